What follows belongs to an exercise in optimizing a design on an open flow for small area; a production flow would make more cautious choices. RTL that was checked went through simulation tests only; none was proved equivalent to the original. The runs stand in the order in which they began. Some may have run side by side, so a run need not build on the results above it, and the first need not be the original design. Not every run is shown, and edits may drop behaviour that the tests do not exercise. No functional check of the RTL was part of runs 5 to 7, 9, 12 and 13.

File: flow/run.sh
#!/bin/bash
# synth_recipe.tcl (not shown) runs the flow's synth.tcl, then flattens the netlist and writes it again
# the make line also repeats each setting of config.mk as NAME=value (left out here)
make -C /OpenROAD-flow-scripts/flow DESIGN_CONFIG=/design/flow/config.mk WORK_HOME=/design/flow/orfs CLKGATE_MAP_FILE= SYNTH_SCRIPT=/design/flow/synth_recipe.tcl finish
File: flow/config.mk
export PLATFORM = sky130hd
export DESIGN_NAME = cmfs_top
export DESIGN_NICKNAME = cmfs_top
export VERILOG_FILES = /design/flow/design.v
export SDC_FILE = /design/flow/constraint.sdc
export NUM_CORES = 4
export LEC_CHECK = 0
export CAP_MARGIN = 20
export CORE_MARGIN = 2
export CORE_UTILIZATION = 40
export SLEW_MARGIN = 20
File: flow/constraint.sdc
create_clock -name core_clock -period 4.5 [get_ports {clk}]
set_input_delay 0.9000 -clock core_clock [delete_from_list [all_inputs] [get_ports {clk}]]
set_output_delay 0.9000 -clock core_clock [all_outputs]
set_load 0.01 [all_outputs]
File: flow/design.v
package cmfs_pkg;
	localparam int COMPONENT_BITS = 16;
	localparam int FRAC_BITS      = 12;
	localparam int MAG_W   = COMPONENT_BITS;      
	localparam int ACC_W   = COMPONENT_BITS + 1;  
	localparam int COORD_W = FRAC_BITS + 1;       
	localparam logic [COORD_W-1:0] COORD_HALF = COORD_W'(1) << (FRAC_BITS - 1);
	localparam logic [2:0] FACE_POS_X = 3'd0;
	localparam logic [2:0] FACE_NEG_X = 3'd1;
	localparam logic [2:0] FACE_POS_Y = 3'd2;
	localparam logic [2:0] FACE_NEG_Y = 3'd3;
	localparam logic [2:0] FACE_POS_Z = 3'd4;
	localparam logic [2:0] FACE_NEG_Z = 3'd5;
	typedef struct packed {
		logic signed [COMPONENT_BITS-1:0] dir_x;
		logic signed [COMPONENT_BITS-1:0] dir_y;
		logic signed [COMPONENT_BITS-1:0] dir_z;
	} cmfs_in_t;
	typedef struct packed {
		logic [2:0]         face;
		logic [COORD_W-1:0] coord_u;
		logic [COORD_W-1:0] coord_v;
		logic               zero_vector;
	} cmfs_out_t;
endpackage
import cmfs_pkg::*;
module cube_map_face_select_unit (
	input  logic                clk,
	input  logic                arst_n,
	input  logic                start,
	output logic                busy,
	input  cmfs_pkg::cmfs_in_t  dir,
	output logic                done,
	output cmfs_pkg::cmfs_out_t res
);
	function automatic logic [ACC_W:0] div_step(
		input logic [ACC_W-1:0] r,
		input logic [MAG_W-1:0] m,
		input logic             dbl,
		input logic             shl
	);
		logic [ACC_W-1:0] t;
		logic [ACC_W-1:0] d;
		t = shl ? {r[ACC_W-2:0], 1'b0} : r;
		d = dbl ? {m, 1'b0} : {1'b0, m};
		if (t >= d) begin
			div_step = {1'b1, t - d};
		end else begin
			div_step = {1'b0, t};
		end
	endfunction
	assign busy = 1'b0;
	logic                      vld_s1;
	logic signed [MAG_W-1:0]   x_s1, y_s1, z_s1;
	logic        [MAG_W-1:0]   ax_s1, ay_s1, az_s1;
	always_ff @(posedge clk or negedge arst_n) begin
		if (!arst_n) begin
			vld_s1 <= 1'b0;
		end else begin
			vld_s1 <= start & ~busy;
		end
	end
	always_ff @(posedge clk) begin
		x_s1  <= dir.dir_x;
		y_s1  <= dir.dir_y;
		z_s1  <= dir.dir_z;
		ax_s1 <= dir.dir_x[MAG_W-1] ? MAG_W'(-dir.dir_x) : MAG_W'(dir.dir_x);
		ay_s1 <= dir.dir_y[MAG_W-1] ? MAG_W'(-dir.dir_y) : MAG_W'(dir.dir_y);
		az_s1 <= dir.dir_z[MAG_W-1] ? MAG_W'(-dir.dir_z) : MAG_W'(dir.dir_z);
	end
	logic                      vld_s2;
	logic        [2:0]         face_s2;
	logic        [MAG_W-1:0]   m_s2;
	logic signed [ACC_W-1:0]   uc_s2, vc_s2;
	logic                      zero_s2;
	logic signed [ACC_W-1:0]   xe, ye, ze;
	logic                      z_major, y_major;
	logic        [2:0]         face_c;
	logic        [MAG_W-1:0]   m_c;
	logic signed [ACC_W-1:0]   uc_c, vc_c;
	always_comb begin
		xe      = ACC_W'(x_s1);
		ye      = ACC_W'(y_s1);
		ze      = ACC_W'(z_s1);
		z_major = (az_s1 >= ax_s1) && (az_s1 >= ay_s1);
		y_major = (ay_s1 >= ax_s1) && (ay_s1 >= az_s1);
		if (z_major) begin
			m_c  = az_s1;
			vc_c = ye;
			if (z_s1 > 0) begin
				face_c = FACE_POS_Z;
				uc_c   = xe;
			end else begin
				face_c = FACE_NEG_Z;
				uc_c   = -xe;
			end
		end else if (y_major) begin
			m_c  = ay_s1;
			uc_c = xe;
			if (y_s1 > 0) begin
				face_c = FACE_POS_Y;
				vc_c   = -ze;
			end else begin
				face_c = FACE_NEG_Y;
				vc_c   = ze;
			end
		end else begin
			m_c  = ax_s1;
			vc_c = ye;
			if (x_s1 > 0) begin
				face_c = FACE_POS_X;
				uc_c   = -ze;
			end else begin
				face_c = FACE_NEG_X;
				uc_c   = ze;
			end
		end
	end
	always_ff @(posedge clk or negedge arst_n) begin
		if (!arst_n) begin
			vld_s2 <= 1'b0;
		end else begin
			vld_s2 <= vld_s1;
		end
	end
	always_ff @(posedge clk) begin
		face_s2 <= face_c;
		m_s2    <= m_c;
		uc_s2   <= uc_c;
		vc_s2   <= vc_c;
		zero_s2 <= (ax_s1 == '0) && (ay_s1 == '0) && (az_s1 == '0);
	end
	logic                      vld_s3;
	logic        [2:0]         face_s3;
	logic        [MAG_W-1:0]   m_s3;
	logic        [ACC_W-1:0]   au_s3, av_s3;
	logic                      zero_s3;
	logic signed [ACC_W:0]     su, sv;
	always_comb begin
		su = (ACC_W+1)'(uc_s2) + $signed({2'b00, m_s2});
		sv = (ACC_W+1)'(vc_s2) + $signed({2'b00, m_s2});
	end
	always_ff @(posedge clk or negedge arst_n) begin
		if (!arst_n) begin
			vld_s3 <= 1'b0;
		end else begin
			vld_s3 <= vld_s2;
		end
	end
	always_ff @(posedge clk) begin
		face_s3 <= face_s2;
		m_s3    <= m_s2;
		au_s3   <= su[ACC_W-1:0];
		av_s3   <= sv[ACC_W-1:0];
		zero_s3 <= zero_s2;
	end
	logic               vld_sd  [0:FRAC_BITS];
	logic [2:0]         face_sd [0:FRAC_BITS];
	logic [MAG_W-1:0]   m_sd    [0:FRAC_BITS];
	logic               zero_sd [0:FRAC_BITS];
	logic [ACC_W-1:0]   ru_sd   [0:FRAC_BITS];
	logic [ACC_W-1:0]   rv_sd   [0:FRAC_BITS];
	logic [COORD_W-1:0] qu_sd   [0:FRAC_BITS];
	logic [COORD_W-1:0] qv_sd   [0:FRAC_BITS];
	for (genvar k = 0; k <= FRAC_BITS; k++) begin : g_div
		logic               vld_in;
		logic [2:0]         face_in;
		logic [MAG_W-1:0]   m_in;
		logic               zero_in;
		logic [ACC_W-1:0]   ru_in, rv_in;
		logic [COORD_W-1:0] qu_in, qv_in;
		logic [ACC_W:0]     stp_u, stp_v;
		if (k == 0) begin : g_head
			assign vld_in  = vld_s3;
			assign face_in = face_s3;
			assign m_in    = m_s3;
			assign zero_in = zero_s3;
			assign ru_in   = au_s3;
			assign rv_in   = av_s3;
			assign qu_in   = '0;
			assign qv_in   = '0;
		end else begin : g_body
			assign vld_in  = vld_sd[k-1];
			assign face_in = face_sd[k-1];
			assign m_in    = m_sd[k-1];
			assign zero_in = zero_sd[k-1];
			assign ru_in   = ru_sd[k-1];
			assign rv_in   = rv_sd[k-1];
			assign qu_in   = qu_sd[k-1];
			assign qv_in   = qv_sd[k-1];
		end
		assign stp_u = div_step(ru_in, m_in, k == 0, k >= 2);
		assign stp_v = div_step(rv_in, m_in, k == 0, k >= 2);
		always_ff @(posedge clk or negedge arst_n) begin
			if (!arst_n) begin
				vld_sd[k] <= 1'b0;
			end else begin
				vld_sd[k] <= vld_in;
			end
		end
		always_ff @(posedge clk) begin
			face_sd[k] <= face_in;
			m_sd[k]    <= m_in;
			zero_sd[k] <= zero_in;
			ru_sd[k]   <= stp_u[ACC_W-1:0];
			rv_sd[k]   <= stp_v[ACC_W-1:0];
			qu_sd[k]   <= {qu_in[COORD_W-2:0], stp_u[ACC_W]};
			qv_sd[k]   <= {qv_in[COORD_W-2:0], stp_v[ACC_W]};
		end
	end
	assign done            = vld_sd[FRAC_BITS];
	assign res.face        = face_sd[FRAC_BITS];
	assign res.coord_u     = zero_sd[FRAC_BITS] ? COORD_HALF : qu_sd[FRAC_BITS];
	assign res.coord_v     = zero_sd[FRAC_BITS] ? COORD_HALF : qv_sd[FRAC_BITS];
	assign res.zero_vector = zero_sd[FRAC_BITS];
endmodule
module cmfs_top (
	input  logic        clk,
	input  logic        arst_n,
	input  logic        start,
	output logic        busy,
	input  logic [15:0] dir_x,
	input  logic [15:0] dir_y,
	input  logic [15:0] dir_z,
	output logic        done,
	output logic [2:0]  face,
	output logic [12:0] coord_u,
	output logic [12:0] coord_v,
	output logic        zero_vector
);
	cmfs_pkg::cmfs_in_t  dir_w;
	cmfs_pkg::cmfs_out_t res_w;
	assign dir_w.dir_x = dir_x;
	assign dir_w.dir_y = dir_y;
	assign dir_w.dir_z = dir_z;
	cube_map_face_select_unit u_unit (
		.clk    (clk),
		.arst_n (arst_n),
		.start  (start),
		.busy   (busy),
		.dir    (dir_w),
		.done   (done),
		.res    (res_w)
	);
	assign face        = res_w.face;
	assign coord_u     = res_w.coord_u;
	assign coord_v     = res_w.coord_v;
	assign zero_vector = res_w.zero_vector;
endmodule
==> results of run 1 <==
## final cells by class
class / instances / area [µm²]
Fill cell: 11300 / 64900
Antenna cell: 1 / 2.50
Clock inverter: 46 / 727
Clock buffer: 149 / 3130
Tap cell: 1612 / 2020
Sequential cell: 1029 / 20700
Multi-Input combinational cell: 3430 / 26000
Inverter: 354 / 1330
Timing Repair Buffer: 109 / 1020
## flip-flops by register name, summed over array words and instances, names as in the netlist, 3 cells and up
name / flops
u_unit.x_s1: 16
u_unit.vld_sd: 13
u_unit.ax_s1: 15
u_unit.vc_s2: 17
u_unit.m_s3: 16
u_unit.ru_sd: 193
u_unit.z_s1: 16
u_unit.zero_sd: 13
u_unit.face_sd: 39
u_unit.y_s1: 16
u_unit.au_s3: 17
u_unit.az_s1: 15
u_unit.face_s3: 3
u_unit.face_s2: 3
u_unit.rv_sd: 193
u_unit.m_sd: 192
u_unit.m_s2: 16
u_unit.ay_s1: 15
u_unit.qu_sd: 91
u_unit.qv_sd: 91
u_unit.uc_s2: 17
u_unit.av_s3: 17
## layout by cell type, fill, tap and decap left out, types with 144 or more instances in the layout
master / n
sky130_fd_sc_hd__dfxtp_1: 1013
sky130_fd_sc_hd__ha_1: 501
sky130_fd_sc_hd__inv_1: 354
sky130_fd_sc_hd__nor2_1: 290
sky130_fd_sc_hd__xnor2_1: 284
sky130_fd_sc_hd__o21ai_0: 275
sky130_fd_sc_hd__nand2_1: 269
sky130_fd_sc_hd__a21oi_1: 250
sky130_fd_sc_hd__mux2_2: 245
sky130_fd_sc_hd__nor3_1: 144
## stage by stage
step | hold WS [ps] | setup slack, ps | cell area, µm² | instances | util (%)
floorplan | 310 | 965 | 48200 | 4878 | -
global placement | 310 | 612 | 51000 | 6534 | 42.6
detailed placement | 312 | 581 | 51000 | 6534 | 42.6
CTS | 316 | 564 | 54900 | 6729 | 45.8
global route | 315 | 246 | 54900 | 6729 | 45.8
finish | 310 | 535 | 54900 | 6730 | 45.8
## worst max path at each step
stage	endpoint	cells after the start	slack [ps]
after floorplan	u_unit.uc_s2[13]	17	960
after global placement	u_unit.uc_s2[13]	16	610
after detailed placement	u_unit.uc_s2[13]	16	580
after CTS	u_unit.uc_s2[13]	16	560
after global routing	u_unit.uc_s2[13]	16	250
final	u_unit.uc_s2[13]	16	540
## routing by layer
metal	routed length (µm)	part of all wire, %	vias to the layer above
met1	58400	48	16600
met3	5210	4.3	175
met5	0	0	-
li1	-	-	17600
met4	2860	2.4	0
met2	54600	45	724
## logic make-up (layout without fill, tap and decap cells)
kind of cell | after synthesis | after routing | synth area share [%]
AOI/OAI and AO/OA | 1041 | 1041 | 14.1
xor gates and xnor gates | 387 | 387 | 7.03
adders and majority gates | 527 | 527 | 14.1
buffers and inverters | 419 | 658 | 3.35
DFF | 1029 | 1029 | 42.9
muxes | 271 | 271 | 6.27
other | 1 | 2 | 0.00777
and+or+nand+nor | 1203 | 1203 | 12.3
==> run notes, run 1 <==
Global route
The wire length of the first global-routing pass is 188 mm. In the global route stage, met3 resource usage came out at 2.43%. The pin count of the biggest net entering global routing is 46. The number of antenna violations at the first check in global routing is 1. The via count of the first global-routing pass came to 33,600.

The remaining global-route overflow is 0. In the global route stage, overall resource usage came out at 19.4%. In the global route stage, met2 resource usage came out at 31.4%. The global routing stage identified its most utilized layer as met2. The met1 global-route usage is 26.9%.

Setup path
The largest individual stage delay along the critical path comes from the cell sky130_fd_sc_hd__or3b_4. The largest incremental delay on the critical path is 400 ps. Grouping stages by cell kind, the critical path spends the most delay in simple AND/OR/NAND/NOR gates. The worst setup path is captured at a flip-flop. The logic depth of the worst register-to-register path is 16. The maximum fanout count along the critical path is 8.

The worst reg2reg path startpoint is u_unit.z_s1[0]. Among the stages of the critical path, the cell type that occurs most often is sky130_fd_sc_hd__nand2_1. Together, buffers and inverters on the worst path number 2.

The endpoint of the worst-slack reg-to-reg timing path is u_unit.uc_s2[13]. The worst register-to-register path has a setup slack of 540 ps. Walking the worst path, the cells encountered are inv_1 > ha_1 > or3b_4 > or3_4 > or3_1 > nor2_1 > nand2_1 > or3_1 > ha_1 > inv_1 > o41ai_1 > o21ai_0 > nor2_1 > nand2_1 > nand2_1 > a221o_1.

The data arrival time at the worst-slack endpoint is 4550 ps. The critical path launch point type is a flip-flop. The required time of the critical path is 5090 ps.

The kind of critical path is flip-flop to flip-flop. In this run the worst setup path begins at u_unit.z_s1[0].

Synth
Of all flip-flops after synthesis, the portion carrying an async set or reset was 1.55%. Each instance of the synthesized netlist takes up on average 9.89 µm². After synthesis, the cell types taking the most area are sky130_fd_sc_hd__dfxtp_1 (42%), sky130_fd_sc_hd__ha_1 (13%), sky130_fd_sc_hd__mux2_2 (5.7%).

The leading cell type by number of instances after synthesis is sky130_fd_sc_hd__dfxtp_1. Yosys mapped a number of flops with a built-in enable equal to 0. The cell type with the highest aggregate area in the netlist is sky130_fd_sc_hd__dfxtp_1.

The count of distinct cell types in the synthesized netlist is 78. The commonest cells after synthesis are sky130_fd_sc_hd__dfxtp_1 (1,013), sky130_fd_sc_hd__ha_1 (501), sky130_fd_sc_hd__inv_1 (354). Counting every instance in the synthesized netlist gives 4,878. Sequential elements use 42.9% of the synthesized area. Counting flops and latches in the post-synthesis netlist gives 1,029. The post-synth net total is 5,456. The mapped cell area is 0.0482 mm². The number of synthesis warnings is 9. Summed over its instances, the top area cell type makes up 42.0% of the synthesized netlist area. The most used flip-flop cell after synthesis is sky130_fd_sc_hd__dfxtp_1.

STA
Setup repair after global routing left no endpoint under its margin. For the final routed database, the setup TNS stands at 0 ps. Headroom to the max-slew limit came out at 27.2%.

Clock skew on the completed layout was measured at 35.2 ps. The final number of max-transition violations came to 0. The slew of the pin with the lowest slew margin is 1090 ps. The number of endpoints with negative hold slack in the final report came to 0. The worst path uses 88.1% of the clock period.

Subtracting the final worst setup slack from the clock period gives 3960 ps. Setup violations remaining at the end of the flow were counted as 0. The timing-limited maximum frequency is 0.252 GHz.

Final layout
The proportion of layout cells with a drive suffix above 1 is 9.91%. The relative area change from synthesis to final layout is 13.8%. The post-layout net count is 5,608.

Clock network
The number of buffers between clock root and the deepest sink is 3. The clock tree root driver cell is sky130_fd_sc_hd__clkbuf_16. The number of clock buffers added by TritonCTS is 106. The post-cts resize count is 0. The deepest level of the CTS H-tree is 3.

The clock transition at the registers of the reported paths is 60 ps. The clock latency reported for the late side of the worst-skew pair is 700 ps. The buffer count from post-CTS setup fixing is 0. The number of hold-repair buffers added at the cts stage is 0. Counting every sink on the clock net gives 1,029. The TritonCTS clock tree is built.

Drt
Summed over all layers, the routed wires come to 121 mm. Dividing the detail-routed wire length by the instance count gives 18.0 µm. In the routed layout, each cell is associated on average with a via count of 5.21. The initial DRC count is 2,342. Before antenna repair, the detailed router went through 5 iterations.

The post-route antenna net violation count is 0. The overall via count from detail_route is 35,100. The DRC violation count after routing is 0.

Min path
The class of the tightest hold or removal check is flip-flop to flip-flop. The worst hold endpoint is u_unit.qv_sd[12][3]. The worst hold path was traced through 0 stages. The hold path startpoint is u_unit.qv_sd[11][2].

Die
83 I/O pins were placed. The floorplan core area is 0.120 mm². The floorplan step set the die height to 351 µm. After floorplanning, the core was divided into 127 placement rows. Once the floorplan was initialized, standard cells occupied 40.3% of the core.

The x dimension of the die is 351 µm. The floorplan step defined a die boundary enclosing 0.123 mm².

Place
The half-perimeter wire length after detailed placement is 95.7 mm. The congestion estimate from routability-driven global placement came to 0.909. The total of buffers placed on input and output ports is 81.

Run status
The run finished with no timing, DRC or antenna violations.

Flow run
The reported max-cap violation count is 0.
Power of run 1 is not shown: the default activity estimate is doubtful for this run.
==> run 2: too many edits to list; what changed since run 1 <==
flow/design.v: 249 -> 1666 lines; modules unchanged: 1
  cube_map_face_select_unit: edited, 190 -> 1610 lines, shown in part
  code outside the modules changed too, not shown
==> module cube_map_face_select_unit, changes in run 2, first 56 of 1762 lines <==
@@ -9,182 +9,1602 @@
 );
-	function automatic logic [ACC_W:0] div_step(
-		input logic [ACC_W-1:0] r,
-		input logic [MAG_W-1:0] m,
-		input logic             dbl,
-		input logic             shl
-	);
-		logic [ACC_W-1:0] t;
-		logic [ACC_W-1:0] d;
-		t = shl ? {r[ACC_W-2:0], 1'b0} : r;
-		d = dbl ? {m, 1'b0} : {1'b0, m};
-		if (t >= d) begin
-			div_step = {1'b1, t - d};
-		end else begin
-			div_step = {1'b0, t};
-		end
-	endfunction
 	assign busy = 1'b0;
-	logic                      vld_s1;
-	logic signed [MAG_W-1:0]   x_s1, y_s1, z_s1;
-	logic        [MAG_W-1:0]   ax_s1, ay_s1, az_s1;
-	always_ff @(posedge clk or negedge arst_n) begin
-		if (!arst_n) begin
-			vld_s1 <= 1'b0;
-		end else begin
-			vld_s1 <= start & ~busy;
-		end
-	end
-	always_ff @(posedge clk) begin
-		x_s1  <= dir.dir_x;
-		y_s1  <= dir.dir_y;
-		z_s1  <= dir.dir_z;
-		ax_s1 <= dir.dir_x[MAG_W-1] ? MAG_W'(-dir.dir_x) : MAG_W'(dir.dir_x);
-		ay_s1 <= dir.dir_y[MAG_W-1] ? MAG_W'(-dir.dir_y) : MAG_W'(dir.dir_y);
-		az_s1 <= dir.dir_z[MAG_W-1] ? MAG_W'(-dir.dir_z) : MAG_W'(dir.dir_z);
-	end
-	logic                      vld_s2;
-	logic        [2:0]         face_s2;
-	logic        [MAG_W-1:0]   m_s2;
-	logic signed [ACC_W-1:0]   uc_s2, vc_s2;
-	logic                      zero_s2;
-	logic signed [ACC_W-1:0]   xe, ye, ze;
-	logic                      z_major, y_major;
-	logic        [2:0]         face_c;
-	logic        [MAG_W-1:0]   m_c;
-	logic signed [ACC_W-1:0]   uc_c, vc_c;
+	logic [15:0] x, y, z, nx, ny, nz, ax, ay, az;
+	logic        z_ge_x, z_ge_y, y_ge_x, x_ge_y, x_ge_z, y_ge_z;
+	logic        z_major, y_major, zero_c;
+	logic [2:0]  face_c;
+	logic [15:0] m_c, uc_c, vc_c;
+	logic        equ_c, eqv_c;
 	always_comb begin
-		xe      = ACC_W'(x_s1);
-		ye      = ACC_W'(y_s1);
--- a/flow/config.mk
+++ b/flow/config.mk
@@ -7,5 +7,5 @@
 export LEC_CHECK = 0
-export CAP_MARGIN = 20
+export CAP_MARGIN = 5
 export CORE_MARGIN = 2
-export CORE_UTILIZATION = 40
-export SLEW_MARGIN = 20
+export CORE_UTILIZATION = 55
+export SLEW_MARGIN = 5
==> run 2 against run 1 <==
The layout now fails its checks (setup timing). Non-clock buffer count is 288 higher. Final cell count decreased by 33%. Sequential cell count down 649. Setup slack got worse by 640 ps. Die area fell by 54%. Critical endpoint is now u_unit.rv0r[15]. Routed wire length decreased by 29%. Final area is 34% lower. Critical path depth rose by 7. Largest cell class unchanged. Core utilization grew 21 points. Highest routed layer unchanged.
==> run notes, run 2 <==
Place
The total of buffers placed on input and output ports came to 81 (unchanged). The count of placed standard cells including taps is 4,432 (-32%). The half-perimeter wire length after detailed placement came to 70.4 mm (-26%). The placed standard-cell area is 0.0340 mm² (-33%). The final weighted congestion in routability-driven placement is 0.953 (+4.8%).

Clock network
The number of buffers between clock root and the deepest sink came to 3 (unchanged). The clock latency reported for the late side of the worst-skew pair is 580 ps (-120 ps). The deepest level of the CTS H-tree came to 2 (-1).

Clock tree synthesis selected as its root buffer the cell sky130_fd_sc_hd__clkbuf_16. The number of hold-repair buffers added at the cts stage is 0 (unchanged). The number of CTS-inserted buffers is 42 (-60%). The clock sink count came to 380 (-63%). The TritonCTS clock tree is built. The clock transition at the registers of the reported paths came to 60 ps (about the same).

Setup path
The critical path is of the input port to flip-flop type. The maximum fanout count along the critical path came to 6 (-2). The data arrival time at the worst-slack endpoint was 5060 ps (+510 ps). Walking the worst path, the cells encountered are buf_8 > nor3_4 > nand2_2 > or3_4 > nor3_4 > nand2_2 > or3_4 > nor3_4 > ha_2 > inv_4 > buf_12 > ha_4 > nand4_1 > nor2_4 > buf_6 > o2111ai_4 > nand4_1 > buf_4 > nand2_4 > or2_4 > buf_6 > o21ai_1 > o21ai_1. The largest incremental delay on the critical path came to 420 ps (+20 ps).

In this design, the critical path's most frequently occurring cell is sky130_fd_sc_hd__nor3_4. The required time of the critical path was 4950 ps (-140 ps). The worst setup path is launched from an input port. The kind of capture point of the worst setup path is a flip-flop. The largest individual stage delay along the critical path comes from the cell sky130_fd_sc_hd__or3_4.

Die
The floorplan die area is 0.0569 mm² (-54%). The floorplan core area came to 0.0541 mm² (-55%). The initial core utilization is 55.9% (+16 points).

The height of the die is 238 µm (-32%). The number of placed I/O pins is 83 (unchanged). The floorplan row count is 85 (-33%). The x dimension of the die is 238 µm (-32%).

Synth
The flip-flop and latch count after synthesis is 380 (-63%). The async set-or-reset flop fraction in the synthesized netlist was 1.58% (+0.024 points). By area, the combinational part of the netlist is dominated by adder cells. The count of distinct cell types in the synthesized netlist is 89 (+14%). The number of synthesis warnings is 1 (-8). The largest total area in the synthesized netlist belongs to sky130_fd_sc_hd__dfxtp_1. The number of enable flip-flop cells after synthesis is 0 (unchanged). The mean area per synthesized cell is 8.79 µm² (-11%). The top-area cell type share of the netlist area came to 24.8% (-17 points). The leading cell type by number of instances after synthesis is sky130_fd_sc_hd__ha_1.

The portion of the post-synthesis area used by sequential elements is 25.3% (-18 points). The fraction of the mapped netlist area in adder cells was 21.1% (+7.0 points). The post-synthesis compound-gate area fraction came to 17.0% (+2.9 points). Ranked by total cell area, the synthesized netlist is headed by sky130_fd_sc_hd__dfxtp_1 (25%), sky130_fd_sc_hd__ha_1 (20%), sky130_fd_sc_hd__xnor2_1 (12%).

The mux contribution to synthesized area was 3.81% (-2.5 points). The number of instances in the synthesized netlist is 3,440 (-29%). The post-synth net total is 3,995 (-27%). The post-synthesis share of cell area spent on xor and xnor gates is 15.9% (+8.9 points). The synthesized-area fraction occupied by and/or/nand/nor cells is 12.6% (+0.27 points).

The mapped cell area came to 0.0302 mm² (-37%). The most used flip-flop cell after synthesis is sky130_fd_sc_hd__dfxtp_1. By count the netlist is led by sky130_fd_sc_hd__ha_1 (494), sky130_fd_sc_hd__xnor2_1 (430), sky130_fd_sc_hd__dfxtp_1 (374).

Global route
The via count of the first global-routing pass came to 25,100 (-25%). The pin count of the biggest net entering global routing was 29 (-37%). The remaining global-route overflow was 0 (unchanged). The wire length of the first global-routing pass came to 134 mm (-28%). The overall routing resource usage is 29.8% (+10 points). The number of antenna violations at the first check in global routing is 0 (-1).

Drt
The post-route antenna net violation count is 0 (unchanged). The detail-routed via count per cell is 5.62 (+7.8%). The routed wirelength normalized by instance count is 19.1 µm (+6.1%). The total length of routed wires is 86.5 mm (-29%). The initial DRC count is 1,501 (-36%). The DRC violation count after routing is 0 (unchanged). The number of iterations in the first detailed-routing pass was 7 (+2). The overall via count from detail_route is 25,400 (-27%).

STA
The slew of the pin with the lowest slew margin came to 1150 ps (+59.0 ps). The worst clock skew on the final layout came to 23.5 ps (-11.7 ps). The timing-limited maximum frequency is 0.217 GHz (-14%). The shortest period the worst path allows is 4610 ps (+640 ps). The setup slack of the critical path after layout is -105 ps (-640 ps). The setup violation total in the final timing report is 27 (+27). The final critical-path share of the clock period is 102% (+14 points).

The number of endpoints with negative hold slack in the final report is 0 (unchanged). Setup repair after global routing could not meet its margin everywhere. The relative slew slack is 23.0% (-4.2 points). The final number of max-transition violations is 0 (unchanged).

Final layout
The sequential standard cell area is 0.00766 mm² (-63%). The post-layout net count is 4,357 (-22%). Relative to the synthesized area, the layout overhead comes to 20.1%.

Leaving out fill and tap cells, the most frequent cell in the layout is sky130_fd_sc_hd__ha_1. The proportion of layout cells with a drive suffix above 1 came to 15.4% (+5.5 points). The multi-input logic area is 0.0221 mm² (-15%). The post-route non-filler standard cell count is 4,529 (-33%). The top cell types in the final layout, fill and taps aside, are sky130_fd_sc_hd__ha_1 (486), sky130_fd_sc_hd__xnor2_1 (412), sky130_fd_sc_hd__dfxtp_1 (360).

The count of antenna diodes in the layout was 0 (-1). The filler cell count is 4,431 (-61%). The final cell area excluding filler cells is 0.0363 mm² (-34%).

Run status
The flow ran to the end, but the layout failed its checks. The reasons given for failing layout checks are setup timing.

Min path
The class of the tightest hold or removal check is flip-flop to flip-flop.

Flow run
The reported max-cap violation count is 0 (unchanged).
## run 2: cell types whose count changed in the layout (fill, tap and decap cells not counted), moves of 47 or more
cell,before,now
sky130_fd_sc_hd__a21o_1,64,111
sky130_fd_sc_hd__buf_4,28,299
sky130_fd_sc_hd__clkbuf_16,108,42
sky130_fd_sc_hd__dfxtp_1,1013,360
sky130_fd_sc_hd__inv_1,354,243
sky130_fd_sc_hd__mux2_2,245,2
sky130_fd_sc_hd__mux2i_1,23,113
sky130_fd_sc_hd__nand2_1,269,220
sky130_fd_sc_hd__nand3_1,101,41
sky130_fd_sc_hd__nor2_1,290,205
sky130_fd_sc_hd__nor3_1,144,53
sky130_fd_sc_hd__o21a_1,78,27
sky130_fd_sc_hd__o21ai_0,275,99
sky130_fd_sc_hd__xnor2_1,284,412
## run 2: cell families after synthesis
family          Yosys count
compound gates          778
xor+xnor                542
fa+ha+maj               504
buf+inv                 326
flops                   380
mux                     115
other cells               1
simple gates            794
## run 2: area by class of cell
cell class / instances / area share, %
Clock buffer: 51 / 3.10
Clock inverter: 24 / 1.01
Timing Repair Buffer: 397 / 9.09
Sequential cell: 380 / 21.1
Multi-Input combinational cell: 2734 / 60.7
Inverter: 247 / 2.57
Tap cell: 696 / 2.40
## run 2: worst paths after layout
| path | from | end | slack (ps) | cells after the start |
|---|---|---|---|---|
| hold / removal | u_unit.qv8r[4] | u_unit.qv10r[4] | 320 | 0 |
| min in group asynchronous | arst_n | u_unit.vld0r | 550 | 1 |
| setup / recovery | dir_z[1] | u_unit.rv0r[15] | -110 | 23 |
| hold reg to reg | u_unit.qv8r[4] | u_unit.qv10r[4] | 320 | 0 |
| max in group asynchronous | arst_n | u_unit.vld2r | 3740 | 1 |
| setup reg to reg | u_unit.rv0r[15] | u_unit.rv2r_h[15] | 120 | 21 |
## run 2: per-layer routing
layer | GRT usage, % | wire, µm | vias to the layer above
li1 | - | - | 12700
met1 | 37.1 | 38000 | 12100
met2 | 53.2 | 42200 | 504
met3 | 2.89 | 3020 | 150
met4 | 11.0 | 3270 | 0
met5 | 0 | 0 | -
## run 2: critical path, delay by kind of cell
family / cells / cell delay (ps)
and+or+nand+nor: 12 / 2650
buffers and inverters: 6 / 710
adders and majority gates: 2 / 460
AOI/OAI and AO/OA: 3 / 290
## run 2: per-stage QoR
step	setup TNS (ps)	setup WS, ps	hold WS, ps	utilization (%)
after floorplan	-3060	-178	310	-
after global placement	-37210	-850	310	62.8
after detailed placement	-40440	-896	312	62.8
after CTS	0	2.63	316	65.9
after global routing	-8240	-268	316	67.1
final	-1340	-105	317	67.1
## run 2: what timing repair did
action                                  in CTS  in global routing
cloned                                       0                  1
endpoints found under the setup margin      55                 82
resized for setup                           46                175
endpoints found under the hold margin        0                  0
setup buffers                                9                 13
pin swaps                                   21                 57
Power of run 2 is left out: the tool's default activity adds up to more than one toggle a clock period on the data nets, which glitch-free logic cannot reach.
==> inputs of run 3 (changes only) <==
--- a/flow/config.mk
+++ b/flow/config.mk
@@ -7,5 +7,5 @@
 export LEC_CHECK = 0
-export CAP_MARGIN = 5
+export CAP_MARGIN = 20
 export CORE_MARGIN = 2
-export CORE_UTILIZATION = 55
-export SLEW_MARGIN = 5
+export CORE_UTILIZATION = 40
+export SLEW_MARGIN = 20
==> run 3 against run 2 <==
The run now finishes clean. Critical path type unchanged. Final area increased by 0.92%. Clock skew decreased by 10 ps. Highest routed layer unchanged. Die area increased by 37%. First-iteration DRC count decreased by 12%. Synthesized cell count unchanged.
==> run notes, run 3 <==
Run status
The run finished with no timing, DRC or antenna violations.

Global route
The overall routing resource usage came to 20.5% (-9.3 points). The remaining global-route overflow is 0 (unchanged). The via count of the first global-routing pass is 24,200 (-3.5%). The wire length of the first global-routing pass is 128 mm (-4.4%).

The number of antenna violations at the first check in global routing is 3 (+3). The pin count of the biggest net entering global routing is 27 (-6.9%).

Setup path
The maximum fanout count along the critical path is 6 (unchanged). The kind of capture point of the worst setup path is a flip-flop. The largest incremental delay on the critical path came to 440 ps (+20 ps). The slowest stage of the critical path belongs to the cell sky130_fd_sc_hd__clkdlybuf4s50_1. The kind of critical path is input port to flip-flop. The data arrival time at the worst-slack endpoint is 4860 ps (-200 ps). The required time of the critical path is 4970 ps (+20 ps). The cell seen most often among critical-path stages is sky130_fd_sc_hd__nand4_1. The critical path buffer and inverter count is 3 (-3). Grouping stages by cell kind, the critical path spends the most delay in simple AND/OR/NAND/NOR gates. The critical path launch point type is an input port. Walking the worst path, the cells encountered are clkdlybuf4s50_1 > nor2_1 > nand4_1 > or3_1 > or3_4 > nor3_1 > ha_2 > buf_4 > ha_4 > nand4_1 > nor2_2 > and3_1 > a31oi_2 > nand4_1 > a21o_1 > nand2_1 > buf_6 > o21ai_1 > a211o_1.

Die
The floorplan core area is 0.0747 mm² (+38%). The number of placed I/O pins was 83 (unchanged). The initial core utilization was 40.5% (-15 points). The floorplan row count is 100 (+18%).

The height of the die is 279 µm (+17%). The floorplan die area is 0.0778 mm² (+37%). The x dimension of the die is 279 µm (+17%).

Synth
The post-synth net total is 3,995 (unchanged). The flip-flop and latch count after synthesis came to 380 (unchanged). The portion of the post-synthesis area used by sequential elements is 25.3% (unchanged).

The mapped cell area is 0.0302 mm² (unchanged). The number of instances in the synthesized netlist is 3,440 (unchanged). The post-synthesis compound-gate area fraction came to 17.0% (unchanged). The number of synthesis warnings is 1 (unchanged). The mean area per synthesized cell was 8.79 µm² (unchanged). After synthesis, the largest family of logic cells by area is adder cells. The fraction of the mapped netlist area in adder cells is 21.1% (unchanged). The async set-or-reset flop fraction in the synthesized netlist is 1.58% (unchanged).

The cell type with the highest aggregate area in the netlist is sky130_fd_sc_hd__dfxtp_1. The leading cell type by number of instances after synthesis is sky130_fd_sc_hd__ha_1. The count of distinct cell types in the synthesized netlist is 89 (unchanged). Among all flip-flop cells after synthesis, the most frequent one is sky130_fd_sc_hd__dfxtp_1. By count the netlist is led by sky130_fd_sc_hd__ha_1 (494), sky130_fd_sc_hd__xnor2_1 (430), sky130_fd_sc_hd__dfxtp_1 (374). The synthesized-area fraction occupied by and/or/nand/nor cells is 12.6% (unchanged).

The post-synthesis share of cell area spent on xor and xnor gates is 15.9% (unchanged). The top-area cell type share of the netlist area is 24.8% (unchanged). The number of enable flip-flop cells after synthesis is 0 (unchanged). Ranked by total cell area, the synthesized netlist is headed by sky130_fd_sc_hd__dfxtp_1 (25%), sky130_fd_sc_hd__ha_1 (20%), sky130_fd_sc_hd__xnor2_1 (12%).

The mux contribution to synthesized area is 3.81% (unchanged).

Clock network
The deepest level of the CTS H-tree was 2 (unchanged). The clock transition at the registers of the reported paths came to 60 ps (about the same). The TritonCTS clock tree is built. Clock tree synthesis selected as its root buffer the cell sky130_fd_sc_hd__clkbuf_16. The clock latency reported for the late side of the worst-skew pair is 580 ps (about the same). The number of CTS-inserted buffers is 45 (+7.1%).

The clock sink count is 380 (unchanged). The number of hold-repair buffers added at the cts stage is 0 (unchanged). The number of buffers between clock root and the deepest sink is 3 (unchanged).

Drt
The number of iterations in the first detailed-routing pass is 5 (-2). The post-route antenna net violation count is 0 (unchanged). The DRC violation count after routing came to 0 (unchanged).

The routed wirelength normalized by instance count is 16.8 µm (-12%). The overall via count from detail_route is 24,800 (-2.5%). The total length of routed wires is 81.3 mm (-6.0%). The detail-routed via count per cell is 5.13 (-8.7%).

The initial DRC count came to 1,327 (-12%).

STA
Setup repair after global routing could not meet its margin everywhere. The worst clock skew on the final layout was 13.5 ps (-10.0 ps). The setup slack of the critical path after layout is 113 ps (+218 ps).

The slew of the pin with the lowest slew margin is 1080 ps (-68.7 ps). The final critical-path share of the clock period is 97.5% (-4.9 points). The final number of max-transition violations came to 0 (unchanged). The timing-limited maximum frequency was 0.228 GHz (+5.0%). The relative slew slack is 27.6% (+4.6 points).

The shortest period the worst path allows is 4390 ps (-218 ps). The number of endpoints with negative hold slack in the final report is 0 (unchanged). The setup violation total in the final timing report is 0 (-100%).

Place
The placed standard-cell area was 0.0345 mm² (+1.6%). The half-perimeter wire length after detailed placement was 66.7 mm (-5.2%). The placement-stage worst setup slack was -804 ps (+92.4 ps). The total of buffers placed on input and output ports is 81 (unchanged).

The count of placed standard cells including taps is 4,739 (+6.9%). The final weighted congestion in routability-driven placement is 0.906 (-4.9%).

Final layout
The filler cell count is 7,165 (+62%). The final design utilization came to 49.1% (-18 points). The final cell area excluding filler cells is 0.0367 mm² (+0.92%).

The sequential standard cell area was 0.00766 mm² (about the same). The relative area change from synthesis to final layout is 21.2%. The post-route non-filler standard cell count came to 4,836 (+6.8%). The proportion of layout cells with a drive suffix above 1 is 15.4% (about the same).

The most common cell after layout, fill and taps aside is sky130_fd_sc_hd__ha_1. In the layout the commonest cells are sky130_fd_sc_hd__ha_1 (489), sky130_fd_sc_hd__xnor2_1 (416), sky130_fd_sc_hd__dfxtp_1 (363). The multi-input logic area was 0.0219 mm² (-0.62%). The post-layout net count is 4,389 (+0.73%).

Min path
The class of the tightest hold or removal check is flip-flop to flip-flop.

Flow run
The reported max-cap violation count came to 0 (unchanged).
## run 3: cell families after synthesis
family                   Yosys count
AO/OA/AOI/OAI                    778
buffers and inverters            326
adder cells (fa/ha/maj)          504
flip-flops                       380
multiplexers                     115
AND/OR/NAND/NOR                  794
other                              1
XOR/XNOR                         542
## run 3: area by class of cell
cell class              count  area share (%)
diodes                      1         0.00683
well taps                 969            3.31
flip-flops and latches    380            20.9
clock inverters            27           0.802
repair buffers            426            9.41
multi-input cells        2734            59.8
clock buffers              52            3.23
inverters                 247            2.54
## run 3: worst register-to-register path, cell delays in order, from the launching register on
cell and delay [ps]:
sky130_fd_sc_hd__dfxtp_1 330, sky130_fd_sc_hd__buf_12 150, sky130_fd_sc_hd__xnor2_2 180, sky130_fd_sc_hd__inv_1 80, sky130_fd_sc_hd__fa_1 450, sky130_fd_sc_hd__nor2b_1 120, sky130_fd_sc_hd__o21ai_0 100, sky130_fd_sc_hd__a21boi_1 190
sky130_fd_sc_hd__buf_4 140, sky130_fd_sc_hd__buf_4 90, sky130_fd_sc_hd__nor2_1 70, sky130_fd_sc_hd__ha_1 220, sky130_fd_sc_hd__or4_1 520, sky130_fd_sc_hd__a21oi_1 180, sky130_fd_sc_hd__o41ai_1 100, sky130_fd_sc_hd__buf_4 150
sky130_fd_sc_hd__a211o_1 310, sky130_fd_sc_hd__o31a_1 290, sky130_fd_sc_hd__inv_1 60, sky130_fd_sc_hd__mux2i_1 60, sky130_fd_sc_hd__a22oi_1 180, sky130_fd_sc_hd__xnor2_1 160, sky130_fd_sc_hd__buf_4 140
## run 3: worst paths after layout
kind,from,cells after the start,slack [ps],end
worst min-delay path,u_unit.qu8r[8],0,320,u_unit.qu10r[8]
worst min register to register,u_unit.qu8r[8],0,320,u_unit.qu10r[8]
worst max register to register,u_unit.rv0r[15],22,180,u_unit.rv2r_h[15]
min in group asynchronous,arst_n,1,550,u_unit.vld4r
max in group asynchronous,arst_n,1,3750,u_unit.vld6r
worst max-delay path,dir_x[1],19,110,u_unit.ru0r[8]
## run 3: timing repair
item                                    in CTS  in global routing
setup buffers                                7                 10
resized for setup                           41                119
pin swaps                                   21                 55
endpoints found under the setup margin      61                 80
## run 3: metal layers
| layer | wire [µm] | vias up | part of all wire [%] | track usage (%) |
|---|---|---|---|---|
| met3 | 2430 | 119 | 3.0 | 2.39 |
| met4 | 1970 | 0 | 2.4 | 5.38 |
| met1 | 36900 | 11600 | 45 | 25.6 |
| met5 | 0 | - | 0 | 0 |
| li1 | - | 12800 | - | - |
| met2 | 40000 | 341 | 49 | 37.2 |
## run 3: per-stage QoR
step                TNS, ps  hold WS [ps]
floorplan             -3060           310
global placement     -33610           310
detailed placement   -37410           312
CTS                       0           322
global route           -329           328
finish                    0           320
Power of run 3 is left out for the same reason.
==> inputs of run 4 (changes only) <==
--- a/flow/config.mk
+++ b/flow/config.mk
@@ -10,2 +10,3 @@
 export CORE_UTILIZATION = 40
+export GPL_TIMING_DRIVEN = 0
 export SLEW_MARGIN = 20
==> run 4 against run 3 <==
Now fails the layout checks on setup timing. Setup slack got worse by 190 ps. Clock skew up 22 ps. First-iteration DRC count up 7.5%. Worst hold slack got worse by 17 ps. Core utilization down 1.4 points. Final cell count shrank 4.2%. Critical endpoint is now u_unit.ru0r[10].
==> run notes, run 4 <==
Run status
The run finished, with violations left. The reasons given for failing layout checks are setup timing.

Setup path
The logic depth of the worst register-to-register path came to 20 (-9.1%). The maximum fanout count along the critical path is 5 (-1). The kind of critical path is input port to flip-flop. The required time of the critical path is 4930 ps (-40 ps). The critical path launch point type is an input port. The cell seen most often among critical-path stages is sky130_fd_sc_hd__buf_6. The slowest stage of the critical path is the sky130_fd_sc_hd__or3_4 cell. The largest incremental delay on the critical path was 360 ps (-80 ps). The kind of capture point of the worst setup path is a flip-flop.

The data arrival time at the worst-slack endpoint is 5010 ps (+150 ps).

Synth
The post-synth net total is 3,995 (unchanged). sky130_fd_sc_hd__ha_1 is the most common cell in the netlist. The top-area cell type share of the netlist area is 24.8% (unchanged). The mapped cell area is 0.0302 mm² (unchanged). By area the synthesized netlist is led by sky130_fd_sc_hd__dfxtp_1 (25%), sky130_fd_sc_hd__ha_1 (20%), sky130_fd_sc_hd__xnor2_1 (12%).

The async set-or-reset flop fraction in the synthesized netlist is 1.58% (unchanged). The number of enable flip-flop cells after synthesis is 0 (unchanged). The commonest cells after synthesis are sky130_fd_sc_hd__ha_1 (494), sky130_fd_sc_hd__xnor2_1 (430), sky130_fd_sc_hd__dfxtp_1 (374). The cell type with the highest aggregate area in the netlist is sky130_fd_sc_hd__dfxtp_1. The number of instances in the synthesized netlist is 3,440 (unchanged). For this run, the leading register cell type out of synthesis is sky130_fd_sc_hd__dfxtp_1.

The count of distinct cell types in the synthesized netlist is 89 (unchanged). The portion of the post-synthesis area used by sequential elements was 25.3% (unchanged). The number of synthesis warnings is 1 (unchanged). The mean area per synthesized cell is 8.79 µm² (unchanged). The flip-flop and latch count after synthesis was 380 (unchanged).

Global route
The pin count of the biggest net entering global routing is 14 (-48%). The met3 usage in global routing was 2.03% (-0.36 points). The wire length of the first global-routing pass is 125 mm (-2.8%). The overall routing resource usage is 20.0% (-0.54 points). The number of antenna violations at the first check in global routing is 1 (-2). The met2 demand-to-capacity share in global routing is 34.2% (-3.0 points). The remaining global-route overflow is 0 (unchanged). The via count of the first global-routing pass is 23,200 (-4.4%). The met1 global-route usage is 26.9% (+1.4 points). After global routing, the most crowded layer is met2.

STA
The timing-limited maximum frequency is 0.218 GHz (-4.2%). The final critical-path share of the clock period was 102% (+4.2 points). The slew of the pin with the lowest slew margin is 988 ps (-94.8 ps). The setup violation total in the final timing report is 5 (+5).

The shortest period the worst path allows is 4580 ps (+191 ps). The final number of max-transition violations came to 0 (unchanged). The hold slack is 303 ps (-17.1 ps). The worst clock skew on the final layout was 35.3 ps (+21.8 ps). Setup repair after global routing could not meet its margin everywhere. The number of endpoints with negative hold slack in the final report was 0 (unchanged). The setup slack of the critical path after layout is -77.6 ps (-191 ps). The relative slew slack is 33.7% (+6.1 points).

Drt
The post-route antenna net violation count is 0 (unchanged). The initial DRC count is 1,426 (+7.5%). The DRC violation count after routing is 0 (unchanged). The routed wirelength normalized by instance count came to 17.3 µm (+2.9%). The number of iterations in the first detailed-routing pass is 6 (+1). The detail-routed via count per cell was 5.21 (+1.6%). The overall via count from detail_route came to 24,200 (-2.6%). The total length of routed wires is 80.2 mm (-1.4%).

Die
The number of placed I/O pins is 83 (unchanged). The floorplan die area came to 0.0778 mm² (unchanged). The floorplan row count is 100 (unchanged). The x dimension of the die is 279 µm (unchanged). The height of the die came to 279 µm (unchanged). The initial core utilization is 40.5% (unchanged). The floorplan core area is 0.0747 mm² (unchanged).

Clock network
The number of buffers between clock root and the deepest sink is 3 (unchanged). Clock tree synthesis selected as its root buffer the cell sky130_fd_sc_hd__clkbuf_16. The number of hold-repair buffers added at the cts stage is 0 (unchanged).

The clock latency reported for the late side of the worst-skew pair came to 590 ps (about the same). The deepest level of the CTS H-tree is 2 (unchanged). The clock sink count is 380 (unchanged). The number of CTS-inserted buffers is 44 (-2.2%). The TritonCTS clock tree is built. The clock transition at the registers of the reported paths is 60 ps (about the same).

Final layout
Compared with the post-synthesis result, the final layout area differs by 17.7%. The sequential standard cell area was 0.00767 mm² (+0.23%). The multi-input logic area came to 0.0224 mm² (+2.2%). The proportion of layout cells with a drive suffix above 1 came to 12.5% (-2.9 points). The filler cell count is 7,212 (+0.66%).

The count of antenna diodes in the layout is 0 (-1). The final cell area excluding filler cells is 0.0356 mm² (-2.9%). Leaving out fill and tap cells, the most frequent cells in the layout are sky130_fd_sc_hd__ha_1 (482), sky130_fd_sc_hd__xnor2_1 (419), sky130_fd_sc_hd__dfxtp_1 (357).

The post-route non-filler standard cell count is 4,635 (-4.2%). The final design utilization was 47.7% (-1.4 points). The post-layout net count is 4,187 (-4.6%). Leaving out fill and tap cells, the most frequent cell in the layout is sky130_fd_sc_hd__ha_1.

Place
The total of buffers placed on input and output ports is 70 (-14%). The half-perimeter wire length after detailed placement came to 64.6 mm (-3.2%). The count of placed standard cells including taps is 4,479 (-5.5%). The final weighted congestion in routability-driven placement is 0.911 (+0.57%). The placed standard-cell area came to 0.0323 mm² (-6.4%).

Min path
The number of instances on the worst hold path is 0 (unchanged). The class of the tightest hold or removal check is flip-flop to flip-flop.

Flow run
The reported max-cap violation count was 0 (unchanged).
[run 4: final timing paths]
check,from,endpoint,slack [ps]
setup reg to reg,u_unit.ru6r_h[15],u_unit.ru8r_h[15],210
hold / removal,u_unit.qv8r[9],u_unit.qv10r[9],300
min in group asynchronous,arst_n,u_unit.vld2r,580
max in group asynchronous,arst_n,u_unit.vld0r,3680
hold reg to reg,u_unit.qv8r[9],u_unit.qv10r[9],300
setup / recovery,dir_z[4],u_unit.ru0r[10],-80
[run 4: cells by family after synthesis]
| kind of cell | Yosys count | share of synthesized area, % |
|---|---|---|
| AND/OR/NAND/NOR | 794 | 12.6 |
| other | 1 | 0.0124 |
| XOR/XNOR | 542 | 15.9 |
| AO/OA/AOI/OAI | 778 | 17.0 |
| buffers and inverters | 326 | 4.32 |
| multiplexers | 115 | 3.81 |
| flip-flops | 380 | 25.3 |
| adder cells (fa/ha/maj) | 504 | 21.1 |
[run 4: critical path: cells and delay by family]
kind / cells / cell delay [ps]
AO/OA/AOI/OAI: 5 / 900
adder cells (fa/ha/maj): 2 / 500
buffers and inverters: 7 / 880
AND/OR/NAND/NOR: 11 / 1810
[run 4: per-stage QoR]
stage,setup slack (ps),TNS [ps]
floorplan,-178,-3060
global placement,-1840,-113320
detailed placement,-1820,-109570
CTS,-2.03,-2.03
global route,-128,-1020
finish,-77.6,-289
[run 4: metal layers]
layer / share of wire, % / vias up
li1: - / 12300
met1: 48 / 11300
met2: 47 / 398
met3: 3.2 / 98
met4: 2.0 / 0
met5: 0 / -
[run 4: area by class of cell]
class                           count  share of cell area, %
Sequential cell                   380                   21.6
Buffer                             72                   1.55
Timing Repair Buffer              153                   3.75
Clock inverter                     24                  0.678
Tap cell                          969                   3.40
Clock buffer                       56                   3.50
Inverter                          247                   2.66
Multi-Input combinational cell   2734                   62.9
[run 4: repair_timing]
| item | 4_1_cts | 5_1_grt |
|---|---|---|
| pin swaps | 46 | 74 |
| setup buffers | 46 | 34 |
| setup endpoints to repair | 137 | 110 |
| gates resized for setup | 170 | 208 |
| cloned | 1 | 2 |
Power of run 4 is left out for the same reason.
==> inputs of run 5 (changes only) <==
==> flow/design.v (replaced) <==
package cmfs_pkg;
	localparam int COMPONENT_BITS = 16;
	localparam int FRAC_BITS      = 12;
	localparam int COORD_W        = FRAC_BITS + 1;
	localparam logic [2:0] FACE_POS_X = 3'd0;
	localparam logic [2:0] FACE_NEG_X = 3'd1;
	localparam logic [2:0] FACE_POS_Y = 3'd2;
	localparam logic [2:0] FACE_NEG_Y = 3'd3;
	localparam logic [2:0] FACE_POS_Z = 3'd4;
	localparam logic [2:0] FACE_NEG_Z = 3'd5;
	typedef struct packed {
		logic signed [COMPONENT_BITS-1:0] dir_x;
		logic signed [COMPONENT_BITS-1:0] dir_y;
		logic signed [COMPONENT_BITS-1:0] dir_z;
	} cmfs_in_t;
	typedef struct packed {
		logic [2:0]         face;
		logic [COORD_W-1:0] coord_u;
		logic [COORD_W-1:0] coord_v;
		logic               zero_vector;
	} cmfs_out_t;
endpackage
import cmfs_pkg::*;
module cube_map_face_select_unit (
	input  logic                clk,
	input  logic                arst_n,
	input  logic                start,
	output logic                busy,
	input  cmfs_pkg::cmfs_in_t  dir,
	output logic                done,
	output cmfs_pkg::cmfs_out_t res
);
	assign busy = 1'b0;
	function automatic logic [14:0] orpre(input logic [14:0] v);
		logic [14:0] o;
		o = v;
		for (int d = 1; d < 15; d = d * 2)
			for (int i = 14; i >= 0; i--)
				if ((i / d) % 2 == 1)
					o[i] = o[i] | o[(i / d) * d - 1];
		orpre = o;
	endfunction
	logic [15:0] x, y, z, ax, ay, az;
	logic        vld_a;
	logic        x_nz, y_nz, z_nz;
	logic        z_ge_x, z_ge_y, y_ge_x, z_eq_x, z_eq_y, y_eq_x;
	logic        z_major, y_major, zero_c;
	logic [2:0]  face_c;
	logic [15:0] m_c, cu_c, cv_c;
	logic        fu_c, fv_c, equ_c, eqv_c;
	logic [15:0] ax_c, ay_c, az_c;
	assign ax_c = dir.dir_x ^ ({orpre(dir.dir_x[14:0]), 1'b0} & {16{dir.dir_x[15]}});
	assign ay_c = dir.dir_y ^ ({orpre(dir.dir_y[14:0]), 1'b0} & {16{dir.dir_y[15]}});
	assign az_c = dir.dir_z ^ ({orpre(dir.dir_z[14:0]), 1'b0} & {16{dir.dir_z[15]}});
	always_ff @(posedge clk or negedge arst_n) begin
		if (!arst_n) vld_a <= 1'b0;
		else         vld_a <= start;
	end
	always_ff @(posedge clk) begin
		ax <= ax_c;
		ay <= ay_c;
		az <= az_c;
		x[15] <= dir.dir_x[15];
		y[15] <= dir.dir_y[15];
		z[15] <= dir.dir_z[15];
	end
	assign x[14:0] = '0;
	assign y[14:0] = '0;
	assign z[14:0] = '0;
	always_comb begin
		x_nz = ax != '0;
		y_nz = ay != '0;
		z_nz = az != '0;
		z_ge_x = az >= ax;
		z_ge_y = az >= ay;
		y_ge_x = ay >= ax;
		z_eq_x = az == ax;
		z_eq_y = az == ay;
		y_eq_x = ay == ax;
		z_major = z_ge_x && z_ge_y;
		y_major = y_ge_x && !(z_ge_y && !z_eq_y);
		zero_c  = !x_nz && !y_nz && !z_nz;
		if (z_major) begin
			m_c  = az;
			cu_c = ax;
			cv_c = ay;
			fv_c = y[15];
			eqv_c = z_eq_y;
			if (!z[15] && z_nz) begin
				face_c = 3'd4;    
				fu_c   = x[15];
			end else begin
				face_c = 3'd5;    
				fu_c   = !x[15] && x_nz;
			end
			equ_c = z_eq_x;
		end else if (y_major) begin
			m_c  = ay;
			cu_c = ax;
			cv_c = az;
			fu_c = x[15];
			equ_c = y_eq_x;
			if (!y[15] && y_nz) begin
				face_c = 3'd2;    
				fv_c   = !z[15] && z_nz;
			end else begin
				face_c = 3'd3;    
				fv_c   = z[15];
			end
			eqv_c = z_eq_y;
		end else begin
			m_c  = ax;
			cu_c = az;
			cv_c = ay;
			fv_c = y[15];
			eqv_c = y_eq_x;
			if (!x[15] && x_nz) begin
				face_c = 3'd0;    
				fu_c   = !z[15] && z_nz;
			end else begin
				face_c = 3'd1;    
				fu_c   = z[15];
			end
			equ_c = z_eq_x;
		end
		equ_c = equ_c && !fu_c;
		eqv_c = eqv_c && !fv_c;
		if (zero_c) begin
			m_c   = 16'd1;
			equ_c = 1'b0;
			eqv_c = 1'b0;
		end
	end
	logic        vld_0;
	logic        zero_0;
	logic        equ_0;
	logic        eqv_0;
	logic [2:0] face_0;
	logic [15:0] m_0;
	logic        fu_0;
	logic        fv_0;
	logic [14:0] ru_0, rv_0;
	assign vld_0  = vld_a;
	assign zero_0 = zero_c;
	assign equ_0  = equ_c;
	assign eqv_0  = eqv_c;
	assign face_0 = face_c;
	assign m_0    = m_c;
	assign fu_0   = fu_c;
	assign fv_0   = fv_c;
	assign ru_0   = cu_c[14:0];
	assign rv_0   = cv_c[14:0];
	logic        vld_0r;
	logic        zero_0r;
	logic        equ_0r;
	logic        eqv_0r;
	logic [2:0] face_0r;
	logic [15:0] m_0r;
	logic        fu_0r;
	logic        fv_0r;
	logic [14:0] ru_0r, rv_0r;
	always_ff @(posedge clk or negedge arst_n) begin
		if (!arst_n) vld_0r <= 1'b0;
		else         vld_0r <= vld_0;
	end
	always_ff @(posedge clk) begin
		zero_0r <= zero_0;
		equ_0r <= equ_0;
		eqv_0r <= eqv_0;
		face_0r <= face_0;
		m_0r <= m_0;
		fu_0r <= fu_0;
		fv_0r <= fv_0;
		ru_0r <= ru_0;
		rv_0r <= rv_0;
	end
	logic        vld_1;
	logic        zero_1;
	logic        equ_1;
	logic        eqv_1;
	logic [2:0] face_1;
	logic [15:0] m_1;
	logic        fu_1;
	logic        fv_1;
	logic [14:0] ru_1, rv_1;
	assign vld_1 = vld_0r;
	assign zero_1 = zero_0r;
	assign equ_1 = equ_0r;
	assign eqv_1 = eqv_0r;
	assign face_1 = face_0r;
	assign m_1 = m_0r;
	assign fu_1 = fu_0r;
	assign fv_1 = fv_0r;
	logic [15:0] su_1;
	assign su_1 = {ru_0r, 1'b0} + ~m_0r + 16'(!fu_0r);
	assign ru_1 = su_1[15:1];
	logic [15:0] sv_1;
	assign sv_1 = {rv_0r, 1'b0} + ~m_0r + 16'(!fv_0r);
	assign rv_1 = sv_1[15:1];
	logic        vld_2;
	logic        zero_2;
	logic        equ_2;
	logic        eqv_2;
	logic [2:0] face_2;
	logic [15:0] m_2;
	logic        fu_2;
	logic        fv_2;
	logic [14:0] ru_2, rv_2;
	logic [10:10] qu_2, qv_2;
	assign vld_2 = vld_1;
	assign zero_2 = zero_1;
	assign equ_2 = equ_1;
	assign eqv_2 = eqv_1;
	assign face_2 = face_1;
	assign m_2 = m_1;
	assign fu_2 = fu_1;
	assign fv_2 = fv_1;
	logic hu_2;
	logic [15:0] su_2;
	assign hu_2 = ru_1[14];
	assign qu_2 = !(hu_2 ^ fu_1);
	wire [15:0] au_2 = {ru_1[13:0], m_1[0] ^ fu_1, fu_1};
	wire [15:0] bu_2 = m_1 ^ {16{!hu_2}};
	wire [15:0] pu_2 = au_2 ^ bu_2;
	wire [15:0] gu_2 = au_2 & bu_2;
	wire tu_2_1_g = gu_2[0] | (pu_2[0] & !hu_2);
	wire tu_2_2_g = gu_2[2] | (pu_2[2] & gu_2[1]);
	wire tu_2_2_p = pu_2[2] & pu_2[1];
	wire tu_2_3_g = gu_2[4] | (pu_2[4] & gu_2[3]);
	wire tu_2_3_p = pu_2[4] & pu_2[3];
	wire tu_2_4_g = gu_2[6] | (pu_2[6] & gu_2[5]);
	wire tu_2_4_p = pu_2[6] & pu_2[5];
	wire tu_2_5_g = gu_2[8] | (pu_2[8] & gu_2[7]);
	wire tu_2_5_p = pu_2[8] & pu_2[7];
	wire tu_2_6_g = gu_2[10] | (pu_2[10] & gu_2[9]);
	wire tu_2_6_p = pu_2[10] & pu_2[9];
	wire tu_2_7_g = gu_2[12] | (pu_2[12] & gu_2[11]);
	wire tu_2_7_p = pu_2[12] & pu_2[11];
	wire tu_2_8_g = gu_2[14] | (pu_2[14] & gu_2[13]);
	wire tu_2_8_p = pu_2[14] & pu_2[13];
	wire tu_2_9_g = tu_2_2_g | (tu_2_2_p & tu_2_1_g);
	wire tu_2_10_g = tu_2_4_g | (tu_2_4_p & tu_2_3_g);
	wire tu_2_10_p = tu_2_4_p & tu_2_3_p;
	wire tu_2_11_g = tu_2_6_g | (tu_2_6_p & tu_2_5_g);
	wire tu_2_11_p = tu_2_6_p & tu_2_5_p;
	wire tu_2_12_g = tu_2_8_g | (tu_2_8_p & tu_2_7_g);
	wire tu_2_12_p = tu_2_8_p & tu_2_7_p;
	wire tu_2_13_g = tu_2_10_g | (tu_2_10_p & tu_2_9_g);
	wire tu_2_14_g = tu_2_12_g | (tu_2_12_p & tu_2_11_g);
	wire tu_2_14_p = tu_2_12_p & tu_2_11_p;
	wire tu_2_15_g = tu_2_14_g | (tu_2_14_p & tu_2_13_g);
	wire tu_2_16_g = tu_2_11_g | (tu_2_11_p & tu_2_13_g);
	wire tu_2_17_g = tu_2_3_g | (tu_2_3_p & tu_2_9_g);
	wire tu_2_18_g = tu_2_5_g | (tu_2_5_p & tu_2_13_g);
	wire tu_2_19_g = tu_2_7_g | (tu_2_7_p & tu_2_16_g);
	wire tu_2_20_g = gu_2[1] | (pu_2[1] & tu_2_1_g);
	wire tu_2_21_g = gu_2[3] | (pu_2[3] & tu_2_9_g);
	wire tu_2_22_g = gu_2[5] | (pu_2[5] & tu_2_17_g);
	wire tu_2_23_g = gu_2[7] | (pu_2[7] & tu_2_13_g);
	wire tu_2_24_g = gu_2[9] | (pu_2[9] & tu_2_18_g);
	wire tu_2_25_g = gu_2[11] | (pu_2[11] & tu_2_16_g);
	wire tu_2_26_g = gu_2[13] | (pu_2[13] & tu_2_19_g);
	wire [15:0] cu_2;
	assign cu_2[0] = !hu_2;
	assign cu_2[1] = tu_2_1_g;
	assign cu_2[2] = tu_2_20_g;
	assign cu_2[3] = tu_2_9_g;
	assign cu_2[4] = tu_2_21_g;
	assign cu_2[5] = tu_2_17_g;
	assign cu_2[6] = tu_2_22_g;
	assign cu_2[7] = tu_2_13_g;
	assign cu_2[8] = tu_2_23_g;
	assign cu_2[9] = tu_2_18_g;
	assign cu_2[10] = tu_2_24_g;
	assign cu_2[11] = tu_2_16_g;
	assign cu_2[12] = tu_2_25_g;
	assign cu_2[13] = tu_2_19_g;
	assign cu_2[14] = tu_2_26_g;
	assign cu_2[15] = tu_2_15_g;
	assign su_2 = pu_2 ^ cu_2;
	assign ru_2 = su_2[15:1];
	logic hv_2;
	logic [15:0] sv_2;
	assign hv_2 = rv_1[14];
	assign qv_2 = !(hv_2 ^ fv_1);
	wire [15:0] av_2 = {rv_1[13:0], m_1[0] ^ fv_1, fv_1};
	wire [15:0] bv_2 = m_1 ^ {16{!hv_2}};
	wire [15:0] pv_2 = av_2 ^ bv_2;
	wire [15:0] gv_2 = av_2 & bv_2;
	wire tv_2_27_g = gv_2[0] | (pv_2[0] & !hv_2);
	wire tv_2_28_g = gv_2[2] | (pv_2[2] & gv_2[1]);
	wire tv_2_28_p = pv_2[2] & pv_2[1];
	wire tv_2_29_g = gv_2[4] | (pv_2[4] & gv_2[3]);
	wire tv_2_29_p = pv_2[4] & pv_2[3];
	wire tv_2_30_g = gv_2[6] | (pv_2[6] & gv_2[5]);
	wire tv_2_30_p = pv_2[6] & pv_2[5];
	wire tv_2_31_g = gv_2[8] | (pv_2[8] & gv_2[7]);
	wire tv_2_31_p = pv_2[8] & pv_2[7];
	wire tv_2_32_g = gv_2[10] | (pv_2[10] & gv_2[9]);
	wire tv_2_32_p = pv_2[10] & pv_2[9];
	wire tv_2_33_g = gv_2[12] | (pv_2[12] & gv_2[11]);
	wire tv_2_33_p = pv_2[12] & pv_2[11];
	wire tv_2_34_g = gv_2[14] | (pv_2[14] & gv_2[13]);
	wire tv_2_34_p = pv_2[14] & pv_2[13];
	wire tv_2_35_g = tv_2_28_g | (tv_2_28_p & tv_2_27_g);
	wire tv_2_36_g = tv_2_30_g | (tv_2_30_p & tv_2_29_g);
	wire tv_2_36_p = tv_2_30_p & tv_2_29_p;
	wire tv_2_37_g = tv_2_32_g | (tv_2_32_p & tv_2_31_g);
	wire tv_2_37_p = tv_2_32_p & tv_2_31_p;
	wire tv_2_38_g = tv_2_34_g | (tv_2_34_p & tv_2_33_g);
	wire tv_2_38_p = tv_2_34_p & tv_2_33_p;
	wire tv_2_39_g = tv_2_36_g | (tv_2_36_p & tv_2_35_g);
	wire tv_2_40_g = tv_2_38_g | (tv_2_38_p & tv_2_37_g);
	wire tv_2_40_p = tv_2_38_p & tv_2_37_p;
	wire tv_2_41_g = tv_2_40_g | (tv_2_40_p & tv_2_39_g);
	wire tv_2_42_g = tv_2_37_g | (tv_2_37_p & tv_2_39_g);
	wire tv_2_43_g = tv_2_29_g | (tv_2_29_p & tv_2_35_g);
	wire tv_2_44_g = tv_2_31_g | (tv_2_31_p & tv_2_39_g);
	wire tv_2_45_g = tv_2_33_g | (tv_2_33_p & tv_2_42_g);
	wire tv_2_46_g = gv_2[1] | (pv_2[1] & tv_2_27_g);
	wire tv_2_47_g = gv_2[3] | (pv_2[3] & tv_2_35_g);
	wire tv_2_48_g = gv_2[5] | (pv_2[5] & tv_2_43_g);
	wire tv_2_49_g = gv_2[7] | (pv_2[7] & tv_2_39_g);
	wire tv_2_50_g = gv_2[9] | (pv_2[9] & tv_2_44_g);
	wire tv_2_51_g = gv_2[11] | (pv_2[11] & tv_2_42_g);
	wire tv_2_52_g = gv_2[13] | (pv_2[13] & tv_2_45_g);
	wire [15:0] cv_2;
	assign cv_2[0] = !hv_2;
	assign cv_2[1] = tv_2_27_g;
	assign cv_2[2] = tv_2_46_g;
	assign cv_2[3] = tv_2_35_g;
	assign cv_2[4] = tv_2_47_g;
	assign cv_2[5] = tv_2_43_g;
	assign cv_2[6] = tv_2_48_g;
	assign cv_2[7] = tv_2_39_g;
	assign cv_2[8] = tv_2_49_g;
	assign cv_2[9] = tv_2_44_g;
	assign cv_2[10] = tv_2_50_g;
	assign cv_2[11] = tv_2_42_g;
	assign cv_2[12] = tv_2_51_g;
	assign cv_2[13] = tv_2_45_g;
	assign cv_2[14] = tv_2_52_g;
	assign cv_2[15] = tv_2_41_g;
	assign sv_2 = pv_2 ^ cv_2;
	assign rv_2 = sv_2[15:1];
	logic        vld_2r;
	logic        zero_2r;
	logic        equ_2r;
	logic        eqv_2r;
	logic [2:0] face_2r;
	logic [15:0] m_2r;
	logic        fu_2r;
	logic        fv_2r;
	logic [14:0] ru_2r, rv_2r;
	logic [10:10] qu_2r, qv_2r;
	always_ff @(posedge clk or negedge arst_n) begin
		if (!arst_n) vld_2r <= 1'b0;
		else         vld_2r <= vld_2;
	end
	always_ff @(posedge clk) begin
		zero_2r <= zero_2;
		equ_2r <= equ_2;
		eqv_2r <= eqv_2;
		face_2r <= face_2;
		m_2r <= m_2;
		fu_2r <= fu_2;
		fv_2r <= fv_2;
		ru_2r <= ru_2;
		rv_2r <= rv_2;
		qu_2r <= qu_2;
		qv_2r <= qv_2;
	end
	logic        vld_3;
	logic        zero_3;
	logic        equ_3;
	logic        eqv_3;
	logic [2:0] face_3;
	logic [15:0] m_3;
	logic        fu_3;
	logic        fv_3;
	logic [14:0] ru_3, rv_3;
	logic [10:9] qu_3, qv_3;
	assign vld_3 = vld_2r;
	assign zero_3 = zero_2r;
	assign equ_3 = equ_2r;
	assign eqv_3 = eqv_2r;
	assign face_3 = face_2r;
	assign m_3 = m_2r;
	assign fu_3 = fu_2r;
	assign fv_3 = fv_2r;
	logic hu_3;
	logic [15:0] su_3;
	assign hu_3 = ru_2r[14];
	assign qu_3 = {qu_2r, !(hu_3 ^ fu_2r)};
	wire [15:0] au_3 = {ru_2r[13:0], m_2r[0] ^ fu_2r, fu_2r};
	wire [15:0] bu_3 = m_2r ^ {16{!hu_3}};
	wire [15:0] pu_3 = au_3 ^ bu_3;
	wire [15:0] gu_3 = au_3 & bu_3;
	wire tu_3_53_g = gu_3[0] | (pu_3[0] & !hu_3);
	wire tu_3_54_g = gu_3[2] | (pu_3[2] & gu_3[1]);
	wire tu_3_54_p = pu_3[2] & pu_3[1];
	wire tu_3_55_g = gu_3[4] | (pu_3[4] & gu_3[3]);
	wire tu_3_55_p = pu_3[4] & pu_3[3];
	wire tu_3_56_g = gu_3[6] | (pu_3[6] & gu_3[5]);
	wire tu_3_56_p = pu_3[6] & pu_3[5];
	wire tu_3_57_g = gu_3[8] | (pu_3[8] & gu_3[7]);
	wire tu_3_57_p = pu_3[8] & pu_3[7];
	wire tu_3_58_g = gu_3[10] | (pu_3[10] & gu_3[9]);
	wire tu_3_58_p = pu_3[10] & pu_3[9];
	wire tu_3_59_g = gu_3[12] | (pu_3[12] & gu_3[11]);
	wire tu_3_59_p = pu_3[12] & pu_3[11];
	wire tu_3_60_g = gu_3[14] | (pu_3[14] & gu_3[13]);
	wire tu_3_60_p = pu_3[14] & pu_3[13];
	wire tu_3_61_g = tu_3_54_g | (tu_3_54_p & tu_3_53_g);
	wire tu_3_62_g = tu_3_56_g | (tu_3_56_p & tu_3_55_g);
	wire tu_3_62_p = tu_3_56_p & tu_3_55_p;
	wire tu_3_63_g = tu_3_58_g | (tu_3_58_p & tu_3_57_g);
	wire tu_3_63_p = tu_3_58_p & tu_3_57_p;
	wire tu_3_64_g = tu_3_60_g | (tu_3_60_p & tu_3_59_g);
	wire tu_3_64_p = tu_3_60_p & tu_3_59_p;
	wire tu_3_65_g = tu_3_62_g | (tu_3_62_p & tu_3_61_g);
	wire tu_3_66_g = tu_3_64_g | (tu_3_64_p & tu_3_63_g);
	wire tu_3_66_p = tu_3_64_p & tu_3_63_p;
	wire tu_3_67_g = tu_3_66_g | (tu_3_66_p & tu_3_65_g);
	wire tu_3_68_g = tu_3_63_g | (tu_3_63_p & tu_3_65_g);
	wire tu_3_69_g = tu_3_55_g | (tu_3_55_p & tu_3_61_g);
	wire tu_3_70_g = tu_3_57_g | (tu_3_57_p & tu_3_65_g);
	wire tu_3_71_g = tu_3_59_g | (tu_3_59_p & tu_3_68_g);
	wire tu_3_72_g = gu_3[1] | (pu_3[1] & tu_3_53_g);
	wire tu_3_73_g = gu_3[3] | (pu_3[3] & tu_3_61_g);
	wire tu_3_74_g = gu_3[5] | (pu_3[5] & tu_3_69_g);
	wire tu_3_75_g = gu_3[7] | (pu_3[7] & tu_3_65_g);
	wire tu_3_76_g = gu_3[9] | (pu_3[9] & tu_3_70_g);
	wire tu_3_77_g = gu_3[11] | (pu_3[11] & tu_3_68_g);
	wire tu_3_78_g = gu_3[13] | (pu_3[13] & tu_3_71_g);
	wire [15:0] cu_3;
	assign cu_3[0] = !hu_3;
	assign cu_3[1] = tu_3_53_g;
	assign cu_3[2] = tu_3_72_g;
	assign cu_3[3] = tu_3_61_g;
	assign cu_3[4] = tu_3_73_g;
	assign cu_3[5] = tu_3_69_g;
	assign cu_3[6] = tu_3_74_g;
	assign cu_3[7] = tu_3_65_g;
	assign cu_3[8] = tu_3_75_g;
	assign cu_3[9] = tu_3_70_g;
	assign cu_3[10] = tu_3_76_g;
	assign cu_3[11] = tu_3_68_g;
	assign cu_3[12] = tu_3_77_g;
	assign cu_3[13] = tu_3_71_g;
	assign cu_3[14] = tu_3_78_g;
	assign cu_3[15] = tu_3_67_g;
	assign su_3 = pu_3 ^ cu_3;
	assign ru_3 = su_3[15:1];
	logic hv_3;
	logic [15:0] sv_3;
	assign hv_3 = rv_2r[14];
	assign qv_3 = {qv_2r, !(hv_3 ^ fv_2r)};
	wire [15:0] av_3 = {rv_2r[13:0], m_2r[0] ^ fv_2r, fv_2r};
	wire [15:0] bv_3 = m_2r ^ {16{!hv_3}};
	wire [15:0] pv_3 = av_3 ^ bv_3;
	wire [15:0] gv_3 = av_3 & bv_3;
	wire tv_3_79_g = gv_3[0] | (pv_3[0] & !hv_3);
	wire tv_3_80_g = gv_3[2] | (pv_3[2] & gv_3[1]);
	wire tv_3_80_p = pv_3[2] & pv_3[1];
	wire tv_3_81_g = gv_3[4] | (pv_3[4] & gv_3[3]);
	wire tv_3_81_p = pv_3[4] & pv_3[3];
	wire tv_3_82_g = gv_3[6] | (pv_3[6] & gv_3[5]);
	wire tv_3_82_p = pv_3[6] & pv_3[5];
	wire tv_3_83_g = gv_3[8] | (pv_3[8] & gv_3[7]);
	wire tv_3_83_p = pv_3[8] & pv_3[7];
	wire tv_3_84_g = gv_3[10] | (pv_3[10] & gv_3[9]);
	wire tv_3_84_p = pv_3[10] & pv_3[9];
	wire tv_3_85_g = gv_3[12] | (pv_3[12] & gv_3[11]);
	wire tv_3_85_p = pv_3[12] & pv_3[11];
	wire tv_3_86_g = gv_3[14] | (pv_3[14] & gv_3[13]);
	wire tv_3_86_p = pv_3[14] & pv_3[13];
	wire tv_3_87_g = tv_3_80_g | (tv_3_80_p & tv_3_79_g);
	wire tv_3_88_g = tv_3_82_g | (tv_3_82_p & tv_3_81_g);
	wire tv_3_88_p = tv_3_82_p & tv_3_81_p;
	wire tv_3_89_g = tv_3_84_g | (tv_3_84_p & tv_3_83_g);
	wire tv_3_89_p = tv_3_84_p & tv_3_83_p;
	wire tv_3_90_g = tv_3_86_g | (tv_3_86_p & tv_3_85_g);
	wire tv_3_90_p = tv_3_86_p & tv_3_85_p;
	wire tv_3_91_g = tv_3_88_g | (tv_3_88_p & tv_3_87_g);
	wire tv_3_92_g = tv_3_90_g | (tv_3_90_p & tv_3_89_g);
	wire tv_3_92_p = tv_3_90_p & tv_3_89_p;
	wire tv_3_93_g = tv_3_92_g | (tv_3_92_p & tv_3_91_g);
	wire tv_3_94_g = tv_3_89_g | (tv_3_89_p & tv_3_91_g);
	wire tv_3_95_g = tv_3_81_g | (tv_3_81_p & tv_3_87_g);
	wire tv_3_96_g = tv_3_83_g | (tv_3_83_p & tv_3_91_g);
	wire tv_3_97_g = tv_3_85_g | (tv_3_85_p & tv_3_94_g);
	wire tv_3_98_g = gv_3[1] | (pv_3[1] & tv_3_79_g);
	wire tv_3_99_g = gv_3[3] | (pv_3[3] & tv_3_87_g);
	wire tv_3_100_g = gv_3[5] | (pv_3[5] & tv_3_95_g);
	wire tv_3_101_g = gv_3[7] | (pv_3[7] & tv_3_91_g);
	wire tv_3_102_g = gv_3[9] | (pv_3[9] & tv_3_96_g);
	wire tv_3_103_g = gv_3[11] | (pv_3[11] & tv_3_94_g);
	wire tv_3_104_g = gv_3[13] | (pv_3[13] & tv_3_97_g);
	wire [15:0] cv_3;
	assign cv_3[0] = !hv_3;
	assign cv_3[1] = tv_3_79_g;
	assign cv_3[2] = tv_3_98_g;
	assign cv_3[3] = tv_3_87_g;
	assign cv_3[4] = tv_3_99_g;
	assign cv_3[5] = tv_3_95_g;
	assign cv_3[6] = tv_3_100_g;
	assign cv_3[7] = tv_3_91_g;
	assign cv_3[8] = tv_3_101_g;
	assign cv_3[9] = tv_3_96_g;
	assign cv_3[10] = tv_3_102_g;
	assign cv_3[11] = tv_3_94_g;
	assign cv_3[12] = tv_3_103_g;
	assign cv_3[13] = tv_3_97_g;
	assign cv_3[14] = tv_3_104_g;
	assign cv_3[15] = tv_3_93_g;
	assign sv_3 = pv_3 ^ cv_3;
	assign rv_3 = sv_3[15:1];
	logic        vld_4;
	logic        zero_4;
	logic        equ_4;
	logic        eqv_4;
	logic [2:0] face_4;
	logic [15:0] m_4;
	logic        fu_4;
	logic        fv_4;
	logic [14:0] ru_4, rv_4;
	logic [10:8] qu_4, qv_4;
	assign vld_4 = vld_3;
	assign zero_4 = zero_3;
	assign equ_4 = equ_3;
	assign eqv_4 = eqv_3;
	assign face_4 = face_3;
	assign m_4 = m_3;
	assign fu_4 = fu_3;
	assign fv_4 = fv_3;
	logic hu_4;
	logic [15:0] su_4;
	assign hu_4 = ru_3[14];
	assign qu_4 = {qu_3, !(hu_4 ^ fu_3)};
	wire [15:0] au_4 = {ru_3[13:0], m_3[0] ^ fu_3, fu_3};
	wire [15:0] bu_4 = m_3 ^ {16{!hu_4}};
	wire [15:0] pu_4 = au_4 ^ bu_4;
	wire [15:0] gu_4 = au_4 & bu_4;
	wire tu_4_105_g = gu_4[0] | (pu_4[0] & !hu_4);
	wire tu_4_106_g = gu_4[2] | (pu_4[2] & gu_4[1]);
	wire tu_4_106_p = pu_4[2] & pu_4[1];
	wire tu_4_107_g = gu_4[4] | (pu_4[4] & gu_4[3]);
	wire tu_4_107_p = pu_4[4] & pu_4[3];
	wire tu_4_108_g = gu_4[6] | (pu_4[6] & gu_4[5]);
	wire tu_4_108_p = pu_4[6] & pu_4[5];
	wire tu_4_109_g = gu_4[8] | (pu_4[8] & gu_4[7]);
	wire tu_4_109_p = pu_4[8] & pu_4[7];
	wire tu_4_110_g = gu_4[10] | (pu_4[10] & gu_4[9]);
	wire tu_4_110_p = pu_4[10] & pu_4[9];
	wire tu_4_111_g = gu_4[12] | (pu_4[12] & gu_4[11]);
	wire tu_4_111_p = pu_4[12] & pu_4[11];
	wire tu_4_112_g = gu_4[14] | (pu_4[14] & gu_4[13]);
	wire tu_4_112_p = pu_4[14] & pu_4[13];
	wire tu_4_113_g = tu_4_106_g | (tu_4_106_p & tu_4_105_g);
	wire tu_4_114_g = tu_4_108_g | (tu_4_108_p & tu_4_107_g);
	wire tu_4_114_p = tu_4_108_p & tu_4_107_p;
	wire tu_4_115_g = tu_4_110_g | (tu_4_110_p & tu_4_109_g);
	wire tu_4_115_p = tu_4_110_p & tu_4_109_p;
	wire tu_4_116_g = tu_4_112_g | (tu_4_112_p & tu_4_111_g);
	wire tu_4_116_p = tu_4_112_p & tu_4_111_p;
	wire tu_4_117_g = tu_4_114_g | (tu_4_114_p & tu_4_113_g);
	wire tu_4_118_g = tu_4_116_g | (tu_4_116_p & tu_4_115_g);
	wire tu_4_118_p = tu_4_116_p & tu_4_115_p;
	wire tu_4_119_g = tu_4_118_g | (tu_4_118_p & tu_4_117_g);
	wire tu_4_120_g = tu_4_115_g | (tu_4_115_p & tu_4_117_g);
	wire tu_4_121_g = tu_4_107_g | (tu_4_107_p & tu_4_113_g);
	wire tu_4_122_g = tu_4_109_g | (tu_4_109_p & tu_4_117_g);
	wire tu_4_123_g = tu_4_111_g | (tu_4_111_p & tu_4_120_g);
	wire tu_4_124_g = gu_4[1] | (pu_4[1] & tu_4_105_g);
	wire tu_4_125_g = gu_4[3] | (pu_4[3] & tu_4_113_g);
	wire tu_4_126_g = gu_4[5] | (pu_4[5] & tu_4_121_g);
	wire tu_4_127_g = gu_4[7] | (pu_4[7] & tu_4_117_g);
	wire tu_4_128_g = gu_4[9] | (pu_4[9] & tu_4_122_g);
	wire tu_4_129_g = gu_4[11] | (pu_4[11] & tu_4_120_g);
	wire tu_4_130_g = gu_4[13] | (pu_4[13] & tu_4_123_g);
	wire [15:0] cu_4;
	assign cu_4[0] = !hu_4;
	assign cu_4[1] = tu_4_105_g;
	assign cu_4[2] = tu_4_124_g;
	assign cu_4[3] = tu_4_113_g;
	assign cu_4[4] = tu_4_125_g;
	assign cu_4[5] = tu_4_121_g;
	assign cu_4[6] = tu_4_126_g;
	assign cu_4[7] = tu_4_117_g;
	assign cu_4[8] = tu_4_127_g;
	assign cu_4[9] = tu_4_122_g;
	assign cu_4[10] = tu_4_128_g;
	assign cu_4[11] = tu_4_120_g;
	assign cu_4[12] = tu_4_129_g;
	assign cu_4[13] = tu_4_123_g;
	assign cu_4[14] = tu_4_130_g;
	assign cu_4[15] = tu_4_119_g;
	assign su_4 = pu_4 ^ cu_4;
	assign ru_4 = su_4[15:1];
	logic hv_4;
	logic [15:0] sv_4;
	assign hv_4 = rv_3[14];
	assign qv_4 = {qv_3, !(hv_4 ^ fv_3)};
	wire [15:0] av_4 = {rv_3[13:0], m_3[0] ^ fv_3, fv_3};
	wire [15:0] bv_4 = m_3 ^ {16{!hv_4}};
	wire [15:0] pv_4 = av_4 ^ bv_4;
	wire [15:0] gv_4 = av_4 & bv_4;
	wire tv_4_131_g = gv_4[0] | (pv_4[0] & !hv_4);
	wire tv_4_132_g = gv_4[2] | (pv_4[2] & gv_4[1]);
	wire tv_4_132_p = pv_4[2] & pv_4[1];
	wire tv_4_133_g = gv_4[4] | (pv_4[4] & gv_4[3]);
	wire tv_4_133_p = pv_4[4] & pv_4[3];
	wire tv_4_134_g = gv_4[6] | (pv_4[6] & gv_4[5]);
	wire tv_4_134_p = pv_4[6] & pv_4[5];
	wire tv_4_135_g = gv_4[8] | (pv_4[8] & gv_4[7]);
	wire tv_4_135_p = pv_4[8] & pv_4[7];
	wire tv_4_136_g = gv_4[10] | (pv_4[10] & gv_4[9]);
	wire tv_4_136_p = pv_4[10] & pv_4[9];
	wire tv_4_137_g = gv_4[12] | (pv_4[12] & gv_4[11]);
	wire tv_4_137_p = pv_4[12] & pv_4[11];
	wire tv_4_138_g = gv_4[14] | (pv_4[14] & gv_4[13]);
	wire tv_4_138_p = pv_4[14] & pv_4[13];
	wire tv_4_139_g = tv_4_132_g | (tv_4_132_p & tv_4_131_g);
	wire tv_4_140_g = tv_4_134_g | (tv_4_134_p & tv_4_133_g);
	wire tv_4_140_p = tv_4_134_p & tv_4_133_p;
	wire tv_4_141_g = tv_4_136_g | (tv_4_136_p & tv_4_135_g);
	wire tv_4_141_p = tv_4_136_p & tv_4_135_p;
	wire tv_4_142_g = tv_4_138_g | (tv_4_138_p & tv_4_137_g);
	wire tv_4_142_p = tv_4_138_p & tv_4_137_p;
	wire tv_4_143_g = tv_4_140_g | (tv_4_140_p & tv_4_139_g);
	wire tv_4_144_g = tv_4_142_g | (tv_4_142_p & tv_4_141_g);
	wire tv_4_144_p = tv_4_142_p & tv_4_141_p;
	wire tv_4_145_g = tv_4_144_g | (tv_4_144_p & tv_4_143_g);
	wire tv_4_146_g = tv_4_141_g | (tv_4_141_p & tv_4_143_g);
	wire tv_4_147_g = tv_4_133_g | (tv_4_133_p & tv_4_139_g);
	wire tv_4_148_g = tv_4_135_g | (tv_4_135_p & tv_4_143_g);
	wire tv_4_149_g = tv_4_137_g | (tv_4_137_p & tv_4_146_g);
	wire tv_4_150_g = gv_4[1] | (pv_4[1] & tv_4_131_g);
	wire tv_4_151_g = gv_4[3] | (pv_4[3] & tv_4_139_g);
	wire tv_4_152_g = gv_4[5] | (pv_4[5] & tv_4_147_g);
	wire tv_4_153_g = gv_4[7] | (pv_4[7] & tv_4_143_g);
	wire tv_4_154_g = gv_4[9] | (pv_4[9] & tv_4_148_g);
	wire tv_4_155_g = gv_4[11] | (pv_4[11] & tv_4_146_g);
	wire tv_4_156_g = gv_4[13] | (pv_4[13] & tv_4_149_g);
	wire [15:0] cv_4;
	assign cv_4[0] = !hv_4;
	assign cv_4[1] = tv_4_131_g;
	assign cv_4[2] = tv_4_150_g;
	assign cv_4[3] = tv_4_139_g;
	assign cv_4[4] = tv_4_151_g;
	assign cv_4[5] = tv_4_147_g;
	assign cv_4[6] = tv_4_152_g;
	assign cv_4[7] = tv_4_143_g;
	assign cv_4[8] = tv_4_153_g;
	assign cv_4[9] = tv_4_148_g;
	assign cv_4[10] = tv_4_154_g;
	assign cv_4[11] = tv_4_146_g;
	assign cv_4[12] = tv_4_155_g;
	assign cv_4[13] = tv_4_149_g;
	assign cv_4[14] = tv_4_156_g;
	assign cv_4[15] = tv_4_145_g;
	assign sv_4 = pv_4 ^ cv_4;
	assign rv_4 = sv_4[15:1];
	logic        vld_4r;
	logic        zero_4r;
	logic        equ_4r;
	logic        eqv_4r;
	logic [2:0] face_4r;
	logic [15:0] m_4r;
	logic        fu_4r;
	logic        fv_4r;
	logic [14:0] ru_4r, rv_4r;
	logic [10:8] qu_4r, qv_4r;
	always_ff @(posedge clk or negedge arst_n) begin
		if (!arst_n) vld_4r <= 1'b0;
		else         vld_4r <= vld_4;
	end
	always_ff @(posedge clk) begin
		zero_4r <= zero_4;
		equ_4r <= equ_4;
		eqv_4r <= eqv_4;
		face_4r <= face_4;
		m_4r <= m_4;
		fu_4r <= fu_4;
		fv_4r <= fv_4;
		ru_4r <= ru_4;
		rv_4r <= rv_4;
		qu_4r <= qu_4;
		qv_4r <= qv_4;
	end
	logic        vld_5;
	logic        zero_5;
	logic        equ_5;
	logic        eqv_5;
	logic [2:0] face_5;
	logic [15:0] m_5;
	logic        fu_5;
	logic        fv_5;
	logic [14:0] ru_5, rv_5;
	logic [10:7] qu_5, qv_5;
	assign vld_5 = vld_4r;
	assign zero_5 = zero_4r;
	assign equ_5 = equ_4r;
	assign eqv_5 = eqv_4r;
	assign face_5 = face_4r;
	assign m_5 = m_4r;
	assign fu_5 = fu_4r;
	assign fv_5 = fv_4r;
	logic hu_5;
	logic [15:0] su_5;
	assign hu_5 = ru_4r[14];
	assign qu_5 = {qu_4r, !(hu_5 ^ fu_4r)};
	wire [15:0] au_5 = {ru_4r[13:0], m_4r[0] ^ fu_4r, fu_4r};
	wire [15:0] bu_5 = m_4r ^ {16{!hu_5}};
	wire [15:0] pu_5 = au_5 ^ bu_5;
	wire [15:0] gu_5 = au_5 & bu_5;
	wire tu_5_157_g = gu_5[0] | (pu_5[0] & !hu_5);
	wire tu_5_158_g = gu_5[2] | (pu_5[2] & gu_5[1]);
	wire tu_5_158_p = pu_5[2] & pu_5[1];
	wire tu_5_159_g = gu_5[4] | (pu_5[4] & gu_5[3]);
	wire tu_5_159_p = pu_5[4] & pu_5[3];
	wire tu_5_160_g = gu_5[6] | (pu_5[6] & gu_5[5]);
	wire tu_5_160_p = pu_5[6] & pu_5[5];
	wire tu_5_161_g = gu_5[8] | (pu_5[8] & gu_5[7]);
	wire tu_5_161_p = pu_5[8] & pu_5[7];
	wire tu_5_162_g = gu_5[10] | (pu_5[10] & gu_5[9]);
	wire tu_5_162_p = pu_5[10] & pu_5[9];
	wire tu_5_163_g = gu_5[12] | (pu_5[12] & gu_5[11]);
	wire tu_5_163_p = pu_5[12] & pu_5[11];
	wire tu_5_164_g = gu_5[14] | (pu_5[14] & gu_5[13]);
	wire tu_5_164_p = pu_5[14] & pu_5[13];
	wire tu_5_165_g = tu_5_158_g | (tu_5_158_p & tu_5_157_g);
	wire tu_5_166_g = tu_5_160_g | (tu_5_160_p & tu_5_159_g);
	wire tu_5_166_p = tu_5_160_p & tu_5_159_p;
	wire tu_5_167_g = tu_5_162_g | (tu_5_162_p & tu_5_161_g);
	wire tu_5_167_p = tu_5_162_p & tu_5_161_p;
	wire tu_5_168_g = tu_5_164_g | (tu_5_164_p & tu_5_163_g);
	wire tu_5_168_p = tu_5_164_p & tu_5_163_p;
	wire tu_5_169_g = tu_5_166_g | (tu_5_166_p & tu_5_165_g);
	wire tu_5_170_g = tu_5_168_g | (tu_5_168_p & tu_5_167_g);
	wire tu_5_170_p = tu_5_168_p & tu_5_167_p;
	wire tu_5_171_g = tu_5_170_g | (tu_5_170_p & tu_5_169_g);
	wire tu_5_172_g = tu_5_167_g | (tu_5_167_p & tu_5_169_g);
	wire tu_5_173_g = tu_5_159_g | (tu_5_159_p & tu_5_165_g);
	wire tu_5_174_g = tu_5_161_g | (tu_5_161_p & tu_5_169_g);
	wire tu_5_175_g = tu_5_163_g | (tu_5_163_p & tu_5_172_g);
	wire tu_5_176_g = gu_5[1] | (pu_5[1] & tu_5_157_g);
	wire tu_5_177_g = gu_5[3] | (pu_5[3] & tu_5_165_g);
	wire tu_5_178_g = gu_5[5] | (pu_5[5] & tu_5_173_g);
	wire tu_5_179_g = gu_5[7] | (pu_5[7] & tu_5_169_g);
	wire tu_5_180_g = gu_5[9] | (pu_5[9] & tu_5_174_g);
	wire tu_5_181_g = gu_5[11] | (pu_5[11] & tu_5_172_g);
	wire tu_5_182_g = gu_5[13] | (pu_5[13] & tu_5_175_g);
	wire [15:0] cu_5;
	assign cu_5[0] = !hu_5;
	assign cu_5[1] = tu_5_157_g;
	assign cu_5[2] = tu_5_176_g;
	assign cu_5[3] = tu_5_165_g;
	assign cu_5[4] = tu_5_177_g;
	assign cu_5[5] = tu_5_173_g;
	assign cu_5[6] = tu_5_178_g;
	assign cu_5[7] = tu_5_169_g;
	assign cu_5[8] = tu_5_179_g;
	assign cu_5[9] = tu_5_174_g;
	assign cu_5[10] = tu_5_180_g;
	assign cu_5[11] = tu_5_172_g;
	assign cu_5[12] = tu_5_181_g;
	assign cu_5[13] = tu_5_175_g;
	assign cu_5[14] = tu_5_182_g;
	assign cu_5[15] = tu_5_171_g;
	assign su_5 = pu_5 ^ cu_5;
	assign ru_5 = su_5[15:1];
	logic hv_5;
	logic [15:0] sv_5;
	assign hv_5 = rv_4r[14];
	assign qv_5 = {qv_4r, !(hv_5 ^ fv_4r)};
	wire [15:0] av_5 = {rv_4r[13:0], m_4r[0] ^ fv_4r, fv_4r};
	wire [15:0] bv_5 = m_4r ^ {16{!hv_5}};
	wire [15:0] pv_5 = av_5 ^ bv_5;
	wire [15:0] gv_5 = av_5 & bv_5;
	wire tv_5_183_g = gv_5[0] | (pv_5[0] & !hv_5);
	wire tv_5_184_g = gv_5[2] | (pv_5[2] & gv_5[1]);
	wire tv_5_184_p = pv_5[2] & pv_5[1];
	wire tv_5_185_g = gv_5[4] | (pv_5[4] & gv_5[3]);
	wire tv_5_185_p = pv_5[4] & pv_5[3];
	wire tv_5_186_g = gv_5[6] | (pv_5[6] & gv_5[5]);
	wire tv_5_186_p = pv_5[6] & pv_5[5];
	wire tv_5_187_g = gv_5[8] | (pv_5[8] & gv_5[7]);
	wire tv_5_187_p = pv_5[8] & pv_5[7];
	wire tv_5_188_g = gv_5[10] | (pv_5[10] & gv_5[9]);
	wire tv_5_188_p = pv_5[10] & pv_5[9];
	wire tv_5_189_g = gv_5[12] | (pv_5[12] & gv_5[11]);
	wire tv_5_189_p = pv_5[12] & pv_5[11];
	wire tv_5_190_g = gv_5[14] | (pv_5[14] & gv_5[13]);
	wire tv_5_190_p = pv_5[14] & pv_5[13];
	wire tv_5_191_g = tv_5_184_g | (tv_5_184_p & tv_5_183_g);
	wire tv_5_192_g = tv_5_186_g | (tv_5_186_p & tv_5_185_g);
	wire tv_5_192_p = tv_5_186_p & tv_5_185_p;
	wire tv_5_193_g = tv_5_188_g | (tv_5_188_p & tv_5_187_g);
	wire tv_5_193_p = tv_5_188_p & tv_5_187_p;
	wire tv_5_194_g = tv_5_190_g | (tv_5_190_p & tv_5_189_g);
	wire tv_5_194_p = tv_5_190_p & tv_5_189_p;
	wire tv_5_195_g = tv_5_192_g | (tv_5_192_p & tv_5_191_g);
	wire tv_5_196_g = tv_5_194_g | (tv_5_194_p & tv_5_193_g);
	wire tv_5_196_p = tv_5_194_p & tv_5_193_p;
	wire tv_5_197_g = tv_5_196_g | (tv_5_196_p & tv_5_195_g);
	wire tv_5_198_g = tv_5_193_g | (tv_5_193_p & tv_5_195_g);
	wire tv_5_199_g = tv_5_185_g | (tv_5_185_p & tv_5_191_g);
	wire tv_5_200_g = tv_5_187_g | (tv_5_187_p & tv_5_195_g);
	wire tv_5_201_g = tv_5_189_g | (tv_5_189_p & tv_5_198_g);
	wire tv_5_202_g = gv_5[1] | (pv_5[1] & tv_5_183_g);
	wire tv_5_203_g = gv_5[3] | (pv_5[3] & tv_5_191_g);
	wire tv_5_204_g = gv_5[5] | (pv_5[5] & tv_5_199_g);
	wire tv_5_205_g = gv_5[7] | (pv_5[7] & tv_5_195_g);
	wire tv_5_206_g = gv_5[9] | (pv_5[9] & tv_5_200_g);
	wire tv_5_207_g = gv_5[11] | (pv_5[11] & tv_5_198_g);
	wire tv_5_208_g = gv_5[13] | (pv_5[13] & tv_5_201_g);
	wire [15:0] cv_5;
	assign cv_5[0] = !hv_5;
	assign cv_5[1] = tv_5_183_g;
	assign cv_5[2] = tv_5_202_g;
	assign cv_5[3] = tv_5_191_g;
	assign cv_5[4] = tv_5_203_g;
	assign cv_5[5] = tv_5_199_g;
	assign cv_5[6] = tv_5_204_g;
	assign cv_5[7] = tv_5_195_g;
	assign cv_5[8] = tv_5_205_g;
	assign cv_5[9] = tv_5_200_g;
	assign cv_5[10] = tv_5_206_g;
	assign cv_5[11] = tv_5_198_g;
	assign cv_5[12] = tv_5_207_g;
	assign cv_5[13] = tv_5_201_g;
	assign cv_5[14] = tv_5_208_g;
	assign cv_5[15] = tv_5_197_g;
	assign sv_5 = pv_5 ^ cv_5;
	assign rv_5 = sv_5[15:1];
	logic        vld_6;
	logic        zero_6;
	logic        equ_6;
	logic        eqv_6;
	logic [2:0] face_6;
	logic [15:0] m_6;
	logic        fu_6;
	logic        fv_6;
	logic [14:0] ru_6, rv_6;
	logic [10:6] qu_6, qv_6;
	assign vld_6 = vld_5;
	assign zero_6 = zero_5;
	assign equ_6 = equ_5;
	assign eqv_6 = eqv_5;
	assign face_6 = face_5;
	assign m_6 = m_5;
	assign fu_6 = fu_5;
	assign fv_6 = fv_5;
	logic hu_6;
	logic [15:0] su_6;
	assign hu_6 = ru_5[14];
	assign qu_6 = {qu_5, !(hu_6 ^ fu_5)};
	wire [15:0] au_6 = {ru_5[13:0], m_5[0] ^ fu_5, fu_5};
	wire [15:0] bu_6 = m_5 ^ {16{!hu_6}};
	wire [15:0] pu_6 = au_6 ^ bu_6;
	wire [15:0] gu_6 = au_6 & bu_6;
	wire tu_6_209_g = gu_6[0] | (pu_6[0] & !hu_6);
	wire tu_6_210_g = gu_6[2] | (pu_6[2] & gu_6[1]);
	wire tu_6_210_p = pu_6[2] & pu_6[1];
	wire tu_6_211_g = gu_6[4] | (pu_6[4] & gu_6[3]);
	wire tu_6_211_p = pu_6[4] & pu_6[3];
	wire tu_6_212_g = gu_6[6] | (pu_6[6] & gu_6[5]);
	wire tu_6_212_p = pu_6[6] & pu_6[5];
	wire tu_6_213_g = gu_6[8] | (pu_6[8] & gu_6[7]);
	wire tu_6_213_p = pu_6[8] & pu_6[7];
	wire tu_6_214_g = gu_6[10] | (pu_6[10] & gu_6[9]);
	wire tu_6_214_p = pu_6[10] & pu_6[9];
	wire tu_6_215_g = gu_6[12] | (pu_6[12] & gu_6[11]);
	wire tu_6_215_p = pu_6[12] & pu_6[11];
	wire tu_6_216_g = gu_6[14] | (pu_6[14] & gu_6[13]);
	wire tu_6_216_p = pu_6[14] & pu_6[13];
	wire tu_6_217_g = tu_6_210_g | (tu_6_210_p & tu_6_209_g);
	wire tu_6_218_g = tu_6_212_g | (tu_6_212_p & tu_6_211_g);
	wire tu_6_218_p = tu_6_212_p & tu_6_211_p;
	wire tu_6_219_g = tu_6_214_g | (tu_6_214_p & tu_6_213_g);
	wire tu_6_219_p = tu_6_214_p & tu_6_213_p;
	wire tu_6_220_g = tu_6_216_g | (tu_6_216_p & tu_6_215_g);
	wire tu_6_220_p = tu_6_216_p & tu_6_215_p;
	wire tu_6_221_g = tu_6_218_g | (tu_6_218_p & tu_6_217_g);
	wire tu_6_222_g = tu_6_220_g | (tu_6_220_p & tu_6_219_g);
	wire tu_6_222_p = tu_6_220_p & tu_6_219_p;
	wire tu_6_223_g = tu_6_222_g | (tu_6_222_p & tu_6_221_g);
	wire tu_6_224_g = tu_6_219_g | (tu_6_219_p & tu_6_221_g);
	wire tu_6_225_g = tu_6_211_g | (tu_6_211_p & tu_6_217_g);
	wire tu_6_226_g = tu_6_213_g | (tu_6_213_p & tu_6_221_g);
	wire tu_6_227_g = tu_6_215_g | (tu_6_215_p & tu_6_224_g);
	wire tu_6_228_g = gu_6[1] | (pu_6[1] & tu_6_209_g);
	wire tu_6_229_g = gu_6[3] | (pu_6[3] & tu_6_217_g);
	wire tu_6_230_g = gu_6[5] | (pu_6[5] & tu_6_225_g);
	wire tu_6_231_g = gu_6[7] | (pu_6[7] & tu_6_221_g);
	wire tu_6_232_g = gu_6[9] | (pu_6[9] & tu_6_226_g);
	wire tu_6_233_g = gu_6[11] | (pu_6[11] & tu_6_224_g);
	wire tu_6_234_g = gu_6[13] | (pu_6[13] & tu_6_227_g);
	wire [15:0] cu_6;
	assign cu_6[0] = !hu_6;
	assign cu_6[1] = tu_6_209_g;
	assign cu_6[2] = tu_6_228_g;
	assign cu_6[3] = tu_6_217_g;
	assign cu_6[4] = tu_6_229_g;
	assign cu_6[5] = tu_6_225_g;
	assign cu_6[6] = tu_6_230_g;
	assign cu_6[7] = tu_6_221_g;
	assign cu_6[8] = tu_6_231_g;
	assign cu_6[9] = tu_6_226_g;
	assign cu_6[10] = tu_6_232_g;
	assign cu_6[11] = tu_6_224_g;
	assign cu_6[12] = tu_6_233_g;
	assign cu_6[13] = tu_6_227_g;
	assign cu_6[14] = tu_6_234_g;
	assign cu_6[15] = tu_6_223_g;
	assign su_6 = pu_6 ^ cu_6;
	assign ru_6 = su_6[15:1];
	logic hv_6;
	logic [15:0] sv_6;
	assign hv_6 = rv_5[14];
	assign qv_6 = {qv_5, !(hv_6 ^ fv_5)};
	wire [15:0] av_6 = {rv_5[13:0], m_5[0] ^ fv_5, fv_5};
	wire [15:0] bv_6 = m_5 ^ {16{!hv_6}};
	wire [15:0] pv_6 = av_6 ^ bv_6;
	wire [15:0] gv_6 = av_6 & bv_6;
	wire tv_6_235_g = gv_6[0] | (pv_6[0] & !hv_6);
	wire tv_6_236_g = gv_6[2] | (pv_6[2] & gv_6[1]);
	wire tv_6_236_p = pv_6[2] & pv_6[1];
	wire tv_6_237_g = gv_6[4] | (pv_6[4] & gv_6[3]);
	wire tv_6_237_p = pv_6[4] & pv_6[3];
	wire tv_6_238_g = gv_6[6] | (pv_6[6] & gv_6[5]);
	wire tv_6_238_p = pv_6[6] & pv_6[5];
	wire tv_6_239_g = gv_6[8] | (pv_6[8] & gv_6[7]);
	wire tv_6_239_p = pv_6[8] & pv_6[7];
	wire tv_6_240_g = gv_6[10] | (pv_6[10] & gv_6[9]);
	wire tv_6_240_p = pv_6[10] & pv_6[9];
	wire tv_6_241_g = gv_6[12] | (pv_6[12] & gv_6[11]);
	wire tv_6_241_p = pv_6[12] & pv_6[11];
	wire tv_6_242_g = gv_6[14] | (pv_6[14] & gv_6[13]);
	wire tv_6_242_p = pv_6[14] & pv_6[13];
	wire tv_6_243_g = tv_6_236_g | (tv_6_236_p & tv_6_235_g);
	wire tv_6_244_g = tv_6_238_g | (tv_6_238_p & tv_6_237_g);
	wire tv_6_244_p = tv_6_238_p & tv_6_237_p;
	wire tv_6_245_g = tv_6_240_g | (tv_6_240_p & tv_6_239_g);
	wire tv_6_245_p = tv_6_240_p & tv_6_239_p;
	wire tv_6_246_g = tv_6_242_g | (tv_6_242_p & tv_6_241_g);
	wire tv_6_246_p = tv_6_242_p & tv_6_241_p;
	wire tv_6_247_g = tv_6_244_g | (tv_6_244_p & tv_6_243_g);
	wire tv_6_248_g = tv_6_246_g | (tv_6_246_p & tv_6_245_g);
	wire tv_6_248_p = tv_6_246_p & tv_6_245_p;
	wire tv_6_249_g = tv_6_248_g | (tv_6_248_p & tv_6_247_g);
	wire tv_6_250_g = tv_6_245_g | (tv_6_245_p & tv_6_247_g);
	wire tv_6_251_g = tv_6_237_g | (tv_6_237_p & tv_6_243_g);
	wire tv_6_252_g = tv_6_239_g | (tv_6_239_p & tv_6_247_g);
	wire tv_6_253_g = tv_6_241_g | (tv_6_241_p & tv_6_250_g);
	wire tv_6_254_g = gv_6[1] | (pv_6[1] & tv_6_235_g);
	wire tv_6_255_g = gv_6[3] | (pv_6[3] & tv_6_243_g);
	wire tv_6_256_g = gv_6[5] | (pv_6[5] & tv_6_251_g);
	wire tv_6_257_g = gv_6[7] | (pv_6[7] & tv_6_247_g);
	wire tv_6_258_g = gv_6[9] | (pv_6[9] & tv_6_252_g);
	wire tv_6_259_g = gv_6[11] | (pv_6[11] & tv_6_250_g);
	wire tv_6_260_g = gv_6[13] | (pv_6[13] & tv_6_253_g);
	wire [15:0] cv_6;
	assign cv_6[0] = !hv_6;
	assign cv_6[1] = tv_6_235_g;
	assign cv_6[2] = tv_6_254_g;
	assign cv_6[3] = tv_6_243_g;
	assign cv_6[4] = tv_6_255_g;
	assign cv_6[5] = tv_6_251_g;
	assign cv_6[6] = tv_6_256_g;
	assign cv_6[7] = tv_6_247_g;
	assign cv_6[8] = tv_6_257_g;
	assign cv_6[9] = tv_6_252_g;
	assign cv_6[10] = tv_6_258_g;
	assign cv_6[11] = tv_6_250_g;
	assign cv_6[12] = tv_6_259_g;
	assign cv_6[13] = tv_6_253_g;
	assign cv_6[14] = tv_6_260_g;
	assign cv_6[15] = tv_6_249_g;
	assign sv_6 = pv_6 ^ cv_6;
	assign rv_6 = sv_6[15:1];
	logic        vld_6r;
	logic        zero_6r;
	logic        equ_6r;
	logic        eqv_6r;
	logic [2:0] face_6r;
	logic [15:0] m_6r;
	logic        fu_6r;
	logic        fv_6r;
	logic [14:0] ru_6r, rv_6r;
	logic [10:6] qu_6r, qv_6r;
	always_ff @(posedge clk or negedge arst_n) begin
		if (!arst_n) vld_6r <= 1'b0;
		else         vld_6r <= vld_6;
	end
	always_ff @(posedge clk) begin
		zero_6r <= zero_6;
		equ_6r <= equ_6;
		eqv_6r <= eqv_6;
		face_6r <= face_6;
		m_6r <= m_6;
		fu_6r <= fu_6;
		fv_6r <= fv_6;
		ru_6r <= ru_6;
		rv_6r <= rv_6;
		qu_6r <= qu_6;
		qv_6r <= qv_6;
	end
	logic        vld_7;
	logic        zero_7;
	logic        equ_7;
	logic        eqv_7;
	logic [2:0] face_7;
	logic [15:0] m_7;
	logic        fu_7;
	logic        fv_7;
	logic [14:0] ru_7, rv_7;
	logic [10:5] qu_7, qv_7;
	assign vld_7 = vld_6r;
	assign zero_7 = zero_6r;
	assign equ_7 = equ_6r;
	assign eqv_7 = eqv_6r;
	assign face_7 = face_6r;
	assign m_7 = m_6r;
	assign fu_7 = fu_6r;
	assign fv_7 = fv_6r;
	logic hu_7;
	logic [15:0] su_7;
	assign hu_7 = ru_6r[14];
	assign qu_7 = {qu_6r, !(hu_7 ^ fu_6r)};
	wire [15:0] au_7 = {ru_6r[13:0], m_6r[0] ^ fu_6r, fu_6r};
	wire [15:0] bu_7 = m_6r ^ {16{!hu_7}};
	wire [15:0] pu_7 = au_7 ^ bu_7;
	wire [15:0] gu_7 = au_7 & bu_7;
	wire tu_7_261_g = gu_7[0] | (pu_7[0] & !hu_7);
	wire tu_7_262_g = gu_7[2] | (pu_7[2] & gu_7[1]);
	wire tu_7_262_p = pu_7[2] & pu_7[1];
	wire tu_7_263_g = gu_7[4] | (pu_7[4] & gu_7[3]);
	wire tu_7_263_p = pu_7[4] & pu_7[3];
	wire tu_7_264_g = gu_7[6] | (pu_7[6] & gu_7[5]);
	wire tu_7_264_p = pu_7[6] & pu_7[5];
	wire tu_7_265_g = gu_7[8] | (pu_7[8] & gu_7[7]);
	wire tu_7_265_p = pu_7[8] & pu_7[7];
	wire tu_7_266_g = gu_7[10] | (pu_7[10] & gu_7[9]);
	wire tu_7_266_p = pu_7[10] & pu_7[9];
	wire tu_7_267_g = gu_7[12] | (pu_7[12] & gu_7[11]);
	wire tu_7_267_p = pu_7[12] & pu_7[11];
	wire tu_7_268_g = gu_7[14] | (pu_7[14] & gu_7[13]);
	wire tu_7_268_p = pu_7[14] & pu_7[13];
	wire tu_7_269_g = tu_7_262_g | (tu_7_262_p & tu_7_261_g);
	wire tu_7_270_g = tu_7_264_g | (tu_7_264_p & tu_7_263_g);
	wire tu_7_270_p = tu_7_264_p & tu_7_263_p;
	wire tu_7_271_g = tu_7_266_g | (tu_7_266_p & tu_7_265_g);
	wire tu_7_271_p = tu_7_266_p & tu_7_265_p;
	wire tu_7_272_g = tu_7_268_g | (tu_7_268_p & tu_7_267_g);
	wire tu_7_272_p = tu_7_268_p & tu_7_267_p;
	wire tu_7_273_g = tu_7_270_g | (tu_7_270_p & tu_7_269_g);
	wire tu_7_274_g = tu_7_272_g | (tu_7_272_p & tu_7_271_g);
	wire tu_7_274_p = tu_7_272_p & tu_7_271_p;
	wire tu_7_275_g = tu_7_274_g | (tu_7_274_p & tu_7_273_g);
	wire tu_7_276_g = tu_7_271_g | (tu_7_271_p & tu_7_273_g);
	wire tu_7_277_g = tu_7_263_g | (tu_7_263_p & tu_7_269_g);
	wire tu_7_278_g = tu_7_265_g | (tu_7_265_p & tu_7_273_g);
	wire tu_7_279_g = tu_7_267_g | (tu_7_267_p & tu_7_276_g);
	wire tu_7_280_g = gu_7[1] | (pu_7[1] & tu_7_261_g);
	wire tu_7_281_g = gu_7[3] | (pu_7[3] & tu_7_269_g);
	wire tu_7_282_g = gu_7[5] | (pu_7[5] & tu_7_277_g);
	wire tu_7_283_g = gu_7[7] | (pu_7[7] & tu_7_273_g);
	wire tu_7_284_g = gu_7[9] | (pu_7[9] & tu_7_278_g);
	wire tu_7_285_g = gu_7[11] | (pu_7[11] & tu_7_276_g);
	wire tu_7_286_g = gu_7[13] | (pu_7[13] & tu_7_279_g);
	wire [15:0] cu_7;
	assign cu_7[0] = !hu_7;
	assign cu_7[1] = tu_7_261_g;
	assign cu_7[2] = tu_7_280_g;
	assign cu_7[3] = tu_7_269_g;
	assign cu_7[4] = tu_7_281_g;
	assign cu_7[5] = tu_7_277_g;
	assign cu_7[6] = tu_7_282_g;
	assign cu_7[7] = tu_7_273_g;
	assign cu_7[8] = tu_7_283_g;
	assign cu_7[9] = tu_7_278_g;
	assign cu_7[10] = tu_7_284_g;
	assign cu_7[11] = tu_7_276_g;
	assign cu_7[12] = tu_7_285_g;
	assign cu_7[13] = tu_7_279_g;
	assign cu_7[14] = tu_7_286_g;
	assign cu_7[15] = tu_7_275_g;
	assign su_7 = pu_7 ^ cu_7;
	assign ru_7 = su_7[15:1];
	logic hv_7;
	logic [15:0] sv_7;
	assign hv_7 = rv_6r[14];
	assign qv_7 = {qv_6r, !(hv_7 ^ fv_6r)};
	wire [15:0] av_7 = {rv_6r[13:0], m_6r[0] ^ fv_6r, fv_6r};
	wire [15:0] bv_7 = m_6r ^ {16{!hv_7}};
	wire [15:0] pv_7 = av_7 ^ bv_7;
	wire [15:0] gv_7 = av_7 & bv_7;
	wire tv_7_287_g = gv_7[0] | (pv_7[0] & !hv_7);
	wire tv_7_288_g = gv_7[2] | (pv_7[2] & gv_7[1]);
	wire tv_7_288_p = pv_7[2] & pv_7[1];
	wire tv_7_289_g = gv_7[4] | (pv_7[4] & gv_7[3]);
	wire tv_7_289_p = pv_7[4] & pv_7[3];
	wire tv_7_290_g = gv_7[6] | (pv_7[6] & gv_7[5]);
	wire tv_7_290_p = pv_7[6] & pv_7[5];
	wire tv_7_291_g = gv_7[8] | (pv_7[8] & gv_7[7]);
	wire tv_7_291_p = pv_7[8] & pv_7[7];
	wire tv_7_292_g = gv_7[10] | (pv_7[10] & gv_7[9]);
	wire tv_7_292_p = pv_7[10] & pv_7[9];
	wire tv_7_293_g = gv_7[12] | (pv_7[12] & gv_7[11]);
	wire tv_7_293_p = pv_7[12] & pv_7[11];
	wire tv_7_294_g = gv_7[14] | (pv_7[14] & gv_7[13]);
	wire tv_7_294_p = pv_7[14] & pv_7[13];
	wire tv_7_295_g = tv_7_288_g | (tv_7_288_p & tv_7_287_g);
	wire tv_7_296_g = tv_7_290_g | (tv_7_290_p & tv_7_289_g);
	wire tv_7_296_p = tv_7_290_p & tv_7_289_p;
	wire tv_7_297_g = tv_7_292_g | (tv_7_292_p & tv_7_291_g);
	wire tv_7_297_p = tv_7_292_p & tv_7_291_p;
	wire tv_7_298_g = tv_7_294_g | (tv_7_294_p & tv_7_293_g);
	wire tv_7_298_p = tv_7_294_p & tv_7_293_p;
	wire tv_7_299_g = tv_7_296_g | (tv_7_296_p & tv_7_295_g);
	wire tv_7_300_g = tv_7_298_g | (tv_7_298_p & tv_7_297_g);
	wire tv_7_300_p = tv_7_298_p & tv_7_297_p;
	wire tv_7_301_g = tv_7_300_g | (tv_7_300_p & tv_7_299_g);
	wire tv_7_302_g = tv_7_297_g | (tv_7_297_p & tv_7_299_g);
	wire tv_7_303_g = tv_7_289_g | (tv_7_289_p & tv_7_295_g);
	wire tv_7_304_g = tv_7_291_g | (tv_7_291_p & tv_7_299_g);
	wire tv_7_305_g = tv_7_293_g | (tv_7_293_p & tv_7_302_g);
	wire tv_7_306_g = gv_7[1] | (pv_7[1] & tv_7_287_g);
	wire tv_7_307_g = gv_7[3] | (pv_7[3] & tv_7_295_g);
	wire tv_7_308_g = gv_7[5] | (pv_7[5] & tv_7_303_g);
	wire tv_7_309_g = gv_7[7] | (pv_7[7] & tv_7_299_g);
	wire tv_7_310_g = gv_7[9] | (pv_7[9] & tv_7_304_g);
	wire tv_7_311_g = gv_7[11] | (pv_7[11] & tv_7_302_g);
	wire tv_7_312_g = gv_7[13] | (pv_7[13] & tv_7_305_g);
	wire [15:0] cv_7;
	assign cv_7[0] = !hv_7;
	assign cv_7[1] = tv_7_287_g;
	assign cv_7[2] = tv_7_306_g;
	assign cv_7[3] = tv_7_295_g;
	assign cv_7[4] = tv_7_307_g;
	assign cv_7[5] = tv_7_303_g;
	assign cv_7[6] = tv_7_308_g;
	assign cv_7[7] = tv_7_299_g;
	assign cv_7[8] = tv_7_309_g;
	assign cv_7[9] = tv_7_304_g;
	assign cv_7[10] = tv_7_310_g;
	assign cv_7[11] = tv_7_302_g;
	assign cv_7[12] = tv_7_311_g;
	assign cv_7[13] = tv_7_305_g;
	assign cv_7[14] = tv_7_312_g;
	assign cv_7[15] = tv_7_301_g;
	assign sv_7 = pv_7 ^ cv_7;
	assign rv_7 = sv_7[15:1];
	logic        vld_8;
	logic        zero_8;
	logic        equ_8;
	logic        eqv_8;
	logic [2:0] face_8;
	logic [15:0] m_8;
	logic        fu_8;
	logic        fv_8;
	logic [14:0] ru_8, rv_8;
	logic [10:4] qu_8, qv_8;
	assign vld_8 = vld_7;
	assign zero_8 = zero_7;
	assign equ_8 = equ_7;
	assign eqv_8 = eqv_7;
	assign face_8 = face_7;
	assign m_8 = m_7;
	assign fu_8 = fu_7;
	assign fv_8 = fv_7;
	logic hu_8;
	logic [15:0] su_8;
	assign hu_8 = ru_7[14];
	assign qu_8 = {qu_7, !(hu_8 ^ fu_7)};
	wire [15:0] au_8 = {ru_7[13:0], m_7[0] ^ fu_7, fu_7};
	wire [15:0] bu_8 = m_7 ^ {16{!hu_8}};
	wire [15:0] pu_8 = au_8 ^ bu_8;
	wire [15:0] gu_8 = au_8 & bu_8;
	wire tu_8_313_g = gu_8[0] | (pu_8[0] & !hu_8);
	wire tu_8_314_g = gu_8[2] | (pu_8[2] & gu_8[1]);
	wire tu_8_314_p = pu_8[2] & pu_8[1];
	wire tu_8_315_g = gu_8[4] | (pu_8[4] & gu_8[3]);
	wire tu_8_315_p = pu_8[4] & pu_8[3];
	wire tu_8_316_g = gu_8[6] | (pu_8[6] & gu_8[5]);
	wire tu_8_316_p = pu_8[6] & pu_8[5];
	wire tu_8_317_g = gu_8[8] | (pu_8[8] & gu_8[7]);
	wire tu_8_317_p = pu_8[8] & pu_8[7];
	wire tu_8_318_g = gu_8[10] | (pu_8[10] & gu_8[9]);
	wire tu_8_318_p = pu_8[10] & pu_8[9];
	wire tu_8_319_g = gu_8[12] | (pu_8[12] & gu_8[11]);
	wire tu_8_319_p = pu_8[12] & pu_8[11];
	wire tu_8_320_g = gu_8[14] | (pu_8[14] & gu_8[13]);
	wire tu_8_320_p = pu_8[14] & pu_8[13];
	wire tu_8_321_g = tu_8_314_g | (tu_8_314_p & tu_8_313_g);
	wire tu_8_322_g = tu_8_316_g | (tu_8_316_p & tu_8_315_g);
	wire tu_8_322_p = tu_8_316_p & tu_8_315_p;
	wire tu_8_323_g = tu_8_318_g | (tu_8_318_p & tu_8_317_g);
	wire tu_8_323_p = tu_8_318_p & tu_8_317_p;
	wire tu_8_324_g = tu_8_320_g | (tu_8_320_p & tu_8_319_g);
	wire tu_8_324_p = tu_8_320_p & tu_8_319_p;
	wire tu_8_325_g = tu_8_322_g | (tu_8_322_p & tu_8_321_g);
	wire tu_8_326_g = tu_8_324_g | (tu_8_324_p & tu_8_323_g);
	wire tu_8_326_p = tu_8_324_p & tu_8_323_p;
	wire tu_8_327_g = tu_8_326_g | (tu_8_326_p & tu_8_325_g);
	wire tu_8_328_g = tu_8_323_g | (tu_8_323_p & tu_8_325_g);
	wire tu_8_329_g = tu_8_315_g | (tu_8_315_p & tu_8_321_g);
	wire tu_8_330_g = tu_8_317_g | (tu_8_317_p & tu_8_325_g);
	wire tu_8_331_g = tu_8_319_g | (tu_8_319_p & tu_8_328_g);
	wire tu_8_332_g = gu_8[1] | (pu_8[1] & tu_8_313_g);
	wire tu_8_333_g = gu_8[3] | (pu_8[3] & tu_8_321_g);
	wire tu_8_334_g = gu_8[5] | (pu_8[5] & tu_8_329_g);
	wire tu_8_335_g = gu_8[7] | (pu_8[7] & tu_8_325_g);
	wire tu_8_336_g = gu_8[9] | (pu_8[9] & tu_8_330_g);
	wire tu_8_337_g = gu_8[11] | (pu_8[11] & tu_8_328_g);
	wire tu_8_338_g = gu_8[13] | (pu_8[13] & tu_8_331_g);
	wire [15:0] cu_8;
	assign cu_8[0] = !hu_8;
	assign cu_8[1] = tu_8_313_g;
	assign cu_8[2] = tu_8_332_g;
	assign cu_8[3] = tu_8_321_g;
	assign cu_8[4] = tu_8_333_g;
	assign cu_8[5] = tu_8_329_g;
	assign cu_8[6] = tu_8_334_g;
	assign cu_8[7] = tu_8_325_g;
	assign cu_8[8] = tu_8_335_g;
	assign cu_8[9] = tu_8_330_g;
	assign cu_8[10] = tu_8_336_g;
	assign cu_8[11] = tu_8_328_g;
	assign cu_8[12] = tu_8_337_g;
	assign cu_8[13] = tu_8_331_g;
	assign cu_8[14] = tu_8_338_g;
	assign cu_8[15] = tu_8_327_g;
	assign su_8 = pu_8 ^ cu_8;
	assign ru_8 = su_8[15:1];
	logic hv_8;
	logic [15:0] sv_8;
	assign hv_8 = rv_7[14];
	assign qv_8 = {qv_7, !(hv_8 ^ fv_7)};
	wire [15:0] av_8 = {rv_7[13:0], m_7[0] ^ fv_7, fv_7};
	wire [15:0] bv_8 = m_7 ^ {16{!hv_8}};
	wire [15:0] pv_8 = av_8 ^ bv_8;
	wire [15:0] gv_8 = av_8 & bv_8;
	wire tv_8_339_g = gv_8[0] | (pv_8[0] & !hv_8);
	wire tv_8_340_g = gv_8[2] | (pv_8[2] & gv_8[1]);
	wire tv_8_340_p = pv_8[2] & pv_8[1];
	wire tv_8_341_g = gv_8[4] | (pv_8[4] & gv_8[3]);
	wire tv_8_341_p = pv_8[4] & pv_8[3];
	wire tv_8_342_g = gv_8[6] | (pv_8[6] & gv_8[5]);
	wire tv_8_342_p = pv_8[6] & pv_8[5];
	wire tv_8_343_g = gv_8[8] | (pv_8[8] & gv_8[7]);
	wire tv_8_343_p = pv_8[8] & pv_8[7];
	wire tv_8_344_g = gv_8[10] | (pv_8[10] & gv_8[9]);
	wire tv_8_344_p = pv_8[10] & pv_8[9];
	wire tv_8_345_g = gv_8[12] | (pv_8[12] & gv_8[11]);
	wire tv_8_345_p = pv_8[12] & pv_8[11];
	wire tv_8_346_g = gv_8[14] | (pv_8[14] & gv_8[13]);
	wire tv_8_346_p = pv_8[14] & pv_8[13];
	wire tv_8_347_g = tv_8_340_g | (tv_8_340_p & tv_8_339_g);
	wire tv_8_348_g = tv_8_342_g | (tv_8_342_p & tv_8_341_g);
	wire tv_8_348_p = tv_8_342_p & tv_8_341_p;
	wire tv_8_349_g = tv_8_344_g | (tv_8_344_p & tv_8_343_g);
	wire tv_8_349_p = tv_8_344_p & tv_8_343_p;
	wire tv_8_350_g = tv_8_346_g | (tv_8_346_p & tv_8_345_g);
	wire tv_8_350_p = tv_8_346_p & tv_8_345_p;
	wire tv_8_351_g = tv_8_348_g | (tv_8_348_p & tv_8_347_g);
	wire tv_8_352_g = tv_8_350_g | (tv_8_350_p & tv_8_349_g);
	wire tv_8_352_p = tv_8_350_p & tv_8_349_p;
	wire tv_8_353_g = tv_8_352_g | (tv_8_352_p & tv_8_351_g);
	wire tv_8_354_g = tv_8_349_g | (tv_8_349_p & tv_8_351_g);
	wire tv_8_355_g = tv_8_341_g | (tv_8_341_p & tv_8_347_g);
	wire tv_8_356_g = tv_8_343_g | (tv_8_343_p & tv_8_351_g);
	wire tv_8_357_g = tv_8_345_g | (tv_8_345_p & tv_8_354_g);
	wire tv_8_358_g = gv_8[1] | (pv_8[1] & tv_8_339_g);
	wire tv_8_359_g = gv_8[3] | (pv_8[3] & tv_8_347_g);
	wire tv_8_360_g = gv_8[5] | (pv_8[5] & tv_8_355_g);
	wire tv_8_361_g = gv_8[7] | (pv_8[7] & tv_8_351_g);
	wire tv_8_362_g = gv_8[9] | (pv_8[9] & tv_8_356_g);
	wire tv_8_363_g = gv_8[11] | (pv_8[11] & tv_8_354_g);
	wire tv_8_364_g = gv_8[13] | (pv_8[13] & tv_8_357_g);
	wire [15:0] cv_8;
	assign cv_8[0] = !hv_8;
	assign cv_8[1] = tv_8_339_g;
	assign cv_8[2] = tv_8_358_g;
	assign cv_8[3] = tv_8_347_g;
	assign cv_8[4] = tv_8_359_g;
	assign cv_8[5] = tv_8_355_g;
	assign cv_8[6] = tv_8_360_g;
	assign cv_8[7] = tv_8_351_g;
	assign cv_8[8] = tv_8_361_g;
	assign cv_8[9] = tv_8_356_g;
	assign cv_8[10] = tv_8_362_g;
	assign cv_8[11] = tv_8_354_g;
	assign cv_8[12] = tv_8_363_g;
	assign cv_8[13] = tv_8_357_g;
	assign cv_8[14] = tv_8_364_g;
	assign cv_8[15] = tv_8_353_g;
	assign sv_8 = pv_8 ^ cv_8;
	assign rv_8 = sv_8[15:1];
	logic        vld_8r;
	logic        zero_8r;
	logic        equ_8r;
	logic        eqv_8r;
	logic [2:0] face_8r;
	logic [15:0] m_8r;
	logic        fu_8r;
	logic        fv_8r;
	logic [14:0] ru_8r, rv_8r;
	logic [10:4] qu_8r, qv_8r;
	always_ff @(posedge clk or negedge arst_n) begin
		if (!arst_n) vld_8r <= 1'b0;
		else         vld_8r <= vld_8;
	end
	always_ff @(posedge clk) begin
		zero_8r <= zero_8;
		equ_8r <= equ_8;
		eqv_8r <= eqv_8;
		face_8r <= face_8;
		m_8r <= m_8;
		fu_8r <= fu_8;
		fv_8r <= fv_8;
		ru_8r <= ru_8;
		rv_8r <= rv_8;
		qu_8r <= qu_8;
		qv_8r <= qv_8;
	end
	logic        vld_9;
	logic        zero_9;
	logic        equ_9;
	logic        eqv_9;
	logic [2:0] face_9;
	logic [15:0] m_9;
	logic        fu_9;
	logic        fv_9;
	logic [14:0] ru_9, rv_9;
	logic [10:3] qu_9, qv_9;
	assign vld_9 = vld_8r;
	assign zero_9 = zero_8r;
	assign equ_9 = equ_8r;
	assign eqv_9 = eqv_8r;
	assign face_9 = face_8r;
	assign m_9 = m_8r;
	assign fu_9 = fu_8r;
	assign fv_9 = fv_8r;
	logic hu_9;
	logic [15:0] su_9;
	assign hu_9 = ru_8r[14];
	assign qu_9 = {qu_8r, !(hu_9 ^ fu_8r)};
	wire [15:0] au_9 = {ru_8r[13:0], m_8r[0] ^ fu_8r, fu_8r};
	wire [15:0] bu_9 = m_8r ^ {16{!hu_9}};
	wire [15:0] pu_9 = au_9 ^ bu_9;
	wire [15:0] gu_9 = au_9 & bu_9;
	wire tu_9_365_g = gu_9[0] | (pu_9[0] & !hu_9);
	wire tu_9_366_g = gu_9[2] | (pu_9[2] & gu_9[1]);
	wire tu_9_366_p = pu_9[2] & pu_9[1];
	wire tu_9_367_g = gu_9[4] | (pu_9[4] & gu_9[3]);
	wire tu_9_367_p = pu_9[4] & pu_9[3];
	wire tu_9_368_g = gu_9[6] | (pu_9[6] & gu_9[5]);
	wire tu_9_368_p = pu_9[6] & pu_9[5];
	wire tu_9_369_g = gu_9[8] | (pu_9[8] & gu_9[7]);
	wire tu_9_369_p = pu_9[8] & pu_9[7];
	wire tu_9_370_g = gu_9[10] | (pu_9[10] & gu_9[9]);
	wire tu_9_370_p = pu_9[10] & pu_9[9];
	wire tu_9_371_g = gu_9[12] | (pu_9[12] & gu_9[11]);
	wire tu_9_371_p = pu_9[12] & pu_9[11];
	wire tu_9_372_g = gu_9[14] | (pu_9[14] & gu_9[13]);
	wire tu_9_372_p = pu_9[14] & pu_9[13];
	wire tu_9_373_g = tu_9_366_g | (tu_9_366_p & tu_9_365_g);
	wire tu_9_374_g = tu_9_368_g | (tu_9_368_p & tu_9_367_g);
	wire tu_9_374_p = tu_9_368_p & tu_9_367_p;
	wire tu_9_375_g = tu_9_370_g | (tu_9_370_p & tu_9_369_g);
	wire tu_9_375_p = tu_9_370_p & tu_9_369_p;
	wire tu_9_376_g = tu_9_372_g | (tu_9_372_p & tu_9_371_g);
	wire tu_9_376_p = tu_9_372_p & tu_9_371_p;
	wire tu_9_377_g = tu_9_374_g | (tu_9_374_p & tu_9_373_g);
	wire tu_9_378_g = tu_9_376_g | (tu_9_376_p & tu_9_375_g);
	wire tu_9_378_p = tu_9_376_p & tu_9_375_p;
	wire tu_9_379_g = tu_9_378_g | (tu_9_378_p & tu_9_377_g);
	wire tu_9_380_g = tu_9_375_g | (tu_9_375_p & tu_9_377_g);
	wire tu_9_381_g = tu_9_367_g | (tu_9_367_p & tu_9_373_g);
	wire tu_9_382_g = tu_9_369_g | (tu_9_369_p & tu_9_377_g);
	wire tu_9_383_g = tu_9_371_g | (tu_9_371_p & tu_9_380_g);
	wire tu_9_384_g = gu_9[1] | (pu_9[1] & tu_9_365_g);
	wire tu_9_385_g = gu_9[3] | (pu_9[3] & tu_9_373_g);
	wire tu_9_386_g = gu_9[5] | (pu_9[5] & tu_9_381_g);
	wire tu_9_387_g = gu_9[7] | (pu_9[7] & tu_9_377_g);
	wire tu_9_388_g = gu_9[9] | (pu_9[9] & tu_9_382_g);
	wire tu_9_389_g = gu_9[11] | (pu_9[11] & tu_9_380_g);
	wire tu_9_390_g = gu_9[13] | (pu_9[13] & tu_9_383_g);
	wire [15:0] cu_9;
	assign cu_9[0] = !hu_9;
	assign cu_9[1] = tu_9_365_g;
	assign cu_9[2] = tu_9_384_g;
	assign cu_9[3] = tu_9_373_g;
	assign cu_9[4] = tu_9_385_g;
	assign cu_9[5] = tu_9_381_g;
	assign cu_9[6] = tu_9_386_g;
	assign cu_9[7] = tu_9_377_g;
	assign cu_9[8] = tu_9_387_g;
	assign cu_9[9] = tu_9_382_g;
	assign cu_9[10] = tu_9_388_g;
	assign cu_9[11] = tu_9_380_g;
	assign cu_9[12] = tu_9_389_g;
	assign cu_9[13] = tu_9_383_g;
	assign cu_9[14] = tu_9_390_g;
	assign cu_9[15] = tu_9_379_g;
	assign su_9 = pu_9 ^ cu_9;
	assign ru_9 = su_9[15:1];
	logic hv_9;
	logic [15:0] sv_9;
	assign hv_9 = rv_8r[14];
	assign qv_9 = {qv_8r, !(hv_9 ^ fv_8r)};
	wire [15:0] av_9 = {rv_8r[13:0], m_8r[0] ^ fv_8r, fv_8r};
	wire [15:0] bv_9 = m_8r ^ {16{!hv_9}};
	wire [15:0] pv_9 = av_9 ^ bv_9;
	wire [15:0] gv_9 = av_9 & bv_9;
	wire tv_9_391_g = gv_9[0] | (pv_9[0] & !hv_9);
	wire tv_9_392_g = gv_9[2] | (pv_9[2] & gv_9[1]);
	wire tv_9_392_p = pv_9[2] & pv_9[1];
	wire tv_9_393_g = gv_9[4] | (pv_9[4] & gv_9[3]);
	wire tv_9_393_p = pv_9[4] & pv_9[3];
	wire tv_9_394_g = gv_9[6] | (pv_9[6] & gv_9[5]);
	wire tv_9_394_p = pv_9[6] & pv_9[5];
	wire tv_9_395_g = gv_9[8] | (pv_9[8] & gv_9[7]);
	wire tv_9_395_p = pv_9[8] & pv_9[7];
	wire tv_9_396_g = gv_9[10] | (pv_9[10] & gv_9[9]);
	wire tv_9_396_p = pv_9[10] & pv_9[9];
	wire tv_9_397_g = gv_9[12] | (pv_9[12] & gv_9[11]);
	wire tv_9_397_p = pv_9[12] & pv_9[11];
	wire tv_9_398_g = gv_9[14] | (pv_9[14] & gv_9[13]);
	wire tv_9_398_p = pv_9[14] & pv_9[13];
	wire tv_9_399_g = tv_9_392_g | (tv_9_392_p & tv_9_391_g);
	wire tv_9_400_g = tv_9_394_g | (tv_9_394_p & tv_9_393_g);
	wire tv_9_400_p = tv_9_394_p & tv_9_393_p;
	wire tv_9_401_g = tv_9_396_g | (tv_9_396_p & tv_9_395_g);
	wire tv_9_401_p = tv_9_396_p & tv_9_395_p;
	wire tv_9_402_g = tv_9_398_g | (tv_9_398_p & tv_9_397_g);
	wire tv_9_402_p = tv_9_398_p & tv_9_397_p;
	wire tv_9_403_g = tv_9_400_g | (tv_9_400_p & tv_9_399_g);
	wire tv_9_404_g = tv_9_402_g | (tv_9_402_p & tv_9_401_g);
	wire tv_9_404_p = tv_9_402_p & tv_9_401_p;
	wire tv_9_405_g = tv_9_404_g | (tv_9_404_p & tv_9_403_g);
	wire tv_9_406_g = tv_9_401_g | (tv_9_401_p & tv_9_403_g);
	wire tv_9_407_g = tv_9_393_g | (tv_9_393_p & tv_9_399_g);
	wire tv_9_408_g = tv_9_395_g | (tv_9_395_p & tv_9_403_g);
	wire tv_9_409_g = tv_9_397_g | (tv_9_397_p & tv_9_406_g);
	wire tv_9_410_g = gv_9[1] | (pv_9[1] & tv_9_391_g);
	wire tv_9_411_g = gv_9[3] | (pv_9[3] & tv_9_399_g);
	wire tv_9_412_g = gv_9[5] | (pv_9[5] & tv_9_407_g);
	wire tv_9_413_g = gv_9[7] | (pv_9[7] & tv_9_403_g);
	wire tv_9_414_g = gv_9[9] | (pv_9[9] & tv_9_408_g);
	wire tv_9_415_g = gv_9[11] | (pv_9[11] & tv_9_406_g);
	wire tv_9_416_g = gv_9[13] | (pv_9[13] & tv_9_409_g);
	wire [15:0] cv_9;
	assign cv_9[0] = !hv_9;
	assign cv_9[1] = tv_9_391_g;
	assign cv_9[2] = tv_9_410_g;
	assign cv_9[3] = tv_9_399_g;
	assign cv_9[4] = tv_9_411_g;
	assign cv_9[5] = tv_9_407_g;
	assign cv_9[6] = tv_9_412_g;
	assign cv_9[7] = tv_9_403_g;
	assign cv_9[8] = tv_9_413_g;
	assign cv_9[9] = tv_9_408_g;
	assign cv_9[10] = tv_9_414_g;
	assign cv_9[11] = tv_9_406_g;
	assign cv_9[12] = tv_9_415_g;
	assign cv_9[13] = tv_9_409_g;
	assign cv_9[14] = tv_9_416_g;
	assign cv_9[15] = tv_9_405_g;
	assign sv_9 = pv_9 ^ cv_9;
	assign rv_9 = sv_9[15:1];
	logic        vld_10;
	logic        zero_10;
	logic        equ_10;
	logic        eqv_10;
	logic [2:0] face_10;
	logic [15:0] m_10;
	logic        fu_10;
	logic        fv_10;
	logic [14:0] ru_10, rv_10;
	logic [10:2] qu_10, qv_10;
	assign vld_10 = vld_9;
	assign zero_10 = zero_9;
	assign equ_10 = equ_9;
	assign eqv_10 = eqv_9;
	assign face_10 = face_9;
	assign m_10 = m_9;
	assign fu_10 = fu_9;
	assign fv_10 = fv_9;
	logic hu_10;
	logic [15:0] su_10;
	assign hu_10 = ru_9[14];
	assign qu_10 = {qu_9, !(hu_10 ^ fu_9)};
	wire [15:0] au_10 = {ru_9[13:0], m_9[0] ^ fu_9, fu_9};
	wire [15:0] bu_10 = m_9 ^ {16{!hu_10}};
	wire [15:0] pu_10 = au_10 ^ bu_10;
	wire [15:0] gu_10 = au_10 & bu_10;
	wire tu_10_417_g = gu_10[0] | (pu_10[0] & !hu_10);
	wire tu_10_418_g = gu_10[2] | (pu_10[2] & gu_10[1]);
	wire tu_10_418_p = pu_10[2] & pu_10[1];
	wire tu_10_419_g = gu_10[4] | (pu_10[4] & gu_10[3]);
	wire tu_10_419_p = pu_10[4] & pu_10[3];
	wire tu_10_420_g = gu_10[6] | (pu_10[6] & gu_10[5]);
	wire tu_10_420_p = pu_10[6] & pu_10[5];
	wire tu_10_421_g = gu_10[8] | (pu_10[8] & gu_10[7]);
	wire tu_10_421_p = pu_10[8] & pu_10[7];
	wire tu_10_422_g = gu_10[10] | (pu_10[10] & gu_10[9]);
	wire tu_10_422_p = pu_10[10] & pu_10[9];
	wire tu_10_423_g = gu_10[12] | (pu_10[12] & gu_10[11]);
	wire tu_10_423_p = pu_10[12] & pu_10[11];
	wire tu_10_424_g = gu_10[14] | (pu_10[14] & gu_10[13]);
	wire tu_10_424_p = pu_10[14] & pu_10[13];
	wire tu_10_425_g = tu_10_418_g | (tu_10_418_p & tu_10_417_g);
	wire tu_10_426_g = tu_10_420_g | (tu_10_420_p & tu_10_419_g);
	wire tu_10_426_p = tu_10_420_p & tu_10_419_p;
	wire tu_10_427_g = tu_10_422_g | (tu_10_422_p & tu_10_421_g);
	wire tu_10_427_p = tu_10_422_p & tu_10_421_p;
	wire tu_10_428_g = tu_10_424_g | (tu_10_424_p & tu_10_423_g);
	wire tu_10_428_p = tu_10_424_p & tu_10_423_p;
	wire tu_10_429_g = tu_10_426_g | (tu_10_426_p & tu_10_425_g);
	wire tu_10_430_g = tu_10_428_g | (tu_10_428_p & tu_10_427_g);
	wire tu_10_430_p = tu_10_428_p & tu_10_427_p;
	wire tu_10_431_g = tu_10_430_g | (tu_10_430_p & tu_10_429_g);
	wire tu_10_432_g = tu_10_427_g | (tu_10_427_p & tu_10_429_g);
	wire tu_10_433_g = tu_10_419_g | (tu_10_419_p & tu_10_425_g);
	wire tu_10_434_g = tu_10_421_g | (tu_10_421_p & tu_10_429_g);
	wire tu_10_435_g = tu_10_423_g | (tu_10_423_p & tu_10_432_g);
	wire tu_10_436_g = gu_10[1] | (pu_10[1] & tu_10_417_g);
	wire tu_10_437_g = gu_10[3] | (pu_10[3] & tu_10_425_g);
	wire tu_10_438_g = gu_10[5] | (pu_10[5] & tu_10_433_g);
	wire tu_10_439_g = gu_10[7] | (pu_10[7] & tu_10_429_g);
	wire tu_10_440_g = gu_10[9] | (pu_10[9] & tu_10_434_g);
	wire tu_10_441_g = gu_10[11] | (pu_10[11] & tu_10_432_g);
	wire tu_10_442_g = gu_10[13] | (pu_10[13] & tu_10_435_g);
	wire [15:0] cu_10;
	assign cu_10[0] = !hu_10;
	assign cu_10[1] = tu_10_417_g;
	assign cu_10[2] = tu_10_436_g;
	assign cu_10[3] = tu_10_425_g;
	assign cu_10[4] = tu_10_437_g;
	assign cu_10[5] = tu_10_433_g;
	assign cu_10[6] = tu_10_438_g;
	assign cu_10[7] = tu_10_429_g;
	assign cu_10[8] = tu_10_439_g;
	assign cu_10[9] = tu_10_434_g;
	assign cu_10[10] = tu_10_440_g;
	assign cu_10[11] = tu_10_432_g;
	assign cu_10[12] = tu_10_441_g;
	assign cu_10[13] = tu_10_435_g;
	assign cu_10[14] = tu_10_442_g;
	assign cu_10[15] = tu_10_431_g;
	assign su_10 = pu_10 ^ cu_10;
	assign ru_10 = su_10[15:1];
	logic hv_10;
	logic [15:0] sv_10;
	assign hv_10 = rv_9[14];
	assign qv_10 = {qv_9, !(hv_10 ^ fv_9)};
	wire [15:0] av_10 = {rv_9[13:0], m_9[0] ^ fv_9, fv_9};
	wire [15:0] bv_10 = m_9 ^ {16{!hv_10}};
	wire [15:0] pv_10 = av_10 ^ bv_10;
	wire [15:0] gv_10 = av_10 & bv_10;
	wire tv_10_443_g = gv_10[0] | (pv_10[0] & !hv_10);
	wire tv_10_444_g = gv_10[2] | (pv_10[2] & gv_10[1]);
	wire tv_10_444_p = pv_10[2] & pv_10[1];
	wire tv_10_445_g = gv_10[4] | (pv_10[4] & gv_10[3]);
	wire tv_10_445_p = pv_10[4] & pv_10[3];
	wire tv_10_446_g = gv_10[6] | (pv_10[6] & gv_10[5]);
	wire tv_10_446_p = pv_10[6] & pv_10[5];
	wire tv_10_447_g = gv_10[8] | (pv_10[8] & gv_10[7]);
	wire tv_10_447_p = pv_10[8] & pv_10[7];
	wire tv_10_448_g = gv_10[10] | (pv_10[10] & gv_10[9]);
	wire tv_10_448_p = pv_10[10] & pv_10[9];
	wire tv_10_449_g = gv_10[12] | (pv_10[12] & gv_10[11]);
	wire tv_10_449_p = pv_10[12] & pv_10[11];
	wire tv_10_450_g = gv_10[14] | (pv_10[14] & gv_10[13]);
	wire tv_10_450_p = pv_10[14] & pv_10[13];
	wire tv_10_451_g = tv_10_444_g | (tv_10_444_p & tv_10_443_g);
	wire tv_10_452_g = tv_10_446_g | (tv_10_446_p & tv_10_445_g);
	wire tv_10_452_p = tv_10_446_p & tv_10_445_p;
	wire tv_10_453_g = tv_10_448_g | (tv_10_448_p & tv_10_447_g);
	wire tv_10_453_p = tv_10_448_p & tv_10_447_p;
	wire tv_10_454_g = tv_10_450_g | (tv_10_450_p & tv_10_449_g);
	wire tv_10_454_p = tv_10_450_p & tv_10_449_p;
	wire tv_10_455_g = tv_10_452_g | (tv_10_452_p & tv_10_451_g);
	wire tv_10_456_g = tv_10_454_g | (tv_10_454_p & tv_10_453_g);
	wire tv_10_456_p = tv_10_454_p & tv_10_453_p;
	wire tv_10_457_g = tv_10_456_g | (tv_10_456_p & tv_10_455_g);
	wire tv_10_458_g = tv_10_453_g | (tv_10_453_p & tv_10_455_g);
	wire tv_10_459_g = tv_10_445_g | (tv_10_445_p & tv_10_451_g);
	wire tv_10_460_g = tv_10_447_g | (tv_10_447_p & tv_10_455_g);
	wire tv_10_461_g = tv_10_449_g | (tv_10_449_p & tv_10_458_g);
	wire tv_10_462_g = gv_10[1] | (pv_10[1] & tv_10_443_g);
	wire tv_10_463_g = gv_10[3] | (pv_10[3] & tv_10_451_g);
	wire tv_10_464_g = gv_10[5] | (pv_10[5] & tv_10_459_g);
	wire tv_10_465_g = gv_10[7] | (pv_10[7] & tv_10_455_g);
	wire tv_10_466_g = gv_10[9] | (pv_10[9] & tv_10_460_g);
	wire tv_10_467_g = gv_10[11] | (pv_10[11] & tv_10_458_g);
	wire tv_10_468_g = gv_10[13] | (pv_10[13] & tv_10_461_g);
	wire [15:0] cv_10;
	assign cv_10[0] = !hv_10;
	assign cv_10[1] = tv_10_443_g;
	assign cv_10[2] = tv_10_462_g;
	assign cv_10[3] = tv_10_451_g;
	assign cv_10[4] = tv_10_463_g;
	assign cv_10[5] = tv_10_459_g;
	assign cv_10[6] = tv_10_464_g;
	assign cv_10[7] = tv_10_455_g;
	assign cv_10[8] = tv_10_465_g;
	assign cv_10[9] = tv_10_460_g;
	assign cv_10[10] = tv_10_466_g;
	assign cv_10[11] = tv_10_458_g;
	assign cv_10[12] = tv_10_467_g;
	assign cv_10[13] = tv_10_461_g;
	assign cv_10[14] = tv_10_468_g;
	assign cv_10[15] = tv_10_457_g;
	assign sv_10 = pv_10 ^ cv_10;
	assign rv_10 = sv_10[15:1];
	logic        vld_10r;
	logic        zero_10r;
	logic        equ_10r;
	logic        eqv_10r;
	logic [2:0] face_10r;
	logic [15:0] m_10r;
	logic        fu_10r;
	logic        fv_10r;
	logic [14:0] ru_10r, rv_10r;
	logic [10:2] qu_10r, qv_10r;
	always_ff @(posedge clk or negedge arst_n) begin
		if (!arst_n) vld_10r <= 1'b0;
		else         vld_10r <= vld_10;
	end
	always_ff @(posedge clk) begin
		zero_10r <= zero_10;
		equ_10r <= equ_10;
		eqv_10r <= eqv_10;
		face_10r <= face_10;
		m_10r <= m_10;
		fu_10r <= fu_10;
		fv_10r <= fv_10;
		ru_10r <= ru_10;
		rv_10r <= rv_10;
		qu_10r <= qu_10;
		qv_10r <= qv_10;
	end
	logic        vld_11;
	logic        zero_11;
	logic        equ_11;
	logic        eqv_11;
	logic [2:0] face_11;
	logic [15:0] m_11;
	logic        fu_11;
	logic        fv_11;
	logic [14:0] ru_11, rv_11;
	logic [10:1] qu_11, qv_11;
	assign vld_11 = vld_10r;
	assign zero_11 = zero_10r;
	assign equ_11 = equ_10r;
	assign eqv_11 = eqv_10r;
	assign face_11 = face_10r;
	assign m_11 = m_10r;
	assign fu_11 = fu_10r;
	assign fv_11 = fv_10r;
	logic hu_11;
	logic [15:0] su_11;
	assign hu_11 = ru_10r[14];
	assign qu_11 = {qu_10r, !(hu_11 ^ fu_10r)};
	wire [15:0] au_11 = {ru_10r[13:0], m_10r[0] ^ fu_10r, fu_10r};
	wire [15:0] bu_11 = m_10r ^ {16{!hu_11}};
	wire [15:0] pu_11 = au_11 ^ bu_11;
	wire [15:0] gu_11 = au_11 & bu_11;
	wire tu_11_469_g = gu_11[0] | (pu_11[0] & !hu_11);
	wire tu_11_470_g = gu_11[2] | (pu_11[2] & gu_11[1]);
	wire tu_11_470_p = pu_11[2] & pu_11[1];
	wire tu_11_471_g = gu_11[4] | (pu_11[4] & gu_11[3]);
	wire tu_11_471_p = pu_11[4] & pu_11[3];
	wire tu_11_472_g = gu_11[6] | (pu_11[6] & gu_11[5]);
	wire tu_11_472_p = pu_11[6] & pu_11[5];
	wire tu_11_473_g = gu_11[8] | (pu_11[8] & gu_11[7]);
	wire tu_11_473_p = pu_11[8] & pu_11[7];
	wire tu_11_474_g = gu_11[10] | (pu_11[10] & gu_11[9]);
	wire tu_11_474_p = pu_11[10] & pu_11[9];
	wire tu_11_475_g = gu_11[12] | (pu_11[12] & gu_11[11]);
	wire tu_11_475_p = pu_11[12] & pu_11[11];
	wire tu_11_476_g = gu_11[14] | (pu_11[14] & gu_11[13]);
	wire tu_11_476_p = pu_11[14] & pu_11[13];
	wire tu_11_477_g = tu_11_470_g | (tu_11_470_p & tu_11_469_g);
	wire tu_11_478_g = tu_11_472_g | (tu_11_472_p & tu_11_471_g);
	wire tu_11_478_p = tu_11_472_p & tu_11_471_p;
	wire tu_11_479_g = tu_11_474_g | (tu_11_474_p & tu_11_473_g);
	wire tu_11_479_p = tu_11_474_p & tu_11_473_p;
	wire tu_11_480_g = tu_11_476_g | (tu_11_476_p & tu_11_475_g);
	wire tu_11_480_p = tu_11_476_p & tu_11_475_p;
	wire tu_11_481_g = tu_11_478_g | (tu_11_478_p & tu_11_477_g);
	wire tu_11_482_g = tu_11_480_g | (tu_11_480_p & tu_11_479_g);
	wire tu_11_482_p = tu_11_480_p & tu_11_479_p;
	wire tu_11_483_g = tu_11_482_g | (tu_11_482_p & tu_11_481_g);
	wire tu_11_484_g = tu_11_479_g | (tu_11_479_p & tu_11_481_g);
	wire tu_11_485_g = tu_11_471_g | (tu_11_471_p & tu_11_477_g);
	wire tu_11_486_g = tu_11_473_g | (tu_11_473_p & tu_11_481_g);
	wire tu_11_487_g = tu_11_475_g | (tu_11_475_p & tu_11_484_g);
	wire tu_11_488_g = gu_11[1] | (pu_11[1] & tu_11_469_g);
	wire tu_11_489_g = gu_11[3] | (pu_11[3] & tu_11_477_g);
	wire tu_11_490_g = gu_11[5] | (pu_11[5] & tu_11_485_g);
	wire tu_11_491_g = gu_11[7] | (pu_11[7] & tu_11_481_g);
	wire tu_11_492_g = gu_11[9] | (pu_11[9] & tu_11_486_g);
	wire tu_11_493_g = gu_11[11] | (pu_11[11] & tu_11_484_g);
	wire tu_11_494_g = gu_11[13] | (pu_11[13] & tu_11_487_g);
	wire [15:0] cu_11;
	assign cu_11[0] = !hu_11;
	assign cu_11[1] = tu_11_469_g;
	assign cu_11[2] = tu_11_488_g;
	assign cu_11[3] = tu_11_477_g;
	assign cu_11[4] = tu_11_489_g;
	assign cu_11[5] = tu_11_485_g;
	assign cu_11[6] = tu_11_490_g;
	assign cu_11[7] = tu_11_481_g;
	assign cu_11[8] = tu_11_491_g;
	assign cu_11[9] = tu_11_486_g;
	assign cu_11[10] = tu_11_492_g;
	assign cu_11[11] = tu_11_484_g;
	assign cu_11[12] = tu_11_493_g;
	assign cu_11[13] = tu_11_487_g;
	assign cu_11[14] = tu_11_494_g;
	assign cu_11[15] = tu_11_483_g;
	assign su_11 = pu_11 ^ cu_11;
	assign ru_11 = su_11[15:1];
	logic hv_11;
	logic [15:0] sv_11;
	assign hv_11 = rv_10r[14];
	assign qv_11 = {qv_10r, !(hv_11 ^ fv_10r)};
	wire [15:0] av_11 = {rv_10r[13:0], m_10r[0] ^ fv_10r, fv_10r};
	wire [15:0] bv_11 = m_10r ^ {16{!hv_11}};
	wire [15:0] pv_11 = av_11 ^ bv_11;
	wire [15:0] gv_11 = av_11 & bv_11;
	wire tv_11_495_g = gv_11[0] | (pv_11[0] & !hv_11);
	wire tv_11_496_g = gv_11[2] | (pv_11[2] & gv_11[1]);
	wire tv_11_496_p = pv_11[2] & pv_11[1];
	wire tv_11_497_g = gv_11[4] | (pv_11[4] & gv_11[3]);
	wire tv_11_497_p = pv_11[4] & pv_11[3];
	wire tv_11_498_g = gv_11[6] | (pv_11[6] & gv_11[5]);
	wire tv_11_498_p = pv_11[6] & pv_11[5];
	wire tv_11_499_g = gv_11[8] | (pv_11[8] & gv_11[7]);
	wire tv_11_499_p = pv_11[8] & pv_11[7];
	wire tv_11_500_g = gv_11[10] | (pv_11[10] & gv_11[9]);
	wire tv_11_500_p = pv_11[10] & pv_11[9];
	wire tv_11_501_g = gv_11[12] | (pv_11[12] & gv_11[11]);
	wire tv_11_501_p = pv_11[12] & pv_11[11];
	wire tv_11_502_g = gv_11[14] | (pv_11[14] & gv_11[13]);
	wire tv_11_502_p = pv_11[14] & pv_11[13];
	wire tv_11_503_g = tv_11_496_g | (tv_11_496_p & tv_11_495_g);
	wire tv_11_504_g = tv_11_498_g | (tv_11_498_p & tv_11_497_g);
	wire tv_11_504_p = tv_11_498_p & tv_11_497_p;
	wire tv_11_505_g = tv_11_500_g | (tv_11_500_p & tv_11_499_g);
	wire tv_11_505_p = tv_11_500_p & tv_11_499_p;
	wire tv_11_506_g = tv_11_502_g | (tv_11_502_p & tv_11_501_g);
	wire tv_11_506_p = tv_11_502_p & tv_11_501_p;
	wire tv_11_507_g = tv_11_504_g | (tv_11_504_p & tv_11_503_g);
	wire tv_11_508_g = tv_11_506_g | (tv_11_506_p & tv_11_505_g);
	wire tv_11_508_p = tv_11_506_p & tv_11_505_p;
	wire tv_11_509_g = tv_11_508_g | (tv_11_508_p & tv_11_507_g);
	wire tv_11_510_g = tv_11_505_g | (tv_11_505_p & tv_11_507_g);
	wire tv_11_511_g = tv_11_497_g | (tv_11_497_p & tv_11_503_g);
	wire tv_11_512_g = tv_11_499_g | (tv_11_499_p & tv_11_507_g);
	wire tv_11_513_g = tv_11_501_g | (tv_11_501_p & tv_11_510_g);
	wire tv_11_514_g = gv_11[1] | (pv_11[1] & tv_11_495_g);
	wire tv_11_515_g = gv_11[3] | (pv_11[3] & tv_11_503_g);
	wire tv_11_516_g = gv_11[5] | (pv_11[5] & tv_11_511_g);
	wire tv_11_517_g = gv_11[7] | (pv_11[7] & tv_11_507_g);
	wire tv_11_518_g = gv_11[9] | (pv_11[9] & tv_11_512_g);
	wire tv_11_519_g = gv_11[11] | (pv_11[11] & tv_11_510_g);
	wire tv_11_520_g = gv_11[13] | (pv_11[13] & tv_11_513_g);
	wire [15:0] cv_11;
	assign cv_11[0] = !hv_11;
	assign cv_11[1] = tv_11_495_g;
	assign cv_11[2] = tv_11_514_g;
	assign cv_11[3] = tv_11_503_g;
	assign cv_11[4] = tv_11_515_g;
	assign cv_11[5] = tv_11_511_g;
	assign cv_11[6] = tv_11_516_g;
	assign cv_11[7] = tv_11_507_g;
	assign cv_11[8] = tv_11_517_g;
	assign cv_11[9] = tv_11_512_g;
	assign cv_11[10] = tv_11_518_g;
	assign cv_11[11] = tv_11_510_g;
	assign cv_11[12] = tv_11_519_g;
	assign cv_11[13] = tv_11_513_g;
	assign cv_11[14] = tv_11_520_g;
	assign cv_11[15] = tv_11_509_g;
	assign sv_11 = pv_11 ^ cv_11;
	assign rv_11 = sv_11[15:1];
	logic [11:0] qu_f, qv_f;
	assign qu_f = {!fu_11, qu_11, !(ru_11[14] ^ fu_11)};
	assign qv_f = {!fv_11, qv_11, !(rv_11[14] ^ fv_11)};
	assign done            = vld_11;
	assign res.face        = face_11;
	assign res.zero_vector = zero_11;
	assign res.coord_u     = {equ_11, qu_f & {12{!equ_11}}};
	assign res.coord_v     = {eqv_11, qv_f & {12{!eqv_11}}};
endmodule
module cmfs_top (
	input  logic        clk,
	input  logic        arst_n,
	input  logic        start,
	output logic        busy,
	input  logic [15:0] dir_x,
	input  logic [15:0] dir_y,
	input  logic [15:0] dir_z,
	output logic        done,
	output logic [2:0]  face,
	output logic [12:0] coord_u,
	output logic [12:0] coord_v,
	output logic        zero_vector
);
	cmfs_pkg::cmfs_in_t  dir_w;
	cmfs_pkg::cmfs_out_t res_w;
	assign dir_w.dir_x = dir_x;
	assign dir_w.dir_y = dir_y;
	assign dir_w.dir_z = dir_z;
	cube_map_face_select_unit u_unit (
		.clk    (clk),
		.arst_n (arst_n),
		.start  (start),
		.busy   (busy),
		.dir    (dir_w),
		.done   (done),
		.res    (res_w)
	);
	assign face        = res_w.face;
	assign coord_u     = res_w.coord_u;
	assign coord_v     = res_w.coord_v;
	assign zero_vector = res_w.zero_vector;
endmodule
==> run 5 against run 4 <==
Still fails the layout checks on setup timing. Via count fell by 11%. Core utilization is 3.7 points higher. Maximum frequency fell by 1.4%. Non-clock buffer count grew 126. Synthesized cell count is 18% lower. Clock-buffer cell count grew 10. Die area shrank 6.8%. Register-to-register slack lost 350 ps. Final area is 0.83% higher. Sequential share of layout area is 3.0 points higher. Critical path depth fell by 4. Clock skew decreased by 5.2 ps.
==> run notes, run 5 <==
Synth
The cell type with the highest aggregate area in the netlist is sky130_fd_sc_hd__dfxtp_1. The number of synthesis warnings is 4 (+3). The count of distinct cell types in the synthesized netlist is 88 (-1.1%). The async set-or-reset flop fraction in the synthesized netlist was 1.62% (+0.041 points). The mean area per synthesized cell is 9.92 µm² (+13%).

The mapped cell area was 0.0282 mm² (-6.9%). The number of enable flip-flop cells after synthesis came to 0 (unchanged). The flip-flop and latch count after synthesis is 432 (+14%). After synthesis, the most frequently instantiated cells are sky130_fd_sc_hd__dfxtp_1 (425), sky130_fd_sc_hd__xnor2_1 (402), sky130_fd_sc_hd__ha_1 (358). In the post-synthesis netlist, the cell with the most instances is sky130_fd_sc_hd__dfxtp_1. The portion of the post-synthesis area used by sequential elements is 30.8% (+5.6 points). Yosys attributes the largest share of cell area to sky130_fd_sc_hd__dfxtp_1 (30%), sky130_fd_sc_hd__ha_1 (16%), sky130_fd_sc_hd__xnor2_1 (13%). The top-area cell type share of the netlist area is 30.2% (+5.5 points).

The post-synth net total was 3,359 (-16%). The number of instances in the synthesized netlist is 2,838 (-18%). The most used flip-flop cell after synthesis is sky130_fd_sc_hd__dfxtp_1.

Final layout
The count of antenna diodes in the layout came to 0 (unchanged). The library cell used most frequently in the layout, excluding fill and tap cells, is sky130_fd_sc_hd__dfxtp_1. In the layout the commonest cells are sky130_fd_sc_hd__dfxtp_1 (361), sky130_fd_sc_hd__xnor2_1 (355), sky130_fd_sc_hd__ha_1 (325). The post-route non-filler standard cell count is 4,151 (-10%). The filler cell count is 6,204 (-14%). The proportion of layout cells with a drive suffix above 1 is 21.6% (+9.1 points). The post-layout net count is 3,694 (-12%). Compared with the post-synthesis result, the final layout area differs by 27.5%.

Drt
The post-route antenna net violation count is 0 (unchanged). The initial DRC count is 1,196 (-16%). The total length of routed wires is 77.7 mm (-3.1%). The DRC violation count after routing was 0 (unchanged). The overall via count from detail_route came to 21,600 (-11%). The detail-routed via count per cell came to 5.20 (-0.19%). The number of iterations in the first detailed-routing pass is 7 (+1). The routed wirelength normalized by instance count was 18.7 µm (+8.2%).

Clock network
The number of buffers between clock root and the deepest sink was 3 (unchanged). The number of CTS-inserted buffers came to 50 (+14%). The TritonCTS clock tree is built.

The clock latency reported for the late side of the worst-skew pair is 620 ps (+30 ps). The clock transition at the registers of the reported paths is 60 ps (about the same). The clock sink count came to 432 (+14%). The clock tree root driver cell is sky130_fd_sc_hd__clkbuf_16. The deepest level of the CTS H-tree is 2 (unchanged).

Place
The placement-stage worst setup slack was -995 ps (+830 ps). The final weighted congestion in routability-driven placement is 0.926 (+1.7%). The half-perimeter wire length after detailed placement is 59.2 mm (-8.3%).

The count of placed standard cells including taps is 3,859 (-14%). The total of buffers placed on input and output ports came to 81 (+16%).

Die
The x dimension of the die was 269 µm (-3.4%). The number of placed I/O pins came to 83 (unchanged). The floorplan row count is 97 (-3.0%). The height of the die is 269 µm (-3.4%). The initial core utilization is 40.3% (-0.20 points). The floorplan core area is 0.0699 mm² (-6.4%). The floorplan die area is 0.0725 mm² (-6.8%).

Setup path
The worst setup path is of the flip-flop to flip-flop kind. The start point of the critical path is u_unit.ru_8r[14]. The maximum fanout count along the critical path is 6 (+1). The required time of the critical path is 5010 ps (+80 ps). The data arrival time at the worst-slack endpoint is 5150 ps (+140 ps). The worst setup path is launched from a flip-flop.

The register-to-register setup slack is -140 ps (-350 ps). The startpoint identified for the worst register-to-register timing path is u_unit.ru_8r[14]. The worst setup path is captured at a flip-flop.

Global route
The wire length of the first global-routing pass was 120 mm (-3.6%). The via count of the first global-routing pass came to 22,600 (-2.3%). The overall routing resource usage is 20.8% (+0.80 points). The pin count of the biggest net entering global routing came to 20 (+6). The remaining global-route overflow was 0 (unchanged). The number of antenna violations at the first check in global routing is 1 (unchanged).

STA
The setup slack of the critical path after layout is -144 ps (-66.7 ps). Setup repair after global routing could not meet its margin everywhere. The slew of the pin with the lowest slew margin is 1110 ps (+118 ps). The worst clock skew on the final layout is 30.1 ps (-5.19 ps). The final number of max-transition violations is 0 (unchanged). The timing-limited maximum frequency came to 0.215 GHz (-1.4%). The shortest period the worst path allows came to 4640 ps (+66.7 ps). The setup violation total in the final timing report is 6 (+1). The final critical-path share of the clock period came to 103% (+1.5 points). The setup total negative slack is -363 ps (-74.1 ps). The hold slack is 323 ps (+20.0 ps). The number of endpoints with negative hold slack in the final report is 0 (unchanged). The relative slew slack was 25.7% (-8.0 points).

Min path
In this run the most critical hold path is launched from u_unit.qu_6r[7]. The tightest min-delay check is of the flip-flop to flip-flop type.

Run status
The layout checks failed on setup timing. The run finished, with violations left.

Flow run
The reported max-cap violation count is 0 (unchanged).
## run 5: cell count changes in the layout (fill, tap and decap cells not counted), moves of 28 or more
cell	before	now
sky130_fd_sc_hd__ha_1	482	325
sky130_fd_sc_hd__nor2_1	201	54
sky130_fd_sc_hd__mux2i_1	113	4
sky130_fd_sc_hd__a21oi_1	206	99
sky130_fd_sc_hd__buf_4	88	188
sky130_fd_sc_hd__fa_1	8	90
sky130_fd_sc_hd__nand2_1	224	155
sky130_fd_sc_hd__xnor2_1	419	355
sky130_fd_sc_hd__xor2_1	99	162
sky130_fd_sc_hd__inv_1	236	191
sky130_fd_sc_hd__clkdlybuf4s50_1	46	81
sky130_fd_sc_hd__dfxtp_2	11	44
sky130_fd_sc_hd__nor3_1	52	19
sky130_fd_sc_hd__o21bai_1	38	10
## run 5: timing repair
action                                  4_1_cts  5_1_grt
hold buffers                                  0        0
gates resized for setup                     241      206
hold endpoints to repair                      0        0
setup buffers                               130       82
pin swaps                                   107      130
endpoints found under the setup margin      101       76
cloned                                        1        5
## run 5: worst max-delay path, cell delays in order, from the launching register on
cell and delay, ps:
sky130_fd_sc_hd__dfxtp_4 390, sky130_fd_sc_hd__buf_12 160, sky130_fd_sc_hd__xnor2_4 150, sky130_fd_sc_hd__ha_4 270, sky130_fd_sc_hd__inv_2 40, sky130_fd_sc_hd__a221oi_4 250
sky130_fd_sc_hd__o211ai_2 180, sky130_fd_sc_hd__o21ai_4 260, sky130_fd_sc_hd__a31oi_4 140, sky130_fd_sc_hd__xor2_4 190, sky130_fd_sc_hd__buf_8 170, sky130_fd_sc_hd__buf_4 150
sky130_fd_sc_hd__xor2_1 140, sky130_fd_sc_hd__ha_1 350, sky130_fd_sc_hd__a21o_1 200, sky130_fd_sc_hd__a21o_1 170, sky130_fd_sc_hd__a21oi_1 300, sky130_fd_sc_hd__o31ai_4 130
sky130_fd_sc_hd__a21o_1 210, sky130_fd_sc_hd__a21o_1 200, sky130_fd_sc_hd__fa_2 340, sky130_fd_sc_hd__xor2_1 140
## run 5: kinds of logic (layout without fill, tap and decap cells)
group / count (synthesis) / count (layout) / share of synthesized area [%]
muxes: 13 / 13 / 0.498
xor gates and xnor gates: 577 / 577 / 18.2
buffers and inverters: 276 / 649 / 3.89
AOI/OAI and AO/OA: 567 / 567 / 13.5
adders and majority gates: 470 / 470 / 23.9
and+or+nand+nor: 502 / 502 / 9.24
DFF: 432 / 432 / 30.8
other: 1 / 1 / 0.0133
## run 5: metal layers
metal,part of all wire [%],up-vias,GRT usage (%)
met1,40,10500,23.6
met4,5.2,0,9.94
met2,51,461,38.3
li1,-,10400,-
met3,3.6,212,2.50
met5,0,-,0
## run 5: worst paths after layout
kind / endpoint / cells past startpoint
worst max-delay path: u_unit.ru_10r[13] / 21
worst min-delay path: u_unit.qu_8r[7] / 0
worst max register to register: u_unit.ru_10r[13] / 21
worst min register to register: u_unit.qu_8r[7] / 0
max in group asynchronous: u_unit.vld_6r / 1
min in group asynchronous: u_unit.vld_a / 1
## run 5: layout make-up
cell class	instances	area [µm²]	area share (%)
timing repair buffer	289	2570	7.17
sequential	432	8810	24.5
tap	940	1180	3.28
clock inverter	24	358	0.997
clock buffer	66	1380	3.85
buffer	62	608	1.69
multi-input combinational	2130	20200	56.2
inverter	208	796	2.22
## run 5: metrics by stage
step / area, µm² / util, %
6_report: 35900 / 51.4
5_1_grt: 35900 / 51.4
4_1_cts: 34300 / 49.1
3_5_place_dp: 30600 / 43.7
3_3_place_gp: 30600 / 43.7
2_1_floorplan: 28600 / -
Power of run 5 is left out for the same reason.
==> inputs of run 6 (changes only) <==
--- a/flow/config.mk
+++ b/flow/config.mk
@@ -10,3 +10,2 @@
 export CORE_UTILIZATION = 40
-export GPL_TIMING_DRIVEN = 0
 export SLEW_MARGIN = 20
==> run 6 against run 5 <==
The layout still fails its checks (setup timing). Synthesized cell count stayed put. Clock skew is 5.8 ps lower. Maximum frequency is 3.0% higher. Register-to-register slack better by 140 ps. Non-clock buffer count is 17 higher. Routed wire length is 4.2% lower. Sequential share of layout area is 0.27 points higher. Critical path type unchanged. Die area stayed put. Via count is 1.6% lower.
==> run notes, run 6 <==
Run status
The run finished, with violations left. The reasons given for failing layout checks are setup timing.

Global route
The via count of the first global-routing pass is 22,300 (-1.5%). The overall routing resource usage is 20.0% (-0.80 points). The remaining global-route overflow was 0 (unchanged). The pin count of the biggest net entering global routing is 48 (+140%). The wire length of the first global-routing pass is 116 mm (-3.2%). The number of antenna violations at the first check in global routing came to 2 (+1).

Place
The placed standard-cell area is 0.0319 mm² (+4.4%). The total of buffers placed on input and output ports is 81 (unchanged). The count of placed standard cells including taps was 4,018 (+4.1%). The final weighted congestion in routability-driven placement came to 0.935 (+0.89%). The half-perimeter wire length after detailed placement is 60.1 mm (+1.5%).

Drt
The DRC violation count after routing is 0 (unchanged). The number of iterations in the first detailed-routing pass is 6 (-1). The post-route antenna net violation count is 0 (unchanged). The initial DRC count is 978 (-18%).

The overall via count from detail_route is 21,200 (-1.6%). The routed wirelength normalized by instance count is 17.9 µm (-4.6%). The detail-routed via count per cell is 5.09 (-2.1%). The total length of routed wires is 74.5 mm (-4.2%).

Synth
The largest total area in the synthesized netlist belongs to sky130_fd_sc_hd__dfxtp_1. The async set-or-reset flop fraction in the synthesized netlist is 1.62% (unchanged). The number of instances in the synthesized netlist is 2,838 (unchanged). Yosys attributes the largest share of cell area to sky130_fd_sc_hd__dfxtp_1 (30%), sky130_fd_sc_hd__ha_1 (16%), sky130_fd_sc_hd__xnor2_1 (13%). The flip-flop and latch count after synthesis was 432 (unchanged).

Ranked by instance count, the synthesized netlist is headed by sky130_fd_sc_hd__dfxtp_1 (425), sky130_fd_sc_hd__xnor2_1 (402), sky130_fd_sc_hd__ha_1 (358). The count of distinct cell types in the synthesized netlist is 88 (unchanged). The number of synthesis warnings was 4 (unchanged). The post-synth net total is 3,359 (unchanged). The portion of the post-synthesis area used by sequential elements is 30.8% (unchanged). The most used flip-flop cell after synthesis is sky130_fd_sc_hd__dfxtp_1.

The top-area cell type share of the netlist area was 30.2% (unchanged). The mean area per synthesized cell is 9.92 µm² (unchanged). The number of enable flip-flop cells after synthesis came to 0 (unchanged). Yosys instantiated no cell more often than sky130_fd_sc_hd__dfxtp_1. The mapped cell area was 0.0282 mm² (unchanged).

Final layout
The filler cell count is 6,335 (+2.1%). The proportion of layout cells with a drive suffix above 1 is 18.6% (-3.0 points). Leaving out fill and tap cells, the most frequent cell in the layout is sky130_fd_sc_hd__dfxtp_1. The post-layout net count is 3,711 (+0.46%).

The sequential standard cell area is 0.00872 mm² (-1.0%). The count of antenna diodes in the layout is 0 (unchanged). Leaving out fill and tap cells, the most frequent cells in the layout are sky130_fd_sc_hd__dfxtp_1 (404), sky130_fd_sc_hd__xnor2_1 (363), sky130_fd_sc_hd__ha_1 (338).

The post-route non-filler standard cell count is 4,171 (+0.48%). The multi-input logic area is 0.0195 mm² (-3.4%). The relative area change from synthesis to final layout is 24.8%. The final cell area excluding filler cells is 0.0351 mm² (-2.1%).

Clock network
The number of buffers between clock root and the deepest sink is 3 (unchanged). The TritonCTS clock tree is built. The clock latency reported for the late side of the worst-skew pair is 620 ps (about the same). The deepest level of the CTS H-tree is 2 (unchanged). The clock sink count was 432 (unchanged).

The clock transition at the registers of the reported paths is 60 ps (about the same). The number of hold-repair buffers added at the cts stage is 0 (unchanged). The tree is rooted in a sky130_fd_sc_hd__clkbuf_16.

The number of CTS-inserted buffers is 50 (unchanged).

Setup path
The slowest stage of the critical path is the sky130_fd_sc_hd__dfxtp_4 cell. The kind of critical path is flip-flop to flip-flop. The largest incremental delay on the critical path was 470 ps (+80 ps). The maximum fanout count along the critical path is 7 (+1). The data arrival time at the worst-slack endpoint was 5010 ps (-140 ps). The critical path launch point type is a flip-flop.

The critical path buffer and inverter count is 2 (-2). STA classifies the critical path endpoint as a flip-flop. The required time of the critical path is 5000 ps (about the same). Traced cell by cell, the critical path runs through buf_12 > xnor2_4 > ha_4 > and3_4 > a221o_1 > a21oi_2 > inv_2 > a31oi_4 > xor2_4 > xor2_1 > ha_1 > o21a_1 > o21ai_2 > nor2_2 > a31o_1 > a211oi_2 > o31ai_2 > a21o_1 > a21o_1 > fa_2 > xor2_1. In this design, the largest share of critical-path delay is due to compound AO/OA/AOI/OAI gates.

STA
Setup repair after global routing could not meet its margin everywhere. The final critical-path share of the clock period was 100% (-3.0 points). The shortest period the worst path allows is 4510 ps (-136 ps). The setup slack of the critical path after layout came to -8.37 ps (+136 ps). The worst clock skew on the final layout is 24.3 ps (-5.84 ps).

The relative slew slack is 28.1% (+2.4 points). The final number of max-transition violations is 0 (unchanged). The slew of the pin with the lowest slew margin is 1080 ps (-28.8 ps). The number of endpoints with negative hold slack in the final report is 0 (unchanged). The setup violation total in the final timing report was 1 (-5). The timing-limited maximum frequency is 0.222 GHz (+3.0%).

Flow run
The reported max-cap violation count is 0 (unchanged).

Min path
The class of the tightest hold or removal check is flip-flop to flip-flop.

Die
The floorplan core area is 0.0699 mm² (unchanged). The initial core utilization was 40.3% (unchanged). The floorplan die area is 0.0725 mm² (unchanged).

The floorplan row count is 97 (unchanged). The height of the die is 269 µm (unchanged). The number of placed I/O pins is 83 (unchanged).

The x dimension of the die is 269 µm (unchanged).
run 6: layout make-up:
cell class                      instances  share of cell area, %
Clock buffer                           68                   4.04
Clock inverter                         25                   1.06
Inverter                              208                   2.22
Multi-Input combinational cell       2130                   55.5
Sequential cell                       432                   24.8
Tap cell                              940                   3.35
Timing Repair Buffer                  368                   9.02
run 6: repair_timing:
| action | CTS | global route |
|---|---|---|
| gates resized for setup | 36 | 158 |
| cloned | 1 | 2 |
| endpoints found under the setup margin | 21 | 63 |
| endpoints found under the hold margin | 0 | 0 |
| pin swaps | 36 | 101 |
| setup buffers | 14 | 44 |
run 6: metrics by stage:
step                utilization, %  worst slack (ps)  hold WS (ps)  setup TNS [ps]
finish                        50.3             -8.37           323           -8.37
global route                  50.3              -208           330           -1790
CTS                           48.6             -44.4           323           -76.0
detailed placement            45.6              -161           312           -1070
global placement              45.6             -29.0           312           -52.8
floorplan                        -              -177           310            -929
run 6: per-layer routing:
| metal | vias to the layer above | track usage [%] | wire [µm] |
|---|---|---|---|
| met3 | 177 | 2.56 | 2350 |
| met1 | 10200 | 21.8 | 29200 |
| met5 | - | 0 | 26 |
| met2 | 379 | 38.4 | 39600 |
| li1 | 10500 | - | - |
| met4 | 4 | 8.32 | 3340 |
run 6: path summary, 6_finish.rpt:
check	cells past startpoint	start	slack (ps)	to
worst max register to register	21	u_unit.ru_8r[14]	-8	u_unit.ru_10r[13]
worst min register to register	0	u_unit.eqv_8r	320	u_unit.eqv_10r
worst max-delay path	21	u_unit.ru_8r[14]	-8	u_unit.ru_10r[13]
max in group asynchronous	1	arst_n	3730	u_unit.vld_6r
worst min-delay path	0	u_unit.eqv_8r	320	u_unit.eqv_10r
min in group asynchronous	1	arst_n	530	u_unit.vld_2r
run 6: cell families (layout without fill, tap and decap cells):
family	after synthesis	after routing	synth area share, %
xor+xnor	577	577	18.2
buf+inv	276	669	3.89
flops	432	432	30.8
other cells	1	1	0.0133
compound gates	567	567	13.5
mux	13	13	0.498
fa+ha+maj	470	470	23.9
simple gates	502	502	9.24
Power of run 6 is left out for the same reason.
==> inputs of run 7 (changes only) <==
--- a/flow/design.v
+++ b/flow/design.v
@@ -355,2 +355,3 @@
 	logic [10:10] qu_2r, qv_2r;
+	logic        su_2r, sv_2r;   
 	always_ff @(posedge clk or negedge arst_n) begin
@@ -371,2 +372,4 @@
 		qv_2r <= qv_2;
+		su_2r <= !ru_2[14];
+		sv_2r <= !rv_2[14];
 	end
@@ -395,6 +398,6 @@
 	wire [15:0] au_3 = {ru_2r[13:0], m_2r[0] ^ fu_2r, fu_2r};
-	wire [15:0] bu_3 = m_2r ^ {16{!hu_3}};
+	wire [15:0] bu_3 = m_2r ^ {{8{su_2r}}, {8{!hu_3}}};
 	wire [15:0] pu_3 = au_3 ^ bu_3;
 	wire [15:0] gu_3 = au_3 & bu_3;
-	wire tu_3_53_g = gu_3[0] | (pu_3[0] & !hu_3);
+	wire tu_3_53_g = gu_3[0] | (pu_3[0] & su_2r);
 	wire tu_3_54_g = gu_3[2] | (pu_3[2] & gu_3[1]);
@@ -436,3 +439,3 @@
 	wire [15:0] cu_3;
-	assign cu_3[0] = !hu_3;
+	assign cu_3[0] = su_2r;
 	assign cu_3[1] = tu_3_53_g;
@@ -459,6 +462,6 @@
 	wire [15:0] av_3 = {rv_2r[13:0], m_2r[0] ^ fv_2r, fv_2r};
-	wire [15:0] bv_3 = m_2r ^ {16{!hv_3}};
+	wire [15:0] bv_3 = m_2r ^ {{8{sv_2r}}, {8{!hv_3}}};
 	wire [15:0] pv_3 = av_3 ^ bv_3;
 	wire [15:0] gv_3 = av_3 & bv_3;
-	wire tv_3_79_g = gv_3[0] | (pv_3[0] & !hv_3);
+	wire tv_3_79_g = gv_3[0] | (pv_3[0] & sv_2r);
 	wire tv_3_80_g = gv_3[2] | (pv_3[2] & gv_3[1]);
@@ -500,3 +503,3 @@
 	wire [15:0] cv_3;
-	assign cv_3[0] = !hv_3;
+	assign cv_3[0] = sv_2r;
 	assign cv_3[1] = tv_3_79_g;
@@ -674,2 +677,3 @@
 	logic [10:8] qu_4r, qv_4r;
+	logic        su_4r, sv_4r;   
 	always_ff @(posedge clk or negedge arst_n) begin
@@ -690,2 +694,4 @@
 		qv_4r <= qv_4;
+		su_4r <= !ru_4[14];
+		sv_4r <= !rv_4[14];
 	end
@@ -714,6 +720,6 @@
 	wire [15:0] au_5 = {ru_4r[13:0], m_4r[0] ^ fu_4r, fu_4r};
-	wire [15:0] bu_5 = m_4r ^ {16{!hu_5}};
+	wire [15:0] bu_5 = m_4r ^ {{8{su_4r}}, {8{!hu_5}}};
 	wire [15:0] pu_5 = au_5 ^ bu_5;
 	wire [15:0] gu_5 = au_5 & bu_5;
-	wire tu_5_157_g = gu_5[0] | (pu_5[0] & !hu_5);
+	wire tu_5_157_g = gu_5[0] | (pu_5[0] & su_4r);
 	wire tu_5_158_g = gu_5[2] | (pu_5[2] & gu_5[1]);
@@ -755,3 +761,3 @@
 	wire [15:0] cu_5;
-	assign cu_5[0] = !hu_5;
+	assign cu_5[0] = su_4r;
 	assign cu_5[1] = tu_5_157_g;
@@ -778,6 +784,6 @@
 	wire [15:0] av_5 = {rv_4r[13:0], m_4r[0] ^ fv_4r, fv_4r};
-	wire [15:0] bv_5 = m_4r ^ {16{!hv_5}};
+	wire [15:0] bv_5 = m_4r ^ {{8{sv_4r}}, {8{!hv_5}}};
 	wire [15:0] pv_5 = av_5 ^ bv_5;
 	wire [15:0] gv_5 = av_5 & bv_5;
-	wire tv_5_183_g = gv_5[0] | (pv_5[0] & !hv_5);
+	wire tv_5_183_g = gv_5[0] | (pv_5[0] & sv_4r);
 	wire tv_5_184_g = gv_5[2] | (pv_5[2] & gv_5[1]);
@@ -819,3 +825,3 @@
 	wire [15:0] cv_5;
-	assign cv_5[0] = !hv_5;
+	assign cv_5[0] = sv_4r;
 	assign cv_5[1] = tv_5_183_g;
@@ -993,2 +999,3 @@
 	logic [10:6] qu_6r, qv_6r;
+	logic        su_6r, sv_6r;   
 	always_ff @(posedge clk or negedge arst_n) begin
@@ -1009,2 +1016,4 @@
 		qv_6r <= qv_6;
+		su_6r <= !ru_6[14];
+		sv_6r <= !rv_6[14];
 	end
@@ -1033,6 +1042,6 @@
 	wire [15:0] au_7 = {ru_6r[13:0], m_6r[0] ^ fu_6r, fu_6r};
-	wire [15:0] bu_7 = m_6r ^ {16{!hu_7}};
+	wire [15:0] bu_7 = m_6r ^ {{8{su_6r}}, {8{!hu_7}}};
 	wire [15:0] pu_7 = au_7 ^ bu_7;
 	wire [15:0] gu_7 = au_7 & bu_7;
-	wire tu_7_261_g = gu_7[0] | (pu_7[0] & !hu_7);
+	wire tu_7_261_g = gu_7[0] | (pu_7[0] & su_6r);
 	wire tu_7_262_g = gu_7[2] | (pu_7[2] & gu_7[1]);
@@ -1074,3 +1083,3 @@
 	wire [15:0] cu_7;
-	assign cu_7[0] = !hu_7;
+	assign cu_7[0] = su_6r;
 	assign cu_7[1] = tu_7_261_g;
@@ -1097,6 +1106,6 @@
 	wire [15:0] av_7 = {rv_6r[13:0], m_6r[0] ^ fv_6r, fv_6r};
-	wire [15:0] bv_7 = m_6r ^ {16{!hv_7}};
+	wire [15:0] bv_7 = m_6r ^ {{8{sv_6r}}, {8{!hv_7}}};
 	wire [15:0] pv_7 = av_7 ^ bv_7;
 	wire [15:0] gv_7 = av_7 & bv_7;
-	wire tv_7_287_g = gv_7[0] | (pv_7[0] & !hv_7);
+	wire tv_7_287_g = gv_7[0] | (pv_7[0] & sv_6r);
 	wire tv_7_288_g = gv_7[2] | (pv_7[2] & gv_7[1]);
@@ -1138,3 +1147,3 @@
 	wire [15:0] cv_7;
-	assign cv_7[0] = !hv_7;
+	assign cv_7[0] = sv_6r;
 	assign cv_7[1] = tv_7_287_g;
@@ -1312,2 +1321,3 @@
 	logic [10:4] qu_8r, qv_8r;
+	logic        su_8r, sv_8r;   
 	always_ff @(posedge clk or negedge arst_n) begin
@@ -1328,2 +1338,4 @@
 		qv_8r <= qv_8;
+		su_8r <= !ru_8[14];
+		sv_8r <= !rv_8[14];
 	end
@@ -1352,6 +1364,6 @@
 	wire [15:0] au_9 = {ru_8r[13:0], m_8r[0] ^ fu_8r, fu_8r};
-	wire [15:0] bu_9 = m_8r ^ {16{!hu_9}};
+	wire [15:0] bu_9 = m_8r ^ {{8{su_8r}}, {8{!hu_9}}};
 	wire [15:0] pu_9 = au_9 ^ bu_9;
 	wire [15:0] gu_9 = au_9 & bu_9;
-	wire tu_9_365_g = gu_9[0] | (pu_9[0] & !hu_9);
+	wire tu_9_365_g = gu_9[0] | (pu_9[0] & su_8r);
 	wire tu_9_366_g = gu_9[2] | (pu_9[2] & gu_9[1]);
@@ -1393,3 +1405,3 @@
 	wire [15:0] cu_9;
-	assign cu_9[0] = !hu_9;
+	assign cu_9[0] = su_8r;
 	assign cu_9[1] = tu_9_365_g;
@@ -1416,6 +1428,6 @@
 	wire [15:0] av_9 = {rv_8r[13:0], m_8r[0] ^ fv_8r, fv_8r};
-	wire [15:0] bv_9 = m_8r ^ {16{!hv_9}};
+	wire [15:0] bv_9 = m_8r ^ {{8{sv_8r}}, {8{!hv_9}}};
 	wire [15:0] pv_9 = av_9 ^ bv_9;
 	wire [15:0] gv_9 = av_9 & bv_9;
-	wire tv_9_391_g = gv_9[0] | (pv_9[0] & !hv_9);
+	wire tv_9_391_g = gv_9[0] | (pv_9[0] & sv_8r);
 	wire tv_9_392_g = gv_9[2] | (pv_9[2] & gv_9[1]);
@@ -1457,3 +1469,3 @@
 	wire [15:0] cv_9;
-	assign cv_9[0] = !hv_9;
+	assign cv_9[0] = sv_8r;
 	assign cv_9[1] = tv_9_391_g;
@@ -1631,2 +1643,3 @@
 	logic [10:2] qu_10r, qv_10r;
+	logic        su_10r, sv_10r;   
 	always_ff @(posedge clk or negedge arst_n) begin
@@ -1647,2 +1660,4 @@
 		qv_10r <= qv_10;
+		su_10r <= !ru_10[14];
+		sv_10r <= !rv_10[14];
 	end
@@ -1671,6 +1686,6 @@
 	wire [15:0] au_11 = {ru_10r[13:0], m_10r[0] ^ fu_10r, fu_10r};
-	wire [15:0] bu_11 = m_10r ^ {16{!hu_11}};
+	wire [15:0] bu_11 = m_10r ^ {{8{su_10r}}, {8{!hu_11}}};
 	wire [15:0] pu_11 = au_11 ^ bu_11;
 	wire [15:0] gu_11 = au_11 & bu_11;
-	wire tu_11_469_g = gu_11[0] | (pu_11[0] & !hu_11);
+	wire tu_11_469_g = gu_11[0] | (pu_11[0] & su_10r);
 	wire tu_11_470_g = gu_11[2] | (pu_11[2] & gu_11[1]);
@@ -1712,3 +1727,3 @@
 	wire [15:0] cu_11;
-	assign cu_11[0] = !hu_11;
+	assign cu_11[0] = su_10r;
 	assign cu_11[1] = tu_11_469_g;
@@ -1735,6 +1750,6 @@
 	wire [15:0] av_11 = {rv_10r[13:0], m_10r[0] ^ fv_10r, fv_10r};
-	wire [15:0] bv_11 = m_10r ^ {16{!hv_11}};
+	wire [15:0] bv_11 = m_10r ^ {{8{sv_10r}}, {8{!hv_11}}};
 	wire [15:0] pv_11 = av_11 ^ bv_11;
 	wire [15:0] gv_11 = av_11 & bv_11;
-	wire tv_11_495_g = gv_11[0] | (pv_11[0] & !hv_11);
+	wire tv_11_495_g = gv_11[0] | (pv_11[0] & sv_10r);
 	wire tv_11_496_g = gv_11[2] | (pv_11[2] & gv_11[1]);
@@ -1776,3 +1791,3 @@
 	wire [15:0] cv_11;
-	assign cv_11[0] = !hv_11;
+	assign cv_11[0] = sv_10r;
 	assign cv_11[1] = tv_11_495_g;
==> run 7 against run 6 <==
Still fails the layout checks on setup timing. Synthesized cell count up 4.9%. Critical path type unchanged. Area after synthesis grew 4.3%. Sequential share of layout area shrank 1.5 points. Non-clock buffer count is 241 higher. Critical endpoint is now u_unit.rv_2r[13]. Clock skew is 2.2 ps lower. Via count is 5.4% higher. Final area grew 9.2%. Die area up 4.3%. Register-to-register slack worse by 290 ps. First-iteration DRC count down 8.7%. Routed wire length rose by 0.86%.
==> run notes, run 7 <==
Run status
The run finished, with violations left. The violated checks flagged are setup timing.

Setup path
The data arrival time at the worst-slack endpoint is 5280 ps (+270 ps). Walking the worst path, the cells encountered are inv_4 > buf_4 > ha_4 > a21o_1 > a21oi_2 > o21a_1 > o31ai_2 > a21oi_2 > buf_4 > a211oi_4 > xnor2_2 > ha_1 > a31o_2 > a21o_1 > a21o_1 > a21o_1 > or3_4 > a31oi_4 > o31ai_4 > a21o_1 > a21o_1 > fa_2 > xor2_1. The worst setup path is captured at a flip-flop.

The critical path's top delay family is compound AO/OA/AOI/OAI gates. The required time of the critical path was 4980 ps (-20 ps). The worst reg2reg path startpoint is u_unit.m_0r[1]. The cell seen most often among critical-path stages is sky130_fd_sc_hd__a21o_1. The critical path launch point type is a flip-flop.

The largest incremental delay on the critical path is 350 ps (-120 ps). The critical path buffer and inverter count is 3 (+1). The maximum fanout count along the critical path is 4 (-3). The endpoint identified for the worst register-to-register timing path is u_unit.rv_2r[13].

The register-to-register setup slack came to -300 ps (-290 ps). The kind of critical path is flip-flop to flip-flop. For this design, the slowest cell found on the critical path is sky130_fd_sc_hd__dfxtp_2. The logic depth of the worst register-to-register path is 23 (+9.5%).

STA
The setup slack of the critical path after layout is -303 ps (-295 ps). Setup repair after global routing could not meet its margin everywhere. The setup violation total in the final timing report is 18 (+17). The shortest period the worst path allows came to 4800 ps (+295 ps). The final critical-path share of the clock period is 107% (+6.6 points). The final number of max-transition violations is 0 (unchanged). The number of endpoints with negative hold slack in the final report is 0 (unchanged). The timing-limited maximum frequency is 0.208 GHz (-6.1%). The slew of the pin with the lowest slew margin is 734 ps (-343 ps). The relative slew slack came to 51.0% (+23 points).

The hold slack is 322 ps (-0.942 ps). The worst clock skew on the final layout is 22.1 ps (-2.23 ps).

Final layout
The filler cell count is 6,558 (+3.5%). The area growth from synthesis to layout is 30.6%. The count of antenna diodes in the layout came to 0 (unchanged).

The final cell area excluding filler cells was 0.0384 mm² (+9.2%). The sequential standard cell area is 0.00895 mm² (+2.7%). The proportion of layout cells with a drive suffix above 1 came to 26.2% (+7.6 points).

The top cell types in the final layout, fill and taps aside, are sky130_fd_sc_hd__buf_4 (496), sky130_fd_sc_hd__dfxtp_1 (395), sky130_fd_sc_hd__ha_1 (351). The multi-input logic area was 0.0205 mm² (+5.3%). The most common cell after layout, fill and taps aside is sky130_fd_sc_hd__buf_4. The post-layout net count came to 4,082 (+10%). The final design utilization is 52.7% (+2.4 points).

Min path
The min-delay analysis places its worst path in the category flip-flop to flip-flop. The number of instances on the worst hold path is 0 (unchanged). The startpoint identified for the worst hold timing path is u_unit.equ_2r. The worst hold endpoint is u_unit.equ_4r.

Place
The final weighted congestion in routability-driven placement is 0.889 (-4.9%). The total of buffers placed on input and output ports is 81 (unchanged). The half-perimeter wire length after detailed placement came to 60.8 mm (+1.2%). The placed standard-cell area came to 0.0348 mm² (+9.0%).

Flow run
The reported max-cap violation count is 0 (unchanged).

Clock network
The clock sink count is 442 (+2.3%). The TritonCTS clock tree is built. The number of buffers between clock root and the deepest sink is 3 (unchanged). The clock transition at the registers of the reported paths is 60 ps (about the same).

The root buffer cell chosen for the clock tree is sky130_fd_sc_hd__clkbuf_16. The clock latency reported for the late side of the worst-skew pair is 590 ps (-30 ps). The number of CTS-inserted buffers is 47 (-6.0%). The deepest level of the CTS H-tree was 2 (unchanged).

Synth
Counting instances in the post-synthesis netlist gives the leading cell types as sky130_fd_sc_hd__dfxtp_1 (435), sky130_fd_sc_hd__xnor2_1 (387), sky130_fd_sc_hd__ha_1 (368). The count of distinct cell types in the synthesized netlist is 79 (-10%). The number of enable flip-flop cells after synthesis came to 0 (unchanged). The portion of the post-synthesis area used by sequential elements is 30.2% (-0.60 points). Yosys attributes the largest share of cell area to sky130_fd_sc_hd__dfxtp_1 (30%), sky130_fd_sc_hd__ha_1 (16%), sky130_fd_sc_hd__xnor2_1 (12%). The synthesized design spends more area on one cell type than any other, namely sky130_fd_sc_hd__dfxtp_1. The mean area per synthesized cell is 9.87 µm² (-0.58%). The most used flip-flop cell after synthesis is sky130_fd_sc_hd__dfxtp_1. The async set-or-reset flop fraction in the synthesized netlist is 1.58% (-0.037 points). The mapped cell area is 0.0294 mm² (+4.3%).

The flip-flop and latch count after synthesis is 442 (+2.3%). The number of synthesis warnings is 4 (unchanged). The number of instances in the synthesized netlist came to 2,978 (+4.9%). The top-area cell type share of the netlist area is 29.6% (-0.57 points). The post-synth net total was 3,509 (+4.5%). sky130_fd_sc_hd__dfxtp_1 is the most common cell in the netlist.

Global route
The wire length of the first global-routing pass is 116 mm (-0.56%). The remaining global-route overflow came to 0 (unchanged). The via count of the first global-routing pass is 22,300 (-0.040%). The number of antenna violations at the first check in global routing came to 4 (+2). The pin count of the biggest net entering global routing was 27 (-44%).

The overall routing resource usage came to 19.4% (-0.60 points).

Drt
The post-route antenna net violation count is 0 (unchanged). The number of iterations in the first detailed-routing pass is 5 (-1). The DRC violation count after routing came to 0 (unchanged). The initial DRC count is 893 (-8.7%).

The detail-routed via count per cell came to 4.93 (-3.3%). The total length of routed wires is 75.1 mm (+0.86%). The routed wirelength normalized by instance count is 16.5 µm (-7.5%). The overall via count from detail_route is 22,400 (+5.4%).

Die
The initial core utilization is 40.3% (+0.052 points). The floorplan row count is 99 (+2.1%). The number of placed I/O pins is 83 (unchanged).

The floorplan die area is 0.0756 mm² (+4.3%). The height of the die is 275 µm (+2.1%). The x dimension of the die came to 275 µm (+2.1%). The floorplan core area came to 0.0728 mm² (+4.2%).
==> run 7: cell count changes after synthesis, moves of 24 or more <==
cell	delta
sky130_fd_sc_hd__xor2_1	+26
sky130_fd_sc_hd__nor2_1	+39
sky130_fd_sc_hd__inv_1	+41
sky130_fd_sc_hd__mux2_2	+25
sky130_fd_sc_hd__a21o_1	+35
sky130_fd_sc_hd__nand2_1	-37
sky130_fd_sc_hd__nand2b_1	-24
sky130_fd_sc_hd__o21ai_0	-56
==> run 7: worst max path at each step <==
stage	from	end	slack (ps)	cells after the start
after detailed placement	u_unit.ru_0r[0]	u_unit.ru_2r[13]	-320	25
after global placement	u_unit.m_0r[1]	u_unit.ru_2r[13]	-210	26
after floorplan	u_unit.m_0r[0]	u_unit.ru_2r[13]	-220	26
after global routing	u_unit.m_0r[1]	u_unit.ru_2r[13]	-520	25
after CTS	u_unit.m_0r[1]	u_unit.ru_2r[13]	-290	25
final	u_unit.m_0r[1]	u_unit.rv_2r[13]	-300	23
==> run 7: area by class of cell <==
type	count	share of cell area, %
Multi-Input combinational cell	2201	53.6
Sequential cell	442	23.3
Timing Repair Buffer	609	13.0
Clock buffer	62	3.39
Tap cell	959	3.13
Inverter	250	2.47
Clock inverter	25	1.14
==> run 7: metrics by stage <==
step | setup TNS, ps | setup WS (ps) | instances
after floorplan | -802 | -223 | 2978
after global placement | -2070 | -213 | 4379
after detailed placement | -3680 | -322 | 4379
after CTS | -2120 | -285 | 4480
after global routing | -9410 | -523 | 4548
final | -2240 | -303 | 4548
==> run 7: what timing repair did <==
action / in CTS / in global routing
endpoints found under the hold margin: 0 / 0
setup endpoints to repair: 43 / 82
hold buffers: 0 / 0
setup buffers: 14 / 73
resized for setup: 62 / 214
pin swaps: 59 / 225
==> run 7: logic make-up (layout without fill, tap and decap cells) <==
family	Yosys count	count (layout)	share of synthesized area, %
muxes	40	40	1.49
buffers and inverters	335	946	4.69
DFF	442	442	30.2
and+or+nand+nor	516	516	9.04
xor gates and xnor gates	592	592	17.9
AOI/OAI and AO/OA	570	570	13.3
adders and majority gates	482	482	23.4
other	1	1	0.0128
==> run 7: layer usage <==
layer | wire length, µm | track usage (%)
met5 | 0 | 0
met2 | 36900 | 34.6
met3 | 2360 | 2.12
met4 | 2240 | 5.89
met1 | 33700 | 24.4
Power of run 7 is left out for the same reason.
==> inputs of run 8 (changes only) <==
--- a/flow/design.v
+++ b/flow/design.v
@@ -54,17 +54,9 @@
 	assign az_c = dir.dir_z ^ ({orpre(dir.dir_z[14:0]), 1'b0} & {16{dir.dir_z[15]}});
-	always_ff @(posedge clk or negedge arst_n) begin
-		if (!arst_n) vld_a <= 1'b0;
-		else         vld_a <= start;
-	end
-	always_ff @(posedge clk) begin
-		ax <= ax_c;
-		ay <= ay_c;
-		az <= az_c;
-		x[15] <= dir.dir_x[15];
-		y[15] <= dir.dir_y[15];
-		z[15] <= dir.dir_z[15];
-	end
-	assign x[14:0] = '0;
-	assign y[14:0] = '0;
-	assign z[14:0] = '0;
+	assign vld_a = start;
+	assign x  = dir.dir_x;
+	assign y  = dir.dir_y;
+	assign z  = dir.dir_z;
+	assign ax = ax_c;
+	assign ay = ay_c;
+	assign az = az_c;
 	always_comb begin
@@ -355,3 +347,2 @@
 	logic [10:10] qu_2r, qv_2r;
-	logic        su_2r, sv_2r;   
 	always_ff @(posedge clk or negedge arst_n) begin
@@ -372,4 +363,2 @@
 		qv_2r <= qv_2;
-		su_2r <= !ru_2[14];
-		sv_2r <= !rv_2[14];
 	end
@@ -398,6 +387,6 @@
 	wire [15:0] au_3 = {ru_2r[13:0], m_2r[0] ^ fu_2r, fu_2r};
-	wire [15:0] bu_3 = m_2r ^ {{8{su_2r}}, {8{!hu_3}}};
+	wire [15:0] bu_3 = m_2r ^ {16{!hu_3}};
 	wire [15:0] pu_3 = au_3 ^ bu_3;
 	wire [15:0] gu_3 = au_3 & bu_3;
-	wire tu_3_53_g = gu_3[0] | (pu_3[0] & su_2r);
+	wire tu_3_53_g = gu_3[0] | (pu_3[0] & !hu_3);
 	wire tu_3_54_g = gu_3[2] | (pu_3[2] & gu_3[1]);
@@ -439,3 +428,3 @@
 	wire [15:0] cu_3;
-	assign cu_3[0] = su_2r;
+	assign cu_3[0] = !hu_3;
 	assign cu_3[1] = tu_3_53_g;
@@ -462,6 +451,6 @@
 	wire [15:0] av_3 = {rv_2r[13:0], m_2r[0] ^ fv_2r, fv_2r};
-	wire [15:0] bv_3 = m_2r ^ {{8{sv_2r}}, {8{!hv_3}}};
+	wire [15:0] bv_3 = m_2r ^ {16{!hv_3}};
 	wire [15:0] pv_3 = av_3 ^ bv_3;
 	wire [15:0] gv_3 = av_3 & bv_3;
-	wire tv_3_79_g = gv_3[0] | (pv_3[0] & sv_2r);
+	wire tv_3_79_g = gv_3[0] | (pv_3[0] & !hv_3);
 	wire tv_3_80_g = gv_3[2] | (pv_3[2] & gv_3[1]);
@@ -503,3 +492,3 @@
 	wire [15:0] cv_3;
-	assign cv_3[0] = sv_2r;
+	assign cv_3[0] = !hv_3;
 	assign cv_3[1] = tv_3_79_g;
@@ -677,3 +666,2 @@
 	logic [10:8] qu_4r, qv_4r;
-	logic        su_4r, sv_4r;   
 	always_ff @(posedge clk or negedge arst_n) begin
@@ -694,4 +682,2 @@
 		qv_4r <= qv_4;
-		su_4r <= !ru_4[14];
-		sv_4r <= !rv_4[14];
 	end
@@ -720,6 +706,6 @@
 	wire [15:0] au_5 = {ru_4r[13:0], m_4r[0] ^ fu_4r, fu_4r};
-	wire [15:0] bu_5 = m_4r ^ {{8{su_4r}}, {8{!hu_5}}};
+	wire [15:0] bu_5 = m_4r ^ {16{!hu_5}};
 	wire [15:0] pu_5 = au_5 ^ bu_5;
 	wire [15:0] gu_5 = au_5 & bu_5;
-	wire tu_5_157_g = gu_5[0] | (pu_5[0] & su_4r);
+	wire tu_5_157_g = gu_5[0] | (pu_5[0] & !hu_5);
 	wire tu_5_158_g = gu_5[2] | (pu_5[2] & gu_5[1]);
@@ -761,3 +747,3 @@
 	wire [15:0] cu_5;
-	assign cu_5[0] = su_4r;
+	assign cu_5[0] = !hu_5;
 	assign cu_5[1] = tu_5_157_g;
@@ -784,6 +770,6 @@
 	wire [15:0] av_5 = {rv_4r[13:0], m_4r[0] ^ fv_4r, fv_4r};
-	wire [15:0] bv_5 = m_4r ^ {{8{sv_4r}}, {8{!hv_5}}};
+	wire [15:0] bv_5 = m_4r ^ {16{!hv_5}};
 	wire [15:0] pv_5 = av_5 ^ bv_5;
 	wire [15:0] gv_5 = av_5 & bv_5;
-	wire tv_5_183_g = gv_5[0] | (pv_5[0] & sv_4r);
+	wire tv_5_183_g = gv_5[0] | (pv_5[0] & !hv_5);
 	wire tv_5_184_g = gv_5[2] | (pv_5[2] & gv_5[1]);
@@ -825,3 +811,3 @@
 	wire [15:0] cv_5;
-	assign cv_5[0] = sv_4r;
+	assign cv_5[0] = !hv_5;
 	assign cv_5[1] = tv_5_183_g;
@@ -999,3 +985,2 @@
 	logic [10:6] qu_6r, qv_6r;
-	logic        su_6r, sv_6r;   
 	always_ff @(posedge clk or negedge arst_n) begin
@@ -1016,4 +1001,2 @@
 		qv_6r <= qv_6;
-		su_6r <= !ru_6[14];
-		sv_6r <= !rv_6[14];
 	end
@@ -1042,6 +1025,6 @@
 	wire [15:0] au_7 = {ru_6r[13:0], m_6r[0] ^ fu_6r, fu_6r};
-	wire [15:0] bu_7 = m_6r ^ {{8{su_6r}}, {8{!hu_7}}};
+	wire [15:0] bu_7 = m_6r ^ {16{!hu_7}};
 	wire [15:0] pu_7 = au_7 ^ bu_7;
 	wire [15:0] gu_7 = au_7 & bu_7;
-	wire tu_7_261_g = gu_7[0] | (pu_7[0] & su_6r);
+	wire tu_7_261_g = gu_7[0] | (pu_7[0] & !hu_7);
 	wire tu_7_262_g = gu_7[2] | (pu_7[2] & gu_7[1]);
@@ -1083,3 +1066,3 @@
 	wire [15:0] cu_7;
-	assign cu_7[0] = su_6r;
+	assign cu_7[0] = !hu_7;
 	assign cu_7[1] = tu_7_261_g;
@@ -1106,6 +1089,6 @@
 	wire [15:0] av_7 = {rv_6r[13:0], m_6r[0] ^ fv_6r, fv_6r};
-	wire [15:0] bv_7 = m_6r ^ {{8{sv_6r}}, {8{!hv_7}}};
+	wire [15:0] bv_7 = m_6r ^ {16{!hv_7}};
 	wire [15:0] pv_7 = av_7 ^ bv_7;
 	wire [15:0] gv_7 = av_7 & bv_7;
-	wire tv_7_287_g = gv_7[0] | (pv_7[0] & sv_6r);
+	wire tv_7_287_g = gv_7[0] | (pv_7[0] & !hv_7);
 	wire tv_7_288_g = gv_7[2] | (pv_7[2] & gv_7[1]);
@@ -1147,3 +1130,3 @@
 	wire [15:0] cv_7;
-	assign cv_7[0] = sv_6r;
+	assign cv_7[0] = !hv_7;
 	assign cv_7[1] = tv_7_287_g;
@@ -1321,3 +1304,2 @@
 	logic [10:4] qu_8r, qv_8r;
-	logic        su_8r, sv_8r;   
 	always_ff @(posedge clk or negedge arst_n) begin
@@ -1338,4 +1320,2 @@
 		qv_8r <= qv_8;
-		su_8r <= !ru_8[14];
-		sv_8r <= !rv_8[14];
 	end
@@ -1364,6 +1344,6 @@
 	wire [15:0] au_9 = {ru_8r[13:0], m_8r[0] ^ fu_8r, fu_8r};
-	wire [15:0] bu_9 = m_8r ^ {{8{su_8r}}, {8{!hu_9}}};
+	wire [15:0] bu_9 = m_8r ^ {16{!hu_9}};
 	wire [15:0] pu_9 = au_9 ^ bu_9;
 	wire [15:0] gu_9 = au_9 & bu_9;
-	wire tu_9_365_g = gu_9[0] | (pu_9[0] & su_8r);
+	wire tu_9_365_g = gu_9[0] | (pu_9[0] & !hu_9);
 	wire tu_9_366_g = gu_9[2] | (pu_9[2] & gu_9[1]);
@@ -1405,3 +1385,3 @@
 	wire [15:0] cu_9;
-	assign cu_9[0] = su_8r;
+	assign cu_9[0] = !hu_9;
 	assign cu_9[1] = tu_9_365_g;
@@ -1428,6 +1408,6 @@
 	wire [15:0] av_9 = {rv_8r[13:0], m_8r[0] ^ fv_8r, fv_8r};
-	wire [15:0] bv_9 = m_8r ^ {{8{sv_8r}}, {8{!hv_9}}};
+	wire [15:0] bv_9 = m_8r ^ {16{!hv_9}};
 	wire [15:0] pv_9 = av_9 ^ bv_9;
 	wire [15:0] gv_9 = av_9 & bv_9;
-	wire tv_9_391_g = gv_9[0] | (pv_9[0] & sv_8r);
+	wire tv_9_391_g = gv_9[0] | (pv_9[0] & !hv_9);
 	wire tv_9_392_g = gv_9[2] | (pv_9[2] & gv_9[1]);
@@ -1469,3 +1449,3 @@
 	wire [15:0] cv_9;
-	assign cv_9[0] = sv_8r;
+	assign cv_9[0] = !hv_9;
 	assign cv_9[1] = tv_9_391_g;
@@ -1643,3 +1623,2 @@
 	logic [10:2] qu_10r, qv_10r;
-	logic        su_10r, sv_10r;   
 	always_ff @(posedge clk or negedge arst_n) begin
@@ -1660,4 +1639,2 @@
 		qv_10r <= qv_10;
-		su_10r <= !ru_10[14];
-		sv_10r <= !rv_10[14];
 	end
@@ -1686,6 +1663,6 @@
 	wire [15:0] au_11 = {ru_10r[13:0], m_10r[0] ^ fu_10r, fu_10r};
-	wire [15:0] bu_11 = m_10r ^ {{8{su_10r}}, {8{!hu_11}}};
+	wire [15:0] bu_11 = m_10r ^ {16{!hu_11}};
 	wire [15:0] pu_11 = au_11 ^ bu_11;
 	wire [15:0] gu_11 = au_11 & bu_11;
-	wire tu_11_469_g = gu_11[0] | (pu_11[0] & su_10r);
+	wire tu_11_469_g = gu_11[0] | (pu_11[0] & !hu_11);
 	wire tu_11_470_g = gu_11[2] | (pu_11[2] & gu_11[1]);
@@ -1727,3 +1704,3 @@
 	wire [15:0] cu_11;
-	assign cu_11[0] = su_10r;
+	assign cu_11[0] = !hu_11;
 	assign cu_11[1] = tu_11_469_g;
@@ -1750,6 +1727,6 @@
 	wire [15:0] av_11 = {rv_10r[13:0], m_10r[0] ^ fv_10r, fv_10r};
-	wire [15:0] bv_11 = m_10r ^ {{8{sv_10r}}, {8{!hv_11}}};
+	wire [15:0] bv_11 = m_10r ^ {16{!hv_11}};
 	wire [15:0] pv_11 = av_11 ^ bv_11;
 	wire [15:0] gv_11 = av_11 & bv_11;
-	wire tv_11_495_g = gv_11[0] | (pv_11[0] & sv_10r);
+	wire tv_11_495_g = gv_11[0] | (pv_11[0] & !hv_11);
 	wire tv_11_496_g = gv_11[2] | (pv_11[2] & gv_11[1]);
@@ -1791,3 +1768,3 @@
 	wire [15:0] cv_11;
-	assign cv_11[0] = sv_10r;
+	assign cv_11[0] = !hv_11;
 	assign cv_11[1] = tv_11_495_g;
--- a/flow/config.mk
+++ b/flow/config.mk
@@ -7,2 +7,3 @@
 export LEC_CHECK = 0
+export ABC_AREA = 1
 export CAP_MARGIN = 20
==> run 8 against run 7 <==
Non-clock buffer count decreased by 338. Clock-buffer cell count down 10. Maximum frequency increased by 10%. Clock skew grew 9.5 ps. Final area down 17%. Core utilization fell by 5.0 points. Area after synthesis fell by 8.0%. The run now finishes clean. First-iteration DRC count fell by 24%. Routed wire length decreased by 18%.
==> run notes, run 8 <==
Run status
The flow ran to the end and the layout has no timing, DRC or antenna violations.

Die
The number of placed I/O pins is 83 (unchanged). The height of the die is 264 µm (-4.0%). The floorplan die area came to 0.0697 mm² (-7.9%). The floorplan core area is 0.0670 mm² (-8.0%). The x dimension of the die is 264 µm (-4.0%). The floorplan row count is 95 (-4.0%). The initial core utilization came to 40.3% (about the same).

Setup path
The kind of capture point of the worst setup path is an output pin. The endpoint of the worst-slack reg-to-reg timing path is u_unit.rv_6r[13]. The cell with the biggest individual delay on the critical path is sky130_fd_sc_hd__dfxtp_2. The worst reg2reg path startpoint is u_unit.m_4r[8]. The logic depth of the worst register-to-register path is 23 (unchanged).

The worst setup path is launched from a flip-flop. The largest incremental delay on the critical path came to 480 ps (+130 ps). The register-to-register setup slack is 280 ps (+580 ps). The critical path buffer and inverter count was 2 (-1). The critical path starts at u_unit.ru_10r[14]. The worst setup path endpoint is coord_u[0]. The data arrival time at the worst-slack endpoint is 3460 ps (-1820 ps). The kind of critical path is flip-flop to output pin. The required time of the critical path was 3600 ps (-1380 ps). The maximum fanout count along the critical path came to 8 (+4). Traced cell by cell, the critical path runs through xnor2_1 > ha_1 > nand4_1 > o21ai_0 > a21oi_1 > o311ai_0 > buf_4 > a21oi_1 > o21a_1 > clkdlybuf4s50_1. Grouping stages by cell kind, the critical path spends the most delay in compound AO/OA/AOI/OAI gates. The cell seen most often among critical-path stages is sky130_fd_sc_hd__a21oi_1.

The logic depth of the worst path, buffers included is 10 (-57%).

Clock network
The clock latency reported for the late side of the worst-skew pair came to 580 ps (about the same). The number of CTS-inserted buffers is 42 (-11%). The number of buffers between clock root and the deepest sink came to 3 (unchanged). The deepest level of the CTS H-tree is 2 (unchanged). The clock sink count is 380 (-14%).

TritonCTS built the clock tree. The number of hold-repair buffers added at the cts stage came to 0 (unchanged). The root buffer cell chosen for the clock tree is sky130_fd_sc_hd__clkbuf_16. The clock transition at the registers of the reported paths is 60 ps (about the same).

Synth
In the synthesized netlist, the cells that appear most often are sky130_fd_sc_hd__nand2_1 (531), sky130_fd_sc_hd__inv_1 (429), sky130_fd_sc_hd__dfxtp_1 (374). The count of distinct cell types in the synthesized netlist is 52 (-34%). The flip-flop and latch count after synthesis is 380 (-14%).

The number of instances in the synthesized netlist was 3,151 (+5.8%). The post-synth net total came to 3,672 (+4.6%). Summed over all instances, the cell type with the most area after synthesis is sky130_fd_sc_hd__dfxtp_1. Sorting the synthesized cells by area gives the leading types as sky130_fd_sc_hd__dfxtp_1 (28%), sky130_fd_sc_hd__ha_1 (17%), sky130_fd_sc_hd__xor2_1 (8.7%). The top-area cell type share of the netlist area is 27.7% (-1.9 points).

The most common cell in the synthesized netlist is sky130_fd_sc_hd__nand2_1. The portion of the post-synthesis area used by sequential elements is 28.2% (-2.0 points). The most used flip-flop cell after synthesis is sky130_fd_sc_hd__dfxtp_1. The async set-or-reset flop fraction in the synthesized netlist is 1.58% (-0.0048 points).

The mean area per synthesized cell is 8.58 µm² (-13%). The number of synthesis warnings was 1 (-3). The mapped cell area is 0.0270 mm² (-8.0%). The number of enable flip-flop cells after synthesis was 0 (unchanged).

Place
The total of buffers placed on input and output ports is 81 (unchanged). The final weighted congestion in routability-driven placement is 0.879 (-1.1%). The half-perimeter wire length after detailed placement is 51.1 mm (-16%).

The placement-stage worst setup slack came to -552 ps (-230 ps).

Final layout
The proportion of layout cells with a drive suffix above 1 is 11.9% (-14 points). The count of antenna diodes in the layout came to 0 (unchanged). The sequential standard cell area came to 0.00764 mm² (-15%).

In the layout the commonest cells are sky130_fd_sc_hd__nand2_1 (522), sky130_fd_sc_hd__inv_1 (428), sky130_fd_sc_hd__dfxtp_1 (371). The area growth from synthesis to layout is 18.3%. The multi-input logic area is 0.0178 mm² (-14%). The library cell used most frequently in the layout, excluding fill and tap cells, is sky130_fd_sc_hd__nand2_1. The filler cell count is 6,559 (+0.015%). The post-layout net count is 3,938 (-3.5%).

STA
The shortest period the worst path allows is 4360 ps (-444 ps). The setup slack of the critical path after layout was 140 ps (+444 ps). The worst clock skew on the final layout is 31.6 ps (+9.50 ps). The timing-limited maximum frequency is 0.229 GHz (+10%). The final number of max-transition violations was 0 (unchanged). The final critical-path share of the clock period is 96.9% (-9.9 points). The setup violation total in the final timing report is 0 (-18).

The number of endpoints with negative hold slack in the final report is 0 (unchanged). The relative slew slack is 50.4% (-0.56 points). The slew of the pin with the lowest slew margin is 742 ps (+8.39 ps).

Drt
The post-route antenna net violation count is 0 (unchanged). The detail-routed via count per cell was 4.69 (-4.8%). The number of iterations in the first detailed-routing pass is 5 (unchanged).

The DRC violation count after routing is 0 (unchanged). The overall via count from detail_route is 20,300 (-9.5%). The initial DRC count is 675 (-24%). The total length of routed wires is 61.7 mm (-18%). The routed wirelength normalized by instance count is 14.3 µm (-14%).

Global route
The overall routing resource usage is 17.6% (-1.8 points). The remaining global-route overflow is 0 (unchanged). The number of antenna violations at the first check in global routing is 0 (-4). The pin count of the biggest net entering global routing came to 20 (-26%).

The via count of the first global-routing pass is 20,000 (-10%). The wire length of the first global-routing pass is 99.4 mm (-14%).

Min path
The tightest min-delay check is of the flip-flop to flip-flop type.

Flow run
The reported max-cap violation count came to 0 (unchanged).
-- run 8: cell count changes after synthesis, sizes merged, moves of 48 or more --
cell / delta
xor2: +74
nor2: +48
dfxtp: -61
inv: +189
a21o: -128
nand2: +473
nand3: +92
xnor2: -147
-- run 8: kinds of logic after synthesis --
family | Yosys count | synth area share [%]
other cells | 1 | 0.0139
fa+ha+maj | 470 | 24.9
simple gates | 943 | 15.3
compound gates | 350 | 7.76
xor+xnor | 519 | 16.9
flops | 380 | 28.2
buf+inv | 488 | 6.99
-- run 8: worst min-delay path by stage --
stage / start / to / slack, ps / cells past startpoint
detailed placement: u_unit.face_8r[2] / u_unit.face_10r[2] / 310 / 0
CTS: u_unit.qv_6r[7] / u_unit.qv_8r[7] / 310 / 0
global placement: u_unit.equ_2r / u_unit.equ_4r / 310 / 0
global route: u_unit.qv_6r[7] / u_unit.qv_8r[7] / 320 / 0
finish: u_unit.qv_6r[7] / u_unit.qv_8r[7] / 310 / 0
floorplan: u_unit.equ_8r / u_unit.equ_10r / 310 / 0
-- run 8: final cells by class --
| cell class | instances | area share, % |
|---|---|---|
| clock inverters | 26 | 1.00 |
| flip-flops and latches | 380 | 23.9 |
| repair buffers | 271 | 7.45 |
| well taps | 873 | 3.42 |
| inverters | 439 | 5.16 |
| clock buffers | 52 | 3.53 |
| multi-input cells | 2283 | 55.5 |
-- run 8: routing by layer --
layer	wire length (µm)	global-route usage, %	up-vias
li1	-	-	10700
met5	0	0	-
met1	25200	19.3	9264
met2	33000	34.6	223
met3	1230	1.80	116
met4	2220	6.27	0
-- run 8: timing repair --
action,in CTS,in global routing
gates resized for setup,1,66
setup buffers,0,8
pin swaps,0,20
cloned,0,1
setup endpoints to repair,1,88
hold endpoints to repair,0,0
-- run 8: stage by stage --
step / instances / instance area (µm²) / TNS [ps] / util, % / hold WS, ps
2_1_floorplan: 3151 / 27000 / 0 / - / 310
3_3_place_gp: 4237 / 30200 / -21600 / 45.0 / 311
3_5_place_dp: 4237 / 30200 / -23840 / 45.0 / 312
4_1_cts: 4315 / 31600 / 0 / 47.2 / 309
5_1_grt: 4324 / 32000 / -241 / 47.7 / 317
6_report: 4324 / 32000 / 0 / 47.7 / 306
Power of run 8 is left out for the same reason.
==> inputs of run 9 (changes only) <==
--- a/flow/design.v
+++ b/flow/design.v
@@ -54,9 +54,17 @@
 	assign az_c = dir.dir_z ^ ({orpre(dir.dir_z[14:0]), 1'b0} & {16{dir.dir_z[15]}});
-	assign vld_a = start;
-	assign x  = dir.dir_x;
-	assign y  = dir.dir_y;
-	assign z  = dir.dir_z;
-	assign ax = ax_c;
-	assign ay = ay_c;
-	assign az = az_c;
+	always_ff @(posedge clk or negedge arst_n) begin
+		if (!arst_n) vld_a <= 1'b0;
+		else         vld_a <= start;
+	end
+	always_ff @(posedge clk) begin
+		ax <= ax_c;
+		ay <= ay_c;
+		az <= az_c;
+		x[15] <= dir.dir_x[15];
+		y[15] <= dir.dir_y[15];
+		z[15] <= dir.dir_z[15];
+	end
+	assign x[14:0] = '0;
+	assign y[14:0] = '0;
+	assign z[14:0] = '0;
 	always_comb begin
@@ -144,26 +152,2 @@
 	assign rv_0   = cv_c[14:0];
-	logic        vld_0r;
-	logic        zero_0r;
-	logic        equ_0r;
-	logic        eqv_0r;
-	logic [2:0] face_0r;
-	logic [15:0] m_0r;
-	logic        fu_0r;
-	logic        fv_0r;
-	logic [14:0] ru_0r, rv_0r;
-	always_ff @(posedge clk or negedge arst_n) begin
-		if (!arst_n) vld_0r <= 1'b0;
-		else         vld_0r <= vld_0;
-	end
-	always_ff @(posedge clk) begin
-		zero_0r <= zero_0;
-		equ_0r <= equ_0;
-		eqv_0r <= eqv_0;
-		face_0r <= face_0;
-		m_0r <= m_0;
-		fu_0r <= fu_0;
-		fv_0r <= fv_0;
-		ru_0r <= ru_0;
-		rv_0r <= rv_0;
-	end
 	logic        vld_1;
@@ -177,16 +161,40 @@
 	logic [14:0] ru_1, rv_1;
-	assign vld_1 = vld_0r;
-	assign zero_1 = zero_0r;
-	assign equ_1 = equ_0r;
-	assign eqv_1 = eqv_0r;
-	assign face_1 = face_0r;
-	assign m_1 = m_0r;
-	assign fu_1 = fu_0r;
-	assign fv_1 = fv_0r;
+	assign vld_1 = vld_0;
+	assign zero_1 = zero_0;
+	assign equ_1 = equ_0;
+	assign eqv_1 = eqv_0;
+	assign face_1 = face_0;
+	assign m_1 = m_0;
+	assign fu_1 = fu_0;
+	assign fv_1 = fv_0;
 	logic [15:0] su_1;
-	assign su_1 = {ru_0r, 1'b0} + ~m_0r + 16'(!fu_0r);
+	assign su_1 = {ru_0, 1'b0} + ~m_0 + 16'(!fu_0);
 	assign ru_1 = su_1[15:1];
 	logic [15:0] sv_1;
-	assign sv_1 = {rv_0r, 1'b0} + ~m_0r + 16'(!fv_0r);
+	assign sv_1 = {rv_0, 1'b0} + ~m_0 + 16'(!fv_0);
 	assign rv_1 = sv_1[15:1];
+	logic        vld_1r;
+	logic        zero_1r;
+	logic        equ_1r;
+	logic        eqv_1r;
+	logic [2:0] face_1r;
+	logic [15:0] m_1r;
+	logic        fu_1r;
+	logic        fv_1r;
+	logic [14:0] ru_1r, rv_1r;
+	always_ff @(posedge clk or negedge arst_n) begin
+		if (!arst_n) vld_1r <= 1'b0;
+		else         vld_1r <= vld_1;
+	end
+	always_ff @(posedge clk) begin
+		zero_1r <= zero_1;
+		equ_1r <= equ_1;
+		eqv_1r <= eqv_1;
+		face_1r <= face_1;
+		m_1r <= m_1;
+		fu_1r <= fu_1;
+		fv_1r <= fv_1;
+		ru_1r <= ru_1;
+		rv_1r <= rv_1;
+	end
 	logic        vld_2;
@@ -201,16 +209,16 @@
 	logic [10:10] qu_2, qv_2;
-	assign vld_2 = vld_1;
-	assign zero_2 = zero_1;
-	assign equ_2 = equ_1;
-	assign eqv_2 = eqv_1;
-	assign face_2 = face_1;
-	assign m_2 = m_1;
-	assign fu_2 = fu_1;
-	assign fv_2 = fv_1;
+	assign vld_2 = vld_1r;
+	assign zero_2 = zero_1r;
+	assign equ_2 = equ_1r;
+	assign eqv_2 = eqv_1r;
+	assign face_2 = face_1r;
+	assign m_2 = m_1r;
+	assign fu_2 = fu_1r;
+	assign fv_2 = fv_1r;
 	logic hu_2;
 	logic [15:0] su_2;
-	assign hu_2 = ru_1[14];
-	assign qu_2 = !(hu_2 ^ fu_1);
-	wire [15:0] au_2 = {ru_1[13:0], m_1[0] ^ fu_1, fu_1};
-	wire [15:0] bu_2 = m_1 ^ {16{!hu_2}};
+	assign hu_2 = ru_1r[14];
+	assign qu_2 = !(hu_2 ^ fu_1r);
+	wire [15:0] au_2 = {ru_1r[13:0], m_1r[0] ^ fu_1r, fu_1r};
+	wire [15:0] bu_2 = m_1r ^ {16{!hu_2}};
 	wire [15:0] pu_2 = au_2 ^ bu_2;
@@ -275,6 +283,6 @@
 	logic [15:0] sv_2;
-	assign hv_2 = rv_1[14];
-	assign qv_2 = !(hv_2 ^ fv_1);
-	wire [15:0] av_2 = {rv_1[13:0], m_1[0] ^ fv_1, fv_1};
-	wire [15:0] bv_2 = m_1 ^ {16{!hv_2}};
+	assign hv_2 = rv_1r[14];
+	assign qv_2 = !(hv_2 ^ fv_1r);
+	wire [15:0] av_2 = {rv_1r[13:0], m_1r[0] ^ fv_1r, fv_1r};
+	wire [15:0] bv_2 = m_1r ^ {16{!hv_2}};
 	wire [15:0] pv_2 = av_2 ^ bv_2;
@@ -337,29 +345,2 @@
 	assign rv_2 = sv_2[15:1];
-	logic        vld_2r;
-	logic        zero_2r;
-	logic        equ_2r;
-	logic        eqv_2r;
-	logic [2:0] face_2r;
-	logic [15:0] m_2r;
-	logic        fu_2r;
-	logic        fv_2r;
-	logic [14:0] ru_2r, rv_2r;
-	logic [10:10] qu_2r, qv_2r;
-	always_ff @(posedge clk or negedge arst_n) begin
-		if (!arst_n) vld_2r <= 1'b0;
-		else         vld_2r <= vld_2;
-	end
-	always_ff @(posedge clk) begin
-		zero_2r <= zero_2;
-		equ_2r <= equ_2;
-		eqv_2r <= eqv_2;
-		face_2r <= face_2;
-		m_2r <= m_2;
-		fu_2r <= fu_2;
-		fv_2r <= fv_2;
-		ru_2r <= ru_2;
-		rv_2r <= rv_2;
-		qu_2r <= qu_2;
-		qv_2r <= qv_2;
-	end
 	logic        vld_3;
@@ -374,16 +355,16 @@
 	logic [10:9] qu_3, qv_3;
-	assign vld_3 = vld_2r;
-	assign zero_3 = zero_2r;
-	assign equ_3 = equ_2r;
-	assign eqv_3 = eqv_2r;
-	assign face_3 = face_2r;
-	assign m_3 = m_2r;
-	assign fu_3 = fu_2r;
-	assign fv_3 = fv_2r;
+	assign vld_3 = vld_2;
+	assign zero_3 = zero_2;
+	assign equ_3 = equ_2;
+	assign eqv_3 = eqv_2;
+	assign face_3 = face_2;
+	assign m_3 = m_2;
+	assign fu_3 = fu_2;
+	assign fv_3 = fv_2;
 	logic hu_3;
 	logic [15:0] su_3;
-	assign hu_3 = ru_2r[14];
-	assign qu_3 = {qu_2r, !(hu_3 ^ fu_2r)};
-	wire [15:0] au_3 = {ru_2r[13:0], m_2r[0] ^ fu_2r, fu_2r};
-	wire [15:0] bu_3 = m_2r ^ {16{!hu_3}};
+	assign hu_3 = ru_2[14];
+	assign qu_3 = {qu_2, !(hu_3 ^ fu_2)};
+	wire [15:0] au_3 = {ru_2[13:0], m_2[0] ^ fu_2, fu_2};
+	wire [15:0] bu_3 = m_2 ^ {16{!hu_3}};
 	wire [15:0] pu_3 = au_3 ^ bu_3;
@@ -448,6 +429,6 @@
 	logic [15:0] sv_3;
-	assign hv_3 = rv_2r[14];
-	assign qv_3 = {qv_2r, !(hv_3 ^ fv_2r)};
-	wire [15:0] av_3 = {rv_2r[13:0], m_2r[0] ^ fv_2r, fv_2r};
-	wire [15:0] bv_3 = m_2r ^ {16{!hv_3}};
+	assign hv_3 = rv_2[14];
+	assign qv_3 = {qv_2, !(hv_3 ^ fv_2)};
+	wire [15:0] av_3 = {rv_2[13:0], m_2[0] ^ fv_2, fv_2};
+	wire [15:0] bv_3 = m_2 ^ {16{!hv_3}};
 	wire [15:0] pv_3 = av_3 ^ bv_3;
@@ -510,2 +491,29 @@
 	assign rv_3 = sv_3[15:1];
+	logic        vld_3r;
+	logic        zero_3r;
+	logic        equ_3r;
+	logic        eqv_3r;
+	logic [2:0] face_3r;
+	logic [15:0] m_3r;
+	logic        fu_3r;
+	logic        fv_3r;
+	logic [14:0] ru_3r, rv_3r;
+	logic [10:9] qu_3r, qv_3r;
+	always_ff @(posedge clk or negedge arst_n) begin
+		if (!arst_n) vld_3r <= 1'b0;
+		else         vld_3r <= vld_3;
+	end
+	always_ff @(posedge clk) begin
+		zero_3r <= zero_3;
+		equ_3r <= equ_3;
+		eqv_3r <= eqv_3;
+		face_3r <= face_3;
+		m_3r <= m_3;
+		fu_3r <= fu_3;
+		fv_3r <= fv_3;
+		ru_3r <= ru_3;
+		rv_3r <= rv_3;
+		qu_3r <= qu_3;
+		qv_3r <= qv_3;
+	end
 	logic        vld_4;
@@ -520,16 +528,16 @@
 	logic [10:8] qu_4, qv_4;
-	assign vld_4 = vld_3;
-	assign zero_4 = zero_3;
-	assign equ_4 = equ_3;
-	assign eqv_4 = eqv_3;
-	assign face_4 = face_3;
-	assign m_4 = m_3;
-	assign fu_4 = fu_3;
-	assign fv_4 = fv_3;
+	assign vld_4 = vld_3r;
+	assign zero_4 = zero_3r;
+	assign equ_4 = equ_3r;
+	assign eqv_4 = eqv_3r;
+	assign face_4 = face_3r;
+	assign m_4 = m_3r;
+	assign fu_4 = fu_3r;
+	assign fv_4 = fv_3r;
 	logic hu_4;
 	logic [15:0] su_4;
-	assign hu_4 = ru_3[14];
-	assign qu_4 = {qu_3, !(hu_4 ^ fu_3)};
-	wire [15:0] au_4 = {ru_3[13:0], m_3[0] ^ fu_3, fu_3};
-	wire [15:0] bu_4 = m_3 ^ {16{!hu_4}};
+	assign hu_4 = ru_3r[14];
+	assign qu_4 = {qu_3r, !(hu_4 ^ fu_3r)};
+	wire [15:0] au_4 = {ru_3r[13:0], m_3r[0] ^ fu_3r, fu_3r};
+	wire [15:0] bu_4 = m_3r ^ {16{!hu_4}};
 	wire [15:0] pu_4 = au_4 ^ bu_4;
@@ -594,6 +602,6 @@
 	logic [15:0] sv_4;
-	assign hv_4 = rv_3[14];
-	assign qv_4 = {qv_3, !(hv_4 ^ fv_3)};
-	wire [15:0] av_4 = {rv_3[13:0], m_3[0] ^ fv_3, fv_3};
-	wire [15:0] bv_4 = m_3 ^ {16{!hv_4}};
+	assign hv_4 = rv_3r[14];
+	assign qv_4 = {qv_3r, !(hv_4 ^ fv_3r)};
+	wire [15:0] av_4 = {rv_3r[13:0], m_3r[0] ^ fv_3r, fv_3r};
+	wire [15:0] bv_4 = m_3r ^ {16{!hv_4}};
 	wire [15:0] pv_4 = av_4 ^ bv_4;
@@ -656,29 +664,2 @@
 	assign rv_4 = sv_4[15:1];
-	logic        vld_4r;
-	logic        zero_4r;
-	logic        equ_4r;
-	logic        eqv_4r;
-	logic [2:0] face_4r;
-	logic [15:0] m_4r;
-	logic        fu_4r;
-	logic        fv_4r;
-	logic [14:0] ru_4r, rv_4r;
-	logic [10:8] qu_4r, qv_4r;
-	always_ff @(posedge clk or negedge arst_n) begin
-		if (!arst_n) vld_4r <= 1'b0;
-		else         vld_4r <= vld_4;
-	end
-	always_ff @(posedge clk) begin
-		zero_4r <= zero_4;
-		equ_4r <= equ_4;
-		eqv_4r <= eqv_4;
-		face_4r <= face_4;
-		m_4r <= m_4;
-		fu_4r <= fu_4;
-		fv_4r <= fv_4;
-		ru_4r <= ru_4;
-		rv_4r <= rv_4;
-		qu_4r <= qu_4;
-		qv_4r <= qv_4;
-	end
 	logic        vld_5;
@@ -693,16 +674,16 @@
 	logic [10:7] qu_5, qv_5;
-	assign vld_5 = vld_4r;
-	assign zero_5 = zero_4r;
-	assign equ_5 = equ_4r;
-	assign eqv_5 = eqv_4r;
-	assign face_5 = face_4r;
-	assign m_5 = m_4r;
-	assign fu_5 = fu_4r;
-	assign fv_5 = fv_4r;
+	assign vld_5 = vld_4;
+	assign zero_5 = zero_4;
+	assign equ_5 = equ_4;
+	assign eqv_5 = eqv_4;
+	assign face_5 = face_4;
+	assign m_5 = m_4;
+	assign fu_5 = fu_4;
+	assign fv_5 = fv_4;
 	logic hu_5;
 	logic [15:0] su_5;
-	assign hu_5 = ru_4r[14];
-	assign qu_5 = {qu_4r, !(hu_5 ^ fu_4r)};
-	wire [15:0] au_5 = {ru_4r[13:0], m_4r[0] ^ fu_4r, fu_4r};
-	wire [15:0] bu_5 = m_4r ^ {16{!hu_5}};
+	assign hu_5 = ru_4[14];
+	assign qu_5 = {qu_4, !(hu_5 ^ fu_4)};
+	wire [15:0] au_5 = {ru_4[13:0], m_4[0] ^ fu_4, fu_4};
+	wire [15:0] bu_5 = m_4 ^ {16{!hu_5}};
 	wire [15:0] pu_5 = au_5 ^ bu_5;
@@ -767,6 +748,6 @@
 	logic [15:0] sv_5;
-	assign hv_5 = rv_4r[14];
-	assign qv_5 = {qv_4r, !(hv_5 ^ fv_4r)};
-	wire [15:0] av_5 = {rv_4r[13:0], m_4r[0] ^ fv_4r, fv_4r};
-	wire [15:0] bv_5 = m_4r ^ {16{!hv_5}};
+	assign hv_5 = rv_4[14];
+	assign qv_5 = {qv_4, !(hv_5 ^ fv_4)};
+	wire [15:0] av_5 = {rv_4[13:0], m_4[0] ^ fv_4, fv_4};
+	wire [15:0] bv_5 = m_4 ^ {16{!hv_5}};
 	wire [15:0] pv_5 = av_5 ^ bv_5;
@@ -829,2 +810,29 @@
 	assign rv_5 = sv_5[15:1];
+	logic        vld_5r;
+	logic        zero_5r;
+	logic        equ_5r;
+	logic        eqv_5r;
+	logic [2:0] face_5r;
+	logic [15:0] m_5r;
+	logic        fu_5r;
+	logic        fv_5r;
+	logic [14:0] ru_5r, rv_5r;
+	logic [10:7] qu_5r, qv_5r;
+	always_ff @(posedge clk or negedge arst_n) begin
+		if (!arst_n) vld_5r <= 1'b0;
+		else         vld_5r <= vld_5;
+	end
+	always_ff @(posedge clk) begin
+		zero_5r <= zero_5;
+		equ_5r <= equ_5;
+		eqv_5r <= eqv_5;
+		face_5r <= face_5;
+		m_5r <= m_5;
+		fu_5r <= fu_5;
+		fv_5r <= fv_5;
+		ru_5r <= ru_5;
+		rv_5r <= rv_5;
+		qu_5r <= qu_5;
+		qv_5r <= qv_5;
+	end
 	logic        vld_6;
@@ -839,16 +847,16 @@
 	logic [10:6] qu_6, qv_6;
-	assign vld_6 = vld_5;
-	assign zero_6 = zero_5;
-	assign equ_6 = equ_5;
-	assign eqv_6 = eqv_5;
-	assign face_6 = face_5;
-	assign m_6 = m_5;
-	assign fu_6 = fu_5;
-	assign fv_6 = fv_5;
+	assign vld_6 = vld_5r;
+	assign zero_6 = zero_5r;
+	assign equ_6 = equ_5r;
+	assign eqv_6 = eqv_5r;
+	assign face_6 = face_5r;
+	assign m_6 = m_5r;
+	assign fu_6 = fu_5r;
+	assign fv_6 = fv_5r;
 	logic hu_6;
 	logic [15:0] su_6;
-	assign hu_6 = ru_5[14];
-	assign qu_6 = {qu_5, !(hu_6 ^ fu_5)};
-	wire [15:0] au_6 = {ru_5[13:0], m_5[0] ^ fu_5, fu_5};
-	wire [15:0] bu_6 = m_5 ^ {16{!hu_6}};
+	assign hu_6 = ru_5r[14];
+	assign qu_6 = {qu_5r, !(hu_6 ^ fu_5r)};
+	wire [15:0] au_6 = {ru_5r[13:0], m_5r[0] ^ fu_5r, fu_5r};
+	wire [15:0] bu_6 = m_5r ^ {16{!hu_6}};
 	wire [15:0] pu_6 = au_6 ^ bu_6;
@@ -913,6 +921,6 @@
 	logic [15:0] sv_6;
-	assign hv_6 = rv_5[14];
-	assign qv_6 = {qv_5, !(hv_6 ^ fv_5)};
-	wire [15:0] av_6 = {rv_5[13:0], m_5[0] ^ fv_5, fv_5};
-	wire [15:0] bv_6 = m_5 ^ {16{!hv_6}};
+	assign hv_6 = rv_5r[14];
+	assign qv_6 = {qv_5r, !(hv_6 ^ fv_5r)};
+	wire [15:0] av_6 = {rv_5r[13:0], m_5r[0] ^ fv_5r, fv_5r};
+	wire [15:0] bv_6 = m_5r ^ {16{!hv_6}};
 	wire [15:0] pv_6 = av_6 ^ bv_6;
@@ -975,29 +983,2 @@
 	assign rv_6 = sv_6[15:1];
-	logic        vld_6r;
-	logic        zero_6r;
-	logic        equ_6r;
-	logic        eqv_6r;
-	logic [2:0] face_6r;
-	logic [15:0] m_6r;
-	logic        fu_6r;
-	logic        fv_6r;
-	logic [14:0] ru_6r, rv_6r;
-	logic [10:6] qu_6r, qv_6r;
-	always_ff @(posedge clk or negedge arst_n) begin
-		if (!arst_n) vld_6r <= 1'b0;
-		else         vld_6r <= vld_6;
-	end
-	always_ff @(posedge clk) begin
-		zero_6r <= zero_6;
-		equ_6r <= equ_6;
-		eqv_6r <= eqv_6;
-		face_6r <= face_6;
-		m_6r <= m_6;
-		fu_6r <= fu_6;
-		fv_6r <= fv_6;
-		ru_6r <= ru_6;
-		rv_6r <= rv_6;
-		qu_6r <= qu_6;
-		qv_6r <= qv_6;
-	end
 	logic        vld_7;
@@ -1012,16 +993,16 @@
 	logic [10:5] qu_7, qv_7;
-	assign vld_7 = vld_6r;
-	assign zero_7 = zero_6r;
-	assign equ_7 = equ_6r;
-	assign eqv_7 = eqv_6r;
-	assign face_7 = face_6r;
-	assign m_7 = m_6r;
-	assign fu_7 = fu_6r;
-	assign fv_7 = fv_6r;
+	assign vld_7 = vld_6;
+	assign zero_7 = zero_6;
+	assign equ_7 = equ_6;
+	assign eqv_7 = eqv_6;
+	assign face_7 = face_6;
+	assign m_7 = m_6;
+	assign fu_7 = fu_6;
+	assign fv_7 = fv_6;
 	logic hu_7;
 	logic [15:0] su_7;
-	assign hu_7 = ru_6r[14];
-	assign qu_7 = {qu_6r, !(hu_7 ^ fu_6r)};
-	wire [15:0] au_7 = {ru_6r[13:0], m_6r[0] ^ fu_6r, fu_6r};
-	wire [15:0] bu_7 = m_6r ^ {16{!hu_7}};
+	assign hu_7 = ru_6[14];
+	assign qu_7 = {qu_6, !(hu_7 ^ fu_6)};
+	wire [15:0] au_7 = {ru_6[13:0], m_6[0] ^ fu_6, fu_6};
+	wire [15:0] bu_7 = m_6 ^ {16{!hu_7}};
 	wire [15:0] pu_7 = au_7 ^ bu_7;
@@ -1086,6 +1067,6 @@
 	logic [15:0] sv_7;
-	assign hv_7 = rv_6r[14];
-	assign qv_7 = {qv_6r, !(hv_7 ^ fv_6r)};
-	wire [15:0] av_7 = {rv_6r[13:0], m_6r[0] ^ fv_6r, fv_6r};
-	wire [15:0] bv_7 = m_6r ^ {16{!hv_7}};
+	assign hv_7 = rv_6[14];
+	assign qv_7 = {qv_6, !(hv_7 ^ fv_6)};
+	wire [15:0] av_7 = {rv_6[13:0], m_6[0] ^ fv_6, fv_6};
+	wire [15:0] bv_7 = m_6 ^ {16{!hv_7}};
 	wire [15:0] pv_7 = av_7 ^ bv_7;
@@ -1148,2 +1129,29 @@
 	assign rv_7 = sv_7[15:1];
+	logic        vld_7r;
+	logic        zero_7r;
+	logic        equ_7r;
+	logic        eqv_7r;
+	logic [2:0] face_7r;
+	logic [15:0] m_7r;
+	logic        fu_7r;
+	logic        fv_7r;
+	logic [14:0] ru_7r, rv_7r;
+	logic [10:5] qu_7r, qv_7r;
+	always_ff @(posedge clk or negedge arst_n) begin
+		if (!arst_n) vld_7r <= 1'b0;
+		else         vld_7r <= vld_7;
+	end
+	always_ff @(posedge clk) begin
+		zero_7r <= zero_7;
+		equ_7r <= equ_7;
+		eqv_7r <= eqv_7;
+		face_7r <= face_7;
+		m_7r <= m_7;
+		fu_7r <= fu_7;
+		fv_7r <= fv_7;
+		ru_7r <= ru_7;
+		rv_7r <= rv_7;
+		qu_7r <= qu_7;
+		qv_7r <= qv_7;
+	end
 	logic        vld_8;
@@ -1158,16 +1166,16 @@
 	logic [10:4] qu_8, qv_8;
-	assign vld_8 = vld_7;
-	assign zero_8 = zero_7;
-	assign equ_8 = equ_7;
-	assign eqv_8 = eqv_7;
-	assign face_8 = face_7;
-	assign m_8 = m_7;
-	assign fu_8 = fu_7;
-	assign fv_8 = fv_7;
+	assign vld_8 = vld_7r;
+	assign zero_8 = zero_7r;
+	assign equ_8 = equ_7r;
+	assign eqv_8 = eqv_7r;
+	assign face_8 = face_7r;
+	assign m_8 = m_7r;
+	assign fu_8 = fu_7r;
+	assign fv_8 = fv_7r;
 	logic hu_8;
 	logic [15:0] su_8;
-	assign hu_8 = ru_7[14];
-	assign qu_8 = {qu_7, !(hu_8 ^ fu_7)};
-	wire [15:0] au_8 = {ru_7[13:0], m_7[0] ^ fu_7, fu_7};
-	wire [15:0] bu_8 = m_7 ^ {16{!hu_8}};
+	assign hu_8 = ru_7r[14];
+	assign qu_8 = {qu_7r, !(hu_8 ^ fu_7r)};
+	wire [15:0] au_8 = {ru_7r[13:0], m_7r[0] ^ fu_7r, fu_7r};
+	wire [15:0] bu_8 = m_7r ^ {16{!hu_8}};
 	wire [15:0] pu_8 = au_8 ^ bu_8;
@@ -1232,6 +1240,6 @@
 	logic [15:0] sv_8;
-	assign hv_8 = rv_7[14];
-	assign qv_8 = {qv_7, !(hv_8 ^ fv_7)};
-	wire [15:0] av_8 = {rv_7[13:0], m_7[0] ^ fv_7, fv_7};
-	wire [15:0] bv_8 = m_7 ^ {16{!hv_8}};
+	assign hv_8 = rv_7r[14];
+	assign qv_8 = {qv_7r, !(hv_8 ^ fv_7r)};
+	wire [15:0] av_8 = {rv_7r[13:0], m_7r[0] ^ fv_7r, fv_7r};
+	wire [15:0] bv_8 = m_7r ^ {16{!hv_8}};
 	wire [15:0] pv_8 = av_8 ^ bv_8;
@@ -1294,29 +1302,2 @@
 	assign rv_8 = sv_8[15:1];
-	logic        vld_8r;
-	logic        zero_8r;
-	logic        equ_8r;
-	logic        eqv_8r;
-	logic [2:0] face_8r;
-	logic [15:0] m_8r;
-	logic        fu_8r;
-	logic        fv_8r;
-	logic [14:0] ru_8r, rv_8r;
-	logic [10:4] qu_8r, qv_8r;
-	always_ff @(posedge clk or negedge arst_n) begin
-		if (!arst_n) vld_8r <= 1'b0;
-		else         vld_8r <= vld_8;
-	end
-	always_ff @(posedge clk) begin
-		zero_8r <= zero_8;
-		equ_8r <= equ_8;
-		eqv_8r <= eqv_8;
-		face_8r <= face_8;
-		m_8r <= m_8;
-		fu_8r <= fu_8;
-		fv_8r <= fv_8;
-		ru_8r <= ru_8;
-		rv_8r <= rv_8;
-		qu_8r <= qu_8;
-		qv_8r <= qv_8;
-	end
 	logic        vld_9;
@@ -1331,16 +1312,16 @@
 	logic [10:3] qu_9, qv_9;
-	assign vld_9 = vld_8r;
-	assign zero_9 = zero_8r;
-	assign equ_9 = equ_8r;
-	assign eqv_9 = eqv_8r;
-	assign face_9 = face_8r;
-	assign m_9 = m_8r;
-	assign fu_9 = fu_8r;
-	assign fv_9 = fv_8r;
+	assign vld_9 = vld_8;
+	assign zero_9 = zero_8;
+	assign equ_9 = equ_8;
+	assign eqv_9 = eqv_8;
+	assign face_9 = face_8;
+	assign m_9 = m_8;
+	assign fu_9 = fu_8;
+	assign fv_9 = fv_8;
 	logic hu_9;
 	logic [15:0] su_9;
-	assign hu_9 = ru_8r[14];
-	assign qu_9 = {qu_8r, !(hu_9 ^ fu_8r)};
-	wire [15:0] au_9 = {ru_8r[13:0], m_8r[0] ^ fu_8r, fu_8r};
-	wire [15:0] bu_9 = m_8r ^ {16{!hu_9}};
+	assign hu_9 = ru_8[14];
+	assign qu_9 = {qu_8, !(hu_9 ^ fu_8)};
+	wire [15:0] au_9 = {ru_8[13:0], m_8[0] ^ fu_8, fu_8};
+	wire [15:0] bu_9 = m_8 ^ {16{!hu_9}};
 	wire [15:0] pu_9 = au_9 ^ bu_9;
@@ -1405,6 +1386,6 @@
 	logic [15:0] sv_9;
-	assign hv_9 = rv_8r[14];
-	assign qv_9 = {qv_8r, !(hv_9 ^ fv_8r)};
-	wire [15:0] av_9 = {rv_8r[13:0], m_8r[0] ^ fv_8r, fv_8r};
-	wire [15:0] bv_9 = m_8r ^ {16{!hv_9}};
+	assign hv_9 = rv_8[14];
+	assign qv_9 = {qv_8, !(hv_9 ^ fv_8)};
+	wire [15:0] av_9 = {rv_8[13:0], m_8[0] ^ fv_8, fv_8};
+	wire [15:0] bv_9 = m_8 ^ {16{!hv_9}};
 	wire [15:0] pv_9 = av_9 ^ bv_9;
@@ -1467,2 +1448,29 @@
 	assign rv_9 = sv_9[15:1];
+	logic        vld_9r;
+	logic        zero_9r;
+	logic        equ_9r;
+	logic        eqv_9r;
+	logic [2:0] face_9r;
+	logic [15:0] m_9r;
+	logic        fu_9r;
+	logic        fv_9r;
+	logic [14:0] ru_9r, rv_9r;
+	logic [10:3] qu_9r, qv_9r;
+	always_ff @(posedge clk or negedge arst_n) begin
+		if (!arst_n) vld_9r <= 1'b0;
+		else         vld_9r <= vld_9;
+	end
+	always_ff @(posedge clk) begin
+		zero_9r <= zero_9;
+		equ_9r <= equ_9;
+		eqv_9r <= eqv_9;
+		face_9r <= face_9;
+		m_9r <= m_9;
+		fu_9r <= fu_9;
+		fv_9r <= fv_9;
+		ru_9r <= ru_9;
+		rv_9r <= rv_9;
+		qu_9r <= qu_9;
+		qv_9r <= qv_9;
+	end
 	logic        vld_10;
@@ -1477,16 +1485,16 @@
 	logic [10:2] qu_10, qv_10;
-	assign vld_10 = vld_9;
-	assign zero_10 = zero_9;
-	assign equ_10 = equ_9;
-	assign eqv_10 = eqv_9;
-	assign face_10 = face_9;
-	assign m_10 = m_9;
-	assign fu_10 = fu_9;
-	assign fv_10 = fv_9;
+	assign vld_10 = vld_9r;
+	assign zero_10 = zero_9r;
+	assign equ_10 = equ_9r;
+	assign eqv_10 = eqv_9r;
+	assign face_10 = face_9r;
+	assign m_10 = m_9r;
+	assign fu_10 = fu_9r;
+	assign fv_10 = fv_9r;
 	logic hu_10;
 	logic [15:0] su_10;
-	assign hu_10 = ru_9[14];
-	assign qu_10 = {qu_9, !(hu_10 ^ fu_9)};
-	wire [15:0] au_10 = {ru_9[13:0], m_9[0] ^ fu_9, fu_9};
-	wire [15:0] bu_10 = m_9 ^ {16{!hu_10}};
+	assign hu_10 = ru_9r[14];
+	assign qu_10 = {qu_9r, !(hu_10 ^ fu_9r)};
+	wire [15:0] au_10 = {ru_9r[13:0], m_9r[0] ^ fu_9r, fu_9r};
+	wire [15:0] bu_10 = m_9r ^ {16{!hu_10}};
 	wire [15:0] pu_10 = au_10 ^ bu_10;
@@ -1551,6 +1559,6 @@
 	logic [15:0] sv_10;
-	assign hv_10 = rv_9[14];
-	assign qv_10 = {qv_9, !(hv_10 ^ fv_9)};
-	wire [15:0] av_10 = {rv_9[13:0], m_9[0] ^ fv_9, fv_9};
-	wire [15:0] bv_10 = m_9 ^ {16{!hv_10}};
+	assign hv_10 = rv_9r[14];
+	assign qv_10 = {qv_9r, !(hv_10 ^ fv_9r)};
+	wire [15:0] av_10 = {rv_9r[13:0], m_9r[0] ^ fv_9r, fv_9r};
+	wire [15:0] bv_10 = m_9r ^ {16{!hv_10}};
 	wire [15:0] pv_10 = av_10 ^ bv_10;
@@ -1613,29 +1621,2 @@
 	assign rv_10 = sv_10[15:1];
-	logic        vld_10r;
-	logic        zero_10r;
-	logic        equ_10r;
-	logic        eqv_10r;
-	logic [2:0] face_10r;
-	logic [15:0] m_10r;
-	logic        fu_10r;
-	logic        fv_10r;
-	logic [14:0] ru_10r, rv_10r;
-	logic [10:2] qu_10r, qv_10r;
-	always_ff @(posedge clk or negedge arst_n) begin
-		if (!arst_n) vld_10r <= 1'b0;
-		else         vld_10r <= vld_10;
-	end
-	always_ff @(posedge clk) begin
-		zero_10r <= zero_10;
-		equ_10r <= equ_10;
-		eqv_10r <= eqv_10;
-		face_10r <= face_10;
-		m_10r <= m_10;
-		fu_10r <= fu_10;
-		fv_10r <= fv_10;
-		ru_10r <= ru_10;
-		rv_10r <= rv_10;
-		qu_10r <= qu_10;
-		qv_10r <= qv_10;
-	end
 	logic        vld_11;
@@ -1650,16 +1631,16 @@
 	logic [10:1] qu_11, qv_11;
-	assign vld_11 = vld_10r;
-	assign zero_11 = zero_10r;
-	assign equ_11 = equ_10r;
-	assign eqv_11 = eqv_10r;
-	assign face_11 = face_10r;
-	assign m_11 = m_10r;
-	assign fu_11 = fu_10r;
-	assign fv_11 = fv_10r;
+	assign vld_11 = vld_10;
+	assign zero_11 = zero_10;
+	assign equ_11 = equ_10;
+	assign eqv_11 = eqv_10;
+	assign face_11 = face_10;
+	assign m_11 = m_10;
+	assign fu_11 = fu_10;
+	assign fv_11 = fv_10;
 	logic hu_11;
 	logic [15:0] su_11;
-	assign hu_11 = ru_10r[14];
-	assign qu_11 = {qu_10r, !(hu_11 ^ fu_10r)};
-	wire [15:0] au_11 = {ru_10r[13:0], m_10r[0] ^ fu_10r, fu_10r};
-	wire [15:0] bu_11 = m_10r ^ {16{!hu_11}};
+	assign hu_11 = ru_10[14];
+	assign qu_11 = {qu_10, !(hu_11 ^ fu_10)};
+	wire [15:0] au_11 = {ru_10[13:0], m_10[0] ^ fu_10, fu_10};
+	wire [15:0] bu_11 = m_10 ^ {16{!hu_11}};
 	wire [15:0] pu_11 = au_11 ^ bu_11;
@@ -1724,6 +1705,6 @@
 	logic [15:0] sv_11;
-	assign hv_11 = rv_10r[14];
-	assign qv_11 = {qv_10r, !(hv_11 ^ fv_10r)};
-	wire [15:0] av_11 = {rv_10r[13:0], m_10r[0] ^ fv_10r, fv_10r};
-	wire [15:0] bv_11 = m_10r ^ {16{!hv_11}};
+	assign hv_11 = rv_10[14];
+	assign qv_11 = {qv_10, !(hv_11 ^ fv_10)};
+	wire [15:0] av_11 = {rv_10[13:0], m_10[0] ^ fv_10, fv_10};
+	wire [15:0] bv_11 = m_10 ^ {16{!hv_11}};
 	wire [15:0] pv_11 = av_11 ^ bv_11;
==> run 9 against run 8 <==
Now fails the layout checks on setup timing. Critical path type unchanged. Clock skew fell by 12 ps. Sequential share of layout area fell by 1.5 points. Register-to-register slack about the same. Die area is 0.49% higher. Worst hold slack better by 12 ps. Global-route usage rose by 2.2 points. Routed wire length is 11% higher.
==> run notes, run 9 <==
Global route
The overall routing resource usage is 19.7% (+2.2 points). The number of antenna violations at the first check in global routing is 0 (unchanged). The pin count of the biggest net entering global routing is 33 (+65%). The remaining global-route overflow is 0 (unchanged). The wire length of the first global-routing pass is 110 mm (+10%). The via count of the first global-routing pass is 21,800 (+8.6%).

Clock network
The deepest level of the CTS H-tree came to 2 (unchanged). The clock sink count is 367 (-3.4%). The number of CTS-inserted buffers is 44 (+4.8%). The clock tree root driver cell is sky130_fd_sc_hd__clkbuf_16.

TritonCTS built the clock tree. The clock latency reported for the late side of the worst-skew pair was 590 ps (about the same). The clock transition at the registers of the reported paths was 60 ps (about the same). The number of buffers between clock root and the deepest sink is 3 (unchanged).

STA
The relative slew slack came to 51.8% (+1.3 points). The slew of the pin with the lowest slew margin is 718 ps (-24.7 ps). The shortest period the worst path allows was 5060 ps (+705 ps). The timing-limited maximum frequency was 0.197 GHz (-14%).

The worst clock skew on the final layout is 19.7 ps (-11.9 ps). The setup violation total in the final timing report is 2 (+2). The final critical-path share of the clock period was 113% (+16 points). The final number of max-transition violations was 0 (unchanged). The number of endpoints with negative hold slack in the final report is 0 (unchanged). The setup slack of the critical path after layout is -565 ps (-705 ps).

Setup repair after global routing could not meet its margin everywhere.

Die
The x dimension of the die came to 265 µm (+0.24%). The number of placed I/O pins is 83 (unchanged). The height of the die is 265 µm (+0.24%). The floorplan core area is 0.0672 mm² (+0.18%). The floorplan die area is 0.0700 mm² (+0.49%). The floorplan row count is 95 (unchanged). The initial core utilization is 40.5% (+0.13 points).

Drt
The post-route antenna net violation count is 0 (unchanged). The routed wirelength normalized by instance count is 15.3 µm (+7.6%). The initial DRC count is 856 (+27%). The DRC violation count after routing came to 0 (unchanged).

The detail-routed via count per cell was 4.82 (+2.9%). The total length of routed wires is 68.6 mm (+11%). The number of iterations in the first detailed-routing pass is 5 (unchanged). The overall via count from detail_route is 21,600 (+6.4%).

Place
The total of buffers placed on input and output ports is 81 (unchanged). The final weighted congestion in routability-driven placement came to 0.961 (+9.4%). The placed standard-cell area is 0.0306 mm² (+1.3%). The half-perimeter wire length after detailed placement was 56.4 mm (+10%).

Setup path
Among all stages on the critical path, the largest delay is contributed by sky130_fd_sc_hd__dfxtp_4. The logic depth of the worst register-to-register path is 25 (+8.7%). Traced cell by cell, the critical path runs through buf_12 > xnor2_2 > ha_1 > a21oi_2 > nor2_2 > a211oi_2 > o31ai_4 > buf_6 > nand2_4 > nand2_1 > nand2_1 > and2_4 > buf_4 > xor2_1 > ha_1 > a21oi_2 > nor2_1 > a211oi_1 > nand2_1 > nand2_2 > nand3_2 > nand2_1 > nor2_1 > buf_2. The required time of the critical path is 3600 ps (about the same). The worst setup path is captured at an output pin. The largest incremental delay on the critical path is 360 ps (-120 ps). The data arrival time at the worst-slack endpoint came to 4160 ps (+700 ps). The kind of critical path is flip-flop to output pin. The critical path launch point type is a flip-flop. The most numerous cell type found on the critical path is sky130_fd_sc_hd__nand2_1. The maximum fanout count along the critical path is 7 (-1).

Final layout
Leaving out fill and tap cells, the most frequent cells in the layout are sky130_fd_sc_hd__nand2_1 (508), sky130_fd_sc_hd__inv_1 (432), sky130_fd_sc_hd__ha_1 (350). The final design utilization is 49.3% (+1.6 points). The proportion of layout cells with a drive suffix above 1 is 16.0% (+4.1 points). From synthesis to final layout, the design area changed by 21.9%.

The final cell area excluding filler cells is 0.0331 mm² (+3.5%). The most common cell after layout, fill and taps aside is sky130_fd_sc_hd__nand2_1. The post-layout net count is 4,082 (+3.7%). The count of antenna diodes in the layout is 0 (unchanged).

Synth
By area the synthesized netlist is led by sky130_fd_sc_hd__dfxtp_1 (27%), sky130_fd_sc_hd__ha_1 (16%), sky130_fd_sc_hd__xnor2_1 (8.7%). The cell type with the highest aggregate area in the netlist is sky130_fd_sc_hd__dfxtp_1. The mean area per synthesized cell was 8.43 µm² (-1.8%). The portion of the post-synthesis area used by sequential elements is 27.2% (-1.1 points).

The count of distinct cell types in the synthesized netlist came to 48 (-7.7%). The number of synthesis warnings is 4 (+3). The flip-flop and latch count after synthesis is 367 (-3.4%). The post-synth net total came to 3,742 (+1.9%). The most used flip-flop cell after synthesis is sky130_fd_sc_hd__dfxtp_1. The top-area cell type share of the netlist area was 26.6% (-1.1 points). The mapped cell area is 0.0272 mm² (+0.49%). The number of enable flip-flop cells after synthesis is 0 (unchanged). Ranked by instance count, the synthesized netlist is headed by sky130_fd_sc_hd__nand2_1 (522), sky130_fd_sc_hd__inv_1 (435), sky130_fd_sc_hd__dfxtp_1 (361). The number of instances in the synthesized netlist is 3,223 (+2.3%). The async set-or-reset flop fraction in the synthesized netlist is 1.63% (+0.056 points). The leading cell type by number of instances after synthesis is sky130_fd_sc_hd__nand2_1.

Flow run
The reported max-cap violation count is 0 (unchanged).

Run status
The reasons given for failing layout checks are setup timing. The flow ran to the end, but the layout failed its checks.

Min path
The tightest min-delay check is of the flip-flop to flip-flop type. The number of instances on the worst hold path is 0 (unchanged).
## run 9: area by class of cell
type / instances / area, µm²
multi-input combinational: 2357 / 18400
timing repair buffer: 348 / 2970
sequential: 367 / 7420
tap: 873 / 1090
inverter: 445 / 1670
clock inverter: 22 / 273
clock buffer: 59 / 1250
fill: 6363 / 34100
## run 9: per-stage QoR
step,setup slack (ps),instances,hold WS (ps),TNS [ps]
after floorplan,-17.1,3223,310,-17.1
after global placement,-394,4345,311,-885
after detailed placement,-478,4345,312,-1090
after CTS,-490,4452,319,-966
after global routing,-745,4471,330,-1560
final,-565,4471,318,-1020
## run 9: final timing paths
check / from / end / slack, ps
max: u_unit.ru_9r[14] / coord_u[0] / -560
min in group asynchronous: arst_n / u_unit.vld_5r / 560
min reg2reg: u_unit.face_3r[0] / u_unit.face_5r[0] / 320
min: u_unit.face_3r[0] / u_unit.face_5r[0] / 320
max in group asynchronous: arst_n / u_unit.vld_a / 3730
max reg2reg: u_unit.ay[15] / u_unit.ru_1r[11] / 280
## run 9: critical path, delay by kind of cell, from the launching register on
kind                       cells  cell delay (ps)
AOI/OAI and AO/OA              5              930
and+or+nand+nor               11              890
adders and majority gates      2              590
buffers and inverters          4              540
DFF                            1              360
xor gates and xnor gates       2              260
## run 9: logic make-up (layout without fill, tap and decap cells)
logic type	Yosys count	after routing	synth area share [%]
other cells	1	1	0.0138
buf+inv	499	874	7.17
xor+xnor	522	522	16.9
fa+ha+maj	468	468	24.6
compound gates	379	379	8.30
simple gates	987	987	15.8
flops	367	367	27.2
## run 9: per-layer routing
layer,wire length [µm],vias up,global-route usage (%)
li1,-,11100,-
met1,26000,9968,20.0
met2,36800,323,39.0
met3,1800,178,2.27
met4,4010,0,10.7
met5,0,-,0
## run 9: what timing repair did
item	4_1_cts	5_1_grt
setup endpoints to repair	7	47
gates resized for setup	60	125
setup buffers	29	19
hold buffers	0	0
pin swaps	47	56
Power of run 9 is left out for the same reason.
==> inputs of run 10 (changes only) <==
==> flow/design.v: back to that of run 8 <==
--- a/flow/config.mk
+++ b/flow/config.mk
@@ -11,2 +11,3 @@
 export CORE_UTILIZATION = 40
+export GPL_TIMING_DRIVEN = 0
 export SLEW_MARGIN = 20
==> run 10 against run 9 <==
Now clean on timing, DRC and antenna. First-iteration DRC count decreased by 22%. Maximum frequency is 18% higher. Routed wire length is 7.0% lower. Sequential share of layout area up 1.8 points. Core utilization decreased by 2.2 points. Synthesized cell count is 2.2% lower. Via count down 6.6%. Global-route usage shrank 1.6 points. Final cell count is 5.4% lower. Register-to-register slack about the same.
==> run notes, run 10 <==
Run status
The flow ran to the end and the layout has no timing, DRC or antenna violations.

Synth
The most used flip-flop cell after synthesis is sky130_fd_sc_hd__dfxtp_1. The flip-flop and latch count after synthesis is 380 (+3.5%). The portion of the post-synthesis area used by sequential elements is 28.2% (+1.1 points). The number of enable flip-flop cells after synthesis is 0 (unchanged). The cell type with the highest aggregate area in the netlist is sky130_fd_sc_hd__dfxtp_1.

By instance count, the leading cell after synthesis is sky130_fd_sc_hd__nand2_1. The async set-or-reset flop fraction in the synthesized netlist was 1.58% (-0.056 points). The number of instances in the synthesized netlist is 3,151 (-2.2%).

In the post-synthesis netlist, the biggest area contributors are sky130_fd_sc_hd__dfxtp_1 (28%), sky130_fd_sc_hd__ha_1 (17%), sky130_fd_sc_hd__xor2_1 (8.7%). The count of distinct cell types in the synthesized netlist is 52 (+8.3%). The post-synth net total was 3,672 (-1.9%). The number of synthesis warnings was 1 (-3).

The mean area per synthesized cell is 8.58 µm² (+1.8%). The mapped cell area was 0.0270 mm² (-0.49%). Counting instances in the post-synthesis netlist gives the leading cell types as sky130_fd_sc_hd__nand2_1 (531), sky130_fd_sc_hd__inv_1 (429), sky130_fd_sc_hd__dfxtp_1 (374). The top-area cell type share of the netlist area is 27.7% (+1.1 points).

Final layout
The relative area change from synthesis to final layout is 16.7%. Leaving out fill and tap cells, the most frequent cell in the layout is sky130_fd_sc_hd__nand2_1. The top cell types in the final layout, fill and taps aside, are sky130_fd_sc_hd__nand2_1 (516), sky130_fd_sc_hd__inv_1 (426), sky130_fd_sc_hd__dfxtp_1 (370). The proportion of layout cells with a drive suffix above 1 is 11.0% (-5.0 points). The count of antenna diodes in the layout is 0 (unchanged). The post-layout net count is 3,843 (-5.9%).

Die
The floorplan core area is 0.0670 mm² (-0.18%). The x dimension of the die is 264 µm (-0.24%). The initial core utilization is 40.3% (-0.13 points). The floorplan die area came to 0.0697 mm² (-0.48%). The number of placed I/O pins is 83 (unchanged).

The height of the die is 264 µm (-0.24%). The floorplan row count was 95 (unchanged).

Clock network
The clock latency reported for the late side of the worst-skew pair is 570 ps (-20 ps). The clock sink count is 380 (+3.5%). The number of buffers between clock root and the deepest sink is 3 (unchanged). The clock tree root driver cell is sky130_fd_sc_hd__clkbuf_16. The number of CTS-inserted buffers was 42 (-4.5%). The number of hold-repair buffers added at the cts stage came to 0 (unchanged).

The deepest level of the CTS H-tree was 2 (unchanged). The clock transition at the registers of the reported paths came to 60 ps (about the same). The TritonCTS clock tree is built.

Global route
The remaining global-route overflow came to 0 (unchanged). The overall routing resource usage is 18.1% (-1.6 points). The via count of the first global-routing pass is 19,900 (-8.4%). The pin count of the biggest net entering global routing is 18 (-45%). The number of antenna violations at the first check in global routing is 0 (unchanged).

The wire length of the first global-routing pass is 101 mm (-8.0%).

Drt
The number of iterations in the first detailed-routing pass is 5 (unchanged). The total length of routed wires was 63.8 mm (-7.0%). The initial DRC count is 666 (-22%). The detail-routed via count per cell is 4.76 (-1.3%). The post-route antenna net violation count is 0 (unchanged). The length of routed met2 wiring is 33.3 mm (-9.6%).

The detailed route wirelength on metal3 is 1.57 mm (-13%). The met1 wire length is 26.4 mm (+1.5%). The overall via count from detail_route is 20,100 (-6.6%). The routed wirelength normalized by instance count is 15.1 µm (-1.6%). In this run the top signal layer used is met4. The DRC violation count after routing came to 0 (unchanged).

STA
The final number of max-transition violations is 0 (unchanged). The setup slack of the critical path after layout is 193 ps (+758 ps). The setup violation total in the final timing report came to 0 (-2). The setup total negative slack is 0 ps (+1020 ps).

The relative slew slack is 47.5% (-4.3 points). The worst clock skew on the final layout was 12.1 ps (-7.56 ps). The number of endpoints with negative hold slack in the final report is 0 (unchanged). The slew of the pin with the lowest slew margin is 788 ps (+70.3 ps). The timing-limited maximum frequency is 0.232 GHz (+18%).

The final critical-path share of the clock period is 95.7% (-17 points). The shortest period the worst path allows was 4310 ps (-758 ps). The hold slack came to 323 ps (+5.27 ps).

Setup path
The register-to-register setup slack is 270 ps (about the same). Among the stages of the critical path, the cell type that occurs most often is sky130_fd_sc_hd__inv_1. The worst setup path is captured at a flip-flop.

The largest incremental delay on the critical path is 470 ps (+110 ps). The most critical setup path has its startpoint at dir_x[3]. In this run the critical register-to-register path is launched from u_unit.m_0r[1]. The required time of the critical path is 5000 ps (+1400 ps). By startpoint and endpoint, the worst setup path is classified as input port to flip-flop. The logic depth of the worst register-to-register path was 23 (-8.0%). The endpoint identified for the worst register-to-register timing path is u_unit.ru_2r[13]. For this design, the slowest cell found on the critical path is sky130_fd_sc_hd__clkdlybuf4s50_1. The data arrival time at the worst-slack endpoint is 4810 ps (+650 ps). The critical path ends at u_unit.equ_0r.

The maximum fanout count along the critical path is 4 (-3). The critical path launch point type is an input port.

Place
The placement-stage worst setup slack is -1670 ps (-1190 ps). The final weighted congestion in routability-driven placement came to 0.860 (-11%). The half-perimeter wire length after detailed placement is 51.6 mm (-8.5%). The total of buffers placed on input and output ports was 80 (-1.2%).

Min path
The path class of the tightest hold or removal check is flip-flop to flip-flop.

Flow run
The reported max-cap violation count came to 0 (unchanged).
[run 10: changes by cell type in the layout (fill, tap and decap cells not counted), moves of 18 or more]
| cell | before | now |
|---|---|---|
| sky130_fd_sc_hd__buf_4 | 248 | 61 |
| sky130_fd_sc_hd__o21ai_0 | 97 | 76 |
| sky130_fd_sc_hd__nor2_1 | 163 | 129 |
| sky130_fd_sc_hd__dfxtp_2 | 22 | 4 |
| sky130_fd_sc_hd__xor2_1 | 243 | 261 |
| sky130_fd_sc_hd__dfxtp_1 | 334 | 370 |
[run 10: worst max-delay path: cells and delay by family]
family / cells / cell delay (ps)
simple gates: 17 / 2530
buf+inv: 6 / 830
compound gates: 1 / 310
fa+ha+maj: 1 / 230
[run 10: area by class of cell]
type	count	area, µm²
plain buffers	45	405
clock buffers	51	1160
clock inverters	26	317
fillers	6562	35500
inverters	439	1660
multi-input cells	2283	18100
flip-flops and latches	380	7640
well taps	873	1090
repair buffers	131	1210
[run 10: stage by stage]
stage | std cells | util (%) | area (µm²)
final | 4228 | 47.1 | 31500
after global routing | 4228 | 47.1 | 31500
after CTS | 4194 | 46.0 | 30800
after detailed placement | 4104 | 43.2 | 28900
after global placement | 4104 | 43.2 | 28900
after floorplan | 3151 | - | 27000
[run 10: logic make-up after synthesis]
family | Yosys count | synth area share [%]
simple gates | 943 | 15.3
xor+xnor | 519 | 16.9
buf+inv | 488 | 6.99
fa+ha+maj | 470 | 24.9
flops | 380 | 28.2
compound gates | 350 | 7.76
other cells | 1 | 0.0139
[run 10: worst min-delay path by stage]
| stage | startpoint | endpoint | depth (start not counted) |
|---|---|---|---|
| global placement | u_unit.qv_8r[10] | u_unit.qv_10r[10] | 0 |
| floorplan | u_unit.equ_8r | u_unit.equ_10r | 0 |
| finish | u_unit.qu_2r | u_unit.qu_4r[10] | 0 |
| CTS | u_unit.qu_2r | u_unit.qu_4r[10] | 0 |
| global route | u_unit.zero_6r | u_unit.zero_8r | 0 |
| detailed placement | u_unit.equ_0r | u_unit.equ_2r | 0 |
[run 10: repair_timing]
| item | CTS | global route |
|---|---|---|
| pin swaps | 7 | 35 |
| setup buffers | 15 | 36 |
| resized for setup | 105 | 112 |
| endpoints found under the setup margin | 155 | 110 |
[run 10: layer usage]
| metal | up-vias | track usage (%) |
|---|---|---|
| li1 | 10500 | - |
| met2 | 285 | 35.0 |
| met1 | 9260 | 20.1 |
| met4 | 0 | 7.39 |
| met3 | 120 | 1.97 |
| met5 | - | 0 |
Power of run 10 is left out for the same reason.
==> inputs of run 11 (changes only) <==
--- a/flow/config.mk
+++ b/flow/config.mk
@@ -11,3 +11,4 @@
 export CORE_UTILIZATION = 40
-export GPL_TIMING_DRIVEN = 0
+export CTS_CLUSTER_DIAMETER = 60
+export CTS_CLUSTER_SIZE = 30
 export SLEW_MARGIN = 20
==> run 11 against run 10 <==
Maximum frequency fell by 1.0%. Clock skew rose by 15 ps. Still clean on timing, DRC and antenna. Final cell count rose by 1.8%. Largest cell class unchanged.
==> run notes, run 11 <==
Run status
The flow ran to the end and the layout has no timing, DRC or antenna violations.

STA
The setup slack of the critical path after layout is 148 ps (-44.7 ps). The shortest period the worst path allows is 4350 ps (+44.7 ps). The setup violation total in the final timing report is 0 (unchanged). The final number of max-transition violations is 0 (unchanged). The relative slew slack is 50.3% (+2.8 points). The number of endpoints with negative hold slack in the final report is 0 (unchanged). The worst clock skew on the final layout came to 27.4 ps (+15.3 ps). The timing-limited maximum frequency is 0.230 GHz (-1.0%). The final critical-path share of the clock period is 96.7% (+0.99 points). The slew of the pin with the lowest slew margin is 745 ps (-43.0 ps).

Final layout
The post-layout net count came to 3,929 (+2.2%). The count of antenna diodes in the layout is 0 (unchanged). In the layout the commonest cells are sky130_fd_sc_hd__nand2_1 (521), sky130_fd_sc_hd__inv_1 (428), sky130_fd_sc_hd__dfxtp_1 (370). The proportion of layout cells with a drive suffix above 1 came to 11.7% (+0.71 points). The library cell used most frequently in the layout, excluding fill and tap cells, is sky130_fd_sc_hd__nand2_1. The relative area change from synthesis to final layout is 17.7%.

Drt
The post-route antenna net violation count is 0 (unchanged). The detail-routed via count per cell came to 4.70 (-1.4%). The total length of routed wires is 61.7 mm (-3.4%).

The number of iterations in the first detailed-routing pass came to 5 (unchanged). The DRC violation count after routing is 0 (unchanged). The initial DRC count is 670 (+0.60%). The overall via count from detail_route is 20,200 (+0.44%). The routed wirelength normalized by instance count is 14.3 µm (-5.1%).

Setup path
The worst reg2reg path startpoint is u_unit.m_4r[8]. The worst setup path endpoint is coord_u[0]. The logic depth of the worst register-to-register path came to 23 (unchanged). The endpoint of the worst-slack reg-to-reg timing path is u_unit.rv_6r[13]. The setup path with the least slack is of type flip-flop to output pin. The kind of capture point of the worst setup path is an output pin. The data arrival time at the worst-slack endpoint is 3450 ps (-1360 ps).

The register-to-register setup slack is 290 ps (+20 ps). The start point of the critical path is u_unit.ru_10r[14]. The required time of the critical path is 3600 ps (-1400 ps). The worst setup path is launched from a flip-flop.

The maximum fanout count along the critical path is 8 (+4).

Die
The floorplan row count is 95 (unchanged). The x dimension of the die is 264 µm (unchanged). The floorplan die area is 0.0697 mm² (unchanged). The height of the die was 264 µm (unchanged).

The floorplan core area is 0.0670 mm² (unchanged). The number of placed I/O pins is 83 (unchanged). The initial core utilization is 40.3% (unchanged).

Global route
The number of antenna violations at the first check in global routing is 0 (unchanged). The via count of the first global-routing pass was 20,000 (+0.24%). The pin count of the biggest net entering global routing is 31 (+13). The wire length of the first global-routing pass is 98.9 mm (-2.1%).

The overall routing resource usage came to 17.5% (-0.59 points). The remaining global-route overflow is 0 (unchanged).

Synth
The count of distinct cell types in the synthesized netlist is 52 (unchanged). The number of enable flip-flop cells after synthesis is 0 (unchanged). The number of synthesis warnings is 1 (unchanged). The number of instances in the synthesized netlist was 3,151 (unchanged). Among all flip-flop cells after synthesis, the most frequent one is sky130_fd_sc_hd__dfxtp_1. The cell type with the highest aggregate area in the netlist is sky130_fd_sc_hd__dfxtp_1. The portion of the post-synthesis area used by sequential elements is 28.2% (unchanged). The leading cell type by number of instances after synthesis is sky130_fd_sc_hd__nand2_1.

The post-synth net total is 3,672 (unchanged). The mapped cell area is 0.0270 mm² (unchanged). The mean area per synthesized cell came to 8.58 µm² (unchanged). Sorting the synthesized cells by how often they occur yields sky130_fd_sc_hd__nand2_1 (531), sky130_fd_sc_hd__inv_1 (429), sky130_fd_sc_hd__dfxtp_1 (374). The flip-flop and latch count after synthesis came to 380 (unchanged).

The top-area cell type share of the netlist area came to 27.7% (unchanged). After synthesis, the cell types taking the most area are sky130_fd_sc_hd__dfxtp_1 (28%), sky130_fd_sc_hd__ha_1 (17%), sky130_fd_sc_hd__xor2_1 (8.7%). The async set-or-reset flop fraction in the synthesized netlist is 1.58% (unchanged).

Clock network
The number of hold-repair buffers added at the cts stage was 0 (unchanged). The number of buffers between clock root and the deepest sink came to 3 (unchanged). The number of CTS-inserted buffers is 34 (-19%). The clock tree root driver cell is sky130_fd_sc_hd__clkbuf_16. The TritonCTS clock tree is built. The clock latency reported for the late side of the worst-skew pair is 580 ps (about the same). The clock transition at the registers of the reported paths is 70 ps (about the same).

The clock sink count is 380 (unchanged). The deepest level of the CTS H-tree is 2 (unchanged).

Place
The placement-stage worst setup slack was -552 ps (+1120 ps). The final weighted congestion in routability-driven placement is 0.879 (+2.2%). The total of buffers placed on input and output ports is 81 (+1.3%). The half-perimeter wire length after detailed placement came to 51.1 mm (-0.97%).

Min path
The tightest min-delay check is of the flip-flop to flip-flop type.

Flow run
The reported max-cap violation count is 0 (unchanged).
[run 11: final cells by class]
class                      count  area, µm²
clock inverter                23        330
tap                          873       1090
multi-input combinational   2283      17800
timing repair buffer         270       2400
sequential                   380       7640
clock buffer                  38        940
fill                        6573      35200
inverter                     439       1660
[run 11: worst min path at each step]
stage	to	slack (ps)	start	cells after the start
CTS	u_unit.qv_8r[6]	330	u_unit.qv_6r[6]	0
finish	u_unit.qu_10r[6]	330	u_unit.qu_8r[6]	0
global route	u_unit.face_10r[1]	330	u_unit.face_8r[1]	0
detailed placement	u_unit.face_10r[2]	310	u_unit.face_8r[2]	0
floorplan	u_unit.equ_10r	310	u_unit.equ_8r	0
global placement	u_unit.equ_4r	310	u_unit.equ_2r	0
[run 11: critical path, stage by stage, from the launching register on]
cell,delay (ps)
sky130_fd_sc_hd__dfxtp_2,480
sky130_fd_sc_hd__xnor2_1,140
sky130_fd_sc_hd__ha_1,330
sky130_fd_sc_hd__nand4_1,90
sky130_fd_sc_hd__o21ai_0,330
sky130_fd_sc_hd__a21oi_1,170
sky130_fd_sc_hd__o311ai_0,470
sky130_fd_sc_hd__buf_4,210
sky130_fd_sc_hd__a21oi_1,60
sky130_fd_sc_hd__o21a_1,140
sky130_fd_sc_hd__clkdlybuf4s50_1,470
[run 11: per-stage QoR]
| step | std cells | utilization, % | hold WS, ps | TNS (ps) | area, µm² |
|---|---|---|---|---|---|
| after floorplan | 3151 | - | 310 | 0 | 27000 |
| after global placement | 4237 | 45.0 | 311 | -21600 | 30200 |
| after detailed placement | 4237 | 45.0 | 312 | -23840 | 30200 |
| after CTS | 4298 | 46.9 | 330 | 0 | 31500 |
| after global routing | 4306 | 47.5 | 333 | -74.8 | 31800 |
| final | 4306 | 47.5 | 330 | 0 | 31800 |
[run 11: kinds of logic (layout without fill, tap and decap cells)]
logic type               Yosys count  in the layout  share of synthesized area (%)
buffers and inverters            488            770                           6.99
XOR/XNOR                         519            519                           16.9
AND/OR/NAND/NOR                  943            943                           15.3
AO/OA/AOI/OAI                    350            350                           7.76
adder cells (fa/ha/maj)          470            470                           24.9
other                              1              1                         0.0139
flip-flops                       380            380                           28.2
[run 11: what timing repair did]
item | CTS | global route
gates cloned | 0 | 1
resized for setup | 1 | 73
endpoints found under the setup margin | 1 | 87
pin swaps | 0 | 21
setup buffers | 0 | 7
[run 11: routing by layer]
metal	wire, µm	vias to the layer above	track usage (%)	part of all wire [%]
li1	-	10600	-	-
met1	25200	9257	19.1	41
met2	32800	221	34.3	53
met3	1380	110	2.07	2.2
met4	2320	0	6.79	3.8
met5	0	-	0	0
Power of run 11 is left out for the same reason.
==> inputs of run 12 (changes only) <==
--- a/flow/design.v
+++ b/flow/design.v
@@ -126,3 +126,2 @@
 	logic        vld_0;
-	logic        zero_0;
 	logic        equ_0;
@@ -135,6 +134,5 @@
 	assign vld_0  = vld_a;
-	assign zero_0 = zero_c;
 	assign equ_0  = equ_c;
 	assign eqv_0  = eqv_c;
-	assign face_0 = face_c;
+	assign face_0 = zero_c ? 3'd6 : face_c;
 	assign m_0    = m_c;
@@ -145,3 +143,2 @@
 	logic        vld_0r;
-	logic        zero_0r;
 	logic        equ_0r;
@@ -158,3 +155,2 @@
 	always_ff @(posedge clk) begin
-		zero_0r <= zero_0;
 		equ_0r <= equ_0;
@@ -169,3 +165,2 @@
 	logic        vld_1;
-	logic        zero_1;
 	logic        equ_1;
@@ -178,3 +173,2 @@
 	assign vld_1 = vld_0r;
-	assign zero_1 = zero_0r;
 	assign equ_1 = equ_0r;
@@ -192,3 +186,2 @@
 	logic        vld_2;
-	logic        zero_2;
 	logic        equ_2;
@@ -202,3 +195,2 @@
 	assign vld_2 = vld_1;
-	assign zero_2 = zero_1;
 	assign equ_2 = equ_1;
@@ -338,3 +330,2 @@
 	logic        vld_2r;
-	logic        zero_2r;
 	logic        equ_2r;
@@ -352,3 +343,2 @@
 	always_ff @(posedge clk) begin
-		zero_2r <= zero_2;
 		equ_2r <= equ_2;
@@ -365,3 +355,2 @@
 	logic        vld_3;
-	logic        zero_3;
 	logic        equ_3;
@@ -375,3 +364,2 @@
 	assign vld_3 = vld_2r;
-	assign zero_3 = zero_2r;
 	assign equ_3 = equ_2r;
@@ -511,3 +499,2 @@
 	logic        vld_4;
-	logic        zero_4;
 	logic        equ_4;
@@ -521,3 +508,2 @@
 	assign vld_4 = vld_3;
-	assign zero_4 = zero_3;
 	assign equ_4 = equ_3;
@@ -657,3 +643,2 @@
 	logic        vld_4r;
-	logic        zero_4r;
 	logic        equ_4r;
@@ -671,3 +656,2 @@
 	always_ff @(posedge clk) begin
-		zero_4r <= zero_4;
 		equ_4r <= equ_4;
@@ -684,3 +668,2 @@
 	logic        vld_5;
-	logic        zero_5;
 	logic        equ_5;
@@ -694,3 +677,2 @@
 	assign vld_5 = vld_4r;
-	assign zero_5 = zero_4r;
 	assign equ_5 = equ_4r;
@@ -830,3 +812,2 @@
 	logic        vld_6;
-	logic        zero_6;
 	logic        equ_6;
@@ -840,3 +821,2 @@
 	assign vld_6 = vld_5;
-	assign zero_6 = zero_5;
 	assign equ_6 = equ_5;
@@ -976,3 +956,2 @@
 	logic        vld_6r;
-	logic        zero_6r;
 	logic        equ_6r;
@@ -990,3 +969,2 @@
 	always_ff @(posedge clk) begin
-		zero_6r <= zero_6;
 		equ_6r <= equ_6;
@@ -1003,3 +981,2 @@
 	logic        vld_7;
-	logic        zero_7;
 	logic        equ_7;
@@ -1013,3 +990,2 @@
 	assign vld_7 = vld_6r;
-	assign zero_7 = zero_6r;
 	assign equ_7 = equ_6r;
@@ -1149,3 +1125,2 @@
 	logic        vld_8;
-	logic        zero_8;
 	logic        equ_8;
@@ -1159,3 +1134,2 @@
 	assign vld_8 = vld_7;
-	assign zero_8 = zero_7;
 	assign equ_8 = equ_7;
@@ -1295,3 +1269,2 @@
 	logic        vld_8r;
-	logic        zero_8r;
 	logic        equ_8r;
@@ -1309,3 +1282,2 @@
 	always_ff @(posedge clk) begin
-		zero_8r <= zero_8;
 		equ_8r <= equ_8;
@@ -1322,3 +1294,2 @@
 	logic        vld_9;
-	logic        zero_9;
 	logic        equ_9;
@@ -1332,3 +1303,2 @@
 	assign vld_9 = vld_8r;
-	assign zero_9 = zero_8r;
 	assign equ_9 = equ_8r;
@@ -1468,3 +1438,2 @@
 	logic        vld_10;
-	logic        zero_10;
 	logic        equ_10;
@@ -1478,3 +1447,2 @@
 	assign vld_10 = vld_9;
-	assign zero_10 = zero_9;
 	assign equ_10 = equ_9;
@@ -1614,3 +1582,2 @@
 	logic        vld_10r;
-	logic        zero_10r;
 	logic        equ_10r;
@@ -1628,3 +1595,2 @@
 	always_ff @(posedge clk) begin
-		zero_10r <= zero_10;
 		equ_10r <= equ_10;
@@ -1641,3 +1607,2 @@
 	logic        vld_11;
-	logic        zero_11;
 	logic        equ_11;
@@ -1651,3 +1616,2 @@
 	assign vld_11 = vld_10r;
-	assign zero_11 = zero_10r;
 	assign equ_11 = equ_10r;
@@ -1790,4 +1754,4 @@
 	assign done            = vld_11;
-	assign res.face        = face_11;
-	assign res.zero_vector = zero_11;
+	assign res.zero_vector = face_11 == 3'd6;
+	assign res.face        = res.zero_vector ? 3'd5 : face_11;
 	assign res.coord_u     = {equ_11, qu_f & {12{!equ_11}}};
--- a/flow/config.mk
+++ b/flow/config.mk
@@ -13,2 +13,3 @@
 export CTS_CLUSTER_SIZE = 30
+export GPL_TIMING_DRIVEN = 0
 export SLEW_MARGIN = 20
==> run 12 against run 11 <==
First-iteration DRC count up 23%. Synthesized cell count up 0.13%. Register-to-register slack got worse by 30 ps. Routed wire length up 1.4%. Final cell count is 2.6% lower. Final area down 2.1%. Clock-buffer cell count decreased by 7. Sequential share of layout area increased by 0.15 points. Sequential cell count decreased by 6. Global-route usage rose by 0.21 points. Non-clock buffer count shrank 111. Critical path depth is 14 higher. Critical path type is now input port to flip-flop.
==> run notes, run 12 <==
STA
The shortest period the worst path allows is 4340 ps (-8.72 ps). The timing-limited maximum frequency was 0.230 GHz (+0.20%). The hold slack is 326 ps (-4.19 ps).

The setup total negative slack came to 0 ps (unchanged). The relative slew slack is 35.3% (-15 points). The setup violation total in the final timing report is 0 (unchanged). The setup slack of the critical path after layout is 157 ps (+8.72 ps). The slew of the pin with the lowest slew margin is 970 ps (+225 ps). The worst clock skew on the final layout is 29.8 ps (+2.44 ps). The final number of max-transition violations is 0 (unchanged). The number of endpoints with negative hold slack in the final report came to 0 (unchanged). The final critical-path share of the clock period is 96.5% (-0.19 points). Setup repair after global routing could not meet its margin everywhere.

Drt
The post-route antenna net violation count is 0 (unchanged). The total length of routed wires is 62.6 mm (+1.4%). The detail-routed via count per cell is 4.75 (+1.2%). The routed wirelength normalized by instance count is 14.9 µm (+4.2%). The number of iterations in the first detailed-routing pass is 5 (unchanged). The overall via count from detail_route came to 19,900 (-1.5%). The initial DRC count is 822 (+23%). The DRC violation count after routing is 0 (unchanged).

Place
The half-perimeter wire length after detailed placement was 51.8 mm (+1.4%). The placed standard-cell area came to 0.0291 mm² (-3.7%). The final weighted congestion in routability-driven placement was 0.892 (+1.5%). The placement-stage worst setup slack is -1500 ps (-947 ps). The total of buffers placed on input and output ports was 79 (-2.5%).

Min path
The class of the tightest hold or removal check is flip-flop to flip-flop.

Synth
The post-synthesis compound-gate area fraction came to 7.83% (+0.075 points). The flip-flop and latch count after synthesis is 374 (-1.6%). The number of enable flip-flop cells after synthesis is 0 (unchanged). The portion of the post-synthesis area used by sequential elements was 27.7% (-0.59 points). The mapped cell area is 0.0272 mm² (+0.52%). sky130_fd_sc_hd__nand2_1 is the most common cell in the netlist. The async set-or-reset flop fraction in the synthesized netlist is 1.60% (+0.025 points). The number of instances in the synthesized netlist is 3,155 (+0.13%). The fraction of the mapped netlist area in adder cells is 24.7% (-0.13 points).

The post-synth net total came to 3,676 (+0.11%). The number of synthesis warnings is 1 (unchanged). The main combinational cell family by area after synthesis is adder cells. For this run, the leading register cell type out of synthesis is sky130_fd_sc_hd__dfxtp_1. The mean area per synthesized cell is 8.61 µm² (+0.39%). The top-area cell type share of the netlist area is 27.1% (-0.58 points). The post-synthesis share of cell area spent on xor and xnor gates was 16.9% (about the same). The mux contribution to synthesized area is 0% (unchanged). The cell type with the highest aggregate area in the netlist is sky130_fd_sc_hd__dfxtp_1.

The commonest cells after synthesis are sky130_fd_sc_hd__nand2_1 (502), sky130_fd_sc_hd__inv_1 (419), sky130_fd_sc_hd__dfxtp_1 (368). The count of distinct cell types in the synthesized netlist was 52 (unchanged). The synthesized-area fraction occupied by and/or/nand/nor cells was 15.8% (+0.57 points). After synthesis, the cell types taking the most area are sky130_fd_sc_hd__dfxtp_1 (27%), sky130_fd_sc_hd__ha_1 (16%), sky130_fd_sc_hd__xor2_1 (8.6%).

Final layout
The count of antenna diodes in the layout is 0 (unchanged). The filler cell count was 6,607 (+0.52%). The post-layout net count is 3,815 (-2.9%). The sequential standard cell area is 0.00753 mm² (-1.5%). The multi-input logic area was 0.0182 mm² (+2.4%). The proportion of layout cells with a drive suffix above 1 is 11.3% (-0.35 points). The library cell used most frequently in the layout, excluding fill and tap cells, is sky130_fd_sc_hd__nand2_1. In the layout the commonest cells are sky130_fd_sc_hd__nand2_1 (491), sky130_fd_sc_hd__inv_1 (416), sky130_fd_sc_hd__dfxtp_1 (359). The final cell area excluding filler cells is 0.0312 mm² (-2.1%). Relative to the synthesized area, the layout overhead comes to 14.6%.

Global route
The overall routing resource usage came to 17.8% (+0.21 points). The remaining global-route overflow came to 0 (unchanged). The pin count of the biggest net entering global routing is 31 (unchanged). The number of antenna violations at the first check in global routing is 0 (unchanged). The via count of the first global-routing pass is 19,700 (-1.3%). The wire length of the first global-routing pass is 100 mm (+1.6%).

Clock network
The cell sitting at the root of the clock tree is a sky130_fd_sc_hd__clkbuf_16. The number of CTS-inserted buffers is 31 (-8.8%). The number of hold-repair buffers added at the cts stage is 0 (unchanged). The number of buffers between clock root and the deepest sink is 3 (unchanged). The deepest level of the CTS H-tree is 1 (-1). The clock transition at the registers of the reported paths was 100 ps (+30 ps). The clock sink count was 374 (-1.6%).

The clock latency reported for the late side of the worst-skew pair is 610 ps (+30 ps). The TritonCTS clock tree is built.

Die
The floorplan core area is 0.0673 mm² (+0.35%). The floorplan die area is 0.0700 mm² (+0.51%). The floorplan row count was 95 (unchanged). The height of the die is 265 µm (+0.26%). The initial core utilization is 40.4% (+0.066 points).

The number of placed I/O pins was 83 (unchanged). The x dimension of the die is 265 µm (+0.26%).

Setup path
STA classifies the critical path startpoint as an input port. The maximum fanout count along the critical path is 10 (+2). The worst setup path is captured at a flip-flop. The data arrival time at the worst-slack endpoint is 4800 ps (+1350 ps).

The required time of the critical path is 4960 ps (+1360 ps). The critical path is of the input port to flip-flop type. The register-to-register setup slack was 260 ps (-30 ps).

Flow run
The reported max-cap violation count was 0 (unchanged).

Run status
The flow ran to the end and the layout has no timing, DRC or antenna violations.
[run 12: final cells by class]
class	instances	share of cell area [%]
Multi-Input combinational cell	2289	58.4
Clock inverter	27	1.55
Tap cell	873	3.51
Sequential cell	374	24.2
Timing Repair Buffer	114	3.43
Buffer	45	1.17
Inverter	439	5.30
Clock buffer	31	2.49
[run 12: per-layer routing]
metal / global-route usage (%) / share of wire, % / up-vias
met5: 0 / 0 / -
li1: - / - / 10400
met2: 34.0 / 52 / 235
met4: 5.07 / 3.2 / 0
met1: 21.0 / 43 / 9169
met3: 1.50 / 2.2 / 93
[run 12: kinds of logic (layout without fill, tap and decap cells)]
family | after synthesis | count (layout)
AND/OR/NAND/NOR | 943 | 943
XOR/XNOR | 522 | 522
buffers and inverters | 492 | 656
adder cells (fa/ha/maj) | 470 | 470
flip-flops | 374 | 374
AO/OA/AOI/OAI | 353 | 353
other | 1 | 1
[run 12: critical path: stages]
cell and delay (ps):
sky130_fd_sc_hd__clkdlybuf4s50_1 460, sky130_fd_sc_hd__nor2_2 150, sky130_fd_sc_hd__nand2_1 110, sky130_fd_sc_hd__nor3_2 190, sky130_fd_sc_hd__inv_2 60, sky130_fd_sc_hd__or3_4 350
sky130_fd_sc_hd__nor2_4 130, sky130_fd_sc_hd__nand2_1 90, sky130_fd_sc_hd__nor2_2 110, sky130_fd_sc_hd__nand2_1 110, sky130_fd_sc_hd__or3_4 380, sky130_fd_sc_hd__ha_1 310
sky130_fd_sc_hd__nand2_1 70, sky130_fd_sc_hd__inv_1 60, sky130_fd_sc_hd__nand3_2 90, sky130_fd_sc_hd__nor3_2 160, sky130_fd_sc_hd__nand2_1 140, sky130_fd_sc_hd__o2111ai_2 140
sky130_fd_sc_hd__nand2_4 110, sky130_fd_sc_hd__clkinv_4 110, sky130_fd_sc_hd__nor2_4 60, sky130_fd_sc_hd__inv_2 140, sky130_fd_sc_hd__clkbuf_8 220, sky130_fd_sc_hd__o221ai_1 140
[run 12: what timing repair did]
| item | in CTS | in global routing |
|---|---|---|
| hold endpoints to repair | 0 | 0 |
| setup endpoints to repair | 143 | 107 |
| pin swaps | 5 | 26 |
| setup buffers | 6 | 28 |
| gates resized for setup | 77 | 109 |
| gates cloned | 0 | 1 |
[run 12: path summary, 6_finish.rpt]
kind,start,end,cells after the start
hold reg to reg,u_unit.qu_8r[7],u_unit.qu_10r[7],0
setup reg to reg,u_unit.m_0r[2],u_unit.ru_2r[13],23
max in group asynchronous,arst_n,u_unit.vld_6r,1
min in group asynchronous,arst_n,u_unit.vld_2r,1
setup / recovery,dir_x[1],u_unit.m_0r[8],24
hold / removal,u_unit.qu_8r[7],u_unit.qu_10r[7],0
[run 12: metrics by stage]
step	util, %	std cells
2_1_floorplan	-	3155
3_3_place_gp	43.2	4107
3_5_place_dp	43.2	4107
5_1_grt	46.3	4192
4_1_cts	45.5	4167
6_report	46.3	4192
Power of run 12 is left out for the same reason.
==> inputs of run 13 (changes only) <==
--- a/flow/config.mk
+++ b/flow/config.mk
@@ -8,3 +8,3 @@
 export ABC_AREA = 1
-export CAP_MARGIN = 20
+export CAP_MARGIN = 10
 export CORE_MARGIN = 2
@@ -14,2 +14,2 @@
 export GPL_TIMING_DRIVEN = 0
-export SLEW_MARGIN = 20
+export SLEW_MARGIN = 10
==> run 13 against run 12 <==
Synthesized cell count unchanged. Register-to-register slack is essentially flat. Setup slack unchanged. Clock skew unchanged. Worst hold slack is the same. Via count did not move. Core utilization is the same. Maximum frequency is the same.
==> run notes, run 13 <==
Synth
The commonest cells after synthesis are sky130_fd_sc_hd__nand2_1 (502), sky130_fd_sc_hd__inv_1 (419), sky130_fd_sc_hd__dfxtp_1 (368). Among all cell types in the netlist, the one instantiated most often is sky130_fd_sc_hd__nand2_1. The count of distinct cell types in the synthesized netlist is 52 (unchanged). The number of synthesis warnings is 1 (unchanged). After synthesis, the cell types taking the most area are sky130_fd_sc_hd__dfxtp_1 (27%), sky130_fd_sc_hd__ha_1 (16%), sky130_fd_sc_hd__xor2_1 (8.6%). For this run, the leading register cell type out of synthesis is sky130_fd_sc_hd__dfxtp_1. The async set-or-reset flop fraction in the synthesized netlist is 1.60% (unchanged). The number of enable flip-flop cells after synthesis came to 0 (unchanged). The number of instances in the synthesized netlist is 3,155 (unchanged). The mean area per synthesized cell is 8.61 µm² (unchanged).

The top-area cell type share of the netlist area is 27.1% (unchanged). The portion of the post-synthesis area used by sequential elements is 27.7% (unchanged). The post-synth net total is 3,676 (unchanged). The cell type with the highest aggregate area in the netlist is sky130_fd_sc_hd__dfxtp_1.

The flip-flop and latch count after synthesis is 374 (unchanged). The mapped cell area is 0.0272 mm² (unchanged).

Drt
The routed wirelength normalized by instance count is 14.9 µm (unchanged). The initial DRC count came to 822 (unchanged). The post-route antenna net violation count came to 0 (unchanged).

The total length of routed wires is 62.6 mm (unchanged). The number of iterations in the first detailed-routing pass was 5 (unchanged). The DRC violation count after routing was 0 (unchanged).

The detail-routed via count per cell is 4.75 (unchanged). The overall via count from detail_route came to 19,900 (unchanged).

Final layout
The relative area change from synthesis to final layout is 14.6% (unchanged). The proportion of layout cells with a drive suffix above 1 is 11.3% (unchanged). The final design utilization is 46.3% (unchanged). The most common cell after layout, fill and taps aside is sky130_fd_sc_hd__nand2_1. The count of antenna diodes in the layout came to 0 (unchanged). The post-layout net count was 3,815 (unchanged).

The filler cell count was 6,607 (unchanged). The post-route non-filler standard cell count is 4,192 (unchanged). In the layout the commonest cells are sky130_fd_sc_hd__nand2_1 (491), sky130_fd_sc_hd__inv_1 (416), sky130_fd_sc_hd__dfxtp_1 (359).

Setup path
The maximum fanout count along the critical path is 10 (unchanged). The register-to-register setup slack is 260 ps (about the same). The worst setup path is of the input port to flip-flop kind.

The endpoint of the worst-slack reg-to-reg timing path is u_unit.ru_2r[13]. The worst reg2reg path startpoint is u_unit.m_0r[2]. The required time of the critical path is 4960 ps (about the same). The logic depth of the worst register-to-register path is 23 (unchanged). The data arrival time at the worst-slack endpoint came to 4800 ps (about the same). STA classifies the critical path endpoint as a flip-flop. The critical path launch point type is an input port.

Min path
The startpoint identified for the worst hold timing path is u_unit.qu_8r[7]. The path class of the tightest hold or removal check is flip-flop to flip-flop. The number of instances on the worst hold path is 0 (unchanged). The worst hold endpoint is u_unit.qu_10r[7].

Die
The floorplan row count is 95 (unchanged). The x dimension of the die came to 265 µm (unchanged). The initial core utilization is 40.4% (unchanged). The floorplan core area is 0.0673 mm² (unchanged). The height of the die is 265 µm (unchanged).

The floorplan die area is 0.0700 mm² (unchanged). The number of placed I/O pins was 83 (unchanged).

Clock network
The clock tree root driver cell is sky130_fd_sc_hd__clkbuf_16. The TritonCTS clock tree is built. The number of hold-repair buffers added at the cts stage is 0 (unchanged). The clock sink count is 374 (unchanged). The clock transition at the registers of the reported paths came to 100 ps (about the same). The deepest level of the CTS H-tree is 1 (unchanged). The clock latency reported for the late side of the worst-skew pair is 610 ps (about the same). The number of CTS-inserted buffers is 31 (unchanged).

The number of buffers between clock root and the deepest sink was 3 (unchanged).

Global route
The number of antenna violations at the first check in global routing is 0 (unchanged). The overall routing resource usage is 17.8% (unchanged). The wire length of the first global-routing pass is 100 mm (unchanged). The pin count of the biggest net entering global routing is 31 (unchanged).

The via count of the first global-routing pass is 19,700 (unchanged). The remaining global-route overflow is 0 (unchanged).

STA
The final number of max-transition violations came to 0 (unchanged). The shortest period the worst path allows was 4340 ps (unchanged). The relative slew slack was 35.3% (unchanged). The slew of the pin with the lowest slew margin is 970 ps (unchanged). The worst clock skew on the final layout is 29.8 ps (unchanged). Setup repair after global routing could not meet its margin everywhere. The final critical-path share of the clock period is 96.5% (unchanged). The number of endpoints with negative hold slack in the final report is 0 (unchanged).

The hold slack came to 326 ps (unchanged). The timing-limited maximum frequency was 0.230 GHz (unchanged). The setup total negative slack came to 0 ps (unchanged). The setup violation total in the final timing report is 0 (unchanged).

Place
The half-perimeter wire length after detailed placement is 51.8 mm (unchanged). The total of buffers placed on input and output ports came to 79 (unchanged). The final weighted congestion in routability-driven placement is 0.892 (unchanged). The count of placed standard cells including taps is 4,107 (unchanged).

Flow run
The reported max-cap violation count is 0 (unchanged).

Run status
The flow ran to the end and the layout has no timing, DRC or antenna violations.
==> run 13: worst max path at each step <==
stage               slack (ps)               from  depth (start not counted)          endpoint
finish                     160           dir_x[1]                         24    u_unit.m_0r[8]
global route               -90           dir_x[1]                         25     u_unit.eqv_0r
CTS                          1  u_unit.rv_10r[14]                          9        coord_v[0]
detailed placement       -1500           dir_y[0]                         29     u_unit.eqv_0r
global placement         -1500           dir_y[0]                         29     u_unit.eqv_0r
floorplan                   50   u_unit.ru_2r[14]                         22  u_unit.ru_4r[13]
==> run 13: what timing repair did <==
action | in CTS | in global routing
pin swaps | 5 | 26
setup buffers | 6 | 28
hold endpoints to repair | 0 | 0
gates cloned | 0 | 1
endpoints found under the setup margin | 143 | 107
resized for setup | 77 | 109
==> run 13: worst max-delay path, cell delays in order <==
cell and delay [ps]:
sky130_fd_sc_hd__clkdlybuf4s50_1 460, sky130_fd_sc_hd__nor2_2 150, sky130_fd_sc_hd__nand2_1 110, sky130_fd_sc_hd__nor3_2 190, sky130_fd_sc_hd__inv_2 60, sky130_fd_sc_hd__or3_4 350
sky130_fd_sc_hd__nor2_4 130, sky130_fd_sc_hd__nand2_1 90, sky130_fd_sc_hd__nor2_2 110, sky130_fd_sc_hd__nand2_1 110, sky130_fd_sc_hd__or3_4 380, sky130_fd_sc_hd__ha_1 310
sky130_fd_sc_hd__nand2_1 70, sky130_fd_sc_hd__inv_1 60, sky130_fd_sc_hd__nand3_2 90, sky130_fd_sc_hd__nor3_2 160, sky130_fd_sc_hd__nand2_1 140, sky130_fd_sc_hd__o2111ai_2 140
sky130_fd_sc_hd__nand2_4 110, sky130_fd_sc_hd__clkinv_4 110, sky130_fd_sc_hd__nor2_4 60, sky130_fd_sc_hd__inv_2 140, sky130_fd_sc_hd__clkbuf_8 220, sky130_fd_sc_hd__o221ai_1 140
==> run 13: logic make-up (layout without fill, tap and decap cells) <==
group           after synthesis  in the layout  share of synthesized area (%)
compound gates              353            353                           7.83
xor+xnor                    522            522                           16.9
fa+ha+maj                   470            470                           24.7
buf+inv                     492            656                           7.06
flops                       374            374                           27.7
other cells                   1              1                         0.0138
simple gates                943            943                           15.8
==> run 13: per-layer routing <==
metal,routed length (µm),vias to the layer above,part of all wire [%],GRT usage (%)
met5,0,-,0,0
met2,32500,235,52,34.0
met4,1980,0,3.2,5.07
met3,1360,93,2.2,1.50
li1,-,10400,-,-
met1,26700,9169,43,21.0
==> run 13: per-stage QoR <==
stage	cell area, µm²	setup slack, ps
detailed placement	29100	-1500
global placement	29100	-1500
CTS	30600	1.44
global route	31200	-88.0
floorplan	27200	45.6
finish	31200	157
==> run 13: cell type report <==
class                      instances  area (µm²)  area share, %
buffer                            45         365           1.17
clock buffer                      31         776           2.49
clock inverter                    27         483           1.55
inverter                         439        1650           5.30
multi-input combinational       2289       18200           58.4
sequential                       374        7530           24.2
tap                              873        1090           3.51
timing repair buffer             114        1070           3.43
Power of run 13 is left out for the same reason.
==> inputs of run 14 (changes only) <==
--- a/flow/design.v
+++ b/flow/design.v
@@ -124,2 +124,4 @@
 		end
+		fu_c  = fu_c || equ_c;
+		fv_c  = fv_c || eqv_c;
 	end
@@ -1756,4 +1758,4 @@
 	assign res.face        = res.zero_vector ? 3'd5 : face_11;
-	assign res.coord_u     = {equ_11, qu_f & {12{!equ_11}}};
-	assign res.coord_v     = {eqv_11, qv_f & {12{!eqv_11}}};
+	assign res.coord_u     = {equ_11, qu_f};
+	assign res.coord_v     = {eqv_11, qv_f};
 endmodule
--- a/flow/config.mk
+++ b/flow/config.mk
@@ -8,3 +8,3 @@
 export ABC_AREA = 1
-export CAP_MARGIN = 10
+export CAP_MARGIN = 20
 export CORE_MARGIN = 2
@@ -14,2 +14,2 @@
 export GPL_TIMING_DRIVEN = 0
-export SLEW_MARGIN = 10
+export SLEW_MARGIN = 20
==> run 14 against run 13 <==
Synthesized cell count shrank 1.3%. Final cell count decreased by 0.79%. Final area increased by 0.62%. Routed wire length down 1.8%. Critical path type unchanged.
==> run notes, run 14 <==
Setup path
The kind of capture point of the worst setup path is a flip-flop. The maximum fanout count along the critical path is 10 (unchanged). The data arrival time at the worst-slack endpoint is 4860 ps (+60 ps).

The largest incremental delay on the critical path was 500 ps (+40 ps). Traced cell by cell, the critical path runs through clkdlybuf4s50_1 > nor4_4 > nand2_1 > nor3_4 > nand2_1 > o31ai_2 > xnor2_2 > ha_4 > a21oi_1 > o21a_1 > o21a_1 > nor2_1 > a211oi_2 > nand3_1 > nand2_4 > inv_4 > nor2_4 > inv_4 > buf_8 > o211ai_1. The cell with the biggest individual delay on the critical path is sky130_fd_sc_hd__clkdlybuf4s50_1. The critical path launch point type is an input port.

The required time of the critical path is 4990 ps (+30 ps). The critical path is of the input port to flip-flop type.

Synth
The commonest cells after synthesis are sky130_fd_sc_hd__nand2_1 (512), sky130_fd_sc_hd__inv_1 (400), sky130_fd_sc_hd__dfxtp_1 (368). The top-area cell type share of the netlist area is 27.3% (+0.22 points). The mux contribution to synthesized area is 0% (unchanged).

The leading cell type by number of instances after synthesis is sky130_fd_sc_hd__nand2_1. The number of synthesis warnings is 1 (unchanged). The cell type with the highest aggregate area in the netlist is sky130_fd_sc_hd__dfxtp_1. The mapped cell area came to 0.0270 mm² (-0.81%). Yosys attributes the largest share of cell area to sky130_fd_sc_hd__dfxtp_1 (27%), sky130_fd_sc_hd__ha_1 (17%), sky130_fd_sc_hd__xnor2_1 (8.7%). The flip-flop and latch count after synthesis is 374 (unchanged).

The number of enable flip-flop cells after synthesis is 0 (unchanged). The mean area per synthesized cell is 8.66 µm² (+0.52%). The post-synthesis share of cell area spent on xor and xnor gates is 17.1% (+0.21 points).

The synthesized-area fraction occupied by and/or/nand/nor cells is 15.4% (-0.39 points). The count of distinct cell types in the synthesized netlist is 50 (-3.8%). The fraction of the mapped netlist area in adder cells is 24.9% (+0.20 points). The number of instances in the synthesized netlist is 3,113 (-1.3%).

The post-synth net total is 3,634 (-1.1%). The portion of the post-synthesis area used by sequential elements came to 27.9% (+0.23 points). The async set-or-reset flop fraction in the synthesized netlist is 1.60% (unchanged). The post-synthesis compound-gate area fraction is 7.74% (-0.093 points).

The main combinational cell family by area after synthesis is adder cells. In the synthesized netlist the dominant register cell turns out to be sky130_fd_sc_hd__dfxtp_1.

Global route
The wire length of the first global-routing pass is 99.1 mm (-1.3%). The number of antenna violations at the first check in global routing is 0 (unchanged). The met2 demand-to-capacity share in global routing is 35.0% (+0.97 points). The global routing stage identified its most utilized layer as met2. The pin count of the biggest net entering global routing was 31 (unchanged). The overall routing resource usage was 17.8% (about the same).

The via count of the first global-routing pass was 19,700 (-0.015%). The met1 global-route usage is 18.8% (-2.1 points). The met3 usage in global routing is 2.19% (+0.69 points). The remaining global-route overflow came to 0 (unchanged).

Clock network
The number of hold-repair buffers added at the cts stage is 0 (unchanged). The clock tree root driver cell is sky130_fd_sc_hd__clkbuf_16. The clock latency reported for the late side of the worst-skew pair is 600 ps (about the same). The deepest level of the CTS H-tree is 2 (+1). The clock transition at the registers of the reported paths was 90 ps (about the same). The number of buffers between clock root and the deepest sink is 3 (unchanged).

The number of CTS-inserted buffers is 36 (+16%). The clock sink count is 374 (unchanged). TritonCTS built the clock tree.

Final layout
The final cell area excluding filler cells is 0.0314 mm² (+0.62%). Compared with the post-synthesis result, the final layout area differs by 16.3%. The count of antenna diodes in the layout came to 0 (unchanged). The post-route non-filler standard cell count came to 4,159 (-0.79%). The library cells used most frequently in the layout, excluding fill and tap cells, are sky130_fd_sc_hd__nand2_1 (502), sky130_fd_sc_hd__inv_1 (399), sky130_fd_sc_hd__dfxtp_1 (359). The post-layout net count is 3,779 (-0.94%). The proportion of layout cells with a drive suffix above 1 was 11.5% (+0.14 points). Leaving out fill and tap cells, the most frequent cell in the layout is sky130_fd_sc_hd__nand2_1.

STA
The number of endpoints with negative hold slack in the final report is 0 (unchanged). The relative slew slack is 57.4% (+22 points). The final critical-path share of the clock period is 97.0% (+0.54 points).

Setup repair after global routing could not meet its margin everywhere. The timing-limited maximum frequency is 0.229 GHz (-0.55%). The hold slack came to 327 ps (+0.688 ps).

The setup violation total in the final timing report is 0 (unchanged). The shortest period the worst path allows came to 4370 ps (+24.1 ps). The slew of the pin with the lowest slew margin is 636 ps (-334 ps). The final number of max-transition violations is 0 (unchanged).

The worst clock skew on the final layout is 44.5 ps (+14.6 ps). The setup slack of the critical path after layout is 133 ps (-24.2 ps).

Die
The height of the die is 264 µm (-0.40%). The number of placed I/O pins was 83 (unchanged). The floorplan row count is 95 (unchanged). The floorplan core area is 0.0669 mm² (-0.53%).

The x dimension of the die came to 264 µm (-0.40%). The initial core utilization is 40.3% (-0.12 points). The floorplan die area is 0.0695 mm² (-0.80%).

Drt
The detail-routed via count per cell is 4.73 (-0.41%). The routed wirelength normalized by instance count is 14.8 µm (-1.1%). The total length of routed wires is 61.4 mm (-1.8%).

The overall via count from detail_route came to 19,700 (-1.2%). The post-route antenna net violation count came to 0 (unchanged). The initial DRC count is 569 (-31%). The DRC violation count after routing came to 0 (unchanged). The number of iterations in the first detailed-routing pass is 5 (unchanged).

Place
The total of buffers placed on input and output ports is 80 (+1.3%). The placement-stage worst setup slack is -1740 ps (-240 ps). The final weighted congestion in routability-driven placement came to 0.895 (+0.34%). The count of placed standard cells including taps is 4,066 (-1.0%). The placed standard-cell area came to 0.0289 mm² (-0.73%).

The half-perimeter wire length after detailed placement came to 51.1 mm (-1.4%).

Flow run
The reported max-cap violation count is 0 (unchanged).

Run status
The flow ran to the end and the layout has no timing, DRC or antenna violations.

Min path
The min-delay analysis places its worst path in the category flip-flop to flip-flop.
## run 14: cell count changes after synthesis, sizes merged, moves of 4 or more
cell | before | now
inv | 438 | 422
o21ai | 97 | 87
xnor2 | 253 | 268
nor2 | 150 | 120
a21o | 19 | 25
xor2 | 269 | 254
nand4 | 24 | 28
buf | 31 | 36
## run 14: cell families (layout without fill, tap and decap cells)
logic type               Yosys count  after routing
AND/OR/NAND/NOR                  921            921
XOR/XNOR                         522            522
buffers and inverters            480            653
adder cells (fa/ha/maj)          470            470
flip-flops                       374            374
AO/OA/AOI/OAI                    345            345
other                              1              1
## run 14: what timing repair did
action	4_1_cts	5_1_grt
pin swaps	20	34
cloned	0	0
setup buffers	12	25
resized for setup	99	102
endpoints found under the setup margin	157	114
## run 14: final timing paths
kind	end	from	slack, ps	cells after the start
worst max-delay path	u_unit.fu_0r	dir_z[2]	130	20
worst min-delay path	u_unit.qv_8r[6]	u_unit.qv_6r[6]	330	0
worst max register to register	u_unit.ru_4r[13]	u_unit.ru_2r[14]	220	26
worst min register to register	u_unit.qv_8r[6]	u_unit.qv_6r[6]	330	0
max in group asynchronous	u_unit.vld_2r	arst_n	3730	1
min in group asynchronous	u_unit.vld_10r	arst_n	570	1
## run 14: layout make-up
class / instances / area [µm²]
Tap cell: 873 / 1090
Inverter: 423 / 1590
Sequential cell: 374 / 7530
Fill cell: 6438 / 35600
Clock buffer: 37 / 915
Timing Repair Buffer: 117 / 1130
Buffer: 47 / 413
Clock inverter: 29 / 524
Multi-Input combinational cell: 2259 / 18200
## run 14: stage by stage
stage / util, % / TNS (ps)
final: 46.9 / 0
after global routing: 46.9 / -24.0
after CTS: 45.9 / 0
after detailed placement: 43.1 / -109510
after global placement: 43.1 / -106150
after floorplan: - / 0
## run 14: routing by layer
| metal | routed length [µm] | vias up |
|---|---|---|
| li1 | - | 10300 |
| met1 | 24400 | 8952 |
| met2 | 32900 | 274 |
| met3 | 1480 | 128 |
| met4 | 2670 | 0 |
| met5 | 0 | - |
## run 14: critical path, delay by kind of cell
kind,cells,cell delay (ps)
and+or+nand+nor,8,1460
adders and majority gates,1,270
buffers and inverters,4,860
xor gates and xnor gates,1,230
AOI/OAI and AO/OA,6,1130
Power of run 14 is left out for the same reason.
==> inputs of run 15 (changes only) <==
--- a/flow/config.mk
+++ b/flow/config.mk
@@ -11,4 +11,4 @@
 export CORE_UTILIZATION = 40
-export CTS_CLUSTER_DIAMETER = 60
-export CTS_CLUSTER_SIZE = 30
+export CTS_CLUSTER_DIAMETER = 80
+export CTS_CLUSTER_SIZE = 40
 export GPL_TIMING_DRIVEN = 0
==> run 15 against run 14 <==
Still clean. Sequential share of layout area is 0.28 points higher. Synthesized cell count stayed put. Clock skew is 16 ps higher. Core utilization is 0.59 points lower. Non-clock buffer count is 3 higher. Via count is 0.23% lower. Critical path depth is 5 higher. Register-to-register slack hardly changed. Maximum frequency is 0.35% higher. Sequential cell count stayed put. First-iteration DRC count is 5.8% higher. Highest routed layer unchanged.
==> run notes, run 15 <==
Min path
The number of instances on the worst hold path is 0 (unchanged). The worst hold endpoint is u_unit.m_2r[8]. The min-delay analysis places its worst path in the category flip-flop to flip-flop. In this run the most critical hold path is launched from u_unit.m_0r[8].

Setup path
The endpoint of the worst-slack reg-to-reg timing path is u_unit.ru_4r[13]. The largest incremental delay on the critical path came to 430 ps (-70 ps). The maximum fanout count along the critical path is 10 (unchanged). The kind of critical path is input port to flip-flop. On the critical path, the stage with the largest delay is an instance of sky130_fd_sc_hd__clkdlybuf4s50_1. The register-to-register setup slack was 210 ps (about the same). The critical path launch point type is an input port. The required time of the critical path is 5010 ps (+20 ps). The cell that appears most often on the critical path is sky130_fd_sc_hd__inv_1.

The data arrival time at the worst-slack endpoint came to 4860 ps (about the same). The kind of capture point of the worst setup path is a flip-flop. The logic depth of the worst register-to-register path is 26 (unchanged). The worst register-to-register path begins at u_unit.ru_2r[14].

Drt
The met1 wire length was 24.3 mm (-0.54%). The length of routed met2 wiring is 33.0 mm (+0.42%). The DRC violation count after routing came to 0 (unchanged).

The top layer used by detailed routing is met4. The detailed route wirelength on metal3 came to 1.48 mm (+0.20%). The detail-routed via count per cell came to 4.74 (+0.18%). The initial DRC count is 602 (+5.8%). The post-route antenna net violation count is 0 (unchanged). The number of iterations in the first detailed-routing pass is 5 (unchanged).

The routed wirelength normalized by instance count was 14.8 µm (+0.34%). The total length of routed wires is 61.4 mm (about the same). The overall via count from detail_route is 19,600 (-0.23%).

Clock network
The clock sink count came to 374 (unchanged). The clock tree root driver cell is sky130_fd_sc_hd__clkbuf_16. The clock transition at the registers of the reported paths is 120 ps (+30 ps).

The number of hold-repair buffers added at the cts stage was 0 (unchanged). The deepest level of the CTS H-tree is 1 (-1). The number of buffers between clock root and the deepest sink is 3 (unchanged). The clock latency reported for the late side of the worst-skew pair is 620 ps (+20 ps). The TritonCTS clock tree is built. The number of CTS-inserted buffers is 25 (-31%).

Synth
The number of synthesis warnings is 1 (unchanged). The most used flip-flop cell after synthesis is sky130_fd_sc_hd__dfxtp_1. The portion of the post-synthesis area used by sequential elements came to 27.9% (unchanged). The synthesized design spends more area on one cell type than any other, namely sky130_fd_sc_hd__dfxtp_1. The number of enable flip-flop cells after synthesis came to 0 (unchanged). The mapped cell area was 0.0270 mm² (unchanged). The number of instances in the synthesized netlist is 3,113 (unchanged). The flip-flop and latch count after synthesis is 374 (unchanged). Ranked by total cell area, the synthesized netlist is headed by sky130_fd_sc_hd__dfxtp_1 (27%), sky130_fd_sc_hd__ha_1 (17%), sky130_fd_sc_hd__xnor2_1 (8.7%).

The async set-or-reset flop fraction in the synthesized netlist came to 1.60% (unchanged). The commonest cells after synthesis are sky130_fd_sc_hd__nand2_1 (512), sky130_fd_sc_hd__inv_1 (400), sky130_fd_sc_hd__dfxtp_1 (368). The mean area per synthesized cell was 8.66 µm² (unchanged).

The top-area cell type share of the netlist area is 27.3% (unchanged). The count of distinct cell types in the synthesized netlist came to 50 (unchanged). The post-synth net total is 3,634 (unchanged). The leading cell type by number of instances after synthesis is sky130_fd_sc_hd__nand2_1.

Place
The half-perimeter wire length after detailed placement is 51.1 mm (unchanged). The total of buffers placed on input and output ports came to 80 (unchanged). The final weighted congestion in routability-driven placement is 0.895 (unchanged).

Die
The height of the die is 264 µm (unchanged). The number of placed I/O pins came to 83 (unchanged). The floorplan row count came to 95 (unchanged). The floorplan die area is 0.0695 mm² (unchanged). The x dimension of the die is 264 µm (unchanged). The floorplan core area is 0.0669 mm² (unchanged). The initial core utilization is 40.3% (unchanged).

STA
The worst clock skew on the final layout is 60.1 ps (+15.7 ps). The shortest period the worst path allows is 4350 ps (-15.4 ps). The timing-limited maximum frequency is 0.230 GHz (+0.35%).

The final critical-path share of the clock period is 96.7% (-0.34 points). The number of endpoints with negative hold slack in the final report is 0 (unchanged). The setup violation total in the final timing report is 0 (unchanged).

The slew of the pin with the lowest slew margin is 620 ps (-16.2 ps). The final number of max-transition violations is 0 (unchanged). The setup total negative slack was 0 ps (unchanged).

The relative slew slack is 58.5% (+1.1 points).

Flow run
The reported max-cap violation count was 0 (unchanged).

Final layout
The proportion of layout cells with a drive suffix above 1 is 11.0% (-0.49 points). The sequential standard cell area is 0.00752 mm² (about the same). The count of antenna diodes in the layout is 0 (unchanged). The post-layout net count is 3,771 (-0.21%). The filler cell count came to 6,476 (+0.59%). The relative area change from synthesis to final layout is 14.9%. The top cell types in the final layout, fill and taps aside, are sky130_fd_sc_hd__nand2_1 (502), sky130_fd_sc_hd__inv_1 (398), sky130_fd_sc_hd__dfxtp_1 (363).

The multi-input logic area came to 0.0181 mm² (about the same). The most common cell after layout, fill and taps aside is sky130_fd_sc_hd__nand2_1.

Global route
The number of antenna violations at the first check in global routing came to 0 (unchanged). The wire length of the first global-routing pass is 99.0 mm (-0.15%). The pin count of the biggest net entering global routing is 41 (+32%). The via count of the first global-routing pass is 19,700 (-0.17%). The remaining global-route overflow is 0 (unchanged). The overall routing resource usage is 17.6% (-0.12 points).

Run status
The flow ran to the end and the layout has no timing, DRC or antenna violations.
## run 15: how the worst max path moves through the flow
stage	end	depth (start not counted)	startpoint
final	u_unit.fu_0r	25	dir_y[2]
after global routing	u_unit.m_0r[0]	24	dir_x[1]
after CTS	u_unit.rv_4r[13]	20	u_unit.rv_2r[14]
after detailed placement	u_unit.fu_0r	23	dir_y[0]
after global placement	u_unit.fu_0r	23	dir_y[0]
after floorplan	u_unit.rv_4r[13]	20	u_unit.rv_2r[14]
## run 15: metrics by stage
step	instances	hold slack (ps)	utilization, %	setup slack, ps	instance area (µm²)
CTS	4124	331	45.4	-105	30400
global placement	4066	310	43.1	-1740	28900
floorplan	3113	310	-	20.5	27000
detailed placement	4066	312	43.1	-1740	28900
global route	4142	332	46.3	-34.4	31000
finish	4142	330	46.3	148	31000
## run 15: cell type report
cell class | instances | share of cell area, %
plain buffers | 46 | 1.33
repair buffers | 121 | 3.65
multi-input cells | 2259 | 58.6
flip-flops and latches | 374 | 24.3
inverters | 423 | 5.15
clock buffers | 26 | 2.03
well taps | 873 | 3.53
clock inverters | 20 | 1.40
## run 15: what timing repair did
action | CTS | global route
pin swaps | 20 | 40
hold endpoints to repair | 0 | 0
setup buffers | 18 | 23
endpoints found under the setup margin | 157 | 113
gates resized for setup | 98 | 108
## run 15: logic make-up (layout without fill, tap and decap cells)
| kind of cell | count (synthesis) | count (layout) | share of synthesized area, % |
|---|---|---|---|
| adders and majority gates | 470 | 470 | 24.9 |
| buffers and inverters | 480 | 636 | 6.90 |
| AOI/OAI and AO/OA | 345 | 345 | 7.74 |
| other | 1 | 1 | 0.0139 |
| and+or+nand+nor | 921 | 921 | 15.4 |
| DFF | 374 | 374 | 27.9 |
| xor gates and xnor gates | 522 | 522 | 17.1 |
## run 15: critical path, delay by kind of cell
| kind | cells | cell delay [ps] |
|---|---|---|
| AOI/OAI and AO/OA | 1 | 280 |
| xor gates and xnor gates | 1 | 170 |
| and+or+nand+nor | 15 | 2240 |
| buffers and inverters | 7 | 1000 |
| adders and majority gates | 1 | 270 |
## run 15: per-layer routing
metal | global-route usage [%] | vias to the layer above
li1 | - | 10300
met1 | 18.9 | 8953
met2 | 35.1 | 277
met3 | 1.66 | 115
met4 | 6.83 | 0
met5 | 0 | -
Power of run 15 is left out for the same reason.
==> inputs of run 16 (changes only) <==
--- a/flow/config.mk
+++ b/flow/config.mk
@@ -10,6 +10,7 @@
 export CORE_MARGIN = 2
-export CORE_UTILIZATION = 40
-export CTS_CLUSTER_DIAMETER = 80
-export CTS_CLUSTER_SIZE = 40
+export CORE_UTILIZATION = 55
+export CTS_CLUSTER_DIAMETER = 60
+export CTS_CLUSTER_SIZE = 30
 export GPL_TIMING_DRIVEN = 0
+export PLACE_DENSITY = 0.7
 export SLEW_MARGIN = 20
==> run 16 against run 15 <==
Global-route usage up 7.7 points. Largest cell class unchanged. Final cell count down 5.8%. Clock-buffer cell count up 15. Critical endpoint is now coord_u[0]. Via count rose by 5.1%. Still clean. Area after synthesis stayed put. Die area shrank 27%.
==> run notes, run 16 <==
Run status
The flow ran to the end and the layout has no timing, DRC or antenna violations.

Die
The floorplan die area is 0.0508 mm² (-27%). The initial core utilization came to 55.4% (+15 points). The floorplan row count is 81 (-15%). The x dimension of the die is 225 µm (-14%). The number of placed I/O pins is 83 (unchanged). The height of the die is 225 µm (-14%).

The floorplan core area came to 0.0486 mm² (-27%).

Synth
The number of instances in the synthesized netlist is 3,113 (unchanged). The portion of the post-synthesis area used by sequential elements is 27.9% (unchanged). In the post-synthesis netlist, the biggest area contributors are sky130_fd_sc_hd__dfxtp_1 (27%), sky130_fd_sc_hd__ha_1 (17%), sky130_fd_sc_hd__xnor2_1 (8.7%). The most used flip-flop cell after synthesis is sky130_fd_sc_hd__dfxtp_1. The flip-flop and latch count after synthesis is 374 (unchanged). The post-synth net total is 3,634 (unchanged). The number of synthesis warnings was 1 (unchanged). The async set-or-reset flop fraction in the synthesized netlist is 1.60% (unchanged). The mean area per synthesized cell is 8.66 µm² (unchanged). The mapped cell area is 0.0270 mm² (unchanged). The commonest cells after synthesis are sky130_fd_sc_hd__nand2_1 (512), sky130_fd_sc_hd__inv_1 (400), sky130_fd_sc_hd__dfxtp_1 (368).

The cell type with the highest aggregate area in the netlist is sky130_fd_sc_hd__dfxtp_1. The top-area cell type share of the netlist area came to 27.3% (unchanged). The number of enable flip-flop cells after synthesis was 0 (unchanged). The count of distinct cell types in the synthesized netlist is 50 (unchanged). Among all cell types in the netlist, the one instantiated most often is sky130_fd_sc_hd__nand2_1.

Clock network
The clock latency reported for the late side of the worst-skew pair came to 580 ps (-40 ps). The number of CTS-inserted buffers is 34 (+36%). TritonCTS built the clock tree.

The clock sink count is 374 (unchanged). The deepest level of the CTS H-tree was 2 (+1). In this run the clock root is driven by a sky130_fd_sc_hd__clkbuf_16. The number of buffers between clock root and the deepest sink is 3 (unchanged). The clock transition at the registers of the reported paths is 100 ps (-20 ps).

Final layout
The final design utilization is 63.3% (+17 points). The filler cell count is 4,053 (-37%). Leaving out fill and tap cells, the most frequent cell in the layout is sky130_fd_sc_hd__nand2_1.

The count of antenna diodes in the layout is 0 (unchanged). The proportion of layout cells with a drive suffix above 1 is 11.1% (+0.12 points). The post-layout net count is 3,774 (+0.080%). In the layout the commonest cells are sky130_fd_sc_hd__nand2_1 (496), sky130_fd_sc_hd__inv_1 (399), sky130_fd_sc_hd__dfxtp_1 (362). The relative area change from synthesis to final layout is 14.2%.

Drt
The initial DRC count is 1,003 (+67%). The post-route antenna net violation count is 0 (unchanged). The detail-routed via count per cell is 5.29 (+12%).

The total length of routed wires came to 65.2 mm (+6.2%). The overall via count from detail_route came to 20,600 (+5.1%). The DRC violation count after routing is 0 (unchanged). The routed wirelength normalized by instance count is 16.7 µm (+13%). The number of iterations in the first detailed-routing pass is 6 (+1).

STA
The setup slack of the critical path after layout is 160 ps (+12.2 ps). The setup violation total in the final timing report came to 0 (unchanged). The final critical-path share of the clock period is 96.4% (-0.27 points). The slew of the pin with the lowest slew margin came to 653 ps (+32.6 ps). The timing-limited maximum frequency is 0.230 GHz (+0.28%). The relative slew slack is 55.4% (-3.2 points). The shortest period the worst path allows came to 4340 ps (-12.2 ps). The final number of max-transition violations was 0 (unchanged). The setup total negative slack is 0 ps (unchanged).

The number of endpoints with negative hold slack in the final report came to 0 (unchanged). The worst clock skew on the final layout is 35.8 ps (-24.3 ps).

Global route
The overall routing resource usage is 25.3% (+7.7 points). The wire length of the first global-routing pass came to 102 mm (+2.9%). The pin count of the biggest net entering global routing was 31 (-24%). The via count of the first global-routing pass was 20,600 (+4.9%). The number of antenna violations at the first check in global routing is 0 (unchanged). The remaining global-route overflow was 0 (unchanged).

Setup path
The required time of the critical path is 3600 ps (-1410 ps). The critical path launch point type is a flip-flop. The maximum fanout count along the critical path came to 10 (unchanged).

The worst setup path is captured at an output pin. The setup path with the least slack is of type flip-flop to output pin. The data arrival time at the worst-slack endpoint is 3440 ps (-1420 ps).

Place
The placement-stage worst setup slack is -1370 ps (+365 ps). The total of buffers placed on input and output ports is 80 (unchanged). The final weighted congestion in routability-driven placement is 0.912 (+1.8%). The half-perimeter wire length after detailed placement is 53.6 mm (+5.0%).

Flow run
The reported max-cap violation count is 0 (unchanged).

Min path
The class of the tightest hold or removal check is flip-flop to flip-flop.
-- run 16: per-stage QoR --
stage / hold slack, ps / instances / instance area [µm²]
2_1_floorplan: 310 / 3113 / 27000
3_5_place_dp: 312 / 3815 / 28500
4_1_cts: 315 / 3881 / 30200
6_report: 313 / 3900 / 30800
3_3_place_gp: 310 / 3815 / 28500
5_1_grt: 314 / 3900 / 30800
-- run 16: area by class of cell --
type | instances | area [µm²] | share of cell area [%]
repair inverters | 1 | 5.00 | 0.0163
well taps | 622 | 778 | 2.53
clock buffers | 41 | 928 | 3.01
repair buffers | 114 | 1090 | 3.53
inverters | 423 | 1600 | 5.18
flip-flops and latches | 374 | 7520 | 24.4
clock inverters | 20 | 372 | 1.21
multi-input cells | 2259 | 18100 | 58.8
plain buffers | 46 | 387 | 1.26
-- run 16: logic make-up (layout without fill, tap and decap cells) --
group | after synthesis | after routing | share of synthesized area (%)
other cells | 1 | 1 | 0.0139
xor+xnor | 522 | 522 | 17.1
fa+ha+maj | 470 | 470 | 24.9
buf+inv | 480 | 645 | 6.90
flops | 374 | 374 | 27.9
compound gates | 345 | 345 | 7.74
simple gates | 921 | 921 | 15.4
-- run 16: final timing paths --
kind	start	end	slack, ps	cells after the start
setup / recovery	u_unit.ru_10r[14]	coord_u[0]	160	13
hold / removal	u_unit.eqv_0r	u_unit.eqv_2r	310	0
setup reg to reg	u_unit.ru_4r[14]	u_unit.ru_6r[13]	190	22
hold reg to reg	u_unit.eqv_0r	u_unit.eqv_2r	310	0
max in group asynchronous	arst_n	u_unit.vld_8r	3730	1
min in group asynchronous	arst_n	u_unit.vld_10r	550	1
-- run 16: timing repair --
action	4_1_cts	5_1_grt
pin swaps	8	32
endpoints found under the setup margin	155	107
gates resized for setup	78	119
hold buffers	0	0
setup buffers	12	21
gates cloned	0	2
-- run 16: routing by layer --
metal,wire length [µm],global-route usage (%),vias up
li1,-,-,10300
met1,25100,26.6,9726
met2,34600,49.3,435
met3,2180,3.25,170
met4,3380,12.3,0
met5,0,0,-
-- run 16: critical path, cell delays in order (launching register included) --
cell	delay, ps
sky130_fd_sc_hd__dfxtp_2	480
sky130_fd_sc_hd__buf_6	220
sky130_fd_sc_hd__xnor2_1	90
sky130_fd_sc_hd__ha_1	310
sky130_fd_sc_hd__a21oi_1	150
sky130_fd_sc_hd__nand2_1	80
sky130_fd_sc_hd__a21o_1	160
sky130_fd_sc_hd__a21oi_1	180
sky130_fd_sc_hd__o21ai_0	180
sky130_fd_sc_hd__nand4_1	120
sky130_fd_sc_hd__nand2_1	50
sky130_fd_sc_hd__a21oi_1	180
sky130_fd_sc_hd__xnor2_1	140
sky130_fd_sc_hd__clkdlybuf4s50_1	550
Power of run 16 is left out for the same reason.
==> inputs of run 17 (changes only) <==
--- a/flow/config.mk
+++ b/flow/config.mk
@@ -11,4 +11,4 @@
 export CORE_UTILIZATION = 55
-export CTS_CLUSTER_DIAMETER = 60
-export CTS_CLUSTER_SIZE = 30
+export CTS_CLUSTER_DIAMETER = 70
+export CTS_CLUSTER_SIZE = 35
 export GPL_TIMING_DRIVEN = 0
==> run 17 against run 16 <==
Still clean on timing, DRC and antenna. Synthesized cell count is the same. Sequential share of layout area rose by 0.15 points. Sequential cell count is the same. Non-clock buffer count is 2 lower. Die area did not move. Highest routed layer unchanged.
==> run notes, run 17 <==
Run status
The run finished with no timing, DRC or antenna violations.

Synth
The top-area cell type share of the netlist area was 27.3% (unchanged). The mean area per synthesized cell was 8.66 µm² (unchanged). The mapped cell area was 0.0270 mm² (unchanged). The async set-or-reset flop fraction in the synthesized netlist was 1.60% (unchanged).

By area the synthesized netlist is led by sky130_fd_sc_hd__dfxtp_1 (27%), sky130_fd_sc_hd__ha_1 (17%), sky130_fd_sc_hd__xnor2_1 (8.7%). The flip-flop and latch count after synthesis is 374 (unchanged). In the post-synthesis netlist, the cell with the most instances is sky130_fd_sc_hd__nand2_1. The number of synthesis warnings is 1 (unchanged). The post-synth net total is 3,634 (unchanged). The cell type with the highest aggregate area in the netlist is sky130_fd_sc_hd__dfxtp_1.

The number of enable flip-flop cells after synthesis is 0 (unchanged). The count of distinct cell types in the synthesized netlist is 50 (unchanged). The number of instances in the synthesized netlist came to 3,113 (unchanged). The portion of the post-synthesis area used by sequential elements is 27.9% (unchanged).

In the synthesized netlist, the cells that appear most often are sky130_fd_sc_hd__nand2_1 (512), sky130_fd_sc_hd__inv_1 (400), sky130_fd_sc_hd__dfxtp_1 (368). In the synthesized netlist the dominant register cell turns out to be sky130_fd_sc_hd__dfxtp_1.

STA
The slew of the pin with the lowest slew margin is 603 ps (-49.7 ps). The number of endpoints with negative hold slack in the final report is 0 (unchanged). The hold slack came to 306 ps (-6.95 ps). The final critical-path share of the clock period is 95.6% (-0.82 points). The timing-limited maximum frequency is 0.232 GHz (+0.86%). The final number of max-transition violations is 0 (unchanged). The setup violation total in the final timing report is 0 (unchanged). The shortest period the worst path allows is 4300 ps (-37.0 ps). The worst clock skew on the final layout is 26.5 ps (-9.34 ps). The relative slew slack was 58.8% (+3.4 points).

Setup path
The logic depth of the worst register-to-register path is 22 (unchanged). The cell seen most often among critical-path stages is sky130_fd_sc_hd__a21oi_1. The worst register-to-register path ends at u_unit.ru_6r[13]. The kind of capture point of the worst setup path is an output pin. On the critical path, the stage with the largest delay is an instance of sky130_fd_sc_hd__clkdlybuf4s50_1. The required time of the critical path is 3600 ps (about the same). The critical path goes through clkbuf_8 > xnor2_1 > ha_1 > a21oi_1 > nand2_1 > a21o_1 > a21oi_1 > o21ai_1 > nand4_1 > nand2_1 > a21oi_1 > xnor2_1 > clkdlybuf4s50_1.

The data arrival time at the worst-slack endpoint is 3400 ps (-40 ps). The maximum fanout count along the critical path is 10 (unchanged). The largest incremental delay on the critical path is 550 ps (about the same). The critical path is of the flip-flop to output pin type. The critical path buffer and inverter count was 2 (unchanged). The worst setup path is launched from a flip-flop. The worst reg2reg path startpoint is u_unit.ru_4r[14].

The register-to-register setup slack is 200 ps (about the same). The critical path's top delay family is compound AO/OA/AOI/OAI gates.

Global route
The wire length of the first global-routing pass is 102 mm (+0.50%). The overall routing resource usage was 25.3% (-0.047 points). The number of antenna violations at the first check in global routing is 0 (unchanged).

The remaining global-route overflow is 0 (unchanged). The via count of the first global-routing pass is 20,700 (+0.14%). The pin count of the biggest net entering global routing is 36 (+16%).

Drt
The detail-routed via count per cell is 5.30 (+0.15%). The overall via count from detail_route is 20,600 (-0.11%). The routed wirelength normalized by instance count is 16.7 µm (about the same). The post-route antenna net violation count was 0 (unchanged). The DRC violation count after routing is 0 (unchanged). The initial DRC count was 1,109 (+11%). The total length of routed wires is 65.0 mm (-0.34%). The number of iterations in the first detailed-routing pass is 6 (unchanged).

Die
The x dimension of the die is 225 µm (unchanged). The floorplan row count is 81 (unchanged). The number of placed I/O pins is 83 (unchanged). The initial core utilization came to 55.4% (unchanged). The floorplan die area is 0.0508 mm² (unchanged). The height of the die is 225 µm (unchanged).

The floorplan core area is 0.0486 mm² (unchanged).

Final layout
The top cell types in the final layout, fill and taps aside, are sky130_fd_sc_hd__nand2_1 (498), sky130_fd_sc_hd__inv_1 (398), sky130_fd_sc_hd__dfxtp_1 (362). The count of antenna diodes in the layout is 0 (unchanged). The filler cell count was 4,067 (+0.35%).

The most common cell after layout, fill and taps aside is sky130_fd_sc_hd__nand2_1. The proportion of layout cells with a drive suffix above 1 is 11.0% (-0.15 points). The post-layout net count is 3,766 (-0.21%). The multi-input logic area came to 0.0181 mm² (about the same).

The sequential standard cell area is 0.00753 mm² (about the same). Relative to the synthesized area, the layout overhead comes to 13.6%.

Clock network
The number of CTS-inserted buffers came to 29 (-15%). The clock sink count was 374 (unchanged). TritonCTS built the clock tree. The clock latency reported for the late side of the worst-skew pair is 620 ps (+40 ps).

The number of buffers between clock root and the deepest sink is 3 (unchanged). Clock tree synthesis selected as its root buffer the cell sky130_fd_sc_hd__clkbuf_16. The clock transition at the registers of the reported paths is 110 ps (about the same). The number of hold-repair buffers added at the cts stage came to 0 (unchanged). The deepest level of the CTS H-tree is 1 (-1).

Place
The half-perimeter wire length after detailed placement is 53.6 mm (unchanged). The total of buffers placed on input and output ports is 80 (unchanged). The final weighted congestion in routability-driven placement is 0.912 (unchanged).

Min path
The number of instances on the worst hold path is 0 (unchanged). The startpoint identified for the worst hold timing path is u_unit.eqv_0r. The tightest min-delay check is of the flip-flop to flip-flop type.

The path with the worst hold slack has its endpoint at u_unit.eqv_2r.

Flow run
The reported max-cap violation count is 0 (unchanged).
[run 17: metrics by stage]
step / setup WS (ps) / setup TNS (ps) / cells / area [µm²] / util [%]
2_1_floorplan: 20.5 / 0 / 3113 / 27000 / -
3_3_place_gp: -1360 / -82080 / 3815 / 28500 / 58.7
3_5_place_dp: -1370 / -95810 / 3815 / 28500 / 58.7
4_1_cts: 0.524 / 0 / 3869 / 29900 / 61.5
5_1_grt: -54.8 / -345 / 3890 / 30600 / 62.9
6_report: 197 / 0 / 3890 / 30600 / 62.9
[run 17: repair_timing]
| item | 4_1_cts | 5_1_grt |
|---|---|---|
| pin swaps | 3 | 38 |
| resized for setup | 73 | 121 |
| hold endpoints to repair | 0 | 0 |
| setup endpoints to repair | 154 | 111 |
| setup buffers | 7 | 25 |
| cloned | 0 | 0 |
[run 17: metal layers]
metal,track usage [%],routed length [µm],vias to the layer above,part of all wire (%)
met5,0,0,-,0
met4,11.9,3190,0,4.9
met3,2.62,2260,167,3.5
met2,49.5,34500,468,53
met1,26.9,25000,9696,38
li1,-,-,10300,-
[run 17: area by class of cell]
| class | count | share of cell area [%] |
|---|---|---|
| multi-input combinational | 2259 | 59.2 |
| sequential | 374 | 24.6 |
| inverter | 423 | 5.22 |
| timing repair buffer | 112 | 3.47 |
| tap | 622 | 2.54 |
| clock buffer | 29 | 2.37 |
| clock inverter | 25 | 1.39 |
| buffer | 46 | 1.24 |
[run 17: cells by family after synthesis]
logic type                 synth area share, %
and+or+nand+nor                           15.4
xor gates and xnor gates                  17.1
buffers and inverters                     6.90
adders and majority gates                 24.9
DFF                                       27.9
AOI/OAI and AO/OA                         7.74
other                                   0.0139
[run 17: worst max path at each step]
stage | from | end | slack [ps] | depth (start not counted)
after floorplan | u_unit.rv_2r[14] | u_unit.rv_4r[13] | 20 | 20
after global placement | dir_y[0] | u_unit.m_0r[11] | -1360 | 23
after detailed placement | dir_y[0] | u_unit.ru_0r[11] | -1370 | 23
after CTS | u_unit.ru_8r[14] | u_unit.ru_10r[13] | 0.5 | 23
after global routing | dir_y[2] | u_unit.fu_0r | -50 | 26
final | u_unit.ru_10r[14] | coord_u[0] | 200 | 13
Power of run 17 is left out for the same reason.
==> inputs of run 18 (changes only) <==
--- a/flow/config.mk
+++ b/flow/config.mk
@@ -10,3 +10,3 @@
 export CORE_MARGIN = 2
-export CORE_UTILIZATION = 55
+export CORE_UTILIZATION = 50
 export CTS_CLUSTER_DIAMETER = 70
@@ -14,3 +14,3 @@
 export GPL_TIMING_DRIVEN = 0
-export PLACE_DENSITY = 0.7
+export PLACE_DENSITY = 0.65
 export SLEW_MARGIN = 20
==> run 18 against run 17 <==
Final area increased by 1.1%. Final cell count grew 2.2%. Clock-buffer cell count is the same. Critical path depth up 10. Maximum frequency down 0.61%. First-iteration DRC count fell by 17%. Setup slack worse by 27 ps. Worst hold slack got worse by 11 ps. Register-to-register slack about the same. Area after synthesis unchanged. Synthesized cell count stayed put. Global-route usage down 1.3 points. Critical endpoint is now u_unit.m_0r[4]. Highest routed layer unchanged.
==> run notes, run 18 <==
Synth
The number of enable flip-flop cells after synthesis was 0 (unchanged). The count of distinct cell types in the synthesized netlist is 50 (unchanged). The async set-or-reset flop fraction in the synthesized netlist is 1.60% (unchanged).

The number of instances in the synthesized netlist is 3,113 (unchanged). By area the synthesized netlist is led by sky130_fd_sc_hd__dfxtp_1 (27%), sky130_fd_sc_hd__ha_1 (17%), sky130_fd_sc_hd__xnor2_1 (8.7%). In the synthesized netlist, the cells that appear most often are sky130_fd_sc_hd__nand2_1 (512), sky130_fd_sc_hd__inv_1 (400), sky130_fd_sc_hd__dfxtp_1 (368). The flip-flop and latch count after synthesis was 374 (unchanged). Among all cell types in the netlist, the one instantiated most often is sky130_fd_sc_hd__nand2_1.

The biggest area contributor in the post-synthesis netlist is sky130_fd_sc_hd__dfxtp_1. The mean area per synthesized cell is 8.66 µm² (unchanged). The number of synthesis warnings is 1 (unchanged). The top-area cell type share of the netlist area is 27.3% (unchanged). The post-synth net total is 3,634 (unchanged). The mapped cell area is 0.0270 mm² (unchanged). The portion of the post-synthesis area used by sequential elements is 27.9% (unchanged). The most used flip-flop cell after synthesis is sky130_fd_sc_hd__dfxtp_1.

Setup path
The kind of critical path is input port to flip-flop. The required time of the critical path is 4940 ps (+1340 ps). The kind of capture point of the worst setup path is a flip-flop.

The largest incremental delay on the critical path came to 450 ps (-100 ps). The worst setup path is launched from an input port. The maximum fanout count along the critical path is 10 (unchanged). Among all stages on the critical path, the largest delay is contributed by sky130_fd_sc_hd__clkdlybuf4s50_1. In this design, the largest share of critical-path delay is due to simple AND/OR/NAND/NOR gates. The data arrival time at the worst-slack endpoint is 4770 ps (+1370 ps). The critical path goes through clkdlybuf4s50_1 > or3_1 > nor2_1 > nand2_1 > nor2_2 > nand4_1 > nor2_1 > inv_1 > nor2_2 > nor2_1 > xnor2_2 > ha_1 > nand4_1 > nor3_4 > nand4_1 > o2111ai_2 > nand2_4 > inv_6 > nor2_4 > buf_12 > buf_4 > nand2_1 > o221ai_1.

The critical path buffer and inverter count is 5 (+3).

STA
The relative slew slack is 54.2% (-4.6 points). The final critical-path share of the clock period came to 96.2% (+0.59 points). The slew of the pin with the lowest slew margin was 670 ps (+67.3 ps). The setup violation total in the final timing report was 0 (unchanged).

The number of endpoints with negative hold slack in the final report came to 0 (unchanged). The shortest period the worst path allows is 4330 ps (+26.6 ps). The worst clock skew on the final layout is 46.5 ps (+20.0 ps). The final number of max-transition violations is 0 (unchanged). The timing-limited maximum frequency came to 0.231 GHz (-0.61%).

Clock network
The number of hold-repair buffers added at the cts stage came to 0 (unchanged). The clock transition at the registers of the reported paths is 110 ps (about the same). The number of CTS-inserted buffers came to 29 (unchanged). The deepest level of the CTS H-tree was 1 (unchanged). The TritonCTS clock tree is built. The clock latency reported for the late side of the worst-skew pair is 630 ps (about the same). The clock sink count came to 374 (unchanged). The number of buffers between clock root and the deepest sink is 3 (unchanged). The clock tree root driver cell is sky130_fd_sc_hd__clkbuf_16.

Final layout
The relative area change from synthesis to final layout is 14.8%. The most common cell after layout, fill and taps aside is sky130_fd_sc_hd__nand2_1. The count of antenna diodes in the layout came to 0 (unchanged). The library cells used most frequently in the layout, excluding fill and tap cells, are sky130_fd_sc_hd__nand2_1 (498), sky130_fd_sc_hd__inv_1 (400), sky130_fd_sc_hd__dfxtp_1 (362). The final design utilization came to 57.7% (-5.2 points).

The proportion of layout cells with a drive suffix above 1 came to 11.3% (+0.35 points). The post-layout net count is 3,779 (+0.35%). The multi-input logic area was 0.0181 mm² (about the same). The filler cell count is 4,677 (+15%). The sequential standard cell area is 0.00753 mm² (unchanged). The post-route non-filler standard cell count is 3,977 (+2.2%).

Global route
The via count of the first global-routing pass is 20,900 (+1.3%). The pin count of the biggest net entering global routing is 36 (unchanged). The number of antenna violations at the first check in global routing was 0 (unchanged).

The overall routing resource usage is 24.0% (-1.3 points). The remaining global-route overflow came to 0 (unchanged). The wire length of the first global-routing pass is 107 mm (+4.9%).

Place
The half-perimeter wire length after detailed placement is 55.4 mm (+3.3%). The count of placed standard cells including taps is 3,889 (+1.9%). The final weighted congestion in routability-driven placement was 0.904 (-0.83%). The total of buffers placed on input and output ports is 80 (unchanged).

Run status
The run finished with no timing, DRC or antenna violations.

Drt
The total length of routed wires is 67.2 mm (+3.4%). The DRC violation count after routing came to 0 (unchanged). The post-route antenna net violation count came to 0 (unchanged).

The routed wirelength normalized by instance count is 16.9 µm (+1.2%). The number of iterations in the first detailed-routing pass came to 5 (-1). The overall via count from detail_route is 20,600 (-0.21%). The detail-routed via count per cell is 5.17 (-2.4%). The initial DRC count is 916 (-17%).

Die
The initial core utilization is 50.3% (-5.1 points). The height of the die came to 236 µm (+4.8%). The number of placed I/O pins is 83 (unchanged). The floorplan die area is 0.0558 mm² (+9.8%). The floorplan core area is 0.0536 mm² (+10%). The floorplan row count is 85 (+4.9%). The x dimension of the die is 236 µm (+4.8%).

Min path
The tightest min-delay check is of the flip-flop to flip-flop type.

Flow run
The reported max-cap violation count is 0 (unchanged).
[run 18: cell types whose count changed in the layout (fill, tap and decap cells not counted), moves of 3 or more]
cell | before | now
sky130_fd_sc_hd__clkinvlp_4 | 4 | 1
sky130_fd_sc_hd__buf_4 | 41 | 53
sky130_fd_sc_hd__a21oi_2 | 14 | 8
sky130_fd_sc_hd__buf_6 | 15 | 19
sky130_fd_sc_hd__buf_12 | 1 | 4
sky130_fd_sc_hd__inv_16 | 2 | 7
sky130_fd_sc_hd__clkbuf_4 | 3 | 0
sky130_fd_sc_hd__nor2_4 | 5 | 2
sky130_fd_sc_hd__xnor2_2 | 6 | 11
sky130_fd_sc_hd__nor2_2 | 8 | 11
sky130_fd_sc_hd__a21oi_1 | 119 | 124
sky130_fd_sc_hd__xnor2_1 | 262 | 257
[run 18: what timing repair did]
item                                    CTS  global route
resized for setup                        89           123
setup buffers                            13            32
endpoints found under the setup margin  151           115
pin swaps                                 7            36
gates cloned                              0             0
[run 18: cell families (layout without fill, tap and decap cells)]
family	count (synthesis)	in the layout	share of synthesized area (%)
adders and majority gates	470	470	24.9
DFF	374	374	27.9
xor gates and xnor gates	522	522	17.1
other	1	1	0.0139
AOI/OAI and AO/OA	345	345	7.74
and+or+nand+nor	921	921	15.4
buffers and inverters	480	648	6.90
[run 18: through the flow]
step / hold slack [ps] / setup TNS (ps) / worst slack (ps) / cell area (µm²)
after floorplan: 310 / 0 / 20.5 / 27000
after global routing: 296 / -416 / -96.5 / 31000
after detailed placement: 312 / -105820 / -1510 / 28600
after global placement: 310 / -95600 / -1480 / 28600
after CTS: 297 / 0 / 3.49 / 30300
final: 295 / 0 / 171 / 31000
[run 18: area by class of cell]
class | count | share of cell area, %
Clock buffer | 29 | 2.34
Clock inverter | 25 | 1.71
Multi-Input combinational cell | 2259 | 58.5
Sequential cell | 374 | 24.3
Timing Repair Buffer | 125 | 3.80
Tap cell | 696 | 2.81
Buffer | 46 | 1.36
Inverter | 423 | 5.15
[run 18: per-layer routing]
metal	GRT usage (%)	part of all wire, %	vias up
met2	45.6	52	363
met5	0	0	-
met4	7.90	3.4	0
met3	2.09	3.0	115
met1	28.2	42	9761
li1	-	-	10300
[run 18: path summary, 6_finish.rpt]
kind                                  startpoint                to  slack (ps)  depth (start not counted)
max in group asynchronous                 arst_n     u_unit.vld_6r        3780                          1
min in group asynchronous                 arst_n     u_unit.vld_0r         500                          1
worst min register to register   u_unit.qu_4r[9]   u_unit.qu_6r[9]         290                          0
worst min-delay path             u_unit.qu_4r[9]   u_unit.qu_6r[9]         290                          0
worst max register to register  u_unit.rv_4r[14]  u_unit.rv_6r[12]         190                         26
worst max-delay path                    dir_x[1]    u_unit.m_0r[4]         170                         23
Power of run 18 is left out for the same reason.
==> inputs of run 19 (changes only) <==
--- a/flow/config.mk
+++ b/flow/config.mk
@@ -10,7 +10,8 @@
 export CORE_MARGIN = 2
-export CORE_UTILIZATION = 50
+export CORE_UTILIZATION = 55
 export CTS_CLUSTER_DIAMETER = 70
 export CTS_CLUSTER_SIZE = 35
+export GPL_ROUTABILITY_DRIVEN = 0
 export GPL_TIMING_DRIVEN = 0
-export PLACE_DENSITY = 0.65
+export PLACE_DENSITY = 0.7
 export SLEW_MARGIN = 20
==> run 19 against run 18 <==
Maximum frequency increased by 0.14%. Setup slack better by 6.2 ps. Final cell count fell by 2.5%. Critical endpoint is now u_unit.rv_0r[11].
==> run notes, run 19 <==
Die
The floorplan die area is 0.0508 mm² (-8.9%). The height of the die came to 225 µm (-4.6%). The floorplan row count is 81 (-4.7%). The initial core utilization was 55.4% (+5.1 points).

The floorplan core area came to 0.0486 mm² (-9.2%). The x dimension of the die is 225 µm (-4.6%). The number of placed I/O pins is 83 (unchanged).

Setup path
The register-to-register setup slack is 200 ps (about the same). The logic depth of the worst register-to-register path came to 22 (-15%). The maximum fanout count along the critical path was 10 (unchanged). The data arrival time at the worst-slack endpoint is 4830 ps (+60 ps).

The kind of capture point of the worst setup path is a flip-flop. The endpoint identified for the worst register-to-register timing path is u_unit.rv_4r[13]. The critical path launch point type is an input port.

The kind of critical path is input port to flip-flop. The required time of the critical path came to 5010 ps (+70 ps). In this run the critical register-to-register path is launched from u_unit.rv_2r[14].

STA
The final critical-path share of the clock period is 96.1% (-0.14 points). The setup slack of the critical path after layout is 177 ps (+6.24 ps). The number of endpoints with negative hold slack in the final report is 0 (unchanged). The shortest period the worst path allows is 4320 ps (-6.24 ps). The worst clock skew on the final layout is 25.4 ps (-21.1 ps).

The timing-limited maximum frequency is 0.231 GHz (+0.14%). The setup violation total in the final timing report came to 0 (unchanged). The setup total negative slack came to 0 ps (unchanged). The relative slew slack is 58.8% (+4.6 points).

The slew of the pin with the lowest slew margin came to 603 ps (-67.3 ps). The hold slack is 327 ps (+32.6 ps). The final number of max-transition violations is 0 (unchanged).

Final layout
The post-layout net count is 3,759 (-0.53%). The proportion of layout cells with a drive suffix above 1 is 10.6% (-0.68 points). The relative area change from synthesis to final layout is 13.3%. The count of antenna diodes in the layout is 0 (unchanged). The filler cell count came to 4,093 (-12%).

The library cell used most frequently in the layout, excluding fill and tap cells, is sky130_fd_sc_hd__nand2_1. In the layout the commonest cells are sky130_fd_sc_hd__nand2_1 (500), sky130_fd_sc_hd__inv_1 (398), sky130_fd_sc_hd__dfxtp_1 (365).

Clock network
The clock latency reported for the late side of the worst-skew pair is 600 ps (-30 ps). The number of buffers between clock root and the deepest sink is 3 (unchanged). The deepest level of the CTS H-tree is 1 (unchanged). TritonCTS built the clock tree. The number of CTS-inserted buffers is 25 (-14%). Clock tree synthesis selected as its root buffer the cell sky130_fd_sc_hd__clkbuf_16. The clock transition at the registers of the reported paths is 120 ps (about the same). The number of hold-repair buffers added at the cts stage is 0 (unchanged). The clock sink count is 374 (unchanged).

Drt
The routed wirelength normalized by instance count came to 16.7 µm (-1.2%). The detail-routed via count per cell is 5.35 (+3.4%). The overall via count from detail_route is 20,800 (+0.89%). The initial DRC count is 949 (+3.6%). The post-route antenna net violation count is 0 (unchanged). The DRC violation count after routing is 0 (unchanged). The total length of routed wires is 64.7 mm (-3.7%). The number of iterations in the first detailed-routing pass is 7 (+2).

Synth
The number of synthesis warnings came to 1 (unchanged). The count of distinct cell types in the synthesized netlist is 50 (unchanged). The post-synth net total is 3,634 (unchanged). The biggest area contributor in the post-synthesis netlist is sky130_fd_sc_hd__dfxtp_1. The most used flip-flop cell after synthesis is sky130_fd_sc_hd__dfxtp_1. The mean area per synthesized cell is 8.66 µm² (unchanged). The leading cell type by number of instances after synthesis is sky130_fd_sc_hd__nand2_1. The mapped cell area came to 0.0270 mm² (unchanged). The portion of the post-synthesis area used by sequential elements is 27.9% (unchanged).

The number of enable flip-flop cells after synthesis is 0 (unchanged). The flip-flop and latch count after synthesis is 374 (unchanged). The top-area cell type share of the netlist area was 27.3% (unchanged). By count the netlist is led by sky130_fd_sc_hd__nand2_1 (512), sky130_fd_sc_hd__inv_1 (400), sky130_fd_sc_hd__dfxtp_1 (368).

The async set-or-reset flop fraction in the synthesized netlist is 1.60% (unchanged). By area the synthesized netlist is led by sky130_fd_sc_hd__dfxtp_1 (27%), sky130_fd_sc_hd__ha_1 (17%), sky130_fd_sc_hd__xnor2_1 (8.7%). The number of instances in the synthesized netlist is 3,113 (unchanged).

Global route
The remaining global-route overflow was 0 (unchanged). The pin count of the biggest net entering global routing is 36 (unchanged). The overall routing resource usage is 25.4% (+1.4 points). The wire length of the first global-routing pass was 103 mm (-4.0%). The number of antenna violations at the first check in global routing is 0 (unchanged). The via count of the first global-routing pass is 21,200 (+1.4%).

Place
The half-perimeter wire length after detailed placement is 53.0 mm (-4.4%). The total of buffers placed on input and output ports is 80 (unchanged). The placement-stage worst setup slack is -1320 ps (+192 ps).

Min path
The number of instances on the worst hold path is 0 (unchanged). The worst hold path begins at u_unit.equ_6r. The class of the tightest hold or removal check is flip-flop to flip-flop. The path with the worst hold slack has its endpoint at u_unit.equ_8r.

Run status
The run finished with no timing, DRC or antenna violations.

Flow run
The reported max-cap violation count is 0 (unchanged).
==> run 19: worst max-delay path, cell delays in order <==
cell                              delay [ps]
sky130_fd_sc_hd__clkdlybuf4s50_1         430
sky130_fd_sc_hd__or3_4                   410
sky130_fd_sc_hd__nor2_4                  110
sky130_fd_sc_hd__nand2_2                  90
sky130_fd_sc_hd__nor2_4                  140
sky130_fd_sc_hd__nand4_1                 130
sky130_fd_sc_hd__nor2_2                  150
sky130_fd_sc_hd__inv_1                    80
sky130_fd_sc_hd__nor2_4                  110
sky130_fd_sc_hd__nor2_1                   80
sky130_fd_sc_hd__xnor2_2                 190
sky130_fd_sc_hd__ha_1                    320
sky130_fd_sc_hd__nand4_1                 160
sky130_fd_sc_hd__nor3_4                  260
sky130_fd_sc_hd__nand4_1                 220
sky130_fd_sc_hd__o2111ai_2               150
sky130_fd_sc_hd__nand2_4                 160
sky130_fd_sc_hd__inv_6                   100
sky130_fd_sc_hd__nor2_4                   50
sky130_fd_sc_hd__buf_4                   150
sky130_fd_sc_hd__clkbuf_2                180
sky130_fd_sc_hd__o21ai_0                 240
==> run 19: per-layer routing <==
layer | vias to the layer above | part of all wire (%) | global-route usage [%] | wire, µm
met1 | 9822 | 38 | 27.2 | 24900
li1 | 10300 | - | - | -
met5 | - | 0 | 0 | 0
met3 | 187 | 3.5 | 2.65 | 2250
met2 | 467 | 52 | 48.9 | 33900
met4 | 0 | 5.7 | 12.9 | 3700
==> run 19: worst max path at each step <==
stage                       from               end  slack, ps  cells past startpoint
6_report                dir_x[2]  u_unit.rv_0r[11]        180                     22
5_1_grt         u_unit.ru_4r[14]  u_unit.ru_6r[13]        -60                     21
2_1_floorplan   u_unit.rv_2r[14]  u_unit.rv_4r[13]         20                     20
4_1_cts        u_unit.rv_10r[14]        coord_v[0]          5                     12
3_3_place_gp            dir_y[0]   u_unit.m_0r[10]      -1330                     23
3_5_place_dp            dir_x[0]   u_unit.m_0r[10]      -1320                     22
==> run 19: logic make-up (layout without fill, tap and decap cells) <==
kind of cell,after synthesis,after routing,synth area share [%]
flip-flops,374,374,27.9
AO/OA/AOI/OAI,345,345,7.74
other,1,1,0.0139
XOR/XNOR,522,522,17.1
AND/OR/NAND/NOR,921,921,15.4
adder cells (fa/ha/maj),470,470,24.9
buffers and inverters,480,624,6.90
==> run 19: repair_timing <==
| item | in CTS | in global routing |
|---|---|---|
| setup buffers | 10 | 17 |
| gates resized for setup | 71 | 121 |
| pin swaps | 6 | 31 |
| endpoints found under the setup margin | 152 | 115 |
==> run 19: cell type report <==
cell class                 count  area [µm²]  share of cell area (%)
clock inverter                21         464                    1.52
timing repair buffer         107        1020                    3.34
tap                          622         778                    2.55
sequential                   374        7520                    24.6
clock buffer                  25         626                    2.05
buffer                        48         388                    1.27
inverter                     423        1600                    5.22
multi-input combinational   2259       18100                    59.4
==> run 19: per-stage QoR <==
stage | instances | instance area [µm²] | utilization, %
floorplan | 3113 | 27000 | -
global placement | 3815 | 28500 | 58.7
detailed placement | 3815 | 28500 | 58.7
CTS | 3866 | 29900 | 61.5
global route | 3879 | 30500 | 62.8
finish | 3879 | 30500 | 62.8
Power of run 19 is left out for the same reason.

## re-timing with driven ports
Ports are ideal in the flow. The routed layouts listed here were re-timed in OpenROAD. Step 1, drivers: a clkbuf_16 drives clk and a buf_2 each remaining input, both assumed. Step 2 also shifts input and output timing later by t, the mid clock arrival at the registers, as if the neighbouring blocks saw the same clock. Three values: ideal, step 1, step 2; two values: the first two.
run | t, ns | setup slack, ns | clock arrival spread, ns
run 1 | 0.751 | 0.535 / 0.535 / 0.535 | 0.048 / 0.048
run 2 | 0.635 | -0.105 / -0.094 / -0.728 | 0.025 / 0.025
run 3 | 0.643 | 0.113 / 0.150 / -0.493 | 0.020 / 0.019
run 4 | 0.632 | -0.078 / -0.056 / -0.688 | 0.036 / 0.036
run 5 | 0.663 | -0.144 / -0.144 / -0.144 | 0.030 / 0.030
run 6 | 0.667 | -0.008 / -0.008 / -0.008 | 0.025 / 0.025
run 7 | 0.643 | -0.303 / -0.303 / -0.303 | 0.025 / 0.025
run 8 | 0.621 | 0.140 / 0.082 / -0.284 | 0.031 / 0.032
run 9 | 0.637 | -0.565 / -0.625 / 0.013 | 0.021 / 0.021
run 10 | 0.619 | 0.193 / 0.144 / -0.395 | 0.014 / 0.013
run 11 | 0.619 | 0.148 / 0.088 / -0.275 | 0.034 / 0.034
run 12 | 0.657 | 0.157 / 0.149 / -0.464 | 0.037 / 0.037
run 13 | 0.657 | 0.157 / 0.149 / -0.464 | 0.037 / 0.037
run 14 | 0.637 | 0.133 / 0.170 / -0.467 | 0.053 / 0.053
run 15 | 0.644 | 0.148 / 0.178 / -0.466 | 0.067 / 0.066
run 16 | 0.617 | 0.160 / 0.102 / -0.421 | 0.040 / 0.040
run 17 | 0.665 | 0.197 / 0.138 / -0.460 | 0.027 / 0.027
run 18 | 0.668 | 0.171 / 0.122 / -0.497 | 0.050 / 0.051
run 19 | 0.649 | 0.177 / 0.196 / -0.442 | 0.029 / 0.029
Met with ideal ports but missed after step 2: setup timing in 12 of these runs. The setup slack of run 18, which loses most, moves by -0.049 ns with the drivers and by -0.668 ns with both steps.
